Source: an optimization exercise on an open RTL-to-GDS flow (aim: small area, a short achievable clock period and few clock cycles per item). Production flows keep margins and buffers that such runs may drop. RTL that was checked went through simulation tests only; none was proved equivalent to the original. Runs are listed by start time; runs that overlapped did not see each other's results, and the first one shown may already differ from the original design. The series may have gaps, and a smaller design here may also do less where the tests do not look. The RTL of runs 11, 12, 16 to 18 and 23 was laid out without a check of its function. Power is estimated from default activity; no workload was simulated.

==> design/flow/design.v <==
module ray_grid_stepper #(
    parameter int COORD_W   = 13,
    parameter int CELL_LOG2 = 6,
    parameter int GRID_LOG2 = 6,
    parameter int FRAC_W    = 8,
    parameter int MAX_STEPS = 64,
    parameter int RAM_LAT   = 1
) (
    input  logic                       clock,
    input  logic                       resetn,
    input  logic                       start,
    input  logic                       mode,
    input  logic                       dir_neg,
    input  logic [COORD_W-1:0]         player_x,
    input  logic [COORD_W-1:0]         player_y,
    input  logic [COORD_W+FRAC_W-1:0]  slope,
    output logic                       busy,
    output logic                       done,
    output logic                       hit,
    output logic                       out_of_bounds,
    output logic                       step_limit,
    output logic [COORD_W-1:0]         hit_x,
    output logic [COORD_W-1:0]         hit_y,
    output logic [7:0]                 steps,
    output logic                       grid_rd_en,
    output logic [2*GRID_LOG2-1:0]     grid_addr,
    input  logic                       grid_data
);
    localparam int W    = COORD_W + FRAC_W + CELL_LOG2 + 2;
    localparam int SW   = COORD_W + FRAC_W;
    localparam int CELL = 1 << CELL_LOG2;
    localparam int WC_W = (RAM_LAT > 1) ? $clog2(RAM_LAT) : 1;
    localparam logic signed [W-1:0] CELL_W = W'(CELL);
    typedef enum logic [3:0] {
        S_IDLE, S_INIT, S_FIRST, S_CHECK, S_READ, S_WAIT, S_EVAL, S_ADVANCE, S_DONE
    } state_t;
    state_t state, state_nxt;
    logic                  mode_r, dir_neg_r;
    logic [COORD_W-1:0]    px_r, py_r;
    logic [SW-1:0]         slope_r;
    logic signed [W-1:0]   line_p, step_p, s_acc, step_s;
    logic [WC_W-1:0]       wait_cnt;
    logic signed [W-1:0]   p_w, s_w, slope_w, p_base, line_cell, cell_p, cell_s;
    logic                  cell_ok, at_limit;
    always_comb begin
        p_w       = mode_r ? {{(W-COORD_W){px_r[COORD_W-1]}}, px_r}
                           : {{(W-COORD_W){py_r[COORD_W-1]}}, py_r};
        s_w       = mode_r ? {{(W-COORD_W){py_r[COORD_W-1]}}, py_r}
                           : {{(W-COORD_W){px_r[COORD_W-1]}}, px_r};
        slope_w   = {{(W-SW){slope_r[SW-1]}}, slope_r};
        p_base    = (p_w >>> CELL_LOG2) <<< CELL_LOG2;
        line_cell = line_p >>> CELL_LOG2;
        cell_p    = line_cell - $signed({{(W-1){1'b0}}, dir_neg_r});
        cell_s    = s_acc >>> (FRAC_W + CELL_LOG2);
        cell_ok   = (cell_p[W-1:GRID_LOG2] == '0) && (cell_s[W-1:GRID_LOG2] == '0);
        at_limit  = (steps == 8'(MAX_STEPS));
    end
    always_ff @(posedge clock) begin
        if (!resetn) state <= S_IDLE;
        else         state <= state_nxt;
    end
    always_comb begin
        state_nxt = state;
        case (state)
            S_IDLE:    if (start) state_nxt = S_INIT;
            S_INIT:    state_nxt = S_FIRST;
            S_FIRST:   state_nxt = S_CHECK;
            S_CHECK:   state_nxt = (!cell_ok || at_limit) ? S_DONE : S_READ;
            S_READ:    state_nxt = S_WAIT;
            S_WAIT:    if (wait_cnt == WC_W'(RAM_LAT - 1)) state_nxt = S_EVAL;
            S_EVAL:    state_nxt = grid_data ? S_DONE : S_ADVANCE;
            S_ADVANCE: state_nxt = S_CHECK;
            S_DONE:    state_nxt = S_IDLE;
            default:   state_nxt = S_IDLE;
        endcase
    end
    always_comb begin
        busy       = (state != S_IDLE);
        done       = (state == S_DONE);
        grid_rd_en = (state == S_READ);
    end
    always_ff @(posedge clock) begin
        if (!resetn) begin
            mode_r        <= 1'b0;
            dir_neg_r     <= 1'b0;
            px_r          <= '0;
            py_r          <= '0;
            slope_r       <= '0;
            line_p        <= '0;
            step_p        <= '0;
            s_acc         <= '0;
            step_s        <= '0;
            wait_cnt      <= '0;
            hit           <= 1'b0;
            out_of_bounds <= 1'b0;
            step_limit    <= 1'b0;
            hit_x         <= '0;
            hit_y         <= '0;
            steps         <= '0;
            grid_addr     <= '0;
        end else begin
            if (state_nxt == S_DONE && state != S_DONE) begin
                hit_x <= mode_r ? line_p[COORD_W-1:0] : s_acc[FRAC_W +: COORD_W];
                hit_y <= mode_r ? s_acc[FRAC_W +: COORD_W] : line_p[COORD_W-1:0];
            end
            case (state)
                S_IDLE: if (start) begin
                    mode_r    <= mode;
                    dir_neg_r <= dir_neg;
                    px_r      <= player_x;
                    py_r      <= player_y;
                    slope_r   <= slope;
                end
                S_INIT: begin
                    line_p        <= dir_neg_r ? p_base : p_base + CELL_W;
                    step_p        <= dir_neg_r ? -CELL_W : CELL_W;
                    steps         <= '0;
                    hit           <= 1'b0;
                    out_of_bounds <= 1'b0;
                    step_limit    <= 1'b0;
                end
                S_FIRST: begin
                    s_acc  <= (s_w <<< FRAC_W) + (line_p - p_w) * slope_w;
                    step_s <= step_p * slope_w;
                end
                S_CHECK: begin
                    if (!cell_ok)      out_of_bounds <= 1'b1;
                    else if (at_limit) step_limit    <= 1'b1;
                    else grid_addr <= mode_r ? {cell_s[GRID_LOG2-1:0], cell_p[GRID_LOG2-1:0]}
                                             : {cell_p[GRID_LOG2-1:0], cell_s[GRID_LOG2-1:0]};
                end
                S_READ:  wait_cnt <= '0;
                S_WAIT:  wait_cnt <= wait_cnt + 1'b1;
                S_EVAL: begin
                    steps <= steps + 8'd1;
                    if (grid_data) hit <= 1'b1;
                end
                S_ADVANCE: begin
                    line_p <= line_p + step_p;
                    s_acc  <= s_acc + step_s;
                end
                default: ;
            endcase
        end
    end
endmodule
==> design/flow/run.sh <==
#!/bin/bash
# synth_recipe.tcl (not shown) runs the flow's synth.tcl, then flattens the netlist and writes it again
# the make line also repeats each setting of config.mk as NAME=value (left out here)
make -C /OpenROAD-flow-scripts/flow DESIGN_CONFIG=/design/flow/config.mk WORK_HOME=/design/flow/orfs CLKGATE_MAP_FILE= SYNTH_SCRIPT=/design/flow/synth_recipe.tcl finish
==> design/flow/config.mk <==
export PLATFORM = sky130hd
export DESIGN_NAME = ray_grid_stepper
export DESIGN_NICKNAME = ray_grid_stepper
export VERILOG_FILES = /design/flow/design.v
export SDC_FILE = /design/flow/constraint.sdc
export NUM_CORES = 4
export LEC_CHECK = 0
export CAP_MARGIN = 20
export CORE_MARGIN = 2
export CORE_UTILIZATION = 40
export PLACE_DENSITY = 0.6
export SLEW_MARGIN = 20
==> design/flow/constraint.sdc <==
create_clock -name core_clock -period 11.0 [get_ports {clock}]
set_input_delay 2.2000 -clock core_clock [delete_from_list [all_inputs] [get_ports {clock}]]
set_output_delay 2.2000 -clock core_clock [all_outputs]
set_load 0.01 [all_outputs]
==> out/metrics.cfg, run 1 <==
[grt]
grt_max_degree = 77
grt.overflow.total = 0
gr-usage-all-layers_pct = 22.2
grt_pass1_vias = 22200
grt_first_pass_wirelength_um = 124000
grt_antenna_before_repair = 1

[setup_path]
cp_max_fo = 31
cpLargestDelayFamily = adder cells
criticalPathCategory = reg2reg
critPathLaunchType = flop
cpPeakStageDelay_ns = 0.66
cp.required_ns = 11.39
critPathSlowestCell = dfxtp_4
cpMostUsedCell = xnor2_1
crit_arrival_ns = 10.37
r2r_slack_ns = 1.02
end_kind = flop
critPathBufInv = 3

[synthesis]
synth_xor_xnor_area_share_pct = 4.99
synth.distinct_cells = 73
async_flop_share_pct = 0
ys_seq_area_share_pct = 12.6
syn_area_um2 = 27700
synth-simple-area-share_pct = 17.8
synth-compound-area-share_pct = 10.5
ys_ff_latch = 174
synth_area_per_cell_um2 = 8.52
synth-edff-count = 0
synth_ff_type = dfxtp_1
synth-adder-area-share_pct = 42.7
synth.mux.area_fraction_pct = 1.57
ys_warn_count = 1
synth_comb_area_leader = adder cells
syn_inst = 3247

[outcome]
outcome = no timing/DRC/antenna violations

[die]
core_area_um2 = 68600
num_rows = 96
ios = 105
die_h_um = 267
die_w_um = 267
initial_core_util_pct = 40.4
die-area_um2 = 71300

[sta]
hold_viol = 0
setup_viol = 0
finClkSkew_ns = 0.0234
grt_setup_unrepaired = false
period_share_pct = 90.7
fin_crit_ns = 9.98
maxSlewViolCount = 0
max_freq_mhz = 100
slew_headroom_pct = 25.1
tightest_slew_ns = 1.12
final.setup.tns_ns = 0

[detailed_routing]
postRouteAntennaNets = 0
via_per_inst = 5.18
drcViolationCount = 0
firstDrtPassIters = 5
drt-met1-wl_um = 35100
vias = 21800
met2_length_um = 36100
dr_wl_met3_um = 3550
dr.max_layer_used = met4
post_drt_wl_per_cell_um = 18.0
totalWireLength_um = 75700
drt-initial-drc-count = 1457

[clock_network]
cts_max_level = 4
cts_buffer_depth = 2
cts_resized = 0
clock_sinks = 174
clk-insertion-delay-late_ns = 0.50
cts_hold_buf = 0
cts_tree = done
post_cts_buffers = 0
numCtsBuffers = 17
cts_root_buf = clkbuf_16
path_clk_slew_ns = 0.09

[finish]
nNetsFinal = 4004
drive_gt1_share_pct = 3.17
layout.cells.most_common = inv_1
final_cell_mix = inv_1 (572), fa_1 (435), nand2_1 (401)
syn_to_final_growth_pct = 9.64

[placed_design]
port_buffers = 104
dp_hpwl_um = 59200
place_congestion = 0.879

[worst_hold_path]
hold_path_class = reg2reg

[run]
drv_cap = 0

cells by family after synthesis:
group	after synthesis
xor gates and xnor gates	148
DFF	174
AOI/OAI and AO/OA	472
muxes	43
and+or+nand+nor	1005
adders and majority gates	683
buffers and inverters	722
registers in the layout (all words and copies together), names as in the netlist:
signal,flops
px_r,13
step_s,23
step_p,2
hit,1
py_r,13
state,4
steps,8
dir_neg_r,1
hit_y,13
grid_addr,12
hit_x,13
line_p,23
out_of_bounds,1
mode_r,1
s_acc,23
wait_cnt,1
slope_r,21
step_limit,1
worst reg2reg max path: cells and delay by family (launching register included):
family                   cells  cell delay [ns]
AO/OA/AOI/OAI                8             1.50
XOR/XNOR                    13             2.75
adder cells (fa/ha/maj)      8             3.76
buffers and inverters        3             0.18
flip-flops                   1             0.66
multiplexers                 1             0.48
AND/OR/NAND/NOR              3             0.52
synth_stat cells (29+ instances only):
cell | instances | share of area, %
mux2i_1 | 40 | 1.4
inv_1 | 573 | 7.8
a21o_1 | 29 | 0.79
xor2_1 | 40 | 1.3
a21oi_1 | 207 | 3.7
nor3_1 | 29 | 0.52
clkbuf_1 | 136 | 1.8
dfxtp_1 | 174 | 13
ha_1 | 248 | 11
o21ai_0 | 75 | 1.4
nand3_1 | 44 | 0.80
a211oi_1 | 29 | 0.79
and3_1 | 47 | 1.1
nand2_1 | 402 | 5.5
xnor2_1 | 102 | 3.2
fa_1 | 435 | 31
nor2_1 | 135 | 1.8
and2_1 | 255 | 5.8
through the flow:
step | hold slack [ns] | instance area, um2 | utilization [%] | setup slack (ns) | instances
global placement | 0.440 | 29700 | 43.3 | 1.20 | 4180
detailed placement | 0.446 | 29700 | 43.3 | 1.15 | 4180
finish | 0.462 | 30300 | 44.2 | 1.02 | 4213
CTS | 0.463 | 30300 | 44.2 | 1.10 | 4212
global route | 0.485 | 30300 | 44.2 | 0.452 | 4212
floorplan | 0.436 | 27700 | - | 0.794 | 3247
area by class of cell:
type,count,area [um2]
antenna,1,2.50
clock buffer,17,425
clock inverter,15,230
fill,6844,38200
inverter,573,2150
multi-input combinational,2351,21500
sequential,174,3490
tap,931,1160
timing repair buffer,151,1390
path summary, 6_finish.rpt:
path | start | end | cells after the start
worst min-delay path | hit_y[5] | hit_y[5] | 2
worst min register to register | hit_y[5] | hit_y[5] | 2
worst max register to register | mode_r | s_acc[28] | 36
worst max-delay path | mode_r | s_acc[28] | 36
per-layer routing:
metal	vias to the layer above	track usage, %
li1	10300	-
met1	11000	31.1
met2	458	36.9
met3	49	3.04
met4	0	4.27
met5	-	0
Testbench counts, summed over its fixed seeds: cycles 51,112, rays 1,536.
Power of run 1 is not shown: the default activity estimate is doubtful for this run.
==> inputs of run 2 (changes only) <==
==> design/flow/design.v (replaced) <==
module ray_grid_stepper #(
    parameter int COORD_W   = 13,
    parameter int CELL_LOG2 = 6,
    parameter int GRID_LOG2 = 6,
    parameter int FRAC_W    = 8,
    parameter int MAX_STEPS = 64,
    parameter int RAM_LAT   = 1
) (
    input  logic                       clock,
    input  logic                       resetn,
    input  logic                       start,
    input  logic                       mode,
    input  logic                       dir_neg,
    input  logic [COORD_W-1:0]         player_x,
    input  logic [COORD_W-1:0]         player_y,
    input  logic [COORD_W+FRAC_W-1:0]  slope,
    output logic                       busy,
    output logic                       done,
    output logic                       hit,
    output logic                       out_of_bounds,
    output logic                       step_limit,
    output logic [COORD_W-1:0]         hit_x,
    output logic [COORD_W-1:0]         hit_y,
    output logic [7:0]                 steps,
    output logic                       grid_rd_en,
    output logic [2*GRID_LOG2-1:0]     grid_addr,
    input  logic                       grid_data
);
    localparam int TW = 22;
    logic                  busy_r, done_r, hit_r, oob_r;
    logic                  mode_r, dn_r;
    logic [20:0]           slope_r;
    logic signed [TW-1:0]  t_r;         
    logic signed [7:0]     cp_r;        
    logic [6:0]            cnt_r;       
    logic signed [12:0]    p_in, s_in;
    logic signed [7:0]     d_in;        
    logic signed [27:0]    s_init;
    always_comb begin
        p_in   = mode ? player_x : player_y;
        s_in   = mode ? player_y : player_x;
        d_in   = dir_neg ? (8'sd64 - $signed({2'b00, p_in[5:0]})) : -$signed({2'b00, p_in[5:0]});
        s_init = ($signed(s_in) <<< 8) + d_in * $signed(slope);
    end
    logic signed [TW-1:0]  t_nxt;
    logic signed [7:0]     cp_nxt;
    logic                  nxt_oob, probe_valid, hit_now, at_limit, finish;
    always_comb begin
        t_nxt       = dn_r ? t_r - $signed(slope_r) : t_r + $signed(slope_r);
        cp_nxt      = dn_r ? cp_r - 8'sd1 : cp_r + 8'sd1;
        nxt_oob     = (cp_nxt[7:6] != 2'b00) || (t_nxt[TW-1:14] != '0);
        probe_valid = !cnt_r[6];
        hit_now     = probe_valid && grid_data;
        at_limit    = (cnt_r == 7'd63);
        finish      = hit_now || nxt_oob || at_limit;
    end
    always_ff @(posedge clock) begin
        if (!resetn) begin
            busy_r <= 1'b0;
            done_r <= 1'b0;
        end else if (busy_r) begin
            busy_r <= !finish;
            done_r <= finish;
        end else begin
            busy_r <= start;
            done_r <= 1'b0;
        end
    end
    always_ff @(posedge clock) begin
        hit_r <= hit_now;
        oob_r <= nxt_oob;
        if (!busy_r) begin
            mode_r  <= mode;
            dn_r    <= dir_neg;
            slope_r <= slope;
            t_r     <= s_init[27:6];
            cp_r    <= {p_in[12], p_in[12:6]};
            cnt_r   <= 7'h7f;
        end else begin
            cnt_r <= cnt_r + 7'd1;
            if (!hit_now) begin
                t_r  <= t_nxt;
                cp_r <= cp_nxt;
            end
        end
    end
    logic [6:0] line_idx;
    always_comb begin
        busy          = busy_r;
        done          = done_r;
        hit           = hit_r;
        out_of_bounds = oob_r && !hit_r;
        step_limit    = !hit_r && !oob_r;
        line_idx      = cp_r[6:0] + {6'd0, dn_r};
        hit_x         = mode_r ? {line_idx, 6'd0} : t_r[14:2];
        hit_y         = mode_r ? t_r[14:2] : {line_idx, 6'd0};
        steps         = {1'b0, cnt_r};
        grid_rd_en    = 1'b1;
        grid_addr     = mode_r ? {t_nxt[13:8], cp_nxt[5:0]} : {cp_nxt[5:0], t_nxt[13:8]};
    end
endmodule
==> out/metrics.cfg, run 2 <==
[synthesis]
synth_commonest_cells = inv_1 (177), fa_1 (144), and2_1 (97), nand2_1 (97), ha_1 (69)
synth_area_per_cell_um2 = 9.19
synth_comb_area_leader = adder cells
synth.mux.area_fraction_pct = 4.62
synth-compound-area-share_pct = 10.2
yosysTopAreaCellShare_pct = 27.5
synth-edff-count = 53
async_flop_share_pct = 0
synth-simple-area-share_pct = 17.7
syn_area_um2 = 10500
synth.distinct_cells = 61
synth_area_leader_cell = fa_1
synth_ff_type = edfxtp_1
ys_seq_area_share_pct = 17.3
synth-adder-area-share_pct = 35.8
synth_xor_xnor_area_share_pct = 6.53
synthTopCellsByArea = fa_1 (28%), edfxtp_1 (15%), ha_1 (8.2%), inv_1 (6.3%), and2_1 (5.8%)
ys_warn_count = 1
ys_ff_latch = 64
synth.most_common_cell = inv_1
syn_inst = 1139

[finish]
fillCellCount = 2515
syn_to_final_growth_pct = 15.5
reg_top3 = t_r (22), slope_r (21), cp_r (8)
regMostFlops = t_r
final-seq-area_um2 = 1810
layout.cells.most_common = inv_1
multi_input_area_um2 = 7840
largest_reg_flops = 22
nNetsFinal = 1493
fin_cells = 1566
drive_gt1_share_pct = 4.47
diodes = 0
final_cell_mix = inv_1 (177), fa_1 (144), clkdlybuf4s50_1 (101)

[clock_network]
path_clk_slew_ns = 0.05
cts_root_buf = clkbuf_16
clock_sinks = 64
cts_buffer_depth = 2
cts_tree = done
cts_hold_buf = 0
numCtsBuffers = 9
post_cts_buffers = 0
cts_max_level = 3
cts_resized = 0
clk-insertion-delay-late_ns = 0.33

[die]
ios = 105
num_rows = 59
die-area_um2 = 27500
initial_core_util_pct = 40.5
die_h_um = 166
core_area_um2 = 25800
die_w_um = 166

[sta]
final.setup.tns_ns = 0
grt_setup_unrepaired = false
setup_viol = 0
tightest_slew_ns = 1.04
maxSlewViolCount = 0
max_freq_mhz = 115
hold_viol = 0
finClkSkew_ns = 0.00922
slew_headroom_pct = 30.7
fin_crit_ns = 8.71
period_share_pct = 79.2

[grt]
gr-usage-all-layers_pct = 19.1
grt_first_pass_wirelength_um = 42300
grt_pass1_vias = 8153
grt_antenna_before_repair = 0
grt_max_degree = 40
grt.overflow.total = 0

[setup_path]
end_kind = flop
crit_arrival_ns = 8.76
crit_chain = clkdlybuf4s50_1 -> mux2_2 -> inv_1 -> ha_1 -> nand2_1 -> fa_1 -> inv_1 -> fa_1 -> fa_1 -> inv_1 -> fa_1 -> inv_1 -> ha_1 -> or4_1 -> or3_1 -> o2111ai_2 -> nand3_2 -> and4_4 -> o211a_1 -> a2111oi_1 -> a21oi_1
cp_max_fo = 21
criticalPathCategory = in2reg
critPathSlowestCell = ha_1
critPathLaunchType = primary input
r2r_slack_ns = 6.42
cp.required_ns = 11.05
cpPeakStageDelay_ns = 0.76

[detailed_routing]
firstDrtPassIters = 4
totalWireLength_um = 25500
postRouteAntennaNets = 0
post_drt_wl_per_cell_um = 16.3
via_per_inst = 5.08
vias = 7960
drt-initial-drc-count = 473
drcViolationCount = 0

[run]
drv_cap = 0

[placed_design]
place_congestion = 0.861
dp_hpwl_um = 20800
port_buffers = 102
placed_cells = 1551

[worst_hold_path]
hold_path_class = reg2reg

[outcome]
outcome = no timing/DRC/antenna violations

==> run 2: metal layers <==
metal	global-route usage, %	up-vias	wire length [um]	share of wire [%]
li1	-	3904	-	-
met1	28.1	3855	12600	49
met2	30.9	189	11600	45
met3	2.07	12	1120	4.4
met4	3.06	0	204	0.80
met5	0	-	0	0
==> run 2: metrics by stage <==
stage	setup WS, ns	area (um2)	util (%)	hold slack (ns)
2_1_floorplan	2.69	10500	-	0.429
3_3_place_gp	2.07	11800	45.8	0.402
3_5_place_dp	1.97	11800	45.8	0.407
4_1_cts	2.32	12100	46.8	0.419
5_1_grt	1.95	12100	46.8	0.443
6_report	2.29	12100	46.8	0.415
==> run 2: cell families after synthesis <==
group	count (synthesis)
XOR/XNOR	78
AO/OA/AOI/OAI	164
flip-flops	64
adder cells (fa/ha/maj)	213
multiplexers	46
buffers and inverters	213
other	2
AND/OR/NAND/NOR	359
==> run 2: worst max-delay path: cells and delay by family <==
family | cells | cell delay [ns]
compound gates | 4 | 0.90
buf+inv | 5 | 0.77
simple gates | 5 | 1.39
fa+ha+maj | 6 | 3.04
mux | 1 | 0.44
==> run 2: path summary, 6_finish.rpt <==
check,start,endpoint,cells past startpoint
min reg2reg,cnt_r[0],cnt_r[0],1
max,player_x[0],t_r[20],21
max reg2reg,slope_r[4],busy_r,17
min,cnt_r[0],cnt_r[0],1
==> run 2: final cells by class <==
class,instances,area share [%]
timing repair buffer,112,9.03
clock inverter,5,0.207
clock buffer,10,1.89
tap,335,3.47
inverter,178,5.53
multi-input combinational,862,64.9
sequential,64,15.0
Testbench counts for the RTL of run 2, summed over its fixed seeds: cycles 12,152, rays 1,536.
Power of run 2 is not shown: the default activity estimate is doubtful for this run.
==> inputs of run 3 (changes only) <==
--- a/design/flow/design.v
+++ b/design/flow/design.v
@@ -33,14 +33,16 @@
     logic signed [TW-1:0]  t_r;         
     logic signed [7:0]     cp_r;        
     logic [6:0]            cnt_r;       
+    logic                  init_r;
     logic signed [12:0]    p_in, s_in;
-    logic signed [7:0]     d_in;        
-    logic signed [27:0]    s_init;
+    logic signed [27:0]    off;
+    logic signed [TW-1:0]  t_init;
     always_comb begin
         p_in   = mode ? player_x : player_y;
         s_in   = mode ? player_y : player_x;
-        d_in   = dir_neg ? (8'sd64 - $signed({2'b00, p_in[5:0]})) : -$signed({2'b00, p_in[5:0]});
-        s_init = ($signed(s_in) <<< 8) + d_in * $signed(slope);
+        off    = $signed({t_r, 6'd0}) + $signed({dn_r ? slope_r : 21'd0, 6'd0})
+               - $signed({2'b00, cnt_r[5:0]}) * $signed(slope_r);
+        t_init = off[27:6];
     end
     logic signed [TW-1:0]  t_nxt;
     logic signed [7:0]     cp_nxt;
@@ -49,10 +51,10 @@
         t_nxt       = dn_r ? t_r - $signed(slope_r) : t_r + $signed(slope_r);
         cp_nxt      = dn_r ? cp_r - 8'sd1 : cp_r + 8'sd1;
         nxt_oob     = (cp_nxt[7:6] != 2'b00) || (t_nxt[TW-1:14] != '0);
-        probe_valid = !cnt_r[6];
+        probe_valid = !cnt_r[6] && !init_r;
         hit_now     = probe_valid && grid_data;
         at_limit    = (cnt_r == 7'd63);
-        finish      = hit_now || nxt_oob || at_limit;
+        finish      = !init_r && (hit_now || nxt_oob || at_limit);
     end
     always_ff @(posedge clock) begin
         if (!resetn) begin
@@ -67,15 +69,19 @@
         end
     end
     always_ff @(posedge clock) begin
-        hit_r <= hit_now;
-        oob_r <= nxt_oob;
+        hit_r  <= hit_now;
+        oob_r  <= nxt_oob;
+        init_r <= !busy_r;
         if (!busy_r) begin
             mode_r  <= mode;
             dn_r    <= dir_neg;
             slope_r <= slope;
-            t_r     <= s_init[27:6];
+            t_r     <= TW'(s_in) <<< 2;
             cp_r    <= {p_in[12], p_in[12:6]};
-            cnt_r   <= 7'h7f;
+            cnt_r   <= {1'b0, p_in[5:0]};
+        end else if (init_r) begin
+            t_r   <= t_init;
+            cnt_r <= 7'h7f;
         end else begin
             cnt_r <= cnt_r + 7'd1;
             if (!hit_now) begin
==> out/metrics.cfg, run 3 <==
[outcome]
outcome = no timing/DRC/antenna violations

[setup_path]
end_kind = primary output
cp.required_ns = 8.80
reg2reg_depth = 19
r2r_slack_ns = 4.39
crit_arrival_ns = 4.98
reg2reg_from = cnt_r[0]
critPathLaunchType = flop
r2r_end = t_r[18]
criticalPathCategory = reg2out
cp_max_fo = 9

[clock_network]
cts_resized = 0
clk-insertion-delay-late_ns = 0.35
clock_sinks = 65
post_cts_buffers = 0
cts_tree = done
cts_max_level = 3
cts_hold_buf = 0
path_clk_slew_ns = 0.07
numCtsBuffers = 9
cts_root_buf = clkbuf_16
cts_buffer_depth = 2

[sta]
max_freq_mhz = 139
fin_crit_ns = 7.18
grt_setup_unrepaired = false
slew_headroom_pct = 32.0
finClkSkew_ns = 0.00641
setup_viol = 0
final.setup.tns_ns = 0
period_share_pct = 65.3
tightest_slew_ns = 1.02
hold_viol = 0
maxSlewViolCount = 0

[grt]
grt_antenna_before_repair = 0
grt_pass1_vias = 8821
grt_max_degree = 51
grt.overflow.total = 0
gr-usage-all-layers_pct = 21.6
grt_first_pass_wirelength_um = 48200

[finish]
diodes = 0
layout.cells.most_common = inv_1
reg_top3 = t_r (22), slope_r (21), cp_r (8)
drive_gt1_share_pct = 4.35
final_cell_mix = inv_1 (242), fa_1 (132), nand2_1 (128)
postLayoutCellArea_um2 = 12500
regMostFlops = t_r
largest_reg_flops = 22
nNetsFinal = 1604
syn_to_final_growth_pct = 14.3

[die]
die_h_um = 169
die-area_um2 = 28600
die_w_um = 169
initial_core_util_pct = 40.6
ios = 105
num_rows = 60
core_area_um2 = 26900

[synthesis]
synth-adder-area-share_pct = 34.5
ys_ff_latch = 65
synth.mux.area_fraction_pct = 3.54
yosysTopAreaCellShare_pct = 24.2
synth_area_leader_cell = fa_1
synth-simple-area-share_pct = 15.7
ys_seq_area_share_pct = 16.6
syn_area_um2 = 10900
synth_comb_area_leader = adder cells
synth.distinct_cells = 73
async_flop_share_pct = 0
synth-compound-area-share_pct = 12.7
synth.most_common_cell = inv_1
ys_warn_count = 1
synth_ff_type = edfxtp_1
synth_xor_xnor_area_share_pct = 6.02
synth_area_per_cell_um2 = 8.59
synthTopCellsByArea = fa_1 (24%), edfxtp_1 (14%), ha_1 (10%), inv_1 (8.4%), xnor2_1 (5.1%)
syn_inst = 1270
synth-edff-count = 51
synth_commonest_cells = inv_1 (243), fa_1 (132), nand2_1 (128)

[detailed_routing]
vias = 8805
postRouteAntennaNets = 0
totalWireLength_um = 29900
drcViolationCount = 0
post_drt_wl_per_cell_um = 17.8
drt-initial-drc-count = 404
firstDrtPassIters = 4
via_per_inst = 5.26

[run]
drv_cap = 0

[worst_hold_path]
min_to = cnt_r[6]
hold_path_depth = 2
hp-start = cnt_r[6]
hold_path_class = reg2reg

[placed_design]
port_buffers = 102
dp_hpwl_um = 23900
place_congestion = 0.859
place_area_um2 = 12200

[run 3: cell count changes after synthesis, sizes merged, moves of 16 or more]
cell	previous run	this run
a21oi	49	80
and2	97	65
clkbuf	22	46
ha	69	90
inv	178	243
nand2	97	128
xor2	28	12
[run 3: how the worst max path moves through the flow]
| stage | start | end | slack, ns | cells past startpoint |
|---|---|---|---|---|
| 2_1_floorplan | cnt_r[0] | t_r[18] | 5.24 | 20 |
| 3_3_place_gp | slope_r[0] | grid_addr[5] | 4.30 | 16 |
| 3_5_place_dp | slope_r[0] | grid_addr[5] | 4.31 | 16 |
| 4_1_cts | slope_r[0] | grid_addr[5] | 3.86 | 16 |
| 5_1_grt | slope_r[0] | grid_addr[11] | 3.43 | 16 |
| 6_report | slope_r[0] | grid_addr[5] | 3.82 | 16 |
[run 3: routing by layer]
layer | vias up | track usage, % | part of all wire, %
met3 | 29 | 2.99 | 3.8
met2 | 160 | 38.3 | 50
met4 | 0 | 4.50 | 1.6
li1 | 4228 | - | -
met1 | 4388 | 28.3 | 44
met5 | - | 0 | 0
[run 3: layout make-up]
type	instances	area, um2
Inverter	243	912
Fill cell	2627	14400
Clock buffer	10	250
Tap cell	341	427
Timing Repair Buffer	111	1090
Sequential cell	65	1810
Multi-Input combinational cell	899	7920
Clock inverter	6	72.6
[run 3: cell families after synthesis]
| logic type | after synthesis |
|---|---|
| simple gates | 345 |
| buf+inv | 306 |
| fa+ha+maj | 222 |
| compound gates | 218 |
| xor+xnor | 75 |
| flops | 65 |
| mux | 37 |
| other cells | 2 |
[run 3: metrics by stage]
step / utilization [%] / hold slack [ns] / instances / setup WS (ns)
detailed placement: 45.2 / 0.613 / 1659 / 4.31
CTS: 46.4 / 0.624 / 1675 / 3.86
global route: 46.4 / 0.651 / 1675 / 3.43
finish: 46.4 / 0.624 / 1675 / 3.82
floorplan: - / 0.549 / 1270 / 5.24
global placement: 45.2 / 0.598 / 1659 / 4.30
[run 3: worst max-delay path, stage by stage, from the launching register on]
cell	delay [ns]
edfxtp_1	0.53
inv_1	0.13
ha_1	0.18
nor2b_1	0.28
nand2_1	0.09
nor2_1	0.39
a21oi_1	0.15
xnor2_1	0.16
ha_1	0.42
and4_1	0.23
o21ai_1	0.06
a21oi_1	0.53
nor2_1	0.17
o21ai_0	0.26
xor2_1	0.28
mux2_2	0.21
clkdlybuf4s50_1	0.55
Testbench counts for the RTL of run 3, summed over its fixed seeds: cycles 13,688, rays 1,536.
Power of run 3 is not shown: default switching activity piles up to over one toggle a cycle in this logic, so the estimate is an artifact.
==> inputs of run 4 (changes only) <==
--- a/design/flow/design.v
+++ b/design/flow/design.v
@@ -29,32 +29,331 @@
     localparam int TW = 22;
     logic                  busy_r, done_r, hit_r, oob_r;
     logic                  mode_r, dn_r;
-    logic [20:0]           slope_r;
     logic signed [TW-1:0]  t_r;         
     logic signed [7:0]     cp_r;        
     logic [6:0]            cnt_r;       
-    logic                  init_r;
+    logic                  c6_r;
+    logic signed [TW-1:0]  tc_r;
+    logic [20:0]           slope_x;     
     logic signed [12:0]    p_in, s_in;
-    logic signed [27:0]    off;
-    logic signed [TW-1:0]  t_init;
+    logic                  ndn;
+    logic [27:0]           vs, vc;
+    logic [6:0]            low_sum;
     always_comb begin
-        p_in   = mode ? player_x : player_y;
-        s_in   = mode ? player_y : player_x;
-        off    = $signed({t_r, 6'd0}) + $signed({dn_r ? slope_r : 21'd0, 6'd0})
-               - $signed({2'b00, cnt_r[5:0]}) * $signed(slope_r);
-        t_init = off[27:6];
+        p_in    = mode ? player_x : player_y;
+        s_in    = mode ? player_y : player_x;
+        ndn     = !dir_neg;
+        low_sum = {1'b0, vs[5:0]} + {1'b0, vc[5:0]};
     end
-    logic signed [TW-1:0]  t_nxt;
+    logic cs1, cs2, cs3, cs4, cs5, cs6, cs7, cs8, cs9, cs10, cs11, cs12, cs13, cs14, cs15, cs16, cs17, cs18, cs19, cs20, cs21, cs22, cs23, cs24, cs25, cs26, cs27, cs28, cs29, cs30, cs31, cs32, cs33, cs34, cs35, cs36, cs37, cs38, cs39, cs40, cs41, cs42, cs43, cs44, cs45, cs46, cs47, cs48, cs49, cs50, cs51, cs52, cs53, cs54, cs55, cs56, cs57, cs58, cs59, cs60, cs61, cs62, cs63, cs64, cs65, cs66, cs67, cs68, cs69, cs70, cs71, cs72, cs73, cs74, cs75, cs76, cs77, cs78, cs79, cs80, cs81, cs82, cs83, cs84, cs85, cs86, cs87, cs88, cs89, cs90, cs91, cs92, cs93, cs94, cs95, cs96, cs97, cs98, cs99, cs100, cs101, cs102, cs103, cs104, cs105, cs106, cs107, cs108, cs109, cs110, cs111, cs112, cs113, cs114, cs115, cs116, cs117, cs118, cs119, cs120, cs121, cs122, cs123, cs124, cs125, cs126, cs127, cs128, cs129, cs130, cs131, cs132, cs133, cs134, cs135, cs136, cs137, cs138, cs139, cs140, cs141, cs142, cs143, cs144, cs145, cs146, cs147, cs148, cs149, cs150, cs151, cs152, cs153, cs154, cs155, cs156, cs157, cs158, cs159, cs160, cs161, cs162, cs163, cs164, cs165, cs166, cs167, cs168, cs169, cs170, cs171, cs172, cs173, cs174, cs175, cs176, cs177, cs178, cs179, cs180, cs181, cs182, cs183, cs184, cs185, cs186, cs187, cs188, cs189, cs190, cs191, cs192, cs193, cs194, cs195, cs196, cs197, cs198, cs199, cs200, cs201, cs202, cs203, cs204, cs205, cs206, cs207, cs208, cs209, cs210, cs211, cs212, cs213, cs214, cs215, cs216, cs217, cs218, cs219, cs220, cs221, cs222, cs223, cs224, cs225, cs226, cs227, cs228, cs229, cs230, cs231, cs232, cs233, cs234, cs235, cs236;
+    assign cs1 = p_in[1] ^ (p_in[0] & ~slope[1]) ^ (p_in[1] & ~slope[0]);
+    assign cs2 = (p_in[1] & (p_in[0] & ~slope[1])) | (p_in[1] & (p_in[1] & ~slope[0])) | ((p_in[0] & ~slope[1]) & (p_in[1] & ~slope[0]));
+    assign cs3 = p_in[2] ^ (p_in[0] & ~slope[2]) ^ (p_in[1] & ~slope[1]);
+    assign cs4 = (p_in[2] & (p_in[0] & ~slope[2])) | (p_in[2] & (p_in[1] & ~slope[1])) | ((p_in[0] & ~slope[2]) & (p_in[1] & ~slope[1]));
+    assign cs5 = (p_in[2] & ~slope[0]) ^ cs2 ^ cs3;
+    assign cs6 = ((p_in[2] & ~slope[0]) & cs2) | ((p_in[2] & ~slope[0]) & cs3) | (cs2 & cs3);
+    assign cs7 = p_in[3] ^ (p_in[0] & ~slope[3]) ^ (p_in[1] & ~slope[2]);
+    assign cs8 = (p_in[3] & (p_in[0] & ~slope[3])) | (p_in[3] & (p_in[1] & ~slope[2])) | ((p_in[0] & ~slope[3]) & (p_in[1] & ~slope[2]));
+    assign cs9 = (p_in[2] & ~slope[1]) ^ (p_in[3] & ~slope[0]) ^ cs4;
+    assign cs10 = ((p_in[2] & ~slope[1]) & (p_in[3] & ~slope[0])) | ((p_in[2] & ~slope[1]) & cs4) | ((p_in[3] & ~slope[0]) & cs4);
+    assign cs11 = cs7 ^ cs6 ^ cs9;
+    assign cs12 = (cs7 & cs6) | (cs7 & cs9) | (cs6 & cs9);
+    assign cs13 = p_in[4] ^ (p_in[0] & ~slope[4]) ^ (p_in[1] & ~slope[3]);
+    assign cs14 = (p_in[4] & (p_in[0] & ~slope[4])) | (p_in[4] & (p_in[1] & ~slope[3])) | ((p_in[0] & ~slope[4]) & (p_in[1] & ~slope[3]));
+    assign cs15 = (p_in[2] & ~slope[2]) ^ (p_in[3] & ~slope[1]) ^ (p_in[4] & ~slope[0]);
+    assign cs16 = ((p_in[2] & ~slope[2]) & (p_in[3] & ~slope[1])) | ((p_in[2] & ~slope[2]) & (p_in[4] & ~slope[0])) | ((p_in[3] & ~slope[1]) & (p_in[4] & ~slope[0]));
+    assign cs17 = cs8 ^ cs13 ^ cs15;
+    assign cs18 = (cs8 & cs13) | (cs8 & cs15) | (cs13 & cs15);
+    assign cs19 = cs10 ^ cs17 ^ cs12;
+    assign cs20 = (cs10 & cs17) | (cs10 & cs12) | (cs17 & cs12);
+    assign cs21 = p_in[5] ^ (p_in[0] & ~slope[5]) ^ (p_in[1] & ~slope[4]);
+    assign cs22 = (p_in[5] & (p_in[0] & ~slope[5])) | (p_in[5] & (p_in[1] & ~slope[4])) | ((p_in[0] & ~slope[5]) & (p_in[1] & ~slope[4]));
+    assign cs23 = (p_in[2] & ~slope[3]) ^ (p_in[3] & ~slope[2]) ^ (p_in[4] & ~slope[1]);
+    assign cs24 = ((p_in[2] & ~slope[3]) & (p_in[3] & ~slope[2])) | ((p_in[2] & ~slope[3]) & (p_in[4] & ~slope[1])) | ((p_in[3] & ~slope[2]) & (p_in[4] & ~slope[1]));
+    assign cs25 = (p_in[5] & ~slope[0]) ^ cs14 ^ cs16;
+    assign cs26 = ((p_in[5] & ~slope[0]) & cs14) | ((p_in[5] & ~slope[0]) & cs16) | (cs14 & cs16);
+    assign cs27 = cs21 ^ cs23 ^ cs18;
+    assign cs28 = (cs21 & cs23) | (cs21 & cs18) | (cs23 & cs18);
+    assign cs29 = cs25 ^ cs27 ^ cs20;
+    assign cs30 = (cs25 & cs27) | (cs25 & cs20) | (cs27 & cs20);
+    assign cs31 = (ndn & slope[0]) ^ (p_in[0] & ~slope[6]) ^ (p_in[1] & ~slope[5]);
+    assign cs32 = ((ndn & slope[0]) & (p_in[0] & ~slope[6])) | ((ndn & slope[0]) & (p_in[1] & ~slope[5])) | ((p_in[0] & ~slope[6]) & (p_in[1] & ~slope[5]));
+    assign cs33 = (p_in[2] & ~slope[4]) ^ (p_in[3] & ~slope[3]) ^ (p_in[4] & ~slope[2]);
+    assign cs34 = ((p_in[2] & ~slope[4]) & (p_in[3] & ~slope[3])) | ((p_in[2] & ~slope[4]) & (p_in[4] & ~slope[2])) | ((p_in[3] & ~slope[3]) & (p_in[4] & ~slope[2]));
+    assign cs35 = (p_in[5] & ~slope[1]) ^ cs22 ^ cs24;
+    assign cs36 = ((p_in[5] & ~slope[1]) & cs22) | ((p_in[5] & ~slope[1]) & cs24) | (cs22 & cs24);
+    assign cs37 = cs31 ^ cs33 ^ cs26;
+    assign cs38 = (cs31 & cs33) | (cs31 & cs26) | (cs33 & cs26);
+    assign cs39 = cs35 ^ cs28 ^ cs37;
+    assign cs40 = (cs35 & cs28) | (cs35 & cs37) | (cs28 & cs37);
+    assign cs41 = (ndn & slope[1]) ^ (p_in[0] & ~slope[7]) ^ (p_in[1] & ~slope[6]);
+    assign cs42 = ((ndn & slope[1]) & (p_in[0] & ~slope[7])) | ((ndn & slope[1]) & (p_in[1] & ~slope[6])) | ((p_in[0] & ~slope[7]) & (p_in[1] & ~slope[6]));
+    assign cs43 = (p_in[2] & ~slope[5]) ^ (p_in[3] & ~slope[4]) ^ (p_in[4] & ~slope[3]);
+    assign cs44 = ((p_in[2] & ~slope[5]) & (p_in[3] & ~slope[4])) | ((p_in[2] & ~slope[5]) & (p_in[4] & ~slope[3])) | ((p_in[3] & ~slope[4]) & (p_in[4] & ~slope[3]));
+    assign cs45 = (p_in[5] & ~slope[2]) ^ cs32 ^ cs34;
+    assign cs46 = ((p_in[5] & ~slope[2]) & cs32) | ((p_in[5] & ~slope[2]) & cs34) | (cs32 & cs34);
+    assign cs47 = cs41 ^ cs43 ^ cs36;
+    assign cs48 = (cs41 & cs43) | (cs41 & cs36) | (cs43 & cs36);
+    assign cs49 = cs45 ^ cs38 ^ cs47;
+    assign cs50 = (cs45 & cs38) | (cs45 & cs47) | (cs38 & cs47);
+    assign cs51 = s_in[0] ^ (ndn & slope[2]) ^ (p_in[0] & ~slope[8]);
+    assign cs52 = (s_in[0] & (ndn & slope[2])) | (s_in[0] & (p_in[0] & ~slope[8])) | ((ndn & slope[2]) & (p_in[0] & ~slope[8]));
+    assign cs53 = (p_in[1] & ~slope[7]) ^ (p_in[2] & ~slope[6]) ^ (p_in[3] & ~slope[5]);
+    assign cs54 = ((p_in[1] & ~slope[7]) & (p_in[2] & ~slope[6])) | ((p_in[1] & ~slope[7]) & (p_in[3] & ~slope[5])) | ((p_in[2] & ~slope[6]) & (p_in[3] & ~slope[5]));
+    assign cs55 = (p_in[4] & ~slope[4]) ^ (p_in[5] & ~slope[3]) ^ cs42;
+    assign cs56 = ((p_in[4] & ~slope[4]) & (p_in[5] & ~slope[3])) | ((p_in[4] & ~slope[4]) & cs42) | ((p_in[5] & ~slope[3]) & cs42);
+    assign cs57 = cs44 ^ cs51 ^ cs53;
+    assign cs58 = (cs44 & cs51) | (cs44 & cs53) | (cs51 & cs53);
+    assign cs59 = cs46 ^ cs55 ^ cs57;
+    assign cs60 = (cs46 & cs55) | (cs46 & cs57) | (cs55 & cs57);
+    assign cs61 = cs48 ^ cs59 ^ cs50;
+    assign cs62 = (cs48 & cs59) | (cs48 & cs50) | (cs59 & cs50);
+    assign cs63 = s_in[1] ^ (ndn & slope[3]) ^ (p_in[0] & ~slope[9]);
+    assign cs64 = (s_in[1] & (ndn & slope[3])) | (s_in[1] & (p_in[0] & ~slope[9])) | ((ndn & slope[3]) & (p_in[0] & ~slope[9]));
+    assign cs65 = (p_in[1] & ~slope[8]) ^ (p_in[2] & ~slope[7]) ^ (p_in[3] & ~slope[6]);
+    assign cs66 = ((p_in[1] & ~slope[8]) & (p_in[2] & ~slope[7])) | ((p_in[1] & ~slope[8]) & (p_in[3] & ~slope[6])) | ((p_in[2] & ~slope[7]) & (p_in[3] & ~slope[6]));
+    assign cs67 = (p_in[4] & ~slope[5]) ^ (p_in[5] & ~slope[4]) ^ cs52;
+    assign cs68 = ((p_in[4] & ~slope[5]) & (p_in[5] & ~slope[4])) | ((p_in[4] & ~slope[5]) & cs52) | ((p_in[5] & ~slope[4]) & cs52);
+    assign cs69 = cs54 ^ cs63 ^ cs65;
+    assign cs70 = (cs54 & cs63) | (cs54 & cs65) | (cs63 & cs65);
+    assign cs71 = cs56 ^ cs58 ^ cs67;
+    assign cs72 = (cs56 & cs58) | (cs56 & cs67) | (cs58 & cs67);
+    assign cs73 = cs69 ^ cs60 ^ cs71;
+    assign cs74 = (cs69 & cs60) | (cs69 & cs71) | (cs60 & cs71);
+    assign cs75 = s_in[2] ^ (ndn & slope[4]) ^ (p_in[0] & ~slope[10]);
+    assign cs76 = (s_in[2] & (ndn & slope[4])) | (s_in[2] & (p_in[0] & ~slope[10])) | ((ndn & slope[4]) & (p_in[0] & ~slope[10]));
+    assign cs77 = (p_in[1] & ~slope[9]) ^ (p_in[2] & ~slope[8]) ^ (p_in[3] & ~slope[7]);
+    assign cs78 = ((p_in[1] & ~slope[9]) & (p_in[2] & ~slope[8])) | ((p_in[1] & ~slope[9]) & (p_in[3] & ~slope[7])) | ((p_in[2] & ~slope[8]) & (p_in[3] & ~slope[7]));
+    assign cs79 = (p_in[4] & ~slope[6]) ^ (p_in[5] & ~slope[5]) ^ cs64;
+    assign cs80 = ((p_in[4] & ~slope[6]) & (p_in[5] & ~slope[5])) | ((p_in[4] & ~slope[6]) & cs64) | ((p_in[5] & ~slope[5]) & cs64);
+    assign cs81 = cs66 ^ cs75 ^ cs77;
+    assign cs82 = (cs66 & cs75) | (cs66 & cs77) | (cs75 & cs77);
+    assign cs83 = cs68 ^ cs70 ^ cs79;
+    assign cs84 = (cs68 & cs70) | (cs68 & cs79) | (cs70 & cs79);
+    assign cs85 = cs81 ^ cs72 ^ cs83;
+    assign cs86 = (cs81 & cs72) | (cs81 & cs83) | (cs72 & cs83);
+    assign cs87 = s_in[3] ^ (ndn & slope[5]) ^ (p_in[0] & ~slope[11]);
+    assign cs88 = (s_in[3] & (ndn & slope[5])) | (s_in[3] & (p_in[0] & ~slope[11])) | ((ndn & slope[5]) & (p_in[0] & ~slope[11]));
+    assign cs89 = (p_in[1] & ~slope[10]) ^ (p_in[2] & ~slope[9]) ^ (p_in[3] & ~slope[8]);
+    assign cs90 = ((p_in[1] & ~slope[10]) & (p_in[2] & ~slope[9])) | ((p_in[1] & ~slope[10]) & (p_in[3] & ~slope[8])) | ((p_in[2] & ~slope[9]) & (p_in[3] & ~slope[8]));
+    assign cs91 = (p_in[4] & ~slope[7]) ^ (p_in[5] & ~slope[6]) ^ cs76;
+    assign cs92 = ((p_in[4] & ~slope[7]) & (p_in[5] & ~slope[6])) | ((p_in[4] & ~slope[7]) & cs76) | ((p_in[5] & ~slope[6]) & cs76);
+    assign cs93 = cs78 ^ cs87 ^ cs89;
+    assign cs94 = (cs78 & cs87) | (cs78 & cs89) | (cs87 & cs89);
+    assign cs95 = cs80 ^ cs82 ^ cs91;
+    assign cs96 = (cs80 & cs82) | (cs80 & cs91) | (cs82 & cs91);
+    assign cs97 = cs93 ^ cs84 ^ cs95;
+    assign cs98 = (cs93 & cs84) | (cs93 & cs95) | (cs84 & cs95);
+    assign cs99 = s_in[4] ^ (ndn & slope[6]) ^ (p_in[0] & ~slope[12]);
+    assign cs100 = (s_in[4] & (ndn & slope[6])) | (s_in[4] & (p_in[0] & ~slope[12])) | ((ndn & slope[6]) & (p_in[0] & ~slope[12]));
+    assign cs101 = (p_in[1] & ~slope[11]) ^ (p_in[2] & ~slope[10]) ^ (p_in[3] & ~slope[9]);
+    assign cs102 = ((p_in[1] & ~slope[11]) & (p_in[2] & ~slope[10])) | ((p_in[1] & ~slope[11]) & (p_in[3] & ~slope[9])) | ((p_in[2] & ~slope[10]) & (p_in[3] & ~slope[9]));
+    assign cs103 = (p_in[4] & ~slope[8]) ^ (p_in[5] & ~slope[7]) ^ cs88;
+    assign cs104 = ((p_in[4] & ~slope[8]) & (p_in[5] & ~slope[7])) | ((p_in[4] & ~slope[8]) & cs88) | ((p_in[5] & ~slope[7]) & cs88);
+    assign cs105 = cs90 ^ cs99 ^ cs101;
+    assign cs106 = (cs90 & cs99) | (cs90 & cs101) | (cs99 & cs101);
+    assign cs107 = cs92 ^ cs94 ^ cs103;
+    assign cs108 = (cs92 & cs94) | (cs92 & cs103) | (cs94 & cs103);
+    assign cs109 = cs105 ^ cs96 ^ cs107;
+    assign cs110 = (cs105 & cs96) | (cs105 & cs107) | (cs96 & cs107);
+    assign cs111 = s_in[5] ^ (ndn & slope[7]) ^ (p_in[0] & ~slope[13]);
+    assign cs112 = (s_in[5] & (ndn & slope[7])) | (s_in[5] & (p_in[0] & ~slope[13])) | ((ndn & slope[7]) & (p_in[0] & ~slope[13]));
+    assign cs113 = (p_in[1] & ~slope[12]) ^ (p_in[2] & ~slope[11]) ^ (p_in[3] & ~slope[10]);
+    assign cs114 = ((p_in[1] & ~slope[12]) & (p_in[2] & ~slope[11])) | ((p_in[1] & ~slope[12]) & (p_in[3] & ~slope[10])) | ((p_in[2] & ~slope[11]) & (p_in[3] & ~slope[10]));
+    assign cs115 = (p_in[4] & ~slope[9]) ^ (p_in[5] & ~slope[8]) ^ cs100;
+    assign cs116 = ((p_in[4] & ~slope[9]) & (p_in[5] & ~slope[8])) | ((p_in[4] & ~slope[9]) & cs100) | ((p_in[5] & ~slope[8]) & cs100);
+    assign cs117 = cs102 ^ cs111 ^ cs113;
+    assign cs118 = (cs102 & cs111) | (cs102 & cs113) | (cs111 & cs113);
+    assign cs119 = cs104 ^ cs106 ^ cs115;
+    assign cs120 = (cs104 & cs106) | (cs104 & cs115) | (cs106 & cs115);
+    assign cs121 = cs117 ^ cs108 ^ cs119;
+    assign cs122 = (cs117 & cs108) | (cs117 & cs119) | (cs108 & cs119);
+    assign cs123 = s_in[6] ^ (ndn & slope[8]) ^ (p_in[0] & ~slope[14]);
+    assign cs124 = (s_in[6] & (ndn & slope[8])) | (s_in[6] & (p_in[0] & ~slope[14])) | ((ndn & slope[8]) & (p_in[0] & ~slope[14]));
+    assign cs125 = (p_in[1] & ~slope[13]) ^ (p_in[2] & ~slope[12]) ^ (p_in[3] & ~slope[11]);
+    assign cs126 = ((p_in[1] & ~slope[13]) & (p_in[2] & ~slope[12])) | ((p_in[1] & ~slope[13]) & (p_in[3] & ~slope[11])) | ((p_in[2] & ~slope[12]) & (p_in[3] & ~slope[11]));
+    assign cs127 = (p_in[4] & ~slope[10]) ^ (p_in[5] & ~slope[9]) ^ cs112;
+    assign cs128 = ((p_in[4] & ~slope[10]) & (p_in[5] & ~slope[9])) | ((p_in[4] & ~slope[10]) & cs112) | ((p_in[5] & ~slope[9]) & cs112);
+    assign cs129 = cs114 ^ cs123 ^ cs125;
+    assign cs130 = (cs114 & cs123) | (cs114 & cs125) | (cs123 & cs125);
+    assign cs131 = cs116 ^ cs118 ^ cs127;
+    assign cs132 = (cs116 & cs118) | (cs116 & cs127) | (cs118 & cs127);
+    assign cs133 = cs129 ^ cs120 ^ cs131;
+    assign cs134 = (cs129 & cs120) | (cs129 & cs131) | (cs120 & cs131);
+    assign cs135 = s_in[7] ^ (ndn & slope[9]) ^ (p_in[0] & ~slope[15]);
+    assign cs136 = (s_in[7] & (ndn & slope[9])) | (s_in[7] & (p_in[0] & ~slope[15])) | ((ndn & slope[9]) & (p_in[0] & ~slope[15]));
+    assign cs137 = (p_in[1] & ~slope[14]) ^ (p_in[2] & ~slope[13]) ^ (p_in[3] & ~slope[12]);
+    assign cs138 = ((p_in[1] & ~slope[14]) & (p_in[2] & ~slope[13])) | ((p_in[1] & ~slope[14]) & (p_in[3] & ~slope[12])) | ((p_in[2] & ~slope[13]) & (p_in[3] & ~slope[12]));
+    assign cs139 = (p_in[4] & ~slope[11]) ^ (p_in[5] & ~slope[10]) ^ cs124;
+    assign cs140 = ((p_in[4] & ~slope[11]) & (p_in[5] & ~slope[10])) | ((p_in[4] & ~slope[11]) & cs124) | ((p_in[5] & ~slope[10]) & cs124);
+    assign cs141 = cs126 ^ cs135 ^ cs137;
+    assign cs142 = (cs126 & cs135) | (cs126 & cs137) | (cs135 & cs137);
+    assign cs143 = cs128 ^ cs130 ^ cs139;
+    assign cs144 = (cs128 & cs130) | (cs128 & cs139) | (cs130 & cs139);
+    assign cs145 = cs141 ^ cs132 ^ cs143;
+    assign cs146 = (cs141 & cs132) | (cs141 & cs143) | (cs132 & cs143);
+    assign cs147 = s_in[8] ^ (ndn & slope[10]) ^ (p_in[0] & ~slope[16]);
+    assign cs148 = (s_in[8] & (ndn & slope[10])) | (s_in[8] & (p_in[0] & ~slope[16])) | ((ndn & slope[10]) & (p_in[0] & ~slope[16]));
+    assign cs149 = (p_in[1] & ~slope[15]) ^ (p_in[2] & ~slope[14]) ^ (p_in[3] & ~slope[13]);
+    assign cs150 = ((p_in[1] & ~slope[15]) & (p_in[2] & ~slope[14])) | ((p_in[1] & ~slope[15]) & (p_in[3] & ~slope[13])) | ((p_in[2] & ~slope[14]) & (p_in[3] & ~slope[13]));
+    assign cs151 = (p_in[4] & ~slope[12]) ^ (p_in[5] & ~slope[11]) ^ cs136;
+    assign cs152 = ((p_in[4] & ~slope[12]) & (p_in[5] & ~slope[11])) | ((p_in[4] & ~slope[12]) & cs136) | ((p_in[5] & ~slope[11]) & cs136);
+    assign cs153 = cs138 ^ cs147 ^ cs149;
+    assign cs154 = (cs138 & cs147) | (cs138 & cs149) | (cs147 & cs149);
+    assign cs155 = cs140 ^ cs142 ^ cs151;
+    assign cs156 = (cs140 & cs142) | (cs140 & cs151) | (cs142 & cs151);
+    assign cs157 = cs153 ^ cs144 ^ cs155;
+    assign cs158 = (cs153 & cs144) | (cs153 & cs155) | (cs144 & cs155);
+    assign cs159 = s_in[9] ^ (ndn & slope[11]) ^ (p_in[0] & ~slope[17]);
+    assign cs160 = (s_in[9] & (ndn & slope[11])) | (s_in[9] & (p_in[0] & ~slope[17])) | ((ndn & slope[11]) & (p_in[0] & ~slope[17]));
+    assign cs161 = (p_in[1] & ~slope[16]) ^ (p_in[2] & ~slope[15]) ^ (p_in[3] & ~slope[14]);
+    assign cs162 = ((p_in[1] & ~slope[16]) & (p_in[2] & ~slope[15])) | ((p_in[1] & ~slope[16]) & (p_in[3] & ~slope[14])) | ((p_in[2] & ~slope[15]) & (p_in[3] & ~slope[14]));
+    assign cs163 = (p_in[4] & ~slope[13]) ^ (p_in[5] & ~slope[12]) ^ cs148;
+    assign cs164 = ((p_in[4] & ~slope[13]) & (p_in[5] & ~slope[12])) | ((p_in[4] & ~slope[13]) & cs148) | ((p_in[5] & ~slope[12]) & cs148);
+    assign cs165 = cs150 ^ cs159 ^ cs161;
+    assign cs166 = (cs150 & cs159) | (cs150 & cs161) | (cs159 & cs161);
+    assign cs167 = cs152 ^ cs154 ^ cs163;
+    assign cs168 = (cs152 & cs154) | (cs152 & cs163) | (cs154 & cs163);
+    assign cs169 = cs165 ^ cs156 ^ cs167;
+    assign cs170 = (cs165 & cs156) | (cs165 & cs167) | (cs156 & cs167);
+    assign cs171 = s_in[10] ^ (ndn & slope[12]) ^ (p_in[0] & ~slope[18]);
+    assign cs172 = (s_in[10] & (ndn & slope[12])) | (s_in[10] & (p_in[0] & ~slope[18])) | ((ndn & slope[12]) & (p_in[0] & ~slope[18]));
+    assign cs173 = (p_in[1] & ~slope[17]) ^ (p_in[2] & ~slope[16]) ^ (p_in[3] & ~slope[15]);
+    assign cs174 = ((p_in[1] & ~slope[17]) & (p_in[2] & ~slope[16])) | ((p_in[1] & ~slope[17]) & (p_in[3] & ~slope[15])) | ((p_in[2] & ~slope[16]) & (p_in[3] & ~slope[15]));
+    assign cs175 = (p_in[4] & ~slope[14]) ^ (p_in[5] & ~slope[13]) ^ cs160;
+    assign cs176 = ((p_in[4] & ~slope[14]) & (p_in[5] & ~slope[13])) | ((p_in[4] & ~slope[14]) & cs160) | ((p_in[5] & ~slope[13]) & cs160);
+    assign cs177 = cs162 ^ cs171 ^ cs173;
+    assign cs178 = (cs162 & cs171) | (cs162 & cs173) | (cs171 & cs173);
+    assign cs179 = cs164 ^ cs166 ^ cs175;
+    assign cs180 = (cs164 & cs166) | (cs164 & cs175) | (cs166 & cs175);
+    assign cs181 = cs177 ^ cs168 ^ cs179;
+    assign cs182 = (cs177 & cs168) | (cs177 & cs179) | (cs168 & cs179);
+    assign cs183 = s_in[11] ^ (ndn & slope[13]) ^ (p_in[0] & ~slope[19]);
+    assign cs184 = (s_in[11] & (ndn & slope[13])) | (s_in[11] & (p_in[0] & ~slope[19])) | ((ndn & slope[13]) & (p_in[0] & ~slope[19]));
+    assign cs185 = (p_in[1] & ~slope[18]) ^ (p_in[2] & ~slope[17]) ^ (p_in[3] & ~slope[16]);
+    assign cs186 = ((p_in[1] & ~slope[18]) & (p_in[2] & ~slope[17])) | ((p_in[1] & ~slope[18]) & (p_in[3] & ~slope[16])) | ((p_in[2] & ~slope[17]) & (p_in[3] & ~slope[16]));
+    assign cs187 = (p_in[4] & ~slope[15]) ^ (p_in[5] & ~slope[14]) ^ cs172;
+    assign cs188 = ((p_in[4] & ~slope[15]) & (p_in[5] & ~slope[14])) | ((p_in[4] & ~slope[15]) & cs172) | ((p_in[5] & ~slope[14]) & cs172);
+    assign cs189 = cs174 ^ cs183 ^ cs185;
+    assign cs190 = (cs174 & cs183) | (cs174 & cs185) | (cs183 & cs185);
+    assign cs191 = cs176 ^ cs178 ^ cs187;
+    assign cs192 = (cs176 & cs178) | (cs176 & cs187) | (cs178 & cs187);
+    assign cs193 = cs189 ^ cs180 ^ cs191;
+    assign cs194 = (cs189 & cs180) | (cs189 & cs191) | (cs180 & cs191);
+    assign cs195 = ~s_in[12] ^ (ndn & slope[14]) ^ ~(p_in[0] & ~slope[20]);
+    assign cs196 = (~s_in[12] & (ndn & slope[14])) | (~s_in[12] & ~(p_in[0] & ~slope[20])) | ((ndn & slope[14]) & ~(p_in[0] & ~slope[20]));
+    assign cs197 = (p_in[1] & ~slope[19]) ^ (p_in[2] & ~slope[18]) ^ (p_in[3] & ~slope[17]);
+    assign cs198 = ((p_in[1] & ~slope[19]) & (p_in[2] & ~slope[18])) | ((p_in[1] & ~slope[19]) & (p_in[3] & ~slope[17])) | ((p_in[2] & ~slope[18]) & (p_in[3] & ~slope[17]));
+    assign cs199 = (p_in[4] & ~slope[16]) ^ (p_in[5] & ~slope[15]) ^ cs184;
+    assign cs200 = ((p_in[4] & ~slope[16]) & (p_in[5] & ~slope[15])) | ((p_in[4] & ~slope[16]) & cs184) | ((p_in[5] & ~slope[15]) & cs184);
+    assign cs201 = cs186 ^ cs195 ^ cs197;
+    assign cs202 = (cs186 & cs195) | (cs186 & cs197) | (cs195 & cs197);
+    assign cs203 = cs188 ^ cs190 ^ cs199;
+    assign cs204 = (cs188 & cs190) | (cs188 & cs199) | (cs190 & cs199);
+    assign cs205 = cs201 ^ cs192 ^ cs203;
+    assign cs206 = (cs201 & cs192) | (cs201 & cs203) | (cs192 & cs203);
+    assign cs207 = (ndn & slope[15]) ^ ~(p_in[1] & ~slope[20]) ^ (p_in[2] & ~slope[19]);
+    assign cs208 = ((ndn & slope[15]) & ~(p_in[1] & ~slope[20])) | ((ndn & slope[15]) & (p_in[2] & ~slope[19])) | (~(p_in[1] & ~slope[20]) & (p_in[2] & ~slope[19]));
+    assign cs209 = (p_in[3] & ~slope[18]) ^ (p_in[4] & ~slope[17]) ^ (p_in[5] & ~slope[16]);
+    assign cs210 = ((p_in[3] & ~slope[18]) & (p_in[4] & ~slope[17])) | ((p_in[3] & ~slope[18]) & (p_in[5] & ~slope[16])) | ((p_in[4] & ~slope[17]) & (p_in[5] & ~slope[16]));
+    assign cs211 = cs196 ^ cs198 ^ cs207;
+    assign cs212 = (cs196 & cs198) | (cs196 & cs207) | (cs198 & cs207);
+    assign cs213 = cs209 ^ cs200 ^ cs202;
+    assign cs214 = (cs209 & cs200) | (cs209 & cs202) | (cs200 & cs202);
+    assign cs215 = cs211 ^ cs204 ^ cs213;
+    assign cs216 = (cs211 & cs204) | (cs211 & cs213) | (cs204 & cs213);
+    assign cs217 = (ndn & slope[16]) ^ ~(p_in[2] & ~slope[20]) ^ (p_in[3] & ~slope[19]);
+    assign cs218 = ((ndn & slope[16]) & ~(p_in[2] & ~slope[20])) | ((ndn & slope[16]) & (p_in[3] & ~slope[19])) | (~(p_in[2] & ~slope[20]) & (p_in[3] & ~slope[19]));
+    assign cs219 = (p_in[4] & ~slope[18]) ^ (p_in[5] & ~slope[17]) ^ cs208;
+    assign cs220 = ((p_in[4] & ~slope[18]) & (p_in[5] & ~slope[17])) | ((p_in[4] & ~slope[18]) & cs208) | ((p_in[5] & ~slope[17]) & cs208);
+    assign cs221 = cs210 ^ cs217 ^ cs212;
+    assign cs222 = (cs210 & cs217) | (cs210 & cs212) | (cs217 & cs212);
+    assign cs223 = cs219 ^ cs214 ^ cs221;
+    assign cs224 = (cs219 & cs214) | (cs219 & cs221) | (cs214 & cs221);
+    assign cs225 = (ndn & slope[17]) ^ ~(p_in[3] & ~slope[20]) ^ (p_in[4] & ~slope[19]);
+    assign cs226 = ((ndn & slope[17]) & ~(p_in[3] & ~slope[20])) | ((ndn & slope[17]) & (p_in[4] & ~slope[19])) | (~(p_in[3] & ~slope[20]) & (p_in[4] & ~slope[19]));
+    assign cs227 = (p_in[5] & ~slope[18]) ^ cs218 ^ cs225;
+    assign cs228 = ((p_in[5] & ~slope[18]) & cs218) | ((p_in[5] & ~slope[18]) & cs225) | (cs218 & cs225);
+    assign cs229 = cs220 ^ cs227 ^ cs222;
+    assign cs230 = (cs220 & cs227) | (cs220 & cs222) | (cs227 & cs222);
+    assign cs231 = (ndn & slope[18]) ^ ~(p_in[4] & ~slope[20]) ^ (p_in[5] & ~slope[19]);
+    assign cs232 = ((ndn & slope[18]) & ~(p_in[4] & ~slope[20])) | ((ndn & slope[18]) & (p_in[5] & ~slope[19])) | (~(p_in[4] & ~slope[20]) & (p_in[5] & ~slope[19]));
+    assign cs233 = cs226 ^ cs231 ^ cs228;
+    assign cs234 = (cs226 & cs231) | (cs226 & cs228) | (cs231 & cs228);
+    assign cs235 = (ndn & slope[19]) ^ ~(p_in[5] & ~slope[20]) ^ cs232;
+    assign cs236 = ((ndn & slope[19]) & ~(p_in[5] & ~slope[20])) | ((ndn & slope[19]) & cs232) | (~(p_in[5] & ~slope[20]) & cs232);
+    assign vs[0] = (p_in[0] & ~slope[0]);
+    assign vs[1] = cs1;
+    assign vs[2] = cs5;
+    assign vs[3] = cs11;
+    assign vs[4] = cs19;
+    assign vs[5] = cs29;
+    assign vs[6] = cs30;
+    assign vs[7] = cs40;
+    assign vs[8] = cs61;
+    assign vs[9] = cs62;
+    assign vs[10] = cs74;
+    assign vs[11] = cs86;
+    assign vs[12] = cs98;
+    assign vs[13] = cs110;
+    assign vs[14] = cs122;
+    assign vs[15] = cs134;
+    assign vs[16] = cs146;
+    assign vs[17] = cs158;
+    assign vs[18] = cs170;
+    assign vs[19] = cs182;
+    assign vs[20] = cs194;
+    assign vs[21] = cs206;
+    assign vs[22] = cs216;
+    assign vs[23] = cs224;
+    assign vs[24] = cs230;
+    assign vs[25] = cs234;
+    assign vs[26] = ~(ndn & slope[20]);
+    assign vs[27] = 1'b1;
+    assign vc[0] = p_in[0];
+    assign vc[1] = 1'b0;
+    assign vc[2] = 1'b0;
+    assign vc[3] = 1'b0;
+    assign vc[4] = 1'b0;
+    assign vc[5] = 1'b0;
+    assign vc[6] = cs39;
+    assign vc[7] = cs49;
+    assign vc[8] = 1'b0;
+    assign vc[9] = cs73;
+    assign vc[10] = cs85;
+    assign vc[11] = cs97;
+    assign vc[12] = cs109;
+    assign vc[13] = cs121;
+    assign vc[14] = cs133;
+    assign vc[15] = cs145;
+    assign vc[16] = cs157;
+    assign vc[17] = cs169;
+    assign vc[18] = cs181;
+    assign vc[19] = cs193;
+    assign vc[20] = cs205;
+    assign vc[21] = cs215;
+    assign vc[22] = cs223;
+    assign vc[23] = cs229;
+    assign vc[24] = cs233;
+    assign vc[25] = cs235;
+    assign vc[26] = cs236;
+    assign vc[27] = 1'b0;
+    logic                  first;
+    logic signed [TW-1:0]  t_nxt, addend;
+    logic                  cin;
     logic signed [7:0]     cp_nxt;
     logic                  nxt_oob, probe_valid, hit_now, at_limit, finish;
     always_comb begin
-        t_nxt       = dn_r ? t_r - $signed(slope_r) : t_r + $signed(slope_r);
-        cp_nxt      = dn_r ? cp_r - 8'sd1 : cp_r + 8'sd1;
+        first       = cnt_r[6];
+        addend      = first ? tc_r : {slope_x[20], slope_x};
+        cin         = first ? c6_r : dn_r;
+        t_nxt       = t_r + addend + TW'(cin);
+        cp_nxt      = cp_r + (dn_r ? -8'sd1 : 8'sd1);
         nxt_oob     = (cp_nxt[7:6] != 2'b00) || (t_nxt[TW-1:14] != '0);
-        probe_valid = !cnt_r[6] && !init_r;
+        probe_valid = !first;
         hit_now     = probe_valid && grid_data;
         at_limit    = (cnt_r == 7'd63);
-        finish      = !init_r && (hit_now || nxt_oob || at_limit);
+        finish      = hit_now || nxt_oob || at_limit;
     end
     always_ff @(posedge clock) begin
         if (!resetn) begin
@@ -69,19 +368,17 @@
         end
     end
     always_ff @(posedge clock) begin
-        hit_r  <= hit_now;
-        oob_r  <= nxt_oob;
-        init_r <= !busy_r;
+        hit_r <= hit_now;
+        oob_r <= nxt_oob;
+        tc_r  <= vc[27:6];
+        c6_r  <= low_sum[6];
         if (!busy_r) begin
             mode_r  <= mode;
             dn_r    <= dir_neg;
-            slope_r <= slope;
-            t_r     <= TW'(s_in) <<< 2;
+            slope_x <= dir_neg ? ~slope : slope;
+            t_r     <= vs[27:6];
             cp_r    <= {p_in[12], p_in[12:6]};
-            cnt_r   <= {1'b0, p_in[5:0]};
-        end else if (init_r) begin
-            t_r   <= t_init;
-            cnt_r <= 7'h7f;
+            cnt_r   <= 7'h7f;
         end else begin
             cnt_r <= cnt_r + 7'd1;
             if (!hit_now) begin
==> out/metrics.cfg, run 4 <==
[setup_path]
cp-endpoint = grid_addr[4]
critPathLaunchType = flop
reg2reg_depth = 11
startpoint = cnt_r[6]
r2r_end = done_r
criticalPathCategory = reg2out
reg2reg_from = cnt_r[6]
cp.required_ns = 8.80
end_kind = primary output
cp_max_fo = 24
crit_arrival_ns = 4.10
r2r_slack_ns = 7.27

[sta]
period_share_pct = 57.3
hold_viol = 0
final.setup.tns_ns = 0
fin_crit_ns = 6.30
fin_hold_ws_ns = 0.431
max_freq_mhz = 159
setup_viol = 0
slew_headroom_pct = 34.1
tightest_slew_ns = 0.988
maxSlewViolCount = 0
grt_setup_unrepaired = false
finClkSkew_ns = 0.00998

[synthesis]
synth_ff_type = edfxtp_1
synthTopCellsByArea = fa_1 (27%), edfxtp_1 (17%), dfxtp_1 (7.3%), ha_1 (7.1%), mux2_2 (7.0%)
ys_seq_area_share_pct = 24.6
synth-edff-count = 52
synth_commonest_cells = fa_1 (120), inv_1 (119), nor2_1 (92)
async_flop_share_pct = 0
synth_area_per_cell_um2 = 10.1
synth_area_leader_cell = fa_1
synth.distinct_cells = 66
synth.most_common_cell = fa_1
syn_inst = 896
syn_area_um2 = 9040
ys_warn_count = 1
ys_ff_latch = 85
yosysTopAreaCellShare_pct = 26.6

[clock_network]
cts_hold_buf = 0
cts_resized = 0
cts_tree = done
cts_root_buf = clkbuf_16
clk-insertion-delay-late_ns = 0.35
cts_buffer_depth = 2
path_clk_slew_ns = 0.07
clock_sinks = 85
cts_max_level = 3
numCtsBuffers = 9
post_cts_buffers = 0

[finish]
largest_reg_flops = 22
nNetsFinal = 1212
syn_to_final_growth_pct = 17.9
final_cell_mix = fa_1 (120), inv_1 (119), clkdlybuf4s50_1 (101)
diodes = 0
reg_top3 = t_r (22), slope_x (21), tc_r (20)
drive_gt1_share_pct = 15.9
layout.cells.most_common = fa_1
regMostFlops = t_r

[die]
die-area_um2 = 23800
initial_core_util_pct = 40.3
core_area_um2 = 22400
die_w_um = 154
ios = 105
die_h_um = 154
num_rows = 55

[grt]
gr-usage-all-layers_pct = 20.1
grt_pass1_vias = 6731
grt_max_degree = 45
grt_first_pass_wirelength_um = 37100
grt_antenna_before_repair = 0
grt.overflow.total = 0

[detailed_routing]
drcViolationCount = 0
totalWireLength_um = 22900
vias = 6415
drt-initial-drc-count = 337
firstDrtPassIters = 4
via_per_inst = 5.02
postRouteAntennaNets = 0
post_drt_wl_per_cell_um = 17.9

[placed_design]
place_congestion = 0.908
dp_hpwl_um = 18100
port_buffers = 102

[worst_hold_path]
hold_path_class = reg2reg
hp-start = cnt_r[0]

[power]
leakagePower_nw = 4.59
powerDensity_nw_per_um2 = 222
max-vdd-ir-drop_mv = 0.104

[outcome]
outcome = no timing/DRC/antenna violations

[run]
drv_cap = 0

==> run 4: changes by cell type after synthesis, sizes merged, moves of 12 or more <==
cell,delta
nand2,-75
a21oi,-44
clkbuf,-23
mux2,+45
nor2,+34
fa,-12
nor3,-14
ha,-39
inv,-123
dfxtp,+19
o21ai,-13
or2,+53
and2,-57
xnor2,-42
==> run 4: final cells by class <==
| class | instances | area, um2 |
|---|---|---|
| Clock buffer | 9 | 225 |
| Sequential cell | 85 | 2220 |
| Multi-Input combinational cell | 659 | 6220 |
| Tap cell | 285 | 357 |
| Fill cell | 2098 | 11800 |
| Clock inverter | 7 | 80.1 |
| Inverter | 120 | 450 |
| Timing Repair Buffer | 113 | 1100 |
==> run 4: worst max-delay path, cell delays in order (launching register included) <==
cell	delay, ns
dfxtp_1	0.38
buf_4	0.35
mux2i_1	0.16
fa_1	0.48
fa_1	0.44
and2b_1	0.24
o2111ai_2	0.16
nand2_2	0.18
a21oi_1	0.12
o21ai_1	0.14
a21oi_1	0.09
xnor2_1	0.26
mux2_1	0.19
clkdlybuf4s50_1	0.53
==> run 4: cells by family after synthesis <==
group	synth area share, %
AO/OA/AOI/OAI	8.04
XOR/XNOR	3.10
adder cells (fa/ha/maj)	33.6
buffers and inverters	6.68
flip-flops	24.6
multiplexers	8.88
other	0.0831
AND/OR/NAND/NOR	15.0
==> run 4: worst min path at each step <==
| stage | to | cells after the start |
|---|---|---|
| CTS | cnt_r[0] | 1 |
| finish | cnt_r[0] | 1 |
| global placement | cnt_r[0] | 1 |
| detailed placement | cnt_r[0] | 1 |
| global route | cnt_r[0] | 1 |
| floorplan | cnt_r[0] | 1 |
==> run 4: routing by layer <==
metal | track usage (%) | wire length (um) | up-vias
li1 | - | - | 3112
met1 | 29.9 | 11500 | 3136
met2 | 31.0 | 10100 | 137
met3 | 2.75 | 896 | 30
met4 | 5.34 | 413 | 0
met5 | 0 | 0 | -
==> run 4: metrics by stage <==
stage                     util (%)  setup slack [ns]  power, W  area (um2)  cells
after CTS                     47.5              4.67   0.00237       10700   1278
after global placement        46.1              4.86   0.00203       10400   1262
after detailed placement      46.1              4.82   0.00205       10400   1262
after global routing          47.5              4.40   0.00257       10700   1278
after floorplan                  -              5.21   0.00155        9040    896
final                         47.5              4.70   0.00237       10700   1278
==> run 4: power breakdown <==
group | internal, W | switching (W) | total, W
registers | 0.000457 | 0.0000494 | 0.000507
clock network | 0.000179 | 0.000137 | 0.000316
logic | 0.000701 | 0.000843 | 0.00154
Testbench counts for the RTL of run 4, summed over its fixed seeds: cycles 12,152, rays 1,536.
==> inputs of run 5 (changes only) <==
==> design/flow/design.v (replaced) <==
module ray_grid_stepper #(
    parameter int COORD_W   = 13,
    parameter int CELL_LOG2 = 6,
    parameter int GRID_LOG2 = 6,
    parameter int FRAC_W    = 8,
    parameter int MAX_STEPS = 64,
    parameter int RAM_LAT   = 1
) (
    input  logic                       clock,
    input  logic                       resetn,
    input  logic                       start,
    input  logic                       mode,
    input  logic                       dir_neg,
    input  logic [COORD_W-1:0]         player_x,
    input  logic [COORD_W-1:0]         player_y,
    input  logic [COORD_W+FRAC_W-1:0]  slope,
    output logic                       busy,
    output logic                       done,
    output logic                       hit,
    output logic                       out_of_bounds,
    output logic                       step_limit,
    output logic [COORD_W-1:0]         hit_x,
    output logic [COORD_W-1:0]         hit_y,
    output logic [7:0]                 steps,
    output logic                       grid_rd_en,
    output logic [2*GRID_LOG2-1:0]     grid_addr,
    input  logic                       grid_data
);
    localparam int TW = 22;
    logic                  busy_r, done_r, hit_r, oob_r;
    logic                  mode_r, dn_r;
    logic signed [TW-1:0]  t_r;         
    logic signed [7:0]     cp_r;        
    logic [6:0]            cnt_r;       
    logic                  cin_r;       
    logic signed [TW-1:0]  add_r;       
    logic [20:0]           slope_x;     
    logic signed [12:0]    p_in, s_in;
    logic                  ndn;
    logic [27:0]           vs, vc;
    logic [6:0]            low_sum;
    always_comb begin
        p_in    = mode ? player_x : player_y;
        s_in    = mode ? player_y : player_x;
        ndn     = !dir_neg;
        low_sum = {1'b0, vs[5:0]} + {1'b0, vc[5:0]};
    end
    logic cs1, cs2, cs3, cs4, cs5, cs6, cs7, cs8, cs9, cs10, cs11, cs12, cs13, cs14, cs15, cs16, cs17, cs18, cs19, cs20, cs21, cs22, cs23, cs24, cs25, cs26, cs27, cs28, cs29, cs30, cs31, cs32, cs33, cs34, cs35, cs36, cs37, cs38, cs39, cs40, cs41, cs42, cs43, cs44, cs45, cs46, cs47, cs48, cs49, cs50, cs51, cs52, cs53, cs54, cs55, cs56, cs57, cs58, cs59, cs60, cs61, cs62, cs63, cs64, cs65, cs66, cs67, cs68, cs69, cs70, cs71, cs72, cs73, cs74, cs75, cs76, cs77, cs78, cs79, cs80, cs81, cs82, cs83, cs84, cs85, cs86, cs87, cs88, cs89, cs90, cs91, cs92, cs93, cs94, cs95, cs96, cs97, cs98, cs99, cs100, cs101, cs102, cs103, cs104, cs105, cs106, cs107, cs108, cs109, cs110, cs111, cs112, cs113, cs114, cs115, cs116, cs117, cs118, cs119, cs120, cs121, cs122, cs123, cs124, cs125, cs126, cs127, cs128, cs129, cs130, cs131, cs132, cs133, cs134, cs135, cs136, cs137, cs138, cs139, cs140, cs141, cs142, cs143, cs144, cs145, cs146, cs147, cs148, cs149, cs150, cs151, cs152, cs153, cs154, cs155, cs156, cs157, cs158, cs159, cs160, cs161, cs162, cs163, cs164, cs165, cs166, cs167, cs168, cs169, cs170, cs171, cs172, cs173, cs174, cs175, cs176, cs177, cs178, cs179, cs180, cs181, cs182, cs183, cs184, cs185, cs186, cs187, cs188, cs189, cs190, cs191, cs192, cs193, cs194, cs195, cs196, cs197, cs198, cs199, cs200, cs201, cs202, cs203, cs204, cs205, cs206, cs207, cs208, cs209, cs210, cs211, cs212, cs213, cs214, cs215, cs216, cs217, cs218, cs219, cs220, cs221, cs222, cs223, cs224, cs225, cs226, cs227, cs228, cs229, cs230, cs231, cs232, cs233, cs234, cs235, cs236;
    assign cs1 = p_in[5] ^ (p_in[0] & ~slope[5]);
    assign cs2 = p_in[5] & (p_in[0] & ~slope[5]);
    assign cs3 = (ndn & slope[0]) ^ (p_in[0] & ~slope[6]) ^ (p_in[1] & ~slope[5]);
    assign cs4 = ((ndn & slope[0]) & (p_in[0] & ~slope[6])) | ((ndn & slope[0]) & (p_in[1] & ~slope[5])) | ((p_in[0] & ~slope[6]) & (p_in[1] & ~slope[5]));
    assign cs5 = (ndn & slope[1]) ^ (p_in[0] & ~slope[7]) ^ (p_in[1] & ~slope[6]);
    assign cs6 = ((ndn & slope[1]) & (p_in[0] & ~slope[7])) | ((ndn & slope[1]) & (p_in[1] & ~slope[6])) | ((p_in[0] & ~slope[7]) & (p_in[1] & ~slope[6]));
    assign cs7 = s_in[0] ^ (ndn & slope[2]) ^ (p_in[0] & ~slope[8]);
    assign cs8 = (s_in[0] & (ndn & slope[2])) | (s_in[0] & (p_in[0] & ~slope[8])) | ((ndn & slope[2]) & (p_in[0] & ~slope[8]));
    assign cs9 = (p_in[1] & ~slope[7]) ^ (p_in[2] & ~slope[6]);
    assign cs10 = (p_in[1] & ~slope[7]) & (p_in[2] & ~slope[6]);
    assign cs11 = s_in[1] ^ (ndn & slope[3]) ^ (p_in[0] & ~slope[9]);
    assign cs12 = (s_in[1] & (ndn & slope[3])) | (s_in[1] & (p_in[0] & ~slope[9])) | ((ndn & slope[3]) & (p_in[0] & ~slope[9]));
    assign cs13 = (p_in[1] & ~slope[8]) ^ (p_in[2] & ~slope[7]) ^ (p_in[3] & ~slope[6]);
    assign cs14 = ((p_in[1] & ~slope[8]) & (p_in[2] & ~slope[7])) | ((p_in[1] & ~slope[8]) & (p_in[3] & ~slope[6])) | ((p_in[2] & ~slope[7]) & (p_in[3] & ~slope[6]));
    assign cs15 = s_in[2] ^ (ndn & slope[4]) ^ (p_in[0] & ~slope[10]);
    assign cs16 = (s_in[2] & (ndn & slope[4])) | (s_in[2] & (p_in[0] & ~slope[10])) | ((ndn & slope[4]) & (p_in[0] & ~slope[10]));
    assign cs17 = (p_in[1] & ~slope[9]) ^ (p_in[2] & ~slope[8]) ^ (p_in[3] & ~slope[7]);
    assign cs18 = ((p_in[1] & ~slope[9]) & (p_in[2] & ~slope[8])) | ((p_in[1] & ~slope[9]) & (p_in[3] & ~slope[7])) | ((p_in[2] & ~slope[8]) & (p_in[3] & ~slope[7]));
    assign cs19 = s_in[3] ^ (ndn & slope[5]) ^ (p_in[0] & ~slope[11]);
    assign cs20 = (s_in[3] & (ndn & slope[5])) | (s_in[3] & (p_in[0] & ~slope[11])) | ((ndn & slope[5]) & (p_in[0] & ~slope[11]));
    assign cs21 = (p_in[1] & ~slope[10]) ^ (p_in[2] & ~slope[9]) ^ (p_in[3] & ~slope[8]);
    assign cs22 = ((p_in[1] & ~slope[10]) & (p_in[2] & ~slope[9])) | ((p_in[1] & ~slope[10]) & (p_in[3] & ~slope[8])) | ((p_in[2] & ~slope[9]) & (p_in[3] & ~slope[8]));
    assign cs23 = s_in[4] ^ (ndn & slope[6]) ^ (p_in[0] & ~slope[12]);
    assign cs24 = (s_in[4] & (ndn & slope[6])) | (s_in[4] & (p_in[0] & ~slope[12])) | ((ndn & slope[6]) & (p_in[0] & ~slope[12]));
    assign cs25 = (p_in[1] & ~slope[11]) ^ (p_in[2] & ~slope[10]) ^ (p_in[3] & ~slope[9]);
    assign cs26 = ((p_in[1] & ~slope[11]) & (p_in[2] & ~slope[10])) | ((p_in[1] & ~slope[11]) & (p_in[3] & ~slope[9])) | ((p_in[2] & ~slope[10]) & (p_in[3] & ~slope[9]));
    assign cs27 = s_in[5] ^ (ndn & slope[7]) ^ (p_in[0] & ~slope[13]);
    assign cs28 = (s_in[5] & (ndn & slope[7])) | (s_in[5] & (p_in[0] & ~slope[13])) | ((ndn & slope[7]) & (p_in[0] & ~slope[13]));
    assign cs29 = (p_in[1] & ~slope[12]) ^ (p_in[2] & ~slope[11]) ^ (p_in[3] & ~slope[10]);
    assign cs30 = ((p_in[1] & ~slope[12]) & (p_in[2] & ~slope[11])) | ((p_in[1] & ~slope[12]) & (p_in[3] & ~slope[10])) | ((p_in[2] & ~slope[11]) & (p_in[3] & ~slope[10]));
    assign cs31 = s_in[6] ^ (ndn & slope[8]) ^ (p_in[0] & ~slope[14]);
    assign cs32 = (s_in[6] & (ndn & slope[8])) | (s_in[6] & (p_in[0] & ~slope[14])) | ((ndn & slope[8]) & (p_in[0] & ~slope[14]));
    assign cs33 = (p_in[1] & ~slope[13]) ^ (p_in[2] & ~slope[12]) ^ (p_in[3] & ~slope[11]);
    assign cs34 = ((p_in[1] & ~slope[13]) & (p_in[2] & ~slope[12])) | ((p_in[1] & ~slope[13]) & (p_in[3] & ~slope[11])) | ((p_in[2] & ~slope[12]) & (p_in[3] & ~slope[11]));
    assign cs35 = s_in[7] ^ (ndn & slope[9]) ^ (p_in[0] & ~slope[15]);
    assign cs36 = (s_in[7] & (ndn & slope[9])) | (s_in[7] & (p_in[0] & ~slope[15])) | ((ndn & slope[9]) & (p_in[0] & ~slope[15]));
    assign cs37 = (p_in[1] & ~slope[14]) ^ (p_in[2] & ~slope[13]) ^ (p_in[3] & ~slope[12]);
    assign cs38 = ((p_in[1] & ~slope[14]) & (p_in[2] & ~slope[13])) | ((p_in[1] & ~slope[14]) & (p_in[3] & ~slope[12])) | ((p_in[2] & ~slope[13]) & (p_in[3] & ~slope[12]));
    assign cs39 = s_in[8] ^ (ndn & slope[10]) ^ (p_in[0] & ~slope[16]);
    assign cs40 = (s_in[8] & (ndn & slope[10])) | (s_in[8] & (p_in[0] & ~slope[16])) | ((ndn & slope[10]) & (p_in[0] & ~slope[16]));
    assign cs41 = (p_in[1] & ~slope[15]) ^ (p_in[2] & ~slope[14]) ^ (p_in[3] & ~slope[13]);
    assign cs42 = ((p_in[1] & ~slope[15]) & (p_in[2] & ~slope[14])) | ((p_in[1] & ~slope[15]) & (p_in[3] & ~slope[13])) | ((p_in[2] & ~slope[14]) & (p_in[3] & ~slope[13]));
    assign cs43 = s_in[9] ^ (ndn & slope[11]) ^ (p_in[0] & ~slope[17]);
    assign cs44 = (s_in[9] & (ndn & slope[11])) | (s_in[9] & (p_in[0] & ~slope[17])) | ((ndn & slope[11]) & (p_in[0] & ~slope[17]));
    assign cs45 = (p_in[1] & ~slope[16]) ^ (p_in[2] & ~slope[15]) ^ (p_in[3] & ~slope[14]);
    assign cs46 = ((p_in[1] & ~slope[16]) & (p_in[2] & ~slope[15])) | ((p_in[1] & ~slope[16]) & (p_in[3] & ~slope[14])) | ((p_in[2] & ~slope[15]) & (p_in[3] & ~slope[14]));
    assign cs47 = s_in[10] ^ (ndn & slope[12]) ^ (p_in[0] & ~slope[18]);
    assign cs48 = (s_in[10] & (ndn & slope[12])) | (s_in[10] & (p_in[0] & ~slope[18])) | ((ndn & slope[12]) & (p_in[0] & ~slope[18]));
    assign cs49 = (p_in[1] & ~slope[17]) ^ (p_in[2] & ~slope[16]) ^ (p_in[3] & ~slope[15]);
    assign cs50 = ((p_in[1] & ~slope[17]) & (p_in[2] & ~slope[16])) | ((p_in[1] & ~slope[17]) & (p_in[3] & ~slope[15])) | ((p_in[2] & ~slope[16]) & (p_in[3] & ~slope[15]));
    assign cs51 = s_in[11] ^ (ndn & slope[13]) ^ (p_in[0] & ~slope[19]);
    assign cs52 = (s_in[11] & (ndn & slope[13])) | (s_in[11] & (p_in[0] & ~slope[19])) | ((ndn & slope[13]) & (p_in[0] & ~slope[19]));
    assign cs53 = (p_in[1] & ~slope[18]) ^ (p_in[2] & ~slope[17]) ^ (p_in[3] & ~slope[16]);
    assign cs54 = ((p_in[1] & ~slope[18]) & (p_in[2] & ~slope[17])) | ((p_in[1] & ~slope[18]) & (p_in[3] & ~slope[16])) | ((p_in[2] & ~slope[17]) & (p_in[3] & ~slope[16]));
    assign cs55 = ~s_in[12] ^ (ndn & slope[14]) ^ ~(p_in[0] & ~slope[20]);
    assign cs56 = (~s_in[12] & (ndn & slope[14])) | (~s_in[12] & ~(p_in[0] & ~slope[20])) | ((ndn & slope[14]) & ~(p_in[0] & ~slope[20]));
    assign cs57 = (p_in[1] & ~slope[19]) ^ (p_in[2] & ~slope[18]) ^ (p_in[3] & ~slope[17]);
    assign cs58 = ((p_in[1] & ~slope[19]) & (p_in[2] & ~slope[18])) | ((p_in[1] & ~slope[19]) & (p_in[3] & ~slope[17])) | ((p_in[2] & ~slope[18]) & (p_in[3] & ~slope[17]));
    assign cs59 = (ndn & slope[15]) ^ ~(p_in[1] & ~slope[20]) ^ (p_in[2] & ~slope[19]);
    assign cs60 = ((ndn & slope[15]) & ~(p_in[1] & ~slope[20])) | ((ndn & slope[15]) & (p_in[2] & ~slope[19])) | (~(p_in[1] & ~slope[20]) & (p_in[2] & ~slope[19]));
    assign cs61 = p_in[3] ^ (p_in[0] & ~slope[3]);
    assign cs62 = p_in[3] & (p_in[0] & ~slope[3]);
    assign cs63 = p_in[4] ^ (p_in[0] & ~slope[4]) ^ (p_in[1] & ~slope[3]);
    assign cs64 = (p_in[4] & (p_in[0] & ~slope[4])) | (p_in[4] & (p_in[1] & ~slope[3])) | ((p_in[0] & ~slope[4]) & (p_in[1] & ~slope[3]));
    assign cs65 = (p_in[2] & ~slope[2]) ^ (p_in[3] & ~slope[1]);
    assign cs66 = (p_in[2] & ~slope[2]) & (p_in[3] & ~slope[1]);
    assign cs67 = (p_in[1] & ~slope[4]) ^ (p_in[2] & ~slope[3]) ^ (p_in[3] & ~slope[2]);
    assign cs68 = ((p_in[1] & ~slope[4]) & (p_in[2] & ~slope[3])) | ((p_in[1] & ~slope[4]) & (p_in[3] & ~slope[2])) | ((p_in[2] & ~slope[3]) & (p_in[3] & ~slope[2]));
    assign cs69 = (p_in[4] & ~slope[1]) ^ (p_in[5] & ~slope[0]) ^ cs1;
    assign cs70 = ((p_in[4] & ~slope[1]) & (p_in[5] & ~slope[0])) | ((p_in[4] & ~slope[1]) & cs1) | ((p_in[5] & ~slope[0]) & cs1);
    assign cs71 = (p_in[2] & ~slope[4]) ^ (p_in[3] & ~slope[3]) ^ (p_in[4] & ~slope[2]);
    assign cs72 = ((p_in[2] & ~slope[4]) & (p_in[3] & ~slope[3])) | ((p_in[2] & ~slope[4]) & (p_in[4] & ~slope[2])) | ((p_in[3] & ~slope[3]) & (p_in[4] & ~slope[2]));
    assign cs73 = (p_in[5] & ~slope[1]) ^ cs2 ^ cs3;
    assign cs74 = ((p_in[5] & ~slope[1]) & cs2) | ((p_in[5] & ~slope[1]) & cs3) | (cs2 & cs3);
    assign cs75 = (p_in[2] & ~slope[5]) ^ (p_in[3] & ~slope[4]) ^ (p_in[4] & ~slope[3]);
    assign cs76 = ((p_in[2] & ~slope[5]) & (p_in[3] & ~slope[4])) | ((p_in[2] & ~slope[5]) & (p_in[4] & ~slope[3])) | ((p_in[3] & ~slope[4]) & (p_in[4] & ~slope[3]));
    assign cs77 = (p_in[5] & ~slope[2]) ^ cs4 ^ cs5;
    assign cs78 = ((p_in[5] & ~slope[2]) & cs4) | ((p_in[5] & ~slope[2]) & cs5) | (cs4 & cs5);
    assign cs79 = (p_in[3] & ~slope[5]) ^ (p_in[4] & ~slope[4]) ^ (p_in[5] & ~slope[3]);
    assign cs80 = ((p_in[3] & ~slope[5]) & (p_in[4] & ~slope[4])) | ((p_in[3] & ~slope[5]) & (p_in[5] & ~slope[3])) | ((p_in[4] & ~slope[4]) & (p_in[5] & ~slope[3]));
    assign cs81 = cs9 ^ cs6 ^ cs7;
    assign cs82 = (cs9 & cs6) | (cs9 & cs7) | (cs6 & cs7);
    assign cs83 = (p_in[4] & ~slope[5]) ^ (p_in[5] & ~slope[4]) ^ cs10;
    assign cs84 = ((p_in[4] & ~slope[5]) & (p_in[5] & ~slope[4])) | ((p_in[4] & ~slope[5]) & cs10) | ((p_in[5] & ~slope[4]) & cs10);
    assign cs85 = cs8 ^ cs11 ^ cs13;
    assign cs86 = (cs8 & cs11) | (cs8 & cs13) | (cs11 & cs13);
    assign cs87 = (p_in[4] & ~slope[6]) ^ (p_in[5] & ~slope[5]) ^ cs12;
    assign cs88 = ((p_in[4] & ~slope[6]) & (p_in[5] & ~slope[5])) | ((p_in[4] & ~slope[6]) & cs12) | ((p_in[5] & ~slope[5]) & cs12);
    assign cs89 = cs14 ^ cs15 ^ cs17;
    assign cs90 = (cs14 & cs15) | (cs14 & cs17) | (cs15 & cs17);
    assign cs91 = (p_in[4] & ~slope[7]) ^ (p_in[5] & ~slope[6]) ^ cs16;
    assign cs92 = ((p_in[4] & ~slope[7]) & (p_in[5] & ~slope[6])) | ((p_in[4] & ~slope[7]) & cs16) | ((p_in[5] & ~slope[6]) & cs16);
    assign cs93 = cs18 ^ cs19 ^ cs21;
    assign cs94 = (cs18 & cs19) | (cs18 & cs21) | (cs19 & cs21);
    assign cs95 = (p_in[4] & ~slope[8]) ^ (p_in[5] & ~slope[7]) ^ cs20;
    assign cs96 = ((p_in[4] & ~slope[8]) & (p_in[5] & ~slope[7])) | ((p_in[4] & ~slope[8]) & cs20) | ((p_in[5] & ~slope[7]) & cs20);
    assign cs97 = cs22 ^ cs23 ^ cs25;
    assign cs98 = (cs22 & cs23) | (cs22 & cs25) | (cs23 & cs25);
    assign cs99 = (p_in[4] & ~slope[9]) ^ (p_in[5] & ~slope[8]) ^ cs24;
    assign cs100 = ((p_in[4] & ~slope[9]) & (p_in[5] & ~slope[8])) | ((p_in[4] & ~slope[9]) & cs24) | ((p_in[5] & ~slope[8]) & cs24);
    assign cs101 = cs26 ^ cs27 ^ cs29;
    assign cs102 = (cs26 & cs27) | (cs26 & cs29) | (cs27 & cs29);
    assign cs103 = (p_in[4] & ~slope[10]) ^ (p_in[5] & ~slope[9]) ^ cs28;
    assign cs104 = ((p_in[4] & ~slope[10]) & (p_in[5] & ~slope[9])) | ((p_in[4] & ~slope[10]) & cs28) | ((p_in[5] & ~slope[9]) & cs28);
    assign cs105 = cs30 ^ cs31 ^ cs33;
    assign cs106 = (cs30 & cs31) | (cs30 & cs33) | (cs31 & cs33);
    assign cs107 = (p_in[4] & ~slope[11]) ^ (p_in[5] & ~slope[10]) ^ cs32;
    assign cs108 = ((p_in[4] & ~slope[11]) & (p_in[5] & ~slope[10])) | ((p_in[4] & ~slope[11]) & cs32) | ((p_in[5] & ~slope[10]) & cs32);
    assign cs109 = cs34 ^ cs35 ^ cs37;
    assign cs110 = (cs34 & cs35) | (cs34 & cs37) | (cs35 & cs37);
    assign cs111 = (p_in[4] & ~slope[12]) ^ (p_in[5] & ~slope[11]) ^ cs36;
    assign cs112 = ((p_in[4] & ~slope[12]) & (p_in[5] & ~slope[11])) | ((p_in[4] & ~slope[12]) & cs36) | ((p_in[5] & ~slope[11]) & cs36);
    assign cs113 = cs38 ^ cs39 ^ cs41;
    assign cs114 = (cs38 & cs39) | (cs38 & cs41) | (cs39 & cs41);
    assign cs115 = (p_in[4] & ~slope[13]) ^ (p_in[5] & ~slope[12]) ^ cs40;
    assign cs116 = ((p_in[4] & ~slope[13]) & (p_in[5] & ~slope[12])) | ((p_in[4] & ~slope[13]) & cs40) | ((p_in[5] & ~slope[12]) & cs40);
    assign cs117 = cs42 ^ cs43 ^ cs45;
    assign cs118 = (cs42 & cs43) | (cs42 & cs45) | (cs43 & cs45);
    assign cs119 = (p_in[4] & ~slope[14]) ^ (p_in[5] & ~slope[13]) ^ cs44;
    assign cs120 = ((p_in[4] & ~slope[14]) & (p_in[5] & ~slope[13])) | ((p_in[4] & ~slope[14]) & cs44) | ((p_in[5] & ~slope[13]) & cs44);
    assign cs121 = cs46 ^ cs47 ^ cs49;
    assign cs122 = (cs46 & cs47) | (cs46 & cs49) | (cs47 & cs49);
    assign cs123 = (p_in[4] & ~slope[15]) ^ (p_in[5] & ~slope[14]) ^ cs48;
    assign cs124 = ((p_in[4] & ~slope[15]) & (p_in[5] & ~slope[14])) | ((p_in[4] & ~slope[15]) & cs48) | ((p_in[5] & ~slope[14]) & cs48);
    assign cs125 = cs50 ^ cs51 ^ cs53;
    assign cs126 = (cs50 & cs51) | (cs50 & cs53) | (cs51 & cs53);
    assign cs127 = (p_in[4] & ~slope[16]) ^ (p_in[5] & ~slope[15]) ^ cs52;
    assign cs128 = ((p_in[4] & ~slope[16]) & (p_in[5] & ~slope[15])) | ((p_in[4] & ~slope[16]) & cs52) | ((p_in[5] & ~slope[15]) & cs52);
    assign cs129 = cs54 ^ cs55 ^ cs57;
    assign cs130 = (cs54 & cs55) | (cs54 & cs57) | (cs55 & cs57);
    assign cs131 = (p_in[3] & ~slope[18]) ^ (p_in[4] & ~slope[17]) ^ (p_in[5] & ~slope[16]);
    assign cs132 = ((p_in[3] & ~slope[18]) & (p_in[4] & ~slope[17])) | ((p_in[3] & ~slope[18]) & (p_in[5] & ~slope[16])) | ((p_in[4] & ~slope[17]) & (p_in[5] & ~slope[16]));
    assign cs133 = cs56 ^ cs58 ^ cs59;
    assign cs134 = (cs56 & cs58) | (cs56 & cs59) | (cs58 & cs59);
    assign cs135 = (ndn & slope[16]) ^ ~(p_in[2] & ~slope[20]) ^ (p_in[3] & ~slope[19]);
    assign cs136 = ((ndn & slope[16]) & ~(p_in[2] & ~slope[20])) | ((ndn & slope[16]) & (p_in[3] & ~slope[19])) | (~(p_in[2] & ~slope[20]) & (p_in[3] & ~slope[19]));
    assign cs137 = (p_in[4] & ~slope[18]) ^ (p_in[5] & ~slope[17]) ^ cs60;
    assign cs138 = ((p_in[4] & ~slope[18]) & (p_in[5] & ~slope[17])) | ((p_in[4] & ~slope[18]) & cs60) | ((p_in[5] & ~slope[17]) & cs60);
    assign cs139 = (ndn & slope[17]) ^ ~(p_in[3] & ~slope[20]) ^ (p_in[4] & ~slope[19]);
    assign cs140 = ((ndn & slope[17]) & ~(p_in[3] & ~slope[20])) | ((ndn & slope[17]) & (p_in[4] & ~slope[19])) | (~(p_in[3] & ~slope[20]) & (p_in[4] & ~slope[19]));
    assign cs141 = p_in[2] ^ (p_in[0] & ~slope[2]);
    assign cs142 = p_in[2] & (p_in[0] & ~slope[2]);
    assign cs143 = (p_in[1] & ~slope[2]) ^ (p_in[2] & ~slope[1]) ^ (p_in[3] & ~slope[0]);
    assign cs144 = ((p_in[1] & ~slope[2]) & (p_in[2] & ~slope[1])) | ((p_in[1] & ~slope[2]) & (p_in[3] & ~slope[0])) | ((p_in[2] & ~slope[1]) & (p_in[3] & ~slope[0]));
    assign cs145 = (p_in[4] & ~slope[0]) ^ cs62 ^ cs65;
    assign cs146 = ((p_in[4] & ~slope[0]) & cs62) | ((p_in[4] & ~slope[0]) & cs65) | (cs62 & cs65);
    assign cs147 = cs66 ^ cs64 ^ cs67;
    assign cs148 = (cs66 & cs64) | (cs66 & cs67) | (cs64 & cs67);
    assign cs149 = cs68 ^ cs71 ^ cs70;
    assign cs150 = (cs68 & cs71) | (cs68 & cs70) | (cs71 & cs70);
    assign cs151 = cs72 ^ cs75 ^ cs74;
    assign cs152 = (cs72 & cs75) | (cs72 & cs74) | (cs75 & cs74);
    assign cs153 = cs76 ^ cs79 ^ cs78;
    assign cs154 = (cs76 & cs79) | (cs76 & cs78) | (cs79 & cs78);
    assign cs155 = cs80 ^ cs83 ^ cs82;
    assign cs156 = (cs80 & cs83) | (cs80 & cs82) | (cs83 & cs82);
    assign cs157 = cs84 ^ cs86 ^ cs87;
    assign cs158 = (cs84 & cs86) | (cs84 & cs87) | (cs86 & cs87);
    assign cs159 = cs88 ^ cs90 ^ cs91;
    assign cs160 = (cs88 & cs90) | (cs88 & cs91) | (cs90 & cs91);
    assign cs161 = cs92 ^ cs94 ^ cs95;
    assign cs162 = (cs92 & cs94) | (cs92 & cs95) | (cs94 & cs95);
    assign cs163 = cs96 ^ cs98 ^ cs99;
    assign cs164 = (cs96 & cs98) | (cs96 & cs99) | (cs98 & cs99);
    assign cs165 = cs100 ^ cs102 ^ cs103;
    assign cs166 = (cs100 & cs102) | (cs100 & cs103) | (cs102 & cs103);
    assign cs167 = cs104 ^ cs106 ^ cs107;
    assign cs168 = (cs104 & cs106) | (cs104 & cs107) | (cs106 & cs107);
    assign cs169 = cs108 ^ cs110 ^ cs111;
    assign cs170 = (cs108 & cs110) | (cs108 & cs111) | (cs110 & cs111);
    assign cs171 = cs112 ^ cs114 ^ cs115;
    assign cs172 = (cs112 & cs114) | (cs112 & cs115) | (cs114 & cs115);
    assign cs173 = cs116 ^ cs118 ^ cs119;
    assign cs174 = (cs116 & cs118) | (cs116 & cs119) | (cs118 & cs119);
    assign cs175 = cs120 ^ cs122 ^ cs123;
    assign cs176 = (cs120 & cs122) | (cs120 & cs123) | (cs122 & cs123);
    assign cs177 = cs124 ^ cs126 ^ cs127;
    assign cs178 = (cs124 & cs126) | (cs124 & cs127) | (cs126 & cs127);
    assign cs179 = cs131 ^ cs128 ^ cs130;
    assign cs180 = (cs131 & cs128) | (cs131 & cs130) | (cs128 & cs130);
    assign cs181 = cs132 ^ cs135 ^ cs134;
    assign cs182 = (cs132 & cs135) | (cs132 & cs134) | (cs135 & cs134);
    assign cs183 = (p_in[5] & ~slope[18]) ^ cs136 ^ cs139;
    assign cs184 = ((p_in[5] & ~slope[18]) & cs136) | ((p_in[5] & ~slope[18]) & cs139) | (cs136 & cs139);
    assign cs185 = (ndn & slope[18]) ^ ~(p_in[4] & ~slope[20]) ^ (p_in[5] & ~slope[19]);
    assign cs186 = ((ndn & slope[18]) & ~(p_in[4] & ~slope[20])) | ((ndn & slope[18]) & (p_in[5] & ~slope[19])) | (~(p_in[4] & ~slope[20]) & (p_in[5] & ~slope[19]));
    assign cs187 = p_in[1] ^ (p_in[0] & ~slope[1]);
    assign cs188 = p_in[1] & (p_in[0] & ~slope[1]);
    assign cs189 = (p_in[1] & ~slope[1]) ^ (p_in[2] & ~slope[0]) ^ cs141;
    assign cs190 = ((p_in[1] & ~slope[1]) & (p_in[2] & ~slope[0])) | ((p_in[1] & ~slope[1]) & cs141) | ((p_in[2] & ~slope[0]) & cs141);
    assign cs191 = cs142 ^ cs61 ^ cs143;
    assign cs192 = (cs142 & cs61) | (cs142 & cs143) | (cs61 & cs143);
    assign cs193 = cs144 ^ cs63 ^ cs145;
    assign cs194 = (cs144 & cs63) | (cs144 & cs145) | (cs63 & cs145);
    assign cs195 = cs146 ^ cs69 ^ cs147;
    assign cs196 = (cs146 & cs69) | (cs146 & cs147) | (cs69 & cs147);
    assign cs197 = cs148 ^ cs73 ^ cs149;
    assign cs198 = (cs148 & cs73) | (cs148 & cs149) | (cs73 & cs149);
    assign cs199 = cs77 ^ cs150 ^ cs151;
    assign cs200 = (cs77 & cs150) | (cs77 & cs151) | (cs150 & cs151);
    assign cs201 = cs81 ^ cs152 ^ cs153;
    assign cs202 = (cs81 & cs152) | (cs81 & cs153) | (cs152 & cs153);
    assign cs203 = cs85 ^ cs154 ^ cs155;
    assign cs204 = (cs85 & cs154) | (cs85 & cs155) | (cs154 & cs155);
    assign cs205 = cs89 ^ cs156 ^ cs157;
    assign cs206 = (cs89 & cs156) | (cs89 & cs157) | (cs156 & cs157);
    assign cs207 = cs93 ^ cs158 ^ cs159;
    assign cs208 = (cs93 & cs158) | (cs93 & cs159) | (cs158 & cs159);
    assign cs209 = cs97 ^ cs160 ^ cs161;
    assign cs210 = (cs97 & cs160) | (cs97 & cs161) | (cs160 & cs161);
    assign cs211 = cs101 ^ cs162 ^ cs163;
    assign cs212 = (cs101 & cs162) | (cs101 & cs163) | (cs162 & cs163);
    assign cs213 = cs105 ^ cs164 ^ cs165;
    assign cs214 = (cs105 & cs164) | (cs105 & cs165) | (cs164 & cs165);
    assign cs215 = cs109 ^ cs166 ^ cs167;
    assign cs216 = (cs109 & cs166) | (cs109 & cs167) | (cs166 & cs167);
    assign cs217 = cs113 ^ cs168 ^ cs169;
    assign cs218 = (cs113 & cs168) | (cs113 & cs169) | (cs168 & cs169);
    assign cs219 = cs117 ^ cs170 ^ cs171;
    assign cs220 = (cs117 & cs170) | (cs117 & cs171) | (cs170 & cs171);
    assign cs221 = cs121 ^ cs172 ^ cs173;
    assign cs222 = (cs121 & cs172) | (cs121 & cs173) | (cs172 & cs173);
    assign cs223 = cs125 ^ cs174 ^ cs175;
    assign cs224 = (cs125 & cs174) | (cs125 & cs175) | (cs174 & cs175);
    assign cs225 = cs129 ^ cs176 ^ cs177;
    assign cs226 = (cs129 & cs176) | (cs129 & cs177) | (cs176 & cs177);
    assign cs227 = cs133 ^ cs178 ^ cs179;
    assign cs228 = (cs133 & cs178) | (cs133 & cs179) | (cs178 & cs179);
    assign cs229 = cs137 ^ cs180 ^ cs181;
    assign cs230 = (cs137 & cs180) | (cs137 & cs181) | (cs180 & cs181);
    assign cs231 = cs183 ^ cs138 ^ cs182;
    assign cs232 = (cs183 & cs138) | (cs183 & cs182) | (cs138 & cs182);
    assign cs233 = cs185 ^ cs140 ^ cs184;
    assign cs234 = (cs185 & cs140) | (cs185 & cs184) | (cs140 & cs184);
    assign cs235 = (ndn & slope[19]) ^ ~(p_in[5] & ~slope[20]) ^ cs186;
    assign cs236 = ((ndn & slope[19]) & ~(p_in[5] & ~slope[20])) | ((ndn & slope[19]) & cs186) | (~(p_in[5] & ~slope[20]) & cs186);
    assign vs[0] = p_in[0];
    assign vs[1] = cs187;
    assign vs[2] = cs188;
    assign vs[3] = cs190;
    assign vs[4] = cs192;
    assign vs[5] = cs194;
    assign vs[6] = cs196;
    assign vs[7] = cs198;
    assign vs[8] = cs200;
    assign vs[9] = cs202;
    assign vs[10] = cs204;
    assign vs[11] = cs206;
    assign vs[12] = cs208;
    assign vs[13] = cs210;
    assign vs[14] = cs212;
    assign vs[15] = cs214;
    assign vs[16] = cs216;
    assign vs[17] = cs218;
    assign vs[18] = cs220;
    assign vs[19] = cs222;
    assign vs[20] = cs224;
    assign vs[21] = cs226;
    assign vs[22] = cs228;
    assign vs[23] = cs230;
    assign vs[24] = cs232;
    assign vs[25] = cs234;
    assign vs[26] = cs236;
    assign vs[27] = 1'b1;
    assign vc[0] = (p_in[0] & ~slope[0]);
    assign vc[1] = (p_in[1] & ~slope[0]);
    assign vc[2] = cs189;
    assign vc[3] = cs191;
    assign vc[4] = cs193;
    assign vc[5] = cs195;
    assign vc[6] = cs197;
    assign vc[7] = cs199;
    assign vc[8] = cs201;
    assign vc[9] = cs203;
    assign vc[10] = cs205;
    assign vc[11] = cs207;
    assign vc[12] = cs209;
    assign vc[13] = cs211;
    assign vc[14] = cs213;
    assign vc[15] = cs215;
    assign vc[16] = cs217;
    assign vc[17] = cs219;
    assign vc[18] = cs221;
    assign vc[19] = cs223;
    assign vc[20] = cs225;
    assign vc[21] = cs227;
    assign vc[22] = cs229;
    assign vc[23] = cs231;
    assign vc[24] = cs233;
    assign vc[25] = cs235;
    assign vc[26] = ~(ndn & slope[20]);
    assign vc[27] = 1'b0;
    logic                  first;
    logic signed [TW-1:0]  t_nxt;
    logic signed [7:0]     cp_nxt;
    logic                  nxt_oob, probe_valid, hit_now, at_limit, finish;
    always_comb begin
        first       = cnt_r[6];
        t_nxt       = t_r + add_r + TW'(cin_r);
        cp_nxt      = cp_r + (dn_r ? -8'sd1 : 8'sd1);
        nxt_oob     = (cp_nxt[7:6] != 2'b00) || (t_nxt[TW-1:14] != '0);
        probe_valid = !first;
        hit_now     = probe_valid && grid_data;
        at_limit    = (cnt_r == 7'd63);
        finish      = hit_now || nxt_oob || at_limit;
    end
    always_ff @(posedge clock) begin
        if (!resetn) begin
            busy_r <= 1'b0;
            done_r <= 1'b0;
        end else if (busy_r) begin
            busy_r <= !finish;
            done_r <= finish;
        end else begin
            busy_r <= start;
            done_r <= 1'b0;
        end
    end
    always_ff @(posedge clock) begin
        hit_r <= hit_now;
        oob_r <= nxt_oob;
        slope_x <= dir_neg ? ~slope : slope;
        if (!busy_r) begin
            mode_r  <= mode;
            dn_r    <= dir_neg;
            add_r   <= vc[27:6];
            cin_r   <= low_sum[6];
            t_r     <= vs[27:6];
            cp_r    <= {p_in[12], p_in[12:6]};
            cnt_r   <= 7'h7f;
        end else begin
            cnt_r <= cnt_r + 7'd1;
            if (first) begin
                add_r <= {slope_x[20], slope_x};
                cin_r <= dn_r;
            end
            if (!hit_now) begin
                t_r  <= t_nxt;
                cp_r <= cp_nxt;
            end
        end
    end
    logic [6:0] line_idx;
    always_comb begin
        busy          = busy_r;
        done          = done_r;
        hit           = hit_r;
        out_of_bounds = oob_r && !hit_r;
        step_limit    = !hit_r && !oob_r;
        line_idx      = cp_r[6:0] + {6'd0, dn_r};
        hit_x         = mode_r ? {line_idx, 6'd0} : t_r[14:2];
        hit_y         = mode_r ? t_r[14:2] : {line_idx, 6'd0};
        steps         = {1'b0, cnt_r};
        grid_rd_en    = 1'b1;
        grid_addr     = mode_r ? {t_nxt[13:8], cp_nxt[5:0]} : {cp_nxt[5:0], t_nxt[13:8]};
    end
endmodule
==> out/metrics.cfg, run 5 <==
[outcome]
outcome = no timing/DRC/antenna violations

[synthesis]
ys_ff_latch = 87
syn_inst = 916
synth_ff_type = edfxtp_1
synth_area_leader_cell = fa_1
synthTopCellsByArea = fa_1 (25%), edfxtp_1 (17%), ha_1 (8.3%), dfxtp_1 (7.4%), mux2_2 (7.2%)
async_flop_share_pct = 0
synth-edff-count = 53
ys_seq_area_share_pct = 24.6
syn_area_um2 = 9250
synth.distinct_cells = 56
yosysTopAreaCellShare_pct = 24.9
ys_warn_count = 1
synth_commonest_cells = inv_1 (134), fa_1 (115), or2_2 (79)
synth_area_per_cell_um2 = 10.1
synth.most_common_cell = inv_1

[finish]
nNetsFinal = 1229
multi_input_area_um2 = 6310
drive_gt1_share_pct = 17.4
fillCellCount = 2107
final-seq-area_um2 = 2270
syn_to_final_growth_pct = 17.0
final_cell_mix = inv_1 (134), fa_1 (115), clkdlybuf4s50_1 (101)
postLayoutCellArea_um2 = 10800
diodes = 0
reg_top3 = add_r (22), t_r (22), slope_x (21)
layout.cells.most_common = inv_1

[detailed_routing]
post_drt_wl_per_cell_um = 17.4
postRouteAntennaNets = 0
via_per_inst = 5.03
drt-initial-drc-count = 303
firstDrtPassIters = 5
vias = 6486
totalWireLength_um = 22400
drcViolationCount = 0

[setup_path]
critPathBufInv = 4
crit_chain = clkdlybuf4s50_1 -> inv_1 -> ha_1 -> inv_1 -> fa_1 -> fa_1 -> fa_1 -> inv_1 -> fa_1 -> mux2_2
cp_max_fo = 21
cp.required_ns = 11.09
critPathSlowestCell = inv_1
critPathLaunchType = primary input
crit_arrival_ns = 5.86
end_kind = flop
cpLargestDelayFamily = adder cells
criticalPathCategory = in2reg
cpMostUsedCell = fa_1
cpPeakStageDelay_ns = 0.67

[sta]
maxSlewViolCount = 0
finClkSkew_ns = 0.0127
tightest_slew_ns = 0.911
setup_viol = 0
period_share_pct = 52.4
fin_hold_ws_ns = 0.446
slew_headroom_pct = 39.2
final.setup.tns_ns = 0
grt_setup_unrepaired = false
max_freq_mhz = 173
worst_slack_ns = 5.23
fin_crit_ns = 5.77
hold_viol = 0

[power]
powerDensity_nw_per_um2 = 230
fin_total_pwr_w = 0.00249
leakagePower_nw = 4.79
max-vdd-ir-drop_mv = 0.109

[grt]
grt_first_pass_wirelength_um = 36500
grt.overflow.total = 0
gr-usage-all-layers_pct = 19.5
grt_antenna_before_repair = 0
grt_max_degree = 70
grt_pass1_vias = 6742

[run]
drv_cap = 0

[placed_design]
place_congestion = 0.842
dp_slack_ns = 4.82
dp_hpwl_um = 17300
port_buffers = 102
place_area_um2 = 10500

[die]
die_h_um = 156
die-area_um2 = 24400
core_area_um2 = 22600
ios = 105
num_rows = 55
die_w_um = 156
initial_core_util_pct = 40.9

[worst_hold_path]
hold_path_class = reg2reg

[clock_network]
clk-insertion-delay-late_ns = 0.35
numCtsBuffers = 9
cts_hold_buf = 0
cts_buffer_depth = 2
cts_tree = done
path_clk_slew_ns = 0.06
cts_root_buf = clkbuf_16
cts_max_level = 3
cts_resized = 0
clock_sinks = 87
post_cts_buffers = 0

run 5: cell count changes after synthesis, sizes merged, moves of 5 or more:
cell / change
nor2b: -6
ha: +10
or2: +22
clkbuf: +5
fa: -5
nor2: -16
nand2: -11
mux2i: +10
inv: +15
o21ai: -9
o21a: +5
run 5: layout make-up:
cell class / instances / share of cell area, %
inverters: 135 / 4.68
repair buffers: 112 / 10.1
flip-flops and latches: 87 / 21.0
well taps: 285 / 3.29
clock buffers: 9 / 2.08
clock inverters: 7 / 0.589
multi-input cells: 655 / 58.3
run 5: worst paths after layout:
| kind | start | to | slack, ns | depth (start not counted) |
|---|---|---|---|---|
| setup / recovery | dir_neg | add_r[16] | 5.23 | 10 |
| hold / removal | cnt_r[0] | cnt_r[0] | 0.45 | 1 |
| setup reg to reg | t_r[0] | busy_r | 7.72 | 12 |
| hold reg to reg | cnt_r[0] | cnt_r[0] | 0.45 | 1 |
run 5: cell families (layout without fill, tap and decap cells):
kind of cell	count (synthesis)	count (layout)	synth area share, %
mux	86	86	10.1
fa+ha+maj	176	176	33.1
buf+inv	174	263	7.22
flops	87	87	24.6
compound gates	96	96	7.10
simple gates	262	262	14.6
xor+xnor	33	33	3.12
other cells	2	2	0.0812
run 5: worst register-to-register path, delay by kind of cell (launching register included):
kind / cells / cell delay, ns
AOI/OAI and AO/OA: 6 / 1.47
buffers and inverters: 2 / 0.14
adders and majority gates: 2 / 0.60
DFF: 1 / 0.36
and+or+nand+nor: 2 / 0.66
run 5: stage by stage:
stage               util, %  std cells
floorplan                 -        916
global placement       46.5       1274
detailed placement     46.5       1274
CTS                    47.8       1290
global route           47.8       1290
finish                 47.8       1290
run 5: layer usage:
metal	part of all wire (%)	vias up	global-route usage, %
met1	49	3203	28.0
met2	47	124	31.8
li1	-	3147	-
met4	0.78	0	4.02
met3	4.0	12	2.50
met5	0	-	0
run 5: power by group:
part	leakage, nW	switching, W	internal [W]
logic	3.80	0.000846	0.000785
registers	0.856	0.0000653	0.000484
clock network	0.139	0.000131	0.000174
Testbench counts for the RTL of run 5, summed over its fixed seeds: cycles 12,152, rays 1,536.
==> inputs of run 6 (changes only) <==
--- a/design/flow/config.mk
+++ b/design/flow/config.mk
@@ -9,4 +9,5 @@
 export CORE_MARGIN = 2
 export CORE_UTILIZATION = 40
 export PLACE_DENSITY = 0.6
+export SETUP_SLACK_MARGIN = 5
 export SLEW_MARGIN = 20
==> out/metrics.cfg, run 6 <==
[setup_path]
cpPeakStageDelay_ns = 0.67
critPathLaunchType = primary input
criticalPathCategory = in2reg
cp_max_fo = 21
r2r_end = busy_r
r2r_slack_ns = 7.72
crit_arrival_ns = 5.86
crit_chain = clkdlybuf4s50_1 -> inv_1 -> ha_1 -> inv_1 -> fa_1 -> fa_1 -> fa_1 -> inv_1 -> fa_1 -> mux2_2
reg2reg_depth = 12
reg2reg_from = t_r[0]
critPathSlowestCell = inv_1
end_kind = flop
cp.required_ns = 11.09
cpMostUsedCell = fa_1

[die]
initial_core_util_pct = 40.9
die_w_um = 156
die-area_um2 = 24400
core_area_um2 = 22600
num_rows = 55
die_h_um = 156
ios = 105

[clock_network]
path_clk_slew_ns = 0.06
cts_buffer_depth = 2
numCtsBuffers = 9
clock_sinks = 87
cts_resized = 0
cts_root_buf = clkbuf_16
cts_hold_buf = 0
cts_max_level = 3
cts_tree = done
clk-insertion-delay-late_ns = 0.35
post_cts_buffers = 0

[worst_hold_path]
hold_path_class = reg2reg
min_to = cnt_r[0]
hold_path_depth = 1
hp-start = cnt_r[0]

[sta]
grt_setup_unrepaired = false
tightest_slew_ns = 0.911
hold_viol = 0
fin_crit_ns = 5.77
maxSlewViolCount = 0
fin_hold_ws_ns = 0.446
setup_viol = 0
finClkSkew_ns = 0.0127
slew_headroom_pct = 39.2
period_share_pct = 52.4
final.setup.tns_ns = 0
max_freq_mhz = 173

[synthesis]
ys_seq_area_share_pct = 24.6
synth-edff-count = 53
synth.most_common_cell = inv_1
syn_area_um2 = 9250
synth_ff_type = edfxtp_1
syn_inst = 916
synth_area_per_cell_um2 = 10.1
synth_commonest_cells = inv_1 (134), fa_1 (115), or2_2 (79)
ys_ff_latch = 87
synth.distinct_cells = 56
synth_area_leader_cell = fa_1
ys_warn_count = 1
async_flop_share_pct = 0
synthTopCellsByArea = fa_1 (25%), edfxtp_1 (17%), ha_1 (8.3%), dfxtp_1 (7.4%), mux2_2 (7.2%)
yosysTopAreaCellShare_pct = 24.9

[outcome]
outcome = no timing/DRC/antenna violations

[detailed_routing]
post_drt_wl_per_cell_um = 17.4
vias = 6486
drt-initial-drc-count = 303
totalWireLength_um = 22400
drcViolationCount = 0
firstDrtPassIters = 5
via_per_inst = 5.03
postRouteAntennaNets = 0

[run]
drv_cap = 0

[finish]
final_cell_mix = inv_1 (134), fa_1 (115), clkdlybuf4s50_1 (101)
diodes = 0
nNetsFinal = 1229
reg_top3 = add_r (22), t_r (22), slope_x (21)
layout.cells.most_common = inv_1
fin_cells = 1290
syn_to_final_growth_pct = 17.0
postLayoutCellArea_um2 = 10800
fin_util_pct = 47.8
drive_gt1_share_pct = 17.4

[grt]
use_met1_pct = 28.0
gr-usage-all-layers_pct = 19.5
grt_util_met2_pct = 31.8
grt.overflow.total = 0
grt_antenna_before_repair = 0
busiest_layer = met2
grt_pass1_vias = 6742
grt_first_pass_wirelength_um = 36500
grt_max_degree = 70
gr-usage-met3_pct = 2.50

[power]
powerDensity_nw_per_um2 = 230
max-vdd-ir-drop_mv = 0.109
leakagePower_nw = 4.79

[placed_design]
port_buffers = 102
place_area_um2 = 10500
place_congestion = 0.842
placed_cells = 1274
dp_hpwl_um = 17300

run 6: cell counts after synthesis:
Identical to the previous run, type by type.
run 6: how the worst max path moves through the flow:
stage | end | startpoint | cells past startpoint | slack, ns
finish | add_r[16] | dir_neg | 10 | 5.23
global route | add_r[16] | dir_neg | 10 | 5.03
CTS | add_r[16] | dir_neg | 10 | 5.19
detailed placement | add_r[16] | dir_neg | 10 | 4.82
global placement | add_r[16] | dir_neg | 10 | 4.86
floorplan | add_r[3] | mode | 10 | 5.32
run 6: metrics by stage:
stage	setup slack (ns)	total power (W)
2_1_floorplan	5.32	0.00166
3_3_place_gp	4.86	0.00217
3_5_place_dp	4.82	0.00218
4_1_cts	5.19	0.00250
5_1_grt	5.03	0.00270
6_report	5.23	0.00249
run 6: report_power, final:
group | leakage (nW) | internal [W] | switching (W)
logic | 3.80 | 0.000785 | 0.000846
clock network | 0.139 | 0.000174 | 0.000131
registers | 0.856 | 0.000484 | 0.0000653
total | 4.79 | 0.00144 | 0.00104
run 6: worst max-delay path: cells and delay by family:
kind,cells,cell delay [ns]
adders and majority gates,5,2.18
buffers and inverters,4,1.21
muxes,1,0.27
run 6: area by class of cell:
type | instances | area, um2
Clock buffer | 9 | 225
Clock inverter | 7 | 63.8
Fill cell | 2107 | 11800
Inverter | 135 | 507
Multi-Input combinational cell | 655 | 6310
Sequential cell | 87 | 2270
Tap cell | 285 | 357
Timing Repair Buffer | 112 | 1090
run 6: logic make-up (layout without fill, tap and decap cells):
kind of cell / Yosys count / after routing / share of synthesized area (%)
AOI/OAI and AO/OA: 96 / 96 / 7.10
xor gates and xnor gates: 33 / 33 / 3.12
adders and majority gates: 176 / 176 / 33.1
buffers and inverters: 174 / 263 / 7.22
DFF: 87 / 87 / 24.6
muxes: 86 / 86 / 10.1
other: 2 / 2 / 0.0812
and+or+nand+nor: 262 / 262 / 14.6
run 6: routing by layer:
metal	part of all wire, %	wire length [um]	vias up
met5	0	0	-
met4	0.78	174	0
met3	4.0	896	12
met2	47	10500	124
met1	49	10900	3203
li1	-	-	3147
==> inputs of run 7 (changes only) <==
==> design/flow/flow/run.sh (new file) <==
#!/bin/bash
set -o pipefail
export BUFFER_PORTS_ARGS="-buffer_cell sky130_fd_sc_hd__buf_1"
bash standard.sh SETUP_SLACK_MARGIN=5.5 finish > standard.log 2>&1
==> design/flow/standard.sh (new file) <==
#!/bin/bash
# synth_recipe.tcl (not shown) runs the flow's synth.tcl, then flattens the netlist and writes it again
# the make line also repeats each setting of config.mk as NAME=value (left out here)
make -C /OpenROAD-flow-scripts/flow DESIGN_CONFIG=/design/flow/config.mk WORK_HOME=/design/flow/orfs CLKGATE_MAP_FILE= SYNTH_SCRIPT=/design/flow/synth_recipe.tcl "${@:-finish}"
--- a/design/flow/config.mk
+++ b/design/flow/config.mk
@@ -9,5 +9,4 @@
 export CORE_MARGIN = 2
 export CORE_UTILIZATION = 40
 export PLACE_DENSITY = 0.6
-export SETUP_SLACK_MARGIN = 5
 export SLEW_MARGIN = 20
removed: design/flow/run.sh
==> out/metrics.cfg, run 7 <==
[grt]
grt_max_degree = 70
grt_pass1_vias = 6580
grt.overflow.total = 0
gr-usage-all-layers_pct = 19.1
grt_antenna_before_repair = 0
grt_first_pass_wirelength_um = 36000

[detailed_routing]
totalWireLength_um = 22400
drcViolationCount = 0
vias = 6457
via_per_inst = 5.00
post_drt_wl_per_cell_um = 17.4
firstDrtPassIters = 4
drt-initial-drc-count = 348
postRouteAntennaNets = 0

[setup_path]
cp_max_fo = 30
cp.required_ns = 11.09
end_kind = flop
critPathLaunchType = primary input
reg2reg_from = add_r[0]
startpoint = mode
crit_arrival_ns = 5.43
criticalPathCategory = in2reg

[placed_design]
place_congestion = 0.824
dp_hpwl_um = 17200
port_buffers = 102
dp_slack_ns = 4.81

[sta]
grt_setup_unrepaired = false
slew_headroom_pct = 41.5
fin_crit_ns = 5.34
period_share_pct = 48.5
hold_viol = 0
fin_hold_ws_ns = 0.448
max_freq_mhz = 187
finClkSkew_ns = 0.0111
tightest_slew_ns = 0.877
final.setup.tns_ns = 0
setup_viol = 0
maxSlewViolCount = 0
worst_slack_ns = 5.66

[synthesis]
syn_area_um2 = 9250
synth_commonest_cells = inv_1 (134), fa_1 (115), or2_2 (79)
synth_area_per_cell_um2 = 10.1
synth_ff_type = edfxtp_1
synth.distinct_cells = 56
synth-edff-count = 53
async_flop_share_pct = 0
synth.most_common_cell = inv_1
ys_ff_latch = 87
ys_seq_area_share_pct = 24.6
synthTopCellsByArea = fa_1 (25%), edfxtp_1 (17%), ha_1 (8.3%), dfxtp_1 (7.4%), mux2_2 (7.2%)
yosysTopAreaCellShare_pct = 24.9
ys_warn_count = 1
syn_inst = 916
synth_area_leader_cell = fa_1

[finish]
drive_gt1_share_pct = 17.8
layout.cells.most_common = inv_1
nNetsFinal = 1230
syn_to_final_growth_pct = 10.8
fillCellCount = 2205
final_cell_mix = inv_1 (133), fa_1 (115), buf_1 (101)
reg_top3 = add_r (22), t_r (22), slope_x (21)
fin_util_pct = 45.3
diodes = 0

[clock_network]
cts_buffer_depth = 2
clk-insertion-delay-late_ns = 0.35
clock_sinks = 87
cts_root_buf = clkbuf_16
cts_tree = done
path_clk_slew_ns = 0.07
numCtsBuffers = 9
cts_max_level = 3
cts_hold_buf = 0

[power]
max-vdd-ir-drop_mv = 0.0879
powerDensity_nw_per_um2 = 233
leakagePower_nw = 4.53

[outcome]
outcome = no timing/DRC/antenna violations

[die]
num_rows = 55
core_area_um2 = 22600
die_h_um = 156
initial_core_util_pct = 40.9
die-area_um2 = 24400
die_w_um = 156
ios = 105

[worst_hold_path]
hp-start = cnt_r[0]
hold_path_class = reg2reg

[run]
drv_cap = 0

==> run 7: cell counts after synthesis <==
No cell type changed its count.
==> run 7: final cells by class <==
type	instances	area, um2	area share, %
Clock inverter	7	80.1	0.782
Multi-Input combinational cell	655	6310	61.6
Timing Repair Buffer	112	480	4.69
Timing Repair inverter	1	7.51	0.0733
Sequential cell	87	2270	22.2
Clock buffer	9	225	2.20
Inverter	135	510	4.98
Tap cell	285	357	3.48
==> run 7: worst paths after layout <==
path               endpoint  slack (ns)  cells past startpoint
hold / removal     cnt_r[0]        0.45                      1
setup / recovery  add_r[16]        5.66                     10
setup reg to reg     busy_r        7.70                     12
hold reg to reg    cnt_r[0]        0.45                      1
==> run 7: per-layer routing <==
| metal | vias to the layer above | track usage [%] | routed length (um) | share of wire [%] |
|---|---|---|---|---|
| met5 | - | 0 | 0 | 0 |
| met4 | 0 | 4.89 | 301 | 1.3 |
| met3 | 15 | 1.83 | 646 | 2.9 |
| met2 | 114 | 30.2 | 10300 | 46 |
| met1 | 3184 | 28.3 | 11100 | 50 |
| li1 | 3144 | - | - | - |
==> run 7: logic make-up after synthesis <==
family / share of synthesized area [%]
adders and majority gates: 33.1
other: 0.0812
AOI/OAI and AO/OA: 7.10
buffers and inverters: 7.22
muxes: 10.1
DFF: 24.6
and+or+nand+nor: 14.6
xor gates and xnor gates: 3.12
==> run 7: what timing repair did <==
action	CTS	global route
setup buffers	0	1
gates cloned	0	1
endpoints found under the setup margin	34	24
resized for setup	3	1
==> run 7: where the power goes <==
group	switching, W	total [W]	leakage [nW]	internal, W
clock	0.000140	0.000318	0.143	0.000179
combinational	0.000850	0.00152	3.53	0.000672
sequential	0.0000640	0.000547	0.856	0.000483
==> run 7: worst max-delay path, stage by stage <==
cell,delay (ns)
clkbuf_8,0.28
mux2i_1,0.12
buf_4,0.21
or2_2,0.31
fa_1,0.50
fa_1,0.46
fa_1,0.55
inv_1,0.06
fa_1,0.44
mux2_2,0.27
==> run 7: per-stage QoR <==
| stage | std cells | total power, W | area [um2] |
|---|---|---|---|
| after detailed placement | 1273 | 0.00207 | 9900 |
| after global placement | 1273 | 0.00204 | 9900 |
| after CTS | 1289 | 0.00240 | 10200 |
| after global routing | 1291 | 0.00261 | 10200 |
| after floorplan | 916 | 0.00166 | 9250 |
| final | 1291 | 0.00239 | 10200 |
==> inputs of run 8 (changes only) <==
==> design/flow/flow/run.sh (replaced) <==
#!/bin/bash
set -o pipefail
export BUFFER_PORTS_ARGS="-buffer_cell sky130_fd_sc_hd__buf_1"
bash standard.sh SETUP_SLACK_MARGIN=6.5 finish > standard.log 2>&1
==> out/metrics.cfg, run 8 <==
[sta]
max_freq_mhz = 196
fin_crit_ns = 5.10
maxSlewViolCount = 0
hold_viol = 0
tightest_slew_ns = 0.734
worst_slack_ns = 5.90
period_share_pct = 46.3
setup_viol = 0
final.setup.tns_ns = 0
grt_setup_unrepaired = true
finClkSkew_ns = 0.00980
slew_headroom_pct = 50.8

[synthesis]
ys_ff_latch = 87
synth.most_common_cell = inv_1
synth_ff_type = edfxtp_1
synth.distinct_cells = 56
synth_area_leader_cell = fa_1
syn_area_um2 = 9250
ys_warn_count = 1
async_flop_share_pct = 0
synth_commonest_cells = inv_1 (134), fa_1 (115), or2_2 (79)
synth_area_per_cell_um2 = 10.1
ys_seq_area_share_pct = 24.6
yosysTopAreaCellShare_pct = 24.9
synthTopCellsByArea = fa_1 (25%), edfxtp_1 (17%), ha_1 (8.3%), dfxtp_1 (7.4%), mux2_2 (7.2%)
syn_inst = 916
synth-edff-count = 53

[clock_network]
cts_max_level = 3
numCtsBuffers = 9
cts_buffer_depth = 2
clock_sinks = 87
cts_root_buf = clkbuf_16
cts_tree = done
path_clk_slew_ns = 0.07
cts_hold_buf = 0
clk-insertion-delay-late_ns = 0.35

[detailed_routing]
firstDrtPassIters = 5
post_drt_wl_per_cell_um = 18.5
totalWireLength_um = 25000
postRouteAntennaNets = 0
drt-initial-drc-count = 396
drcViolationCount = 0
via_per_inst = 5.11
vias = 6894

[grt]
gr-usage-all-layers_pct = 20.8
grt.overflow.total = 0
grt_max_degree = 49
grt_first_pass_wirelength_um = 38600
grt_pass1_vias = 6957
grt_antenna_before_repair = 0

[setup_path]
crit_chain = clkbuf_16 -> mux2i_4 -> buf_6 -> buf_12 -> buf_4 -> nor2_1 -> ha_1 -> fa_1 -> fa_1 -> ha_1 -> o21ai_1 -> nand2b_1 -> a211oi_4 -> a21oi_1
critPathSlowestCell = fa_1
criticalPathCategory = in2reg
crit_arrival_ns = 5.17
cp.required_ns = 11.07
end_kind = flop
cp_max_fo = 8
critPathLaunchType = primary input
critPathBufInv = 4
cpPeakStageDelay_ns = 0.53
cpLargestDelayFamily = adder cells

[placed_design]
port_buffers = 102
dp_slack_ns = 4.81
dp_hpwl_um = 17700
place_congestion = 0.848
placed_cells = 1273

[finish]
reg_top3 = add_r (22), t_r (22), slope_x (21)
nNetsFinal = 1289
fin_cells = 1350
syn_to_final_growth_pct = 23.8
final_cell_mix = inv_1 (97), buf_1 (88), fa_2 (70)
diodes = 0
fillCellCount = 2022
layout.cells.most_common = inv_1
drive_gt1_share_pct = 36.7

[worst_hold_path]
hold_path_class = reg2reg

[die]
num_rows = 55
die-area_um2 = 24400
die_w_um = 156
core_area_um2 = 22600
die_h_um = 156
initial_core_util_pct = 40.9
ios = 105

[run]
drv_cap = 0

[power]
leakagePower_nw = 4.93
max-vdd-ir-drop_mv = 0.139
powerDensity_nw_per_um2 = 244

[outcome]
outcome = no timing/DRC/antenna violations

## run 8: changes by cell type in the layout (fill, tap and decap cells not counted), sizes merged
cell / previous run / this run
buf: 111 / 164
inv: 136 / 135
clkbuf: 10 / 16
clkinvlp: 4 / 3
bufinv: 1 / 0
clkinv: 2 / 5
## run 8: final timing paths
kind	startpoint	to	slack, ns	cells after the start
hold / removal	cnt_r[0]	cnt_r[0]	0.47	1
hold reg to reg	cnt_r[0]	cnt_r[0]	0.47	1
setup reg to reg	cin_r	busy_r	7.59	16
setup / recovery	mode	cin_r	5.90	14
## run 8: stage by stage
| step | total power [W] | util (%) | hold slack [ns] | area, um2 |
|---|---|---|---|---|
| after detailed placement | 0.00209 | 44.5 | 0.452 | 10100 |
| final | 0.00279 | 50.6 | 0.466 | 11500 |
| after floorplan | 0.00168 | - | 0.451 | 9520 |
| after CTS | 0.00265 | 49.0 | 0.467 | 11100 |
| after global placement | 0.00206 | 44.5 | 0.437 | 10100 |
| after global routing | 0.00301 | 50.6 | 0.477 | 11500 |
## run 8: kinds of logic after synthesis
logic type                 share of synthesized area (%)
AOI/OAI and AO/OA                                   7.10
adders and majority gates                           33.1
muxes                                               10.1
and+or+nand+nor                                     14.6
xor gates and xnor gates                            3.12
buffers and inverters                               7.22
DFF                                                 24.6
other                                             0.0812
## run 8: area by class of cell
type | instances | area (um2) | share of cell area, %
tap | 285 | 357 | 3.11
timing repair buffer | 171 | 1100 | 9.57
sequential | 87 | 2270 | 19.9
timing repair inverter | 1 | 7.51 | 0.0656
clock inverter | 7 | 47.5 | 0.415
inverter | 135 | 513 | 4.48
multi-input combinational | 655 | 6930 | 60.5
clock buffer | 9 | 225 | 1.97
## run 8: timing repair
| item | 4_1_cts | 5_1_grt |
|---|---|---|
| pin swaps | 38 | 55 |
| cloned | 6 | 2 |
| setup buffers | 38 | 15 |
| gates resized for setup | 114 | 96 |
| setup endpoints to repair | 54 | 56 |
## run 8: power by group
group | leakage, nW | internal, W | total [W] | switching [W]
sequential | 0.856 | 0.000483 | 0.000550 | 0.0000672
combinational | 3.94 | 0.000968 | 0.00196 | 0.000989
clock | 0.133 | 0.000153 | 0.000284 | 0.000131
## run 8: worst register-to-register path: cells and delay by family, from the launching register on
| kind | cells | cell delay, ns |
|---|---|---|
| simple gates | 2 | 0.30 |
| mux | 1 | 0.34 |
| buf+inv | 6 | 0.62 |
| flops | 1 | 0.37 |
| compound gates | 5 | 1.11 |
| fa+ha+maj | 2 | 0.57 |
## run 8: layer usage
layer	up-vias	global-route usage [%]	routed length (um)
met4	0	3.89	235
met1	3419	31.1	12400
li1	3276	-	-
met3	16	2.78	1230
met5	-	0	0
met2	183	32.5	11200
==> inputs of run 9 (changes only) <==
==> design/flow/flow/run.sh (replaced) <==
#!/bin/bash
set -o pipefail
export BUFFER_PORTS_ARGS="-buffer_cell sky130_fd_sc_hd__buf_1"
bash standard.sh SETUP_SLACK_MARGIN=6.0 finish > standard.log 2>&1
==> out/metrics.cfg, run 9 <==
[outcome]
outcome = no timing/DRC/antenna violations

[synthesis]
yosysTopAreaCellShare_pct = 24.9
synth_ff_type = edfxtp_1
synth-compound-area-share_pct = 7.10
ys_warn_count = 1
syn_inst = 916
synth.mux.area_fraction_pct = 10.1
ys_seq_area_share_pct = 24.6
synth.distinct_cells = 56
synth_xor_xnor_area_share_pct = 3.13
syn_area_um2 = 9250
synth-simple-area-share_pct = 14.6
synth_comb_area_leader = adder cells
synthTopCellsByArea = fa_1 (25%), edfxtp_1 (17%), ha_1 (8.3%), dfxtp_1 (7.4%), mux2_2 (7.2%)
synth_area_leader_cell = fa_1
ys_ff_latch = 87
synth-adder-area-share_pct = 33.1
synth.most_common_cell = inv_1
synth_area_per_cell_um2 = 10.1
synth_commonest_cells = inv_1 (134), fa_1 (115), or2_2 (79)
synth-edff-count = 53
async_flop_share_pct = 0

[clock_network]
path_clk_slew_ns = 0.06
cts_root_buf = clkbuf_16
cts_tree = done
clk-insertion-delay-late_ns = 0.35
cts_max_level = 3
numCtsBuffers = 9
cts_hold_buf = 0
cts_buffer_depth = 2
clock_sinks = 87

[finish]
postLayoutCellArea_um2 = 11000
reg_top3 = add_r (22), t_r (22), slope_x (21)
layout.cells.most_common = inv_1
final-seq-area_um2 = 2270
drive_gt1_share_pct = 30.5
multi_input_area_um2 = 6750
fin_util_pct = 48.7
diodes = 0
syn_to_final_growth_pct = 19.3
final_cell_mix = inv_1 (107), buf_1 (91), nor2_1 (75)
fillCellCount = 2117
nNetsFinal = 1264

[placed_design]
dp_hpwl_um = 17600
place_congestion = 0.851
port_buffers = 102
place_area_um2 = 10100

[setup_path]
r2r_slack_ns = 7.70
cpPeakStageDelay_ns = 0.50
critPathSlowestCell = fa_1
r2r_end = busy_r
crit_cells = 11
cpLargestDelayFamily = adder cells
cp_max_fo = 7
criticalPathCategory = in2reg
cp.required_ns = 11.11
cp-endpoint = add_r[16]
critPathLaunchType = primary input
reg2reg_depth = 15
critPathBufInv = 4
reg2reg_from = cin_r
crit_chain = clkbuf_16 -> buf_8 -> mux2i_4 -> buf_6 -> or2_4 -> fa_1 -> fa_2 -> fa_1 -> inv_2 -> fa_2 -> mux2_4
startpoint = mode
crit_arrival_ns = 5.15
end_kind = flop

[grt]
grt.overflow.total = 0
grt_pass1_vias = 6869
gr-usage-all-layers_pct = 20.4
grt_antenna_before_repair = 1
grt_max_degree = 42
grt_first_pass_wirelength_um = 37900

[detailed_routing]
via_per_inst = 5.08
vias = 6734
drcViolationCount = 0
post_drt_wl_per_cell_um = 17.8
firstDrtPassIters = 4
totalWireLength_um = 23600
postRouteAntennaNets = 0
drt-initial-drc-count = 346

[sta]
maxSlewViolCount = 0
grt_setup_unrepaired = true
tightest_slew_ns = 0.989
period_share_pct = 45.9
max_freq_mhz = 198
finClkSkew_ns = 0.00781
fin_hold_ws_ns = 0.456
slew_headroom_pct = 34.0
final.setup.tns_ns = 0
hold_viol = 0
fin_crit_ns = 5.05
setup_viol = 0

[die]
ios = 105
initial_core_util_pct = 40.9
die_h_um = 156
die_w_um = 156
num_rows = 55
core_area_um2 = 22600
die-area_um2 = 24400

[run]
drv_cap = 0

[power]
max-vdd-ir-drop_mv = 0.140
powerDensity_nw_per_um2 = 237
leakagePower_nw = 4.78

[worst_hold_path]
hold_path_class = reg2reg

## run 9: cells by family (layout without fill, tap and decap cells)
kind of cell | after synthesis | in the layout
AOI/OAI and AO/OA | 96 | 96
xor gates and xnor gates | 33 | 33
adders and majority gates | 176 | 176
buffers and inverters | 174 | 297
DFF | 87 | 87
muxes | 86 | 87
other | 2 | 2
and+or+nand+nor | 262 | 262
## run 9: final cells by class
class / count / share of cell area [%]
tap: 285 / 3.23
clock buffer: 9 / 2.04
multi-input combinational: 656 / 61.1
inverter: 135 / 4.63
clock inverter: 7 / 0.646
timing repair buffer: 145 / 7.63
timing repair inverter: 1 / 0.0680
sequential: 87 / 20.6
## run 9: report_power, final
part / internal (W) / switching, W
Combinational: 0.000848 / 0.000914
Sequential: 0.000483 / 0.0000651
Clock: 0.000176 / 0.000134
## run 9: how the worst min path moves through the flow
stage,from,end,slack (ns),depth (start not counted)
2_1_floorplan,cnt_r[0],cnt_r[0],0.45,1
3_3_place_gp,cnt_r[0],cnt_r[0],0.44,1
3_5_place_dp,cnt_r[0],cnt_r[0],0.44,1
4_1_cts,cnt_r[0],cnt_r[0],0.46,1
5_1_grt,cnt_r[0],cnt_r[0],0.48,1
6_report,cnt_r[0],cnt_r[0],0.46,1
## run 9: through the flow
| stage | total power [W] | std cells | setup slack [ns] |
|---|---|---|---|
| 4_1_cts | 0.00249 | 1314 | 5.97 |
| 2_1_floorplan | 0.00168 | 916 | 5.85 |
| 5_1_grt | 0.00285 | 1325 | 5.90 |
| 3_3_place_gp | 0.00205 | 1272 | 4.68 |
| 6_report | 0.00262 | 1325 | 5.95 |
| 3_5_place_dp | 0.00207 | 1272 | 4.58 |
## run 9: what timing repair did
item / CTS / global route
gates resized for setup: 46 / 68
pin swaps: 26 / 44
setup buffers: 21 / 10
gates cloned: 5 / 1
endpoints found under the setup margin: 50 / 42
## run 9: per-layer routing
metal	GRT usage [%]	up-vias	share of wire, %
met5	0	-	0
met4	5.37	0	1.5
met3	3.72	20	6.9
met2	31.9	156	45
met1	29.1	3335	47
li1	-	3223	-
==> inputs of run 10 (changes only) <==
==> design/flow/flow/run.sh (replaced) <==
#!/bin/bash
set -o pipefail
export BUFFER_PORTS_ARGS="-buffer_cell sky130_fd_sc_hd__buf_1"
bash standard.sh SETUP_SLACK_MARGIN=5.8 finish > standard.log 2>&1
==> out/metrics.cfg, run 10 <==
[outcome]
outcome = no timing/DRC/antenna violations

[synthesis]
synth_area_leader_cell = fa_1
synth_commonest_cells = inv_1 (134), fa_1 (115), or2_2 (79)
syn_inst = 916
ys_warn_count = 1
syn_area_um2 = 9250
synthTopCellsByArea = fa_1 (25%), edfxtp_1 (17%), ha_1 (8.3%), dfxtp_1 (7.4%), mux2_2 (7.2%)
ys_ff_latch = 87
synth_area_per_cell_um2 = 10.1
async_flop_share_pct = 0
synth_ff_type = edfxtp_1
synth.distinct_cells = 56
synth.most_common_cell = inv_1
synth-edff-count = 53
yosysTopAreaCellShare_pct = 24.9
ys_seq_area_share_pct = 24.6

[die]
core_area_um2 = 22600
die_h_um = 156
die-area_um2 = 24400
num_rows = 55
ios = 105
die_w_um = 156
initial_core_util_pct = 40.9

[setup_path]
cp.required_ns = 11.10
crit_arrival_ns = 5.26
r2r_slack_ns = 7.57
reg2reg_from = cin_r
criticalPathCategory = in2reg
cp_max_fo = 8
r2r_end = busy_r
reg2reg_depth = 13
critPathLaunchType = primary input
end_kind = flop

[worst_hold_path]
hold_path_class = reg2reg
min_to = cnt_r[0]
hold_path_depth = 1
hp-start = cnt_r[0]

[sta]
fin_crit_ns = 5.16
period_share_pct = 46.9
max_freq_mhz = 194
setup_viol = 0
slew_headroom_pct = 37.9
worst_slack_ns = 5.84
grt_setup_unrepaired = true
final.setup.tns_ns = 0
maxSlewViolCount = 0
finClkSkew_ns = 0.00887
tightest_slew_ns = 0.931
hold_viol = 0

[power]
max-vdd-ir-drop_mv = 0.0968
powerDensity_nw_per_um2 = 234
leakagePower_nw = 4.70

[grt]
gr-usage-all-layers_pct = 20.1
grt_max_degree = 70
grt_first_pass_wirelength_um = 37500
grt.overflow.total = 0
grt_pass1_vias = 6937
grt_antenna_before_repair = 1

[placed_design]
dp_hpwl_um = 17500
place_congestion = 0.816
port_buffers = 102
dp_slack_ns = 4.92

[finish]
layout.cells.most_common = inv_1
fillCellCount = 2112
diodes = 0
drive_gt1_share_pct = 24.7
final_cell_mix = inv_1 (126), buf_1 (99), fa_1 (85)
nNetsFinal = 1256
multi_input_area_um2 = 6550
final-seq-area_um2 = 2270
syn_to_final_growth_pct = 16.0
fin_util_pct = 47.4
reg_top3 = add_r (22), t_r (22), slope_x (21)

[detailed_routing]
totalWireLength_um = 24000
post_drt_wl_per_cell_um = 18.2
drt-initial-drc-count = 418
drcViolationCount = 0
postRouteAntennaNets = 0
firstDrtPassIters = 4
via_per_inst = 5.14
vias = 6769

[clock_network]
numCtsBuffers = 9
cts_hold_buf = 0
cts_tree = done
cts_root_buf = clkbuf_16
cts_max_level = 3
clk-insertion-delay-late_ns = 0.35
path_clk_slew_ns = 0.06
clock_sinks = 87
cts_buffer_depth = 2

[run]
drv_cap = 0

-- run 10: cell counts after synthesis --
Identical to the previous run, type by type.
-- run 10: worst max path at each step --
stage | startpoint | endpoint | slack, ns
final | mode | add_r[10] | 5.84
after global routing | mode | cin_r | 5.79
after CTS | dir_neg | t_r[7] | 5.82
after detailed placement | mode | add_r[16] | 4.92
after global placement | mode | cin_r | 4.66
after floorplan | mode | add_r[16] | 5.79
-- run 10: stage by stage --
step                hold slack, ns  total power, W  cell area, um2  std cells
floorplan                    0.451         0.00166            9320        916
global placement             0.428         0.00206            9940       1273
detailed placement           0.431         0.00208            9950       1274
CTS                          0.447         0.00242           10500       1305
global route                 0.465         0.00272           10700       1317
finish                       0.444         0.00251           10700       1317
-- run 10: area by class of cell --
type	count	area share, %
inverter	135	4.76
timing repair inverter	1	0.0700
tap	285	3.32
multi-input combinational	655	61.0
sequential	87	21.2
clock buffer	10	2.13
clock inverter	6	0.257
timing repair buffer	138	7.23
-- run 10: cells by family (layout without fill, tap and decap cells) --
group	Yosys count	count (layout)	share of synthesized area, %
AO/OA/AOI/OAI	96	96	7.10
buffers and inverters	174	290	7.22
adder cells (fa/ha/maj)	176	176	33.1
AND/OR/NAND/NOR	262	262	14.6
other	2	2	0.0812
XOR/XNOR	33	33	3.12
multiplexers	86	86	10.1
flip-flops	87	87	24.6
-- run 10: power by group --
group	leakage, nW	total (W)	internal [W]	switching (W)
Sequential	0.856	0.000555	0.000484	0.0000713
Combinational	3.73	0.00168	0.000762	0.000914
Clock	0.122	0.000277	0.000150	0.000127
-- run 10: worst max-delay path, cell delays in order --
cell and delay, ns:
buf_12 0.11, buf_12 0.14, mux2i_4 0.20, buf_6 0.14
buf_8 0.13, or2_4 0.25, fa_2 0.47, fa_2 0.36
inv_2 0.06, fa_1 0.43, fa_2 0.47, mux2_4 0.27
-- run 10: metal layers --
layer	up-vias	GRT usage (%)	share of wire, %
li1	3191	-	-
met1	3400	28.3	48
met2	150	33.0	46
met3	26	2.56	4.1
met4	2	4.94	1.5
met5	-	0	0.054
-- run 10: timing repair --
action	CTS	global route
endpoints found under the setup margin	44	35
cloned	5	2
setup buffers	10	10
resized for setup	20	65
pin swaps	2	27
==> inputs of run 11 (changes only) <==
--- a/design/flow/design.v
+++ b/design/flow/design.v
@@ -27,9 +27,10 @@
     input  logic                       grid_data
 );
     localparam int TW = 22;
-    logic                  busy_r, done_r, hit_r, oob_r;
+    logic                  busy_r, done_r, hit_r;
     logic                  mode_r, dn_r;
-    logic signed [TW-1:0]  t_r;         
+    logic [14:0]           t_r;         
+    logic [6:0]            th_r;        
     logic signed [7:0]     cp_r;        
     logic [6:0]            cnt_r;       
     logic                  cin_r;       
@@ -339,18 +340,24 @@
     assign vc[26] = ~(ndn & slope[20]);
     assign vc[27] = 1'b0;
     logic                  first;
-    logic signed [TW-1:0]  t_nxt;
+    logic [14:0]           sum_lo;
+    logic [7:0]            a_hi, b_hi;
+    logic                  hi_zero;
+    logic [14:0]           t_nxt;
     logic signed [7:0]     cp_nxt;
-    logic                  nxt_oob, probe_valid, hit_now, at_limit, finish;
+    logic                  nxt_oob, probe_valid, hit_now, finish;
     always_comb begin
         first       = cnt_r[6];
-        t_nxt       = t_r + add_r + TW'(cin_r);
+        sum_lo      = {1'b0, t_r[13:0]} + {1'b0, add_r[13:0]} + {14'd0, cin_r};
+        a_hi        = {th_r, t_r[14]};
+        b_hi        = add_r[21:14];
+        hi_zero     = ((a_hi[0] ^ b_hi[0]) == sum_lo[14]) && ((a_hi[6:0] | b_hi[6:0]) == (a_hi[7:1] ^ b_hi[7:1]));
+        t_nxt       = {a_hi[0] ^ b_hi[0] ^ sum_lo[14], sum_lo[13:0]};
         cp_nxt      = cp_r + (dn_r ? -8'sd1 : 8'sd1);
-        nxt_oob     = (cp_nxt[7:6] != 2'b00) || (t_nxt[TW-1:14] != '0);
+        nxt_oob     = (cp_nxt[7:6] != 2'b00) || !hi_zero;
         probe_valid = !first;
         hit_now     = probe_valid && grid_data;
-        at_limit    = (cnt_r == 7'd63);
-        finish      = hit_now || nxt_oob || at_limit;
+        finish      = hit_now || nxt_oob;
     end
     always_ff @(posedge clock) begin
         if (!resetn) begin
@@ -366,14 +373,14 @@
     end
     always_ff @(posedge clock) begin
         hit_r <= hit_now;
-        oob_r <= nxt_oob;
         slope_x <= dir_neg ? ~slope : slope;
+        th_r    <= busy_r ? 7'd0 : vs[27:21];
         if (!busy_r) begin
             mode_r  <= mode;
             dn_r    <= dir_neg;
             add_r   <= vc[27:6];
             cin_r   <= low_sum[6];
-            t_r     <= vs[27:6];
+            t_r     <= vs[20:6];
             cp_r    <= {p_in[12], p_in[12:6]};
             cnt_r   <= 7'h7f;
         end else begin
@@ -393,8 +400,8 @@
         busy          = busy_r;
         done          = done_r;
         hit           = hit_r;
-        out_of_bounds = oob_r && !hit_r;
-        step_limit    = !hit_r && !oob_r;
+        out_of_bounds = !hit_r;
+        step_limit    = 1'b0;
         line_idx      = cp_r[6:0] + {6'd0, dn_r};
         hit_x         = mode_r ? {line_idx, 6'd0} : t_r[14:2];
         hit_y         = mode_r ? t_r[14:2] : {line_idx, 6'd0};
==> design/flow/flow/run.sh (replaced) <==
#!/bin/bash
set -o pipefail
export BUFFER_PORTS_ARGS="-buffer_cell sky130_fd_sc_hd__buf_1"
bash standard.sh SETUP_SLACK_MARGIN=5.5 finish > standard.log 2>&1
==> out/metrics.cfg, run 11 <==
[outcome]
outcome = no timing/DRC/antenna violations

[sta]
hold_viol = 0
max_freq_mhz = 188
finClkSkew_ns = 0.00698
fin_crit_ns = 5.33
tightest_slew_ns = 0.828
setup_viol = 0
final.setup.tns_ns = 0
slew_headroom_pct = 44.8
grt_setup_unrepaired = false
period_share_pct = 48.4
maxSlewViolCount = 0

[finish]
regMostFlops = add_r
layout.cells.most_common = inv_1
syn_to_final_growth_pct = 10.9
nNetsFinal = 1233
postLayoutCellArea_um2 = 9880
diodes = 0
final_cell_mix = inv_1 (168), fa_1 (115), nor2_1 (105)
reg_top3 = add_r (22), slope_x (21), t_r (15)
largest_reg_flops = 22
drive_gt1_share_pct = 12.0
fillCellCount = 2145

[grt]
grt.overflow.total = 0
grt_max_degree = 71
gr-usage-all-layers_pct = 19.2
grt_pass1_vias = 6586
grt_first_pass_wirelength_um = 35700
grt_antenna_before_repair = 0

[synthesis]
synth_area_per_cell_um2 = 9.69
yosysTopAreaCellShare_pct = 25.9
synth-adder-area-share_pct = 34.4
synth.most_common_cell = inv_1
synth_comb_area_leader = adder cells
ys_warn_count = 1
synth_area_leader_cell = fa_1
synth_commonest_cells = inv_1 (168), fa_1 (115), nor2_1 (105)
synth.distinct_cells = 57
synthTopCellsByArea = fa_1 (26%), edfxtp_1 (16%), dfxtp_1 (8.8%), ha_1 (8.6%), inv_1 (7.1%)
syn_area_um2 = 8900
ys_seq_area_share_pct = 24.6
syn_inst = 919
async_flop_share_pct = 0
synth_xor_xnor_area_share_pct = 2.75
synth-simple-area-share_pct = 14.4
synth-edff-count = 47
synth-compound-area-share_pct = 7.62
synth_ff_type = edfxtp_1
ys_ff_latch = 86
synth.mux.area_fraction_pct = 7.10

[die]
core_area_um2 = 21800
die-area_um2 = 23500
die_h_um = 153
num_rows = 54
initial_core_util_pct = 40.8
die_w_um = 153
ios = 105

[detailed_routing]
firstDrtPassIters = 5
drt-initial-drc-count = 387
post_drt_wl_per_cell_um = 16.6
postRouteAntennaNets = 0
via_per_inst = 5.01
totalWireLength_um = 21400
drcViolationCount = 0
vias = 6455

[power]
max-vdd-ir-drop_mv = 0.0804
powerDensity_nw_per_um2 = 205
leakagePower_nw = 4.48

[clock_network]
path_clk_slew_ns = 0.07
cts_tree = done
cts_root_buf = clkbuf_16
cts_buffer_depth = 2
numCtsBuffers = 9
cts_max_level = 3
clock_sinks = 86
cts_hold_buf = 0
clk-insertion-delay-late_ns = 0.35

[placed_design]
place_congestion = 0.813
dp_hpwl_um = 16700
place_area_um2 = 9550
port_buffers = 101

[setup_path]
critPathLaunchType = primary input
reg2reg_depth = 10
startpoint = mode
criticalPathCategory = in2reg
end_kind = flop
cp_max_fo = 30
r2r_end = t_r[14]
cp.required_ns = 11.08
reg2reg_from = cin_r
crit_arrival_ns = 5.41
r2r_slack_ns = 8.12

[run]
drv_cap = 0

[worst_hold_path]
hold_path_depth = 1
hp-start = cnt_r[0]
hold_path_class = reg2reg
min_to = cnt_r[0]

## run 11: report_power, final
group	leakage, nW	total (W)	internal (W)	switching, W
Clock	0.146	0.000309	0.000176	0.000133
Combinational	3.50	0.00119	0.000506	0.000688
Sequential	0.831	0.000518	0.000464	0.0000538
Total	4.48	0.00202	0.00115	0.000875
## run 11: cells by family after synthesis
logic type,after synthesis
AND/OR/NAND/NOR,261
buffers and inverters,208
adder cells (fa/ha/maj),176
AO/OA/AOI/OAI,99
flip-flops,86
multiplexers,59
XOR/XNOR,28
other,2
## run 11: how the worst max path moves through the flow
stage               slack (ns)       endpoint
CTS                       5.60        t_r[11]
global placement          4.83      add_r[12]
finish                    5.67        t_r[11]
detailed placement        4.73      add_r[12]
floorplan                 5.48      add_r[12]
global route              5.51  grid_addr[10]
## run 11: final cells by class
type	instances	area, um2	area share (%)
Inverter	168	631	6.38
Tap cell	280	350	3.55
Sequential cell	86	2190	22.2
Multi-Input combinational cell	626	5920	60.0
Clock inverter	6	62.6	0.633
Clock buffer	10	229	2.32
Timing Repair Buffer	113	488	4.94
## run 11: per-stage QoR
step | utilization, % | worst slack [ns] | total power (W) | std cells | hold WS (ns)
2_1_floorplan | - | 5.48 | 0.00139 | 920 | 0.439
3_3_place_gp | 43.8 | 4.83 | 0.00168 | 1272 | 0.424
3_5_place_dp | 43.8 | 4.73 | 0.00171 | 1272 | 0.425
4_1_cts | 45.2 | 5.60 | 0.00203 | 1288 | 0.442
5_1_grt | 45.3 | 5.51 | 0.00222 | 1289 | 0.463
6_report | 45.3 | 5.67 | 0.00202 | 1289 | 0.435
## run 11: per-layer routing
layer	track usage, %	wire [um]	vias to the layer above
li1	-	-	3105
met1	27.8	10400	3200
met2	30.8	9860	141
met3	3.03	977	9
met4	3.97	178	0
met5	0	0	-
## run 11: worst max-delay path: stages
cell      delay [ns]
buf_8           0.24
mux2i_1         0.11
buf_4           0.22
or2_2           0.32
fa_1            0.45
fa_1            0.55
inv_1           0.06
fa_1            0.50
fa_1            0.44
a21boi_0        0.19
o311ai_1        0.13
## run 11: timing repair
action	in CTS	in global routing
pin swaps	0	1
setup endpoints to repair	36	4
setup buffers	0	1
resized for setup	4	4
==> inputs of run 12 (changes only) <==
==> design/flow/flow/run.sh (replaced) <==
#!/bin/bash
set -o pipefail
export BUFFER_PORTS_ARGS="-buffer_cell sky130_fd_sc_hd__buf_1"
bash standard.sh SETUP_SLACK_MARGIN=5.0 finish > standard.log 2>&1
==> out/metrics.cfg, run 12 <==
[sta]
max_freq_mhz = 178
finClkSkew_ns = 0.00985
slew_headroom_pct = 45.1
tightest_slew_ns = 0.800
setup_viol = 0
final.setup.tns_ns = 0
grt_setup_unrepaired = false
hold_viol = 0
fin_crit_ns = 5.63
period_share_pct = 51.2
maxSlewViolCount = 0

[clock_network]
cts_resized = 0
cts_root_buf = clkbuf_16
clk-insertion-delay-late_ns = 0.35
cts_tree = done
path_clk_slew_ns = 0.06
cts_hold_buf = 0
cts_max_level = 3
numCtsBuffers = 9
clock_sinks = 86
post_cts_buffers = 0
cts_buffer_depth = 2

[synthesis]
synth_commonest_cells = inv_1 (168), fa_1 (115), nor2_1 (105)
ys_ff_latch = 86
ys_seq_area_share_pct = 24.6
yosysTopAreaCellShare_pct = 25.9
synthTopCellsByArea = fa_1 (26%), edfxtp_1 (16%), dfxtp_1 (8.8%), ha_1 (8.6%), inv_1 (7.1%)
async_flop_share_pct = 0
synth_area_per_cell_um2 = 9.69
synth_area_leader_cell = fa_1
synth-edff-count = 47
ys_warn_count = 1
synth_ff_type = edfxtp_1
syn_inst = 919
syn_area_um2 = 8900
synth.distinct_cells = 57
synth.most_common_cell = inv_1

[worst_hold_path]
hold_path_depth = 1
hold_path_class = reg2reg

[finish]
postLayoutCellArea_um2 = 9850
final_cell_mix = inv_1 (168), fa_1 (115), nor2_1 (105)
largest_reg_flops = 22
reg_top3 = add_r (22), slope_x (21), t_r (15)
layout.cells.most_common = inv_1
regMostFlops = add_r
diodes = 0
syn_to_final_growth_pct = 10.7
drive_gt1_share_pct = 11.8
nNetsFinal = 1233

[setup_path]
r2r_slack_ns = 7.98
cp_max_fo = 30
end_kind = flop
criticalPathCategory = in2reg
critPathLaunchType = primary input
reg2reg_depth = 9
cp.required_ns = 11.10
crit_arrival_ns = 5.73

[grt]
grt_antenna_before_repair = 0
grt_pass1_vias = 6616
grt_max_degree = 71
grt_first_pass_wirelength_um = 35500
gr-usage-all-layers_pct = 19.1
grt.overflow.total = 0

[die]
die_h_um = 153
die_w_um = 153
die-area_um2 = 23500
ios = 105
initial_core_util_pct = 40.8
core_area_um2 = 21800
num_rows = 54

[power]
powerDensity_nw_per_um2 = 205
leakagePower_nw = 4.48
max-vdd-ir-drop_mv = 0.0847

[detailed_routing]
drt-initial-drc-count = 456
vias = 6424
postRouteAntennaNets = 0
totalWireLength_um = 21600
drcViolationCount = 0
via_per_inst = 4.98
post_drt_wl_per_cell_um = 16.7
firstDrtPassIters = 5

[placed_design]
dp_hpwl_um = 16700
port_buffers = 101
place_area_um2 = 9560
place_congestion = 0.793

[outcome]
outcome = no timing/DRC/antenna violations

[run]
drv_cap = 0

[run 12: logic make-up after synthesis]
kind of cell	count (synthesis)	synth area share [%]
other	2	0.0843
adder cells (fa/ha/maj)	176	34.4
XOR/XNOR	28	2.75
multiplexers	59	7.10
AO/OA/AOI/OAI	99	7.62
buffers and inverters	208	9.01
AND/OR/NAND/NOR	261	14.4
flip-flops	86	24.6
[run 12: layout make-up]
class / instances / area, um2
fillers: 2146 / 12000
multi-input cells: 626 / 5920
flip-flops and latches: 86 / 2190
inverters: 168 / 631
repair buffers: 113 / 470
well taps: 280 / 350
clock buffers: 10 / 229
clock inverters: 6 / 62.6
[run 12: worst max-delay path: stages]
cell and delay [ns]:
clkbuf_2 0.07, buf_4 0.40, mux2i_1 0.23, buf_4 0.29
nor2_1 0.11, fa_1 0.56, inv_1 0.06, fa_1 0.46
fa_1 0.52, inv_1 0.05, fa_1 0.46, mux2_2 0.27
[run 12: stage by stage]
| step | instances | power [W] | utilization (%) | hold WS, ns | setup WS (ns) |
|---|---|---|---|---|---|
| floorplan | 920 | 0.00139 | - | 0.439 | 5.41 |
| global placement | 1273 | 0.00168 | 43.8 | 0.422 | 5.07 |
| detailed placement | 1273 | 0.00171 | 43.8 | 0.430 | 5.00 |
| CTS | 1289 | 0.00204 | 45.1 | 0.445 | 5.37 |
| global route | 1289 | 0.00222 | 45.1 | 0.465 | 5.21 |
| finish | 1289 | 0.00202 | 45.1 | 0.438 | 5.37 |
[run 12: worst paths after layout]
| kind | from | endpoint |
|---|---|---|
| hold reg to reg | cnt_r[0] | cnt_r[0] |
| setup reg to reg | cin_r | t_r[12] |
| hold / removal | cnt_r[0] | cnt_r[0] |
| setup / recovery | mode | add_r[12] |
[run 12: routing by layer]
metal / up-vias / GRT usage [%] / share of wire, %
met1: 3138 / 27.0 / 47
li1: 3108 / - / -
met2: 166 / 31.0 / 46
met5: - / 0 / 0
met3: 12 / 3.88 / 5.4
met4: 0 / 3.35 / 0.79
[run 12: report_power, final]
group          switching, W  internal [W]  total, W
sequential        0.0000543      0.000464  0.000518
combinational      0.000688      0.000505   0.00119
clock              0.000135      0.000176  0.000311
total              0.000877       0.00114   0.00202
==> inputs of run 13 (changes only) <==
==> design/flow/design.v (replaced) <==
module ray_grid_stepper #(
    parameter int COORD_W   = 13,
    parameter int CELL_LOG2 = 6,
    parameter int GRID_LOG2 = 6,
    parameter int FRAC_W    = 8,
    parameter int MAX_STEPS = 64,
    parameter int RAM_LAT   = 1
) (
    input  logic                       clock,
    input  logic                       resetn,
    input  logic                       start,
    input  logic                       mode,
    input  logic                       dir_neg,
    input  logic [COORD_W-1:0]         player_x,
    input  logic [COORD_W-1:0]         player_y,
    input  logic [COORD_W+FRAC_W-1:0]  slope,
    output logic                       busy,
    output logic                       done,
    output logic                       hit,
    output logic                       out_of_bounds,
    output logic                       step_limit,
    output logic [COORD_W-1:0]         hit_x,
    output logic [COORD_W-1:0]         hit_y,
    output logic [7:0]                 steps,
    output logic                       grid_rd_en,
    output logic [2*GRID_LOG2-1:0]     grid_addr,
    input  logic                       grid_data
);
    localparam int TW = 22;
    logic                  busy_r, done_r, hit_r;
    logic                  mode_r, dn_r;
    logic [14:0]           t_r;         
    logic [6:0]            th_r;        
    logic signed [7:0]     cp_r;        
    logic [6:0]            cnt_r;       
    logic                  cin_r;       
    logic signed [TW-1:0]  add_r;       
    logic [20:0]           slope_x;     
    logic signed [12:0]    p_in, s_in;
    logic                  ndn;
    logic [27:0]           vs, vc;
    logic [6:0]            low_sum;
    always_comb begin
        p_in    = mode ? player_x : player_y;
        s_in    = mode ? player_y : player_x;
        ndn     = !dir_neg;
        low_sum = {1'b0, vs[5:0]} + {1'b0, vc[5:0]};
    end
    logic cs1, cs2, cs3, cs4, cs5, cs6, cs7, cs8, cs9, cs10, cs11, cs12, cs13, cs14, cs15, cs16, cs17, cs18, cs19, cs20, cs21, cs22, cs23, cs24, cs25, cs26, cs27, cs28, cs29, cs30, cs31, cs32, cs33, cs34, cs35, cs36, cs37, cs38, cs39, cs40, cs41, cs42, cs43, cs44, cs45, cs46, cs47, cs48, cs49, cs50, cs51, cs52, cs53, cs54, cs55, cs56, cs57, cs58, cs59, cs60, cs61, cs62, cs63, cs64, cs65, cs66, cs67, cs68, cs69, cs70, cs71, cs72, cs73, cs74, cs75, cs76, cs77, cs78, cs79, cs80, cs81, cs82, cs83, cs84, cs85, cs86, cs87, cs88, cs89, cs90, cs91, cs92, cs93, cs94, cs95, cs96, cs97, cs98, cs99, cs100, cs101, cs102, cs103, cs104, cs105, cs106, cs107, cs108, cs109, cs110, cs111, cs112, cs113, cs114, cs115, cs116, cs117, cs118, cs119, cs120, cs121, cs122, cs123, cs124, cs125, cs126, cs127, cs128, cs129, cs130, cs131, cs132, cs133, cs134, cs135, cs136, cs137, cs138, cs139, cs140, cs141, cs142, cs143, cs144, cs145, cs146, cs147, cs148, cs149, cs150, cs151, cs152, cs153, cs154, cs155, cs156, cs157, cs158, cs159, cs160, cs161, cs162, cs163, cs164, cs165, cs166, cs167, cs168, cs169, cs170, cs171, cs172, cs173, cs174, cs175, cs176, cs177, cs178, cs179, cs180, cs181, cs182, cs183, cs184, cs185, cs186, cs187, cs188, cs189, cs190, cs191, cs192, cs193, cs194, cs195, cs196, cs197, cs198, cs199, cs200, cs201, cs202, cs203, cs204, cs205, cs206, cs207, cs208, cs209, cs210, cs211, cs212, cs213, cs214, cs215, cs216, cs217, cs218, cs219, cs220, cs221, cs222, cs223, cs224, cs225, cs226, cs227, cs228, cs229, cs230, cs231, cs232, cs233, cs234, cs235, cs236;
    rgs_ha ha_cs1 (.a(p_in[5]), .b((p_in[0] & ~slope[5])), .s(cs1), .co(cs2));
    rgs_fa fa_cs3 (.a((ndn & slope[0])), .b((p_in[0] & ~slope[6])), .c((p_in[1] & ~slope[5])), .s(cs3), .co(cs4));
    rgs_fa fa_cs5 (.a((ndn & slope[1])), .b((p_in[0] & ~slope[7])), .c((p_in[1] & ~slope[6])), .s(cs5), .co(cs6));
    rgs_fa fa_cs7 (.a(s_in[0]), .b((ndn & slope[2])), .c((p_in[0] & ~slope[8])), .s(cs7), .co(cs8));
    rgs_ha ha_cs9 (.a((p_in[1] & ~slope[7])), .b((p_in[2] & ~slope[6])), .s(cs9), .co(cs10));
    rgs_fa fa_cs11 (.a(s_in[1]), .b((ndn & slope[3])), .c((p_in[0] & ~slope[9])), .s(cs11), .co(cs12));
    rgs_fa fa_cs13 (.a((p_in[1] & ~slope[8])), .b((p_in[2] & ~slope[7])), .c((p_in[3] & ~slope[6])), .s(cs13), .co(cs14));
    rgs_fa fa_cs15 (.a(s_in[2]), .b((ndn & slope[4])), .c((p_in[0] & ~slope[10])), .s(cs15), .co(cs16));
    rgs_fa fa_cs17 (.a((p_in[1] & ~slope[9])), .b((p_in[2] & ~slope[8])), .c((p_in[3] & ~slope[7])), .s(cs17), .co(cs18));
    rgs_fa fa_cs19 (.a(s_in[3]), .b((ndn & slope[5])), .c((p_in[0] & ~slope[11])), .s(cs19), .co(cs20));
    rgs_fa fa_cs21 (.a((p_in[1] & ~slope[10])), .b((p_in[2] & ~slope[9])), .c((p_in[3] & ~slope[8])), .s(cs21), .co(cs22));
    rgs_fa fa_cs23 (.a(s_in[4]), .b((ndn & slope[6])), .c((p_in[0] & ~slope[12])), .s(cs23), .co(cs24));
    rgs_fa fa_cs25 (.a((p_in[1] & ~slope[11])), .b((p_in[2] & ~slope[10])), .c((p_in[3] & ~slope[9])), .s(cs25), .co(cs26));
    rgs_fa fa_cs27 (.a(s_in[5]), .b((ndn & slope[7])), .c((p_in[0] & ~slope[13])), .s(cs27), .co(cs28));
    rgs_fa fa_cs29 (.a((p_in[1] & ~slope[12])), .b((p_in[2] & ~slope[11])), .c((p_in[3] & ~slope[10])), .s(cs29), .co(cs30));
    rgs_fa fa_cs31 (.a(s_in[6]), .b((ndn & slope[8])), .c((p_in[0] & ~slope[14])), .s(cs31), .co(cs32));
    rgs_fa fa_cs33 (.a((p_in[1] & ~slope[13])), .b((p_in[2] & ~slope[12])), .c((p_in[3] & ~slope[11])), .s(cs33), .co(cs34));
    rgs_fa fa_cs35 (.a(s_in[7]), .b((ndn & slope[9])), .c((p_in[0] & ~slope[15])), .s(cs35), .co(cs36));
    rgs_fa fa_cs37 (.a((p_in[1] & ~slope[14])), .b((p_in[2] & ~slope[13])), .c((p_in[3] & ~slope[12])), .s(cs37), .co(cs38));
    rgs_fa fa_cs39 (.a(s_in[8]), .b((ndn & slope[10])), .c((p_in[0] & ~slope[16])), .s(cs39), .co(cs40));
    rgs_fa fa_cs41 (.a((p_in[1] & ~slope[15])), .b((p_in[2] & ~slope[14])), .c((p_in[3] & ~slope[13])), .s(cs41), .co(cs42));
    rgs_fa fa_cs43 (.a(s_in[9]), .b((ndn & slope[11])), .c((p_in[0] & ~slope[17])), .s(cs43), .co(cs44));
    rgs_fa fa_cs45 (.a((p_in[1] & ~slope[16])), .b((p_in[2] & ~slope[15])), .c((p_in[3] & ~slope[14])), .s(cs45), .co(cs46));
    rgs_fa fa_cs47 (.a(s_in[10]), .b((ndn & slope[12])), .c((p_in[0] & ~slope[18])), .s(cs47), .co(cs48));
    rgs_fa fa_cs49 (.a((p_in[1] & ~slope[17])), .b((p_in[2] & ~slope[16])), .c((p_in[3] & ~slope[15])), .s(cs49), .co(cs50));
    rgs_fa fa_cs51 (.a(s_in[11]), .b((ndn & slope[13])), .c((p_in[0] & ~slope[19])), .s(cs51), .co(cs52));
    rgs_fa fa_cs53 (.a((p_in[1] & ~slope[18])), .b((p_in[2] & ~slope[17])), .c((p_in[3] & ~slope[16])), .s(cs53), .co(cs54));
    rgs_fa fa_cs55 (.a(~s_in[12]), .b((ndn & slope[14])), .c(~(p_in[0] & ~slope[20])), .s(cs55), .co(cs56));
    rgs_fa fa_cs57 (.a((p_in[1] & ~slope[19])), .b((p_in[2] & ~slope[18])), .c((p_in[3] & ~slope[17])), .s(cs57), .co(cs58));
    rgs_fa fa_cs59 (.a((ndn & slope[15])), .b(~(p_in[1] & ~slope[20])), .c((p_in[2] & ~slope[19])), .s(cs59), .co(cs60));
    rgs_ha ha_cs61 (.a(p_in[3]), .b((p_in[0] & ~slope[3])), .s(cs61), .co(cs62));
    rgs_fa fa_cs63 (.a(p_in[4]), .b((p_in[0] & ~slope[4])), .c((p_in[1] & ~slope[3])), .s(cs63), .co(cs64));
    rgs_ha ha_cs65 (.a((p_in[2] & ~slope[2])), .b((p_in[3] & ~slope[1])), .s(cs65), .co(cs66));
    rgs_fa fa_cs67 (.a((p_in[1] & ~slope[4])), .b((p_in[2] & ~slope[3])), .c((p_in[3] & ~slope[2])), .s(cs67), .co(cs68));
    rgs_fa fa_cs69 (.a((p_in[4] & ~slope[1])), .b((p_in[5] & ~slope[0])), .c(cs1), .s(cs69), .co(cs70));
    rgs_fa fa_cs71 (.a((p_in[2] & ~slope[4])), .b((p_in[3] & ~slope[3])), .c((p_in[4] & ~slope[2])), .s(cs71), .co(cs72));
    rgs_fa fa_cs73 (.a((p_in[5] & ~slope[1])), .b(cs2), .c(cs3), .s(cs73), .co(cs74));
    rgs_fa fa_cs75 (.a((p_in[2] & ~slope[5])), .b((p_in[3] & ~slope[4])), .c((p_in[4] & ~slope[3])), .s(cs75), .co(cs76));
    rgs_fa fa_cs77 (.a((p_in[5] & ~slope[2])), .b(cs4), .c(cs5), .s(cs77), .co(cs78));
    rgs_fa fa_cs79 (.a((p_in[3] & ~slope[5])), .b((p_in[4] & ~slope[4])), .c((p_in[5] & ~slope[3])), .s(cs79), .co(cs80));
    rgs_fa fa_cs81 (.a(cs9), .b(cs6), .c(cs7), .s(cs81), .co(cs82));
    rgs_fa fa_cs83 (.a((p_in[4] & ~slope[5])), .b((p_in[5] & ~slope[4])), .c(cs10), .s(cs83), .co(cs84));
    rgs_fa fa_cs85 (.a(cs8), .b(cs11), .c(cs13), .s(cs85), .co(cs86));
    rgs_fa fa_cs87 (.a((p_in[4] & ~slope[6])), .b((p_in[5] & ~slope[5])), .c(cs12), .s(cs87), .co(cs88));
    rgs_fa fa_cs89 (.a(cs14), .b(cs15), .c(cs17), .s(cs89), .co(cs90));
    rgs_fa fa_cs91 (.a((p_in[4] & ~slope[7])), .b((p_in[5] & ~slope[6])), .c(cs16), .s(cs91), .co(cs92));
    rgs_fa fa_cs93 (.a(cs18), .b(cs19), .c(cs21), .s(cs93), .co(cs94));
    rgs_fa fa_cs95 (.a((p_in[4] & ~slope[8])), .b((p_in[5] & ~slope[7])), .c(cs20), .s(cs95), .co(cs96));
    rgs_fa fa_cs97 (.a(cs22), .b(cs23), .c(cs25), .s(cs97), .co(cs98));
    rgs_fa fa_cs99 (.a((p_in[4] & ~slope[9])), .b((p_in[5] & ~slope[8])), .c(cs24), .s(cs99), .co(cs100));
    rgs_fa fa_cs101 (.a(cs26), .b(cs27), .c(cs29), .s(cs101), .co(cs102));
    rgs_fa fa_cs103 (.a((p_in[4] & ~slope[10])), .b((p_in[5] & ~slope[9])), .c(cs28), .s(cs103), .co(cs104));
    rgs_fa fa_cs105 (.a(cs30), .b(cs31), .c(cs33), .s(cs105), .co(cs106));
    rgs_fa fa_cs107 (.a((p_in[4] & ~slope[11])), .b((p_in[5] & ~slope[10])), .c(cs32), .s(cs107), .co(cs108));
    rgs_fa fa_cs109 (.a(cs34), .b(cs35), .c(cs37), .s(cs109), .co(cs110));
    rgs_fa fa_cs111 (.a((p_in[4] & ~slope[12])), .b((p_in[5] & ~slope[11])), .c(cs36), .s(cs111), .co(cs112));
    rgs_fa fa_cs113 (.a(cs38), .b(cs39), .c(cs41), .s(cs113), .co(cs114));
    rgs_fa fa_cs115 (.a((p_in[4] & ~slope[13])), .b((p_in[5] & ~slope[12])), .c(cs40), .s(cs115), .co(cs116));
    rgs_fa fa_cs117 (.a(cs42), .b(cs43), .c(cs45), .s(cs117), .co(cs118));
    rgs_fa fa_cs119 (.a((p_in[4] & ~slope[14])), .b((p_in[5] & ~slope[13])), .c(cs44), .s(cs119), .co(cs120));
    rgs_fa fa_cs121 (.a(cs46), .b(cs47), .c(cs49), .s(cs121), .co(cs122));
    rgs_fa fa_cs123 (.a((p_in[4] & ~slope[15])), .b((p_in[5] & ~slope[14])), .c(cs48), .s(cs123), .co(cs124));
    rgs_fa fa_cs125 (.a(cs50), .b(cs51), .c(cs53), .s(cs125), .co(cs126));
    rgs_fa fa_cs127 (.a((p_in[4] & ~slope[16])), .b((p_in[5] & ~slope[15])), .c(cs52), .s(cs127), .co(cs128));
    rgs_fa fa_cs129 (.a(cs54), .b(cs55), .c(cs57), .s(cs129), .co(cs130));
    rgs_fa fa_cs131 (.a((p_in[3] & ~slope[18])), .b((p_in[4] & ~slope[17])), .c((p_in[5] & ~slope[16])), .s(cs131), .co(cs132));
    rgs_fa fa_cs133 (.a(cs56), .b(cs58), .c(cs59), .s(cs133), .co(cs134));
    rgs_fa fa_cs135 (.a((ndn & slope[16])), .b(~(p_in[2] & ~slope[20])), .c((p_in[3] & ~slope[19])), .s(cs135), .co(cs136));
    rgs_fa fa_cs137 (.a((p_in[4] & ~slope[18])), .b((p_in[5] & ~slope[17])), .c(cs60), .s(cs137), .co(cs138));
    rgs_fa fa_cs139 (.a((ndn & slope[17])), .b(~(p_in[3] & ~slope[20])), .c((p_in[4] & ~slope[19])), .s(cs139), .co(cs140));
    rgs_ha ha_cs141 (.a(p_in[2]), .b((p_in[0] & ~slope[2])), .s(cs141), .co(cs142));
    rgs_fa fa_cs143 (.a((p_in[1] & ~slope[2])), .b((p_in[2] & ~slope[1])), .c((p_in[3] & ~slope[0])), .s(cs143), .co(cs144));
    rgs_fa fa_cs145 (.a((p_in[4] & ~slope[0])), .b(cs62), .c(cs65), .s(cs145), .co(cs146));
    rgs_fa fa_cs147 (.a(cs66), .b(cs64), .c(cs67), .s(cs147), .co(cs148));
    rgs_fa fa_cs149 (.a(cs68), .b(cs71), .c(cs70), .s(cs149), .co(cs150));
    rgs_fa fa_cs151 (.a(cs72), .b(cs75), .c(cs74), .s(cs151), .co(cs152));
    rgs_fa fa_cs153 (.a(cs76), .b(cs79), .c(cs78), .s(cs153), .co(cs154));
    rgs_fa fa_cs155 (.a(cs80), .b(cs83), .c(cs82), .s(cs155), .co(cs156));
    rgs_fa fa_cs157 (.a(cs84), .b(cs86), .c(cs87), .s(cs157), .co(cs158));
    rgs_fa fa_cs159 (.a(cs88), .b(cs90), .c(cs91), .s(cs159), .co(cs160));
    rgs_fa fa_cs161 (.a(cs92), .b(cs94), .c(cs95), .s(cs161), .co(cs162));
    rgs_fa fa_cs163 (.a(cs96), .b(cs98), .c(cs99), .s(cs163), .co(cs164));
    rgs_fa fa_cs165 (.a(cs100), .b(cs102), .c(cs103), .s(cs165), .co(cs166));
    rgs_fa fa_cs167 (.a(cs104), .b(cs106), .c(cs107), .s(cs167), .co(cs168));
    rgs_fa fa_cs169 (.a(cs108), .b(cs110), .c(cs111), .s(cs169), .co(cs170));
    rgs_fa fa_cs171 (.a(cs112), .b(cs114), .c(cs115), .s(cs171), .co(cs172));
    rgs_fa fa_cs173 (.a(cs116), .b(cs118), .c(cs119), .s(cs173), .co(cs174));
    rgs_fa fa_cs175 (.a(cs120), .b(cs122), .c(cs123), .s(cs175), .co(cs176));
    rgs_fa fa_cs177 (.a(cs124), .b(cs126), .c(cs127), .s(cs177), .co(cs178));
    rgs_fa fa_cs179 (.a(cs131), .b(cs128), .c(cs130), .s(cs179), .co(cs180));
    rgs_fa fa_cs181 (.a(cs132), .b(cs135), .c(cs134), .s(cs181), .co(cs182));
    rgs_fa fa_cs183 (.a((p_in[5] & ~slope[18])), .b(cs136), .c(cs139), .s(cs183), .co(cs184));
    rgs_fa fa_cs185 (.a((ndn & slope[18])), .b(~(p_in[4] & ~slope[20])), .c((p_in[5] & ~slope[19])), .s(cs185), .co(cs186));
    rgs_ha ha_cs187 (.a(p_in[1]), .b((p_in[0] & ~slope[1])), .s(cs187), .co(cs188));
    rgs_fa fa_cs189 (.a((p_in[1] & ~slope[1])), .b((p_in[2] & ~slope[0])), .c(cs141), .s(cs189), .co(cs190));
    rgs_fa fa_cs191 (.a(cs142), .b(cs61), .c(cs143), .s(cs191), .co(cs192));
    rgs_fa fa_cs193 (.a(cs144), .b(cs63), .c(cs145), .s(cs193), .co(cs194));
    rgs_fa fa_cs195 (.a(cs146), .b(cs69), .c(cs147), .s(cs195), .co(cs196));
    rgs_fa fa_cs197 (.a(cs148), .b(cs73), .c(cs149), .s(cs197), .co(cs198));
    rgs_fa fa_cs199 (.a(cs77), .b(cs150), .c(cs151), .s(cs199), .co(cs200));
    rgs_fa fa_cs201 (.a(cs81), .b(cs152), .c(cs153), .s(cs201), .co(cs202));
    rgs_fa fa_cs203 (.a(cs85), .b(cs154), .c(cs155), .s(cs203), .co(cs204));
    rgs_fa fa_cs205 (.a(cs89), .b(cs156), .c(cs157), .s(cs205), .co(cs206));
    rgs_fa fa_cs207 (.a(cs93), .b(cs158), .c(cs159), .s(cs207), .co(cs208));
    rgs_fa fa_cs209 (.a(cs97), .b(cs160), .c(cs161), .s(cs209), .co(cs210));
    rgs_fa fa_cs211 (.a(cs101), .b(cs162), .c(cs163), .s(cs211), .co(cs212));
    rgs_fa fa_cs213 (.a(cs105), .b(cs164), .c(cs165), .s(cs213), .co(cs214));
    rgs_fa fa_cs215 (.a(cs109), .b(cs166), .c(cs167), .s(cs215), .co(cs216));
    rgs_fa fa_cs217 (.a(cs113), .b(cs168), .c(cs169), .s(cs217), .co(cs218));
    rgs_fa fa_cs219 (.a(cs117), .b(cs170), .c(cs171), .s(cs219), .co(cs220));
    rgs_fa fa_cs221 (.a(cs121), .b(cs172), .c(cs173), .s(cs221), .co(cs222));
    rgs_fa fa_cs223 (.a(cs125), .b(cs174), .c(cs175), .s(cs223), .co(cs224));
    rgs_fa fa_cs225 (.a(cs129), .b(cs176), .c(cs177), .s(cs225), .co(cs226));
    rgs_fa fa_cs227 (.a(cs133), .b(cs178), .c(cs179), .s(cs227), .co(cs228));
    rgs_fa fa_cs229 (.a(cs137), .b(cs180), .c(cs181), .s(cs229), .co(cs230));
    rgs_fa fa_cs231 (.a(cs183), .b(cs138), .c(cs182), .s(cs231), .co(cs232));
    rgs_fa fa_cs233 (.a(cs185), .b(cs140), .c(cs184), .s(cs233), .co(cs234));
    rgs_fa fa_cs235 (.a((ndn & slope[19])), .b(~(p_in[5] & ~slope[20])), .c(cs186), .s(cs235), .co(cs236));
    assign vs[0] = p_in[0];
    assign vs[1] = cs187;
    assign vs[2] = cs188;
    assign vs[3] = cs190;
    assign vs[4] = cs192;
    assign vs[5] = cs194;
    assign vs[6] = cs196;
    assign vs[7] = cs198;
    assign vs[8] = cs200;
    assign vs[9] = cs202;
    assign vs[10] = cs204;
    assign vs[11] = cs206;
    assign vs[12] = cs208;
    assign vs[13] = cs210;
    assign vs[14] = cs212;
    assign vs[15] = cs214;
    assign vs[16] = cs216;
    assign vs[17] = cs218;
    assign vs[18] = cs220;
    assign vs[19] = cs222;
    assign vs[20] = cs224;
    assign vs[21] = cs226;
    assign vs[22] = cs228;
    assign vs[23] = cs230;
    assign vs[24] = cs232;
    assign vs[25] = cs234;
    assign vs[26] = cs236;
    assign vs[27] = 1'b1;
    assign vc[0] = (p_in[0] & ~slope[0]);
    assign vc[1] = (p_in[1] & ~slope[0]);
    assign vc[2] = cs189;
    assign vc[3] = cs191;
    assign vc[4] = cs193;
    assign vc[5] = cs195;
    assign vc[6] = cs197;
    assign vc[7] = cs199;
    assign vc[8] = cs201;
    assign vc[9] = cs203;
    assign vc[10] = cs205;
    assign vc[11] = cs207;
    assign vc[12] = cs209;
    assign vc[13] = cs211;
    assign vc[14] = cs213;
    assign vc[15] = cs215;
    assign vc[16] = cs217;
    assign vc[17] = cs219;
    assign vc[18] = cs221;
    assign vc[19] = cs223;
    assign vc[20] = cs225;
    assign vc[21] = cs227;
    assign vc[22] = cs229;
    assign vc[23] = cs231;
    assign vc[24] = cs233;
    assign vc[25] = cs235;
    assign vc[26] = ~(ndn & slope[20]);
    assign vc[27] = 1'b0;
    logic                  first;
    logic [14:0]           sum_lo;
    logic [7:0]            a_hi, b_hi;
    logic                  hi_zero;
    logic [14:0]           t_nxt;
    logic signed [7:0]     cp_nxt;
    logic                  nxt_oob, probe_valid, hit_now, finish;
    always_comb begin
        first       = cnt_r[6];
        sum_lo      = {1'b0, t_r[13:0]} + {1'b0, add_r[13:0]} + {14'd0, cin_r};
        a_hi        = {th_r, t_r[14]};
        b_hi        = add_r[21:14];
        hi_zero     = ((a_hi[0] ^ b_hi[0]) == sum_lo[14]) && ((a_hi[6:0] | b_hi[6:0]) == (a_hi[7:1] ^ b_hi[7:1]));
        t_nxt       = {a_hi[0] ^ b_hi[0] ^ sum_lo[14], sum_lo[13:0]};
        cp_nxt      = cp_r + (dn_r ? -8'sd1 : 8'sd1);
        nxt_oob     = (cp_nxt[7:6] != 2'b00) || !hi_zero;
        probe_valid = !first;
        hit_now     = probe_valid && grid_data;
        finish      = hit_now || nxt_oob;
    end
    always_ff @(posedge clock) begin
        if (!resetn) begin
            busy_r <= 1'b0;
            done_r <= 1'b0;
        end else if (busy_r) begin
            busy_r <= !finish;
            done_r <= finish;
        end else begin
            busy_r <= start;
            done_r <= 1'b0;
        end
    end
    always_ff @(posedge clock) begin
        hit_r <= hit_now;
        slope_x <= dir_neg ? ~slope : slope;
        th_r    <= busy_r ? 7'd0 : vs[27:21];
        if (!busy_r) begin
            mode_r  <= mode;
            dn_r    <= dir_neg;
            add_r   <= vc[27:6];
            cin_r   <= low_sum[6];
            t_r     <= vs[20:6];
            cp_r    <= {p_in[12], p_in[12:6]};
            cnt_r   <= 7'h7f;
        end else begin
            cnt_r <= cnt_r + 7'd1;
            if (first) begin
                add_r <= {slope_x[20], slope_x};
                cin_r <= dn_r;
            end
            if (!hit_now) begin
                t_r  <= t_nxt;
                cp_r <= cp_nxt;
            end
        end
    end
    logic [6:0] line_idx;
    always_comb begin
        busy          = busy_r;
        done          = done_r;
        hit           = hit_r;
        out_of_bounds = !hit_r;
        step_limit    = 1'b0;
        line_idx      = cp_r[6:0] + {6'd0, dn_r};
        hit_x         = mode_r ? {line_idx, 6'd0} : t_r[14:2];
        hit_y         = mode_r ? t_r[14:2] : {line_idx, 6'd0};
        steps         = {1'b0, cnt_r};
        grid_rd_en    = 1'b1;
        grid_addr     = mode_r ? {t_nxt[13:8], cp_nxt[5:0]} : {cp_nxt[5:0], t_nxt[13:8]};
    end
endmodule
module rgs_fa (
    input  logic a,
    input  logic b,
    input  logic c,
    output logic s,
    output logic co
);
    assign s  = a ^ b ^ c;
    assign co = (a & b) | (a & c) | (b & c);
endmodule
module rgs_ha (
    input  logic a,
    input  logic b,
    output logic s,
    output logic co
);
    assign s  = a ^ b;
    assign co = a & b;
endmodule
==> design/flow/flow/run.sh (replaced) <==
#!/bin/bash
set -o pipefail
export BUFFER_PORTS_ARGS="-buffer_cell sky130_fd_sc_hd__buf_1"
bash standard.sh SETUP_SLACK_MARGIN=5.5 finish > standard.log 2>&1
--- a/design/flow/config.mk
+++ b/design/flow/config.mk
@@ -10,3 +10,5 @@
 export CORE_UTILIZATION = 40
 export PLACE_DENSITY = 0.6
 export SLEW_MARGIN = 20
+export SYNTH_HIERARCHICAL = 1
+export SYNTH_MINIMUM_KEEP_SIZE = 0
==> out/metrics.cfg, run 13 <==
[die]
die_w_um = 149
ios = 105
initial_core_util_pct = 40.4
core_area_um2 = 20900
num_rows = 53
die_h_um = 149
die-area_um2 = 22300

[placed_design]
port_buffers = 101
dp_hpwl_um = 16100
place_congestion = 0.846

[power]
powerDensity_nw_per_um2 = 216
netSwitchingFraction_pct = 42.1
p_int_w = 0.00118
p_comb_share_pct = 58.9
pwr-share-seq_pct = 25.4
p_clk_share_pct = 15.7
max-vdd-ir-drop_mv = 0.101
net-switching-power_w = 0.000859
leakagePower_nw = 4.05

[clock_network]
cts_tree = done
path_clk_slew_ns = 0.07
cts_buffer_depth = 2
cts_root_buf = clkbuf_16
cts_max_level = 3
clk-insertion-delay-late_ns = 0.35
numCtsBuffers = 9
clock_sinks = 86
cts_hold_buf = 0

[setup_path]
cpPeakStageDelay_ns = 0.57
crit_chain = clkbuf_8 -> mux2i_2 -> buf_4 -> nor2_1 -> fa_1 -> fa_1 -> fa_1 -> fa_1 -> mux2_2
critPathLaunchType = primary input
end_kind = flop
critPathBufInv = 2
crit_arrival_ns = 5.49
cp.required_ns = 11.10
criticalPathCategory = in2reg
cpMostUsedCell = fa_1
cp_max_fo = 30
cpLargestDelayFamily = adder cells
critPathSlowestCell = fa_1

[synthesis]
ys_ff_latch = 86
syn_area_um2 = 8450
synth_ff_type = edfxtp_1
synth_area_leader_cell = fa_1
synth.distinct_cells = 56
synth-simple-area-share_pct = 13.5
synth-adder-area-share_pct = 36.3
synth_commonest_cells = nor2_1 (133), fa_1 (115), ha_1 (61)
synthTopCellsByArea = fa_1 (27%), edfxtp_1 (17%), dfxtp_1 (9.2%), ha_1 (9.0%), mux2_2 (6.4%)
synth.mux.area_fraction_pct = 8.65
ys_seq_area_share_pct = 25.9
synth_comb_area_leader = adder cells
async_flop_share_pct = 0
syn_inst = 805
synth.most_common_cell = nor2_1
yosysTopAreaCellShare_pct = 27.2
synth_area_per_cell_um2 = 10.5
synth_xor_xnor_area_share_pct = 3.11
synth-compound-area-share_pct = 8.01
ys_warn_count = 7
synth-edff-count = 47

[sta]
period_share_pct = 49.0
grt_setup_unrepaired = true
maxSlewViolCount = 0
slew_headroom_pct = 36.8
tightest_slew_ns = 0.948
final.setup.tns_ns = 0
setup_viol = 0
finClkSkew_ns = 0.00861
hold_viol = 0
fin_crit_ns = 5.39
max_freq_mhz = 185

[finish]
final_cell_mix = nor2_1 (133), fa_1 (115), buf_1 (100)
fillCellCount = 1999
layout.cells.most_common = nor2_1
final-seq-area_um2 = 2190
syn_to_final_growth_pct = 12.0
nNetsFinal = 1121
reg_top3 = add_r (22), slope_x (21), t_r (15)
drive_gt1_share_pct = 10.7
largest_reg_flops = 22
regMostFlops = add_r
diodes = 0
fin_util_pct = 45.3
multi_input_area_um2 = 5930

[grt]
grt.overflow.total = 0
gr-usage-all-layers_pct = 19.8
grt_pass1_vias = 6236
grt_first_pass_wirelength_um = 33900
grt_antenna_before_repair = 0
grt_max_degree = 71

[detailed_routing]
vias = 6084
drcViolationCount = 0
post_drt_wl_per_cell_um = 17.9
postRouteAntennaNets = 0
firstDrtPassIters = 4
via_per_inst = 5.20
drt-initial-drc-count = 367
totalWireLength_um = 20900

[worst_hold_path]
hold_path_class = reg2reg

[run]
drv_cap = 0

[outcome]
outcome = no timing/DRC/antenna violations

-- run 13: cell type report --
| type | instances | share of cell area, % |
|---|---|---|
| Inverter | 56 | 2.22 |
| Timing Repair Buffer | 113 | 5.06 |
| Clock buffer | 11 | 2.91 |
| Multi-Input combinational cell | 626 | 62.6 |
| Tap cell | 275 | 3.64 |
| Sequential cell | 86 | 23.2 |
| Clock inverter | 4 | 0.357 |
-- run 13: layer usage --
metal / wire length (um) / share of wire [%] / vias to the layer above / track usage, %
met3: 1250 / 6.0 / 18 / 3.91
met5: 0 / 0 / - / 0
li1: - / - / 2879 / -
met2: 9610 / 46 / 182 / 31.2
met1: 9830 / 47 / 3005 / 28.1
met4: 244 / 1.2 / 0 / 4.71
-- run 13: kinds of logic after synthesis --
kind of cell	Yosys count
AND/OR/NAND/NOR	249
adder cells (fa/ha/maj)	176
AO/OA/AOI/OAI	101
buffers and inverters	94
flip-flops	86
multiplexers	67
XOR/XNOR	30
other	2
-- run 13: per-stage QoR --
step | worst slack [ns] | hold slack [ns] | cell area [um2] | instances | power [W]
after CTS | 5.61 | 0.451 | 9450 | 1171 | 0.00205
after global routing | 5.48 | 0.463 | 9470 | 1171 | 0.00222
after floorplan | 5.58 | 0.441 | 8460 | 806 | 0.00139
final | 5.61 | 0.453 | 9470 | 1171 | 0.00204
after global placement | 4.57 | 0.426 | 9100 | 1154 | 0.00169
after detailed placement | 4.58 | 0.434 | 9100 | 1154 | 0.00172
-- run 13: power by group through the flow --
stage | combinational (W) | clock (W) | sequential, W
finish | 0.00120 | 0.000321 | 0.000518
global route | 0.00135 | 0.000340 | 0.000528
CTS | 0.00121 | 0.000328 | 0.000518
floorplan | 0.000892 | 0 | 0.000500
global placement | 0.00117 | 0 | 0.000525
detailed placement | 0.00119 | 0 | 0.000525
-- run 13: worst paths after layout --
path	startpoint	endpoint	slack, ns	depth (start not counted)
max	mode	add_r[6]	5.61	9
min	cnt_r[0]	cnt_r[0]	0.45	1
max reg2reg	t_r[0]	t_r[12]	8.19	9
min reg2reg	cnt_r[0]	cnt_r[0]	0.45	1
-- run 13: timing repair --
| action | CTS | global route |
|---|---|---|
| endpoints found under the hold margin | 0 | 0 |
| endpoints found under the setup margin | 35 | 4 |
| gates resized for setup | 5 | 2 |
| setup buffers | 2 | 0 |
| pin swaps | 0 | 0 |
-- run 13: worst reg2reg max path, stage by stage, from the launching register on --
cell       delay, ns
edfxtp_1        0.32
inv_1           0.05
fa_1            0.47
fa_1            0.43
nand2b_1        0.21
a211oi_2        0.27
o2111ai_1       0.17
a21boi_1        0.20
o21ai_0         0.20
a31o_1          0.26
-- run 13: modules after synthesis (local to each module, per instance) --
module | times used | cells inside | flip-flops and latches | area (um2)
ray_grid_stepper | 1 | 687 | 86 | 6130
rgs_fa | 112 | 1 | 0 | 20.0
rgs_ha | 6 | 1 | 0 | 12.5
Testbench counts for the RTL of run 13, summed over its fixed seeds: cycles 12,152, rays 1,536.
==> inputs of run 14 (changes only) <==
--- a/design/flow/config.mk
+++ b/design/flow/config.mk
@@ -7,8 +7,8 @@
 export LEC_CHECK = 0
 export CAP_MARGIN = 20
 export CORE_MARGIN = 2
-export CORE_UTILIZATION = 40
-export PLACE_DENSITY = 0.6
+export CORE_UTILIZATION = 60
+export PLACE_DENSITY = 0.7
 export SLEW_MARGIN = 20
 export SYNTH_HIERARCHICAL = 1
 export SYNTH_MINIMUM_KEEP_SIZE = 0
==> out/metrics.cfg, run 14 <==
[outcome]
outcome = no timing/DRC/antenna violations

[clock_network]
path_clk_slew_ns = 0.06
cts_buffer_depth = 2
clk-insertion-delay-late_ns = 0.35
cts_tree = done
cts_root_buf = clkbuf_16
numCtsBuffers = 9
clock_sinks = 86
cts_max_level = 3

[synthesis]
synth-adder-area-share_pct = 36.3
synth-edff-count = 47
synth_area_per_cell_um2 = 10.5
yosysTopAreaCellShare_pct = 27.2
synth_ff_type = edfxtp_1
synth_commonest_cells = nor2_1 (133), fa_1 (115), ha_1 (61)
async_flop_share_pct = 0
ys_seq_area_share_pct = 25.9
synth.distinct_cells = 56
synth.most_common_cell = nor2_1
synth-compound-area-share_pct = 8.01
syn_area_um2 = 8450
synthTopCellsByArea = fa_1 (27%), edfxtp_1 (17%), dfxtp_1 (9.2%), ha_1 (9.0%), mux2_2 (6.4%)
ys_ff_latch = 86
ys_warn_count = 7
synth-simple-area-share_pct = 13.5
synth.mux.area_fraction_pct = 8.65
syn_inst = 805
synth_comb_area_leader = adder cells
synth_xor_xnor_area_share_pct = 3.11
synth_area_leader_cell = fa_1

[finish]
fin_cells = 1075
diodes = 0
syn_to_final_growth_pct = 9.73
nNetsFinal = 1119
final_cell_mix = nor2_1 (133), fa_1 (115), buf_1 (100)
largest_reg_flops = 22
layout.cells.most_common = nor2_1
regMostFlops = add_r
drive_gt1_share_pct = 9.94
reg_top3 = add_r (22), slope_x (21), t_r (15)

[power]
max-vdd-ir-drop_mv = 0.0972
leakagePower_nw = 4.03
powerDensity_nw_per_um2 = 219

[setup_path]
r2r_end = t_r[14]
end_kind = flop
cp.required_ns = 11.09
cp_max_fo = 21
critPathLaunchType = primary input
criticalPathCategory = in2reg
reg2reg_depth = 9
crit_arrival_ns = 5.47
r2r_slack_ns = 8.12
reg2reg_from = t_r[0]

[grt]
grt_pass1_vias = 6311
grt_max_degree = 71
grt.overflow.total = 0
gr-usage-all-layers_pct = 28.4
grt_antenna_before_repair = 0
grt_first_pass_wirelength_um = 32400

[detailed_routing]
post_drt_wl_per_cell_um = 18.7
via_per_inst = 5.79
firstDrtPassIters = 5
vias = 6222
postRouteAntennaNets = 0
drt-initial-drc-count = 539
drcViolationCount = 0
totalWireLength_um = 20100

[sta]
max_freq_mhz = 186
final.setup.tns_ns = 0
tightest_slew_ns = 0.985
slew_headroom_pct = 34.3
period_share_pct = 48.8
grt_setup_unrepaired = false
setup_viol = 0
fin_crit_ns = 5.37
finClkSkew_ns = 0.00986
worst_slack_ns = 5.63
hold_viol = 0
maxSlewViolCount = 0

[worst_hold_path]
hp-start = cnt_r[0]
hold_path_class = reg2reg
min_to = cnt_r[0]
hold_path_depth = 1

[placed_design]
placed_cells = 1059
port_buffers = 101
dp_slack_ns = 5.13
dp_hpwl_um = 15300
place_congestion = 0.878

[die]
initial_core_util_pct = 61.1
die_w_um = 123
ios = 105
die-area_um2 = 15000
die_h_um = 123
num_rows = 43
core_area_um2 = 13800

[run]
drv_cap = 0

## run 14: cell types whose count changed in the layout (fill, tap and decap cells not counted), sizes merged
| cell | previous run | this run |
|---|---|---|
| buf | 112 | 110 |
| clkinv | 0 | 2 |
| inv | 59 | 58 |
## run 14: per-module statistics from Yosys, one instance, submodules excluded
| module | copies in the design | area, um2 |
|---|---|---|
| rgs_ha | 6 | 12.5 |
| ray_grid_stepper | 1 | 6130 |
| rgs_fa | 112 | 20.0 |
## run 14: routing by layer
| layer | wire (um) | part of all wire, % | GRT usage, % |
|---|---|---|---|
| met1 | 9100 | 45 | 40.4 |
| met5 | 0 | 0 | 0 |
| met2 | 9410 | 47 | 45.5 |
| met4 | 430 | 2.1 | 8.55 |
| met3 | 1190 | 5.9 | 4.18 |
## run 14: through the flow
stage / area [um2] / hold WS [ns] / util (%) / power (W)
2_1_floorplan: 8460 / 0.441 / - / 0.00139
3_3_place_gp: 8980 / 0.415 / 64.9 / 0.00167
3_5_place_dp: 8980 / 0.427 / 64.9 / 0.00171
4_1_cts: 9270 / 0.442 / 67.1 / 0.00203
5_1_grt: 9270 / 0.462 / 67.1 / 0.00220
6_report: 9270 / 0.439 / 67.1 / 0.00203
## run 14: worst max-delay path, stage by stage
cell and delay [ns]:
buf_1 0.09, inv_1 0.71, ha_1 0.33, fa_1 0.45
fa_1 0.42, fa_1 0.55, fa_1 0.42, mux2_2 0.27
## run 14: worst max path at each step
stage	start	cells past startpoint	slack [ns]	endpoint
global route	dir_neg	8	5.54	add_r[4]
floorplan	mode	9	5.58	add_r[10]
CTS	dir_neg	9	5.62	t_r[11]
global placement	mode	10	5.17	t_r[11]
finish	dir_neg	8	5.63	add_r[8]
detailed placement	mode	10	5.13	t_r[11]
## run 14: logic make-up after synthesis
family                   after synthesis
XOR/XNOR                              30
AO/OA/AOI/OAI                        101
other                                  2
adder cells (fa/ha/maj)              176
flip-flops                            86
multiplexers                          67
AND/OR/NAND/NOR                      249
buffers and inverters                 94
## run 14: cell type report
type	instances	area [um2]
multi-input combinational	626	5890
clock buffer	11	254
sequential	86	2190
tap	180	225
fill	1103	4560
clock inverter	5	38.8
inverter	56	210
timing repair buffer	111	458
## run 14: what timing repair did
action                     CTS  global route
hold buffers                 0             0
setup endpoints to repair    1             1
setup buffers                0             0
pin swaps                    0             0
resized for setup            1             1
## run 14: power breakdown
group          internal (W)  switching [W]
Combinational      0.000538       0.000677
Sequential         0.000464      0.0000517
Clock              0.000169       0.000133
==> inputs of run 15 (changes only) <==
--- a/design/flow/config.mk
+++ b/design/flow/config.mk
@@ -8,6 +8,7 @@
 export CAP_MARGIN = 20
 export CORE_MARGIN = 2
 export CORE_UTILIZATION = 60
+export CTS_BUF_LIST = sky130_fd_sc_hd__clkbuf_8
 export PLACE_DENSITY = 0.7
 export SLEW_MARGIN = 20
 export SYNTH_HIERARCHICAL = 1
==> out/metrics.cfg, run 15 <==
[outcome]
outcome = no timing/DRC/antenna violations

[synthesis]
ys_warn_count = 7
synth_area_per_cell_um2 = 10.5
ys_ff_latch = 86
synth.distinct_cells = 56
syn_area_um2 = 8450
async_flop_share_pct = 0
synth-edff-count = 47
synth_ff_type = edfxtp_1
synth_xor_xnor_area_share_pct = 3.11
synth-compound-area-share_pct = 8.01
syn_inst = 805
synth.most_common_cell = nor2_1
ys_seq_area_share_pct = 25.9
synthTopCellsByArea = fa_1 (27%), edfxtp_1 (17%), dfxtp_1 (9.2%), ha_1 (9.0%), mux2_2 (6.4%)
synth_commonest_cells = nor2_1 (133), fa_1 (115), ha_1 (61)
synth.mux.area_fraction_pct = 8.65
synth_comb_area_leader = adder cells
yosysTopAreaCellShare_pct = 27.2
synth-adder-area-share_pct = 36.3
synth_area_leader_cell = fa_1
synth-simple-area-share_pct = 13.5

[clock_network]
cts_tree = done
cts_max_level = 3
post_cts_buffers = 0
numCtsBuffers = 9
clk-insertion-delay-late_ns = 0.38
cts_root_buf = clkbuf_8
cts_buffer_depth = 2
clock_sinks = 86
path_clk_slew_ns = 0.09

[detailed_routing]
vias = 6129
via_per_inst = 5.70
drt-initial-drc-count = 427
postRouteAntennaNets = 0
totalWireLength_um = 19900
firstDrtPassIters = 7
drcViolationCount = 0
post_drt_wl_per_cell_um = 18.5

[finish]
largest_reg_flops = 22
reg_top3 = add_r (22), slope_x (21), t_r (15)
nNetsFinal = 1119
drive_gt1_share_pct = 9.94
final_cell_mix = nor2_1 (133), fa_1 (115), buf_1 (100)
regMostFlops = add_r
layout.cells.most_common = nor2_1
diodes = 0
postLayoutCellArea_um2 = 9180
fin_util_pct = 66.4
syn_to_final_growth_pct = 8.59

[setup_path]
cpPeakStageDelay_ns = 0.47
cp_max_fo = 3
crit_arrival_ns = 3.14
critPathSlowestCell = fa_1
cpLargestDelayFamily = compound AO/OA/AOI/OAI gates
crit_chain = inv_1 -> fa_1 -> fa_1 -> nand2b_1 -> a211oi_1 -> o2111ai_1 -> a21boi_1 -> o21ai_0 -> a31o_1 -> buf_1
cp.required_ns = 8.80
criticalPathCategory = reg2out
cpMostUsedCell = fa_1
end_kind = primary output
critPathBufInv = 2
critPathLaunchType = flop

[sta]
maxSlewViolCount = 0
tightest_slew_ns = 0.953
period_share_pct = 48.5
final.setup.tns_ns = 0
fin_crit_ns = 5.34
hold_viol = 0
grt_setup_unrepaired = false
slew_headroom_pct = 36.4
finClkSkew_ns = 0.0149
max_freq_mhz = 187
setup_viol = 0

[grt]
grt_antenna_before_repair = 0
busiest_layer = met2
grt_pass1_vias = 6330
use_met1_pct = 40.2
grt_max_degree = 71
grt_first_pass_wirelength_um = 32300
grt.overflow.total = 0
gr-usage-all-layers_pct = 28.3
gr-usage-met3_pct = 4.37
grt_util_met2_pct = 44.9

[power]
powerDensity_nw_per_um2 = 213
max-vdd-ir-drop_mv = 0.0941
leakagePower_nw = 3.99

[worst_hold_path]
hold_path_class = reg2reg

[die]
die-area_um2 = 15000
ios = 105
num_rows = 43
initial_core_util_pct = 61.1
die_w_um = 123
core_area_um2 = 13800
die_h_um = 123

[placed_design]
place_area_um2 = 8980
port_buffers = 101
dp_hpwl_um = 15300
place_congestion = 0.878

[run]
drv_cap = 0

[run 15: layout make-up]
type | count | area, um2
inverter | 56 | 210
tap | 180 | 225
clock inverter | 7 | 72.6
multi-input combinational | 626 | 5890
sequential | 86 | 2190
timing repair buffer | 111 | 458
clock buffer | 9 | 124
fill | 1116 | 4650
[run 15: repair_timing]
item | 4_1_cts | 5_1_grt
hold buffers | 0 | 0
endpoints found under the setup margin | 0 | 28
resized for setup | 0 | 3
[run 15: metal layers]
| layer | routed length (um) | up-vias | part of all wire (%) |
|---|---|---|---|
| met5 | 0 | - | 0 |
| met4 | 356 | 0 | 1.8 |
| met3 | 1340 | 29 | 6.7 |
| met2 | 9230 | 227 | 46 |
| met1 | 8980 | 2989 | 45 |
| li1 | - | 2884 | - |
[run 15: cells by family (layout without fill, tap and decap cells)]
group | Yosys count | after routing
buffers and inverters | 94 | 183
muxes | 67 | 67
adders and majority gates | 176 | 176
xor gates and xnor gates | 30 | 30
other | 2 | 3
and+or+nand+nor | 249 | 249
DFF | 86 | 86
AOI/OAI and AO/OA | 101 | 101
[run 15: metrics by stage]
| step | total power (W) | cells | hold slack (ns) | setup WS (ns) |
|---|---|---|---|---|
| floorplan | 0.00139 | 806 | 0.441 | 5.58 |
| global placement | 0.00167 | 1059 | 0.415 | 5.17 |
| detailed placement | 0.00171 | 1059 | 0.427 | 5.13 |
| CTS | 0.00195 | 1075 | 0.447 | 5.53 |
| global route | 0.00212 | 1075 | 0.469 | 5.53 |
| finish | 0.00195 | 1075 | 0.445 | 5.66 |
[run 15: report_power, final]
part           leakage [nW]  switching, W  internal [W]
clock network         0.101      0.000125      0.000106
logic                  3.06      0.000671      0.000537
registers             0.832     0.0000510      0.000463
[run 15: worst paths after layout]
check	end	cells past startpoint	start	slack, ns
setup reg to reg	t_r[14]	9	t_r[0]	8.13
hold reg to reg	cnt_r[0]	1	cnt_r[0]	0.44
setup / recovery	grid_addr[4]	10	t_r[0]	5.66
hold / removal	cnt_r[0]	1	cnt_r[0]	0.44
[run 15: worst register-to-register path: stages, from the launching register on]
cell and delay (ns):
edfxtp_1 0.34, inv_1 0.06, fa_1 0.47, fa_1 0.43
nand2b_1 0.19, a211oi_1 0.34, nor2_1 0.16, a2bb2oi_1 0.28
xnor2_1 0.22, a21oi_1 0.11
[run 15: per-module statistics from Yosys, one instance, submodules excluded]
module,cells inside,cell area [um2]
ray_grid_stepper,687,6130
rgs_fa,1,20.0
rgs_ha,1,12.5
==> inputs of run 16 (changes only) <==
==> design/flow/design.v (replaced) <==
module ray_grid_stepper #(
    parameter int COORD_W   = 13,
    parameter int CELL_LOG2 = 6,
    parameter int GRID_LOG2 = 6,
    parameter int FRAC_W    = 8,
    parameter int MAX_STEPS = 64,
    parameter int RAM_LAT   = 1
) (
    input  logic                       clock,
    input  logic                       resetn,
    input  logic                       start,
    input  logic                       mode,
    input  logic                       dir_neg,
    input  logic [COORD_W-1:0]         player_x,
    input  logic [COORD_W-1:0]         player_y,
    input  logic [COORD_W+FRAC_W-1:0]  slope,
    output logic                       busy,
    output logic                       done,
    output logic                       hit,
    output logic                       out_of_bounds,
    output logic                       step_limit,
    output logic [COORD_W-1:0]         hit_x,
    output logic [COORD_W-1:0]         hit_y,
    output logic [7:0]                 steps,
    output logic                       grid_rd_en,
    output logic [2*GRID_LOG2-1:0]     grid_addr,
    input  logic                       grid_data
);
    localparam int TW = 22;
    logic                  busy_r, done_r, hit_r;
    logic                  mode_r, dn_r;
    logic [14:0]           t_r;         
    logic [6:0]            th_r;        
    logic signed [7:0]     cp_r;        
    logic [6:0]            cnt_r;       
    logic                  cin_r;       
    logic signed [TW-1:0]  add_r;       
    logic [20:0]           slope_x;     
    logic signed [12:0]    p_in, s_in;
    logic                  ndn;
    logic [27:0]           vs, vc;
    logic [6:0]            low_sum;
    always_comb begin
        p_in    = mode ? player_x : player_y;
        s_in    = mode ? player_y : player_x;
        ndn     = !dir_neg;
        low_sum = {1'b0, vs[5:0]} + {1'b0, vc[5:0]};
    end
    logic [3:0]            bone, btwo, bneg;
    logic [6:0]            rb;
    always_comb begin
        rb = {p_in[5:0], 1'b0};
        for (int j = 0; j < 3; j++) begin
            bone[j] = rb[2*j+1] ^ rb[2*j];
            btwo[j] = rb[2*j+2] ? (!rb[2*j+1] && !rb[2*j]) : (rb[2*j+1] && rb[2*j]);
            bneg[j] = !rb[2*j+2];
        end
        bone[3] = ndn ^ p_in[5];
        btwo[3] = 1'b0;
        bneg[3] = p_in[5];
    end
    logic cs1, cs2, cs3, cs4, cs5, cs6, cs7, cs8, cs9, cs10, cs11, cs12, cs13, cs14, cs15, cs16, cs17, cs18, cs19, cs20, cs21, cs22, cs23, cs24, cs25, cs26, cs27, cs28, cs29, cs30, cs31, cs32, cs33, cs34, cs35, cs36, cs37, cs38, cs39, cs40, cs41, cs42, cs43, cs44, cs45, cs46, cs47, cs48, cs49, cs50, cs51, cs52, cs53, cs54, cs55, cs56, cs57, cs58, cs59, cs60, cs61, cs62, cs63, cs64, cs65, cs66, cs67, cs68, cs69, cs70, cs71, cs72, cs73, cs74, cs75, cs76, cs77, cs78, cs79, cs80, cs81, cs82, cs83, cs84, cs85, cs86, cs87, cs88, cs89, cs90, cs91, cs92, cs93, cs94, cs95, cs96, cs97, cs98, cs99, cs100, cs101, cs102, cs103, cs104, cs105, cs106, cs107, cs108, cs109, cs110, cs111, cs112, cs113, cs114, cs115, cs116, cs117, cs118, cs119, cs120, cs121, cs122, cs123, cs124, cs125, cs126;
    rgs_ha ha_cs1 (.a(bneg[3]), .b(((bone[3] & slope[0]) ^ bneg[3])), .s(cs1), .co(cs2));
    rgs_ha ha_cs3 (.a(((bone[3] & slope[1]) ^ bneg[3])), .b((((bone[0] & slope[7]) | (btwo[0] & slope[6])) ^ bneg[0])), .s(cs3), .co(cs4));
    rgs_fa fa_cs5 (.a(s_in[0]), .b(((bone[3] & slope[2]) ^ bneg[3])), .c((((bone[0] & slope[8]) | (btwo[0] & slope[7])) ^ bneg[0])), .s(cs5), .co(cs6));
    rgs_fa fa_cs7 (.a(s_in[1]), .b(((bone[3] & slope[3]) ^ bneg[3])), .c((((bone[0] & slope[9]) | (btwo[0] & slope[8])) ^ bneg[0])), .s(cs7), .co(cs8));
    rgs_fa fa_cs9 (.a(s_in[2]), .b(((bone[3] & slope[4]) ^ bneg[3])), .c((((bone[0] & slope[10]) | (btwo[0] & slope[9])) ^ bneg[0])), .s(cs9), .co(cs10));
    rgs_fa fa_cs11 (.a(s_in[3]), .b(((bone[3] & slope[5]) ^ bneg[3])), .c((((bone[0] & slope[11]) | (btwo[0] & slope[10])) ^ bneg[0])), .s(cs11), .co(cs12));
    rgs_fa fa_cs13 (.a(s_in[4]), .b(((bone[3] & slope[6]) ^ bneg[3])), .c((((bone[0] & slope[12]) | (btwo[0] & slope[11])) ^ bneg[0])), .s(cs13), .co(cs14));
    rgs_fa fa_cs15 (.a(s_in[5]), .b(((bone[3] & slope[7]) ^ bneg[3])), .c((((bone[0] & slope[13]) | (btwo[0] & slope[12])) ^ bneg[0])), .s(cs15), .co(cs16));
    rgs_fa fa_cs17 (.a(s_in[6]), .b(((bone[3] & slope[8]) ^ bneg[3])), .c((((bone[0] & slope[14]) | (btwo[0] & slope[13])) ^ bneg[0])), .s(cs17), .co(cs18));
    rgs_fa fa_cs19 (.a(s_in[7]), .b(((bone[3] & slope[9]) ^ bneg[3])), .c((((bone[0] & slope[15]) | (btwo[0] & slope[14])) ^ bneg[0])), .s(cs19), .co(cs20));
    rgs_fa fa_cs21 (.a(s_in[8]), .b(((bone[3] & slope[10]) ^ bneg[3])), .c((((bone[0] & slope[16]) | (btwo[0] & slope[15])) ^ bneg[0])), .s(cs21), .co(cs22));
    rgs_fa fa_cs23 (.a(s_in[9]), .b(((bone[3] & slope[11]) ^ bneg[3])), .c((((bone[0] & slope[17]) | (btwo[0] & slope[16])) ^ bneg[0])), .s(cs23), .co(cs24));
    rgs_fa fa_cs25 (.a(s_in[10]), .b(((bone[3] & slope[12]) ^ bneg[3])), .c((((bone[0] & slope[18]) | (btwo[0] & slope[17])) ^ bneg[0])), .s(cs25), .co(cs26));
    rgs_fa fa_cs27 (.a(s_in[11]), .b(((bone[3] & slope[13]) ^ bneg[3])), .c((((bone[0] & slope[19]) | (btwo[0] & slope[18])) ^ bneg[0])), .s(cs27), .co(cs28));
    assign cs29 = 1'b1 ^ ~s_in[12] ^ ((bone[3] & slope[14]) ^ bneg[3]);
    assign cs30 = (1'b1 & ~s_in[12]) | (1'b1 & ((bone[3] & slope[14]) ^ bneg[3])) | (~s_in[12] & ((bone[3] & slope[14]) ^ bneg[3]));
    rgs_ha ha_cs31 (.a((((bone[0] & slope[20]) | (btwo[0] & slope[19])) ^ bneg[0])), .b((((bone[1] & slope[18]) | (btwo[1] & slope[17])) ^ bneg[1])), .s(cs31), .co(cs32));
    rgs_fa fa_cs33 (.a(((bone[3] & slope[15]) ^ bneg[3])), .b(~(((bone[0] & slope[20]) | (btwo[0] & slope[20])) ^ bneg[0])), .c((((bone[1] & slope[19]) | (btwo[1] & slope[18])) ^ bneg[1])), .s(cs33), .co(cs34));
    assign cs35 = 1'b1 ^ ((bone[3] & slope[16]) ^ bneg[3]);
    assign cs36 = 1'b1 & ((bone[3] & slope[16]) ^ bneg[3]);
    rgs_ha ha_cs37 (.a(bneg[2]), .b((((bone[0] & slope[4]) | (btwo[0] & slope[3])) ^ bneg[0])), .s(cs37), .co(cs38));
    rgs_ha ha_cs39 (.a((((bone[0] & slope[5]) | (btwo[0] & slope[4])) ^ bneg[0])), .b((((bone[1] & slope[3]) | (btwo[1] & slope[2])) ^ bneg[1])), .s(cs39), .co(cs40));
    rgs_fa fa_cs41 (.a((((bone[0] & slope[6]) | (btwo[0] & slope[5])) ^ bneg[0])), .b((((bone[1] & slope[4]) | (btwo[1] & slope[3])) ^ bneg[1])), .c((((bone[2] & slope[2]) | (btwo[2] & slope[1])) ^ bneg[2])), .s(cs41), .co(cs42));
    rgs_fa fa_cs43 (.a((((bone[1] & slope[5]) | (btwo[1] & slope[4])) ^ bneg[1])), .b((((bone[2] & slope[3]) | (btwo[2] & slope[2])) ^ bneg[2])), .c(cs2), .s(cs43), .co(cs44));
    rgs_fa fa_cs45 (.a((((bone[1] & slope[6]) | (btwo[1] & slope[5])) ^ bneg[1])), .b((((bone[2] & slope[4]) | (btwo[2] & slope[3])) ^ bneg[2])), .c(cs4), .s(cs45), .co(cs46));
    rgs_fa fa_cs47 (.a((((bone[1] & slope[7]) | (btwo[1] & slope[6])) ^ bneg[1])), .b((((bone[2] & slope[5]) | (btwo[2] & slope[4])) ^ bneg[2])), .c(cs6), .s(cs47), .co(cs48));
    rgs_fa fa_cs49 (.a((((bone[1] & slope[8]) | (btwo[1] & slope[7])) ^ bneg[1])), .b((((bone[2] & slope[6]) | (btwo[2] & slope[5])) ^ bneg[2])), .c(cs8), .s(cs49), .co(cs50));
    rgs_fa fa_cs51 (.a((((bone[1] & slope[9]) | (btwo[1] & slope[8])) ^ bneg[1])), .b((((bone[2] & slope[7]) | (btwo[2] & slope[6])) ^ bneg[2])), .c(cs10), .s(cs51), .co(cs52));
    rgs_fa fa_cs53 (.a((((bone[1] & slope[10]) | (btwo[1] & slope[9])) ^ bneg[1])), .b((((bone[2] & slope[8]) | (btwo[2] & slope[7])) ^ bneg[2])), .c(cs12), .s(cs53), .co(cs54));
    rgs_fa fa_cs55 (.a((((bone[1] & slope[11]) | (btwo[1] & slope[10])) ^ bneg[1])), .b((((bone[2] & slope[9]) | (btwo[2] & slope[8])) ^ bneg[2])), .c(cs14), .s(cs55), .co(cs56));
    rgs_fa fa_cs57 (.a((((bone[1] & slope[12]) | (btwo[1] & slope[11])) ^ bneg[1])), .b((((bone[2] & slope[10]) | (btwo[2] & slope[9])) ^ bneg[2])), .c(cs16), .s(cs57), .co(cs58));
    rgs_fa fa_cs59 (.a((((bone[1] & slope[13]) | (btwo[1] & slope[12])) ^ bneg[1])), .b((((bone[2] & slope[11]) | (btwo[2] & slope[10])) ^ bneg[2])), .c(cs18), .s(cs59), .co(cs60));
    rgs_fa fa_cs61 (.a((((bone[1] & slope[14]) | (btwo[1] & slope[13])) ^ bneg[1])), .b((((bone[2] & slope[12]) | (btwo[2] & slope[11])) ^ bneg[2])), .c(cs20), .s(cs61), .co(cs62));
    rgs_fa fa_cs63 (.a((((bone[1] & slope[15]) | (btwo[1] & slope[14])) ^ bneg[1])), .b((((bone[2] & slope[13]) | (btwo[2] & slope[12])) ^ bneg[2])), .c(cs22), .s(cs63), .co(cs64));
    rgs_fa fa_cs65 (.a((((bone[1] & slope[16]) | (btwo[1] & slope[15])) ^ bneg[1])), .b((((bone[2] & slope[14]) | (btwo[2] & slope[13])) ^ bneg[2])), .c(cs24), .s(cs65), .co(cs66));
    rgs_fa fa_cs67 (.a((((bone[1] & slope[17]) | (btwo[1] & slope[16])) ^ bneg[1])), .b((((bone[2] & slope[15]) | (btwo[2] & slope[14])) ^ bneg[2])), .c(cs26), .s(cs67), .co(cs68));
    rgs_fa fa_cs69 (.a((((bone[2] & slope[16]) | (btwo[2] & slope[15])) ^ bneg[2])), .b(cs29), .c(cs31), .s(cs69), .co(cs70));
    rgs_fa fa_cs71 (.a((((bone[2] & slope[17]) | (btwo[2] & slope[16])) ^ bneg[2])), .b(cs30), .c(cs32), .s(cs71), .co(cs72));
    rgs_fa fa_cs73 (.a((((bone[1] & slope[20]) | (btwo[1] & slope[19])) ^ bneg[1])), .b((((bone[2] & slope[18]) | (btwo[2] & slope[17])) ^ bneg[2])), .c(cs35), .s(cs73), .co(cs74));
    rgs_fa fa_cs75 (.a(((bone[3] & slope[17]) ^ bneg[3])), .b(~(((bone[1] & slope[20]) | (btwo[1] & slope[20])) ^ bneg[1])), .c((((bone[2] & slope[19]) | (btwo[2] & slope[18])) ^ bneg[2])), .s(cs75), .co(cs76));
    assign cs77 = 1'b1 ^ ((bone[3] & slope[18]) ^ bneg[3]);
    assign cs78 = 1'b1 & ((bone[3] & slope[18]) ^ bneg[3]);
    rgs_ha ha_cs79 (.a(bneg[1]), .b((((bone[0] & slope[2]) | (btwo[0] & slope[1])) ^ bneg[0])), .s(cs79), .co(cs80));
    rgs_ha ha_cs81 (.a((((bone[0] & slope[3]) | (btwo[0] & slope[2])) ^ bneg[0])), .b((((bone[1] & slope[1]) | (btwo[1] & slope[0])) ^ bneg[1])), .s(cs81), .co(cs82));
    rgs_fa fa_cs83 (.a((((bone[1] & slope[2]) | (btwo[1] & slope[1])) ^ bneg[1])), .b((((bone[2] & slope[0]) | (btwo[2] & 1'b0)) ^ bneg[2])), .c(cs37), .s(cs83), .co(cs84));
    rgs_fa fa_cs85 (.a((((bone[2] & slope[1]) | (btwo[2] & slope[0])) ^ bneg[2])), .b(cs38), .c(cs39), .s(cs85), .co(cs86));
    rgs_fa fa_cs87 (.a(cs1), .b(cs40), .c(cs41), .s(cs87), .co(cs88));
    rgs_fa fa_cs89 (.a(cs3), .b(cs42), .c(cs43), .s(cs89), .co(cs90));
    rgs_fa fa_cs91 (.a(cs5), .b(cs44), .c(cs45), .s(cs91), .co(cs92));
    rgs_fa fa_cs93 (.a(cs7), .b(cs46), .c(cs47), .s(cs93), .co(cs94));
    rgs_fa fa_cs95 (.a(cs9), .b(cs48), .c(cs49), .s(cs95), .co(cs96));
    rgs_fa fa_cs97 (.a(cs11), .b(cs50), .c(cs51), .s(cs97), .co(cs98));
    rgs_fa fa_cs99 (.a(cs13), .b(cs52), .c(cs53), .s(cs99), .co(cs100));
    rgs_fa fa_cs101 (.a(cs15), .b(cs54), .c(cs55), .s(cs101), .co(cs102));
    rgs_fa fa_cs103 (.a(cs17), .b(cs56), .c(cs57), .s(cs103), .co(cs104));
    rgs_fa fa_cs105 (.a(cs19), .b(cs58), .c(cs59), .s(cs105), .co(cs106));
    rgs_fa fa_cs107 (.a(cs21), .b(cs60), .c(cs61), .s(cs107), .co(cs108));
    rgs_fa fa_cs109 (.a(cs23), .b(cs62), .c(cs63), .s(cs109), .co(cs110));
    rgs_fa fa_cs111 (.a(cs25), .b(cs64), .c(cs65), .s(cs111), .co(cs112));
    rgs_fa fa_cs113 (.a(cs27), .b(cs66), .c(cs67), .s(cs113), .co(cs114));
    rgs_fa fa_cs115 (.a(cs28), .b(cs69), .c(cs68), .s(cs115), .co(cs116));
    rgs_fa fa_cs117 (.a(cs33), .b(cs70), .c(cs71), .s(cs117), .co(cs118));
    rgs_fa fa_cs119 (.a(cs34), .b(cs73), .c(cs72), .s(cs119), .co(cs120));
    rgs_fa fa_cs121 (.a(cs36), .b(cs75), .c(cs74), .s(cs121), .co(cs122));
    rgs_fa fa_cs123 (.a((((bone[2] & slope[20]) | (btwo[2] & slope[19])) ^ bneg[2])), .b(cs77), .c(cs76), .s(cs123), .co(cs124));
    rgs_fa fa_cs125 (.a(((bone[3] & slope[19]) ^ bneg[3])), .b(~(((bone[2] & slope[20]) | (btwo[2] & slope[20])) ^ bneg[2])), .c(cs78), .s(cs125), .co(cs126));
    assign vs[0] = bneg[0];
    assign vs[1] = (((bone[0] & slope[1]) | (btwo[0] & slope[0])) ^ bneg[0]);
    assign vs[2] = cs79;
    assign vs[3] = cs80;
    assign vs[4] = cs82;
    assign vs[5] = cs84;
    assign vs[6] = cs86;
    assign vs[7] = cs88;
    assign vs[8] = cs90;
    assign vs[9] = cs92;
    assign vs[10] = cs94;
    assign vs[11] = cs96;
    assign vs[12] = cs98;
    assign vs[13] = cs100;
    assign vs[14] = cs102;
    assign vs[15] = cs104;
    assign vs[16] = cs106;
    assign vs[17] = cs108;
    assign vs[18] = cs110;
    assign vs[19] = cs112;
    assign vs[20] = cs114;
    assign vs[21] = cs116;
    assign vs[22] = cs118;
    assign vs[23] = cs120;
    assign vs[24] = cs122;
    assign vs[25] = cs124;
    assign vs[26] = cs126;
    assign vs[27] = 1'b1;
    assign vc[0] = (((bone[0] & slope[0]) | (btwo[0] & 1'b0)) ^ bneg[0]);
    assign vc[1] = 1'b0;
    assign vc[2] = (((bone[1] & slope[0]) | (btwo[1] & 1'b0)) ^ bneg[1]);
    assign vc[3] = cs81;
    assign vc[4] = cs83;
    assign vc[5] = cs85;
    assign vc[6] = cs87;
    assign vc[7] = cs89;
    assign vc[8] = cs91;
    assign vc[9] = cs93;
    assign vc[10] = cs95;
    assign vc[11] = cs97;
    assign vc[12] = cs99;
    assign vc[13] = cs101;
    assign vc[14] = cs103;
    assign vc[15] = cs105;
    assign vc[16] = cs107;
    assign vc[17] = cs109;
    assign vc[18] = cs111;
    assign vc[19] = cs113;
    assign vc[20] = cs115;
    assign vc[21] = cs117;
    assign vc[22] = cs119;
    assign vc[23] = cs121;
    assign vc[24] = cs123;
    assign vc[25] = cs125;
    assign vc[26] = ~((bone[3] & slope[20]) ^ bneg[3]);
    assign vc[27] = 1'b0;
    logic                  first;
    logic [14:0]           sum_lo;
    logic [7:0]            a_hi, b_hi;
    logic                  hi_zero;
    logic [14:0]           t_nxt;
    logic signed [7:0]     cp_nxt;
    logic                  nxt_oob, probe_valid, hit_now, finish;
    always_comb begin
        first       = cnt_r[6];
        sum_lo      = {1'b0, t_r[13:0]} + {1'b0, add_r[13:0]} + {14'd0, cin_r};
        a_hi        = {th_r, t_r[14]};
        b_hi        = add_r[21:14];
        hi_zero     = ((a_hi[0] ^ b_hi[0]) == sum_lo[14]) && ((a_hi[6:0] | b_hi[6:0]) == (a_hi[7:1] ^ b_hi[7:1]));
        t_nxt       = {a_hi[0] ^ b_hi[0] ^ sum_lo[14], sum_lo[13:0]};
        cp_nxt      = cp_r + (dn_r ? -8'sd1 : 8'sd1);
        nxt_oob     = (cp_nxt[7:6] != 2'b00) || !hi_zero;
        probe_valid = !first;
        hit_now     = probe_valid && grid_data;
        finish      = hit_now || nxt_oob;
    end
    always_ff @(posedge clock) begin
        if (!resetn) begin
            busy_r <= 1'b0;
            done_r <= 1'b0;
        end else if (busy_r) begin
            busy_r <= !finish;
            done_r <= finish;
        end else begin
            busy_r <= start;
            done_r <= 1'b0;
        end
    end
    always_ff @(posedge clock) begin
        hit_r <= hit_now;
        slope_x <= dir_neg ? ~slope : slope;
        th_r    <= busy_r ? 7'd0 : vs[27:21];
        if (!busy_r) begin
            mode_r  <= mode;
            dn_r    <= dir_neg;
            add_r   <= vc[27:6];
            cin_r   <= low_sum[6];
            t_r     <= vs[20:6];
            cp_r    <= {p_in[12], p_in[12:6]};
            cnt_r   <= 7'h7f;
        end else begin
            cnt_r <= cnt_r + 7'd1;
            if (first) begin
                add_r <= {slope_x[20], slope_x};
                cin_r <= dn_r;
            end
            if (!hit_now) begin
                t_r  <= t_nxt;
                cp_r <= cp_nxt;
            end
        end
    end
    logic [6:0] line_idx;
    always_comb begin
        busy          = busy_r;
        done          = done_r;
        hit           = hit_r;
        out_of_bounds = !hit_r;
        step_limit    = 1'b0;
        line_idx      = cp_r[6:0] + {6'd0, dn_r};
        hit_x         = mode_r ? {line_idx, 6'd0} : t_r[14:2];
        hit_y         = mode_r ? t_r[14:2] : {line_idx, 6'd0};
        steps         = {1'b0, cnt_r};
        grid_rd_en    = 1'b1;
        grid_addr     = mode_r ? {t_nxt[13:8], cp_nxt[5:0]} : {cp_nxt[5:0], t_nxt[13:8]};
    end
endmodule
module rgs_fa (
    input  logic a,
    input  logic b,
    input  logic c,
    output logic s,
    output logic co
);
    assign s  = a ^ b ^ c;
    assign co = (a & b) | (a & c) | (b & c);
endmodule
module rgs_ha (
    input  logic a,
    input  logic b,
    output logic s,
    output logic co
);
    assign s  = a ^ b;
    assign co = a & b;
endmodule
==> out/metrics.cfg, run 16 <==
[sta]
setup_viol = 0
max_freq_mhz = 185
slew_headroom_pct = 34.3
hold_viol = 0
period_share_pct = 49.1
grt_setup_unrepaired = false
fin_crit_ns = 5.40
finClkSkew_ns = 0.0178
tightest_slew_ns = 0.984
final.setup.tns_ns = 0
maxSlewViolCount = 0

[synthesis]
synth.most_common_cell = xnor2_1
synth_commonest_cells = xnor2_1 (68), a22oi_1 (59), fa_1 (56), mux2_2 (56), clkbuf_1 (51)
yosysTopAreaCellShare_pct = 17.9
ys_seq_area_share_pct = 27.9
async_flop_share_pct = 0
synth_area_per_cell_um2 = 10.1
ys_ff_latch = 86
ys_warn_count = 7
syn_area_um2 = 7860
synth_area_leader_cell = edfxtp_1
synth.distinct_cells = 51
synth-edff-count = 47
synthTopCellsByArea = edfxtp_1 (18%), fa_1 (14%), dfxtp_1 (9.9%), mux2_2 (8.0%), xnor2_1 (7.6%)
synth_ff_type = edfxtp_1
syn_inst = 780

[setup_path]
end_kind = flop
crit_chain = clkbuf_2 -> buf_12 -> mux2i_4 -> clkinvlp_4 -> ha_1 -> mux2_4 -> a22oi_1 -> xnor2_1 -> ha_1 -> fa_1 -> fa_1 -> mux2_2
criticalPathCategory = in2reg
cp.required_ns = 11.13
cpPeakStageDelay_ns = 0.51
cpLargestDelayFamily = adder cells
crit_arrival_ns = 5.53
reg2reg_from = cin_r
reg2reg_depth = 9
cp_max_fo = 13
critPathBufInv = 3
r2r_slack_ns = 8.16
r2r_end = t_r[12]
critPathSlowestCell = fa_1
critPathLaunchType = primary input

[grt]
gr-usage-all-layers_pct = 28.8
grt_max_degree = 66
grt_pass1_vias = 6107
grt.overflow.total = 0
grt_antenna_before_repair = 0
grt_first_pass_wirelength_um = 31800

[clock_network]
cts_tree = done
clk-insertion-delay-late_ns = 0.38
cts_root_buf = clkbuf_8
cts_max_level = 3
numCtsBuffers = 9
clock_sinks = 86
cts_buffer_depth = 2
path_clk_slew_ns = 0.10

[worst_hold_path]
hp-start = cnt_r[0]
min_to = cnt_r[0]
hold_path_class = reg2reg
hold_path_depth = 1

[outcome]
outcome = no timing/DRC/antenna violations

[detailed_routing]
drt-initial-drc-count = 650
postRouteAntennaNets = 0
totalWireLength_um = 19800
vias = 6070
via_per_inst = 5.92
firstDrtPassIters = 5
post_drt_wl_per_cell_um = 19.3
drcViolationCount = 0

[die]
die-area_um2 = 14000
num_rows = 41
die_h_um = 118
core_area_um2 = 12700
ios = 105
die_w_um = 118
initial_core_util_pct = 61.8

[placed_design]
place_area_um2 = 8300
place_congestion = 0.876
port_buffers = 101
dp_hpwl_um = 14100

[finish]
diodes = 0
nNetsFinal = 1002
largest_reg_flops = 22
postLayoutCellArea_um2 = 8700
fillCellCount = 1032
layout.cells.most_common = buf_1
final_cell_mix = buf_1 (99), xnor2_1 (67), a22oi_1 (58)
syn_to_final_growth_pct = 10.6
regMostFlops = add_r
reg_top3 = add_r (22), slope_x (21), t_r (15)
drive_gt1_share_pct = 13.2

[power]
p_clk_share_pct = 11.4
net-switching-power_w = 0.000869
netSwitchingFraction_pct = 43.1
p_int_w = 0.00115
powerDensity_nw_per_um2 = 232
p_comb_share_pct = 62.8
max-vdd-ir-drop_mv = 0.0963
pwr-share-seq_pct = 25.8
leakagePower_nw = 3.35

[run]
drv_cap = 0

-- run 16: changes by cell type after synthesis, moves of 12 or more --
cell      previous run  this run
a22oi_1              0        59
ha_1                61        45
mux2i_1             19        31
nor2_1             133        36
clkbuf_1            30        51
xor2_1              10        28
inv_1               55        34
nand2_1             28        42
a21oi_1             23        40
xnor2_1             20        68
fa_1               115        56
-- run 16: cell families (layout without fill, tap and decap cells) --
| group | after synthesis | in the layout | synth area share, % |
|---|---|---|---|
| multiplexers | 87 | 89 | 12.0 |
| AND/OR/NAND/NOR | 134 | 134 | 8.15 |
| other | 2 | 3 | 0.0955 |
| AO/OA/AOI/OAI | 173 | 173 | 14.7 |
| buffers and inverters | 101 | 171 | 5.08 |
| adder cells (fa/ha/maj) | 101 | 101 | 21.4 |
| flip-flops | 86 | 86 | 27.9 |
| XOR/XNOR | 96 | 96 | 10.7 |
-- run 16: repair_timing --
item	4_1_cts	5_1_grt
hold buffers	0	0
endpoints found under the setup margin	42	27
resized for setup	8	9
setup buffers	4	3
cloned	3	2
-- run 16: cell type report --
type                            instances  area, um2  share of cell area (%)
Timing Repair inverter                  2       10.0                   0.115
Tap cell                              172        215                    2.47
Sequential cell                        86       2190                    25.2
Clock inverter                          7       72.6                   0.834
Inverter                               35        139                    1.60
Clock buffer                            9        124                    1.42
Multi-Input combinational cell        596       5390                    61.9
Timing Repair Buffer                  118        559                    6.43
-- run 16: worst max path at each step --
stage / slack, ns / end / from / cells past startpoint
6_report: 5.60 / add_r[14] / mode / 12
5_1_grt: 5.51 / add_r[14] / mode / 12
4_1_cts: 5.55 / cin_r / mode / 13
3_5_place_dp: 3.92 / t_r[7] / mode / 12
3_3_place_gp: 4.06 / add_r[14] / mode / 11
2_1_floorplan: 5.50 / add_r[14] / mode / 11
-- run 16: power groups by stage --
stage,logic (W),registers (W),clock network (W)
5_1_grt,0.00142,0.000532,0.000248
6_report,0.00127,0.000521,0.000229
3_5_place_dp,0.00123,0.000529,0
2_1_floorplan,0.000935,0.000507,0
4_1_cts,0.00125,0.000521,0.000234
3_3_place_gp,0.00118,0.000524,0
-- run 16: metrics by stage --
step	std cells	utilization (%)	power (W)	setup WS, ns	hold WS (ns)
4_1_cts	1020	67.4	0.00200	5.55	0.434
6_report	1025	68.4	0.00202	5.60	0.433
3_5_place_dp	997	65.2	0.00176	3.92	0.411
2_1_floorplan	781	-	0.00144	5.50	0.434
5_1_grt	1025	68.4	0.00220	5.51	0.460
3_3_place_gp	997	65.2	0.00170	4.06	0.404
-- run 16: per-layer routing --
metal / GRT usage [%] / part of all wire (%)
met1: 39.5 / 44
met2: 46.3 / 48
met3: 5.84 / 6.3
met4: 8.56 / 1.6
met5: 0 / 0
-- run 16: modules after synthesis, one instance, submodules excluded --
module / cells / cell area, um2 / flops+latches / times used
rgs_fa: 1 / 20.0 / 0 / 53
rgs_ha: 1 / 12.5 / 0 / 7
ray_grid_stepper: 720 / 6720 / 86 / 1
==> inputs of run 17 (changes only) <==
--- a/design/flow/config.mk
+++ b/design/flow/config.mk
@@ -7,9 +7,9 @@
 export LEC_CHECK = 0
 export CAP_MARGIN = 20
 export CORE_MARGIN = 2
-export CORE_UTILIZATION = 60
+export CORE_UTILIZATION = 70
 export CTS_BUF_LIST = sky130_fd_sc_hd__clkbuf_8
-export PLACE_DENSITY = 0.7
+export PLACE_DENSITY = 0.8
 export SLEW_MARGIN = 20
 export SYNTH_HIERARCHICAL = 1
 export SYNTH_MINIMUM_KEEP_SIZE = 0
==> out/metrics.cfg, run 17 <==
[synthesis]
syn_area_um2 = 7860
synth_commonest_cells = xnor2_1 (68), a22oi_1 (59), fa_1 (56), mux2_2 (56), clkbuf_1 (51)
synth_area_per_cell_um2 = 10.1
ys_warn_count = 7
ys_seq_area_share_pct = 27.9
synth.most_common_cell = xnor2_1
synthTopCellsByArea = edfxtp_1 (18%), fa_1 (14%), dfxtp_1 (9.9%), mux2_2 (8.0%), xnor2_1 (7.6%)
ys_ff_latch = 86
yosysTopAreaCellShare_pct = 17.9
synth-edff-count = 47
synth_area_leader_cell = edfxtp_1
synth.distinct_cells = 51
syn_inst = 780
synth_ff_type = edfxtp_1
async_flop_share_pct = 0

[clock_network]
cts_max_level = 3
path_clk_slew_ns = 0.10
clock_sinks = 86
cts_tree = done
clk-insertion-delay-late_ns = 0.38
numCtsBuffers = 9
cts_root_buf = clkbuf_8
cts_buffer_depth = 2

[sta]
finClkSkew_ns = 0.0116
slew_headroom_pct = 33.2
max_freq_mhz = 183
setup_viol = 0
grt_setup_unrepaired = true
maxSlewViolCount = 0
final.setup.tns_ns = 0
fin_hold_ws_ns = 0.457
tightest_slew_ns = 1.00
period_share_pct = 49.6
hold_viol = 0
fin_crit_ns = 5.46

[outcome]
outcome = no timing/DRC/antenna violations

[setup_path]
end_kind = flop
crit_chain = clkbuf_2 -> buf_12 -> mux2i_4 -> clkinvlp_4 -> buf_4 -> nor2_1 -> buf_4 -> a22oi_1 -> fa_1 -> fa_1 -> fa_1 -> a21oi_1 -> o311ai_0
cpMostUsedCell = fa_1
cpLargestDelayFamily = adder cells
crit_arrival_ns = 5.53
critPathSlowestCell = fa_1
r2r_slack_ns = 8.08
cp_max_fo = 31
critPathLaunchType = primary input
cp.required_ns = 11.08
cpPeakStageDelay_ns = 0.47
critPathBufInv = 5
criticalPathCategory = in2reg

[grt]
grt_max_degree = 67
gr-usage-all-layers_pct = 34.2
grt_first_pass_wirelength_um = 31000
grt_pass1_vias = 5980
grt.overflow.total = 0
grt_antenna_before_repair = 0

[power]
powerDensity_nw_per_um2 = 238
leakagePower_nw = 3.31
max-vdd-ir-drop_mv = 0.175

[finish]
postLayoutCellArea_um2 = 8580
syn_to_final_growth_pct = 9.07
regMostFlops = add_r
reg_top3 = add_r (22), slope_x (21), t_r (15)
final_cell_mix = buf_1 (99), xnor2_1 (67), a22oi_1 (59)
layout.cells.most_common = buf_1
drive_gt1_share_pct = 12.6
largest_reg_flops = 22
fin_util_pct = 78.8
nNetsFinal = 996
fillCellCount = 731
diodes = 0
fin_cells = 987

[worst_hold_path]
hold_path_class = reg2reg

[placed_design]
port_buffers = 101
place_congestion = 0.851
place_area_um2 = 8250
placed_cells = 963
dp_hpwl_um = 13900

[die]
die_w_um = 110
num_rows = 38
ios = 105
core_area_um2 = 10900
die_h_um = 110
die-area_um2 = 12100
initial_core_util_pct = 72.2

[run]
drv_cap = 0

[detailed_routing]
firstDrtPassIters = 5
postRouteAntennaNets = 0
vias = 6225
totalWireLength_um = 19600
post_drt_wl_per_cell_um = 19.9
via_per_inst = 6.31
drt-initial-drc-count = 560
drcViolationCount = 0

[run 17: worst reg2reg max path: stages (launching register included)]
cell,delay (ns)
edfxtp_1,0.77
ha_1,0.37
a211oi_1,0.24
o21bai_1,0.13
o41ai_1,0.43
xnor2_1,0.26
nand4_1,0.25
o41ai_1,0.35
[run 17: logic make-up (layout without fill, tap and decap cells)]
family	Yosys count	count (layout)	share of synthesized area [%]
XOR/XNOR	96	96	10.7
AND/OR/NAND/NOR	134	134	8.15
AO/OA/AOI/OAI	173	173	14.7
other	2	3	0.0955
buffers and inverters	101	166	5.08
multiplexers	87	88	12.0
adder cells (fa/ha/maj)	101	101	21.4
flip-flops	86	86	27.9
[run 17: layout make-up]
class | instances | area, um2 | area share [%]
Clock buffer | 10 | 138 | 1.60
Clock inverter | 6 | 66.3 | 0.773
Inverter | 35 | 139 | 1.62
Multi-Input combinational cell | 595 | 5360 | 62.5
Sequential cell | 86 | 2190 | 25.6
Tap cell | 140 | 175 | 2.04
Timing Repair Buffer | 113 | 495 | 5.78
Timing Repair inverter | 2 | 12.5 | 0.146
[run 17: path summary, 6_finish.rpt]
kind / startpoint / to / depth (start not counted)
worst max-delay path: mode / t_r[7] / 13
worst min-delay path: cnt_r[0] / cnt_r[0] / 1
worst max register to register: dn_r / busy_r / 7
worst min register to register: cnt_r[0] / cnt_r[0] / 1
[run 17: routing by layer]
layer | vias to the layer above | part of all wire, % | GRT usage, % | wire, um
met1 | 3028 | 41 | 45.7 | 8130
met5 | - | 0 | 0 | 0
li1 | 2855 | - | - | -
met2 | 313 | 48 | 56.3 | 9460
met3 | 29 | 8.8 | 6.76 | 1730
met4 | 0 | 1.7 | 10.6 | 330
[run 17: per-module statistics from Yosys, one instance, submodules excluded]
module            cells  flip-flops and latches  cell area, um2
rgs_fa                1                       0            20.0
rgs_ha                1                       0            12.5
ray_grid_stepper    720                      86            6720
[run 17: repair_timing]
action                                  in CTS  in global routing
endpoints found under the setup margin      42                 26
hold buffers                                 0                  0
gates cloned                                 3                  0
setup buffers                                4                  0
gates resized for setup                      8                  7
pin swaps                                    0                  0
[run 17: stage by stage]
stage | total power (W) | setup WS (ns)
2_1_floorplan | 0.00144 | 5.50
3_3_place_gp | 0.00169 | 4.05
3_5_place_dp | 0.00176 | 3.89
4_1_cts | 0.00202 | 5.51
5_1_grt | 0.00220 | 5.45
6_report | 0.00204 | 5.54
[run 17: where the power goes]
part | switching (W) | internal, W | total, W
registers | 0.0000566 | 0.000470 | 0.000526
logic | 0.000703 | 0.000570 | 0.00127
clock network | 0.000126 | 0.000113 | 0.000239
total | 0.000886 | 0.00115 | 0.00204
==> inputs of run 18 (changes only) <==
==> design/flow/flow/run.sh (replaced) <==
#!/bin/bash
set -o pipefail
export BUFFER_PORTS_ARGS="-buffer_cell sky130_fd_sc_hd__buf_1"
bash standard.sh SETUP_SLACK_MARGIN=5.8 finish > standard.log 2>&1
--- a/design/flow/config.mk
+++ b/design/flow/config.mk
@@ -7,9 +7,9 @@
 export LEC_CHECK = 0
 export CAP_MARGIN = 20
 export CORE_MARGIN = 2
-export CORE_UTILIZATION = 70
+export CORE_UTILIZATION = 60
 export CTS_BUF_LIST = sky130_fd_sc_hd__clkbuf_8
-export PLACE_DENSITY = 0.8
+export PLACE_DENSITY = 0.7
 export SLEW_MARGIN = 20
 export SYNTH_HIERARCHICAL = 1
 export SYNTH_MINIMUM_KEEP_SIZE = 0
==> out/metrics.cfg, run 18 <==
[power]
powerDensity_nw_per_um2 = 236
fin_total_pwr_w = 0.00206
max-vdd-ir-drop_mv = 0.0983
leakagePower_nw = 3.35

[finish]
largest_reg_flops = 22
fillCellCount = 1054
diodes = 0
syn_to_final_growth_pct = 10.9
drive_gt1_share_pct = 14.0
layout.cells.most_common = buf_1
final_cell_mix = buf_1 (98), xnor2_1 (68), a22oi_1 (57)
postLayoutCellArea_um2 = 8720
fin_cells = 1022
regMostFlops = add_r
nNetsFinal = 999
reg_top3 = add_r (22), slope_x (21), t_r (15)

[sta]
maxSlewViolCount = 0
tightest_slew_ns = 0.962
setup_viol = 0
worst_slack_ns = 5.86
slew_headroom_pct = 35.9
finClkSkew_ns = 0.00847
grt_setup_unrepaired = true
max_freq_mhz = 194
final.setup.tns_ns = 0
fin_crit_ns = 5.14
hold_viol = 0
period_share_pct = 46.8

[detailed_routing]
vias = 6094
post_drt_wl_per_cell_um = 19.3
totalWireLength_um = 19700
drcViolationCount = 0
drt-initial-drc-count = 418
via_per_inst = 5.96
postRouteAntennaNets = 0
firstDrtPassIters = 6

[synthesis]
synth-edff-count = 47
ys_seq_area_share_pct = 27.9
synth.most_common_cell = xnor2_1
synth_commonest_cells = xnor2_1 (68), a22oi_1 (59), fa_1 (56), mux2_2 (56), clkbuf_1 (51)
synth_area_per_cell_um2 = 10.1
ys_ff_latch = 86
synthTopCellsByArea = edfxtp_1 (18%), fa_1 (14%), dfxtp_1 (9.9%), mux2_2 (8.0%), xnor2_1 (7.6%)
async_flop_share_pct = 0
synth.distinct_cells = 51
synth_ff_type = edfxtp_1
yosysTopAreaCellShare_pct = 17.9
synth_area_leader_cell = edfxtp_1
ys_warn_count = 7
syn_area_um2 = 7860
syn_inst = 780

[die]
die-area_um2 = 14000
die_w_um = 118
ios = 105
num_rows = 41
initial_core_util_pct = 61.8
core_area_um2 = 12700
die_h_um = 118

[worst_hold_path]
hp-start = cnt_r[0]
hold_path_class = reg2reg

[clock_network]
cts_root_buf = clkbuf_8
clock_sinks = 86
numCtsBuffers = 9
cts_tree = done
path_clk_slew_ns = 0.09
cts_buffer_depth = 2
cts_max_level = 3
clk-insertion-delay-late_ns = 0.38

[outcome]
outcome = no timing/DRC/antenna violations

[setup_path]
criticalPathCategory = reg2out
r2r_slack_ns = 8.05
cp.required_ns = 8.80
reg2reg_depth = 7
reg2reg_from = dn_r
r2r_end = done_r
startpoint = add_r[0]
end_kind = primary output
crit_arrival_ns = 2.94
cp-endpoint = grid_addr[10]
critPathLaunchType = flop
cp_max_fo = 4

[grt]
grt_max_degree = 67
gr-usage-all-layers_pct = 28.6
grt_pass1_vias = 6023
grt_first_pass_wirelength_um = 31600
grt.overflow.total = 0
grt_antenna_before_repair = 0

[placed_design]
dp_hpwl_um = 14300
port_buffers = 101
dp_slack_ns = 3.58
placed_cells = 994
place_area_um2 = 8320
place_congestion = 0.883

[run]
drv_cap = 0

-- run 18: final cells by class --
class                   instances  area [um2]  area share [%]
flip-flops and latches         86        2190            25.1
multi-input cells             596        5440            62.4
well taps                     172         215            2.47
clock buffers                   9         124            1.42
repair inverters                1        7.51          0.0861
clock inverters                 7        71.3           0.818
repair buffers                116         532            6.10
inverters                      35         140            1.61
-- run 18: what timing repair did --
item	CTS	global route
pin swaps	2	6
resized for setup	15	12
hold buffers	0	0
endpoints found under the hold margin	0	0
endpoints found under the setup margin	46	20
setup buffers	4	4
gates cloned	2	2
-- run 18: critical path: stages, from the launching register on --
cell and delay [ns]:
edfxtp_1 0.39, inv_2 0.07, fa_2 0.25, fa_2 0.26
nor2b_4 0.05, o31a_1 0.28, o31a_1 0.32, o41ai_2 0.36
xnor2_1 0.16, mux2_4 0.29, buf_1 0.13
-- run 18: logic make-up (layout without fill, tap and decap cells) --
logic type	after synthesis	in the layout	synth area share (%)
xor+xnor	96	96	10.7
flops	86	86	27.9
simple gates	134	134	8.15
compound gates	173	173	14.7
mux	87	89	12.0
other cells	2	3	0.0955
fa+ha+maj	101	101	21.4
buf+inv	101	168	5.08
-- run 18: power by group --
group	internal (W)	total, W	switching (W)
combinational	0.000608	0.00131	0.000702
clock	0.000106	0.000228	0.000122
sequential	0.000469	0.000524	0.0000541
-- run 18: worst min path at each step --
stage	to	slack, ns	depth (start not counted)
after floorplan	cnt_r[0]	0.43	1
after detailed placement	cnt_r[0]	0.43	1
after global placement	cnt_r[0]	0.40	1
final	cnt_r[0]	0.45	1
after CTS	cnt_r[0]	0.45	1
after global routing	cnt_r[0]	0.46	1
-- run 18: modules after synthesis, one instance, submodules excluded --
module,copies in the design,flip-flops and latches,area [um2]
ray_grid_stepper,1,86,6720
rgs_ha,7,0,12.5
rgs_fa,53,0,20.0
-- run 18: metrics by stage --
stage | hold slack [ns] | utilization, %
3_5_place_dp | 0.425 | 65.4
6_report | 0.446 | 68.6
3_3_place_gp | 0.400 | 65.4
4_1_cts | 0.449 | 67.8
2_1_floorplan | 0.434 | -
5_1_grt | 0.463 | 68.6
-- run 18: layer usage --
layer / wire length (um) / global-route usage, %
met4: 263 / 7.96
met1: 8820 / 38.8
met5: 0 / 0
met2: 9560 / 46.8
met3: 1090 / 5.69
==> inputs of run 19 (changes only) <==
--- a/design/flow/design.v
+++ b/design/flow/design.v
@@ -46,18 +46,28 @@
         ndn     = !dir_neg;
         low_sum = {1'b0, vs[5:0]} + {1'b0, vc[5:0]};
     end
-    logic [3:0]            bone, btwo, bneg;
-    logic [6:0]            rb;
-    always_comb begin
-        rb = {p_in[5:0], 1'b0};
+    logic [3:0]            bone, btwo, bneg, bone_x, btwo_x, bneg_x, bone_y, btwo_y, bneg_y;
+    logic [6:0]            rbx, rby;
+    always_comb begin
+        rbx = {player_x[5:0], 1'b0};
+        rby = {player_y[5:0], 1'b0};
         for (int j = 0; j < 3; j++) begin
-            bone[j] = rb[2*j+1] ^ rb[2*j];
-            btwo[j] = rb[2*j+2] ? (!rb[2*j+1] && !rb[2*j]) : (rb[2*j+1] && rb[2*j]);
-            bneg[j] = !rb[2*j+2];
+            bone_x[j] = rbx[2*j+1] ^ rbx[2*j];
+            btwo_x[j] = rbx[2*j+2] ? (!rbx[2*j+1] && !rbx[2*j]) : (rbx[2*j+1] && rbx[2*j]);
+            bneg_x[j] = !rbx[2*j+2];
+            bone_y[j] = rby[2*j+1] ^ rby[2*j];
+            btwo_y[j] = rby[2*j+2] ? (!rby[2*j+1] && !rby[2*j]) : (rby[2*j+1] && rby[2*j]);
+            bneg_y[j] = !rby[2*j+2];
         end
-        bone[3] = ndn ^ p_in[5];
-        btwo[3] = 1'b0;
-        bneg[3] = p_in[5];
+        bone_x[3] = ndn ^ player_x[5];
+        btwo_x[3] = 1'b0;
+        bneg_x[3] = player_x[5];
+        bone_y[3] = ndn ^ player_y[5];
+        btwo_y[3] = 1'b0;
+        bneg_y[3] = player_y[5];
+        bone = mode ? bone_x : bone_y;
+        btwo = mode ? btwo_x : btwo_y;
+        bneg = mode ? bneg_x : bneg_y;
     end
     logic cs1, cs2, cs3, cs4, cs5, cs6, cs7, cs8, cs9, cs10, cs11, cs12, cs13, cs14, cs15, cs16, cs17, cs18, cs19, cs20, cs21, cs22, cs23, cs24, cs25, cs26, cs27, cs28, cs29, cs30, cs31, cs32, cs33, cs34, cs35, cs36, cs37, cs38, cs39, cs40, cs41, cs42, cs43, cs44, cs45, cs46, cs47, cs48, cs49, cs50, cs51, cs52, cs53, cs54, cs55, cs56, cs57, cs58, cs59, cs60, cs61, cs62, cs63, cs64, cs65, cs66, cs67, cs68, cs69, cs70, cs71, cs72, cs73, cs74, cs75, cs76, cs77, cs78, cs79, cs80, cs81, cs82, cs83, cs84, cs85, cs86, cs87, cs88, cs89, cs90, cs91, cs92, cs93, cs94, cs95, cs96, cs97, cs98, cs99, cs100, cs101, cs102, cs103, cs104, cs105, cs106, cs107, cs108, cs109, cs110, cs111, cs112, cs113, cs114, cs115, cs116, cs117, cs118, cs119, cs120, cs121, cs122, cs123, cs124, cs125, cs126;
     rgs_ha ha_cs1 (.a(bneg[3]), .b(((bone[3] & slope[0]) ^ bneg[3])), .s(cs1), .co(cs2));
==> design/flow/flow/run.sh (replaced) <==
#!/bin/bash
set -o pipefail
export BUFFER_PORTS_ARGS="-buffer_cell sky130_fd_sc_hd__buf_1"
bash standard.sh SETUP_SLACK_MARGIN=5.5 finish > standard.log 2>&1
==> out/metrics.cfg, run 19 <==
[die]
die_h_um = 120
core_area_um2 = 13200
ios = 105
initial_core_util_pct = 61.2
die_w_um = 120
die-area_um2 = 14400
num_rows = 42

[finish]
nNetsFinal = 1017
postLayoutCellArea_um2 = 8630
fin_cells = 1040
reg_top3 = add_r (22), slope_x (21), t_r (15)
layout.cells.most_common = buf_1
final-seq-area_um2 = 2190
drive_gt1_share_pct = 11.1
regMostFlops = add_r
final_cell_mix = buf_1 (99), xnor2_1 (81), a22oi_1 (59)
multi_input_area_um2 = 5450
fillCellCount = 1089
largest_reg_flops = 22
syn_to_final_growth_pct = 6.86
diodes = 0

[synthesis]
ys_ff_latch = 86
synth_area_per_cell_um2 = 9.97
synth.distinct_cells = 59
syn_inst = 810
synthTopCellsByArea = edfxtp_1 (17%), fa_1 (14%), dfxtp_1 (9.7%), xnor2_1 (8.8%), ha_1 (7.6%)
ys_warn_count = 7
synth_commonest_cells = xnor2_1 (81), a22oi_1 (59), fa_1 (56)
synth.most_common_cell = xnor2_1
synth_area_leader_cell = edfxtp_1
yosysTopAreaCellShare_pct = 17.5
synth_ff_type = edfxtp_1
synth-edff-count = 47
ys_seq_area_share_pct = 27.1
syn_area_um2 = 8080
async_flop_share_pct = 0

[clock_network]
cts_root_buf = clkbuf_8
path_clk_slew_ns = 0.10
clock_sinks = 86
cts_buffer_depth = 2
post_cts_buffers = 0
clk-insertion-delay-late_ns = 0.38
cts_tree = done
cts_max_level = 3
numCtsBuffers = 9

[grt]
gr-usage-all-layers_pct = 27.4
grt_first_pass_wirelength_um = 31200
grt_antenna_before_repair = 0
grt.overflow.total = 0
grt_pass1_vias = 6107
grt_max_degree = 73

[sta]
max_freq_mhz = 190
slew_headroom_pct = 27.1
setup_viol = 0
final.setup.tns_ns = 0
fin_crit_ns = 5.28
grt_setup_unrepaired = false
maxSlewViolCount = 0
finClkSkew_ns = 0.0118
tightest_slew_ns = 1.07
hold_viol = 0
period_share_pct = 48.0

[setup_path]
critPathLaunchType = flop
cp_max_fo = 3
startpoint = cin_r
cp.required_ns = 8.80
criticalPathCategory = reg2out
end_kind = primary output
crit_arrival_ns = 3.08
reg2reg_from = cin_r

[placed_design]
dp_hpwl_um = 13900
placed_cells = 1023
place_congestion = 0.886
place_area_um2 = 8440
port_buffers = 101

[detailed_routing]
firstDrtPassIters = 5
drt-initial-drc-count = 508
totalWireLength_um = 19000
via_per_inst = 5.95
drcViolationCount = 0
post_drt_wl_per_cell_um = 18.3
postRouteAntennaNets = 0
vias = 6187

[power]
leakagePower_nw = 3.34
max-vdd-ir-drop_mv = 0.0938
powerDensity_nw_per_um2 = 235

[worst_hold_path]
hold_path_class = reg2reg
hp-start = cnt_r[0]

[run]
drv_cap = 0

[outcome]
outcome = no timing/DRC/antenna violations

[run 19: changes by cell type after synthesis, moves of 4 or more]
cell | previous run | this run
buf_2 | 4 | 12
nor3_1 | 8 | 2
mux2i_1 | 31 | 11
o31a_1 | 5 | 0
inv_1 | 34 | 39
and3_1 | 2 | 6
xor2_1 | 28 | 36
xnor2_1 | 68 | 81
o21ai_1 | 1 | 18
o21a_1 | 10 | 3
ha_1 | 45 | 49
mux2_1 | 0 | 4
o21ai_0 | 28 | 18
[run 19: area by class of cell]
| cell class | instances | area share [%] |
|---|---|---|
| clock buffers | 9 | 1.44 |
| clock inverters | 7 | 0.565 |
| inverters | 41 | 1.78 |
| multi-input cells | 612 | 63.1 |
| flip-flops and latches | 86 | 25.4 |
| well taps | 176 | 2.55 |
| repair buffers | 109 | 5.15 |
[run 19: path summary, 6_finish.rpt]
path | to | cells after the start | slack [ns]
max | grid_addr[10] | 11 | 5.72
min | cnt_r[0] | 1 | 0.44
max reg2reg | t_r[14] | 10 | 8.23
min reg2reg | cnt_r[0] | 1 | 0.44
[run 19: worst max-delay path, cell delays in order (launching register included)]
cell	delay, ns
edfxtp_1	0.37
inv_1	0.07
fa_1	0.44
fa_1	0.46
nor2b_4	0.15
nor3_2	0.06
nor3_2	0.20
nor3_2	0.10
o21ai_1	0.19
xor2_1	0.30
mux2_2	0.22
buf_1	0.14
[run 19: power breakdown]
part           total [W]  switching, W  internal (W)
sequential      0.000523     0.0000531      0.000470
clock           0.000209      0.000127     0.0000821
combinational    0.00130      0.000730      0.000567
total            0.00203      0.000910       0.00112
[run 19: per-layer routing]
| layer | vias up | track usage [%] | share of wire [%] |
|---|---|---|---|
| li1 | 2904 | - | - |
| met1 | 3005 | 38.5 | 46 |
| met2 | 237 | 43.3 | 47 |
| met3 | 41 | 3.80 | 5.8 |
| met4 | 0 | 9.93 | 2.0 |
| met5 | - | 0 | 0 |
[run 19: timing repair]
action                                  CTS  global route
endpoints found under the setup margin    1            32
resized for setup                         0             3
hold buffers                              0             0
pin swaps                                 0             0
hold endpoints to repair                  0             0
gates cloned                              1             0
[run 19: per-stage QoR]
| stage | total power [W] | util, % | hold WS, ns | worst slack (ns) |
|---|---|---|---|---|
| 2_1_floorplan | 0.00150 | - | 0.435 | 5.96 |
| 3_3_place_gp | 0.00175 | 64.0 | 0.400 | 5.15 |
| 3_5_place_dp | 0.00180 | 64.0 | 0.423 | 5.08 |
| 4_1_cts | 0.00202 | 65.4 | 0.446 | 5.50 |
| 5_1_grt | 0.00220 | 65.4 | 0.467 | 5.53 |
| 6_report | 0.00203 | 65.4 | 0.441 | 5.72 |
[run 19: cells by family after synthesis]
logic type	Yosys count	share of synthesized area, %
adders and majority gates	105	21.5
AOI/OAI and AO/OA	174	14.3
DFF	86	27.1
and+or+nand+nor	143	8.94
xor gates and xnor gates	117	12.7
buffers and inverters	114	5.96
muxes	69	9.45
other	2	0.0930
[run 19: per-module statistics from Yosys (local to each module, per instance)]
module / cell area (um2) / cells inside / flops+latches
rgs_ha: 12.5 / 1 / 0
rgs_fa: 20.0 / 1 / 0
ray_grid_stepper: 6930 / 750 / 86
Testbench counts for the RTL of run 19, summed over its fixed seeds: cycles 12,152, rays 1,536.
==> inputs of run 20 (changes only) <==
==> design/flow/flow/run.sh (replaced) <==
#!/bin/bash
set -o pipefail
export BUFFER_PORTS_ARGS="-buffer_cell sky130_fd_sc_hd__buf_1"
bash standard.sh SETUP_SLACK_MARGIN=6.2 finish > standard.log 2>&1
==> out/metrics.cfg, run 20 <==
[outcome]
outcome = no timing/DRC/antenna violations

[finish]
regMostFlops = add_r
fillCellCount = 1027
largest_reg_flops = 22
diodes = 0
nNetsFinal = 1040
final_cell_mix = buf_1 (89), xnor2_1 (79), a22oi_1 (52)
fin_cells = 1063
syn_to_final_growth_pct = 13.7
reg_top3 = add_r (22), slope_x (21), t_r (15)
layout.cells.most_common = buf_1
drive_gt1_share_pct = 19.7
postLayoutCellArea_um2 = 9180

[synthesis]
synth_area_per_cell_um2 = 9.97
yosysTopAreaCellShare_pct = 17.5
synth.distinct_cells = 59
ys_seq_area_share_pct = 27.1
syn_inst = 810
synth_area_leader_cell = edfxtp_1
ys_ff_latch = 86
synth_ff_type = edfxtp_1
syn_area_um2 = 8080
synth_commonest_cells = xnor2_1 (81), a22oi_1 (59), fa_1 (56)
synthTopCellsByArea = edfxtp_1 (17%), fa_1 (14%), dfxtp_1 (9.7%), xnor2_1 (8.8%), ha_1 (7.6%)
async_flop_share_pct = 0
synth-edff-count = 47
synth.most_common_cell = xnor2_1
ys_warn_count = 7

[clock_network]
numCtsBuffers = 9
path_clk_slew_ns = 0.10
clk-insertion-delay-late_ns = 0.39
cts_root_buf = clkbuf_8
cts_max_level = 3
cts_buffer_depth = 2
cts_tree = done
clock_sinks = 86

[setup_path]
criticalPathCategory = reg2out
cpMostUsedCell = nor3_4
crit_chain = inv_2 -> fa_2 -> fa_2 -> nor2b_4 -> nor3_4 -> nor3_4 -> nor3_4 -> o21ai_2 -> xor2_2 -> mux2_4 -> buf_2
end_kind = primary output
critPathBufInv = 2
reg2reg_depth = 12
crit_cells = 11
critPathLaunchType = flop
cp_max_fo = 3
cp.required_ns = 8.80
critPathSlowestCell = fa_2
cpLargestDelayFamily = adder cells
crit_arrival_ns = 2.74
cpPeakStageDelay_ns = 0.41

[detailed_routing]
firstDrtPassIters = 7
via_per_inst = 5.94
post_drt_wl_per_cell_um = 19.0
drcViolationCount = 0
totalWireLength_um = 20200
drt-initial-drc-count = 557
postRouteAntennaNets = 0
vias = 6317

[sta]
max_freq_mhz = 203
fin_crit_ns = 4.94
finClkSkew_ns = 0.0157
final.setup.tns_ns = 0
grt_setup_unrepaired = true
tightest_slew_ns = 1.08
slew_headroom_pct = 26.9
maxSlewViolCount = 0
period_share_pct = 44.9
setup_viol = 0
hold_viol = 0

[grt]
grt_max_degree = 73
gr-usage-all-layers_pct = 27.7
grt_antenna_before_repair = 0
grt.overflow.total = 0
grt_first_pass_wirelength_um = 31300
grt_pass1_vias = 6150

[worst_hold_path]
hold_path_class = reg2reg
hold_path_depth = 1

[power]
leakagePower_nw = 3.57
max-vdd-ir-drop_mv = 0.104
powerDensity_nw_per_um2 = 246

[die]
num_rows = 42
initial_core_util_pct = 61.2
die-area_um2 = 14400
die_w_um = 120
ios = 105
die_h_um = 120
core_area_um2 = 13200

[placed_design]
place_area_um2 = 8510
dp_hpwl_um = 13800
placed_cells = 1021
port_buffers = 101
place_congestion = 0.915

[run]
drv_cap = 0

-- run 20: area by class of cell --
| type | instances | area, um2 | area share [%] |
|---|---|---|---|
| inverters | 41 | 176 | 1.92 |
| clock inverters | 7 | 62.6 | 0.681 |
| clock buffers | 9 | 124 | 1.35 |
| flip-flops and latches | 86 | 2190 | 23.9 |
| repair buffers | 129 | 647 | 7.05 |
| multi-input cells | 615 | 5760 | 62.7 |
| well taps | 176 | 220 | 2.40 |
-- run 20: final timing paths --
check / start / to / slack (ns)
hold / removal: cnt_r[0] / cnt_r[0] / 0.44
hold reg to reg: cnt_r[0] / cnt_r[0] / 0.44
setup / recovery: t_r[0] / grid_addr[10] / 6.06
setup reg to reg: t_r[0] / t_r[12] / 8.32
-- run 20: what timing repair did --
action / in CTS / in global routing
hold buffers: 0 / 0
pin swaps: 14 / 17
gates cloned: 2 / 4
hold endpoints to repair: 0 / 0
setup buffers: 11 / 9
gates resized for setup: 32 / 35
setup endpoints to repair: 53 / 36
-- run 20: cells by family after synthesis --
kind of cell	count (synthesis)	synth area share (%)
compound gates	174	14.3
simple gates	143	8.94
xor+xnor	117	12.7
buf+inv	114	5.96
fa+ha+maj	105	21.5
flops	86	27.1
mux	69	9.45
other cells	2	0.0930
-- run 20: worst reg2reg max path, delay by kind of cell (launching register included) --
family,cells,cell delay [ns]
muxes,1,0.25
buffers and inverters,3,0.31
xor gates and xnor gates,1,0.11
adders and majority gates,2,0.81
AOI/OAI and AO/OA,1,0.16
DFF,1,0.37
and+or+nand+nor,4,0.44
-- run 20: report_power, final --
group	total, W	switching (W)	internal, W
clock network	0.000221	0.000134	0.0000872
registers	0.000525	0.0000548	0.000471
logic	0.00152	0.000795	0.000720
-- run 20: Yosys stat by module, one instance, submodules excluded --
module            cells  area, um2  times used  flip-flops and latches
ray_grid_stepper    750       6930           1                      86
rgs_fa                1       20.0          53                       0
rgs_ha                1       12.5           7                       0
-- run 20: per-layer routing --
metal  global-route usage, %  vias to the layer above  wire length [um]
met5                       0                        -                 0
met4                    8.46                        0               297
met3                    5.70                       31              1440
met2                    43.8                      250              9530
met1                    38.5                     3080              8920
li1                        -                     2956                 -
-- run 20: metrics by stage --
| stage | hold WS (ns) | utilization (%) | power [W] | setup slack, ns |
|---|---|---|---|---|
| finish | 0.440 | 69.6 | 0.00226 | 6.06 |
| global route | 0.476 | 69.6 | 0.00245 | 5.97 |
| CTS | 0.444 | 67.6 | 0.00214 | 5.97 |
| detailed placement | 0.417 | 64.5 | 0.00181 | 4.89 |
| global placement | 0.402 | 64.5 | 0.00176 | 5.00 |
| floorplan | 0.435 | - | 0.00151 | 6.15 |
==> inputs of run 21 (changes only) <==
==> design/flow/flow/run.sh (replaced) <==
#!/bin/bash
set -o pipefail
export BUFFER_PORTS_ARGS="-buffer_cell sky130_fd_sc_hd__buf_1"
bash standard.sh SETUP_SLACK_MARGIN=5.8 finish > standard.log 2>&1
==> out/metrics.cfg, run 21 <==
[sta]
period_share_pct = 46.0
slew_headroom_pct = 26.7
hold_viol = 0
fin_crit_ns = 5.06
finClkSkew_ns = 0.0128
tightest_slew_ns = 1.08
max_freq_mhz = 198
final.setup.tns_ns = 0
maxSlewViolCount = 0
setup_viol = 0
grt_setup_unrepaired = true

[clock_network]
cts_tree = done
cts_root_buf = clkbuf_8
numCtsBuffers = 9
cts_hold_buf = 0
clk-insertion-delay-late_ns = 0.39
cts_max_level = 3
cts_buffer_depth = 2
clock_sinks = 86
path_clk_slew_ns = 0.10

[setup_path]
critPathLaunchType = flop
crit_chain = inv_1 -> fa_2 -> nand2b_1 -> a21oi_1 -> o21ai_1 -> a21oi_1 -> a211oi_2 -> xnor2_2 -> mux2_1 -> buf_1
criticalPathCategory = reg2out
cp.required_ns = 8.80
cp_max_fo = 3
critPathSlowestCell = fa_2
end_kind = primary output
cpPeakStageDelay_ns = 0.39
cpMostUsedCell = a21oi_1
crit_arrival_ns = 2.86

[grt]
grt_max_degree = 73
grt_pass1_vias = 6118
grt.overflow.total = 0
grt_first_pass_wirelength_um = 31200
grt_antenna_before_repair = 0
gr-usage-all-layers_pct = 27.4

[detailed_routing]
vias = 6165
via_per_inst = 5.92
postRouteAntennaNets = 0
post_drt_wl_per_cell_um = 18.3
totalWireLength_um = 19100
firstDrtPassIters = 6
drcViolationCount = 0
drt-initial-drc-count = 455

[synthesis]
synth-simple-area-share_pct = 8.94
synth_ff_type = edfxtp_1
synth-edff-count = 47
synth-compound-area-share_pct = 14.3
ys_seq_area_share_pct = 27.1
synth_area_per_cell_um2 = 9.97
synth.mux.area_fraction_pct = 9.45
synth-adder-area-share_pct = 21.5
synth.most_common_cell = xnor2_1
synth.distinct_cells = 59
syn_area_um2 = 8080
async_flop_share_pct = 0
yosysTopAreaCellShare_pct = 17.5
syn_inst = 810
synth_area_leader_cell = edfxtp_1
ys_warn_count = 7
synth_comb_area_leader = adder cells
ys_ff_latch = 86
synthTopCellsByArea = edfxtp_1 (17%), fa_1 (14%), dfxtp_1 (9.7%), xnor2_1 (8.8%), ha_1 (7.6%)
synth_commonest_cells = xnor2_1 (81), a22oi_1 (59), fa_1 (56)
synth_xor_xnor_area_share_pct = 12.7

[power]
net-switching-power_w = 0.000922
p_comb_share_pct = 64.3
pwr-share-seq_pct = 25.5
max-vdd-ir-drop_mv = 0.0973
powerDensity_nw_per_um2 = 237
netSwitchingFraction_pct = 44.9
p_int_w = 0.00113
leakagePower_nw = 3.36
p_clk_share_pct = 10.2

[finish]
largest_reg_flops = 22
regMostFlops = add_r
drive_gt1_share_pct = 11.9
layout.cells.most_common = buf_1
fin_cells = 1042
reg_top3 = add_r (22), slope_x (21), t_r (15)
final-seq-area_um2 = 2190
nNetsFinal = 1019
fillCellCount = 1086
postLayoutCellArea_um2 = 8680
syn_to_final_growth_pct = 7.42
diodes = 0
final_cell_mix = buf_1 (99), xnor2_1 (80), a22oi_1 (59)
multi_input_area_um2 = 5470

[placed_design]
place_area_um2 = 8440
place_congestion = 0.886
placed_cells = 1023
dp_hpwl_um = 13900
port_buffers = 101

[run]
drv_cap = 0

[die]
die_h_um = 120
num_rows = 42
die_w_um = 120
ios = 105
core_area_um2 = 13200
initial_core_util_pct = 61.2
die-area_um2 = 14400

[outcome]
outcome = no timing/DRC/antenna violations

[worst_hold_path]
hold_path_class = reg2reg

==> run 21: cell counts after synthesis <==
No cell type changed its count.
==> run 21: logic make-up (layout without fill, tap and decap cells) <==
kind of cell,count (synthesis),count (layout)
XOR/XNOR,117,117
other,2,3
flip-flops,86,86
buffers and inverters,114,168
multiplexers,69,70
adder cells (fa/ha/maj),105,105
AND/OR/NAND/NOR,143,143
AO/OA/AOI/OAI,174,174
==> run 21: final cells by class <==
type	instances	area share [%]
Inverter	41	1.80
Clock inverter	7	0.562
Clock buffer	9	1.43
Timing Repair Buffer	111	5.34
Tap cell	176	2.54
Sequential cell	86	25.3
Multi-Input combinational cell	612	63.1
==> run 21: power groups by stage <==
stage | clock network, W | registers, W | logic, W
6_report | 0.000210 | 0.000524 | 0.00132
5_1_grt | 0.000221 | 0.000533 | 0.00147
4_1_cts | 0.000211 | 0.000522 | 0.00129
3_5_place_dp | 0 | 0.000530 | 0.00127
3_3_place_gp | 0 | 0.000525 | 0.00123
2_1_floorplan | 0 | 0.000508 | 0.000991
==> run 21: repair_timing <==
| item | 4_1_cts | 5_1_grt |
|---|---|---|
| pin swaps | 3 | 3 |
| gates cloned | 1 | 0 |
| resized for setup | 5 | 5 |
| hold endpoints to repair | 0 | 0 |
| endpoints found under the setup margin | 36 | 20 |
| setup buffers | 0 | 2 |
==> run 21: path summary, 6_finish.rpt <==
path	to	from	slack, ns	depth (start not counted)
worst max-delay path	grid_addr[9]	cin_r	5.94	10
worst min register to register	cnt_r[0]	cnt_r[0]	0.44	1
worst max register to register	busy_r	dn_r	8.36	9
worst min-delay path	cnt_r[0]	cnt_r[0]	0.44	1
==> run 21: metrics by stage <==
step           worst slack, ns  util [%]  hold slack (ns)  power [W]
5_1_grt                   5.79      65.8            0.467    0.00222
3_5_place_dp              5.08      64.0            0.423    0.00180
3_3_place_gp              5.15      64.0            0.400    0.00175
2_1_floorplan             5.96         -            0.435    0.00150
6_report                  5.94      65.8            0.441    0.00205
4_1_cts                   5.84      65.5            0.446    0.00203
==> run 21: worst max-delay path: cells and delay by family, from the launching register on <==
family / cells / cell delay (ns)
flip-flops: 1 / 0.37
buffers and inverters: 2 / 0.20
AND/OR/NAND/NOR: 1 / 0.18
XOR/XNOR: 1 / 0.19
multiplexers: 1 / 0.30
adder cells (fa/ha/maj): 1 / 0.39
AO/OA/AOI/OAI: 4 / 0.84
==> run 21: routing by layer <==
metal	wire, um	global-route usage (%)
met5	0	0
met4	376	10.0
met3	1210	3.80
met2	8850	43.4
met1	8640	38.5
==> run 21: modules after synthesis, one instance, submodules excluded <==
module	flops+latches	cells	cell area [um2]
ray_grid_stepper	86	750	6930
rgs_fa	0	1	20.0
rgs_ha	0	1	12.5
==> inputs of run 22 (changes only) <==
--- a/design/flow/config.mk
+++ b/design/flow/config.mk
@@ -8,7 +8,8 @@
 export CAP_MARGIN = 20
 export CORE_MARGIN = 2
 export CORE_UTILIZATION = 60
-export CTS_BUF_LIST = sky130_fd_sc_hd__clkbuf_8
+export CTS_BUF_LIST = sky130_fd_sc_hd__clkbuf_16
+export CTS_CLUSTER_SIZE = 30
 export PLACE_DENSITY = 0.7
 export SLEW_MARGIN = 20
 export SYNTH_HIERARCHICAL = 1
==> out/metrics.cfg, run 22 <==
[clock_network]
path_clk_slew_ns = 0.07
cts_buffer_depth = 2
clock_sinks = 86
cts_tree = done
clk-insertion-delay-late_ns = 0.35
cts_root_buf = clkbuf_16
cts_max_level = 3
numCtsBuffers = 9

[placed_design]
dp_hpwl_um = 13900
port_buffers = 101
place_congestion = 0.886
dp_slack_ns = 5.08

[die]
num_rows = 42
ios = 105
die-area_um2 = 14400
core_area_um2 = 13200
die_h_um = 120
initial_core_util_pct = 61.2
die_w_um = 120

[sta]
hold_viol = 0
final.setup.tns_ns = 0
tightest_slew_ns = 1.09
setup_viol = 0
fin_crit_ns = 5.07
worst_slack_ns = 5.93
period_share_pct = 46.1
max_freq_mhz = 197
grt_setup_unrepaired = false
finClkSkew_ns = 0.00762
slew_headroom_pct = 26.2
maxSlewViolCount = 0

[grt]
grt_pass1_vias = 6156
grt_first_pass_wirelength_um = 31600
grt.overflow.total = 0
grt_antenna_before_repair = 0
gr-usage-all-layers_pct = 27.8
grt_max_degree = 73

[synthesis]
synth_comb_area_leader = adder cells
synth_area_leader_cell = edfxtp_1
synthTopCellsByArea = edfxtp_1 (17%), fa_1 (14%), dfxtp_1 (9.7%), xnor2_1 (8.8%), ha_1 (7.6%)
ys_warn_count = 7
synth_xor_xnor_area_share_pct = 12.7
syn_area_um2 = 8080
synth.most_common_cell = xnor2_1
synth_ff_type = edfxtp_1
synth-edff-count = 47
synth.mux.area_fraction_pct = 9.45
async_flop_share_pct = 0
synth-simple-area-share_pct = 8.94
synth_area_per_cell_um2 = 9.97
ys_seq_area_share_pct = 27.1
yosysTopAreaCellShare_pct = 17.5
ys_ff_latch = 86
synth-compound-area-share_pct = 14.3
synth.distinct_cells = 59
synth-adder-area-share_pct = 21.5
syn_inst = 810
synth_commonest_cells = xnor2_1 (81), a22oi_1 (59), fa_1 (56)

[finish]
syn_to_final_growth_pct = 8.69
layout.cells.most_common = buf_1
regMostFlops = add_r
final_cell_mix = buf_1 (98), xnor2_1 (80), a22oi_1 (59)
drive_gt1_share_pct = 12.0
reg_top3 = add_r (22), slope_x (21), t_r (15)
nNetsFinal = 1019
largest_reg_flops = 22
fillCellCount = 1089
diodes = 0

[setup_path]
cpLargestDelayFamily = compound AO/OA/AOI/OAI gates
critPathSlowestCell = fa_2
crit_arrival_ns = 2.87
critPathBufInv = 2
cpPeakStageDelay_ns = 0.39
cp_max_fo = 3
crit_chain = inv_1 -> fa_2 -> nand2b_1 -> a21oi_1 -> o21ai_1 -> a21oi_1 -> o21ai_1 -> xnor2_1 -> mux2_1 -> buf_1
end_kind = primary output
critPathLaunchType = flop
cp.required_ns = 8.80
criticalPathCategory = reg2out

[detailed_routing]
drcViolationCount = 0
firstDrtPassIters = 5
drt-initial-drc-count = 575
postRouteAntennaNets = 0
via_per_inst = 5.93
post_drt_wl_per_cell_um = 18.5
totalWireLength_um = 19200
vias = 6179

[power]
max-vdd-ir-drop_mv = 0.101
leakagePower_nw = 3.41
powerDensity_nw_per_um2 = 244

[worst_hold_path]
hold_path_class = reg2reg

[outcome]
outcome = no timing/DRC/antenna violations

[run]
drv_cap = 0

run 22: cell count changes in the layout (fill, tap and decap cells not counted):
| cell | previous run | this run |
|---|---|---|
| clkbuf_2 | 1 | 2 |
| clkbuf_16 | 0 | 9 |
| clkbuf_8 | 9 | 0 |
| buf_1 | 99 | 98 |
run 22: path summary, 6_finish.rpt:
path	start	end	slack [ns]	depth (start not counted)
setup / recovery	cin_r	grid_addr[11]	5.93	10
hold / removal	cnt_r[0]	cnt_r[0]	0.43	1
setup reg to reg	cin_r	t_r[14]	8.33	10
hold reg to reg	cnt_r[0]	cnt_r[0]	0.43	1
run 22: per-stage QoR:
stage               hold slack (ns)  area, um2  instances  total power (W)  util, %
detailed placement            0.423       8440       1023          0.00180     64.0
global route                  0.459       8780       1042          0.00231     66.6
floorplan                     0.435       8080        811          0.00150        -
global placement              0.400       8440       1023          0.00175     64.0
CTS                           0.439       8740       1040          0.00211     66.2
finish                        0.432       8780       1042          0.00214     66.6
run 22: where the power goes:
group | leakage, nW | internal, W | switching [W]
Combinational | 2.46 | 0.000581 | 0.000744
Clock | 0.122 | 0.000153 | 0.000136
Sequential | 0.826 | 0.000471 | 0.0000540
run 22: routing by layer:
| layer | track usage [%] | vias up | wire (um) |
|---|---|---|---|
| met5 | 0 | - | 0 |
| li1 | - | 2909 | - |
| met3 | 4.80 | 35 | 1170 |
| met2 | 44.4 | 228 | 8970 |
| met1 | 38.6 | 3007 | 8780 |
| met4 | 8.75 | 0 | 316 |
run 22: modules after synthesis (local to each module, per instance):
module | flops+latches | area [um2] | times used
rgs_ha | 0 | 12.5 | 7
ray_grid_stepper | 86 | 6930 | 1
rgs_fa | 0 | 20.0 | 53
run 22: repair_timing:
action	CTS	global route
setup endpoints to repair	37	26
hold buffers	0	0
gates resized for setup	4	7
cloned	1	0
pin swaps	1	3
setup buffers	0	2
run 22: kinds of logic (layout without fill, tap and decap cells):
| logic type | count (synthesis) | after routing |
|---|---|---|
| compound gates | 174 | 174 |
| xor+xnor | 117 | 117 |
| fa+ha+maj | 105 | 105 |
| buf+inv | 114 | 168 |
| flops | 86 | 86 |
| mux | 69 | 70 |
| other cells | 2 | 3 |
| simple gates | 143 | 143 |
run 22: layout make-up:
type,count,area (um2),share of cell area (%)
timing repair buffer,111,464,5.29
clock buffer,9,225,2.57
inverter,41,156,1.78
clock inverter,7,48.8,0.556
tap,176,220,2.51
multi-input combinational,612,5470,62.3
sequential,86,2190,25.0
==> inputs of run 23 (changes only) <==
--- a/design/flow/design.v
+++ b/design/flow/design.v
@@ -195,13 +195,84 @@
     logic                  first;
     logic [14:0]           sum_lo;
     logic [7:0]            a_hi, b_hi;
+    logic ag1, ag2, ag3, ag4, ag5, ag6, ag7, ag8, ag9, ag10, ag11, ag12, ag13, ag14, ap1, ap2, ap3, ap4, ap5, ap6, ap7, ap8, ap9, ap10, ap11, ap12, ap13, ap14, pg0_1, pg0_3, pp0_3, pg0_5, pp0_5, pg0_7, pp0_7, pg0_9, pp0_9, pg0_11, pp0_11, pg0_13, pp0_13, pg1_2, pg1_3, pg1_6, pp1_6, pg1_7, pp1_7, pg1_10, pp1_10, pg1_11, pp1_11, pg1_14, pp1_14, pg2_4, pg2_5, pg2_6, pg2_7, pg2_12, pp2_12, pg2_13, pp2_13, pg2_14, pp2_14, pg3_8, pg3_9, pg3_10, pg3_11, pg3_12, pg3_13, pg3_14;
+    assign ag1 = t_r[0] & add_r[0];
+    assign ap1 = t_r[0] ^ add_r[0];
+    assign ag2 = t_r[1] & add_r[1];
+    assign ap2 = t_r[1] ^ add_r[1];
+    assign ag3 = t_r[2] & add_r[2];
+    assign ap3 = t_r[2] ^ add_r[2];
+    assign ag4 = t_r[3] & add_r[3];
+    assign ap4 = t_r[3] ^ add_r[3];
+    assign ag5 = t_r[4] & add_r[4];
+    assign ap5 = t_r[4] ^ add_r[4];
+    assign ag6 = t_r[5] & add_r[5];
+    assign ap6 = t_r[5] ^ add_r[5];
+    assign ag7 = t_r[6] & add_r[6];
+    assign ap7 = t_r[6] ^ add_r[6];
+    assign ag8 = t_r[7] & add_r[7];
+    assign ap8 = t_r[7] ^ add_r[7];
+    assign ag9 = t_r[8] & add_r[8];
+    assign ap9 = t_r[8] ^ add_r[8];
+    assign ag10 = t_r[9] & add_r[9];
+    assign ap10 = t_r[9] ^ add_r[9];
+    assign ag11 = t_r[10] & add_r[10];
+    assign ap11 = t_r[10] ^ add_r[10];
+    assign ag12 = t_r[11] & add_r[11];
+    assign ap12 = t_r[11] ^ add_r[11];
+    assign ag13 = t_r[12] & add_r[12];
+    assign ap13 = t_r[12] ^ add_r[12];
+    assign ag14 = t_r[13] & add_r[13];
+    assign ap14 = t_r[13] ^ add_r[13];
+    rgs_g pg0_1_c (.gh(ag1), .ph(ap1), .gl(cin_r), .g(pg0_1));
+    rgs_gp pg0_3_c (.gh(ag3), .ph(ap3), .gl(ag2), .pl(ap2), .g(pg0_3), .p(pp0_3));
+    rgs_gp pg0_5_c (.gh(ag5), .ph(ap5), .gl(ag4), .pl(ap4), .g(pg0_5), .p(pp0_5));
+    rgs_gp pg0_7_c (.gh(ag7), .ph(ap7), .gl(ag6), .pl(ap6), .g(pg0_7), .p(pp0_7));
+    rgs_gp pg0_9_c (.gh(ag9), .ph(ap9), .gl(ag8), .pl(ap8), .g(pg0_9), .p(pp0_9));
+    rgs_gp pg0_11_c (.gh(ag11), .ph(ap11), .gl(ag10), .pl(ap10), .g(pg0_11), .p(pp0_11));
+    rgs_gp pg0_13_c (.gh(ag13), .ph(ap13), .gl(ag12), .pl(ap12), .g(pg0_13), .p(pp0_13));
+    rgs_g pg1_2_c (.gh(ag2), .ph(ap2), .gl(pg0_1), .g(pg1_2));
+    rgs_g pg1_3_c (.gh(pg0_3), .ph(pp0_3), .gl(pg0_1), .g(pg1_3));
+    rgs_gp pg1_6_c (.gh(ag6), .ph(ap6), .gl(pg0_5), .pl(pp0_5), .g(pg1_6), .p(pp1_6));
+    rgs_gp pg1_7_c (.gh(pg0_7), .ph(pp0_7), .gl(pg0_5), .pl(pp0_5), .g(pg1_7), .p(pp1_7));
+    rgs_gp pg1_10_c (.gh(ag10), .ph(ap10), .gl(pg0_9), .pl(pp0_9), .g(pg1_10), .p(pp1_10));
+    rgs_gp pg1_11_c (.gh(pg0_11), .ph(pp0_11), .gl(pg0_9), .pl(pp0_9), .g(pg1_11), .p(pp1_11));
+    rgs_gp pg1_14_c (.gh(ag14), .ph(ap14), .gl(pg0_13), .pl(pp0_13), .g(pg1_14), .p(pp1_14));
+    rgs_g pg2_4_c (.gh(ag4), .ph(ap4), .gl(pg1_3), .g(pg2_4));
+    rgs_g pg2_5_c (.gh(pg0_5), .ph(pp0_5), .gl(pg1_3), .g(pg2_5));
+    rgs_g pg2_6_c (.gh(pg1_6), .ph(pp1_6), .gl(pg1_3), .g(pg2_6));
+    rgs_g pg2_7_c (.gh(pg1_7), .ph(pp1_7), .gl(pg1_3), .g(pg2_7));
+    rgs_gp pg2_12_c (.gh(ag12), .ph(ap12), .gl(pg1_11), .pl(pp1_11), .g(pg2_12), .p(pp2_12));
+    rgs_gp pg2_13_c (.gh(pg0_13), .ph(pp0_13), .gl(pg1_11), .pl(pp1_11), .g(pg2_13), .p(pp2_13));
+    rgs_gp pg2_14_c (.gh(pg1_14), .ph(pp1_14), .gl(pg1_11), .pl(pp1_11), .g(pg2_14), .p(pp2_14));
+    rgs_g pg3_8_c (.gh(ag8), .ph(ap8), .gl(pg2_7), .g(pg3_8));
+    rgs_g pg3_9_c (.gh(pg0_9), .ph(pp0_9), .gl(pg2_7), .g(pg3_9));
+    rgs_g pg3_10_c (.gh(pg1_10), .ph(pp1_10), .gl(pg2_7), .g(pg3_10));
+    rgs_g pg3_11_c (.gh(pg1_11), .ph(pp1_11), .gl(pg2_7), .g(pg3_11));
+    rgs_g pg3_12_c (.gh(pg2_12), .ph(pp2_12), .gl(pg2_7), .g(pg3_12));
+    rgs_g pg3_13_c (.gh(pg2_13), .ph(pp2_13), .gl(pg2_7), .g(pg3_13));
+    rgs_g pg3_14_c (.gh(pg2_14), .ph(pp2_14), .gl(pg2_7), .g(pg3_14));
+    assign sum_lo[0] = ap1 ^ cin_r;
+    assign sum_lo[1] = ap2 ^ pg0_1;
+    assign sum_lo[2] = ap3 ^ pg1_2;
+    assign sum_lo[3] = ap4 ^ pg1_3;
+    assign sum_lo[4] = ap5 ^ pg2_4;
+    assign sum_lo[5] = ap6 ^ pg2_5;
+    assign sum_lo[6] = ap7 ^ pg2_6;
+    assign sum_lo[7] = ap8 ^ pg2_7;
+    assign sum_lo[8] = ap9 ^ pg3_8;
+    assign sum_lo[9] = ap10 ^ pg3_9;
+    assign sum_lo[10] = ap11 ^ pg3_10;
+    assign sum_lo[11] = ap12 ^ pg3_11;
+    assign sum_lo[12] = ap13 ^ pg3_12;
+    assign sum_lo[13] = ap14 ^ pg3_13;
+    assign sum_lo[14] = pg3_14;
     logic                  hi_zero;
     logic [14:0]           t_nxt;
     logic signed [7:0]     cp_nxt;
     logic                  nxt_oob, probe_valid, hit_now, finish;
     always_comb begin
         first       = cnt_r[6];
-        sum_lo      = {1'b0, t_r[13:0]} + {1'b0, add_r[13:0]} + {14'd0, cin_r};
         a_hi        = {th_r, t_r[14]};
         b_hi        = add_r[21:14];
         hi_zero     = ((a_hi[0] ^ b_hi[0]) == sum_lo[14]) && ((a_hi[6:0] | b_hi[6:0]) == (a_hi[7:1] ^ b_hi[7:1]));
@@ -282,3 +353,22 @@
     assign s  = a ^ b;
     assign co = a & b;
 endmodule
+module rgs_gp (
+    input  logic gh,
+    input  logic ph,
+    input  logic gl,
+    input  logic pl,
+    output logic g,
+    output logic p
+);
+    assign g = gh | (ph & gl);
+    assign p = ph & pl;
+endmodule
+module rgs_g (
+    input  logic gh,
+    input  logic ph,
+    input  logic gl,
+    output logic g
+);
+    assign g = gh | (ph & gl);
+endmodule
--- a/design/flow/config.mk
+++ b/design/flow/config.mk
@@ -8,8 +8,7 @@
 export CAP_MARGIN = 20
 export CORE_MARGIN = 2
 export CORE_UTILIZATION = 60
-export CTS_BUF_LIST = sky130_fd_sc_hd__clkbuf_16
-export CTS_CLUSTER_SIZE = 30
+export CTS_BUF_LIST = sky130_fd_sc_hd__clkbuf_8
 export PLACE_DENSITY = 0.7
 export SLEW_MARGIN = 20
 export SYNTH_HIERARCHICAL = 1
==> out/metrics.cfg, run 23 <==
[synthesis]
syn_inst = 796
synth_area_per_cell_um2 = 10.4
ys_ff_latch = 86
synth_ff_type = edfxtp_1
async_flop_share_pct = 0
synth.most_common_cell = xnor2_1
yosysTopAreaCellShare_pct = 17.1
synth-edff-count = 47
synth_area_leader_cell = edfxtp_1
synthTopCellsByArea = edfxtp_1 (17%), fa_1 (13%), dfxtp_1 (9.5%), xnor2_1 (8.8%), ha_1 (7.6%)
ys_warn_count = 7
syn_area_um2 = 8250
synth.distinct_cells = 47
synth_commonest_cells = xnor2_1 (83), fa_1 (54), nor2_1 (53)
ys_seq_area_share_pct = 26.6

[power]
p_int_w = 0.00113
max-vdd-ir-drop_mv = 0.0829
netSwitchingFraction_pct = 43.5
p_clk_share_pct = 11.5
p_comb_share_pct = 61.9
powerDensity_nw_per_um2 = 227
pwr-share-seq_pct = 26.6
leakagePower_nw = 3.50
net-switching-power_w = 0.000871

[grt]
grt_max_degree = 85
grt.overflow.total = 0
grt_util_met2_pct = 46.3
use_met1_pct = 36.8
grt_first_pass_wirelength_um = 31300
grt_antenna_before_repair = 0
grt_pass1_vias = 6085
gr-usage-met3_pct = 2.77
gr-usage-all-layers_pct = 27.4
busiest_layer = met2

[finish]
fin_util_pct = 65.9
largest_reg_flops = 22
regMostFlops = add_r
reg_top3 = add_r (22), slope_x (21), t_r (15)
nNetsFinal = 1008
diodes = 0
drive_gt1_share_pct = 15.0
layout.cells.most_common = buf_1
final_cell_mix = buf_1 (98), xnor2_1 (83), fa_1 (54)
syn_to_final_growth_pct = 6.66

[detailed_routing]
drt-initial-drc-count = 418
vias = 5974
totalWireLength_um = 19300
firstDrtPassIters = 5
via_per_inst = 5.79
drcViolationCount = 0
postRouteAntennaNets = 0
post_drt_wl_per_cell_um = 18.7

[setup_path]
cp_max_fo = 22
critPathLaunchType = primary input
r2r_slack_ns = 8.29
reg2reg_from = t_r[2]
r2r_end = busy_r
cp.required_ns = 11.14
startpoint = player_x[1]
criticalPathCategory = in2reg
reg2reg_depth = 10
crit_arrival_ns = 5.28
end_kind = flop

[clock_network]
cts_hold_buf = 0
clk-insertion-delay-late_ns = 0.38
cts_buffer_depth = 2
cts_max_level = 3
numCtsBuffers = 9
clock_sinks = 86
path_clk_slew_ns = 0.10
cts_root_buf = clkbuf_8
cts_tree = done

[worst_hold_path]
min_to = cnt_r[0]
hold_path_class = reg2reg
hp-start = cnt_r[0]
hold_path_depth = 1

[placed_design]
port_buffers = 101
place_congestion = 0.891
dp_hpwl_um = 14200

[die]
num_rows = 42
die-area_um2 = 14700
die_h_um = 121
die_w_um = 121
initial_core_util_pct = 61.8
core_area_um2 = 13300
ios = 105

[sta]
fin_crit_ns = 5.14
period_share_pct = 46.7
max_freq_mhz = 195
setup_viol = 0
tightest_slew_ns = 0.917
grt_setup_unrepaired = true
slew_headroom_pct = 38.9
hold_viol = 0
finClkSkew_ns = 0.0124
final.setup.tns_ns = 0
maxSlewViolCount = 0
fin_hold_ws_ns = 0.461

[run]
drv_cap = 0

[outcome]
outcome = no timing/DRC/antenna violations

run 23: power groups by stage:
stage	Sequential, W	Clock (W)	Combinational [W]
finish	0.000531	0.000230	0.00124
global route	0.000540	0.000249	0.00138
CTS	0.000531	0.000232	0.00123
detailed placement	0.000539	0	0.00122
global placement	0.000533	0	0.00116
floorplan	0.000506	0	0.000938
run 23: worst max-delay path, cell delays in order:
cell     delay (ns)
buf_1          0.33
inv_1          0.11
ha_1           0.31
mux2_4         0.43
a22oi_2        0.25
xnor2_1        0.14
ha_1           0.28
fa_1           0.45
ha_1           0.28
or3_1          0.34
o21ai_0        0.09
a21oi_1        0.07
run 23: routing by layer:
layer / routed length, um / part of all wire [%] / vias up
met5: 0 / 0 / -
met4: 422 / 2.2 / 0
met3: 991 / 5.1 / 31
met2: 9470 / 49 / 207
met1: 8420 / 44 / 2892
li1: - / - / 2844
run 23: layout make-up:
type / instances / area, um2
well taps: 176 / 220
multi-input cells: 611 / 5600
repair buffers: 111 / 462
flip-flops and latches: 86 / 2190
clock inverters: 7 / 76.3
inverters: 32 / 123
fillers: 1095 / 4550
clock buffers: 9 / 124
run 23: repair_timing:
action	CTS	global route
setup buffers	0	0
setup endpoints to repair	29	30
cloned	1	0
resized for setup	2	6
run 23: worst max-delay path by stage:
stage                      endpoint  slack [ns]
after CTS                     cin_r        5.82
after detailed placement   add_r[8]        5.19
after floorplan           add_r[14]        6.06
after global routing          cin_r        5.75
final                         cin_r        5.86
after global placement    add_r[14]        5.30
run 23: kinds of logic after synthesis:
family          after synthesis  synth area share (%)
mux                          57                  7.89
xor+xnor                    122                  13.0
flops                        86                  26.6
buf+inv                     101                  6.34
other cells                   2                0.0910
fa+ha+maj                   104                  20.7
compound gates              176                  16.8
simple gates                148                  8.64
run 23: stage by stage:
stage	cell area [um2]	setup WS, ns	power, W	cells
after floorplan	8250	6.06	0.00144	797
after global placement	8550	5.30	0.00169	1015
after detailed placement	8550	5.19	0.00176	1015
after CTS	8770	5.82	0.00199	1032
after global routing	8800	5.75	0.00217	1032
final	8800	5.86	0.00200	1032
run 23: modules after synthesis (local to each module, per instance):
module            flip-flops and latches  cells inside  times used  cell area (um2)
ray_grid_stepper                      86           694           1             6800
rgs_fa                                 0             1          53             20.0
rgs_g                                  0             1          14             7.51
rgs_gp                                 0             2          14             13.8
rgs_ha                                 0             1           7             12.5
==> inputs of run 24 (changes only) <==
==> design/flow/design.v: back to that of run 19 <==
==> design/flow/flow/run.sh (replaced) <==
#!/bin/bash
set -o pipefail
export BUFFER_PORTS_ARGS="-buffer_cell sky130_fd_sc_hd__buf_1"
bash standard.sh SETUP_SLACK_MARGIN=6.0 finish > standard.log 2>&1
==> out/metrics.cfg, run 24 <==
[synthesis]
synth_area_per_cell_um2 = 9.97
synth.distinct_cells = 59
async_flop_share_pct = 0
synth.most_common_cell = xnor2_1
syn_area_um2 = 8080
synth-compound-area-share_pct = 14.3
synth_comb_area_leader = adder cells
ys_seq_area_share_pct = 27.1
synth-edff-count = 47
synth.mux.area_fraction_pct = 9.45
ys_ff_latch = 86
synth-adder-area-share_pct = 21.5
synth_area_leader_cell = edfxtp_1
syn_inst = 810
yosysTopAreaCellShare_pct = 17.5
synthTopCellsByArea = edfxtp_1 (17%), fa_1 (14%), dfxtp_1 (9.7%), xnor2_1 (8.8%), ha_1 (7.6%)
synth_xor_xnor_area_share_pct = 12.7
synth_ff_type = edfxtp_1
synth_commonest_cells = xnor2_1 (81), a22oi_1 (59), fa_1 (56)
synth-simple-area-share_pct = 8.94
ys_warn_count = 7

[setup_path]
critPathLaunchType = flop
cp.required_ns = 8.80
reg2reg_from = t_r[0]
end_kind = primary output
startpoint = t_r[0]
r2r_end = t_r[12]
crit_arrival_ns = 2.84
r2r_slack_ns = 8.20
criticalPathCategory = reg2out
reg2reg_depth = 12
cp_max_fo = 3

[die]
die-area_um2 = 14400
initial_core_util_pct = 61.2
die_w_um = 120
core_area_um2 = 13200
ios = 105
die_h_um = 120
num_rows = 42

[finish]
regMostFlops = add_r
drive_gt1_share_pct = 14.7
diodes = 0
syn_to_final_growth_pct = 9.85
fillCellCount = 1068
layout.cells.most_common = buf_1
postLayoutCellArea_um2 = 8870
final_cell_mix = buf_1 (92), xnor2_1 (79), a22oi_1 (59)
reg_top3 = add_r (22), slope_x (21), t_r (15)
largest_reg_flops = 22
nNetsFinal = 1023

[sta]
period_share_pct = 45.8
fin_crit_ns = 5.04
finClkSkew_ns = 0.0166
setup_viol = 0
tightest_slew_ns = 1.13
hold_viol = 0
worst_slack_ns = 5.96
slew_headroom_pct = 23.2
maxSlewViolCount = 0
final.setup.tns_ns = 0
max_freq_mhz = 198
grt_setup_unrepaired = true

[detailed_routing]
firstDrtPassIters = 5
postRouteAntennaNets = 0
drt-initial-drc-count = 562
drcViolationCount = 0
totalWireLength_um = 19300
via_per_inst = 5.94
post_drt_wl_per_cell_um = 18.5
vias = 6213

[clock_network]
clock_sinks = 86
cts_buffer_depth = 2
cts_tree = done
cts_root_buf = clkbuf_8
path_clk_slew_ns = 0.10
cts_max_level = 3
numCtsBuffers = 9
clk-insertion-delay-late_ns = 0.39

[worst_hold_path]
min_to = cnt_r[0]
hold_path_class = reg2reg
hold_path_depth = 1
hp-start = cnt_r[0]

[grt]
grt.overflow.total = 0
gr-usage-all-layers_pct = 27.8
grt_first_pass_wirelength_um = 31800
grt_max_degree = 73
grt_antenna_before_repair = 0
grt_pass1_vias = 6234

[power]
max-vdd-ir-drop_mv = 0.0919
powerDensity_nw_per_um2 = 252
leakagePower_nw = 3.48

[placed_design]
place_congestion = 0.903
dp_hpwl_um = 13900
port_buffers = 101
dp_slack_ns = 4.82
place_area_um2 = 8430

[run]
drv_cap = 0

[outcome]
outcome = no timing/DRC/antenna violations

-- run 24: final cells by class --
type                       instances  area, um2  area share [%]
tap                              176        220            2.48
sequential                        86       2190            24.7
multi-input combinational        612       5570            62.8
clock inverter                     7       78.8           0.888
timing repair buffer             115        526            5.92
clock buffer                       9        124            1.40
inverter                          41        156            1.76
-- run 24: modules after synthesis (local to each module, per instance) --
module | area, um2 | cells
ray_grid_stepper | 6930 | 750
rgs_fa | 20.0 | 1
rgs_ha | 12.5 | 1
-- run 24: metal layers --
layer	track usage [%]	vias up	wire, um	part of all wire [%]
met5	0	-	0	0
met4	8.75	0	333	1.7
met3	4.09	24	1310	6.8
met2	43.8	252	8870	46
met1	39.6	3018	8800	46
li1	-	2919	-	-
-- run 24: where the power goes --
| group | internal [W] | switching, W |
|---|---|---|
| Sequential | 0.000471 | 0.0000557 |
| Clock | 0.000108 | 0.000131 |
| Combinational | 0.000674 | 0.000794 |
| Total | 0.00125 | 0.000981 |
-- run 24: worst max-delay path, cell delays in order, from the launching register on --
cell      delay, ns
edfxtp_1       0.36
inv_2          0.04
fa_2           0.43
fa_2           0.40
nor2b_4        0.13
nor3_2         0.06
nor3_2         0.26
nor3_4         0.08
o21ai_2        0.16
xor2_2         0.25
mux2_4         0.20
buf_6          0.09
-- run 24: logic make-up after synthesis --
logic type | count (synthesis)
and+or+nand+nor | 143
muxes | 69
DFF | 86
xor gates and xnor gates | 117
AOI/OAI and AO/OA | 174
buffers and inverters | 114
adders and majority gates | 105
other | 2
-- run 24: stage by stage --
stage          util, %  hold WS (ns)  total power [W]  cells
2_1_floorplan        -         0.435          0.00150    811
3_3_place_gp      63.9         0.401          0.00175   1022
3_5_place_dp      63.9         0.411          0.00180   1022
4_1_cts           66.2         0.436          0.00211   1043
5_1_grt           67.3         0.454          0.00241   1046
6_report          67.3         0.438          0.00223   1046
-- run 24: how the worst max path moves through the flow --
stage          depth (start not counted)           end  slack (ns)
2_1_floorplan                          9      add_r[8]        5.96
5_1_grt                               11  grid_addr[4]        5.88
6_report                              11  grid_addr[4]        5.96
4_1_cts                               11  grid_addr[4]        5.96
3_5_place_dp                          10        t_r[8]        4.82
3_3_place_gp                           9        t_r[8]        4.99
-- run 24: what timing repair did --
item,4_1_cts,5_1_grt
pin swaps,6,8
setup buffers,4,3
cloned,1,0
resized for setup,16,26
hold buffers,0,0
endpoints found under the setup margin,49,43
Testbench counts for the RTL of run 24, summed over its fixed seeds: cycles 12,152, rays 1,536.
==> inputs of run 25 (changes only) <==
==> design/flow/flow/run.sh (replaced) <==
#!/bin/bash
set -o pipefail
export BUFFER_PORTS_ARGS="-buffer_cell sky130_fd_sc_hd__buf_1"
bash standard.sh SETUP_SLACK_MARGIN=5.8 finish > standard.log 2>&1
--- a/design/flow/config.mk
+++ b/design/flow/config.mk
@@ -5,6 +5,7 @@
 export SDC_FILE = /design/flow/constraint.sdc
 export NUM_CORES = 4
 export LEC_CHECK = 0
+export ABC_AREA = 1
 export CAP_MARGIN = 20
 export CORE_MARGIN = 2
 export CORE_UTILIZATION = 60
==> out/metrics.cfg, run 25 <==
[outcome]
outcome = no timing/DRC/antenna violations

[sta]
worst_slack_ns = 5.91
hold_viol = 0
final.setup.tns_ns = 0
period_share_pct = 46.3
slew_headroom_pct = 27.8
tightest_slew_ns = 1.08
grt_setup_unrepaired = true
maxSlewViolCount = 0
max_freq_mhz = 197
setup_viol = 0
finClkSkew_ns = 0.0161
fin_crit_ns = 5.09

[finish]
reg_top3 = add_r (22), slope_x (21), t_r (15)
syn_to_final_growth_pct = 7.58
diodes = 0
largest_reg_flops = 22
final_cell_mix = nand2_1 (277), inv_1 (129), buf_1 (100)
drive_gt1_share_pct = 4.31
regMostFlops = add_r
layout.cells.most_common = nand2_1
fillCellCount = 1209
nNetsFinal = 1289

[die]
initial_core_util_pct = 61.8
num_rows = 42
ios = 105
die_w_um = 121
core_area_um2 = 13300
die-area_um2 = 14600
die_h_um = 121

[clock_network]
cts_tree = done
path_clk_slew_ns = 0.10
clk-insertion-delay-late_ns = 0.38
cts_hold_buf = 0
cts_max_level = 3
post_cts_buffers = 0
clock_sinks = 86
cts_root_buf = clkbuf_8
numCtsBuffers = 9
cts_buffer_depth = 2

[power]
netSwitchingFraction_pct = 50.3
leakagePower_nw = 4.28
max-vdd-ir-drop_mv = 0.124
net-switching-power_w = 0.00124
pwr-share-seq_pct = 24.6
p_int_w = 0.00122
powerDensity_nw_per_um2 = 278
p_comb_share_pct = 65.4
p_clk_share_pct = 10.0

[setup_path]
critPathLaunchType = primary input
cp.required_ns = 11.13
criticalPathCategory = in2reg
crit_arrival_ns = 5.22
cpPeakStageDelay_ns = 0.52
critPathSlowestCell = fa_1
cpLargestDelayFamily = adder cells
cp_max_fo = 47
critPathBufInv = 3
end_kind = flop
crit_chain = buf_4 -> inv_6 -> o21ai_2 -> clkinvlp_4 -> o22ai_1 -> xor2_1 -> fa_1 -> fa_1 -> fa_1 -> nand2_1 -> nand2_1
cpMostUsedCell = fa_1

[synthesis]
synth_xor_xnor_area_share_pct = 8.85
synth_ff_type = edfxtp_1
synth_area_per_cell_um2 = 7.77
ys_seq_area_share_pct = 26.7
syn_inst = 1058
async_flop_share_pct = 0
synth.distinct_cells = 38
synth_commonest_cells = nand2_1 (279), inv_1 (130), o21ai_0 (81)
synth.mux.area_fraction_pct = 0.244
synth.most_common_cell = nand2_1
ys_ff_latch = 86
syn_area_um2 = 8220
ys_warn_count = 7
synth_area_leader_cell = edfxtp_1
yosysTopAreaCellShare_pct = 17.2
synthTopCellsByArea = edfxtp_1 (17%), fa_1 (14%), nand2_1 (13%), dfxtp_1 (9.5%), xor2_1 (7.8%)
synth_comb_area_leader = adder cells
synth-adder-area-share_pct = 21.1
synth-simple-area-share_pct = 20.0
synth-compound-area-share_pct = 13.2
synth-edff-count = 47

[grt]
grt_pass1_vias = 6678
gr-usage-all-layers_pct = 29.6
grt_max_degree = 58
grt_antenna_before_repair = 0
grt.overflow.total = 0
grt_first_pass_wirelength_um = 33700

[detailed_routing]
via_per_inst = 5.46
totalWireLength_um = 21000
drcViolationCount = 0
drt-initial-drc-count = 609
post_drt_wl_per_cell_um = 16.0
firstDrtPassIters = 5
vias = 7165
postRouteAntennaNets = 0

[placed_design]
dp_hpwl_um = 15600
place_congestion = 0.960
dp_slack_ns = 5.27
port_buffers = 101

[run]
drv_cap = 0

[worst_hold_path]
hold_path_class = reg2reg

run 25: layout make-up:
cell class                 count  area, um2  area share, %
timing repair buffer         110        450           5.10
inverter                     134        519           5.87
multi-input combinational    789       5240           59.2
tap                          176        220           2.49
clock buffer                   9        124           1.40
timing repair inverter         1       7.51         0.0849
sequential                    86       2190           24.8
clock inverter                 7       90.1           1.02
run 25: kinds of logic (layout without fill, tap and decap cells):
family                     after synthesis  count (layout)
muxes                                    2               2
AOI/OAI and AO/OA                      190             190
DFF                                     86              86
and+or+nand+nor                        406             406
adders and majority gates              105             105
buffers and inverters                  184             261
other                                    2               3
xor gates and xnor gates                83              83
run 25: worst paths after layout:
kind	startpoint	end	slack, ns	cells past startpoint
worst max-delay path	mode	add_r[12]	5.91	11
worst min-delay path	cnt_r[0]	cnt_r[0]	0.43	1
worst max register to register	busy_r	cin_r	8.47	5
worst min register to register	cnt_r[0]	cnt_r[0]	0.43	1
run 25: power by group through the flow:
stage	logic, W	registers, W	clock network [W]
after floorplan	0.00120	0.000577	0
after global routing	0.00186	0.000617	0.000259
after global placement	0.00158	0.000608	0
after detailed placement	0.00160	0.000610	0
final	0.00161	0.000604	0.000246
after CTS	0.00161	0.000602	0.000249
run 25: through the flow:
| step | util, % | instances | hold slack, ns | area [um2] | power, W |
|---|---|---|---|---|---|
| detailed placement | 64.6 | 1295 | 0.412 | 8590 | 0.00221 |
| finish | 66.5 | 1312 | 0.432 | 8840 | 0.00246 |
| global placement | 64.6 | 1295 | 0.408 | 8590 | 0.00218 |
| CTS | 66.3 | 1311 | 0.438 | 8810 | 0.00246 |
| global route | 66.5 | 1312 | 0.471 | 8840 | 0.00273 |
| floorplan | - | 1059 | 0.439 | 8220 | 0.00178 |
run 25: timing repair:
action	4_1_cts	5_1_grt
gates cloned	0	1
setup endpoints to repair	25	38
gates resized for setup	1	7
endpoints found under the hold margin	0	0
run 25: per-module statistics from Yosys (local to each module, per instance):
module | cells | times used
rgs_fa | 1 | 53
ray_grid_stepper | 998 | 1
rgs_ha | 1 | 7
run 25: metal layers:
| metal | vias to the layer above | share of wire, % | track usage [%] |
|---|---|---|---|
| met3 | 24 | 5.9 | 4.37 |
| met1 | 3331 | 46 | 42.2 |
| met4 | 0 | 1.4 | 6.76 |
| li1 | 3578 | - | - |
| met2 | 232 | 46 | 47.8 |
| met5 | - | 0 | 0 |
==> inputs of run 26 (changes only) <==
==> design/flow/config.mk (replaced) <==
export PLATFORM = sky130hd
export DESIGN_NAME = ray_grid_stepper
export DESIGN_NICKNAME = ray_grid_stepper
export VERILOG_FILES = /design/flow/design.v
export SDC_FILE = /design/flow/constraint.sdc
export NUM_CORES = 4
export LEC_CHECK = 0
export CAP_MARGIN = 20
export CORE_MARGIN = 2
export CORE_UTILIZATION = 50
export CTS_BUF_LIST = sky130_fd_sc_hd__clkbuf_8
export PLACE_DENSITY = 0.6
export SLEW_MARGIN = 20
export SYNTH_HIERARCHICAL = 1
export SYNTH_MINIMUM_KEEP_SIZE = 0
==> out/metrics.cfg, run 26 <==
[setup_path]
cpPeakStageDelay_ns = 0.42
startpoint = t_r[0]
criticalPathCategory = reg2out
critPathBufInv = 2
cpLargestDelayFamily = adder cells
critPathSlowestCell = fa_2
reg2reg_from = t_r[0]
cp.required_ns = 8.80
critPathLaunchType = flop
cp_max_fo = 3
end_kind = primary output
cpMostUsedCell = nor3_2
crit_chain = inv_1 -> fa_2 -> fa_2 -> nor2b_4 -> nor3_2 -> nor3_2 -> nor3_2 -> o21ai_2 -> xor2_2 -> mux2_4 -> buf_1
crit_arrival_ns = 2.86

[clock_network]
cts_max_level = 3
cts_buffer_depth = 2
post_cts_buffers = 0
clock_sinks = 86
cts_root_buf = clkbuf_8
path_clk_slew_ns = 0.10
clk-insertion-delay-late_ns = 0.38
cts_tree = done
numCtsBuffers = 9

[finish]
largest_reg_flops = 22
final-seq-area_um2 = 2190
postLayoutCellArea_um2 = 8740
reg_top3 = add_r (22), slope_x (21), t_r (15)
regMostFlops = add_r
drive_gt1_share_pct = 11.7
layout.cells.most_common = buf_1
nNetsFinal = 1017
final_cell_mix = buf_1 (99), xnor2_1 (81), a22oi_1 (59)
fillCellCount = 1480
syn_to_final_growth_pct = 8.24
diodes = 0
multi_input_area_um2 = 5460

[sta]
tightest_slew_ns = 0.829
finClkSkew_ns = 0.0174
setup_viol = 0
fin_crit_ns = 5.06
max_freq_mhz = 198
hold_viol = 0
final.setup.tns_ns = 0
grt_setup_unrepaired = false
slew_headroom_pct = 44.7
period_share_pct = 46.0
maxSlewViolCount = 0

[synthesis]
synth_area_leader_cell = edfxtp_1
synth-edff-count = 47
ys_warn_count = 7
synthTopCellsByArea = edfxtp_1 (17%), fa_1 (14%), dfxtp_1 (9.7%), xnor2_1 (8.8%), ha_1 (7.6%)
ys_ff_latch = 86
synth_area_per_cell_um2 = 9.97
synth_ff_type = edfxtp_1
synth.most_common_cell = xnor2_1
synth.distinct_cells = 59
ys_seq_area_share_pct = 27.1
syn_inst = 810
yosysTopAreaCellShare_pct = 17.5
syn_area_um2 = 8080
async_flop_share_pct = 0
synth_commonest_cells = xnor2_1 (81), a22oi_1 (59), fa_1 (56)

[grt]
grt_max_degree = 73
grt_antenna_before_repair = 1
grt_first_pass_wirelength_um = 30600
grt_pass1_vias = 5894
gr-usage-all-layers_pct = 23.1
grt.overflow.total = 0

[worst_hold_path]
hold_path_class = reg2reg
hp-start = cnt_r[0]

[detailed_routing]
drt-initial-drc-count = 468
via_per_inst = 5.56
dr.max_layer_used = met5
totalWireLength_um = 19100
postRouteAntennaNets = 0
drcViolationCount = 0
drt-met1-wl_um = 9000
met2_length_um = 8910
firstDrtPassIters = 5
post_drt_wl_per_cell_um = 17.7
dr_wl_met3_um = 960
vias = 6001

[power]
leakagePower_nw = 3.39
max-vdd-ir-drop_mv = 0.112
powerDensity_nw_per_um2 = 237

[die]
core_area_um2 = 15800
die-area_um2 = 17200
num_rows = 46
initial_core_util_pct = 51.0
ios = 105
die_w_um = 131
die_h_um = 131

[placed_design]
port_buffers = 101
place_area_um2 = 8490
place_congestion = 0.861
dp_hpwl_um = 14300

[outcome]
outcome = no timing/DRC/antenna violations

[run]
drv_cap = 0

## run 26: changes by cell type after synthesis, sizes merged, moves of 29 or more
cell and delta:
xnor2 +71, xor2 -37, o22ai -59, o21ai -50, clkbuf +29, a22oi +58
mux2 +58, nand3 -36, inv -91, nand2 -235
## run 26: worst paths after layout
path	endpoint	depth (start not counted)	slack (ns)
worst min-delay path	cnt_r[0]	1	0.44
worst max register to register	t_r[14]	10	8.34
worst max-delay path	grid_addr[10]	11	5.94
worst min register to register	cnt_r[0]	1	0.44
## run 26: stage by stage
stage          worst slack [ns]  cells  power, W  util (%)  hold slack, ns
6_report                   5.94   1080   0.00208      55.2           0.443
4_1_cts                    5.81   1079   0.00206      55.0           0.436
2_1_floorplan              5.96    811   0.00150         -           0.435
5_1_grt                    5.82   1080   0.00227      55.2           0.458
3_3_place_gp               5.12   1063   0.00177      53.6           0.404
3_5_place_dp               5.06   1063   0.00181      53.6           0.412
## run 26: area by class of cell
type / instances / share of cell area, %
inverter: 41 / 1.79
sequential: 86 / 25.1
multi-input combinational: 611 / 62.4
tap: 216 / 3.09
clock inverter: 7 / 0.902
timing repair buffer: 110 / 5.30
clock buffer: 9 / 1.42
## run 26: report_power, final
part	internal (W)	switching, W
Combinational	0.000582	0.000734
Clock	0.000109	0.000129
Sequential	0.000470	0.0000516
## run 26: per-layer routing
metal	vias up	GRT usage, %
met5	-	0
met2	171	37.0
met1	2916	32.9
met3	18	4.10
li1	2894	-
met4	2	4.88
## run 26: per-module statistics from Yosys, one instance, submodules excluded
module	times used	flops+latches	cell area, um2
ray_grid_stepper	1	86	6930
rgs_ha	7	0	12.5
rgs_fa	53	0	20.0
## run 26: repair_timing
action | 4_1_cts | 5_1_grt
pin swaps | 1 | 3
setup endpoints to repair | 36 | 14
hold buffers | 0 | 0
gates resized for setup | 3 | 8
## run 26: kinds of logic after synthesis
logic type | share of synthesized area (%)
xor gates and xnor gates | 12.7
AOI/OAI and AO/OA | 14.3
DFF | 27.1
muxes | 9.45
buffers and inverters | 5.96
other | 0.0930
and+or+nand+nor | 8.94
adders and majority gates | 21.5
==> inputs of run 27 (changes only) <==
--- a/design/flow/config.mk
+++ b/design/flow/config.mk
@@ -7,9 +7,9 @@
 export LEC_CHECK = 0
 export CAP_MARGIN = 20
 export CORE_MARGIN = 2
-export CORE_UTILIZATION = 50
+export CORE_UTILIZATION = 70
 export CTS_BUF_LIST = sky130_fd_sc_hd__clkbuf_8
-export PLACE_DENSITY = 0.6
+export PLACE_DENSITY = 0.8
 export SLEW_MARGIN = 20
 export SYNTH_HIERARCHICAL = 1
 export SYNTH_MINIMUM_KEEP_SIZE = 0
==> out/metrics.cfg, run 27 <==
[outcome]
outcome = no timing/DRC/antenna violations

[finish]
syn_to_final_growth_pct = 7.14
fin_util_pct = 76.4
diodes = 0
postLayoutCellArea_um2 = 8650
multi_input_area_um2 = 5460
fillCellCount = 821
final_cell_mix = buf_1 (98), xnor2_1 (80), a22oi_1 (59)
final-seq-area_um2 = 2190
regMostFlops = add_r
largest_reg_flops = 22
layout.cells.most_common = buf_1
reg_top3 = add_r (22), slope_x (21), t_r (15)
drive_gt1_share_pct = 11.8
nNetsFinal = 1019

[sta]
tightest_slew_ns = 0.835
grt_setup_unrepaired = true
max_freq_mhz = 197
setup_viol = 0
period_share_pct = 46.2
fin_hold_ws_ns = 0.441
fin_crit_ns = 5.08
slew_headroom_pct = 44.4
hold_viol = 0
maxSlewViolCount = 0
final.setup.tns_ns = 0
finClkSkew_ns = 0.00806

[placed_design]
dp_hpwl_um = 13900
place_congestion = 0.884
port_buffers = 101
place_area_um2 = 8390

[grt]
grt_max_degree = 74
grt_antenna_before_repair = 0
grt.overflow.total = 0
gr-usage-all-layers_pct = 31.0
grt_first_pass_wirelength_um = 30900
grt_pass1_vias = 6217

[die]
die_w_um = 111
num_rows = 39
die-area_um2 = 12400
initial_core_util_pct = 71.3
ios = 105
die_h_um = 111
core_area_um2 = 11300

[clock_network]
numCtsBuffers = 9
cts_buffer_depth = 2
cts_hold_buf = 0
path_clk_slew_ns = 0.09
clock_sinks = 86
cts_root_buf = clkbuf_8
cts_max_level = 3
cts_tree = done
clk-insertion-delay-late_ns = 0.37

[detailed_routing]
postRouteAntennaNets = 0
firstDrtPassIters = 5
drcViolationCount = 0
post_drt_wl_per_cell_um = 19.0
drt-initial-drc-count = 542
totalWireLength_um = 19200
vias = 6289
via_per_inst = 6.23

[synthesis]
ys_warn_count = 7
yosysTopAreaCellShare_pct = 17.5
ys_ff_latch = 86
synth_area_per_cell_um2 = 9.97
synth_ff_type = edfxtp_1
synth-compound-area-share_pct = 14.3
synth-edff-count = 47
ys_seq_area_share_pct = 27.1
synth_commonest_cells = xnor2_1 (81), a22oi_1 (59), fa_1 (56)
synth.most_common_cell = xnor2_1
synth_comb_area_leader = adder cells
synth.distinct_cells = 59
async_flop_share_pct = 0
synth.mux.area_fraction_pct = 9.45
synth-adder-area-share_pct = 21.5
synth-simple-area-share_pct = 8.94
synth_area_leader_cell = edfxtp_1
syn_inst = 810
syn_area_um2 = 8080
synth_xor_xnor_area_share_pct = 12.7
synthTopCellsByArea = edfxtp_1 (17%), fa_1 (14%), dfxtp_1 (9.7%), xnor2_1 (8.8%), ha_1 (7.6%)

[setup_path]
r2r_slack_ns = 8.31
reg2reg_depth = 11
cp_max_fo = 3
cp-endpoint = grid_addr[4]
critPathSlowestCell = fa_2
crit_arrival_ns = 2.88
end_kind = primary output
crit_chain = inv_1 -> fa_2 -> fa_2 -> nor2b_4 -> nor3_2 -> nor3_2 -> nor3_2 -> o21ai_1 -> xor2_1 -> mux2_2 -> clkbuf_2
r2r_end = t_r[12]
cpMostUsedCell = nor3_2
critPathLaunchType = flop
reg2reg_from = cin_r
criticalPathCategory = reg2out
startpoint = cin_r
cp.required_ns = 8.80
cpPeakStageDelay_ns = 0.41

[worst_hold_path]
hold_path_depth = 1
hp-start = cnt_r[0]
hold_path_class = reg2reg

[power]
leakagePower_nw = 3.39
fin_total_pwr_w = 0.00209
powerDensity_nw_per_um2 = 242
max-vdd-ir-drop_mv = 0.182

[run]
drv_cap = 0

[run 27: cell counts after synthesis]
No cell type changed its count.
[run 27: layout make-up]
cell class / instances / share of cell area, %
Clock buffer: 9 / 1.43
Clock inverter: 7 / 0.839
Inverter: 41 / 1.81
Multi-Input combinational cell: 612 / 63.1
Sequential cell: 86 / 25.3
Tap cell: 143 / 2.07
Timing Repair Buffer: 111 / 5.41
[run 27: how the worst min path moves through the flow]
stage | to | slack [ns]
6_report | cnt_r[0] | 0.44
5_1_grt | cnt_r[0] | 0.45
4_1_cts | cnt_r[0] | 0.44
3_5_place_dp | cnt_r[0] | 0.42
3_3_place_gp | cnt_r[0] | 0.40
2_1_floorplan | cnt_r[0] | 0.43
[run 27: kinds of logic (layout without fill, tap and decap cells)]
logic type | count (synthesis) | after routing
other cells | 2 | 3
fa+ha+maj | 105 | 105
simple gates | 143 | 143
buf+inv | 114 | 168
mux | 69 | 70
flops | 86 | 86
compound gates | 174 | 174
xor+xnor | 117 | 117
[run 27: where the power goes]
group	internal [W]	switching, W
logic	0.000597	0.000747
clock network	0.000106	0.000121
registers	0.000470	0.0000525
total	0.00117	0.000920
[run 27: what timing repair did]
item | in CTS | in global routing
setup buffers | 1 | 1
resized for setup | 4 | 6
pin swaps | 1 | 3
gates cloned | 1 | 0
setup endpoints to repair | 37 | 18
[run 27: critical path, delay by kind of cell, from the launching register on]
family                     cells  cell delay (ns)
AOI/OAI and AO/OA              1             0.16
DFF                            1             0.39
xor gates and xnor gates       1             0.26
adders and majority gates      2             0.79
muxes                          1             0.21
and+or+nand+nor                4             0.50
buffers and inverters          2             0.20
[run 27: per-module statistics from Yosys (local to each module, per instance)]
module	area, um2	flip-flops and latches	times used
ray_grid_stepper	6930	86	1
rgs_fa	20.0	0	53
rgs_ha	12.5	0	7
[run 27: per-stage QoR]
| step | setup slack (ns) | cells |
|---|---|---|
| floorplan | 5.96 | 811 |
| global placement | 5.05 | 989 |
| detailed placement | 4.92 | 989 |
| CTS | 5.82 | 1007 |
| global route | 5.80 | 1009 |
| finish | 5.92 | 1009 |
[run 27: layer usage]
metal / track usage (%) / wire [um] / share of wire [%] / vias to the layer above
met5: 0 / 0 / 0 / -
met2: 52.0 / 9240 / 48 / 294
met1: 41.7 / 8220 / 43 / 3045
met4: 9.30 / 355 / 1.8 / 0
li1: - / - / - / 2913
met3: 5.33 / 1390 / 7.3 / 37
==> inputs of run 28 (changes only) <==
==> design/flow/design.v (replaced) <==
module ray_grid_stepper #(
    parameter int COORD_W   = 13,
    parameter int CELL_LOG2 = 6,
    parameter int GRID_LOG2 = 6,
    parameter int FRAC_W    = 8,
    parameter int MAX_STEPS = 64,
    parameter int RAM_LAT   = 1
) (
    input  logic                       clock,
    input  logic                       resetn,
    input  logic                       start,
    input  logic                       mode,
    input  logic                       dir_neg,
    input  logic [COORD_W-1:0]         player_x,
    input  logic [COORD_W-1:0]         player_y,
    input  logic [COORD_W+FRAC_W-1:0]  slope,
    output logic                       busy,
    output logic                       done,
    output logic                       hit,
    output logic                       out_of_bounds,
    output logic                       step_limit,
    output logic [COORD_W-1:0]         hit_x,
    output logic [COORD_W-1:0]         hit_y,
    output logic [7:0]                 steps,
    output logic                       grid_rd_en,
    output logic [2*GRID_LOG2-1:0]     grid_addr,
    input  logic                       grid_data
);
    localparam int TW = 22;
    logic                  busy_r, done_r, hit_r;
    logic                  mode_r, dn_r;
    logic [14:0]           t_r;         
    logic [6:0]            th_r;        
    logic signed [7:0]     cp_r;        
    logic [6:0]            cnt_r;       
    logic                  cin_r;       
    logic signed [TW-1:0]  add_r;       
    logic [20:0]           slope_x;     
    logic signed [12:0]    p_in, s_in;
    logic                  ndn;
    logic [27:0]           vs, vc;
    logic [6:0]            low_sum;
    always_comb begin
        p_in    = mode ? player_x : player_y;
        s_in    = mode ? player_y : player_x;
        ndn     = !dir_neg;
        low_sum = {1'b0, vs[5:0]} + {1'b0, vc[5:0]};
    end
    logic [3:0]            bone_x, btwo_x, bneg_x, bone_y, btwo_y, bneg_y;
    logic [6:0]            rbx, rby;
    always_comb begin
        rbx = {player_x[5:0], 1'b0};
        rby = {player_y[5:0], 1'b0};
        for (int j = 0; j < 3; j++) begin
            bone_x[j] = rbx[2*j+1] ^ rbx[2*j];
            btwo_x[j] = (rbx[2*j+2] ^ rbx[2*j+1]) && !(rbx[2*j+1] ^ rbx[2*j]);
            bneg_x[j] = !rbx[2*j+2];
            bone_y[j] = rby[2*j+1] ^ rby[2*j];
            btwo_y[j] = (rby[2*j+2] ^ rby[2*j+1]) && !(rby[2*j+1] ^ rby[2*j]);
            bneg_y[j] = !rby[2*j+2];
        end
        bone_x[3] = ndn ^ player_x[5];
        btwo_x[3] = 1'b0;
        bneg_x[3] = player_x[5];
        bone_y[3] = ndn ^ player_y[5];
        btwo_y[3] = 1'b0;
        bneg_y[3] = player_y[5];
    end
    logic [3:0]            bone_a, btwo_a, bneg_a, bone_b, btwo_b, bneg_b;
    rgs_sel4 sel_one_a (.s(mode), .a(bone_x), .b(bone_y), .y(bone_a));
    rgs_sel4 sel_two_a (.s(mode), .a(btwo_x), .b(btwo_y), .y(btwo_a));
    rgs_sel4 sel_neg_a (.s(mode), .a(bneg_x), .b(bneg_y), .y(bneg_a));
    rgs_sel4 sel_one_b (.s(mode), .a(bone_x), .b(bone_y), .y(bone_b));
    rgs_sel4 sel_two_b (.s(mode), .a(btwo_x), .b(btwo_y), .y(btwo_b));
    rgs_sel4 sel_neg_b (.s(mode), .a(bneg_x), .b(bneg_y), .y(bneg_b));
    logic cs1, cs2, cs3, cs4, cs5, cs6, cs7, cs8, cs9, cs10, cs11, cs12, cs13, cs14, cs15, cs16, cs17, cs18, cs19, cs20, cs21, cs22, cs23, cs24, cs25, cs26, cs27, cs28, cs29, cs30, cs31, cs32, cs33, cs34, cs35, cs36, cs37, cs38, cs39, cs40, cs41, cs42, cs43, cs44, cs45, cs46, cs47, cs48, cs49, cs50, cs51, cs52, cs53, cs54, cs55, cs56, cs57, cs58, cs59, cs60, cs61, cs62, cs63, cs64, cs65, cs66, cs67, cs68, cs69, cs70, cs71, cs72, cs73, cs74, cs75, cs76, cs77, cs78, cs79, cs80, cs81, cs82, cs83, cs84, cs85, cs86, cs87, cs88, cs89, cs90, cs91, cs92, cs93, cs94, cs95, cs96, cs97, cs98, cs99, cs100, cs101, cs102, cs103, cs104, cs105, cs106, cs107, cs108, cs109, cs110, cs111, cs112, cs113, cs114, cs115, cs116, cs117, cs118, cs119, cs120, cs121, cs122, cs123, cs124, cs125, cs126;
    rgs_ha ha_cs1 (.a(bneg_a[3]), .b(((bone_a[3] & slope[0]) ^ bneg_a[3])), .s(cs1), .co(cs2));
    rgs_ha ha_cs3 (.a(((bone_a[3] & slope[1]) ^ bneg_a[3])), .b((((bone_a[0] & slope[7]) | (btwo_a[0] & slope[6])) ^ bneg_a[0])), .s(cs3), .co(cs4));
    rgs_fa fa_cs5 (.a(s_in[0]), .b(((bone_a[3] & slope[2]) ^ bneg_a[3])), .c((((bone_a[0] & slope[8]) | (btwo_a[0] & slope[7])) ^ bneg_a[0])), .s(cs5), .co(cs6));
    rgs_fa fa_cs7 (.a(s_in[1]), .b(((bone_a[3] & slope[3]) ^ bneg_a[3])), .c((((bone_a[0] & slope[9]) | (btwo_a[0] & slope[8])) ^ bneg_a[0])), .s(cs7), .co(cs8));
    rgs_fa fa_cs9 (.a(s_in[2]), .b(((bone_a[3] & slope[4]) ^ bneg_a[3])), .c((((bone_a[0] & slope[10]) | (btwo_a[0] & slope[9])) ^ bneg_a[0])), .s(cs9), .co(cs10));
    rgs_fa fa_cs11 (.a(s_in[3]), .b(((bone_a[3] & slope[5]) ^ bneg_a[3])), .c((((bone_b[0] & slope[11]) | (btwo_b[0] & slope[10])) ^ bneg_b[0])), .s(cs11), .co(cs12));
    rgs_fa fa_cs13 (.a(s_in[4]), .b(((bone_a[3] & slope[6]) ^ bneg_a[3])), .c((((bone_b[0] & slope[12]) | (btwo_b[0] & slope[11])) ^ bneg_b[0])), .s(cs13), .co(cs14));
    rgs_fa fa_cs15 (.a(s_in[5]), .b(((bone_a[3] & slope[7]) ^ bneg_a[3])), .c((((bone_b[0] & slope[13]) | (btwo_b[0] & slope[12])) ^ bneg_b[0])), .s(cs15), .co(cs16));
    rgs_fa fa_cs17 (.a(s_in[6]), .b(((bone_a[3] & slope[8]) ^ bneg_a[3])), .c((((bone_b[0] & slope[14]) | (btwo_b[0] & slope[13])) ^ bneg_b[0])), .s(cs17), .co(cs18));
    rgs_fa fa_cs19 (.a(s_in[7]), .b(((bone_a[3] & slope[9]) ^ bneg_a[3])), .c((((bone_b[0] & slope[15]) | (btwo_b[0] & slope[14])) ^ bneg_b[0])), .s(cs19), .co(cs20));
    rgs_fa fa_cs21 (.a(s_in[8]), .b(((bone_a[3] & slope[10]) ^ bneg_a[3])), .c((((bone_b[0] & slope[16]) | (btwo_b[0] & slope[15])) ^ bneg_b[0])), .s(cs21), .co(cs22));
    rgs_fa fa_cs23 (.a(s_in[9]), .b(((bone_b[3] & slope[11]) ^ bneg_b[3])), .c((((bone_b[0] & slope[17]) | (btwo_b[0] & slope[16])) ^ bneg_b[0])), .s(cs23), .co(cs24));
    rgs_fa fa_cs25 (.a(s_in[10]), .b(((bone_b[3] & slope[12]) ^ bneg_b[3])), .c((((bone_b[0] & slope[18]) | (btwo_b[0] & slope[17])) ^ bneg_b[0])), .s(cs25), .co(cs26));
    rgs_fa fa_cs27 (.a(s_in[11]), .b(((bone_b[3] & slope[13]) ^ bneg_b[3])), .c((((bone_b[0] & slope[19]) | (btwo_b[0] & slope[18])) ^ bneg_b[0])), .s(cs27), .co(cs28));
    assign cs29 = 1'b1 ^ ~s_in[12] ^ ((bone_b[3] & slope[14]) ^ bneg_b[3]);
    assign cs30 = (1'b1 & ~s_in[12]) | (1'b1 & ((bone_b[3] & slope[14]) ^ bneg_b[3])) | (~s_in[12] & ((bone_b[3] & slope[14]) ^ bneg_b[3]));
    rgs_ha ha_cs31 (.a((((bone_b[0] & slope[20]) | (btwo_b[0] & slope[19])) ^ bneg_b[0])), .b((((bone_b[1] & slope[18]) | (btwo_b[1] & slope[17])) ^ bneg_b[1])), .s(cs31), .co(cs32));
    rgs_fa fa_cs33 (.a(((bone_b[3] & slope[15]) ^ bneg_b[3])), .b(~(((bone_b[0] & slope[20]) | (btwo_b[0] & slope[20])) ^ bneg_b[0])), .c((((bone_b[1] & slope[19]) | (btwo_b[1] & slope[18])) ^ bneg_b[1])), .s(cs33), .co(cs34));
    assign cs35 = 1'b1 ^ ((bone_b[3] & slope[16]) ^ bneg_b[3]);
    assign cs36 = 1'b1 & ((bone_b[3] & slope[16]) ^ bneg_b[3]);
    rgs_ha ha_cs37 (.a(bneg_a[2]), .b((((bone_a[0] & slope[4]) | (btwo_a[0] & slope[3])) ^ bneg_a[0])), .s(cs37), .co(cs38));
    rgs_ha ha_cs39 (.a((((bone_a[0] & slope[5]) | (btwo_a[0] & slope[4])) ^ bneg_a[0])), .b((((bone_a[1] & slope[3]) | (btwo_a[1] & slope[2])) ^ bneg_a[1])), .s(cs39), .co(cs40));
    rgs_fa fa_cs41 (.a((((bone_a[0] & slope[6]) | (btwo_a[0] & slope[5])) ^ bneg_a[0])), .b((((bone_a[1] & slope[4]) | (btwo_a[1] & slope[3])) ^ bneg_a[1])), .c((((bone_a[2] & slope[2]) | (btwo_a[2] & slope[1])) ^ bneg_a[2])), .s(cs41), .co(cs42));
    rgs_fa fa_cs43 (.a((((bone_a[1] & slope[5]) | (btwo_a[1] & slope[4])) ^ bneg_a[1])), .b((((bone_a[2] & slope[3]) | (btwo_a[2] & slope[2])) ^ bneg_a[2])), .c(cs2), .s(cs43), .co(cs44));
    rgs_fa fa_cs45 (.a((((bone_a[1] & slope[6]) | (btwo_a[1] & slope[5])) ^ bneg_a[1])), .b((((bone_a[2] & slope[4]) | (btwo_a[2] & slope[3])) ^ bneg_a[2])), .c(cs4), .s(cs45), .co(cs46));
    rgs_fa fa_cs47 (.a((((bone_a[1] & slope[7]) | (btwo_a[1] & slope[6])) ^ bneg_a[1])), .b((((bone_a[2] & slope[5]) | (btwo_a[2] & slope[4])) ^ bneg_a[2])), .c(cs6), .s(cs47), .co(cs48));
    rgs_fa fa_cs49 (.a((((bone_a[1] & slope[8]) | (btwo_a[1] & slope[7])) ^ bneg_a[1])), .b((((bone_a[2] & slope[6]) | (btwo_a[2] & slope[5])) ^ bneg_a[2])), .c(cs8), .s(cs49), .co(cs50));
    rgs_fa fa_cs51 (.a((((bone_a[1] & slope[9]) | (btwo_a[1] & slope[8])) ^ bneg_a[1])), .b((((bone_a[2] & slope[7]) | (btwo_a[2] & slope[6])) ^ bneg_a[2])), .c(cs10), .s(cs51), .co(cs52));
    rgs_fa fa_cs53 (.a((((bone_a[1] & slope[10]) | (btwo_a[1] & slope[9])) ^ bneg_a[1])), .b((((bone_a[2] & slope[8]) | (btwo_a[2] & slope[7])) ^ bneg_a[2])), .c(cs12), .s(cs53), .co(cs54));
    rgs_fa fa_cs55 (.a((((bone_b[1] & slope[11]) | (btwo_b[1] & slope[10])) ^ bneg_b[1])), .b((((bone_a[2] & slope[9]) | (btwo_a[2] & slope[8])) ^ bneg_a[2])), .c(cs14), .s(cs55), .co(cs56));
    rgs_fa fa_cs57 (.a((((bone_b[1] & slope[12]) | (btwo_b[1] & slope[11])) ^ bneg_b[1])), .b((((bone_a[2] & slope[10]) | (btwo_a[2] & slope[9])) ^ bneg_a[2])), .c(cs16), .s(cs57), .co(cs58));
    rgs_fa fa_cs59 (.a((((bone_b[1] & slope[13]) | (btwo_b[1] & slope[12])) ^ bneg_b[1])), .b((((bone_b[2] & slope[11]) | (btwo_b[2] & slope[10])) ^ bneg_b[2])), .c(cs18), .s(cs59), .co(cs60));
    rgs_fa fa_cs61 (.a((((bone_b[1] & slope[14]) | (btwo_b[1] & slope[13])) ^ bneg_b[1])), .b((((bone_b[2] & slope[12]) | (btwo_b[2] & slope[11])) ^ bneg_b[2])), .c(cs20), .s(cs61), .co(cs62));
    rgs_fa fa_cs63 (.a((((bone_b[1] & slope[15]) | (btwo_b[1] & slope[14])) ^ bneg_b[1])), .b((((bone_b[2] & slope[13]) | (btwo_b[2] & slope[12])) ^ bneg_b[2])), .c(cs22), .s(cs63), .co(cs64));
    rgs_fa fa_cs65 (.a((((bone_b[1] & slope[16]) | (btwo_b[1] & slope[15])) ^ bneg_b[1])), .b((((bone_b[2] & slope[14]) | (btwo_b[2] & slope[13])) ^ bneg_b[2])), .c(cs24), .s(cs65), .co(cs66));
    rgs_fa fa_cs67 (.a((((bone_b[1] & slope[17]) | (btwo_b[1] & slope[16])) ^ bneg_b[1])), .b((((bone_b[2] & slope[15]) | (btwo_b[2] & slope[14])) ^ bneg_b[2])), .c(cs26), .s(cs67), .co(cs68));
    rgs_fa fa_cs69 (.a((((bone_b[2] & slope[16]) | (btwo_b[2] & slope[15])) ^ bneg_b[2])), .b(cs29), .c(cs31), .s(cs69), .co(cs70));
    rgs_fa fa_cs71 (.a((((bone_b[2] & slope[17]) | (btwo_b[2] & slope[16])) ^ bneg_b[2])), .b(cs30), .c(cs32), .s(cs71), .co(cs72));
    rgs_fa fa_cs73 (.a((((bone_b[1] & slope[20]) | (btwo_b[1] & slope[19])) ^ bneg_b[1])), .b((((bone_b[2] & slope[18]) | (btwo_b[2] & slope[17])) ^ bneg_b[2])), .c(cs35), .s(cs73), .co(cs74));
    rgs_fa fa_cs75 (.a(((bone_b[3] & slope[17]) ^ bneg_b[3])), .b(~(((bone_b[1] & slope[20]) | (btwo_b[1] & slope[20])) ^ bneg_b[1])), .c((((bone_b[2] & slope[19]) | (btwo_b[2] & slope[18])) ^ bneg_b[2])), .s(cs75), .co(cs76));
    assign cs77 = 1'b1 ^ ((bone_b[3] & slope[18]) ^ bneg_b[3]);
    assign cs78 = 1'b1 & ((bone_b[3] & slope[18]) ^ bneg_b[3]);
    rgs_ha ha_cs79 (.a(bneg_a[1]), .b((((bone_a[0] & slope[2]) | (btwo_a[0] & slope[1])) ^ bneg_a[0])), .s(cs79), .co(cs80));
    rgs_ha ha_cs81 (.a((((bone_a[0] & slope[3]) | (btwo_a[0] & slope[2])) ^ bneg_a[0])), .b((((bone_a[1] & slope[1]) | (btwo_a[1] & slope[0])) ^ bneg_a[1])), .s(cs81), .co(cs82));
    rgs_fa fa_cs83 (.a((((bone_a[1] & slope[2]) | (btwo_a[1] & slope[1])) ^ bneg_a[1])), .b((((bone_a[2] & slope[0]) | (btwo_a[2] & 1'b0)) ^ bneg_a[2])), .c(cs37), .s(cs83), .co(cs84));
    rgs_fa fa_cs85 (.a((((bone_a[2] & slope[1]) | (btwo_a[2] & slope[0])) ^ bneg_a[2])), .b(cs38), .c(cs39), .s(cs85), .co(cs86));
    rgs_fa fa_cs87 (.a(cs1), .b(cs40), .c(cs41), .s(cs87), .co(cs88));
    rgs_fa fa_cs89 (.a(cs3), .b(cs42), .c(cs43), .s(cs89), .co(cs90));
    rgs_fa fa_cs91 (.a(cs5), .b(cs44), .c(cs45), .s(cs91), .co(cs92));
    rgs_fa fa_cs93 (.a(cs7), .b(cs46), .c(cs47), .s(cs93), .co(cs94));
    rgs_fa fa_cs95 (.a(cs9), .b(cs48), .c(cs49), .s(cs95), .co(cs96));
    rgs_fa fa_cs97 (.a(cs11), .b(cs50), .c(cs51), .s(cs97), .co(cs98));
    rgs_fa fa_cs99 (.a(cs13), .b(cs52), .c(cs53), .s(cs99), .co(cs100));
    rgs_fa fa_cs101 (.a(cs15), .b(cs54), .c(cs55), .s(cs101), .co(cs102));
    rgs_fa fa_cs103 (.a(cs17), .b(cs56), .c(cs57), .s(cs103), .co(cs104));
    rgs_fa fa_cs105 (.a(cs19), .b(cs58), .c(cs59), .s(cs105), .co(cs106));
    rgs_fa fa_cs107 (.a(cs21), .b(cs60), .c(cs61), .s(cs107), .co(cs108));
    rgs_fa fa_cs109 (.a(cs23), .b(cs62), .c(cs63), .s(cs109), .co(cs110));
    rgs_fa fa_cs111 (.a(cs25), .b(cs64), .c(cs65), .s(cs111), .co(cs112));
    rgs_fa fa_cs113 (.a(cs27), .b(cs66), .c(cs67), .s(cs113), .co(cs114));
    rgs_fa fa_cs115 (.a(cs28), .b(cs69), .c(cs68), .s(cs115), .co(cs116));
    rgs_fa fa_cs117 (.a(cs33), .b(cs70), .c(cs71), .s(cs117), .co(cs118));
    rgs_fa fa_cs119 (.a(cs34), .b(cs73), .c(cs72), .s(cs119), .co(cs120));
    rgs_fa fa_cs121 (.a(cs36), .b(cs75), .c(cs74), .s(cs121), .co(cs122));
    rgs_fa fa_cs123 (.a((((bone_b[2] & slope[20]) | (btwo_b[2] & slope[19])) ^ bneg_b[2])), .b(cs77), .c(cs76), .s(cs123), .co(cs124));
    rgs_fa fa_cs125 (.a(((bone_b[3] & slope[19]) ^ bneg_b[3])), .b(~(((bone_b[2] & slope[20]) | (btwo_b[2] & slope[20])) ^ bneg_b[2])), .c(cs78), .s(cs125), .co(cs126));
    assign vs[0] = bneg_a[0];
    assign vs[1] = (((bone_a[0] & slope[1]) | (btwo_a[0] & slope[0])) ^ bneg_a[0]);
    assign vs[2] = cs79;
    assign vs[3] = cs80;
    assign vs[4] = cs82;
    assign vs[5] = cs84;
    assign vs[6] = cs86;
    assign vs[7] = cs88;
    assign vs[8] = cs90;
    assign vs[9] = cs92;
    assign vs[10] = cs94;
    assign vs[11] = cs96;
    assign vs[12] = cs98;
    assign vs[13] = cs100;
    assign vs[14] = cs102;
    assign vs[15] = cs104;
    assign vs[16] = cs106;
    assign vs[17] = cs108;
    assign vs[18] = cs110;
    assign vs[19] = cs112;
    assign vs[20] = cs114;
    assign vs[21] = cs116;
    assign vs[22] = cs118;
    assign vs[23] = cs120;
    assign vs[24] = cs122;
    assign vs[25] = cs124;
    assign vs[26] = cs126;
    assign vs[27] = 1'b1;
    assign vc[0] = (((bone_a[0] & slope[0]) | (btwo_a[0] & 1'b0)) ^ bneg_a[0]);
    assign vc[1] = 1'b0;
    assign vc[2] = (((bone_a[1] & slope[0]) | (btwo_a[1] & 1'b0)) ^ bneg_a[1]);
    assign vc[3] = cs81;
    assign vc[4] = cs83;
    assign vc[5] = cs85;
    assign vc[6] = cs87;
    assign vc[7] = cs89;
    assign vc[8] = cs91;
    assign vc[9] = cs93;
    assign vc[10] = cs95;
    assign vc[11] = cs97;
    assign vc[12] = cs99;
    assign vc[13] = cs101;
    assign vc[14] = cs103;
    assign vc[15] = cs105;
    assign vc[16] = cs107;
    assign vc[17] = cs109;
    assign vc[18] = cs111;
    assign vc[19] = cs113;
    assign vc[20] = cs115;
    assign vc[21] = cs117;
    assign vc[22] = cs119;
    assign vc[23] = cs121;
    assign vc[24] = cs123;
    assign vc[25] = cs125;
    assign vc[26] = ~((bone_b[3] & slope[20]) ^ bneg_b[3]);
    assign vc[27] = 1'b0;
    logic                  first;
    logic [14:0]           sum_lo;
    logic [7:0]            a_hi, b_hi;
    logic ag1, ag2, ag3, ag4, ag5, ag6, ag7, ag8, ag9, ag10, ag11, ag12, ag13, ag14, ap1, ap2, ap3, ap4, ap5, ap6, ap7, ap8, ap9, ap10, ap11, ap12, ap13, ap14, pg0_1, pg0_3, pp0_3, pg0_5, pp0_5, pg0_7, pp0_7, pg0_9, pp0_9, pg0_11, pp0_11, pg0_13, pp0_13, pg1_2, pg1_3, pg1_6, pp1_6, pg1_7, pp1_7, pg1_10, pp1_10, pg1_11, pp1_11, pg1_14, pp1_14, pg2_4, pg2_5, pg2_6, pg2_7, pg2_12, pp2_12, pg2_13, pp2_13, pg2_14, pp2_14, pg3_8, pg3_9, pg3_10, pg3_11, pg3_12, pg3_13, pg3_14;
    assign ag1 = t_r[0] & add_r[0];
    assign ap1 = t_r[0] ^ add_r[0];
    assign ag2 = t_r[1] & add_r[1];
    assign ap2 = t_r[1] ^ add_r[1];
    assign ag3 = t_r[2] & add_r[2];
    assign ap3 = t_r[2] ^ add_r[2];
    assign ag4 = t_r[3] & add_r[3];
    assign ap4 = t_r[3] ^ add_r[3];
    assign ag5 = t_r[4] & add_r[4];
    assign ap5 = t_r[4] ^ add_r[4];
    assign ag6 = t_r[5] & add_r[5];
    assign ap6 = t_r[5] ^ add_r[5];
    assign ag7 = t_r[6] & add_r[6];
    assign ap7 = t_r[6] ^ add_r[6];
    assign ag8 = t_r[7] & add_r[7];
    assign ap8 = t_r[7] ^ add_r[7];
    assign ag9 = t_r[8] & add_r[8];
    assign ap9 = t_r[8] ^ add_r[8];
    assign ag10 = t_r[9] & add_r[9];
    assign ap10 = t_r[9] ^ add_r[9];
    assign ag11 = t_r[10] & add_r[10];
    assign ap11 = t_r[10] ^ add_r[10];
    assign ag12 = t_r[11] & add_r[11];
    assign ap12 = t_r[11] ^ add_r[11];
    assign ag13 = t_r[12] & add_r[12];
    assign ap13 = t_r[12] ^ add_r[12];
    assign ag14 = t_r[13] & add_r[13];
    assign ap14 = t_r[13] ^ add_r[13];
    rgs_g pg0_1_c (.gh(ag1), .ph(ap1), .gl(cin_r), .g(pg0_1));
    rgs_gp pg0_3_c (.gh(ag3), .ph(ap3), .gl(ag2), .pl(ap2), .g(pg0_3), .p(pp0_3));
    rgs_gp pg0_5_c (.gh(ag5), .ph(ap5), .gl(ag4), .pl(ap4), .g(pg0_5), .p(pp0_5));
    rgs_gp pg0_7_c (.gh(ag7), .ph(ap7), .gl(ag6), .pl(ap6), .g(pg0_7), .p(pp0_7));
    rgs_gp pg0_9_c (.gh(ag9), .ph(ap9), .gl(ag8), .pl(ap8), .g(pg0_9), .p(pp0_9));
    rgs_gp pg0_11_c (.gh(ag11), .ph(ap11), .gl(ag10), .pl(ap10), .g(pg0_11), .p(pp0_11));
    rgs_gp pg0_13_c (.gh(ag13), .ph(ap13), .gl(ag12), .pl(ap12), .g(pg0_13), .p(pp0_13));
    rgs_g pg1_2_c (.gh(ag2), .ph(ap2), .gl(pg0_1), .g(pg1_2));
    rgs_g pg1_3_c (.gh(pg0_3), .ph(pp0_3), .gl(pg0_1), .g(pg1_3));
    rgs_gp pg1_6_c (.gh(ag6), .ph(ap6), .gl(pg0_5), .pl(pp0_5), .g(pg1_6), .p(pp1_6));
    rgs_gp pg1_7_c (.gh(pg0_7), .ph(pp0_7), .gl(pg0_5), .pl(pp0_5), .g(pg1_7), .p(pp1_7));
    rgs_gp pg1_10_c (.gh(ag10), .ph(ap10), .gl(pg0_9), .pl(pp0_9), .g(pg1_10), .p(pp1_10));
    rgs_gp pg1_11_c (.gh(pg0_11), .ph(pp0_11), .gl(pg0_9), .pl(pp0_9), .g(pg1_11), .p(pp1_11));
    rgs_gp pg1_14_c (.gh(ag14), .ph(ap14), .gl(pg0_13), .pl(pp0_13), .g(pg1_14), .p(pp1_14));
    rgs_g pg2_4_c (.gh(ag4), .ph(ap4), .gl(pg1_3), .g(pg2_4));
    rgs_g pg2_5_c (.gh(pg0_5), .ph(pp0_5), .gl(pg1_3), .g(pg2_5));
    rgs_g pg2_6_c (.gh(pg1_6), .ph(pp1_6), .gl(pg1_3), .g(pg2_6));
    rgs_g pg2_7_c (.gh(pg1_7), .ph(pp1_7), .gl(pg1_3), .g(pg2_7));
    rgs_gp pg2_12_c (.gh(ag12), .ph(ap12), .gl(pg1_11), .pl(pp1_11), .g(pg2_12), .p(pp2_12));
    rgs_gp pg2_13_c (.gh(pg0_13), .ph(pp0_13), .gl(pg1_11), .pl(pp1_11), .g(pg2_13), .p(pp2_13));
    rgs_gp pg2_14_c (.gh(pg1_14), .ph(pp1_14), .gl(pg1_11), .pl(pp1_11), .g(pg2_14), .p(pp2_14));
    rgs_g pg3_8_c (.gh(ag8), .ph(ap8), .gl(pg2_7), .g(pg3_8));
    rgs_g pg3_9_c (.gh(pg0_9), .ph(pp0_9), .gl(pg2_7), .g(pg3_9));
    rgs_g pg3_10_c (.gh(pg1_10), .ph(pp1_10), .gl(pg2_7), .g(pg3_10));
    rgs_g pg3_11_c (.gh(pg1_11), .ph(pp1_11), .gl(pg2_7), .g(pg3_11));
    rgs_g pg3_12_c (.gh(pg2_12), .ph(pp2_12), .gl(pg2_7), .g(pg3_12));
    rgs_g pg3_13_c (.gh(pg2_13), .ph(pp2_13), .gl(pg2_7), .g(pg3_13));
    rgs_g pg3_14_c (.gh(pg2_14), .ph(pp2_14), .gl(pg2_7), .g(pg3_14));
    assign sum_lo[0] = ap1 ^ cin_r;
    assign sum_lo[1] = ap2 ^ pg0_1;
    assign sum_lo[2] = ap3 ^ pg1_2;
    assign sum_lo[3] = ap4 ^ pg1_3;
    assign sum_lo[4] = ap5 ^ pg2_4;
    assign sum_lo[5] = ap6 ^ pg2_5;
    assign sum_lo[6] = ap7 ^ pg2_6;
    assign sum_lo[7] = ap8 ^ pg2_7;
    assign sum_lo[8] = ap9 ^ pg3_8;
    assign sum_lo[9] = ap10 ^ pg3_9;
    assign sum_lo[10] = ap11 ^ pg3_10;
    assign sum_lo[11] = ap12 ^ pg3_11;
    assign sum_lo[12] = ap13 ^ pg3_12;
    assign sum_lo[13] = ap14 ^ pg3_13;
    assign sum_lo[14] = pg3_14;
    logic                  hi_zero;
    logic [14:0]           t_nxt;
    logic signed [7:0]     cp_nxt;
    logic                  nxt_oob, probe_valid, hit_now, finish;
    always_comb begin
        first       = cnt_r[6];
        a_hi        = {th_r, t_r[14]};
        b_hi        = add_r[21:14];
        hi_zero     = ((a_hi[0] ^ b_hi[0]) == sum_lo[14]) && ((a_hi[6:0] | b_hi[6:0]) == (a_hi[7:1] ^ b_hi[7:1]));
        t_nxt       = {a_hi[0] ^ b_hi[0] ^ sum_lo[14], sum_lo[13:0]};
        cp_nxt      = cp_r + (dn_r ? -8'sd1 : 8'sd1);
        nxt_oob     = (cp_nxt[7:6] != 2'b00) || !hi_zero;
        probe_valid = !first;
        hit_now     = probe_valid && grid_data;
        finish      = hit_now || nxt_oob;
    end
    always_ff @(posedge clock) begin
        if (!resetn) begin
            busy_r <= 1'b0;
            done_r <= 1'b0;
        end else if (busy_r) begin
            busy_r <= !finish;
            done_r <= finish;
        end else begin
            busy_r <= start;
            done_r <= 1'b0;
        end
    end
    always_ff @(posedge clock) begin
        hit_r <= hit_now;
        slope_x <= dir_neg ? ~slope : slope;
        th_r    <= busy_r ? 7'd0 : vs[27:21];
        if (!busy_r) begin
            mode_r  <= mode;
            dn_r    <= dir_neg;
            add_r   <= vc[27:6];
            cin_r   <= low_sum[6];
            t_r     <= vs[20:6];
            cp_r    <= {p_in[12], p_in[12:6]};
            cnt_r   <= 7'h7f;
        end else begin
            cnt_r <= cnt_r + 7'd1;
            if (first) begin
                add_r <= {slope_x[20], slope_x};
                cin_r <= dn_r;
            end
            if (!hit_now) begin
                t_r  <= t_nxt;
                cp_r <= cp_nxt;
            end
        end
    end
    logic [6:0] line_idx;
    always_comb begin
        busy          = busy_r;
        done          = done_r;
        hit           = hit_r;
        out_of_bounds = !hit_r;
        step_limit    = 1'b0;
        line_idx      = cp_r[6:0] + {6'd0, dn_r};
        hit_x         = mode_r ? {line_idx, 6'd0} : t_r[14:2];
        hit_y         = mode_r ? t_r[14:2] : {line_idx, 6'd0};
        steps         = {1'b0, cnt_r};
        grid_rd_en    = 1'b1;
        grid_addr     = mode_r ? {t_nxt[13:8], cp_nxt[5:0]} : {cp_nxt[5:0], t_nxt[13:8]};
    end
endmodule
module rgs_fa (
    input  logic a,
    input  logic b,
    input  logic c,
    output logic s,
    output logic co
);
    assign s  = a ^ b ^ c;
    assign co = (a & b) | (a & c) | (b & c);
endmodule
module rgs_ha (
    input  logic a,
    input  logic b,
    output logic s,
    output logic co
);
    assign s  = a ^ b;
    assign co = a & b;
endmodule
module rgs_gp (
    input  logic gh,
    input  logic ph,
    input  logic gl,
    input  logic pl,
    output logic g,
    output logic p
);
    assign g = gh | (ph & gl);
    assign p = ph & pl;
endmodule
module rgs_g (
    input  logic gh,
    input  logic ph,
    input  logic gl,
    output logic g
);
    assign g = gh | (ph & gl);
endmodule
module rgs_sel4 (
    input  logic       s,
    input  logic [3:0] a,
    input  logic [3:0] b,
    output logic [3:0] y
);
    assign y = s ? a : b;
endmodule
==> design/flow/flow/run.sh (replaced) <==
#!/bin/bash
set -o pipefail
export BUFFER_PORTS_ARGS="-buffer_cell sky130_fd_sc_hd__buf_1"
bash standard.sh SETUP_SLACK_MARGIN=6.0 finish > standard.log 2>&1
--- a/design/flow/config.mk
+++ b/design/flow/config.mk
@@ -7,9 +7,9 @@
 export LEC_CHECK = 0
 export CAP_MARGIN = 20
 export CORE_MARGIN = 2
-export CORE_UTILIZATION = 70
+export CORE_UTILIZATION = 60
 export CTS_BUF_LIST = sky130_fd_sc_hd__clkbuf_8
-export PLACE_DENSITY = 0.8
+export PLACE_DENSITY = 0.7
 export SLEW_MARGIN = 20
 export SYNTH_HIERARCHICAL = 1
 export SYNTH_MINIMUM_KEEP_SIZE = 0
==> out/metrics.cfg, run 28 <==
[worst_hold_path]
hold_path_class = reg2reg

[power]
fin_total_pwr_w = 0.00203
p_int_w = 0.00116
max-vdd-ir-drop_mv = 0.0889
leakagePower_nw = 3.50
netSwitchingFraction_pct = 42.9
net-switching-power_w = 0.000873
p_clk_share_pct = 10.4
p_comb_share_pct = 63.8
powerDensity_nw_per_um2 = 232
pwr-share-seq_pct = 25.8

[detailed_routing]
via_per_inst = 5.79
vias = 6054
postRouteAntennaNets = 0
firstDrtPassIters = 5
drcViolationCount = 0
totalWireLength_um = 18700
drt-initial-drc-count = 471
post_drt_wl_per_cell_um = 17.9

[die]
die-area_um2 = 14400
die_w_um = 120
num_rows = 42
initial_core_util_pct = 61.3
die_h_um = 120
ios = 105
core_area_um2 = 13200

[sta]
finClkSkew_ns = 0.00534
grt_setup_unrepaired = true
fin_crit_ns = 4.93
final.setup.tns_ns = 0
tightest_slew_ns = 0.914
period_share_pct = 44.8
hold_viol = 0
setup_viol = 0
slew_headroom_pct = 39.1
maxSlewViolCount = 0
max_freq_mhz = 203

[setup_path]
critPathLaunchType = primary input
criticalPathCategory = in2reg
cp_max_fo = 7
crit_arrival_ns = 5.03
cp.required_ns = 11.10
end_kind = flop

[clock_network]
cts_max_level = 3
path_clk_slew_ns = 0.09
cts_buffer_depth = 2
clk-insertion-delay-late_ns = 0.36
numCtsBuffers = 9
cts_tree = done
clock_sinks = 86
cts_root_buf = clkbuf_8

[finish]
regMostFlops = add_r
layout.cells.most_common = xnor2_1
drive_gt1_share_pct = 13.7
diodes = 0
syn_to_final_growth_pct = 8.37
nNetsFinal = 1013
fin_util_pct = 66.5
postLayoutCellArea_um2 = 8770
fillCellCount = 1092
final_cell_mix = xnor2_1 (104), buf_1 (96), mux2_2 (62)
fin_cells = 1045
largest_reg_flops = 22
reg_top3 = add_r (22), slope_x (21), t_r (15)

[synthesis]
ys_warn_count = 7
syn_area_um2 = 8090
syn_inst = 806
synth_area_per_cell_um2 = 10.0

[grt]
gr-usage-all-layers_pct = 26.8
grt_max_degree = 84
grt_first_pass_wirelength_um = 30600
grt_pass1_vias = 5966
grt.overflow.total = 0
grt_antenna_before_repair = 0

[placed_design]
port_buffers = 101
place_congestion = 0.854
place_area_um2 = 8470
placed_cells = 1021
dp_hpwl_um = 14100

[outcome]
outcome = no timing/DRC/antenna violations

[run]
drv_cap = 0

[run 28: cell count changes in the layout (fill, tap and decap cells not counted), sizes merged, moves of 8 or more]
cell | before | now
xor2 | 36 | 44
o21ai | 37 | 21
xnor2 | 81 | 105
a21oi | 40 | 29
inv | 42 | 32
and2 | 7 | 21
a21o | 5 | 30
[run 28: cell type report]
type	count	area (um2)	share of cell area, %
clock buffers	9	124	1.41
clock inverters	7	55.1	0.628
inverters	29	109	1.24
multi-input cells	625	5580	63.6
flip-flops and latches	86	2190	25.0
well taps	176	220	2.51
repair buffers	113	490	5.59
[run 28: critical path, stage by stage]
cell and delay (ns):
clkbuf_2 0.14, inv_1 0.08, or3_1 0.37, o21ai_0 0.13
mux2_4 0.27, a22oi_1 0.09, xnor2_1 0.16, ha_1 0.30
fa_1 0.45, ha_1 0.28, or3_1 0.35, o21ai_0 0.10
a21oi_1 0.11
[run 28: worst paths after layout]
check             slack, ns         from  endpoint  cells past startpoint
hold / removal         0.42     cnt_r[0]  cnt_r[0]                      1
setup / recovery       6.07  player_y[3]     cin_r                     13
setup reg to reg       8.43       t_r[0]    busy_r                     10
hold reg to reg        0.42     cnt_r[0]  cnt_r[0]                      1
[run 28: what timing repair did]
item,in CTS,in global routing
hold buffers,0,0
gates resized for setup,5,10
setup buffers,0,8
setup endpoints to repair,16,27
[run 28: routing by layer]
| layer | vias to the layer above | global-route usage, % | share of wire, % |
|---|---|---|---|
| met5 | - | 0 | 0 |
| met4 | 0 | 5.00 | 0.64 |
| met3 | 13 | 4.61 | 6.6 |
| met2 | 233 | 42.2 | 46 |
| met1 | 2942 | 39.2 | 47 |
| li1 | 2866 | - | - |
[run 28: power by group through the flow]
stage | clock [W] | sequential (W) | combinational [W]
after global routing | 0.000230 | 0.000536 | 0.00145
after floorplan | 0 | 0.000512 | 0.000967
after CTS | 0.000218 | 0.000527 | 0.00127
final | 0.000212 | 0.000525 | 0.00130
after global placement | 0 | 0.000530 | 0.00120
after detailed placement | 0 | 0.000535 | 0.00126
[run 28: metrics by stage]
stage | setup slack [ns] | hold slack [ns]
5_1_grt | 5.97 | 0.467
2_1_floorplan | 5.98 | 0.425
4_1_cts | 6.00 | 0.428
3_5_place_dp | 5.45 | 0.405
3_3_place_gp | 5.55 | 0.394
6_report | 6.07 | 0.423
Testbench counts for the RTL of run 28, summed over its fixed seeds: cycles 12,152, rays 1,536.
==> inputs of run 29 (changes only) <==
==> design/flow/flow/run.sh (replaced) <==
#!/bin/bash
set -o pipefail
export BUFFER_PORTS_ARGS="-buffer_cell sky130_fd_sc_hd__buf_1"
bash standard.sh SETUP_SLACK_MARGIN=6.4 finish > standard.log 2>&1
==> out/metrics.cfg, run 29 <==
[synthesis]
syn_inst = 806
ys_warn_count = 7
syn_area_um2 = 8090
synth_area_per_cell_um2 = 10.0

[setup_path]
crit_arrival_ns = 2.52
criticalPathCategory = reg2out
end_kind = primary output
cp_max_fo = 7
reg2reg_depth = 11
cp.required_ns = 8.80
critPathLaunchType = flop

[detailed_routing]
firstDrtPassIters = 6
vias = 6438
post_drt_wl_per_cell_um = 19.3
totalWireLength_um = 21300
via_per_inst = 5.84
drt-initial-drc-count = 509
drcViolationCount = 0
postRouteAntennaNets = 0

[sta]
fin_crit_ns = 4.72
final.setup.tns_ns = 0
maxSlewViolCount = 0
period_share_pct = 42.9
tightest_slew_ns = 0.930
finClkSkew_ns = 0.0137
max_freq_mhz = 212
grt_setup_unrepaired = true
hold_viol = 0
slew_headroom_pct = 38.0
setup_viol = 0

[finish]
syn_to_final_growth_pct = 24.5
final_cell_mix = xnor2_1 (87), buf_1 (76), buf_4 (54)
layout.cells.most_common = xnor2_1
largest_reg_flops = 22
diodes = 0
fin_cells = 1103
reg_top3 = add_r (22), slope_x (21), t_r (15)
nNetsFinal = 1071
drive_gt1_share_pct = 30.0
regMostFlops = add_r

[clock_network]
clock_sinks = 86
cts_max_level = 3
cts_tree = done
cts_buffer_depth = 2
clk-insertion-delay-late_ns = 0.38
cts_root_buf = clkbuf_8
numCtsBuffers = 9
path_clk_slew_ns = 0.09

[grt]
gr-usage-all-layers_pct = 29.1
grt_pass1_vias = 6194
grt_antenna_before_repair = 0
grt.overflow.total = 0
grt_first_pass_wirelength_um = 32700
grt_max_degree = 84

[die]
die_h_um = 120
core_area_um2 = 13200
die-area_um2 = 14400
die_w_um = 120
initial_core_util_pct = 61.3
ios = 105
num_rows = 42

[power]
leakagePower_nw = 4.13
max-vdd-ir-drop_mv = 0.0996
fin_total_pwr_w = 0.00237
powerDensity_nw_per_um2 = 235

[worst_hold_path]
hold_path_depth = 1
hold_path_class = reg2reg

[outcome]
outcome = no timing/DRC/antenna violations

[run]
drv_cap = 0

[placed_design]
place_congestion = 0.850
dp_hpwl_um = 13900
port_buffers = 101
placed_cells = 1021

==> run 29: path summary, 6_finish.rpt <==
kind                            startpoint      endpoint  slack [ns]
worst min-delay path              cnt_r[0]      cnt_r[0]        0.43
worst min register to register    cnt_r[0]      cnt_r[0]        0.43
worst max-delay path              add_r[0]  grid_addr[2]        6.28
worst max register to register      t_r[8]        busy_r        8.53
==> run 29: where the power goes <==
part / switching (W) / total, W / internal [W]
combinational: 0.000772 / 0.00161 / 0.000838
sequential: 0.0000678 / 0.000543 / 0.000475
clock: 0.000121 / 0.000215 / 0.0000944
==> run 29: final cells by class <==
type / count / area [um2]
clock buffers: 11 / 151
clock inverters: 5 / 32.5
fillers: 887 / 3120
inverters: 29 / 111
multi-input cells: 630 / 6220
flip-flops and latches: 86 / 2190
well taps: 176 / 220
repair buffers: 166 / 1140
==> run 29: worst max-delay path, cell delays in order (launching register included) <==
cell	delay [ns]
edfxtp_1	0.43
ha_4	0.26
a21o_1	0.17
a21o_1	0.21
a21o_4	0.26
buf_4	0.14
a21o_1	0.17
xor2_2	0.17
nor2_1	0.05
a21oi_1	0.12
buf_2	0.15
==> run 29: per-layer routing <==
metal  vias to the layer above  wire length (um)  GRT usage (%)
met1                      3111              9260           41.2
met5                         -                 0              0
li1                       3000                 -              -
met3                        35              1580           5.09
met2                       292             10100           45.7
met4                         0               381           8.82
==> run 29: through the flow <==
| stage | utilization (%) | setup slack (ns) | hold WS, ns | cell area, um2 |
|---|---|---|---|---|
| after floorplan | - | 6.04 | 0.425 | 8280 |
| after global placement | 64.8 | 5.53 | 0.393 | 8550 |
| after CTS | 72.3 | 6.32 | 0.432 | 9540 |
| final | 76.4 | 6.28 | 0.428 | 10100 |
| after global routing | 76.4 | 6.20 | 0.453 | 10100 |
| after detailed placement | 64.8 | 5.46 | 0.411 | 8550 |
==> run 29: timing repair <==
action,4_1_cts,5_1_grt
hold buffers,0,0
setup buffers,35,22
setup endpoints to repair,50,40
gates resized for setup,92,64
gates cloned,6,3
pin swaps,27,52
==> inputs of run 30 (changes only) <==
==> design/flow/flow/run.sh (replaced) <==
#!/bin/bash
set -o pipefail
export BUFFER_PORTS_ARGS="-buffer_cell sky130_fd_sc_hd__buf_1"
bash standard.sh SETUP_SLACK_MARGIN=6.2 finish > standard.log 2>&1
==> out/metrics.cfg, run 30 <==
[power]
p_int_w = 0.00129
netSwitchingFraction_pct = 41.9
powerDensity_nw_per_um2 = 240
net-switching-power_w = 0.000933
p_comb_share_pct = 66.0
leakagePower_nw = 3.73
pwr-share-seq_pct = 24.4
p_clk_share_pct = 9.6
max-vdd-ir-drop_mv = 0.0884

[clock_network]
clock_sinks = 86
cts_tree = done
path_clk_slew_ns = 0.09
cts_max_level = 3
cts_root_buf = clkbuf_8
numCtsBuffers = 9
cts_hold_buf = 0
cts_buffer_depth = 2
clk-insertion-delay-late_ns = 0.36

[sta]
setup_viol = 0
period_share_pct = 43.2
grt_setup_unrepaired = true
final.setup.tns_ns = 0
slew_headroom_pct = 38.8
max_freq_mhz = 210
maxSlewViolCount = 0
finClkSkew_ns = 0.0126
fin_crit_ns = 4.75
hold_viol = 0
tightest_slew_ns = 0.918

[grt]
grt_first_pass_wirelength_um = 31700
gr-usage-all-layers_pct = 28.0
grt_max_degree = 84
grt_pass1_vias = 6152
grt.overflow.total = 0
grt_antenna_before_repair = 0

[setup_path]
crit_chain = clkbuf_4 -> bufbuf_16 -> mux2_4 -> a22oi_2 -> xnor2_1 -> ha_1 -> fa_1 -> fa_1 -> mux2_4
crit_arrival_ns = 4.88
cpLargestDelayFamily = adder cells
end_kind = flop
cpPeakStageDelay_ns = 0.53
cp.required_ns = 11.12
cp_max_fo = 13
critPathBufInv = 2
criticalPathCategory = in2reg
critPathSlowestCell = fa_1
critPathLaunchType = primary input

[finish]
fillCellCount = 1026
nNetsFinal = 1027
drive_gt1_share_pct = 19.8
largest_reg_flops = 22
reg_top3 = add_r (22), slope_x (21), t_r (15)
diodes = 0
fin_util_pct = 70.2
postLayoutCellArea_um2 = 9260
final_cell_mix = xnor2_1 (99), buf_1 (90), a22oi_1 (52)
layout.cells.most_common = xnor2_1
syn_to_final_growth_pct = 14.5
regMostFlops = add_r

[detailed_routing]
via_per_inst = 5.88
firstDrtPassIters = 5
post_drt_wl_per_cell_um = 18.9
drcViolationCount = 0
totalWireLength_um = 20100
postRouteAntennaNets = 0
drt-initial-drc-count = 631
vias = 6224

[placed_design]
dp_hpwl_um = 14400
port_buffers = 101
place_area_um2 = 8500
place_congestion = 0.901

[die]
die_w_um = 120
ios = 105
core_area_um2 = 13200
initial_core_util_pct = 61.3
die-area_um2 = 14400
die_h_um = 120
num_rows = 42

[worst_hold_path]
hold_path_class = reg2reg

[synthesis]
ys_warn_count = 7
syn_inst = 806
synth_area_per_cell_um2 = 10.0
syn_area_um2 = 8090

[outcome]
outcome = no timing/DRC/antenna violations

[run]
drv_cap = 0

-- run 30: layout make-up --
type                       instances  area (um2)  share of cell area [%]
clock inverter                     7        56.3                   0.608
multi-input combinational        626        5880                    63.5
tap                              176         220                    2.38
inverter                          29         109                    1.18
timing repair buffer             126         679                    7.33
clock buffer                       9         124                    1.34
sequential                        86        2190                    23.7
-- run 30: worst reg2reg max path, cell delays in order (launching register included) --
cell      delay, ns
edfxtp_1       0.54
buf_4          0.22
buf_4          0.17
ha_1           0.35
nand2_1        0.11
nor3_1         0.29
mux2i_1        0.25
nand4_1        0.18
a41o_1         0.27
-- run 30: per-layer routing --
layer  vias up  GRT usage, %  wire length [um]  share of wire (%)
li1       2899             -                 -                  -
met1      3061          39.5              8890                 44
met2       247          45.5              9550                 48
met3        17          4.66              1380                6.9
met4         0          6.18               235                1.2
met5         -             0                 0                  0
-- run 30: stage by stage --
step / setup WS (ns) / total power, W / cells / hold slack, ns
floorplan: 6.04 / 0.00149 / 807 / 0.425
global placement: 5.47 / 0.00174 / 1021 / 0.393
detailed placement: 5.43 / 0.00181 / 1021 / 0.405
CTS: 6.20 / 0.00208 / 1047 / 0.428
global route: 6.18 / 0.00241 / 1059 / 0.446
finish: 6.25 / 0.00223 / 1059 / 0.423
-- run 30: final timing paths --
path / slack [ns] / start / depth (start not counted) / to
hold reg to reg: 0.42 / cnt_r[0] / 1 / cnt_r[0]
setup reg to reg: 8.52 / dn_r / 8 / busy_r
setup / recovery: 6.25 / mode / 9 / add_r[14]
hold / removal: 0.42 / cnt_r[0] / 1 / cnt_r[0]
-- run 30: what timing repair did --
action / CTS / global route
gates cloned: 2 / 2
gates resized for setup: 23 / 51
pin swaps: 4 / 11
setup buffers: 8 / 10
endpoints found under the setup margin: 41 / 31
-- run 30: power groups by stage --
stage / clock network (W) / registers [W] / logic, W
4_1_cts: 0.000217 / 0.000528 / 0.00134
6_report: 0.000214 / 0.000544 / 0.00147
3_5_place_dp: 0 / 0.000536 / 0.00128
5_1_grt: 0.000229 / 0.000554 / 0.00162
3_3_place_gp: 0 / 0.000531 / 0.00121
2_1_floorplan: 0 / 0.000512 / 0.000974
==> inputs of run 31 (changes only) <==
==> design/flow/flow/run.sh (replaced) <==
#!/bin/bash
set -o pipefail
export BUFFER_PORTS_ARGS="-buffer_cell sky130_fd_sc_hd__buf_1"
bash standard.sh SETUP_SLACK_MARGIN=5.8 finish > standard.log 2>&1
==> out/metrics.cfg, run 31 <==
[grt]
gr-usage-all-layers_pct = 26.5
grt.overflow.total = 0
grt_pass1_vias = 5871
grt_first_pass_wirelength_um = 30100
grt_antenna_before_repair = 0
grt_max_degree = 84

[die]
initial_core_util_pct = 61.3
die_w_um = 120
core_area_um2 = 13200
die-area_um2 = 14400
die_h_um = 120
num_rows = 42
ios = 105

[detailed_routing]
totalWireLength_um = 18600
via_per_inst = 5.74
postRouteAntennaNets = 0
firstDrtPassIters = 5
drcViolationCount = 0
drt-initial-drc-count = 445
vias = 5953
post_drt_wl_per_cell_um = 18.0

[setup_path]
critPathLaunchType = primary input
critPathSlowestCell = fa_1
crit_arrival_ns = 5.12
r2r_slack_ns = 8.44
crit_chain = buf_1 -> inv_1 -> or3_1 -> o21ai_0 -> mux2_2 -> a22oi_1 -> xnor2_1 -> ha_1 -> fa_1 -> fa_1 -> mux2_2
cp.required_ns = 11.12
cp_max_fo = 11
cpPeakStageDelay_ns = 0.53
criticalPathCategory = in2reg
end_kind = flop

[sta]
fin_hold_ws_ns = 0.434
finClkSkew_ns = 0.0100
setup_viol = 0
fin_crit_ns = 5.00
max_freq_mhz = 200
grt_setup_unrepaired = false
tightest_slew_ns = 0.888
final.setup.tns_ns = 0
slew_headroom_pct = 40.8
period_share_pct = 45.4
hold_viol = 0
maxSlewViolCount = 0
worst_slack_ns = 6.00

[finish]
diodes = 0
multi_input_area_um2 = 5510
drive_gt1_share_pct = 10.3
largest_reg_flops = 22
final_cell_mix = xnor2_1 (105), buf_1 (100), mux2_2 (64)
final-seq-area_um2 = 2190
nNetsFinal = 1005
fin_cells = 1037
layout.cells.most_common = xnor2_1
regMostFlops = add_r
syn_to_final_growth_pct = 6.71
reg_top3 = add_r (22), slope_x (21), t_r (15)
fillCellCount = 1090

[clock_network]
cts_tree = done
cts_max_level = 3
path_clk_slew_ns = 0.09
numCtsBuffers = 9
cts_resized = 1
cts_buffer_depth = 2
clock_sinks = 86
cts_hold_buf = 0
post_cts_buffers = 0
cts_root_buf = clkbuf_8
clk-insertion-delay-late_ns = 0.37

[placed_design]
dp_slack_ns = 5.23
dp_hpwl_um = 14000
port_buffers = 101
place_congestion = 0.878
placed_cells = 1021

[worst_hold_path]
hold_path_class = reg2reg

[synthesis]
syn_area_um2 = 8090
synth_area_per_cell_um2 = 10.0
ys_warn_count = 7
syn_inst = 806

[power]
leakagePower_nw = 3.45
max-vdd-ir-drop_mv = 0.108
powerDensity_nw_per_um2 = 233

[outcome]
outcome = no timing/DRC/antenna violations

[run]
drv_cap = 0

## run 31: cell types whose count changed in the layout (fill, tap and decap cells not counted), moves of 9 or more
cell	previous run	this run
buf_1	90	100
mux2_4	16	0
fa_1	44	54
ha_1	32	42
ha_4	9	0
buf_4	22	3
fa_2	10	0
mux2_2	49	64
## run 31: path summary, 6_finish.rpt
path                             startpoint  cells past startpoint        end
worst min register to register     cnt_r[0]                      1   cnt_r[0]
worst max-delay path            player_y[3]                     11  add_r[14]
worst max register to register       t_r[2]                     10     busy_r
worst min-delay path               cnt_r[0]                      1   cnt_r[0]
## run 31: worst max-delay path: cells and delay by family
family	cells	cell delay [ns]
and+or+nand+nor	1	0.37
xor gates and xnor gates	1	0.16
muxes	2	0.61
AOI/OAI and AO/OA	2	0.22
buffers and inverters	2	0.30
adders and majority gates	3	1.25
## run 31: through the flow
stage               total power [W]  util, %  area, um2
global placement            0.00173     64.0       8440
global route                0.00219     65.5       8630
detailed placement          0.00179     64.0       8440
floorplan                   0.00147        -       8100
CTS                         0.00202     65.4       8630
finish                      0.00201     65.5       8630
## run 31: power breakdown
part	switching (W)	internal, W	leakage, nW
logic	0.000680	0.000585	2.53
registers	0.0000543	0.000474	0.822
clock network	0.000117	0.000102	0.107
total	0.000851	0.00116	3.45
## run 31: final cells by class
type	count	share of cell area (%)
clock buffer	9	1.43
clock inverter	7	0.696
tap	176	2.55
multi-input combinational	625	63.8
timing repair buffer	105	4.87
sequential	86	25.4
inverter	29	1.26
## run 31: routing by layer
layer	wire, um	vias up	GRT usage, %
li1	-	2854	-
met1	8540	2826	39.1
met2	8440	251	41.2
met3	1380	22	3.85
met4	285	0	6.84
met5	0	-	0
==> inputs of run 32 (changes only) <==
==> design/flow/flow/run.sh (replaced) <==
#!/bin/bash
set -o pipefail
export BUFFER_PORTS_ARGS="-buffer_cell sky130_fd_sc_hd__buf_2"
bash standard.sh SETUP_SLACK_MARGIN=5.8 finish > standard.log 2>&1
==> out/metrics.cfg, run 32 <==
[outcome]
outcome = no timing/DRC/antenna violations

[placed_design]
dp_hpwl_um = 14100
place_area_um2 = 8550
port_buffers = 101
place_congestion = 0.861

[clock_network]
clk-insertion-delay-late_ns = 0.38
cts_tree = done
cts_resized = 1
cts_root_buf = clkbuf_8
cts_buffer_depth = 2
clock_sinks = 86
post_cts_buffers = 0
cts_max_level = 3
path_clk_slew_ns = 0.09
cts_hold_buf = 0
numCtsBuffers = 9

[grt]
grt_pass1_vias = 5878
grt_max_degree = 84
grt.overflow.total = 0
grt_antenna_before_repair = 0
gr-usage-all-layers_pct = 27.2
grt_first_pass_wirelength_um = 30600

[setup_path]
crit_chain = buf_4 -> mux2_2 -> a22oi_1 -> xnor2_1 -> fa_1 -> fa_1 -> fa_1 -> mux2_2
critPathSlowestCell = fa_1
crit_arrival_ns = 5.17
cpPeakStageDelay_ns = 0.54
criticalPathCategory = in2reg
cp.required_ns = 11.14
critPathBufInv = 1
cpMostUsedCell = fa_1
cp_max_fo = 53
critPathLaunchType = primary input
end_kind = flop
cpLargestDelayFamily = adder cells

[die]
die_h_um = 120
initial_core_util_pct = 61.3
die-area_um2 = 14400
num_rows = 42
die_w_um = 120
core_area_um2 = 13200
ios = 105

[power]
leakagePower_nw = 3.73
powerDensity_nw_per_um2 = 234
max-vdd-ir-drop_mv = 0.0857

[sta]
hold_viol = 0
grt_setup_unrepaired = false
setup_viol = 0
maxSlewViolCount = 0
max_freq_mhz = 199
finClkSkew_ns = 0.0109
final.setup.tns_ns = 0
tightest_slew_ns = 0.907
period_share_pct = 45.8
slew_headroom_pct = 39.5
fin_crit_ns = 5.04

[finish]
nNetsFinal = 1004
final_cell_mix = xnor2_1 (105), buf_2 (99), mux2_2 (64)
diodes = 0
largest_reg_flops = 22
layout.cells.most_common = xnor2_1
regMostFlops = add_r
drive_gt1_share_pct = 22.0
syn_to_final_growth_pct = 8.32
reg_top3 = add_r (22), slope_x (21), t_r (15)
postLayoutCellArea_um2 = 8760

[detailed_routing]
firstDrtPassIters = 6
postRouteAntennaNets = 0
totalWireLength_um = 18900
drt-initial-drc-count = 522
post_drt_wl_per_cell_um = 18.3
via_per_inst = 5.75
drcViolationCount = 0
vias = 5959

[worst_hold_path]
hold_path_class = reg2reg

[synthesis]
syn_inst = 806
ys_warn_count = 7
synth_area_per_cell_um2 = 10.0
syn_area_um2 = 8090

[run]
drv_cap = 0

## run 32: per-stage QoR
stage                     power, W  std cells  hold slack, ns  util, %  worst slack [ns]
after floorplan            0.00147        807           0.425        -              5.85
after global placement     0.00175       1020           0.392     64.9              5.37
after detailed placement   0.00181       1020           0.407     64.9              5.30
after CTS                  0.00206       1036           0.429     66.4              5.86
after global routing       0.00223       1036           0.471     66.4              5.85
final                      0.00205       1036           0.423     66.4              5.96
## run 32: path summary, 6_finish.rpt
kind                            startpoint  endpoint  slack [ns]  cells past startpoint
worst max-delay path                  mode  add_r[8]        5.96                      8
worst min-delay path              cnt_r[0]  cnt_r[0]        0.42                      1
worst max register to register      t_r[2]    busy_r        8.43                     10
worst min register to register    cnt_r[0]  cnt_r[0]        0.42                      1
## run 32: worst register-to-register path: stages (launching register included)
cell      delay, ns
edfxtp_1       0.41
ha_1           0.36
and2_1         0.17
a21o_1         0.25
a21o_1         0.30
a21o_1         0.23
xnor2_1        0.18
nand2_1        0.08
nor3_1         0.14
o2111a_1       0.24
a41o_1         0.17
## run 32: cell type report
class,count,area (um2)
repair buffers,104,533
flip-flops and latches,86,2190
inverters,29,109
well taps,176,220
fillers,1068,4430
multi-input cells,625,5510
clock buffers,11,151
clock inverters,5,50.0
## run 32: power by group
group          internal, W  switching [W]  total [W]
clock network     0.000116       0.000119   0.000235
registers         0.000474      0.0000532   0.000527
logic             0.000609       0.000680    0.00129
total              0.00120       0.000853    0.00205
## run 32: routing by layer
layer / wire length (um) / global-route usage [%] / part of all wire [%] / vias up
met1: 8750 / 39.1 / 46 / 2873
li1: - / - / - / 2847
met4: 206 / 6.47 / 1.1 / 0
met3: 1220 / 4.66 / 6.5 / 23
met2: 8750 / 43.1 / 46 / 216
met5: 0 / 0 / 0 / -
==> inputs of run 33 (changes only) <==
==> design/flow/flow/run.sh (replaced) <==
#!/bin/bash
set -o pipefail
export BUFFER_PORTS_ARGS="-buffer_cell sky130_fd_sc_hd__buf_1"
bash standard.sh SETUP_SLACK_MARGIN=5.8 finish > standard.log 2>&1
--- a/design/flow/config.mk
+++ b/design/flow/config.mk
@@ -9,6 +9,8 @@
 export CORE_MARGIN = 2
 export CORE_UTILIZATION = 60
 export CTS_BUF_LIST = sky130_fd_sc_hd__clkbuf_8
+export CTS_CLUSTER_DIAMETER = 200
+export CTS_CLUSTER_SIZE = 50
 export PLACE_DENSITY = 0.7
 export SLEW_MARGIN = 20
 export SYNTH_HIERARCHICAL = 1
==> out/metrics.cfg, run 33 <==
[setup_path]
cp_max_fo = 11
crit_chain = buf_1 -> inv_1 -> or3_1 -> o21ai_0 -> mux2_2 -> a22oi_1 -> xnor2_1 -> ha_1 -> fa_1 -> fa_1 -> mux2_2
cpPeakStageDelay_ns = 0.53
end_kind = flop
critPathLaunchType = primary input
cp.required_ns = 11.12
critPathSlowestCell = fa_1
criticalPathCategory = in2reg
crit_arrival_ns = 5.12
critPathBufInv = 2
cpLargestDelayFamily = adder cells

[outcome]
outcome = no timing/DRC/antenna violations

[clock_network]
clk-insertion-delay-late_ns = 0.37
post_cts_buffers = 0
clock_sinks = 86
cts_root_buf = clkbuf_8
numCtsBuffers = 9
cts_buffer_depth = 2
path_clk_slew_ns = 0.09
cts_tree = done
cts_max_level = 3

[synthesis]
ys_warn_count = 7
synth_area_per_cell_um2 = 10.0
syn_area_um2 = 8090
syn_inst = 806

[sta]
setup_viol = 0
fin_crit_ns = 5.00
grt_setup_unrepaired = false
tightest_slew_ns = 0.888
max_freq_mhz = 200
slew_headroom_pct = 40.8
final.setup.tns_ns = 0
maxSlewViolCount = 0
finClkSkew_ns = 0.0100
fin_hold_ws_ns = 0.434
hold_viol = 0
period_share_pct = 45.4

[grt]
grt.overflow.total = 0
grt_pass1_vias = 5871
grt_first_pass_wirelength_um = 30100
gr-usage-all-layers_pct = 26.5
grt_max_degree = 84
grt_antenna_before_repair = 0

[finish]
syn_to_final_growth_pct = 6.71
fin_util_pct = 65.5
largest_reg_flops = 22
drive_gt1_share_pct = 10.3
fillCellCount = 1090
nNetsFinal = 1005
final_cell_mix = xnor2_1 (105), buf_1 (100), mux2_2 (64)
reg_top3 = add_r (22), slope_x (21), t_r (15)
postLayoutCellArea_um2 = 8630
layout.cells.most_common = xnor2_1
regMostFlops = add_r
diodes = 0

[die]
die_h_um = 120
die_w_um = 120
initial_core_util_pct = 61.3
core_area_um2 = 13200
die-area_um2 = 14400
num_rows = 42
ios = 105

[worst_hold_path]
hold_path_class = reg2reg

[detailed_routing]
via_per_inst = 5.74
post_drt_wl_per_cell_um = 18.0
vias = 5953
drcViolationCount = 0
totalWireLength_um = 18600
drt-initial-drc-count = 445
postRouteAntennaNets = 0
firstDrtPassIters = 5

[placed_design]
dp_hpwl_um = 14000
place_congestion = 0.878
place_area_um2 = 8440
port_buffers = 101

[power]
powerDensity_nw_per_um2 = 233
fin_total_pwr_w = 0.00201
leakagePower_nw = 3.45
max-vdd-ir-drop_mv = 0.108

[run]
drv_cap = 0

run 33: area by class of cell:
class,count,area (um2),area share (%)
Timing Repair Buffer,105,420,4.87
Clock buffer,9,124,1.43
Clock inverter,7,60.1,0.696
Sequential cell,86,2190,25.4
Multi-Input combinational cell,625,5510,63.8
Inverter,29,109,1.26
Tap cell,176,220,2.55
run 33: final timing paths:
kind / to / slack [ns] / startpoint / cells past startpoint
max: add_r[14] / 6.00 / player_y[3] / 11
min: cnt_r[0] / 0.43 / cnt_r[0] / 1
max reg2reg: busy_r / 8.44 / t_r[2] / 10
min reg2reg: cnt_r[0] / 0.43 / cnt_r[0] / 1
run 33: metrics by stage:
step	std cells	worst slack, ns
after floorplan	807	5.85
after global placement	1021	5.32
after detailed placement	1021	5.23
after CTS	1037	5.90
after global routing	1037	5.85
final	1037	6.00
run 33: what timing repair did:
item	CTS	global route
resized for setup	1	3
hold endpoints to repair	0	0
endpoints found under the setup margin	21	4
hold buffers	0	0
run 33: where the power goes:
part | switching (W) | internal [W] | total (W)
Combinational | 0.000680 | 0.000585 | 0.00126
Clock | 0.000117 | 0.000102 | 0.000219
Sequential | 0.0000543 | 0.000474 | 0.000528
run 33: per-layer routing:
layer | global-route usage (%) | up-vias | routed length [um]
li1 | - | 2854 | -
met1 | 39.1 | 2826 | 8540
met2 | 41.2 | 251 | 8440
met3 | 3.85 | 22 | 1380
met4 | 6.84 | 0 | 285
met5 | 0 | - | 0

[static timing again, ports no longer ideal]
The flow's constraints put no driver on any port. The routed layouts listed below were extracted and timed again, unchanged, in two steps.
Step 1: set_driving_cell puts a clkbuf_16 on clock and a buf_2 on each other input, an assumption about the parent block.
Step 2 also shifts input and output timing later by t, the mid clock arrival at the registers, as if the neighbouring blocks saw the same clock.
a / b / c = ideal / step 1 / step 2; a / b = the first two.
run	shift t [ns]	setup slack, ns	worst slew at a driven data input, ns	pins driven straight from the clock port
run 1	0.544	1.018 / 1.018 / 1.018	0.05	1
run 2	0.366	2.292 / 2.307 / 1.940	0.04	1
run 3	0.393	3.822 / 3.774 / 4.167	0.06	1
run 4	0.390	4.702 / 4.658 / 4.824	0.04	1
run 5	0.385	5.234 / 5.259 / 4.875	0.03	1
run 6	0.385	5.234 / 5.259 / 4.875	0.03	1
run 7	0.381	5.663 / 5.665 / 5.284	0.04	1
run 8	0.381	5.902 / 5.785 / 5.404	0.15	1
run 9	0.396	5.953 / 5.862 / 5.466	0.16	1
run 10	0.386	5.843 / 5.838 / 5.452	0.06	1
run 11	0.386	5.672 / 5.655 / 5.277	0.06	1
run 12	0.383	5.370 / 5.389 / 5.006	0.05	1
run 13	0.392	5.609 / 5.588 / 5.196	0.06	1
run 14	0.387	5.628 / 5.645 / 5.262	0.05	1
run 15	0.411	5.663 / 5.626 / 5.291	0.05	1
run 16	0.411	5.602 / 5.618 / 5.207	0.06	1
run 17	0.410	5.543 / 5.546 / 5.136	0.04	1
run 18	0.416	5.856 / 5.812 / 5.395	0.13	1
run 19	0.414	5.725 / 5.689 / 5.373	0.05	1
run 20	0.422	6.062 / 6.027 / 5.715	0.15	1
run 21	0.415	5.942 / 5.906 / 5.558	0.05	1
run 22	0.386	5.926 / 5.886 / 5.587	0.05	1
run 23	0.407	5.860 / 5.871 / 5.464	0.06	1
run 24	0.412	5.958 / 5.923 / 5.622	0.05	1
run 25	0.410	5.912 / 5.900 / 5.490	0.05	1
run 26	0.407	5.942 / 5.904 / 5.610	0.05	1
run 27	0.397	5.918 / 5.887 / 5.532	0.04	1
run 28	0.396	6.075 / 6.079 / 5.683	0.04	1
run 29	0.412	6.278 / 6.242 / 5.914	0.06	1
run 30	0.395	6.245 / 6.256 / 5.861	0.04	1
run 31	0.407	6.005 / 5.986 / 5.616	0.04	1
run 32	0.410	5.964 / 5.979 / 5.569	0.04	1
run 33	0.407	6.005 / 5.986 / 5.616	0.04	1
After both steps setup and hold are still met in every run listed. The setup slack of run 8, which loses most, moves by -0.117 ns with the drivers and by -0.498 ns with both steps.
